Context: an optimization exercise on an open-source flow, tuned for small area, a short achievable clock period and few clock cycles. The choices shown serve that exercise and are no tape-out recipe.
Where RTL was checked, it was by simulation tests only, not by an equivalence proof against the original.
Runs are listed by start time; runs that overlapped did not see each other's results, and the first one shown may already differ from the original design.
Not every run is shown, and edits may drop behaviour that the tests do not exercise.
For runs 13, 14, 19, 20, 24 and 27, only the layout was checked, not whether the RTL still works.

==> design/flow/design.v <==
module neuron_pe #(
    parameter int N     = 6,
    parameter int BITS  = 16,
    parameter int FRAC  = 8,
    parameter int LANES = 2
) (
    input  logic                  clk,
    input  logic                  rst_n,
    input  logic                  load_w,
    input  logic                  start,
    input  logic                  bp,
    input  logic [1:0]            act_sel,
    input  logic [N*BITS-1:0]     x,
    input  logic [N*BITS-1:0]     w,
    input  logic [BITS-1:0]       b,
    input  logic [BITS-1:0]       dz_in,
    input  logic [BITS-1:0]       w_in,
    input  logic [BITS-1:0]       lr,
    output logic                  busy,
    output logic                  done,
    output logic [BITS-1:0]       y,
    output logic [(N+1)*BITS-1:0] w_out
);
    localparam int K  = (N + LANES - 1) / LANES;
    localparam int CW = (K > 1) ? $clog2(K) : 1;
    typedef logic signed [BITS-1:0] word_t;
    typedef enum logic [2:0] {
        IDLE,
        FWD_MAC,
        FWD_ACT,
        BWD_GRAD,
        BWD_UPD,
        DONE
    } state_t;
    function automatic word_t sat_narrow(input logic signed [2*BITS-1:0] v);
        logic signed [2*BITS-1:0] hi;
        logic signed [2*BITS-1:0] lo;
        hi = {{(BITS+1){1'b0}}, {(BITS-1){1'b1}}};
        lo = {{(BITS+1){1'b1}}, {(BITS-1){1'b0}}};
        if (v > hi)
            sat_narrow = {1'b0, {(BITS-1){1'b1}}};
        else if (v < lo)
            sat_narrow = {1'b1, {(BITS-1){1'b0}}};
        else
            sat_narrow = v[BITS-1:0];
    endfunction
    function automatic word_t pmul(input word_t a, input word_t c);
        logic signed [2*BITS-1:0] prod;
        prod = $signed({{BITS{a[BITS-1]}}, a} * {{BITS{c[BITS-1]}}, c});
        pmul = sat_narrow(prod >>> FRAC);
    endfunction
    function automatic word_t sadd(input word_t a, input word_t c);
        logic signed [BITS:0] s;
        s = {a[BITS-1], a} + {c[BITS-1], c};
        if (s[BITS] != s[BITS-1])
            sadd = {s[BITS], {(BITS-1){~s[BITS]}}};
        else
            sadd = s[BITS-1:0];
    endfunction
    function automatic word_t act_gate(input logic [1:0] a, input logic neg,
                                       input word_t v);
        act_gate = v;
        if (neg && (a != 2'b00)) begin
            if (a == 2'b10)
                act_gate = v >>> 3;
            else
                act_gate = '0;
        end
    endfunction
    state_t         state;
    logic [CW-1:0]  cnt;
    word_t          store [0:N];
    word_t          xr    [0:N-1];
    word_t          acc;
    word_t          z_r;
    word_t          dz_r;
    logic [1:0]     act_r;
    int             step;
    word_t          lane_x  [0:LANES-1];
    word_t          lane_w  [0:LANES-1];
    logic           lane_ok [0:LANES-1];
    word_t          lane_p1 [0:LANES-1];
    word_t          mac_sum;
    word_t          store_nxt [0:N];
    word_t          grad;
    word_t          dz_nxt;
    always_comb begin
        step    = (K - 1) - int'(cnt);
        mac_sum = acc;
        for (int k = 0; k <= N; k++)
            store_nxt[k] = store[k];
        if (cnt == CW'(K - 1))
            store_nxt[0] = sadd(store[0], pmul(word_t'(lr), dz_r));
        for (int l = 0; l < LANES; l++) begin
            lane_x[l]  = '0;
            lane_w[l]  = '0;
            lane_ok[l] = 1'b0;
            for (int i = 0; i < N; i++) begin
                if (i == step * LANES + l) begin
                    lane_x[l]  = xr[i];
                    lane_w[l]  = store[i + 1];
                    lane_ok[l] = 1'b1;
                end
            end
            lane_p1[l] = pmul(lane_x[l], (state == FWD_MAC) ? lane_w[l] : dz_r);
            if (lane_ok[l])
                mac_sum = sadd(mac_sum, lane_p1[l]);
            for (int i = 0; i < N; i++) begin
                if (i == step * LANES + l)
                    store_nxt[i + 1] = sadd(store[i + 1],
                                            pmul(word_t'(lr), lane_p1[l]));
            end
        end
        grad   = pmul(word_t'(dz_in), word_t'(w_in));
        dz_nxt = act_gate(act_r, z_r[BITS-1], grad);
    end
    always_ff @(posedge clk or negedge rst_n) begin
        if (!rst_n) begin
            state <= IDLE;
            cnt   <= '0;
            busy  <= 1'b0;
            done  <= 1'b0;
            y     <= '0;
            acc   <= '0;
            z_r   <= '0;
            dz_r  <= '0;
            act_r <= '0;
            for (int k = 0; k <= N; k++)
                store[k] <= '0;
            for (int i = 0; i < N; i++)
                xr[i] <= '0;
        end else begin
            done <= 1'b0;
            case (state)
                IDLE: begin
                    if (load_w) begin
                        store[0] <= b;
                        for (int i = 0; i < N; i++)
                            store[i + 1] <= w[i*BITS +: BITS];
                    end else if (start) begin
                        for (int i = 0; i < N; i++)
                            xr[i] <= x[i*BITS +: BITS];
                        act_r <= act_sel;
                        busy  <= 1'b1;
                        if (bp) begin
                            state <= BWD_GRAD;
                        end else begin
                            state <= FWD_MAC;
                            acc   <= store[0];
                            cnt   <= CW'(K - 1);
                        end
                    end
                end
                FWD_MAC: begin
                    acc <= mac_sum;
                    if (cnt == '0)
                        state <= FWD_ACT;
                    else
                        cnt <= cnt - CW'(1);
                end
                FWD_ACT: begin
                    z_r   <= acc;
                    y     <= act_gate(act_r, acc[BITS-1], acc);
                    state <= DONE;
                    done  <= 1'b1;
                end
                BWD_GRAD: begin
                    dz_r  <= dz_nxt;
                    cnt   <= CW'(K - 1);
                    state <= BWD_UPD;
                end
                BWD_UPD: begin
                    for (int k = 0; k <= N; k++)
                        store[k] <= store_nxt[k];
                    if (cnt == '0) begin
                        state <= DONE;
                        done  <= 1'b1;
                    end else begin
                        cnt <= cnt - CW'(1);
                    end
                end
                DONE: begin
                    busy  <= 1'b0;
                    state <= IDLE;
                end
                default: begin
                    busy  <= 1'b0;
                    state <= IDLE;
                end
            endcase
        end
    end
    generate
        for (genvar k = 0; k <= N; k++) begin : g_wout
            assign w_out[k*BITS +: BITS] = store[k];
        end
    endgenerate
endmodule
==> design/flow/run.sh <==
#!/bin/bash
# synth_recipe.tcl (not shown) runs the flow's synth.tcl, then flattens the netlist and writes it again
# the make line also repeats each setting of config.mk as NAME=value (left out here)
make -C /OpenROAD-flow-scripts/flow DESIGN_CONFIG=/design/flow/config.mk WORK_HOME=/design/flow/orfs CLKGATE_MAP_FILE= SYNTH_SCRIPT=/design/flow/synth_recipe.tcl finish
==> design/flow/config.mk <==
export PLATFORM = sky130hd
export DESIGN_NAME = neuron_pe
export DESIGN_NICKNAME = neuron_pe
export VERILOG_FILES = /design/flow/design.v
export SDC_FILE = /design/flow/constraint.sdc
export NUM_CORES = 4
export LEC_CHECK = 0
export CAP_MARGIN = 20
export CORE_MARGIN = 2
export CORE_UTILIZATION = 40
export SLEW_MARGIN = 20
==> design/flow/constraint.sdc <==
create_clock -name core_clock -period 22.0 [get_ports {clk}]
set_input_delay 4.4000 -clock core_clock [delete_from_list [all_inputs] [get_ports {clk}]]
set_output_delay 4.4000 -clock core_clock [all_outputs]
set_load 0.01 [all_outputs]
==> impl_metrics.csv, run 1 <==
group,metric,value,unit
critical_path,cp.arrival,21.38,ns
sta,period_share,95.2,%
clocking,htreeDepth,2,
drt,drtAntennaViolNets,0,
synth,ys_types,89,
drt,drtIter0Drc,4989,
drt,vias_per_cell,5.36,
critical_path,cp-start-kind,"flop",
synth,yosys_warnings,8,
critical_path,critPathKind,"flop to flop",
synth,avgSynthCellArea,8.73,sq um
drt,dr.pass1.iters,5,
synth,ys_ff_latch,266,
sta,worst_slew_pin_slew,1.25,ns
sta,skew,0.0287,ns
critical_path,cpMostUsedCell,"fa_1",
clocking,clock-sinks,266,
clocking,clk_latency,0.60,ns
floorplanning,start_util,40.3,%
critical_path,reg2reg_setup_slack,1.05,ns
synth,syn_area,78700,sq um
floorplanning,row_count,162,
layout,layout-drive-gt1-share,4.43,%
critical_path,end_kind,"flop",
placed_design,gp_congestion,0.991,
global_routing,grt_pass1_vias,68000,
sta,fmax,0.0477,GHz
synth,synth_area_leaders,"fa_1 40%, ha_1 9.9%, inv_1 9.1%",
global_routing,antenna_found_initial,11,
drt,remaining_drc_errors,0,
worst_hold_path,hold_end,"dz_r[7]$_DFFE_PN0P_",
critical_path,r2r-start,"state[1]$_DFFE_PN0P_",
synth,syn_inst,9018,
clocking,cts_root_buf,"clkbuf_16",
layout,area_growth,10.4,%
critical_path,max_stage_delay,0.88,ns
clocking,cts_buffer_depth,3,
critical_path,cp-startpoint,"state[1]$_DFFE_PN0P_",
placed_design,io_buffers,392,
drt,wl_per_cell,22.9,microns
sta,report.final.slew_viol_count,0,
sta,layout_setup_ws,1.05,ns
floorplanning,die_width,448,microns
sta,hold_violations,0,
global_routing,grt.overflow.total,0,
floorplanning,ioPinCount,393,
clocking,ctsHoldBuffers,0,
drt,vias,63600,
worst_hold_path,min_path_cells,2,
critical_path,rr_endpoint,"store[6][13]$_DFFE_PN0P_",
global_routing,grt_max_degree,89,
synth,yosysTopAreaCellShare,40.1,%
floorplanning,die_h,448,microns
synth,synth_edf_count,0,
worst_hold_path,hold_start,"dz_r[7]$_DFFE_PN0P_",
layout,multiInputGateArea,63600,sq um
drt,drt_wl_total,271000,microns
critical_path,critPathMaxFanout,34,
status,status,"finished clean",
clocking,cts_tree,"built",
sta,period_minus_slack,20.95,ns
critical_path,cp.required,22.44,ns
floorplanning,dieArea,200000,sq um
layout,post-route-util,44.5,%
synth,ys.flop_type,"dfrtp_1",
synth,synth_common_cells,"1918 x inv_1, 1577 x fa_1, 1137 x nand2_1, 621 x ha_1, 514 x nor2_1",
critical_path,crit_path_top_delay_cell,"or3b_2",
synth,synthArstFlopShare,100,%
layout,register_area,6660,sq um
global_routing,grt_usage,27.6,%
worst_hold_path,hp-class,"flop to flop",
placed_design,pre_cts_ws,-0.155,ns
global_routing,grt_pass1_wl,418000,microns
synth,synth_most_common_cell,"inv_1",
synth,synth_area_leader_cell,"fa_1",
layout,final_net_count,11700,
sta,final-setup-viol-count,0,
sta,max_slew_margin,16.1,%
placed_design,dp_hpwl,223000,microns
synth,ys_seq_area_share,8.46,%
clocking,numCtsBuffers,34,
critical_path,path_delay_family,"compound AO/OA/AOI/OAI gates",
clocking,path_clk_slew,0.06,ns
job,cap_viol_max_count,0,
critical_path,reg2reg_depth,76,
critical_path,cp.buffers_inverters,14,
floorplanning,core,195000,sq um
synth,syn_nets,11500,
layout,fill_cells,19000,
-- how the worst max path moves through the flow --
stage	to	slack, ns	cells past startpoint
6_report	store[6][13]$_DFFE_PN0P_	1.05	76
5_1_grt	store[3][9]$_DFFE_PN0P_	-0.01	76
4_1_cts	store[1][0]$_DFFE_PN0P_	0.02	71
3_5_place_dp	store[1][0]$_DFFE_PN0P_	-0.15	71
3_3_place_gp	store[1][0]$_DFFE_PN0P_	0.47	72
2_1_floorplan	store[5][1]$_DFFE_PN0P_	3.09	77
-- metal layers --
layer | track usage (%) | part of all wire (%) | wire, microns | vias to the layer above
met1 | 35.1 | 40 | 108000 | 32500
met4 | 16.0 | 7.0 | 18900 | 2
li1 | - | - | - | 28300
met3 | 3.55 | 6.4 | 17400 | 537
met2 | 45.1 | 47 | 127000 | 2242
met5 | 0 | 0.0029 | 8 | -
-- kinds of logic after synthesis --
| family | count (synthesis) | synth area share [%] |
|---|---|---|
| buf+inv | 2294 | 11.0 |
| mux | 110 | 1.57 |
| fa+ha+maj | 2202 | 50.0 |
| simple gates | 2500 | 14.6 |
| flops | 266 | 8.46 |
| xor+xnor | 287 | 3.19 |
| compound gates | 1359 | 11.2 |
-- tightest hold or removal path: stages, from the launching register on --
cell and delay [ns]:
dfrtp_1 0.35, nand2_1 0.05, o21ai_0 0.06
-- through the flow --
stage	hold WS [ns]	setup TNS, ns	std cells	area [sq um]
floorplan	0.472	0	9018	78700
global placement	0.469	0	11800	85500
detailed placement	0.474	-1.66	11800	85500
CTS	0.487	0	11800	86700
global route	0.521	-0.0252	11900	86900
finish	0.488	0	11900	86900
-- final cells by class --
type | count | share of cell area, %
Multi-Input combinational cell | 6458 | 73.2
Inverter | 1919 | 8.29
Sequential cell | 266 | 7.66
Timing Repair Buffer | 525 | 5.67
Tap cell | 2624 | 3.78
Clock buffer | 43 | 1.08
Clock inverter | 16 | 0.301
Antenna cell | 7 | 0.0202
-- sequential cells by signal (all words and copies together), names as in the netlist --
register / cells
busy: 1
state: 3
y: 16
acc: 16
done: 1
act_r: 2
z_r: 1
cnt: 2
store: 112
xr: 96
dz_r: 16
-- cell usage in the layout, fill, tap and decap left out, drive strengths merged, types with 43 or more instances in the layout --
cell,count
dfrtp,266
clkbuf,43
nor2,514
o21a,68
nor2b,78
clkdlybuf4s50,377
xor2,78
and2,419
buf,148
o21ai,220
mux2,105
nand2,1137
nand2b,89
a21o,153
o221ai,60
ha,621
a21oi,480
inv,1922
o21bai,94
xnor2,209
nand3,61
fa,1577
-- repair_timing --
| action | CTS | global route |
|---|---|---|
| pin swaps | 0 | 1 |
| setup buffers | 0 | 2 |
| endpoints found under the hold margin | 0 | 0 |
| gates resized for setup | 3 | 28 |
| endpoints found under the setup margin | 31 | 96 |
Testbench counts, summed over its fixed seeds: cycles 4,632.
Power of run 1 is left out: the tool's default activity adds up to more than one toggle a clock period on the data nets, which glitch-free logic cannot reach.
==> run 2, diff against run 1 <==
==> design/flow/design.v (replaced) <==
module neuron_pe #(
    parameter int N     = 6,
    parameter int BITS  = 16,
    parameter int FRAC  = 8
) (
    input  logic                  clk,
    input  logic                  rst_n,
    input  logic                  load_w,
    input  logic                  start,
    input  logic                  bp,
    input  logic [1:0]            act_sel,
    input  logic [N*BITS-1:0]     x,
    input  logic [N*BITS-1:0]     w,
    input  logic [BITS-1:0]       b,
    input  logic [BITS-1:0]       dz_in,
    input  logic [BITS-1:0]       w_in,
    input  logic [BITS-1:0]       lr,
    output logic                  busy,
    output logic                  done,
    output logic [BITS-1:0]       y,
    output logic [(N+1)*BITS-1:0] w_out
);
    typedef logic signed [15:0] word_t;
    function automatic word_t sadd(input word_t a, input word_t c);
        logic signed [16:0] s;
        s = {a[15], a} + {c[15], c};
        if (s[16] != s[15])
            sadd = {s[16], {15{~s[16]}}};
        else
            sadd = s[15:0];
    endfunction
    function automatic word_t act_gate(input logic [1:0] a, input logic neg,
                                       input word_t v);
        act_gate = v;
        if (neg && (a != 2'b00)) begin
            if (a == 2'b10)
                act_gate = v >>> 3;
            else
                act_gate = '0;
        end
    endfunction
    logic         mode;        
    logic [3:0]   cnt;
    logic         zneg;
    logic [1:0]   act_r;
    word_t        store [0:6];
    word_t        xr    [0:5];
    word_t        lr_r;
    word_t        D;
    word_t        P;
    wire idle = ~busy;
    wire fwd  = busy & ~mode;
    wire bwd  = busy & mode;
    logic [2:0]   xi;          
    logic [2:0]   wi;          
    word_t        xsel, wsel, opa, opb, prod, s_in1, s_out;
    always_comb begin
        if (fwd) begin
            xi = cnt[2:0];
            wi = cnt[2:0] + 3'd1;
        end else begin
            xi = cnt[3:1] - 3'd1;
            wi = cnt[3:1] - 3'd1;
        end
        xsel = xr[0];
        for (int i = 1; i < 6; i++)
            if (xi == 3'(i)) xsel = xr[i];
        wsel = store[0];
        for (int k = 1; k < 7; k++)
            if (wi == 3'(k)) wsel = store[k];
        if (fwd) begin
            opa = xsel;
            opb = wsel;
        end else if (cnt == 4'd0) begin
            opa = P;
            opb = D;
        end else if (cnt == 4'd1) begin
            opa = lr_r;
            opb = D;
        end else if (cnt[0] == 1'b0) begin
            opa = xsel;
            opb = D;
        end else begin
            opa = lr_r;
            opb = P;
        end
        if (fwd)
            s_in1 = (cnt == 4'd1) ? store[0] : D;
        else
            s_in1 = wsel;
        s_out = sadd(s_in1, P);
    end
    np_pmul u_mul (.a(opa), .b(opb), .y(prod));
    always_ff @(posedge clk) begin
        if (idle) begin
            for (int i = 0; i < 6; i++)
                xr[i] <= x[i*16 +: 16];
            lr_r  <= lr;
            act_r <= act_sel;
            D     <= dz_in;
            P     <= w_in;
        end else begin
            P <= prod;
            if (fwd)
                D <= s_out;
            else if (cnt == 4'd0)
                D <= act_gate(act_r, zneg, prod);
        end
    end
    always_ff @(posedge clk or negedge rst_n) begin
        if (!rst_n) begin
            busy <= 1'b0;
            done <= 1'b0;
            mode <= 1'b0;
            cnt  <= '0;
            zneg <= 1'b0;
            y    <= '0;
            for (int k = 0; k < 7; k++)
                store[k] <= '0;
        end else begin
            done <= 1'b0;
            if (idle) begin
                cnt <= '0;
                if (load_w) begin
                    store[0] <= b;
                    for (int i = 0; i < 6; i++)
                        store[i + 1] <= w[i*16 +: 16];
                end else if (start) begin
                    busy <= 1'b1;
                    mode <= bp;
                end
            end else begin
                cnt <= cnt + 4'd1;
                if (done)
                    busy <= 1'b0;
                if (fwd && cnt == 4'd6) begin
                    y    <= act_gate(act_r, s_out[15], s_out);
                    zneg <= s_out[15];
                    done <= 1'b1;
                end
                if (bwd) begin
                    if (cnt[0] == 1'b0 && cnt >= 4'd2)
                        store[cnt[3:1] - 3'd1] <= s_out;
                    if (cnt == 4'd14)
                        done <= 1'b1;
                end
            end
        end
    end
    generate
        for (genvar k = 0; k <= 6; k++) begin : g_wout
            assign w_out[k*16 +: 16] = store[k];
        end
    endgenerate
endmodule
module np_pmul (
    input  logic [15:0] a,
    input  logic [15:0] b,
    output logic [15:0] y
);
    logic [16:0] bx;
    assign bx = {b, 1'b0};
    logic one0, two0, neg0;
    assign one0 = bx[1] ^ bx[0];
    assign two0 = (bx[2] & ~bx[1] & ~bx[0]) | (~bx[2] & bx[1] & bx[0]);
    assign neg0 = bx[2];
    logic [16:0] pp0;
    assign pp0[0] = ((one0 & a[0]) | (two0 & 1'b0)) ^ neg0;
    assign pp0[1] = ((one0 & a[1]) | (two0 & a[0])) ^ neg0;
    assign pp0[2] = ((one0 & a[2]) | (two0 & a[1])) ^ neg0;
    assign pp0[3] = ((one0 & a[3]) | (two0 & a[2])) ^ neg0;
    assign pp0[4] = ((one0 & a[4]) | (two0 & a[3])) ^ neg0;
    assign pp0[5] = ((one0 & a[5]) | (two0 & a[4])) ^ neg0;
    assign pp0[6] = ((one0 & a[6]) | (two0 & a[5])) ^ neg0;
    assign pp0[7] = ((one0 & a[7]) | (two0 & a[6])) ^ neg0;
    assign pp0[8] = ((one0 & a[8]) | (two0 & a[7])) ^ neg0;
    assign pp0[9] = ((one0 & a[9]) | (two0 & a[8])) ^ neg0;
    assign pp0[10] = ((one0 & a[10]) | (two0 & a[9])) ^ neg0;
    assign pp0[11] = ((one0 & a[11]) | (two0 & a[10])) ^ neg0;
    assign pp0[12] = ((one0 & a[12]) | (two0 & a[11])) ^ neg0;
    assign pp0[13] = ((one0 & a[13]) | (two0 & a[12])) ^ neg0;
    assign pp0[14] = ((one0 & a[14]) | (two0 & a[13])) ^ neg0;
    assign pp0[15] = ((one0 & a[15]) | (two0 & a[14])) ^ neg0;
    assign pp0[16] = ((one0 & a[15]) | (two0 & a[15])) ^ neg0;
    logic one1, two1, neg1;
    assign one1 = bx[3] ^ bx[2];
    assign two1 = (bx[4] & ~bx[3] & ~bx[2]) | (~bx[4] & bx[3] & bx[2]);
    assign neg1 = bx[4];
    logic [16:0] pp1;
    assign pp1[0] = ((one1 & a[0]) | (two1 & 1'b0)) ^ neg1;
    assign pp1[1] = ((one1 & a[1]) | (two1 & a[0])) ^ neg1;
    assign pp1[2] = ((one1 & a[2]) | (two1 & a[1])) ^ neg1;
    assign pp1[3] = ((one1 & a[3]) | (two1 & a[2])) ^ neg1;
    assign pp1[4] = ((one1 & a[4]) | (two1 & a[3])) ^ neg1;
    assign pp1[5] = ((one1 & a[5]) | (two1 & a[4])) ^ neg1;
    assign pp1[6] = ((one1 & a[6]) | (two1 & a[5])) ^ neg1;
    assign pp1[7] = ((one1 & a[7]) | (two1 & a[6])) ^ neg1;
    assign pp1[8] = ((one1 & a[8]) | (two1 & a[7])) ^ neg1;
    assign pp1[9] = ((one1 & a[9]) | (two1 & a[8])) ^ neg1;
    assign pp1[10] = ((one1 & a[10]) | (two1 & a[9])) ^ neg1;
    assign pp1[11] = ((one1 & a[11]) | (two1 & a[10])) ^ neg1;
    assign pp1[12] = ((one1 & a[12]) | (two1 & a[11])) ^ neg1;
    assign pp1[13] = ((one1 & a[13]) | (two1 & a[12])) ^ neg1;
    assign pp1[14] = ((one1 & a[14]) | (two1 & a[13])) ^ neg1;
    assign pp1[15] = ((one1 & a[15]) | (two1 & a[14])) ^ neg1;
    assign pp1[16] = ((one1 & a[15]) | (two1 & a[15])) ^ neg1;
    logic one2, two2, neg2;
    assign one2 = bx[5] ^ bx[4];
    assign two2 = (bx[6] & ~bx[5] & ~bx[4]) | (~bx[6] & bx[5] & bx[4]);
    assign neg2 = bx[6];
    logic [16:0] pp2;
    assign pp2[0] = ((one2 & a[0]) | (two2 & 1'b0)) ^ neg2;
    assign pp2[1] = ((one2 & a[1]) | (two2 & a[0])) ^ neg2;
    assign pp2[2] = ((one2 & a[2]) | (two2 & a[1])) ^ neg2;
    assign pp2[3] = ((one2 & a[3]) | (two2 & a[2])) ^ neg2;
    assign pp2[4] = ((one2 & a[4]) | (two2 & a[3])) ^ neg2;
    assign pp2[5] = ((one2 & a[5]) | (two2 & a[4])) ^ neg2;
    assign pp2[6] = ((one2 & a[6]) | (two2 & a[5])) ^ neg2;
    assign pp2[7] = ((one2 & a[7]) | (two2 & a[6])) ^ neg2;
    assign pp2[8] = ((one2 & a[8]) | (two2 & a[7])) ^ neg2;
    assign pp2[9] = ((one2 & a[9]) | (two2 & a[8])) ^ neg2;
    assign pp2[10] = ((one2 & a[10]) | (two2 & a[9])) ^ neg2;
    assign pp2[11] = ((one2 & a[11]) | (two2 & a[10])) ^ neg2;
    assign pp2[12] = ((one2 & a[12]) | (two2 & a[11])) ^ neg2;
    assign pp2[13] = ((one2 & a[13]) | (two2 & a[12])) ^ neg2;
    assign pp2[14] = ((one2 & a[14]) | (two2 & a[13])) ^ neg2;
    assign pp2[15] = ((one2 & a[15]) | (two2 & a[14])) ^ neg2;
    assign pp2[16] = ((one2 & a[15]) | (two2 & a[15])) ^ neg2;
    logic one3, two3, neg3;
    assign one3 = bx[7] ^ bx[6];
    assign two3 = (bx[8] & ~bx[7] & ~bx[6]) | (~bx[8] & bx[7] & bx[6]);
    assign neg3 = bx[8];
    logic [16:0] pp3;
    assign pp3[0] = ((one3 & a[0]) | (two3 & 1'b0)) ^ neg3;
    assign pp3[1] = ((one3 & a[1]) | (two3 & a[0])) ^ neg3;
    assign pp3[2] = ((one3 & a[2]) | (two3 & a[1])) ^ neg3;
    assign pp3[3] = ((one3 & a[3]) | (two3 & a[2])) ^ neg3;
    assign pp3[4] = ((one3 & a[4]) | (two3 & a[3])) ^ neg3;
    assign pp3[5] = ((one3 & a[5]) | (two3 & a[4])) ^ neg3;
    assign pp3[6] = ((one3 & a[6]) | (two3 & a[5])) ^ neg3;
    assign pp3[7] = ((one3 & a[7]) | (two3 & a[6])) ^ neg3;
    assign pp3[8] = ((one3 & a[8]) | (two3 & a[7])) ^ neg3;
    assign pp3[9] = ((one3 & a[9]) | (two3 & a[8])) ^ neg3;
    assign pp3[10] = ((one3 & a[10]) | (two3 & a[9])) ^ neg3;
    assign pp3[11] = ((one3 & a[11]) | (two3 & a[10])) ^ neg3;
    assign pp3[12] = ((one3 & a[12]) | (two3 & a[11])) ^ neg3;
    assign pp3[13] = ((one3 & a[13]) | (two3 & a[12])) ^ neg3;
    assign pp3[14] = ((one3 & a[14]) | (two3 & a[13])) ^ neg3;
    assign pp3[15] = ((one3 & a[15]) | (two3 & a[14])) ^ neg3;
    assign pp3[16] = ((one3 & a[15]) | (two3 & a[15])) ^ neg3;
    logic one4, two4, neg4;
    assign one4 = bx[9] ^ bx[8];
    assign two4 = (bx[10] & ~bx[9] & ~bx[8]) | (~bx[10] & bx[9] & bx[8]);
    assign neg4 = bx[10];
    logic [16:0] pp4;
    assign pp4[0] = ((one4 & a[0]) | (two4 & 1'b0)) ^ neg4;
    assign pp4[1] = ((one4 & a[1]) | (two4 & a[0])) ^ neg4;
    assign pp4[2] = ((one4 & a[2]) | (two4 & a[1])) ^ neg4;
    assign pp4[3] = ((one4 & a[3]) | (two4 & a[2])) ^ neg4;
    assign pp4[4] = ((one4 & a[4]) | (two4 & a[3])) ^ neg4;
    assign pp4[5] = ((one4 & a[5]) | (two4 & a[4])) ^ neg4;
    assign pp4[6] = ((one4 & a[6]) | (two4 & a[5])) ^ neg4;
    assign pp4[7] = ((one4 & a[7]) | (two4 & a[6])) ^ neg4;
    assign pp4[8] = ((one4 & a[8]) | (two4 & a[7])) ^ neg4;
    assign pp4[9] = ((one4 & a[9]) | (two4 & a[8])) ^ neg4;
    assign pp4[10] = ((one4 & a[10]) | (two4 & a[9])) ^ neg4;
    assign pp4[11] = ((one4 & a[11]) | (two4 & a[10])) ^ neg4;
    assign pp4[12] = ((one4 & a[12]) | (two4 & a[11])) ^ neg4;
    assign pp4[13] = ((one4 & a[13]) | (two4 & a[12])) ^ neg4;
    assign pp4[14] = ((one4 & a[14]) | (two4 & a[13])) ^ neg4;
    assign pp4[15] = ((one4 & a[15]) | (two4 & a[14])) ^ neg4;
    assign pp4[16] = ((one4 & a[15]) | (two4 & a[15])) ^ neg4;
    logic one5, two5, neg5;
    assign one5 = bx[11] ^ bx[10];
    assign two5 = (bx[12] & ~bx[11] & ~bx[10]) | (~bx[12] & bx[11] & bx[10]);
    assign neg5 = bx[12];
    logic [16:0] pp5;
    assign pp5[0] = ((one5 & a[0]) | (two5 & 1'b0)) ^ neg5;
    assign pp5[1] = ((one5 & a[1]) | (two5 & a[0])) ^ neg5;
    assign pp5[2] = ((one5 & a[2]) | (two5 & a[1])) ^ neg5;
    assign pp5[3] = ((one5 & a[3]) | (two5 & a[2])) ^ neg5;
    assign pp5[4] = ((one5 & a[4]) | (two5 & a[3])) ^ neg5;
    assign pp5[5] = ((one5 & a[5]) | (two5 & a[4])) ^ neg5;
    assign pp5[6] = ((one5 & a[6]) | (two5 & a[5])) ^ neg5;
    assign pp5[7] = ((one5 & a[7]) | (two5 & a[6])) ^ neg5;
    assign pp5[8] = ((one5 & a[8]) | (two5 & a[7])) ^ neg5;
    assign pp5[9] = ((one5 & a[9]) | (two5 & a[8])) ^ neg5;
    assign pp5[10] = ((one5 & a[10]) | (two5 & a[9])) ^ neg5;
    assign pp5[11] = ((one5 & a[11]) | (two5 & a[10])) ^ neg5;
    assign pp5[12] = ((one5 & a[12]) | (two5 & a[11])) ^ neg5;
    assign pp5[13] = ((one5 & a[13]) | (two5 & a[12])) ^ neg5;
    assign pp5[14] = ((one5 & a[14]) | (two5 & a[13])) ^ neg5;
    assign pp5[15] = ((one5 & a[15]) | (two5 & a[14])) ^ neg5;
    assign pp5[16] = ((one5 & a[15]) | (two5 & a[15])) ^ neg5;
    logic one6, two6, neg6;
    assign one6 = bx[13] ^ bx[12];
    assign two6 = (bx[14] & ~bx[13] & ~bx[12]) | (~bx[14] & bx[13] & bx[12]);
    assign neg6 = bx[14];
    logic [16:0] pp6;
    assign pp6[0] = ((one6 & a[0]) | (two6 & 1'b0)) ^ neg6;
    assign pp6[1] = ((one6 & a[1]) | (two6 & a[0])) ^ neg6;
    assign pp6[2] = ((one6 & a[2]) | (two6 & a[1])) ^ neg6;
    assign pp6[3] = ((one6 & a[3]) | (two6 & a[2])) ^ neg6;
    assign pp6[4] = ((one6 & a[4]) | (two6 & a[3])) ^ neg6;
    assign pp6[5] = ((one6 & a[5]) | (two6 & a[4])) ^ neg6;
    assign pp6[6] = ((one6 & a[6]) | (two6 & a[5])) ^ neg6;
    assign pp6[7] = ((one6 & a[7]) | (two6 & a[6])) ^ neg6;
    assign pp6[8] = ((one6 & a[8]) | (two6 & a[7])) ^ neg6;
    assign pp6[9] = ((one6 & a[9]) | (two6 & a[8])) ^ neg6;
    assign pp6[10] = ((one6 & a[10]) | (two6 & a[9])) ^ neg6;
    assign pp6[11] = ((one6 & a[11]) | (two6 & a[10])) ^ neg6;
    assign pp6[12] = ((one6 & a[12]) | (two6 & a[11])) ^ neg6;
    assign pp6[13] = ((one6 & a[13]) | (two6 & a[12])) ^ neg6;
    assign pp6[14] = ((one6 & a[14]) | (two6 & a[13])) ^ neg6;
    assign pp6[15] = ((one6 & a[15]) | (two6 & a[14])) ^ neg6;
    assign pp6[16] = ((one6 & a[15]) | (two6 & a[15])) ^ neg6;
    logic one7, two7, neg7;
    assign one7 = bx[15] ^ bx[14];
    assign two7 = (bx[16] & ~bx[15] & ~bx[14]) | (~bx[16] & bx[15] & bx[14]);
    assign neg7 = bx[16];
    logic [16:0] pp7;
    assign pp7[0] = ((one7 & a[0]) | (two7 & 1'b0)) ^ neg7;
    assign pp7[1] = ((one7 & a[1]) | (two7 & a[0])) ^ neg7;
    assign pp7[2] = ((one7 & a[2]) | (two7 & a[1])) ^ neg7;
    assign pp7[3] = ((one7 & a[3]) | (two7 & a[2])) ^ neg7;
    assign pp7[4] = ((one7 & a[4]) | (two7 & a[3])) ^ neg7;
    assign pp7[5] = ((one7 & a[5]) | (two7 & a[4])) ^ neg7;
    assign pp7[6] = ((one7 & a[6]) | (two7 & a[5])) ^ neg7;
    assign pp7[7] = ((one7 & a[7]) | (two7 & a[6])) ^ neg7;
    assign pp7[8] = ((one7 & a[8]) | (two7 & a[7])) ^ neg7;
    assign pp7[9] = ((one7 & a[9]) | (two7 & a[8])) ^ neg7;
    assign pp7[10] = ((one7 & a[10]) | (two7 & a[9])) ^ neg7;
    assign pp7[11] = ((one7 & a[11]) | (two7 & a[10])) ^ neg7;
    assign pp7[12] = ((one7 & a[12]) | (two7 & a[11])) ^ neg7;
    assign pp7[13] = ((one7 & a[13]) | (two7 & a[12])) ^ neg7;
    assign pp7[14] = ((one7 & a[14]) | (two7 & a[13])) ^ neg7;
    assign pp7[15] = ((one7 & a[15]) | (two7 & a[14])) ^ neg7;
    assign pp7[16] = ((one7 & a[15]) | (two7 & a[15])) ^ neg7;
    logic t1;
    logic t2;
    assign t1 = pp0[10] ^ pp1[8];
    assign t2 = pp0[10] & pp1[8];
    logic t3;
    logic t4;
    assign t3 = pp0[11] ^ pp1[9];
    assign t4 = pp0[11] & pp1[9];
    logic t5;
    logic t6;
    assign t5 = pp0[12] ^ pp1[10] ^ pp2[8];
    assign t6 = (pp0[12] & pp1[10]) | (pp0[12] & pp2[8]) | (pp1[10] & pp2[8]);
    logic t7;
    logic t8;
    assign t7 = pp3[6] ^ pp4[4];
    assign t8 = pp3[6] & pp4[4];
    logic t9;
    logic t10;
    assign t9 = pp0[13] ^ pp1[11] ^ pp2[9];
    assign t10 = (pp0[13] & pp1[11]) | (pp0[13] & pp2[9]) | (pp1[11] & pp2[9]);
    logic t11;
    logic t12;
    assign t11 = pp3[7] ^ pp4[5];
    assign t12 = pp3[7] & pp4[5];
    logic t13;
    logic t14;
    assign t13 = pp0[14] ^ pp1[12] ^ pp2[10];
    assign t14 = (pp0[14] & pp1[12]) | (pp0[14] & pp2[10]) | (pp1[12] & pp2[10]);
    logic t15;
    logic t16;
    assign t15 = pp3[8] ^ pp4[6] ^ pp5[4];
    assign t16 = (pp3[8] & pp4[6]) | (pp3[8] & pp5[4]) | (pp4[6] & pp5[4]);
    logic t17;
    logic t18;
    assign t17 = pp6[2] ^ pp7[0];
    assign t18 = pp6[2] & pp7[0];
    logic t19;
    logic t20;
    assign t19 = pp0[15] ^ pp1[13] ^ pp2[11];
    assign t20 = (pp0[15] & pp1[13]) | (pp0[15] & pp2[11]) | (pp1[13] & pp2[11]);
    logic t21;
    logic t22;
    assign t21 = pp3[9] ^ pp4[7] ^ pp5[5];
    assign t22 = (pp3[9] & pp4[7]) | (pp3[9] & pp5[5]) | (pp4[7] & pp5[5]);
    logic t23;
    logic t24;
    assign t23 = pp6[3] ^ pp7[1];
    assign t24 = pp6[3] & pp7[1];
    logic t25;
    logic t26;
    assign t25 = ~pp0[16] ^ pp1[14] ^ pp2[12];
    assign t26 = (~pp0[16] & pp1[14]) | (~pp0[16] & pp2[12]) | (pp1[14] & pp2[12]);
    logic t27;
    logic t28;
    assign t27 = pp3[10] ^ pp4[8] ^ pp5[6];
    assign t28 = (pp3[10] & pp4[8]) | (pp3[10] & pp5[6]) | (pp4[8] & pp5[6]);
    logic t29;
    logic t30;
    assign t29 = pp6[4] ^ pp7[2] ^ 1'b1;
    assign t30 = (pp6[4] & pp7[2]) | (pp6[4] & 1'b1) | (pp7[2] & 1'b1);
    logic t31;
    logic t32;
    assign t31 = pp1[15] ^ pp2[13] ^ pp3[11];
    assign t32 = (pp1[15] & pp2[13]) | (pp1[15] & pp3[11]) | (pp2[13] & pp3[11]);
    logic t33;
    logic t34;
    assign t33 = pp4[9] ^ pp5[7] ^ pp6[5];
    assign t34 = (pp4[9] & pp5[7]) | (pp4[9] & pp6[5]) | (pp5[7] & pp6[5]);
    logic t35;
    logic t36;
    assign t35 = pp7[3] ^ 1'b1;
    assign t36 = pp7[3] & 1'b1;
    logic t37;
    logic t38;
    assign t37 = ~pp1[16] ^ pp2[14] ^ pp3[12];
    assign t38 = (~pp1[16] & pp2[14]) | (~pp1[16] & pp3[12]) | (pp2[14] & pp3[12]);
    logic t39;
    logic t40;
    assign t39 = pp4[10] ^ pp5[8] ^ pp6[6];
    assign t40 = (pp4[10] & pp5[8]) | (pp4[10] & pp6[6]) | (pp5[8] & pp6[6]);
    logic t41;
    logic t42;
    assign t41 = pp2[15] ^ pp3[13] ^ pp4[11];
    assign t42 = (pp2[15] & pp3[13]) | (pp2[15] & pp4[11]) | (pp3[13] & pp4[11]);
    logic t43;
    logic t44;
    assign t43 = pp5[9] ^ pp6[7];
    assign t44 = pp5[9] & pp6[7];
    logic t45;
    logic t46;
    assign t45 = ~pp2[16] ^ pp3[14] ^ pp4[12];
    assign t46 = (~pp2[16] & pp3[14]) | (~pp2[16] & pp4[12]) | (pp3[14] & pp4[12]);
    logic t47;
    logic t48;
    assign t47 = pp3[15] ^ pp4[13];
    assign t48 = pp3[15] & pp4[13];
    logic t49;
    logic t50;
    assign t49 = pp0[6] ^ pp1[4];
    assign t50 = pp0[6] & pp1[4];
    logic t51;
    logic t52;
    assign t51 = pp0[7] ^ pp1[5];
    assign t52 = pp0[7] & pp1[5];
    logic t53;
    logic t54;
    assign t53 = pp0[8] ^ pp1[6] ^ pp2[4];
    assign t54 = (pp0[8] & pp1[6]) | (pp0[8] & pp2[4]) | (pp1[6] & pp2[4]);
    logic t55;
    logic t56;
    assign t55 = pp3[2] ^ pp4[0];
    assign t56 = pp3[2] & pp4[0];
    logic t57;
    logic t58;
    assign t57 = pp0[9] ^ pp1[7] ^ pp2[5];
    assign t58 = (pp0[9] & pp1[7]) | (pp0[9] & pp2[5]) | (pp1[7] & pp2[5]);
    logic t59;
    logic t60;
    assign t59 = pp3[3] ^ pp4[1];
    assign t60 = pp3[3] & pp4[1];
    logic t61;
    logic t62;
    assign t61 = t1 ^ pp2[6] ^ pp3[4];
    assign t62 = (t1 & pp2[6]) | (t1 & pp3[4]) | (pp2[6] & pp3[4]);
    logic t63;
    logic t64;
    assign t63 = pp4[2] ^ pp5[0] ^ neg5;
    assign t64 = (pp4[2] & pp5[0]) | (pp4[2] & neg5) | (pp5[0] & neg5);
    logic t65;
    logic t66;
    assign t65 = t2 ^ t3 ^ pp2[7];
    assign t66 = (t2 & t3) | (t2 & pp2[7]) | (t3 & pp2[7]);
    logic t67;
    logic t68;
    assign t67 = pp3[5] ^ pp4[3] ^ pp5[1];
    assign t68 = (pp3[5] & pp4[3]) | (pp3[5] & pp5[1]) | (pp4[3] & pp5[1]);
    logic t69;
    logic t70;
    assign t69 = t4 ^ t5 ^ t7;
    assign t70 = (t4 & t5) | (t4 & t7) | (t5 & t7);
    logic t71;
    logic t72;
    assign t71 = pp5[2] ^ pp6[0] ^ neg6;
    assign t72 = (pp5[2] & pp6[0]) | (pp5[2] & neg6) | (pp6[0] & neg6);
    logic t73;
    logic t74;
    assign t73 = t6 ^ t8 ^ t9;
    assign t74 = (t6 & t8) | (t6 & t9) | (t8 & t9);
    logic t75;
    logic t76;
    assign t75 = t11 ^ pp5[3] ^ pp6[1];
    assign t76 = (t11 & pp5[3]) | (t11 & pp6[1]) | (pp5[3] & pp6[1]);
    logic t77;
    logic t78;
    assign t77 = t10 ^ t12 ^ t13;
    assign t78 = (t10 & t12) | (t10 & t13) | (t12 & t13);
    logic t79;
    logic t80;
    assign t79 = t15 ^ t17 ^ neg7;
    assign t80 = (t15 & t17) | (t15 & neg7) | (t17 & neg7);
    logic t81;
    logic t82;
    assign t81 = t14 ^ t16 ^ t18;
    assign t82 = (t14 & t16) | (t14 & t18) | (t16 & t18);
    logic t83;
    logic t84;
    assign t83 = t19 ^ t21 ^ t23;
    assign t84 = (t19 & t21) | (t19 & t23) | (t21 & t23);
    logic t85;
    logic t86;
    assign t85 = t20 ^ t22 ^ t24;
    assign t86 = (t20 & t22) | (t20 & t24) | (t22 & t24);
    logic t87;
    logic t88;
    assign t87 = t25 ^ t27 ^ t29;
    assign t88 = (t25 & t27) | (t25 & t29) | (t27 & t29);
    logic t89;
    logic t90;
    assign t89 = t26 ^ t28 ^ t30;
    assign t90 = (t26 & t28) | (t26 & t30) | (t28 & t30);
    logic t91;
    logic t92;
    assign t91 = t31 ^ t33 ^ t35;
    assign t92 = (t31 & t33) | (t31 & t35) | (t33 & t35);
    logic t93;
    logic t94;
    assign t93 = t32 ^ t34 ^ t36;
    assign t94 = (t32 & t34) | (t32 & t36) | (t34 & t36);
    logic t95;
    logic t96;
    assign t95 = t37 ^ t39 ^ pp7[4];
    assign t96 = (t37 & t39) | (t37 & pp7[4]) | (t39 & pp7[4]);
    logic t97;
    logic t98;
    assign t97 = t38 ^ t40 ^ t41;
    assign t98 = (t38 & t40) | (t38 & t41) | (t40 & t41);
    logic t99;
    logic t100;
    assign t99 = t43 ^ pp7[5] ^ 1'b1;
    assign t100 = (t43 & pp7[5]) | (t43 & 1'b1) | (pp7[5] & 1'b1);
    logic t101;
    logic t102;
    assign t101 = t42 ^ t44 ^ t45;
    assign t102 = (t42 & t44) | (t42 & t45) | (t44 & t45);
    logic t103;
    logic t104;
    assign t103 = pp5[10] ^ pp6[8] ^ pp7[6];
    assign t104 = (pp5[10] & pp6[8]) | (pp5[10] & pp7[6]) | (pp6[8] & pp7[6]);
    logic t105;
    logic t106;
    assign t105 = t46 ^ t47 ^ pp5[11];
    assign t106 = (t46 & t47) | (t46 & pp5[11]) | (t47 & pp5[11]);
    logic t107;
    logic t108;
    assign t107 = pp6[9] ^ pp7[7] ^ 1'b1;
    assign t108 = (pp6[9] & pp7[7]) | (pp6[9] & 1'b1) | (pp7[7] & 1'b1);
    logic t109;
    logic t110;
    assign t109 = t48 ^ ~pp3[16] ^ pp4[14];
    assign t110 = (t48 & ~pp3[16]) | (t48 & pp4[14]) | (~pp3[16] & pp4[14]);
    logic t111;
    logic t112;
    assign t111 = pp5[12] ^ pp6[10] ^ pp7[8];
    assign t112 = (pp5[12] & pp6[10]) | (pp5[12] & pp7[8]) | (pp6[10] & pp7[8]);
    logic t113;
    logic t114;
    assign t113 = pp4[15] ^ pp5[13] ^ pp6[11];
    assign t114 = (pp4[15] & pp5[13]) | (pp4[15] & pp6[11]) | (pp5[13] & pp6[11]);
    logic t115;
    logic t116;
    assign t115 = pp7[9] ^ 1'b1;
    assign t116 = pp7[9] & 1'b1;
    logic t117;
    logic t118;
    assign t117 = ~pp4[16] ^ pp5[14] ^ pp6[12];
    assign t118 = (~pp4[16] & pp5[14]) | (~pp4[16] & pp6[12]) | (pp5[14] & pp6[12]);
    logic t119;
    logic t120;
    assign t119 = pp5[15] ^ pp6[13];
    assign t120 = pp5[15] & pp6[13];
    logic t121;
    logic t122;
    assign t121 = pp0[4] ^ pp1[2];
    assign t122 = pp0[4] & pp1[2];
    logic t123;
    logic t124;
    assign t123 = pp0[5] ^ pp1[3];
    assign t124 = pp0[5] & pp1[3];
    logic t125;
    logic t126;
    assign t125 = t49 ^ pp2[2] ^ pp3[0];
    assign t126 = (t49 & pp2[2]) | (t49 & pp3[0]) | (pp2[2] & pp3[0]);
    logic t127;
    logic t128;
    assign t127 = t50 ^ t51 ^ pp2[3];
    assign t128 = (t50 & t51) | (t50 & pp2[3]) | (t51 & pp2[3]);
    logic t129;
    logic t130;
    assign t129 = t52 ^ t53 ^ t55;
    assign t130 = (t52 & t53) | (t52 & t55) | (t53 & t55);
    logic t131;
    logic t132;
    assign t131 = t54 ^ t56 ^ t57;
    assign t132 = (t54 & t56) | (t54 & t57) | (t56 & t57);
    logic t133;
    logic t134;
    assign t133 = t58 ^ t60 ^ t61;
    assign t134 = (t58 & t60) | (t58 & t61) | (t60 & t61);
    logic t135;
    logic t136;
    assign t135 = t62 ^ t64 ^ t65;
    assign t136 = (t62 & t64) | (t62 & t65) | (t64 & t65);
    logic t137;
    logic t138;
    assign t137 = t66 ^ t68 ^ t69;
    assign t138 = (t66 & t68) | (t66 & t69) | (t68 & t69);
    logic t139;
    logic t140;
    assign t139 = t70 ^ t72 ^ t73;
    assign t140 = (t70 & t72) | (t70 & t73) | (t72 & t73);
    logic t141;
    logic t142;
    assign t141 = t74 ^ t76 ^ t77;
    assign t142 = (t74 & t76) | (t74 & t77) | (t76 & t77);
    logic t143;
    logic t144;
    assign t143 = t78 ^ t80 ^ t81;
    assign t144 = (t78 & t80) | (t78 & t81) | (t80 & t81);
    logic t145;
    logic t146;
    assign t145 = t82 ^ t84 ^ t85;
    assign t146 = (t82 & t84) | (t82 & t85) | (t84 & t85);
    logic t147;
    logic t148;
    assign t147 = t86 ^ t88 ^ t89;
    assign t148 = (t86 & t88) | (t86 & t89) | (t88 & t89);
    logic t149;
    logic t150;
    assign t149 = t90 ^ t92 ^ t93;
    assign t150 = (t90 & t92) | (t90 & t93) | (t92 & t93);
    logic t151;
    logic t152;
    assign t151 = t94 ^ t96 ^ t97;
    assign t152 = (t94 & t96) | (t94 & t97) | (t96 & t97);
    logic t153;
    logic t154;
    assign t153 = t98 ^ t100 ^ t101;
    assign t154 = (t98 & t100) | (t98 & t101) | (t100 & t101);
    logic t155;
    logic t156;
    assign t155 = t102 ^ t104 ^ t105;
    assign t156 = (t102 & t104) | (t102 & t105) | (t104 & t105);
    logic t157;
    logic t158;
    assign t157 = t106 ^ t108 ^ t109;
    assign t158 = (t106 & t108) | (t106 & t109) | (t108 & t109);
    logic t159;
    logic t160;
    assign t159 = t110 ^ t112 ^ t113;
    assign t160 = (t110 & t112) | (t110 & t113) | (t112 & t113);
    logic t161;
    logic t162;
    assign t161 = t114 ^ t116 ^ t117;
    assign t162 = (t114 & t116) | (t114 & t117) | (t116 & t117);
    logic t163;
    logic t164;
    assign t163 = t118 ^ t119 ^ pp7[11];
    assign t164 = (t118 & t119) | (t118 & pp7[11]) | (t119 & pp7[11]);
    logic t165;
    logic t166;
    assign t165 = t120 ^ ~pp5[16] ^ pp6[14];
    assign t166 = (t120 & ~pp5[16]) | (t120 & pp6[14]) | (~pp5[16] & pp6[14]);
    logic t167;
    logic t168;
    assign t167 = pp6[15] ^ pp7[13];
    assign t168 = pp6[15] & pp7[13];
    logic t169;
    logic t170;
    assign t169 = pp0[2] ^ pp1[0];
    assign t170 = pp0[2] & pp1[0];
    logic t171;
    logic t172;
    assign t171 = pp0[3] ^ pp1[1];
    assign t172 = pp0[3] & pp1[1];
    logic t173;
    logic t174;
    assign t173 = t121 ^ pp2[0] ^ neg2;
    assign t174 = (t121 & pp2[0]) | (t121 & neg2) | (pp2[0] & neg2);
    logic t175;
    logic t176;
    assign t175 = t122 ^ t123 ^ pp2[1];
    assign t176 = (t122 & t123) | (t122 & pp2[1]) | (t123 & pp2[1]);
    logic t177;
    logic t178;
    assign t177 = t124 ^ t125 ^ neg3;
    assign t178 = (t124 & t125) | (t124 & neg3) | (t125 & neg3);
    logic t179;
    logic t180;
    assign t179 = t126 ^ t127 ^ pp3[1];
    assign t180 = (t126 & t127) | (t126 & pp3[1]) | (t127 & pp3[1]);
    logic t181;
    logic t182;
    assign t181 = t128 ^ t129 ^ neg4;
    assign t182 = (t128 & t129) | (t128 & neg4) | (t129 & neg4);
    logic t183;
    logic t184;
    assign t183 = t130 ^ t131 ^ t59;
    assign t184 = (t130 & t131) | (t130 & t59) | (t131 & t59);
    logic t185;
    logic t186;
    assign t185 = t132 ^ t133 ^ t63;
    assign t186 = (t132 & t133) | (t132 & t63) | (t133 & t63);
    logic t187;
    logic t188;
    assign t187 = t134 ^ t135 ^ t67;
    assign t188 = (t134 & t135) | (t134 & t67) | (t135 & t67);
    logic t189;
    logic t190;
    assign t189 = t136 ^ t137 ^ t71;
    assign t190 = (t136 & t137) | (t136 & t71) | (t137 & t71);
    logic t191;
    logic t192;
    assign t191 = t138 ^ t139 ^ t75;
    assign t192 = (t138 & t139) | (t138 & t75) | (t139 & t75);
    logic t193;
    logic t194;
    assign t193 = t140 ^ t141 ^ t79;
    assign t194 = (t140 & t141) | (t140 & t79) | (t141 & t79);
    logic t195;
    logic t196;
    assign t195 = t142 ^ t143 ^ t83;
    assign t196 = (t142 & t143) | (t142 & t83) | (t143 & t83);
    logic t197;
    logic t198;
    assign t197 = t144 ^ t145 ^ t87;
    assign t198 = (t144 & t145) | (t144 & t87) | (t145 & t87);
    logic t199;
    logic t200;
    assign t199 = t146 ^ t147 ^ t91;
    assign t200 = (t146 & t147) | (t146 & t91) | (t147 & t91);
    logic t201;
    logic t202;
    assign t201 = t148 ^ t149 ^ t95;
    assign t202 = (t148 & t149) | (t148 & t95) | (t149 & t95);
    logic t203;
    logic t204;
    assign t203 = t150 ^ t151 ^ t99;
    assign t204 = (t150 & t151) | (t150 & t99) | (t151 & t99);
    logic t205;
    logic t206;
    assign t205 = t152 ^ t153 ^ t103;
    assign t206 = (t152 & t153) | (t152 & t103) | (t153 & t103);
    logic t207;
    logic t208;
    assign t207 = t154 ^ t155 ^ t107;
    assign t208 = (t154 & t155) | (t154 & t107) | (t155 & t107);
    logic t209;
    logic t210;
    assign t209 = t156 ^ t157 ^ t111;
    assign t210 = (t156 & t157) | (t156 & t111) | (t157 & t111);
    logic t211;
    logic t212;
    assign t211 = t158 ^ t159 ^ t115;
    assign t212 = (t158 & t159) | (t158 & t115) | (t159 & t115);
    logic t213;
    logic t214;
    assign t213 = t160 ^ t161 ^ pp7[10];
    assign t214 = (t160 & t161) | (t160 & pp7[10]) | (t161 & pp7[10]);
    logic t215;
    logic t216;
    assign t215 = t162 ^ t163 ^ 1'b1;
    assign t216 = (t162 & t163) | (t162 & 1'b1) | (t163 & 1'b1);
    logic t217;
    logic t218;
    assign t217 = t164 ^ t165 ^ pp7[12];
    assign t218 = (t164 & t165) | (t164 & pp7[12]) | (t165 & pp7[12]);
    logic t219;
    logic t220;
    assign t219 = t166 ^ t167 ^ 1'b1;
    assign t220 = (t166 & t167) | (t166 & 1'b1) | (t167 & 1'b1);
    logic t221;
    logic t222;
    assign t221 = t168 ^ ~pp6[16] ^ pp7[14];
    assign t222 = (t168 & ~pp6[16]) | (t168 & pp7[14]) | (~pp6[16] & pp7[14]);
    logic t223;
    logic t224;
    assign t223 = pp7[15] ^ 1'b1;
    assign t224 = pp7[15] & 1'b1;
    logic [31:0] s0, s1, p;
    assign s0 = {1'b1, t224, t222, t220, t218, t216, t214, t212, t210, t208, t206, t204, t202, t200, t198, t196, t194, t192, t190, t188, t186, t184, t182, t180, t178, t176, t174, t172, t170, t169, pp0[1], pp0[0]};
    assign s1 = {1'b0, ~pp7[16], t223, t221, t219, t217, t215, t213, t211, t209, t207, t205, t203, t201, t199, t197, t195, t193, t191, t189, t187, t185, t183, t181, t179, t177, t175, t173, t171, neg1, 1'b0, neg0};
    assign p = s0 + s1;
    wire ovf = ~((&p[31:23]) | ~(|p[31:23]));
    assign y = ovf ? {p[31], {15{~p[31]}}} : p[23:8];
endmodule
--- a/design/flow/config.mk
+++ b/design/flow/config.mk
@@ -5,6 +5,7 @@
 export SDC_FILE = /design/flow/constraint.sdc
 export NUM_CORES = 4
 export LEC_CHECK = 0
+export ABC_AREA = 1
 export CAP_MARGIN = 20
 export CORE_MARGIN = 2
 export CORE_UTILIZATION = 40
==> impl_metrics.csv, run 2 <==
group,metric,value,unit
global_routing,grt_max_degree,95,
synth,yosysTopAreaCellShare,18.2,%
synth,synth_most_common_cell,"nand2_1",
synth,ys.flop_type,"dfrtp_1",
clocking,ctsHoldBuffers,0,
sta,fin_tns_setup,0,ns
critical_path,crit_path_top_delay_cell,"o21ai_0",
floorplanning,start_util,40.7,%
critical_path,max_stage_delay,0.71,ns
drt,drtIter0Drc,2280,
job,cap_viol_max_count,0,
layout,area_growth,26.5,%
clocking,post_cts_buffers,0,
synth,synthSimpleGateAreaFrac,14.7,%
sta,fmax,0.0838,GHz
layout,regMostFlops,"store",
synth,synth_comb_area_leader,"compound AO/OA/AOI/OAI gates",
drt,dr.pass1.iters,7,
drt,remaining_drc_errors,0,
critical_path,critPathKind,"flop to flop",
clocking,cts_buffer_depth,3,
synth,avgSynthCellArea,8.02,sq um
worst_hold_path,hold_start,"y[11]$_DFFE_PN0P_",
clocking,clock-sinks,282,
status,status,"finished clean",
sta,hold_violations,0,
critical_path,rr_endpoint,"D[9]$_DFFE_PP_",
global_routing,grt_pass1_vias,21300,
layout,largestRegisters,"store x112, xr x96",
critical_path,cp.required,22.29,ns
worst_hold_path,hold_end,"y[11]$_DFFE_PN0P_",
synth,synth_area_leaders,"edfxtp_1 18%, dfrtp_1 16%, nand2_1 8.2%",
floorplanning,core,52800,sq um
layout,post-route-util,51.5,%
clocking,cts_root_buf,"clkbuf_16",
synth,synthAdderAreaFrac,12.3,%
global_routing,grt_pass1_wl,135000,microns
synth,syn_nets,3099,
sta,final-setup-viol-count,0,
layout,final_net_count,3419,
sta,max_slew_margin,32.2,%
layout,layout-drive-gt1-share,5.53,%
floorplanning,ioPinCount,393,
placed_design,io_buffers,392,
global_routing,antenna_found_initial,10,
synth,syn_area,21500,sq um
critical_path,cp-start-kind,"flop",
clocking,numCtsBuffers,34,
critical_path,cpMostUsedCell,"nand2_1",
clocking,htreeDepth,2,
clocking,cts_resized,0,
synth,synth_common_cells,"468 x nand2_1, 350 x a21oi_1, 293 x inv_1, 213 x o21ai_0, 143 x nor2_1",
drt,vias_per_cell,5.86,
synth,ys_seq_area_share,35.5,%
global_routing,grt_usage,32.1,%
critical_path,r2r-start,"busy$_DFF_PN0_",
placed_design,gp_congestion,0.989,
layout,layout_common_cells,"468 x nand2_1, 391 x clkdlybuf4s50_1, 349 x a21oi_1",
critical_path,reg2reg_setup_slack,10.07,ns
floorplanning,dieArea,55500,sq um
clocking,path_clk_slew,0.06,ns
critical_path,reg2reg_depth,47,
sta,period_minus_slack,11.93,ns
synth,ys_ff_latch,282,
synth,synthArstFlopShare,48.2,%
critical_path,critPathMaxFanout,83,
synth,synth_edf_count,130,
sta,worst_slew_pin_slew,1.02,ns
sta,period_share,54.2,%
synth,synth-compound-area-share,22.7,%
synth,synth_xor_area_share,6.33,%
synth,synth_area_leader_cell,"edfxtp_1",
sta,skew,0.0420,ns
drt,vias,21800,
drt,drtAntennaViolNets,0,
floorplanning,die_h,236,microns
layout,largest_reg_flops,112,
clocking,clk_latency,0.58,ns
worst_hold_path,min_path_cells,2,
floorplanning,row_count,84,
critical_path,cp.arrival,12.22,ns
floorplanning,die_width,236,microns
sta,rsz0062_at_grt,"no",
critical_path,end_kind,"flop",
global_routing,grt.overflow.total,0,
synth,muxShareOfSynthArea,0.146,%
drt,drt_wl_total,91000,microns
placed_design,dp_hpwl,71700,microns
worst_hold_path,hp-class,"flop to flop",
synth,syn_inst,2675,
synth,yosys_warnings,3,
synth,ys_types,59,
clocking,cts_tree,"built",
sta,report.final.slew_viol_count,0,
drt,wl_per_cell,24.5,microns
layout,final_common_cell,"nand2_1",
run 2: cell count changes after synthesis, sizes merged, moves of 128 or more:
cell    before  now
ha         621   77
a21o       153    2
edfxtp       0  130
fa        1577   84
nor2       514  148
a21oi      480  352
clkbuf     334  107
xnor2      209   23
and2       419    0
nand2     1137  488
dfrtp      266  136
inv       1918  312
run 2: stage by stage:
step,hold slack [ns],cells,setup slack (ns),area (sq um)
detailed placement,0.484,3647,10.41,26000
CTS,0.501,3709,10.34,27100
global route,0.519,3716,9.34,27200
finish,0.499,3716,10.07,27200
global placement,0.480,3647,10.37,26000
floorplan,0.488,2675,14.03,21500
run 2: cell families after synthesis:
group	after synthesis
AO/OA/AOI/OAI	862
adder cells (fa/ha/maj)	161
AND/OR/NAND/NOR	756
XOR/XNOR	155
flip-flops	282
multiplexers	3
buffers and inverters	456
run 2: worst max path at each step:
stage	start	endpoint	slack (ns)
global placement	busy$_DFF_PN0_	D[10]$_DFFE_PP_	10.37
finish	busy$_DFF_PN0_	D[9]$_DFFE_PP_	10.07
detailed placement	busy$_DFF_PN0_	D[9]$_DFFE_PP_	10.41
global route	busy$_DFF_PN0_	D[9]$_DFFE_PP_	9.34
floorplan	cnt[1]$_DFF_PN0_	D[13]$_DFFE_PP_	14.03
CTS	busy$_DFF_PN0_	D[9]$_DFFE_PP_	10.34
run 2: area by class of cell:
cell class | count | area (sq um)
fill | 5110 | 25600
multi-input combinational | 1937 | 12100
sequential | 282 | 7630
timing repair buffer | 425 | 4180
inverter | 315 | 1190
clock buffer | 48 | 973
tap | 688 | 861
clock inverter | 14 | 198
antenna | 7 | 17.5
run 2: metal layers:
metal | up-vias | track usage, % | wire, microns | part of all wire, %
met5 | - | 0 | 42 | 0.046
met4 | 6 | 13.0 | 4020 | 4.4
met3 | 213 | 6.74 | 8680 | 9.5
met2 | 1224 | 51.1 | 41300 | 45
met1 | 10600 | 42.7 | 37000 | 41
li1 | 9788 | - | - | -
run 2: worst max-delay path: cells and delay by family, from the launching register on:
family | cells | cell delay, ns
AO/OA/AOI/OAI | 12 | 3.56
AND/OR/NAND/NOR | 21 | 2.90
adder cells (fa/ha/maj) | 5 | 2.34
buffers and inverters | 8 | 2.21
flip-flops | 1 | 0.34
XOR/XNOR | 1 | 0.23
Testbench counts for the RTL of run 2, summed over its fixed seeds: cycles 10,008.
Power of run 2 is left out for the same reason.
==> run 3, diff against run 2 <==
--- a/design/flow/design.v
+++ b/design/flow/design.v
@@ -39,6 +39,14 @@
                 act_gate = '0;
         end
     endfunction
+    function automatic word_t mux1h7(input logic [6:0] s, input word_t d0,
+                                     input word_t d1, input word_t d2,
+                                     input word_t d3, input word_t d4,
+                                     input word_t d5, input word_t d6);
+        mux1h7 = ({16{s[0]}} & d0) | ({16{s[1]}} & d1) | ({16{s[2]}} & d2) |
+                 ({16{s[3]}} & d3) | ({16{s[4]}} & d4) | ({16{s[5]}} & d5) |
+                 ({16{s[6]}} & d6);
+    endfunction
     logic         mode;        
     logic [3:0]   cnt;
     logic         zneg;
@@ -48,49 +56,77 @@
     word_t        lr_r;
     word_t        D;
     word_t        P;
+    logic [5:0]   sa_x;        
+    logic         sa_p;        
+    logic         sa_l;        
+    logic [5:0]   sb_w;        
+    logic         sb_d;        
+    logic         sb_p;        
+    logic [6:0]   su;          
+    logic         s0_b;        
+    logic         s0_d;        
+    logic         fin_f;       
     wire idle = ~busy;
     wire fwd  = busy & ~mode;
     wire bwd  = busy & mode;
-    logic [2:0]   xi;          
-    logic [2:0]   wi;          
-    word_t        xsel, wsel, opa, opb, prod, s_in1, s_out;
+    word_t opa, opb, prod, s_in1, s_out;
+    always_comb begin
+        opa = mux1h7({sa_l, sa_x}, xr[0], xr[1], xr[2], xr[3], xr[4], xr[5], lr_r)
+            | ({16{sa_p}} & P);
+        opb = mux1h7({sb_d, sb_w}, store[1], store[2], store[3], store[4],
+                     store[5], store[6], D)
+            | ({16{sb_p}} & P);
+        s_in1 = mux1h7(su, store[0], store[1], store[2], store[3], store[4],
+                       store[5], store[6])
+              | ({16{s0_b}} & store[0]) | ({16{s0_d}} & D);
+        s_out = sadd(s_in1, P);
+    end
+    np_pmul u_mul (.a(opa), .b(opb), .y(prod));
+    logic       n_busy, n_mode, n_f, n_b, n_even;
+    logic [3:0] n_cnt;
     always_comb begin
-        if (fwd) begin
-            xi = cnt[2:0];
-            wi = cnt[2:0] + 3'd1;
+        if (idle) begin
+            n_cnt  = '0;
+            n_busy = start & ~load_w;
+            n_mode = bp;
         end else begin
-            xi = cnt[3:1] - 3'd1;
-            wi = cnt[3:1] - 3'd1;
+            n_cnt  = cnt + 4'd1;
+            n_busy = ~done;
+            n_mode = mode;
         end
-        xsel = xr[0];
-        for (int i = 1; i < 6; i++)
-            if (xi == 3'(i)) xsel = xr[i];
-        wsel = store[0];
-        for (int k = 1; k < 7; k++)
-            if (wi == 3'(k)) wsel = store[k];
-        if (fwd) begin
-            opa = xsel;
-            opb = wsel;
-        end else if (cnt == 4'd0) begin
-            opa = P;
-            opb = D;
-        end else if (cnt == 4'd1) begin
-            opa = lr_r;
-            opb = D;
-        end else if (cnt[0] == 1'b0) begin
-            opa = xsel;
-            opb = D;
+        n_f    = n_busy & ~n_mode;
+        n_b    = n_busy & n_mode;
+        n_even = (n_cnt[0] == 1'b0) && (n_cnt >= 4'd2);
+    end
+    always_ff @(posedge clk or negedge rst_n) begin
+        if (!rst_n) begin
+            sa_x  <= '0;
+            sa_p  <= 1'b0;
+            sa_l  <= 1'b0;
+            sb_w  <= '0;
+            sb_d  <= 1'b0;
+            sb_p  <= 1'b0;
+            su    <= '0;
+            s0_b  <= 1'b0;
+            s0_d  <= 1'b0;
+            fin_f <= 1'b0;
         end else begin
-            opa = lr_r;
-            opb = P;
+            for (int i = 0; i < 6; i++) begin
+                sa_x[i] <= (n_f && n_cnt == 4'(i)) ||
+                           (n_b && n_cnt == 4'(2 + 2*i));
+                sb_w[i] <= n_f && n_cnt == 4'(i);
+            end
+            for (int k = 0; k < 7; k++)
+                su[k] <= n_b && n_cnt == 4'(2 + 2*k);
+            sa_p  <= n_b && n_cnt == 4'd0;
+            sa_l  <= n_b && (n_cnt == 4'd1 || (n_cnt[0] && n_cnt >= 4'd3));
+            sb_d  <= n_b && (n_cnt <= 4'd1 || n_even);
+            sb_p  <= n_b && n_cnt[0] && n_cnt >= 4'd3;
+            s0_b  <= n_f && n_cnt == 4'd1;
+            s0_d  <= n_f && n_cnt != 4'd1;
+            fin_f <= n_f && n_cnt == 4'd6;
         end
-        if (fwd)
-            s_in1 = (cnt == 4'd1) ? store[0] : D;
-        else
-            s_in1 = wsel;
-        s_out = sadd(s_in1, P);
     end
-    np_pmul u_mul (.a(opa), .b(opb), .y(prod));
     always_ff @(posedge clk) begin
         if (idle) begin
             for (int i = 0; i < 6; i++)
@@ -103,7 +139,7 @@
             P <= prod;
             if (fwd)
                 D <= s_out;
-            else if (cnt == 4'd0)
+            else if (sa_p)
                 D <= act_gate(act_r, zneg, prod);
         end
     end
@@ -118,33 +154,22 @@
             for (int k = 0; k < 7; k++)
                 store[k] <= '0;
         end else begin
-            done <= 1'b0;
-            if (idle) begin
-                cnt <= '0;
-                if (load_w) begin
-                    store[0] <= b;
-                    for (int i = 0; i < 6; i++)
-                        store[i + 1] <= w[i*16 +: 16];
-                end else if (start) begin
-                    busy <= 1'b1;
-                    mode <= bp;
-                end
-            end else begin
-                cnt <= cnt + 4'd1;
-                if (done)
-                    busy <= 1'b0;
-                if (fwd && cnt == 4'd6) begin
-                    y    <= act_gate(act_r, s_out[15], s_out);
-                    zneg <= s_out[15];
-                    done <= 1'b1;
-                end
-                if (bwd) begin
-                    if (cnt[0] == 1'b0 && cnt >= 4'd2)
-                        store[cnt[3:1] - 3'd1] <= s_out;
-                    if (cnt == 4'd14)
-                        done <= 1'b1;
-                end
+            busy <= n_busy;
+            mode <= n_mode;
+            cnt  <= n_cnt;
+            done <= fin_f || (bwd && cnt == 4'd14);
+            if (fin_f) begin
+                y    <= act_gate(act_r, s_out[15], s_out);
+                zneg <= s_out[15];
             end
+            if (idle && load_w) begin
+                store[0] <= b;
+                for (int i = 0; i < 6; i++)
+                    store[i + 1] <= w[i*16 +: 16];
+            end
+            for (int k = 0; k < 7; k++)
+                if (su[k])
+                    store[k] <= s_out;
         end
     end
     generate
==> impl_metrics.csv, run 3 <==
group,metric,value,unit
status,status,"finished clean",
critical_path,cp.arrival,9.20,ns
sta,fmax,0.112,GHz
floorplanning,core,55000,sq um
sta,worst_slew_pin_slew,1.11,ns
synth,synth_area_leaders,"dfrtp_1 18%, edfxtp_1 18%, nand2_1 10%",
layout,layout-drive-gt1-share,6.17,%
clocking,numCtsBuffers,35,
worst_hold_path,hp-class,"flop to flop",
drt,wl_per_cell,27.0,microns
floorplanning,dieArea,57500,sq um
sta,skew,0.0256,ns
layout,multiInputGateArea,12000,sq um
worst_hold_path,hold_start,"y[15]$_DFFE_PN0P_",
layout,layout.cells.non_filler,3813,
critical_path,critPathMaxFanout,30,
synth,yosys_warnings,3,
synth,ys_seq_area_share,37.1,%
global_routing,grt.overflow.total,0,
drt,remaining_drc_errors,0,
clocking,post_cts_buffers,0,
synth,avgSynthCellArea,8.20,sq um
global_routing,grt_pass1_vias,22300,
synth,synth_area_leader_cell,"dfrtp_1",
synth,synthArstFlopShare,52.4,%
drt,drt_wl_total,103000,microns
clocking,cts_buffer_depth,3,
critical_path,critPathKind,"flop to flop",
clocking,cts_root_buf,"clkbuf_16",
floorplanning,die_h,240,microns
critical_path,r2r-start,"sb_w[4]$_DFF_PN0_",
floorplanning,row_count,86,
job,cap_viol_max_count,0,
synth,yosysTopAreaCellShare,18.1,%
drt,drtIter0Drc,2393,
critical_path,cp-startpoint,"sb_w[4]$_DFF_PN0_",
critical_path,rr_endpoint,"D[8]$_DFFE_PP_",
drt,drtAntennaViolNets,0,
placed_design,dp_hpwl,80800,microns
clocking,cts_tree,"built",
synth,ys_ff_latch,307,
critical_path,end_kind,"flop",
synth,syn_area,22200,sq um
global_routing,grt_usage,35.8,%
placed_design,io_buffers,392,
synth,synth_common_cells,"610 x nand2_1, 359 x inv_1, 189 x o22ai_1, 161 x dfrtp_1, 154 x nor2_1",
critical_path,cpMostUsedCell,"nand2_1",
layout,final_common_cell,"nand2_1",
layout,register_area,8250,sq um
layout,largest_reg_flops,112,
layout,regMostFlops,"store",
critical_path,reg2reg_setup_slack,13.10,ns
clocking,clock-sinks,307,
critical_path,cp-start-kind,"flop",
clocking,htreeDepth,2,
sta,hold_violations,0,
floorplanning,die_width,240,microns
floorplanning,start_util,40.4,%
clocking,path_clk_slew,0.06,ns
global_routing,grt_pass1_wl,149000,microns
critical_path,crit_path_top_delay_cell,"nor4_4",
synth,synth_most_common_cell,"nand2_1",
sta,rsz0062_at_grt,"no",
drt,vias,22000,
layout,fill_cells,5240,
sta,period_minus_slack,8.90,ns
critical_path,reg2reg_depth,32,
sta,period_share,40.5,%
floorplanning,ioPinCount,393,
critical_path,max_stage_delay,0.96,ns
clocking,clk_latency,0.56,ns
critical_path,crit_end,"D[8]$_DFFE_PP_",
global_routing,grt_max_degree,87,
synth,ys_types,60,
global_routing,antenna_found_initial,3,
layout,area_growth,25.5,%
placed_design,dp_cells,3749,
critical_path,cp.required,22.29,ns
clocking,ctsHoldBuffers,0,
synth,ys.flop_type,"dfrtp_1",
placed_design,gp_congestion,0.964,
sta,fin_tns_setup,0,ns
layout,layout_common_cells,"609 x nand2_1, 391 x clkdlybuf4s50_1, 359 x inv_1",
drt,dr.pass1.iters,6,
synth,syn_nets,3128,
sta,final-setup-viol-count,0,
synth,syn_inst,2711,
sta,max_slew_margin,25.6,%
drt,vias_per_cell,5.78,
layout,largestRegisters,"store x112, xr x96",
worst_hold_path,min_path_cells,2,
sta,report.final.slew_viol_count,0,
layout,final_net_count,3456,
synth,synth_edf_count,130,
clocking,cts_resized,0,
run 3: cell type report:
| class | count | area share [%] |
|---|---|---|
| clock inverters | 10 | 0.314 |
| diodes | 1 | 0.00897 |
| inverters | 380 | 5.13 |
| clock buffers | 52 | 3.51 |
| well taps | 748 | 3.35 |
| repair buffers | 428 | 15.1 |
| multi-input cells | 1887 | 43.0 |
| flip-flops and latches | 307 | 29.6 |
run 3: worst max-delay path: cells and delay by family (launching register included):
family	cells	cell delay, ns
AND/OR/NAND/NOR	16	3.39
adder cells (fa/ha/maj)	5	2.56
AO/OA/AOI/OAI	6	1.27
buffers and inverters	4	0.63
flip-flops	1	0.57
XOR/XNOR	1	0.21
run 3: worst min-delay path by stage:
| stage | slack (ns) | to |
|---|---|---|
| 3_5_place_dp | 0.51 | y[15]$_DFFE_PN0P_ |
| 6_report | 0.52 | y[15]$_DFFE_PN0P_ |
| 4_1_cts | 0.53 | y[15]$_DFFE_PN0P_ |
| 2_1_floorplan | 0.48 | done$_DFF_PN0_ |
| 3_3_place_gp | 0.51 | y[15]$_DFFE_PN0P_ |
| 5_1_grt | 0.56 | y[15]$_DFFE_PN0P_ |
run 3: cell families (layout without fill, tap and decap cells):
| kind of cell | count (synthesis) | count (layout) | share of synthesized area, % |
|---|---|---|---|
| other cells | 0 | 1 | 0 |
| compound gates | 576 | 576 | 16.7 |
| flops | 307 | 307 | 37.1 |
| buf+inv | 517 | 870 | 9.21 |
| simple gates | 1001 | 1001 | 19.3 |
| fa+ha+maj | 154 | 154 | 11.5 |
| xor+xnor | 156 | 156 | 6.23 |
run 3: per-stage QoR:
stage / cell area [sq um] / util [%] / hold WS [ns] / worst slack (ns)
finish: 27900 / 50.8 / 0.520 / 13.10
global route: 27900 / 50.8 / 0.556 / 12.51
CTS: 27900 / 50.7 / 0.527 / 12.95
detailed placement: 26800 / 48.7 / 0.510 / 12.98
global placement: 26800 / 48.7 / 0.514 / 12.88
floorplan: 22200 / - / 0.484 / 15.41
run 3: metal layers:
metal / up-vias / track usage [%] / part of all wire [%]
met4: 2 / 19.4 / 6.1
met5: - / 0 / 0.012
met3: 286 / 6.28 / 8.0
li1: 9755 / - / -
met1: 10800 / 44.4 / 39
met2: 1222 / 59.1 / 47
Testbench counts for the RTL of run 3, summed over its fixed seeds: cycles 10,008.
Power of run 3 is left out for the same reason.
==> run 4, diff against run 3 <==
--- a/design/flow/design.v
+++ b/design/flow/design.v
@@ -48,7 +48,7 @@
                  ({16{s[6]}} & d6);
     endfunction
     logic         mode;        
-    logic [3:0]   cnt;
+    logic [4:0]   cnt;
     logic         zneg;
     logic [1:0]   act_r;
     word_t        store [0:6];
@@ -56,6 +56,8 @@
     word_t        lr_r;
     word_t        D;
     word_t        P;
+    logic [23:0]  r0, r1;      
+    logic         c8;
     logic [5:0]   sa_x;        
     logic         sa_p;        
     logic         sa_l;        
@@ -63,13 +65,16 @@
     logic         sb_d;        
     logic         sb_p;        
     logic [6:0]   su;          
-    logic         s0_b;        
-    logic         s0_d;        
-    logic         fin_f;       
+    logic         s_d;         
+    logic         f0;          
+    logic         f_acc;       
+    logic         f_fin;       
+    logic         b_g;         
+    logic         b_t;         
     wire idle = ~busy;
-    wire fwd  = busy & ~mode;
-    wire bwd  = busy & mode;
-    word_t opa, opb, prod, s_in1, s_out;
+    word_t opa, opb, prod, s_in1, sum;
+    logic [23:0] n_r0, n_r1;
+    logic        n_c8;
     always_comb begin
         opa = mux1h7({sa_l, sa_x}, xr[0], xr[1], xr[2], xr[3], xr[4], xr[5], lr_r)
             | ({16{sa_p}} & P);
@@ -78,56 +83,81 @@
             | ({16{sb_p}} & P);
         s_in1 = mux1h7(su, store[0], store[1], store[2], store[3], store[4],
                        store[5], store[6])
-              | ({16{s0_b}} & store[0]) | ({16{s0_d}} & D);
-        s_out = sadd(s_in1, P);
+              | ({16{s_d}} & D);
+        sum = sadd(s_in1, prod);
     end
-    np_pmul u_mul (.a(opa), .b(opb), .y(prod));
-    logic       n_busy, n_mode, n_f, n_b, n_even;
-    logic [3:0] n_cnt;
+    np_pmul_s1 u_s1 (.a(opa), .b(opb), .r0(n_r0), .r1(n_r1), .c8(n_c8));
+    np_pmul_s2 u_s2 (.r0(r0), .r1(r1), .c8(c8), .y(prod));
+    logic       n_busy, n_mode, n_f, n_b;
+    logic [4:0] n_cnt;
     always_comb begin
         if (idle) begin
             n_cnt  = '0;
             n_busy = start & ~load_w;
             n_mode = bp;
         end else begin
-            n_cnt  = cnt + 4'd1;
+            n_cnt  = cnt + 5'd1;
             n_busy = ~done;
             n_mode = mode;
         end
-        n_f    = n_busy & ~n_mode;
-        n_b    = n_busy & n_mode;
-        n_even = (n_cnt[0] == 1'b0) && (n_cnt >= 4'd2);
+        n_f = n_busy & ~n_mode;
+        n_b = n_busy & n_mode;
+    end
+    logic [5:0] nb_x;
+    logic       nb_ap, nb_al, nb_bd, nb_bp, nb_g, nb_t;
+    logic [6:0] nb_u;
+    always_comb begin
+        nb_x  = '0;
+        nb_ap = 1'b0; nb_al = 1'b0; nb_bd = 1'b0; nb_bp = 1'b0;
+        nb_g  = 1'b0; nb_t  = 1'b0; nb_u  = '0;
+        case (n_cnt)
+            5'd0:  begin nb_ap = 1'b1; nb_bd = 1'b1; end
+            5'd1:  begin nb_g = 1'b1; end
+            5'd2:  begin nb_al = 1'b1; nb_bd = 1'b1; end
+            5'd3:  begin nb_x[0] = 1'b1; nb_bd = 1'b1; nb_u[0] = 1'b1; end
+            5'd4:  begin nb_x[1] = 1'b1; nb_bd = 1'b1; nb_t = 1'b1; end
+            5'd5:  begin nb_al = 1'b1; nb_bp = 1'b1; nb_t = 1'b1; end
+            5'd6:  begin nb_al = 1'b1; nb_bp = 1'b1; nb_u[1] = 1'b1; end
+            5'd7:  begin nb_x[2] = 1'b1; nb_bd = 1'b1; nb_u[2] = 1'b1; end
+            5'd8:  begin nb_x[3] = 1'b1; nb_bd = 1'b1; nb_t = 1'b1; end
+            5'd9:  begin nb_al = 1'b1; nb_bp = 1'b1; nb_t = 1'b1; end
+            5'd10: begin nb_al = 1'b1; nb_bp = 1'b1; nb_u[3] = 1'b1; end
+            5'd11: begin nb_x[4] = 1'b1; nb_bd = 1'b1; nb_u[4] = 1'b1; end
+            5'd12: begin nb_x[5] = 1'b1; nb_bd = 1'b1; nb_t = 1'b1; end
+            5'd13: begin nb_al = 1'b1; nb_bp = 1'b1; nb_t = 1'b1; end
+            5'd14: begin nb_al = 1'b1; nb_bp = 1'b1; nb_u[5] = 1'b1; end
+            5'd15: begin nb_u[6] = 1'b1; end
+            default: ;
+        endcase
     end
     always_ff @(posedge clk or negedge rst_n) begin
         if (!rst_n) begin
-            sa_x  <= '0;
-            sa_p  <= 1'b0;
-            sa_l  <= 1'b0;
-            sb_w  <= '0;
-            sb_d  <= 1'b0;
-            sb_p  <= 1'b0;
             su    <= '0;
-            s0_b  <= 1'b0;
-            s0_d  <= 1'b0;
-            fin_f <= 1'b0;
+            f_fin <= 1'b0;
         end else begin
-            for (int i = 0; i < 6; i++) begin
-                sa_x[i] <= (n_f && n_cnt == 4'(i)) ||
-                           (n_b && n_cnt == 4'(2 + 2*i));
-                sb_w[i] <= n_f && n_cnt == 4'(i);
-            end
-            for (int k = 0; k < 7; k++)
-                su[k] <= n_b && n_cnt == 4'(2 + 2*k);
-            sa_p  <= n_b && n_cnt == 4'd0;
-            sa_l  <= n_b && (n_cnt == 4'd1 || (n_cnt[0] && n_cnt >= 4'd3));
-            sb_d  <= n_b && (n_cnt <= 4'd1 || n_even);
-            sb_p  <= n_b && n_cnt[0] && n_cnt >= 4'd3;
-            s0_b  <= n_f && n_cnt == 4'd1;
-            s0_d  <= n_f && n_cnt != 4'd1;
-            fin_f <= n_f && n_cnt == 4'd6;
+            su    <= n_b ? nb_u : 7'd0;
+            f_fin <= n_f && n_cnt == 5'd6;
         end
     end
     always_ff @(posedge clk) begin
+        for (int i = 0; i < 6; i++) begin
+            sa_x[i] <= (n_f && n_cnt == 5'(i)) || (n_b && nb_x[i]);
+            sb_w[i] <= n_f && n_cnt == 5'(i);
+        end
+        sa_p  <= n_b && nb_ap;
+        sa_l  <= n_b && nb_al;
+        sb_d  <= n_b && nb_bd;
+        sb_p  <= n_b && nb_bp;
+        s_d   <= n_f;
+        f0    <= n_f && n_cnt == 5'd0;
+        f_acc <= n_f && n_cnt >= 5'd1 && n_cnt <= 5'd5;
+        b_g   <= n_b && nb_g;
+        b_t   <= n_b && nb_t;
+    end
+    always_ff @(posedge clk) begin
+        r0 <= n_r0;
+        r1 <= n_r1;
+        c8 <= n_c8;
         if (idle) begin
             for (int i = 0; i < 6; i++)
                 xr[i] <= x[i*16 +: 16];
@@ -136,11 +166,14 @@
             D     <= dz_in;
             P     <= w_in;
         end else begin
-            P <= prod;
-            if (fwd)
-                D <= s_out;
-            else if (sa_p)
+            if (f0)
+                D <= store[0];
+            else if (f_acc)
+                D <= sum;
+            else if (b_g)
                 D <= act_gate(act_r, zneg, prod);
+            if (b_t)
+                P <= prod;
         end
     end
     always_ff @(posedge clk or negedge rst_n) begin
@@ -157,10 +190,10 @@
             busy <= n_busy;
             mode <= n_mode;
             cnt  <= n_cnt;
-            done <= fin_f || (bwd && cnt == 4'd14);
-            if (fin_f) begin
-                y    <= act_gate(act_r, s_out[15], s_out);
-                zneg <= s_out[15];
+            done <= f_fin || (busy && mode && cnt == 5'd15);
+            if (f_fin) begin
+                y    <= act_gate(act_r, sum[15], sum);
+                zneg <= sum[15];
             end
             if (idle && load_w) begin
                 store[0] <= b;
@@ -169,7 +202,7 @@
             end
             for (int k = 0; k < 7; k++)
                 if (su[k])
-                    store[k] <= s_out;
+                    store[k] <= sum;
         end
     end
     generate
@@ -178,10 +211,12 @@
         end
     endgenerate
 endmodule
-module np_pmul (
+module np_pmul_s1 (
     input  logic [15:0] a,
     input  logic [15:0] b,
-    output logic [15:0] y
+    output logic [23:0] r0,
+    output logic [23:0] r1,
+    output logic c8
 );
     logic [16:0] bx;
     assign bx = {b, 1'b0};
@@ -809,10 +844,23 @@
     logic t224;
     assign t223 = pp7[15] ^ 1'b1;
     assign t224 = pp7[15] & 1'b1;
-    logic [31:0] s0, s1, p;
+    logic [31:0] s0, s1;
+    logic [8:0] lo;
     assign s0 = {1'b1, t224, t222, t220, t218, t216, t214, t212, t210, t208, t206, t204, t202, t200, t198, t196, t194, t192, t190, t188, t186, t184, t182, t180, t178, t176, t174, t172, t170, t169, pp0[1], pp0[0]};
     assign s1 = {1'b0, ~pp7[16], t223, t221, t219, t217, t215, t213, t211, t209, t207, t205, t203, t201, t199, t197, t195, t193, t191, t189, t187, t185, t183, t181, t179, t177, t175, t173, t171, neg1, 1'b0, neg0};
-    assign p = s0 + s1;
-    wire ovf = ~((&p[31:23]) | ~(|p[31:23]));
-    assign y = ovf ? {p[31], {15{~p[31]}}} : p[23:8];
+    assign lo = {1'b0, s0[7:0]} + {1'b0, s1[7:0]};
+    assign r0 = s0[31:8];
+    assign r1 = s1[31:8];
+    assign c8 = lo[8];
+endmodule
+module np_pmul_s2 (
+    input  logic [23:0] r0,
+    input  logic [23:0] r1,
+    input  logic        c8,
+    output logic [15:0] y
+);
+    logic [23:0] p;
+    assign p = r0 + r1 + {23'd0, c8};
+    wire ovf = ~((&p[23:15]) | ~(|p[23:15]));
+    assign y = ovf ? {p[23], {15{~p[23]}}} : p[15:0];
 endmodule
==> impl_metrics.csv, run 4 <==
group,metric,value,unit
layout,largestRegisters,"store x112, xr x96",
clocking,post_cts_buffers,0,
critical_path,max_stage_delay,0.67,ns
clocking,cts_buffer_depth,3,
global_routing,grt_pass1_wl,143000,microns
synth,avgSynthCellArea,8.47,sq um
floorplanning,core,57900,sq um
sta,period_minus_slack,6.61,ns
critical_path,cp_cell_sequence,"clkdlybuf4s50_1 -> inv_1 -> nor2_4 -> buf_4 -> buf_4 -> nor2_1 -> inv_1 -> o221ai_1",
worst_hold_path,min_path_cells,2,
critical_path,critPathMaxFanout,69,
global_routing,grt_max_degree,95,
layout,largest_reg_flops,112,
global_routing,grt.overflow.total,0,
clocking,clk_latency,0.59,ns
job,cap_viol_max_count,0,
sta,whs,0.503,ns
critical_path,reg2reg_depth,26,
critical_path,reg2reg_setup_slack,15.71,ns
clocking,ctsHoldBuffers,0,
clocking,htreeDepth,2,
global_routing,antenna_found_initial,2,
clocking,clock-sinks,358,
layout,layout_common_cells,"679 x nand2_1, 391 x clkdlybuf4s50_1, 328 x inv_1",
sta,max_slew_margin,27.3,%
clocking,cts_root_buf,"clkbuf_16",
drt,drtIter0Drc,2857,
drt,wl_per_cell,25.3,microns
synth,yosys_warnings,3,
critical_path,crit_cells,8,
status,status,"finished clean",
placed_design,dp_cells,3818,
critical_path,path_delay_family,"buffers and inverters",
worst_hold_path,hp-class,"flop to flop",
drt,drt_wl_total,98700,microns
synth,ys_seq_area_share,39.8,%
critical_path,crit_path_top_delay_cell,"buf_4",
sta,report.final.slew_viol_count,0,
clocking,path_clk_slew,0.06,ns
synth,yosysTopAreaCellShare,18.6,%
sta,rsz0062_at_grt,"no",
synth,syn_inst,2779,
sta,fin_tns_setup,0,ns
clocking,cts_resized,0,
layout,final_net_count,3522,
layout,final_common_cell,"nand2_1",
clocking,numCtsBuffers,42,
sta,worst_slew_pin_slew,1.09,ns
drt,vias,22500,
layout,regMostFlops,"store",
sta,final-setup-viol-count,0,
drt,remaining_drc_errors,0,
critical_path,critPathKind,"input port to flop",
layout,layout-drive-gt1-share,6.07,%
synth,synth_area_leader_cell,"edfxtp_1",
placed_design,gp_congestion,1.05,
drt,dr.pass1.iters,6,
sta,period_share,30.0,%
synth,syn_nets,3202,
floorplanning,die_h,247,microns
critical_path,cp.required,22.43,ns
synth,synth_edf_count,146,
floorplanning,start_util,40.6,%
sta,skew,0.0500,ns
drt,vias_per_cell,5.76,
layout,post-route-util,50.7,%
synth,syn_area,23500,sq um
synth,synthArstFlopShare,40.5,%
global_routing,grt_usage,32.1,%
clocking,cts_tree,"built",
layout,area_growth,24.9,%
synth,ys.flop_type,"edfxtp_1",
sta,fmax,0.151,GHz
placed_design,io_buffers,392,
sta,hold_violations,0,
drt,drtAntennaViolNets,0,
floorplanning,die_width,247,microns
floorplanning,row_count,88,
layout,diodes,0,
synth,synth_common_cells,"679 x nand2_1, 329 x inv_1, 209 x nand3_1, 151 x o22ai_1, 146 x edfxtp_1",
synth,synth_most_common_cell,"nand2_1",
placed_design,dp_hpwl,76200,microns
critical_path,cp-start-kind,"input port",
critical_path,cp.arrival,7.04,ns
layout,layout.cells.non_filler,3897,
layout,fill_cells,5575,
synth,synth_area_leaders,"edfxtp_1 19%, dfrtp_1 15%, nand2_1 11%",
floorplanning,dieArea,60800,sq um
synth,ys_ff_latch,358,
global_routing,grt_pass1_vias,22000,
floorplanning,ioPinCount,393,
critical_path,cp.buffers_inverters,5,
critical_path,end_kind,"flop",
synth,ys_types,61,
==> run 4: changes by cell type after synthesis, moves of 15 or more <==
cell      change
nand3_1      +70
nand2_1      +69
dfxtp_1      +51
o22ai_1      -38
a22oi_1      -30
inv_1        -30
a21oi_1      -27
nand2_2      -25
nor2_1       -23
o22ai_2      +17
dfrtp_1      -16
edfxtp_1     +16
nand4_1      +16
a31oi_1      -15
==> run 4: layer usage <==
layer,vias to the layer above,global-route usage (%),wire length [microns]
li1,10000,-,-
met1,10800,43.7,40100
met2,1375,49.1,43500
met3,240,7.70,11000
met4,4,12.7,4180
met5,-,0,21
==> run 4: through the flow <==
| stage | area [sq um] | setup slack (ns) |
|---|---|---|
| 2_1_floorplan | 23500 | 16.36 |
| 3_3_place_gp | 28000 | 14.96 |
| 3_5_place_dp | 28000 | 14.91 |
| 4_1_cts | 29400 | 15.52 |
| 5_1_grt | 29400 | 15.26 |
| 6_report | 29400 | 15.39 |
==> run 4: logic make-up after synthesis <==
family                   count (synthesis)  share of synthesized area [%]
AND/OR/NAND/NOR                       1110                           20.1
AO/OA/AOI/OAI                          505                           14.6
buffers and inverters                  493                           8.60
flip-flops                             358                           39.8
adder cells (fa/ha/maj)                160                           11.3
XOR/XNOR                               152                           5.66
multiplexers                             1                         0.0425
==> run 4: path summary, 6_finish.rpt <==
| path | from | to |
|---|---|---|
| min in group asynchronous | rst_n | store[1][1]$_DFFE_PN0P_ |
| max in group asynchronous | rst_n | store[4][0]$_DFFE_PN0P_ |
| worst max-delay path | load_w | store[2][9]$_DFFE_PN0P_ |
| worst min-delay path | y[15]$_DFFE_PN0P_ | y[15]$_DFFE_PN0P_ |
| worst max register to register | r0[0]$_DFF_P_ | D[6]$_DFFE_PP_ |
| worst min register to register | y[15]$_DFFE_PN0P_ | y[15]$_DFFE_PN0P_ |
==> run 4: cell type report <==
cell class                      instances  area [sq um]  share of cell area, %
Multi-Input combinational cell       1928         12200                   41.5
Sequential cell                       358          9350                   31.8
Clock inverter                         20           228                  0.775
Inverter                              344          1300                   4.42
Clock buffer                           57          1180                   4.01
Tap cell                              765           957                   3.26
Timing Repair Buffer                  425          4180                   14.2
==> run 4: worst reg2reg max path, stage by stage (launching register included) <==
cell and delay (ns):
dfxtp_1 0.32, fa_1 0.52, fa_1 0.51, nand3_1 0.11
nand3_1 0.17, nand2_1 0.11, nand2_1 0.10, nand2_1 0.14
nand3_1 0.08, nand2_1 0.09, nand2_1 0.06, nor2_1 0.10
nand2_1 0.09, nand2_2 0.30, a21oi_2 0.12, ha_1 0.24
fa_1 0.46, nand3_1 0.08, nand2_1 0.14, a21oi_1 0.27
o211ai_1 0.12, nand2_1 0.19, inv_2 0.23, nand2_4 0.29
nand2_1 0.63, a21oi_1 0.41, a21oi_1 0.12
Testbench counts for the RTL of run 4, summed over its fixed seeds: cycles 10,392.
Power of run 4 is left out for the same reason.
==> run 5, diff against run 4 <==
==> design/flow/flow/run.sh (new file) <==
#!/bin/bash
# Layout flow: the standard ORFS flow (standard synthesis unchanged), with
# the port buffers that global placement inserts made plain buf_1 cells
# instead of the default delay buffers. Every port still gets its buffer.
set -euo pipefail
export BUFFER_PORTS_ARGS="-buffer_cell sky130_fd_sc_hd__buf_1"
bash standard.sh > standard.log 2>&1
==> design/flow/standard.sh (new file) <==
#!/bin/bash
# synth_recipe.tcl (not shown) runs the flow's synth.tcl, then flattens the netlist and writes it again
# the make line also repeats each setting of config.mk as NAME=value (left out here)
make -C /OpenROAD-flow-scripts/flow DESIGN_CONFIG=/design/flow/config.mk WORK_HOME=/design/flow/orfs CLKGATE_MAP_FILE= SYNTH_SCRIPT=/design/flow/synth_recipe.tcl "${@:-finish}"
removed: design/flow/run.sh
==> impl_metrics.csv, run 5 <==
group,metric,value,unit
clocking,cts_buffer_depth,3,
drt,drtIter0Drc,2771,
synth,ys_seq_area_share,39.8,%
clocking,clk_latency,0.63,ns
drt,dr.pass1.iters,6,
clocking,path_clk_slew,0.06,ns
clocking,ctsHoldBuffers,0,
job,cap_viol_max_count,0,
synth,yosysTopAreaCellShare,18.6,%
floorplanning,row_count,88,
layout,regMostFlops,"store",
drt,drtAntennaViolNets,0,
synth,syn_area,23500,sq um
drt,drt_wl_total,97200,microns
critical_path,cpMostUsedCell,"nand2_1",
drt,wl_per_cell,25.0,microns
drt,route.met3.wl,10900,microns
synth,yosys_warnings,3,
drt,remaining_drc_errors,0,
layout,final_net_count,3520,
synth,synthArstFlopShare,40.5,%
worst_hold_path,hp-class,"flop to flop",
clocking,cts_resized,0,
floorplanning,die_h,247,microns
drt,dr_wl_met2,42600,microns
critical_path,max_stage_delay,0.56,ns
status,status,"finished clean",
clocking,cts_root_buf,"clkbuf_16",
synth,avgSynthCellArea,8.47,sq um
global_routing,grt_max_degree,83,
synth,ys.flop_type,"edfxtp_1",
sta,period_minus_slack,6.27,ns
floorplanning,start_util,40.6,%
drt,vias_per_cell,5.82,
sta,rsz0062_at_grt,"no",
critical_path,cp.arrival,6.58,ns
layout,layout_common_cells,"679 x nand2_1, 391 x buf_1, 328 x inv_1",
floorplanning,core,57900,sq um
layout,diodes,0,
global_routing,antenna_found_initial,1,
synth,synth_area_leader_cell,"edfxtp_1",
layout,fill_cells,5846,
drt,vias,22700,
synth,synth_edf_count,146,
clocking,htreeDepth,2,
sta,skew,0.0676,ns
clocking,clock-sinks,358,
layout,largestRegisters,"store x112, xr x96",
synth,ys_types,61,
layout,area_growth,14.6,%
critical_path,cp.required,22.31,ns
sta,fin_tns_setup,0,ns
critical_path,critPathKind,"flop to flop",
sta,worst_slew_pin_slew,1.10,ns
critical_path,end_kind,"flop",
clocking,post_cts_buffers,0,
global_routing,grt_usage,31.4,%
layout,layout-drive-gt1-share,6.26,%
global_routing,grt.overflow.total,0,
synth,synth_area_leaders,"edfxtp_1 19%, dfrtp_1 15%, nand2_1 11%",
synth,ys_ff_latch,358,
critical_path,crit_path_top_delay_cell,"nand2_1",
critical_path,critPathMaxFanout,34,
synth,synth_most_common_cell,"nand2_1",
sta,hold_violations,0,
floorplanning,die_width,247,microns
placed_design,gp_congestion,1.02,
layout,register_area,9350,sq um
floorplanning,ioPinCount,393,
sta,max_slew_margin,26.8,%
sta,period_share,28.5,%
global_routing,grt_pass1_vias,21600,
floorplanning,dieArea,60800,sq um
layout,final_common_cell,"nand2_1",
global_routing,grt_pass1_wl,141000,microns
drt,wl_met1,39500,microns
drt,routed.top_layer,"met5",
clocking,numCtsBuffers,43,
critical_path,cp-start-kind,"flop",
sta,report.final.slew_viol_count,0,
synth,synth_common_cells,"679 x nand2_1, 329 x inv_1, 209 x nand3_1, 151 x o22ai_1, 146 x edfxtp_1",
placed_design,dp_hpwl,74600,microns
synth,syn_inst,2779,
sta,final-setup-viol-count,0,
synth,syn_nets,3202,
layout,multiInputGateArea,12200,sq um
layout,largest_reg_flops,112,
clocking,cts_tree,"built",
sta,fmax,0.160,GHz
placed_design,io_buffers,392,
[run 5: cell counts after synthesis]
No cell type changed its count.
[run 5: logic make-up after synthesis]
| group | share of synthesized area, % |
|---|---|
| AND/OR/NAND/NOR | 20.1 |
| buffers and inverters | 8.60 |
| flip-flops | 39.8 |
| multiplexers | 0.0425 |
| adder cells (fa/ha/maj) | 11.3 |
| XOR/XNOR | 5.66 |
| AO/OA/AOI/OAI | 14.6 |
[run 5: area by class of cell]
type	count	area share (%)
Inverter	344	4.82
Tap cell	765	3.55
Timing Repair Buffer	422	6.32
Clock inverter	24	0.965
Multi-Input combinational cell	1928	45.3
Clock buffer	56	4.40
Sequential cell	358	34.7
[run 5: final timing paths]
check	from	end	slack, ns	cells after the start
setup / recovery	r0[0]$_DFF_P_	D[11]$_DFFE_PP_	15.73	28
hold / removal	mode$_DFF_PN0_	done$_DFF_PN0_	0.50	2
setup reg to reg	r0[0]$_DFF_P_	D[11]$_DFFE_PP_	15.73	28
hold reg to reg	mode$_DFF_PN0_	done$_DFF_PN0_	0.50	2
max in group asynchronous	rst_n	store[3][5]$_DFFE_PN0P_	16.74	2
min in group asynchronous	rst_n	store[1][11]$_DFFE_PN0P_	3.95	1
[run 5: layer usage]
layer  vias to the layer above  track usage, %
met1                     11000            43.3
met2                      1388            47.8
met3                       239            7.05
met5                         -               0
li1                      10000               -
met4                         2            12.1
[run 5: metrics by stage]
stage / std cells / worst slack [ns] / utilization (%) / hold WS [ns] / instance area (sq um)
after floorplan: 2779 / 16.36 / - / 0.468 / 23500
after global placement: 3817 / 15.32 / 44.0 / 0.483 / 25500
after detailed placement: 3817 / 15.27 / 44.1 / 0.492 / 25500
after CTS: 3897 / 15.91 / 46.5 / 0.507 / 27000
after global routing: 3897 / 15.55 / 46.6 / 0.536 / 27000
final: 3897 / 15.73 / 46.6 / 0.505 / 27000
[run 5: worst max-delay path: cells and delay by family (launching register included)]
| family | cells | cell delay (ns) |
|---|---|---|
| compound gates | 5 | 1.02 |
| flops | 1 | 0.31 |
| buf+inv | 2 | 0.37 |
| fa+ha+maj | 4 | 1.73 |
| simple gates | 17 | 2.56 |
Power of run 5 is left out for the same reason.
==> run 6, diff against run 5 <==
--- a/design/flow/config.mk
+++ b/design/flow/config.mk
@@ -6,7 +6,7 @@
 export NUM_CORES = 4
 export LEC_CHECK = 0
 export ABC_AREA = 1
-export CAP_MARGIN = 20
+export CAP_MARGIN = 40
 export CORE_MARGIN = 2
-export CORE_UTILIZATION = 40
-export SLEW_MARGIN = 20
+export CORE_UTILIZATION = 55
+export SLEW_MARGIN = 60
==> impl_metrics.csv, run 6 <==
group,metric,value,unit
status,status,"finished clean",
sta,rsz0062_at_grt,"no",
sta,final-setup-viol-count,0,
sta,fin_tns_setup,0,ns
global_routing,antenna_found_initial,3,
floorplanning,row_count,75,
critical_path,cp.arrival,6.42,ns
critical_path,crit_path_top_delay_cell,"fa_1",
layout,largestRegisters,"store x112, xr x96",
drt,drtAntennaViolNets,0,
clocking,cts_root_buf,"clkbuf_16",
synth,synth_common_cells,"679 x nand2_1, 329 x inv_1, 209 x nand3_1, 151 x o22ai_1, 146 x edfxtp_1",
sta,report.final.slew_viol_count,0,
drt,vias_per_cell,6.23,
synth,syn_inst,2779,
drt,wl_per_cell,24.9,microns
clocking,ctsHoldBuffers,0,
sta,max_slew_margin,53.3,%
sta,period_minus_slack,6.11,ns
critical_path,cp.required,22.31,ns
drt,drt_wl_total,91400,microns
critical_path,cp.buffers_inverters,2,
worst_hold_path,min_path_cells,2,
synth,yosysTopAreaCellShare,18.6,%
clocking,path_clk_slew,0.07,ns
synth,ys_ff_latch,358,
global_routing,grt_max_degree,80,
layout,post-route-util,63.7,%
clocking,post_cts_buffers,0,
sta,fmax,0.164,GHz
floorplanning,die_h,211,microns
layout,register_area,9380,sq um
placed_design,gp_congestion,1.06,
layout,largest_reg_flops,112,
floorplanning,die_width,211,microns
sta,skew,0.0318,ns
synth,syn_area,23500,sq um
critical_path,reg2reg_depth,30,
synth,ys_seq_area_share,39.8,%
drt,dr.pass1.iters,7,
synth,syn_nets,3202,
layout,layout_common_cells,"666 x nand2_1, 391 x buf_1, 320 x inv_1",
critical_path,crit_cells,30,
layout,area_growth,14.0,%
critical_path,path_delay_family,"simple AND/OR/NAND/NOR gates",
drt,drtIter0Drc,2997,
synth,synth_edf_count,146,
worst_hold_path,hp-class,"flop to flop",
clocking,htreeDepth,2,
layout,fill_cells,3616,
drt,dr_wl_met2,39700,microns
clocking,cts_resized,0,
worst_hold_path,hold_start,"y[15]$_DFFE_PN0P_",
layout,final_common_cell,"nand2_1",
drt,vias,22900,
synth,synthArstFlopShare,40.5,%
critical_path,cp-startpoint,"r0[0]$_DFF_P_",
layout,regMostFlops,"store",
floorplanning,start_util,55.8,%
placed_design,dp_hpwl,70100,microns
global_routing,grt_pass1_wl,134000,microns
critical_path,r2r-start,"r0[0]$_DFF_P_",
sta,period_share,27.8,%
global_routing,grt.overflow.total,0,
layout,multiInputGateArea,12300,sq um
clocking,clk_latency,0.58,ns
floorplanning,ioPinCount,393,
synth,synth_area_leader_cell,"edfxtp_1",
synth,ys_types,61,
sta,hold_violations,0,
synth,ys.flop_type,"edfxtp_1",
layout,final_net_count,3526,
placed_design,io_buffers,392,
critical_path,max_stage_delay,0.51,ns
clocking,cts_buffer_depth,3,
clocking,numCtsBuffers,39,
sta,worst_slew_pin_slew,0.700,ns
critical_path,critPathKind,"flop to flop",
drt,routed.top_layer,"met4",
synth,synth_area_leaders,"edfxtp_1 19%, dfrtp_1 15%, nand2_1 11%",
clocking,cts_tree,"built",
drt,route.met3.wl,10900,microns
job,cap_viol_max_count,0,
global_routing,grt_pass1_vias,21600,
clocking,clock-sinks,358,
synth,yosys_warnings,3,
global_routing,grt_usage,40.8,%
floorplanning,core,42100,sq um
synth,avgSynthCellArea,8.47,sq um
critical_path,cp-start-kind,"flop",
layout,layout-drive-gt1-share,7.79,%
drt,remaining_drc_errors,0,
floorplanning,dieArea,44500,sq um
synth,synth_most_common_cell,"nand2_1",
critical_path,cpMostUsedCell,"nand2_1",
drt,wl_met1,36400,microns
critical_path,critPathMaxFanout,34,
critical_path,end_kind,"flop",
-- run 6: cell counts after synthesis --
Identical to the previous run, type by type.
-- run 6: layer usage --
layer / GRT usage, % / vias to the layer above
met2: 61.4 / 1597
met1: 56.7 / 10900
li1: - / 10000
met5: 0 / -
met4: 17.6 / 0
met3: 9.50 / 316
-- run 6: through the flow --
step	hold WS, ns	setup slack, ns	cell area (sq um)	instances
6_report	0.513	15.89	26800	3673
5_1_grt	0.530	15.52	26800	3672
4_1_cts	0.514	16.06	26700	3669
3_5_place_dp	0.499	15.67	25500	3598
3_3_place_gp	0.477	15.06	25200	3589
2_1_floorplan	0.468	16.36	23500	2779
-- run 6: cells by family after synthesis --
logic type / Yosys count / share of synthesized area [%]
and+or+nand+nor: 1110 / 20.1
DFF: 358 / 39.8
xor gates and xnor gates: 152 / 5.66
buffers and inverters: 493 / 8.60
AOI/OAI and AO/OA: 505 / 14.6
muxes: 1 / 0.0425
adders and majority gates: 160 / 11.3
-- run 6: path summary, 6_finish.rpt --
kind	end	slack [ns]
max	D[12]$_DFFE_PP_	15.89
min in group asynchronous	store[4][7]$_DFFE_PN0P_	3.64
min reg2reg	y[15]$_DFFE_PN0P_	0.51
min	y[15]$_DFFE_PN0P_	0.51
max in group asynchronous	store[2][7]$_DFFE_PN0P_	17.22
max reg2reg	D[12]$_DFFE_PP_	15.89
-- run 6: layout make-up --
class	count	area share (%)
multi-input combinational	1928	46.0
sequential	358	34.9
timing repair buffer	432	7.00
inverter	344	4.87
clock buffer	58	4.21
tap	539	2.51
clock inverter	13	0.443
antenna	1	0.00932
-- run 6: worst register-to-register path: cells and delay by family, from the launching register on --
kind	cells	cell delay (ns)
AND/OR/NAND/NOR	21	2.99
adder cells (fa/ha/maj)	4	1.69
AO/OA/AOI/OAI	3	0.46
buffers and inverters	2	0.40
flip-flops	1	0.32
Power of run 6 is left out for the same reason.
==> run 7, diff against run 6 <==
--- a/design/flow/config.mk
+++ b/design/flow/config.mk
@@ -6,7 +6,7 @@
 export NUM_CORES = 4
 export LEC_CHECK = 0
 export ABC_AREA = 1
-export CAP_MARGIN = 40
+export CAP_MARGIN = 60
 export CORE_MARGIN = 2
-export CORE_UTILIZATION = 55
-export SLEW_MARGIN = 60
+export CORE_UTILIZATION = 40
+export SLEW_MARGIN = 80
==> impl_metrics.csv, run 7 <==
group,metric,value,unit
floorplanning,start_util,40.6,%
synth,yosysTopAreaCellShare,18.6,%
synth,syn_nets,3202,
synth,ys_seq_area_share,39.8,%
drt,drtIter0Drc,2422,
drt,wl_per_cell,24.5,microns
synth,avgSynthCellArea,8.47,sq um
floorplanning,ioPinCount,393,
layout,largest_reg_flops,112,
drt,vias,22900,
critical_path,critPathMaxFanout,6,
global_routing,grt.overflow.total,0,
synth,synth_area_leader_cell,"edfxtp_1",
drt,drt_wl_total,97400,microns
sta,period_share,26.2,%
critical_path,cp-start-kind,"input port",
synth,synth_area_leaders,"edfxtp_1 19%, dfrtp_1 15%, nand2_1 11%",
clocking,cts_resized,0,
synth,syn_inst,2779,
layout,fill_cells,5613,
clocking,cts_root_buf,"clkbuf_16",
clocking,clock-sinks,358,
clocking,numCtsBuffers,41,
sta,skew,0.0365,ns
floorplanning,dieArea,60800,sq um
clocking,htreeDepth,2,
clocking,cts_buffer_depth,3,
layout,layout_common_cells,"662 x nand2_1, 406 x buf_1, 309 x inv_1",
critical_path,cp.arrival,6.28,ns
global_routing,antenna_found_initial,2,
layout,diodes,0,
sta,rsz0062_at_grt,"no",
floorplanning,core,57900,sq um
floorplanning,die_width,247,microns
clocking,path_clk_slew,0.06,ns
sta,final-setup-viol-count,0,
global_routing,grt_pass1_wl,142000,microns
synth,synth_edf_count,146,
critical_path,cp.required,22.52,ns
synth,yosys_warnings,3,
drt,remaining_drc_errors,0,
status,status,"finished clean",
layout,layout-drive-gt1-share,13.2,%
critical_path,critPathKind,"input port to flop",
layout,final_net_count,3604,
synth,ys.flop_type,"edfxtp_1",
floorplanning,die_h,247,microns
sta,fin_tns_setup,0,ns
synth,ys_types,61,
sta,report.final.slew_viol_count,0,
synth,synth_common_cells,"679 x nand2_1, 329 x inv_1, 209 x nand3_1, 151 x o22ai_1, 146 x edfxtp_1",
global_routing,grt_max_degree,53,
layout,multiInputGateArea,13200,sq um
placed_design,dp_hpwl,76200,microns
drt,vias_per_cell,5.74,
sta,period_minus_slack,5.76,ns
floorplanning,row_count,88,
global_routing,grt_usage,31.7,%
worst_hold_path,hp-class,"flop to flop",
placed_design,io_buffers,392,
layout,fin_area,28900,sq um
synth,synth_most_common_cell,"nand2_1",
clocking,post_cts_buffers,0,
drt,dr.pass1.iters,7,
drt,drtAntennaViolNets,0,
clocking,ctsHoldBuffers,0,
placed_design,gp_congestion,1.02,
layout,area_growth,22.8,%
sta,fmax,0.174,GHz
clocking,clk_latency,0.59,ns
sta,hold_violations,0,
global_routing,grt_pass1_vias,22000,
layout,regMostFlops,"store",
job,cap_viol_max_count,0,
layout,largestRegisters,"store x112, xr x96",
placed_design,postPlaceCellArea,27300,sq um
sta,max_slew_margin,76.9,%
synth,synthArstFlopShare,40.5,%
layout,register_area,9450,sq um
clocking,cts_tree,"built",
layout,final_common_cell,"nand2_1",
synth,ys_ff_latch,358,
sta,worst_slew_pin_slew,0.347,ns
synth,syn_area,23500,sq um
critical_path,end_kind,"flop",
run 7: cell count changes in the layout (fill, tap and decap cells not counted), sizes merged:
cell	change
buf	+60
clkbuf	+9
clkinv	+8
clkdlybuf4s50	+3
clkdlybuf4s15	+1
clkdlybuf4s18	+1
diode	-1
inv	-1
run 7: area by class of cell:
type | instances | area share (%)
clock buffers | 56 | 3.93
clock inverters | 20 | 0.671
inverters | 344 | 4.77
multi-input cells | 1928 | 45.6
flip-flops and latches | 358 | 32.7
well taps | 765 | 3.31
repair buffers | 508 | 8.97
run 7: cells by family (layout without fill, tap and decap cells):
kind of cell    count (synthesis)  count (layout)  share of synthesized area, %
mux                             1               1                        0.0425
xor+xnor                      152             152                          5.66
buf+inv                       493             928                          8.60
fa+ha+maj                     160             160                          11.3
flops                         358             358                          39.8
simple gates                 1110            1110                          20.1
compound gates                505             505                          14.6
run 7: worst paths after layout:
kind                            cells after the start           start  slack [ns]                       end
worst max-delay path                               11          load_w       16.24              sb_d$_DFF_P_
worst min-delay path                                2  mode$_DFF_PN0_        0.50            done$_DFF_PN0_
worst max register to register                     30   r0[0]$_DFF_P_       16.34           D[12]$_DFFE_PP_
worst min register to register                      2  mode$_DFF_PN0_        0.50            done$_DFF_PN0_
max in group asynchronous                           4           rst_n       17.50   store[4][7]$_DFFE_PN0P_
min in group asynchronous                           1           rst_n        3.66  store[1][11]$_DFFE_PN0P_
run 7: through the flow:
stage / hold WS (ns) / utilization [%] / std cells / setup slack (ns)
2_1_floorplan: 0.468 / - / 2779 / 16.36
3_3_place_gp: 0.483 / 44.0 / 3817 / 15.32
3_5_place_dp: 0.494 / 47.1 / 3888 / 15.58
4_1_cts: 0.509 / 49.4 / 3964 / 16.20
5_1_grt: 0.534 / 49.9 / 3979 / 15.94
6_report: 0.504 / 49.9 / 3979 / 16.24
run 7: layer usage:
layer / GRT usage [%] / part of all wire, %
met1: 42.9 / 41
met2: 48.7 / 44
met3: 8.13 / 11
met4: 11.8 / 4.0
met5: 0 / 0.028
run 7: worst max-delay path: stages:
cell and delay (ns):
buf_1 0.07, inv_1 0.11, nand3_1 0.10, o21ai_1 0.12
inv_1 0.08, a21oi_1 0.13, inv_1 0.15, nor2_2 0.20
inv_1 0.13, a221oi_1 0.23, clkdlybuf4s50_1 0.55
Power of run 7 is left out for the same reason.
==> run 8, diff against run 7 <==
--- a/design/flow/config.mk
+++ b/design/flow/config.mk
@@ -6,7 +6,7 @@
 export NUM_CORES = 4
 export LEC_CHECK = 0
 export ABC_AREA = 1
-export CAP_MARGIN = 60
+export CAP_MARGIN = 20
 export CORE_MARGIN = 2
 export CORE_UTILIZATION = 40
-export SLEW_MARGIN = 80
+export SLEW_MARGIN = 60
==> impl_metrics.csv, run 8 <==
group,metric,value,unit
floorplanning,start_util,40.6,%
critical_path,critPathMaxFanout,34,
global_routing,antenna_found_initial,1,
synth,yosys_warnings,3,
placed_design,pre_cts_ws,15.49,ns
drt,remaining_drc_errors,0,
critical_path,r2r-start,"r0[0]$_DFF_P_",
status,status,"finished clean",
clocking,htreeDepth,2,
floorplanning,ioPinCount,393,
critical_path,crit_path_top_delay_cell,"fa_1",
critical_path,cp-startpoint,"r0[0]$_DFF_P_",
layout,largest_reg_flops,112,
sta,max_slew_margin,55.2,%
synth,synthArstFlopShare,40.5,%
global_routing,grt_usage,31.4,%
sta,period_minus_slack,6.03,ns
global_routing,gr-usage-met1,43.3,%
layout,largestRegisters,"store x112, xr x96",
critical_path,cp.required,22.34,ns
layout,layout-drive-gt1-share,7.91,%
layout,fill_cells,5776,
global_routing,grt.overflow.total,0,
synth,ys_seq_area_share,39.8,%
layout,multiInputGateArea,12400,sq um
layout,diodes,0,
synth,yosysTopAreaCellShare,18.6,%
sta,skew,0.0560,ns
layout,register_area,9370,sq um
global_routing,grt.busiest_layer,"met2",
synth,syn_inst,2779,
global_routing,met2_usage,47.5,%
sta,report.final.slew_viol_count,0,
clocking,cts_buffer_depth,3,
critical_path,cp.arrival,6.37,ns
placed_design,dp_hpwl,74800,microns
sta,layout_setup_ws,15.97,ns
drt,dr.pass1.iters,7,
sta,worst_slew_pin_slew,0.664,ns
sta,rsz0062_at_grt,"no",
global_routing,use_met3,6.68,%
drt,wl_per_cell,24.9,microns
layout,final_common_cell,"nand2_1",
sta,period_share,27.4,%
clocking,cts_tree,"built",
drt,drtIter0Drc,2772,
floorplanning,die_h,247,microns
layout,final_net_count,3535,
drt,vias_per_cell,5.84,
clocking,cts_resized,0,
drt,drtAntennaViolNets,0,
synth,avgSynthCellArea,8.47,sq um
floorplanning,row_count,88,
sta,final-setup-viol-count,0,
clocking,path_clk_slew,0.06,ns
critical_path,critPathKind,"flop to flop",
synth,synth_common_cells,"679 x nand2_1, 329 x inv_1, 209 x nand3_1, 151 x o22ai_1, 146 x edfxtp_1",
job,cap_viol_max_count,0,
critical_path,cpMostUsedCell,"nand2_1",
sta,fin_tns_setup,0,ns
sta,hold_violations,0,
worst_hold_path,hp-class,"flop to flop",
floorplanning,die_width,247,microns
critical_path,end_kind,"flop",
synth,synth_edf_count,146,
clocking,clk_latency,0.60,ns
clocking,cts_root_buf,"clkbuf_16",
synth,ys.flop_type,"edfxtp_1",
floorplanning,dieArea,60800,sq um
layout,regMostFlops,"store",
critical_path,cp-start-kind,"flop",
global_routing,grt_pass1_wl,140000,microns
clocking,post_cts_buffers,0,
placed_design,gp_congestion,1.02,
clocking,numCtsBuffers,42,
clocking,ctsHoldBuffers,0,
clocking,clock-sinks,358,
synth,synth_area_leaders,"edfxtp_1 19%, dfrtp_1 15%, nand2_1 11%",
critical_path,max_stage_delay,0.52,ns
global_routing,grt_max_degree,72,
synth,ys_types,61,
placed_design,io_buffers,392,
layout,area_growth,16.0,%
synth,synth_area_leader_cell,"edfxtp_1",
synth,syn_nets,3202,
layout,layout_common_cells,"664 x nand2_1, 392 x buf_1, 319 x inv_1",
synth,syn_area,23500,sq um
global_routing,grt_pass1_vias,21600,
worst_hold_path,hold_start,"mode$_DFF_PN0_",
floorplanning,core,57900,sq um
synth,synth_most_common_cell,"nand2_1",
sta,fmax,0.166,GHz
synth,ys_ff_latch,358,
drt,vias,22800,
drt,drt_wl_total,97400,microns
==> run 8: cell counts after synthesis <==
Identical to the previous run, type by type.
==> run 8: final timing paths <==
path,end,slack [ns],cells past startpoint
hold / removal,done$_DFF_PN0_,0.51,2
min in group asynchronous,store[1][11]$_DFFE_PN0P_,3.66,1
max in group asynchronous,su[1]$_DFF_PN0_,17.15,4
setup reg to reg,D[9]$_DFFE_PP_,15.97,30
setup / recovery,D[9]$_DFFE_PP_,15.97,30
hold reg to reg,done$_DFF_PN0_,0.51,2
==> run 8: layer usage <==
metal | share of wire (%) | routed length (microns) | vias up
met2 | 44 | 42400 | 1424
met3 | 11 | 10300 | 265
met5 | 0 | 0 | -
met4 | 4.6 | 4500 | 0
li1 | - | - | 10000
met1 | 41 | 40300 | 11100
==> run 8: worst max-delay path: cells and delay by family, from the launching register on <==
kind                       cells  cell delay [ns]
and+or+nand+nor               20             2.48
adders and majority gates      4             1.71
DFF                            1             0.31
buffers and inverters          3             0.89
AOI/OAI and AO/OA              3             0.42
==> run 8: cell type report <==
cell class / count / share of cell area [%]
clock buffers: 59 / 4.39
inverters: 344 / 4.79
flip-flops and latches: 358 / 34.3
multi-input cells: 1928 / 45.3
well taps: 765 / 3.51
repair buffers: 438 / 6.92
clock inverters: 19 / 0.788
==> run 8: kinds of logic (layout without fill, tap and decap cells) <==
| family | after synthesis | after routing | synth area share, % |
|---|---|---|---|
| buffers and inverters | 493 | 860 | 8.60 |
| adders and majority gates | 160 | 160 | 11.3 |
| DFF | 358 | 358 | 39.8 |
| muxes | 1 | 1 | 0.0425 |
| and+or+nand+nor | 1110 | 1110 | 20.1 |
| xor gates and xnor gates | 152 | 152 | 5.66 |
| AOI/OAI and AO/OA | 505 | 505 | 14.6 |
==> run 8: through the flow <==
stage	util (%)	instances	hold slack, ns	cell area, sq um
6_report	47.1	3911	0.510	27300
5_1_grt	47.1	3911	0.545	27300
4_1_cts	47.0	3907	0.509	27200
3_5_place_dp	44.5	3829	0.497	25800
3_3_place_gp	44.0	3817	0.483	25500
2_1_floorplan	-	2779	0.468	23500
Power of run 8 is left out for the same reason.
==> run 9, diff against run 8 <==
--- a/design/flow/config.mk
+++ b/design/flow/config.mk
@@ -6,7 +6,7 @@
 export NUM_CORES = 4
 export LEC_CHECK = 0
 export ABC_AREA = 1
-export CAP_MARGIN = 20
+export CAP_MARGIN = 60
 export CORE_MARGIN = 2
 export CORE_UTILIZATION = 40
-export SLEW_MARGIN = 60
+export SLEW_MARGIN = 90
==> impl_metrics.csv, run 9 <==
group,metric,value,unit
clocking,ctsHoldBuffers,0,
synth,avgSynthCellArea,8.47,sq um
placed_design,dp_cells,5359,
global_routing,grt_pass1_wl,337000,microns
synth,synth_common_cells,"679 x nand2_1, 329 x inv_1, 209 x nand3_1, 151 x o22ai_1, 146 x edfxtp_1",
placed_design,gp_congestion,1.02,
floorplanning,die_h,247,microns
floorplanning,ioPinCount,393,
floorplanning,die_width,247,microns
clocking,htreeDepth,2,
synth,synth_most_common_cell,"nand2_1",
status,failed_stage,"global routing",
clocking,numCtsBuffers,42,
status,status,"stopped before the end",
clocking,clock-sinks,358,
synth,syn_area,23500,sq um
synth,yosysTopAreaCellShare,18.6,%
synth,synth_area_leaders,"edfxtp_1 19%, dfrtp_1 15%, nand2_1 11%",
placed_design,dp_hpwl,139000,microns
global_routing,grt_pass1_vias,43200,
synth,syn_inst,2779,
status,firstError,"[ERROR GRT-0116] Global routing finished with congestion. Check the congestion regions in the DRC Viewer.",
synth,yosys_warnings,3,
global_routing,grt.overflow.total,27,
global_routing,grt_usage,79.7,%
synth,ys_ff_latch,358,
synth,synth_edf_count,146,
synth,syn_nets,3202,
synth,ys_seq_area_share,39.8,%
floorplanning,start_util,40.6,%
clocking,cts_buffer_depth,3,
synth,synth_area_leader_cell,"edfxtp_1",
clocking,cts_root_buf,"clkbuf_16",
synth,synthArstFlopShare,40.5,%
placed_design,io_buffers,392,
global_routing,grt_max_degree,20,
synth,ys_types,61,
synth,ys.flop_type,"edfxtp_1",
floorplanning,row_count,88,
[run 9: cell counts after synthesis]
Identical to the previous run, type by type.
[run 9: metal layers]
| metal | global-route usage, % | GRT overflow |
|---|---|---|
| met1 | 76.4 | 2 |
| met2 | 91.8 | 9 |
| met3 | 73.7 | 2 |
| met4 | 76.2 | 13 |
| met5 | 57.4 | 1 |
[run 9: worst max-delay path by stage]
stage                          from  slack (ns)                       to
CTS                 su[0]$_DFF_PN0_       0.008         y[1]$_DFFE_PN0P_
detailed placement  su[0]$_DFF_PN0_       -4.78         y[1]$_DFFE_PN0P_
global placement             load_w       15.32  store[4][9]$_DFFE_PN0P_
floorplan                    load_w       16.36  store[0][0]$_DFFE_PN0P_
[run 9: kinds of logic after synthesis]
logic type | synth area share (%)
compound gates | 14.6
xor+xnor | 5.66
buf+inv | 8.60
mux | 0.0425
fa+ha+maj | 11.3
flops | 39.8
simple gates | 20.1
[run 9: metrics by stage]
step                worst slack (ns)  instance area, sq um  utilization [%]  hold WS [ns]
global placement               15.32                 25500             44.0         0.483
CTS                          0.00767                 49300             85.1         0.507
floorplan                      16.36                 23500                -         0.468
detailed placement             -4.78                 48000             82.9         0.497
[run 9: timing repair]
| action | CTS |
|---|---|
| resized for setup | 28 |
| setup endpoints to repair | 145 |
| setup buffers | 5 |
| pin swaps | 10 |
==> run 10, diff against run 9 <==
--- a/design/flow/design.v
+++ b/design/flow/design.v
@@ -64,9 +64,9 @@
     logic [5:0]   sb_w;        
     logic         sb_d;        
     logic         sb_p;        
-    logic [6:0]   su;          
+    logic         rot;         
     logic         s_d;         
-    logic         f0;          
+    logic         s_b;         
     logic         f_acc;       
     logic         f_fin;       
     logic         b_g;         
@@ -81,9 +81,7 @@
         opb = mux1h7({sb_d, sb_w}, store[1], store[2], store[3], store[4],
                      store[5], store[6], D)
             | ({16{sb_p}} & P);
-        s_in1 = mux1h7(su, store[0], store[1], store[2], store[3], store[4],
-                       store[5], store[6])
-              | ({16{s_d}} & D);
+        s_in1 = ({16{s_b}} & store[0]) | ({16{s_d}} & D);
         sum = sadd(s_in1, prod);
     end
     np_pmul_s1 u_s1 (.a(opa), .b(opb), .r0(n_r0), .r1(n_r1), .c8(n_c8));
@@ -105,37 +103,37 @@
     end
     logic [5:0] nb_x;
     logic       nb_ap, nb_al, nb_bd, nb_bp, nb_g, nb_t;
-    logic [6:0] nb_u;
+    logic       nb_u;
     always_comb begin
         nb_x  = '0;
         nb_ap = 1'b0; nb_al = 1'b0; nb_bd = 1'b0; nb_bp = 1'b0;
-        nb_g  = 1'b0; nb_t  = 1'b0; nb_u  = '0;
+        nb_g  = 1'b0; nb_t  = 1'b0; nb_u  = 1'b0;
         case (n_cnt)
             5'd0:  begin nb_ap = 1'b1; nb_bd = 1'b1; end
             5'd1:  begin nb_g = 1'b1; end
             5'd2:  begin nb_al = 1'b1; nb_bd = 1'b1; end
-            5'd3:  begin nb_x[0] = 1'b1; nb_bd = 1'b1; nb_u[0] = 1'b1; end
+            5'd3:  begin nb_x[0] = 1'b1; nb_bd = 1'b1; nb_u = 1'b1; end
             5'd4:  begin nb_x[1] = 1'b1; nb_bd = 1'b1; nb_t = 1'b1; end
             5'd5:  begin nb_al = 1'b1; nb_bp = 1'b1; nb_t = 1'b1; end
-            5'd6:  begin nb_al = 1'b1; nb_bp = 1'b1; nb_u[1] = 1'b1; end
-            5'd7:  begin nb_x[2] = 1'b1; nb_bd = 1'b1; nb_u[2] = 1'b1; end
+            5'd6:  begin nb_al = 1'b1; nb_bp = 1'b1; nb_u = 1'b1; end
+            5'd7:  begin nb_x[2] = 1'b1; nb_bd = 1'b1; nb_u = 1'b1; end
             5'd8:  begin nb_x[3] = 1'b1; nb_bd = 1'b1; nb_t = 1'b1; end
             5'd9:  begin nb_al = 1'b1; nb_bp = 1'b1; nb_t = 1'b1; end
-            5'd10: begin nb_al = 1'b1; nb_bp = 1'b1; nb_u[3] = 1'b1; end
-            5'd11: begin nb_x[4] = 1'b1; nb_bd = 1'b1; nb_u[4] = 1'b1; end
+            5'd10: begin nb_al = 1'b1; nb_bp = 1'b1; nb_u = 1'b1; end
+            5'd11: begin nb_x[4] = 1'b1; nb_bd = 1'b1; nb_u = 1'b1; end
             5'd12: begin nb_x[5] = 1'b1; nb_bd = 1'b1; nb_t = 1'b1; end
             5'd13: begin nb_al = 1'b1; nb_bp = 1'b1; nb_t = 1'b1; end
-            5'd14: begin nb_al = 1'b1; nb_bp = 1'b1; nb_u[5] = 1'b1; end
-            5'd15: begin nb_u[6] = 1'b1; end
+            5'd14: begin nb_al = 1'b1; nb_bp = 1'b1; nb_u = 1'b1; end
+            5'd15: begin nb_u = 1'b1; end
             default: ;
         endcase
     end
     always_ff @(posedge clk or negedge rst_n) begin
         if (!rst_n) begin
-            su    <= '0;
+            rot   <= 1'b0;
             f_fin <= 1'b0;
         end else begin
-            su    <= n_b ? nb_u : 7'd0;
+            rot   <= n_b && nb_u;
             f_fin <= n_f && n_cnt == 5'd6;
         end
     end
@@ -148,8 +146,8 @@
         sa_l  <= n_b && nb_al;
         sb_d  <= n_b && nb_bd;
         sb_p  <= n_b && nb_bp;
-        s_d   <= n_f;
-        f0    <= n_f && n_cnt == 5'd0;
+        s_d   <= n_f && n_cnt >= 5'd2;
+        s_b   <= (n_f && n_cnt == 5'd1) || n_b;
         f_acc <= n_f && n_cnt >= 5'd1 && n_cnt <= 5'd5;
         b_g   <= n_b && nb_g;
         b_t   <= n_b && nb_t;
@@ -166,9 +164,7 @@
             D     <= dz_in;
             P     <= w_in;
         end else begin
-            if (f0)
-                D <= store[0];
-            else if (f_acc)
+            if (f_acc)
                 D <= sum;
             else if (b_g)
                 D <= act_gate(act_r, zneg, prod);
@@ -200,9 +196,11 @@
                 for (int i = 0; i < 6; i++)
                     store[i + 1] <= w[i*16 +: 16];
             end
-            for (int k = 0; k < 7; k++)
-                if (su[k])
-                    store[k] <= sum;
+            if (rot) begin
+                for (int k = 0; k < 6; k++)
+                    store[k] <= store[k + 1];
+                store[6] <= sum;
+            end
         end
     end
     generate
--- a/design/flow/config.mk
+++ b/design/flow/config.mk
@@ -9,4 +9,4 @@
 export CAP_MARGIN = 60
 export CORE_MARGIN = 2
 export CORE_UTILIZATION = 40
-export SLEW_MARGIN = 90
+export SLEW_MARGIN = 80
==> impl_metrics.csv, run 10 <==
group,metric,value,unit
synth,ys_seq_area_share,41.0,%
drt,dr.pass1.iters,6,
drt,drtAntennaViolNets,0,
floorplanning,start_util,40.7,%
drt,drtIter0Drc,2153,
sta,fmax,0.174,GHz
clocking,cts_tree,"built",
clocking,cts_root_buf,"clkbuf_16",
sta,hold_violations,0,
sta,max_slew_margin,78.3,%
critical_path,rr_endpoint,"D[1]$_DFFE_PP_",
placed_design,io_buffers,392,
clocking,post_cts_buffers,0,
status,status,"finished clean",
synth,ys.flop_type,"edfxtp_1",
clocking,ctsHoldBuffers,0,
layout,layout.cells.non_filler,3795,
global_routing,grt_usage,28.5,%
floorplanning,row_count,86,
synth,synth_area_leader_cell,"edfxtp_1",
floorplanning,core,55300,sq um
floorplanning,die_width,241,microns
clocking,clk_latency,0.59,ns
clocking,cts_buffer_depth,3,
drt,wl_per_cell,22.1,microns
sta,period_minus_slack,5.73,ns
synth,synth_area_leaders,"edfxtp_1 19%, dfrtp_1 15%, nand2_1 10%",
sta,report.final.slew_viol_count,0,
synth,avgSynthCellArea,8.60,sq um
critical_path,r2r-start,"r0[0]$_DFF_P_",
layout,layout_common_cells,"611 x nand2_1, 397 x buf_1, 313 x inv_1",
synth,ys_ff_latch,353,
global_routing,grt_pass1_vias,20200,
placed_design,pre_cts_ws,15.93,ns
drt,remaining_drc_errors,0,
synth,synth_edf_count,146,
sta,worst_slew_pin_slew,0.324,ns
clocking,clock-sinks,353,
critical_path,crit_end,"D[1]$_DFFE_PP_",
critical_path,end_kind,"flop",
critical_path,cp.arrival,6.07,ns
drt,vias_per_cell,5.49,
synth,synth_common_cells,"620 x nand2_1, 328 x inv_1, 196 x o22ai_1, 180 x nor2_1, 146 x edfxtp_1",
floorplanning,ioPinCount,393,
global_routing,grt_pass1_wl,124000,microns
global_routing,antenna_found_initial,7,
floorplanning,dieArea,58100,sq um
synth,syn_area,22500,sq um
worst_hold_path,hp-class,"flop to flop",
sta,final-setup-viol-count,0,
drt,vias,20800,
global_routing,grt_max_degree,65,
synth,syn_nets,3040,
global_routing,grt.overflow.total,0,
sta,fin_tns_setup,0,ns
layout,regMostFlops,"store",
layout,largestRegisters,"store x112, xr x96",
drt,drt_wl_total,83900,microns
critical_path,cp.required,22.34,ns
critical_path,cp-startpoint,"r0[0]$_DFF_P_",
synth,yosysTopAreaCellShare,19.5,%
floorplanning,die_h,241,microns
clocking,numCtsBuffers,42,
sta,period_share,26.1,%
critical_path,critPathKind,"flop to flop",
sta,layout_setup_ws,16.27,ns
clocking,htreeDepth,2,
synth,syn_inst,2617,
placed_design,gp_congestion,0.966,
layout,final_net_count,3432,
critical_path,crit_path_top_delay_cell,"fa_1",
critical_path,max_stage_delay,0.54,ns
critical_path,cp-start-kind,"flop",
sta,rsz0062_at_grt,"no",
synth,yosys_warnings,3,
layout,final_common_cell,"nand2_1",
critical_path,reg2reg_depth,29,
sta,skew,0.0595,ns
critical_path,reg2reg_setup_slack,16.27,ns
placed_design,dp_cells,3709,
clocking,cts_resized,0,
critical_path,cpMostUsedCell,"nand2_1",
layout,layout-drive-gt1-share,12.0,%
synth,ys_types,58,
clocking,path_clk_slew,0.06,ns
synth,synth_most_common_cell,"nand2_1",
layout,largest_reg_flops,112,
critical_path,critPathMaxFanout,22,
layout,area_growth,22.3,%
job,cap_viol_max_count,0,
synth,synthArstFlopShare,39.4,%
placed_design,dp_hpwl,65800,microns
[run 10: final cells by class]
cell class	instances	area [sq um]
Sequential cell	353	9290
Clock inverter	17	312
Clock buffer	60	1180
Multi-Input combinational cell	1793	12000
Timing Repair Buffer	476	2410
Fill cell	5366	27800
Antenna cell	5	12.5
Tap cell	748	936
Inverter	343	1340
[run 10: worst min path at each step]
| stage | from | endpoint | slack (ns) | depth (start not counted) |
|---|---|---|---|---|
| after floorplan | mode$_DFF_PN0_ | done$_DFF_PN0_ | 0.47 | 2 |
| after global placement | y[15]$_DFFE_PN0P_ | y[15]$_DFFE_PN0P_ | 0.48 | 2 |
| after detailed placement | y[15]$_DFFE_PN0P_ | y[15]$_DFFE_PN0P_ | 0.49 | 2 |
| after CTS | y[2]$_DFFE_PN0P_ | y[2]$_DFFE_PN0P_ | 0.51 | 2 |
| after global routing | done$_DFF_PN0_ | busy$_DFF_PN0_ | 0.53 | 1 |
| final | y[2]$_DFFE_PN0P_ | y[2]$_DFFE_PN0P_ | 0.49 | 2 |
[run 10: layer usage]
layer  up-vias  GRT usage, %  share of wire (%)
met5         -             0              0.033
met4         4          8.92                3.1
met3       150          5.34                9.1
met2      1006          44.3                 45
met1     10200          40.2                 42
li1       9524             -                  -
[run 10: through the flow]
| stage | utilization (%) | hold WS, ns | instance area (sq um) |
|---|---|---|---|
| after floorplan | - | 0.468 | 22500 |
| after global placement | 44.4 | 0.482 | 24600 |
| after detailed placement | 46.6 | 0.489 | 25800 |
| after CTS | 49.3 | 0.514 | 27300 |
| after global routing | 49.7 | 0.534 | 27500 |
| final | 49.7 | 0.495 | 27500 |
[run 10: cell families after synthesis]
family	Yosys count	share of synthesized area [%]
AO/OA/AOI/OAI	496	14.3
XOR/XNOR	154	6.00
adder cells (fa/ha/maj)	160	11.8
buffers and inverters	471	8.55
flip-flops	353	41.0
AND/OR/NAND/NOR	983	18.4
[run 10: critical path: cells and delay by family (launching register included)]
family                     cells  cell delay (ns)
and+or+nand+nor               19             2.36
adders and majority gates      4             1.70
AOI/OAI and AO/OA              4             0.69
buffers and inverters          2             0.46
DFF                            1             0.31
Testbench counts for the RTL of run 10, summed over its fixed seeds: cycles 10,392.
Power of run 10 is left out for the same reason.
==> run 11, diff against run 10 <==
--- a/design/flow/config.mk
+++ b/design/flow/config.mk
@@ -6,7 +6,7 @@
 export NUM_CORES = 4
 export LEC_CHECK = 0
 export ABC_AREA = 1
-export CAP_MARGIN = 60
+export CAP_MARGIN = 20
 export CORE_MARGIN = 2
 export CORE_UTILIZATION = 40
-export SLEW_MARGIN = 80
+export SLEW_MARGIN = 60
==> impl_metrics.csv, run 11 <==
group,metric,value,unit
placed_design,io_buffers,392,
synth,yosysTopAreaCellShare,19.5,%
placed_design,pre_cts_ws,15.42,ns
layout,area_growth,16.2,%
layout,layout_common_cells,"614 x nand2_1, 391 x buf_1, 324 x inv_1",
drt,vias_per_cell,5.50,
job,cap_viol_max_count,0,
clocking,clk_latency,0.57,ns
floorplanning,row_count,86,
layout,register_area,9240,sq um
global_routing,antenna_found_initial,9,
layout,regMostFlops,"store",
layout,layout-drive-gt1-share,7.68,%
layout,largest_reg_flops,112,
critical_path,critPathMaxFanout,55,
critical_path,cp-start-kind,"input port",
synth,yosys_warnings,3,
critical_path,cp_cell_sequence,"buf_1 -> inv_1 -> nor2_1 -> nor2_4 -> buf_6 -> inv_4 -> buf_4 -> o211ai_1 -> o21ai_0",
drt,remaining_drc_errors,0,
clocking,htreeDepth,2,
sta,hold_violations,0,
critical_path,critPathKind,"input port to flop",
sta,final-setup-viol-count,0,
floorplanning,core,55300,sq um
critical_path,crit_path_top_delay_cell,"buf_4",
synth,synth_common_cells,"620 x nand2_1, 328 x inv_1, 196 x o22ai_1, 180 x nor2_1, 146 x edfxtp_1",
sta,period_share,27.1,%
synth,synth_most_common_cell,"nand2_1",
floorplanning,die_width,241,microns
layout,fill_cells,5462,
synth,ys_types,58,
sta,report.final.slew_viol_count,0,
floorplanning,dieArea,58100,sq um
sta,worst_slew_pin_slew,0.604,ns
synth,syn_inst,2617,
drt,wl_per_cell,22.2,microns
sta,whs,0.495,ns
synth,syn_area,22500,sq um
drt,vias,20600,
clocking,clock-sinks,353,
drt,drtIter0Drc,2326,
sta,period_minus_slack,5.96,ns
clocking,numCtsBuffers,41,
global_routing,grt_max_degree,74,
placed_design,dp_hpwl,64300,microns
critical_path,path_delay_family,"buffers and inverters",
synth,syn_nets,3040,
synth,synth_area_leaders,"edfxtp_1 19%, dfrtp_1 15%, nand2_1 10%",
worst_hold_path,hp-class,"flop to flop",
critical_path,end_kind,"flop",
critical_path,cp.buffers_inverters,5,
critical_path,crit_cells,9,
worst_hold_path,min_path_cells,2,
sta,rsz0062_at_grt,"no",
clocking,cts_buffer_depth,3,
clocking,cts_tree,"built",
drt,drt_wl_total,83400,microns
layout,final_common_cell,"nand2_1",
layout,multiInputGateArea,11500,sq um
drt,dr.pass1.iters,5,
status,status,"finished clean",
sta,fmax,0.168,GHz
placed_design,gp_congestion,0.966,
sta,max_slew_margin,59.4,%
drt,drtAntennaViolNets,0,
sta,skew,0.0342,ns
floorplanning,start_util,40.7,%
synth,ys.flop_type,"edfxtp_1",
synth,synth_area_leader_cell,"edfxtp_1",
clocking,cts_root_buf,"clkbuf_16",
synth,ys_seq_area_share,41.0,%
clocking,path_clk_slew,0.06,ns
synth,synth_edf_count,146,
synth,synthArstFlopShare,39.4,%
layout,final_net_count,3387,
critical_path,max_stage_delay,0.56,ns
layout,largestRegisters,"store x112, xr x96",
critical_path,reg2reg_depth,30,
clocking,post_cts_buffers,0,
global_routing,grt_usage,28.4,%
synth,ys_ff_latch,353,
global_routing,grt.overflow.total,0,
global_routing,grt_pass1_vias,20000,
synth,avgSynthCellArea,8.60,sq um
global_routing,grt_pass1_wl,124000,microns
floorplanning,ioPinCount,393,
sta,layout_setup_ws,16.04,ns
clocking,cts_resized,0,
clocking,ctsHoldBuffers,0,
critical_path,cp.arrival,6.44,ns
floorplanning,die_h,241,microns
sta,fin_tns_setup,0,ns
critical_path,cp.required,22.48,ns
run 11: cell count changes in the layout (fill, tap and decap cells not counted), moves of 10 or more:
cell,change
inv_1,+11
o21ai_0,+22
nand2_2,+10
a21oi_1,+10
o22ai_1,+11
dfxtp_4,-14
xor2_2,-11
nor2_1,+10
xor2_1,+11
nand2_4,-11
o21ai_1,-13
o22ai_2,-11
buf_2,-15
run 11: logic make-up after synthesis:
logic type                 synth area share (%)
AOI/OAI and AO/OA                          14.3
xor gates and xnor gates                   6.00
adders and majority gates                  11.8
buffers and inverters                      8.55
DFF                                        41.0
and+or+nand+nor                            18.4
run 11: cell type report:
type	count	share of cell area, %
Antenna cell	5	0.0479
Clock buffer	59	4.42
Clock inverter	15	0.622
Inverter	343	4.98
Multi-Input combinational cell	1793	43.8
Sequential cell	353	35.3
Tap cell	748	3.58
Timing Repair Buffer	432	7.17
run 11: final timing paths:
kind,from,slack (ns),to
max,load_w,16.04,store[2][9]$_DFFE_PN0P_
min,y[15]$_DFFE_PN0P_,0.50,y[15]$_DFFE_PN0P_
max reg2reg,r0[0]$_DFF_P_,16.09,D[5]$_DFFE_PP_
min reg2reg,y[15]$_DFFE_PN0P_,0.50,y[15]$_DFFE_PN0P_
max in group asynchronous,rst_n,17.10,store[2][9]$_DFFE_PN0P_
min in group asynchronous,rst_n,3.82,y[12]$_DFFE_PN0P_
run 11: per-stage QoR:
step                      util (%)  area, sq um  instances
final                         47.3        26100       3748
after global routing          47.3        26100       3748
after CTS                     47.1        26100       3739
after detailed placement      44.7        24700       3665
after global placement        44.4        24600       3662
after floorplan                  -        22500       2617
run 11: metal layers:
layer  vias up  wire, microns  global-route usage (%)  share of wire (%)
met5         -             35                       0              0.042
met4         6           2970                    9.93                3.6
met3       154           7290                    6.49                8.7
met2       989          37400                    44.0                 45
met1     10000          35600                    39.2                 43
li1       9432              -                       -                  -
run 11: worst reg2reg max path, delay by kind of cell (launching register included):
kind,cells,cell delay [ns]
simple gates,21,2.74
compound gates,4,0.84
buf+inv,1,0.06
fa+ha+maj,4,1.70
flops,1,0.31
Power of run 11 is left out for the same reason.
==> run 12, diff against run 11 <==
--- a/design/flow/config.mk
+++ b/design/flow/config.mk
@@ -9,4 +9,6 @@
 export CAP_MARGIN = 20
 export CORE_MARGIN = 2
 export CORE_UTILIZATION = 40
+export CTS_BUF_LIST = sky130_fd_sc_hd__clkbuf_4 sky130_fd_sc_hd__clkbuf_8
+export CTS_CLUSTER_SIZE = 30
 export SLEW_MARGIN = 60
==> impl_metrics.csv, run 12 <==
group,metric,value,unit
clocking,cts_resized,0,
layout,layout_common_cells,"614 x nand2_1, 391 x buf_1, 324 x inv_1",
global_routing,grt_pass1_vias,20000,
clocking,clock-sinks,353,
synth,synth_area_leaders,"edfxtp_1 19%, dfrtp_1 15%, nand2_1 10%",
drt,remaining_drc_errors,0,
drt,dr.pass1.iters,5,
clocking,htreeDepth,2,
global_routing,grt.overflow.total,0,
sta,period_share,27.1,%
floorplanning,die_h,241,microns
synth,synth_common_cells,"620 x nand2_1, 328 x inv_1, 196 x o22ai_1, 180 x nor2_1, 146 x edfxtp_1",
synth,synth_edf_count,146,
layout,final_net_count,3408,
sta,rsz0062_at_grt,"no",
synth,ys_ff_latch,353,
synth,avgSynthCellArea,8.60,sq um
sta,worst_slew_pin_slew,0.644,ns
clocking,numCtsBuffers,61,
global_routing,antenna_found_initial,9,
sta,max_slew_margin,56.6,%
critical_path,max_stage_delay,0.53,ns
sta,fin_tns_setup,0,ns
placed_design,dp_cells,3665,
layout,area_growth,16.5,%
layout,post-route-util,47.4,%
layout,largest_reg_flops,112,
layout,layout.cells.non_filler,3791,
placed_design,gp_congestion,0.966,
floorplanning,row_count,86,
floorplanning,start_util,40.7,%
placed_design,dp_hpwl,64300,microns
clocking,cts_root_buf,"clkbuf_8",
sta,skew,0.0604,ns
sta,hold_violations,0,
synth,synth_most_common_cell,"nand2_1",
global_routing,grt_max_degree,74,
sta,report.final.slew_viol_count,0,
status,status,"finished clean",
synth,syn_area,22500,sq um
drt,drtIter0Drc,2158,
drt,wl_met1,35700,microns
sta,layout_setup_ws,16.03,ns
placed_design,pre_cts_ws,15.42,ns
critical_path,cp-start-kind,"flop",
synth,syn_inst,2617,
drt,vias_per_cell,5.48,
critical_path,critPathMaxFanout,22,
clocking,clk_latency,0.70,ns
global_routing,grt_pass1_wl,124000,microns
layout,regMostFlops,"store",
critical_path,end_kind,"flop",
clocking,path_clk_slew,0.06,ns
floorplanning,core,55300,sq um
job,cap_viol_max_count,0,
synth,synthArstFlopShare,39.4,%
global_routing,grt_usage,28.4,%
drt,wl_per_cell,22.1,microns
layout,layout-drive-gt1-share,9.41,%
drt,dr_wl_met2,37500,microns
sta,period_minus_slack,5.97,ns
synth,yosysTopAreaCellShare,19.5,%
floorplanning,ioPinCount,393,
synth,synth_area_leader_cell,"edfxtp_1",
synth,ys_types,58,
synth,ys.flop_type,"edfxtp_1",
drt,drt_wl_total,83700,microns
drt,vias,20800,
layout,largestRegisters,"store x112, xr x96",
clocking,post_cts_buffers,0,
sta,final-setup-viol-count,0,
synth,syn_nets,3040,
critical_path,crit_path_top_delay_cell,"fa_1",
placed_design,io_buffers,392,
sta,fmax,0.167,GHz
synth,ys_seq_area_share,41.0,%
worst_hold_path,hp-class,"flop to flop",
critical_path,cp.required,22.42,ns
floorplanning,die_width,241,microns
clocking,cts_tree,"built",
critical_path,critPathKind,"flop to flop",
drt,routed.top_layer,"met5",
clocking,cts_buffer_depth,3,
clocking,ctsHoldBuffers,0,
synth,yosys_warnings,3,
layout,final_common_cell,"nand2_1",
drt,route.met3.wl,7380,microns
floorplanning,dieArea,58100,sq um
critical_path,cp.arrival,6.39,ns
critical_path,cpMostUsedCell,"nand2_1",
drt,drtAntennaViolNets,0,
run 12: changes by cell type in the layout (fill, tap and decap cells not counted), sizes merged:
cell,before,now
buf,428,429
bufinv,3,1
clkbuf,62,106
clkinv,7,11
clkinvlp,2,0
inv,346,344
run 12: final cells by class:
class	instances	area, sq um
clock buffer	103	1250
multi-input combinational	1793	11500
fill	5493	29100
inverter	343	1300
antenna	5	12.5
sequential	353	9240
tap	748	936
timing repair buffer	433	1890
clock inverter	13	105
run 12: worst paths after layout:
path	from	endpoint	slack [ns]	cells past startpoint
min in group asynchronous	rst_n	y[2]$_DFFE_PN0P_	3.70	2
max in group asynchronous	rst_n	store[1][11]$_DFFE_PN0P_	17.24	5
setup reg to reg	r0[0]$_DFF_P_	D[5]$_DFFE_PP_	16.03	30
hold / removal	y[15]$_DFFE_PN0P_	y[15]$_DFFE_PN0P_	0.50	2
setup / recovery	r0[0]$_DFF_P_	D[5]$_DFFE_PP_	16.03	30
hold reg to reg	y[15]$_DFFE_PN0P_	y[15]$_DFFE_PN0P_	0.50	2
run 12: metal layers:
layer  vias to the layer above  GRT usage (%)
met5                         -              0
met4                         6           10.5
met3                       179           6.31
met2                       989           43.9
met1                     10100           39.1
li1                       9482              -
run 12: critical path: cells and delay by family (launching register included):
family | cells | cell delay (ns)
simple gates | 21 | 2.77
fa+ha+maj | 4 | 1.69
flops | 1 | 0.31
buf+inv | 1 | 0.06
compound gates | 4 | 0.86
run 12: metrics by stage:
step | hold slack, ns | instance area [sq um]
floorplan | 0.468 | 22500
global placement | 0.482 | 24600
detailed placement | 0.489 | 24700
CTS | 0.503 | 26100
global route | 0.546 | 26200
finish | 0.495 | 26200
run 12: cells by family after synthesis:
family | synth area share (%)
compound gates | 14.3
xor+xnor | 6.00
fa+ha+maj | 11.8
buf+inv | 8.55
flops | 41.0
simple gates | 18.4
Power of run 12 is left out for the same reason.
==> run 13, diff against run 12 <==
--- a/design/flow/design.v
+++ b/design/flow/design.v
@@ -21,13 +21,21 @@
     output logic [(N+1)*BITS-1:0] w_out
 );
     typedef logic signed [15:0] word_t;
-    function automatic word_t sadd(input word_t a, input word_t c);
-        logic signed [16:0] s;
-        s = {a[15], a} + {c[15], c};
-        if (s[16] != s[15])
-            sadd = {s[16], {15{~s[16]}}};
+    function automatic word_t sadd_cs(input word_t a, input logic [23:0] p,
+                                      input logic [23:0] r0,
+                                      input logic [23:0] r1, input logic c8);
+        logic [15:0] s;
+        logic        ovf_p, ovf_s;
+        word_t       r_ovf, r_nov;
+        ovf_p = p[23:15] != {9{p[23]}};
+        s     = a + r0[15:0] + r1[15:0] + {15'd0, c8};
+        ovf_s = (a[15] == p[15]) && (s[15] != a[15]);
+        r_nov = ovf_s ? {a[15], {15{~a[15]}}} : s;
+        if (p[23])
+            r_ovf = a[15] ? 16'sh8000 : (a ^ 16'sh8000);
         else
-            sadd = s[15:0];
+            r_ovf = a[15] ? (a + 16'sh7fff) : 16'sh7fff;
+        sadd_cs = ovf_p ? r_ovf : r_nov;
     endfunction
     function automatic word_t act_gate(input logic [1:0] a, input logic neg,
                                        input word_t v);
@@ -73,6 +81,7 @@
     logic         b_t;         
     wire idle = ~busy;
     word_t opa, opb, prod, s_in1, sum;
+    logic [23:0] p24;
     logic [23:0] n_r0, n_r1;
     logic        n_c8;
     always_comb begin
@@ -82,10 +91,12 @@
                      store[5], store[6], D)
             | ({16{sb_p}} & P);
         s_in1 = ({16{s_b}} & store[0]) | ({16{s_d}} & D);
-        sum = sadd(s_in1, prod);
+        p24 = r0 + r1 + {23'd0, c8};
+        prod = (p24[23:15] != {9{p24[23]}}) ? {p24[23], {15{~p24[23]}}}
+                                             : p24[15:0];
+        sum = sadd_cs(s_in1, p24, r0, r1, c8);
     end
     np_pmul_s1 u_s1 (.a(opa), .b(opb), .r0(n_r0), .r1(n_r1), .c8(n_c8));
-    np_pmul_s2 u_s2 (.r0(r0), .r1(r1), .c8(c8), .y(prod));
     logic       n_busy, n_mode, n_f, n_b;
     logic [4:0] n_cnt;
     always_comb begin
@@ -191,16 +202,16 @@
                 y    <= act_gate(act_r, sum[15], sum);
                 zneg <= sum[15];
             end
-            if (idle && load_w) begin
-                store[0] <= b;
-                for (int i = 0; i < 6; i++)
-                    store[i + 1] <= w[i*16 +: 16];
-            end
             if (rot) begin
                 for (int k = 0; k < 6; k++)
                     store[k] <= store[k + 1];
                 store[6] <= sum;
             end
+            if (idle && load_w) begin
+                store[0] <= b;
+                for (int i = 0; i < 6; i++)
+                    store[i + 1] <= w[i*16 +: 16];
+            end
         end
     end
     generate
@@ -851,14 +862,3 @@
     assign r1 = s1[31:8];
     assign c8 = lo[8];
 endmodule
-module np_pmul_s2 (
-    input  logic [23:0] r0,
-    input  logic [23:0] r1,
-    input  logic        c8,
-    output logic [15:0] y
-);
-    logic [23:0] p;
-    assign p = r0 + r1 + {23'd0, c8};
-    wire ovf = ~((&p[23:15]) | ~(|p[23:15]));
-    assign y = ovf ? {p[23], {15{~p[23]}}} : p[15:0];
-endmodule
--- a/design/flow/config.mk
+++ b/design/flow/config.mk
@@ -9,6 +9,4 @@
 export CAP_MARGIN = 20
 export CORE_MARGIN = 2
 export CORE_UTILIZATION = 40
-export CTS_BUF_LIST = sky130_fd_sc_hd__clkbuf_4 sky130_fd_sc_hd__clkbuf_8
-export CTS_CLUSTER_SIZE = 30
 export SLEW_MARGIN = 60
==> impl_metrics.csv, run 13 <==
group,metric,value,unit
layout,fill_cells,5790,
layout,regMostFlops,"store",
synth,ys_types,57,
synth,synth_edf_count,146,
critical_path,reg2reg_depth,16,
synth,syn_nets,3260,
sta,final-setup-viol-count,0,
clocking,cts_root_buf,"clkbuf_16",
synth,muxShareOfSynthArea,0,%
global_routing,grt_pass1_wl,130000,microns
clocking,htreeDepth,2,
sta,period_share,26.1,%
critical_path,cp_cell_sequence,"buf_1 -> inv_1 -> nor2_4 -> nor2_2 -> inv_2 -> buf_8 -> buf_16 -> o221ai_1",
floorplanning,core,57900,sq um
drt,dr.pass1.iters,6,
job,cap_viol_max_count,0,
critical_path,end_kind,"flop",
layout,largestRegisters,"store x112, xr x96",
clocking,cts_resized,0,
clocking,clk_latency,0.58,ns
synth,synth_area_leader_cell,"edfxtp_1",
synth,syn_inst,2822,
placed_design,io_buffers,392,
critical_path,crit_end,"store[4][0]$_DFFE_PN0P_",
drt,drtAntennaViolNets,0,
clocking,post_cts_buffers,0,
critical_path,cp.required,22.41,ns
synth,ys_ff_latch,353,
layout,final_common_cell,"nand2_1",
sta,fin_tns_setup,0,ns
drt,wl_per_cell,22.2,microns
drt,vias_per_cell,5.50,
layout,layout_common_cells,"736 x nand2_1, 447 x inv_1, 391 x buf_1",
synth,synthArstFlopShare,39.4,%
synth,avgSynthCellArea,8.32,sq um
global_routing,grt_pass1_vias,21100,
placed_design,gp_congestion,0.941,
critical_path,cp-startpoint,"load_w",
floorplanning,die_width,246,microns
sta,hold_violations,0,
synth,synth_xor_area_share,5.71,%
critical_path,rr_endpoint,"r1[11]$_DFF_P_",
critical_path,reg2reg_setup_slack,16.57,ns
critical_path,cp.arrival,6.15,ns
synth,synth_common_cells,"744 x nand2_1, 453 x inv_1, 162 x o22ai_1, 146 x edfxtp_1, 139 x dfrtp_1",
clocking,path_clk_slew,0.06,ns
placed_design,dp_hpwl,69200,microns
drt,remaining_drc_errors,0,
critical_path,cp-start-kind,"input port",
floorplanning,ioPinCount,393,
sta,worst_slew_pin_slew,0.611,ns
status,status,"finished clean",
synth,syn_area,23500,sq um
critical_path,critPathKind,"input port to flop",
synth,synthAdderAreaFrac,12.6,%
critical_path,critPathMaxFanout,67,
synth,yosys_warnings,3,
sta,report.final.slew_viol_count,0,
floorplanning,start_util,40.6,%
worst_hold_path,hp-class,"flop to flop",
global_routing,grt_max_degree,100,
clocking,ctsHoldBuffers,0,
sta,rsz0062_at_grt,"no",
sta,fmax,0.174,GHz
critical_path,max_stage_delay,0.31,ns
layout,final_net_count,3609,
layout,multiInputGateArea,12100,sq um
floorplanning,dieArea,60700,sq um
drt,drtIter0Drc,2006,
sta,skew,0.0441,ns
critical_path,crit_path_top_delay_cell,"inv_2",
critical_path,crit_cells,8,
clocking,numCtsBuffers,41,
layout,area_growth,16.3,%
synth,ys_seq_area_share,39.3,%
layout,largest_reg_flops,112,
synth,synth_most_common_cell,"nand2_1",
global_routing,antenna_found_initial,2,
drt,vias,21800,
synth,yosysTopAreaCellShare,18.7,%
sta,max_slew_margin,58.9,%
drt,drt_wl_total,88000,microns
global_routing,grt_usage,28.6,%
sta,period_minus_slack,5.74,ns
synth,synthSimpleGateAreaFrac,18.8,%
synth,synth_area_leaders,"edfxtp_1 19%, dfrtp_1 15%, nand2_1 12%",
clocking,cts_buffer_depth,3,
layout,layout-drive-gt1-share,6.28,%
critical_path,cp.buffers_inverters,5,
critical_path,path_delay_family,"buffers and inverters",
clocking,clock-sinks,353,
floorplanning,die_h,246,microns
global_routing,grt.overflow.total,0,
synth,synth-compound-area-share,13.6,%
floorplanning,row_count,88,
clocking,cts_tree,"built",
layout,register_area,9230,sq um
critical_path,r2r-start,"sb_w[5]$_DFF_P_",
synth,ys.flop_type,"edfxtp_1",
synth,synth_comb_area_leader,"simple AND/OR/NAND/NOR gates",
-- run 13: changes by cell type after synthesis, sizes merged, moves of 17 or more --
cell and delta:
nand3 +56, o21ai -17, nand2 +105, a21oi -21, a31oi -27, clkbuf +22
o221ai +86, o22ai -44, nor2 -76, inv +122
-- run 13: worst min-delay path by stage --
stage	start	to	cells after the start
finish	mode$_DFF_PN0_	done$_DFF_PN0_	2
global placement	y[4]$_DFFE_PN0P_	y[4]$_DFFE_PN0P_	2
CTS	mode$_DFF_PN0_	done$_DFF_PN0_	2
global route	y[2]$_DFFE_PN0P_	y[2]$_DFFE_PN0P_	2
floorplan	act_r[0]$_DFFE_PN_	y[15]$_DFFE_PN0P_	1
detailed placement	y[4]$_DFFE_PN0P_	y[4]$_DFFE_PN0P_	2
-- run 13: per-stage QoR --
stage,instance area (sq um),hold slack [ns],std cells,worst slack [ns],utilization [%]
floorplan,23500,0.464,2822,16.25,-
global placement,25700,0.466,3884,15.47,44.3
CTS,27200,0.481,3966,16.29,47.0
global route,27300,0.506,3968,16.15,47.2
finish,27300,0.475,3969,16.26,47.2
detailed placement,25900,0.471,3891,15.69,44.7
-- run 13: cell type report --
| class | instances | area share, % |
|---|---|---|
| antenna | 1 | 0.00916 |
| clock buffer | 51 | 4.11 |
| clock inverter | 24 | 0.879 |
| inverter | 468 | 6.47 |
| multi-input combinational | 1866 | 44.2 |
| sequential | 353 | 33.8 |
| tap | 765 | 3.50 |
| timing repair buffer | 441 | 7.07 |
-- run 13: worst reg2reg max path, cell delays in order, from the launching register on --
cell	delay, ns
dfxtp_1	0.62
clkinv_2	0.34
o22ai_1	0.41
nor4_4	0.09
buf_2	0.20
buf_2	0.19
inv_2	0.36
nor2_1	0.18
o21ai_4	0.47
o22ai_1	0.16
xor2_1	0.19
fa_1	0.52
inv_1	0.05
fa_1	0.45
fa_1	0.49
inv_1	0.05
fa_1	0.50
-- run 13: per-layer routing --
metal	up-vias	global-route usage, %	routed length, microns	part of all wire [%]
met4	2	9.36	3150	3.6
met3	187	6.11	8090	9.2
met1	10500	39.3	37200	42
met5	-	0	13	0.015
met2	1093	44.8	39600	45
li1	10000	-	-	-
-- run 13: cells by family after synthesis --
logic type               count (synthesis)
AO/OA/AOI/OAI                          474
XOR/XNOR                               153
adder cells (fa/ha/maj)                175
buffers and inverters                  603
flip-flops                             353
AND/OR/NAND/NOR                       1064
Power of run 13 is left out for the same reason.
==> run 14, diff against run 13 <==
--- a/design/flow/config.mk
+++ b/design/flow/config.mk
@@ -9,4 +9,4 @@
 export CAP_MARGIN = 20
 export CORE_MARGIN = 2
 export CORE_UTILIZATION = 40
-export SLEW_MARGIN = 60
+export SLEW_MARGIN = 70
==> impl_metrics.csv, run 14 <==
group,metric,value,unit
global_routing,antenna_found_initial,2,
layout,multiInputGateArea,12200,sq um
sta,rsz0062_at_grt,"no",
layout,diodes,0,
floorplanning,core,57900,sq um
layout,post-route-util,47.6,%
synth,syn_inst,2822,
placed_design,postPlaceCellArea,26200,sq um
drt,wl_per_cell,22.1,microns
clocking,cts_resized,0,
global_routing,grt_usage,28.7,%
layout,largest_reg_flops,112,
drt,vias_per_cell,5.49,
global_routing,grt_max_degree,59,
critical_path,reg2reg_setup_slack,16.59,ns
layout,layout-drive-gt1-share,7.34,%
drt,drt_wl_total,88100,microns
layout,final_common_cell,"nand2_1",
synth,synthArstFlopShare,39.4,%
sta,max_slew_margin,68.2,%
placed_design,io_buffers,392,
critical_path,end_kind,"flop",
floorplanning,dieArea,60700,sq um
synth,synth_common_cells,"744 x nand2_1, 453 x inv_1, 162 x o22ai_1, 146 x edfxtp_1, 139 x dfrtp_1",
clocking,ctsHoldBuffers,0,
clocking,htreeDepth,2,
synth,ys_ff_latch,353,
layout,area_growth,17.5,%
layout,largestRegisters,"store x112, xr x96",
layout,regMostFlops,"store",
synth,yosys_warnings,3,
placed_design,gp_congestion,0.941,
layout,fin_area,27600,sq um
floorplanning,die_width,246,microns
drt,remaining_drc_errors,0,
layout,fill_cells,5799,
synth,synth_edf_count,146,
floorplanning,row_count,88,
clocking,path_clk_slew,0.06,ns
layout,register_area,9230,sq um
layout,final_net_count,3625,
global_routing,grt_pass1_wl,131000,microns
sta,report.final.slew_viol_count,0,
global_routing,grt.overflow.total,0,
layout,layout_common_cells,"735 x nand2_1, 439 x inv_1, 395 x buf_1",
synth,yosysTopAreaCellShare,18.7,%
clocking,cts_tree,"built",
critical_path,critPathKind,"input port to flop",
clocking,post_cts_buffers,0,
sta,period_minus_slack,5.76,ns
critical_path,cp.required,22.42,ns
synth,ys_types,57,
synth,synth_area_leader_cell,"edfxtp_1",
synth,ys.flop_type,"edfxtp_1",
global_routing,grt_pass1_vias,21100,
clocking,numCtsBuffers,41,
sta,fin_tns_setup,0,ns
sta,worst_slew_pin_slew,0.475,ns
drt,dr.pass1.iters,8,
critical_path,cp.arrival,6.18,ns
floorplanning,die_h,246,microns
sta,hold_violations,0,
clocking,cts_buffer_depth,3,
clocking,clock-sinks,353,
sta,final-setup-viol-count,0,
synth,synth_area_leaders,"edfxtp_1 19%, dfrtp_1 15%, nand2_1 12%",
clocking,cts_root_buf,"clkbuf_16",
clocking,clk_latency,0.58,ns
critical_path,cp-start-kind,"input port",
synth,synth_most_common_cell,"nand2_1",
synth,syn_area,23500,sq um
synth,syn_nets,3260,
job,cap_viol_max_count,0,
drt,vias,21900,
status,status,"finished clean",
synth,ys_seq_area_share,39.3,%
critical_path,critPathMaxFanout,48,
sta,fmax,0.174,GHz
drt,drtAntennaViolNets,0,
floorplanning,start_util,40.6,%
sta,whs,0.481,ns
floorplanning,ioPinCount,393,
placed_design,dp_hpwl,69700,microns
sta,period_share,26.2,%
synth,avgSynthCellArea,8.32,sq um
sta,skew,0.0437,ns
drt,drtIter0Drc,2220,
worst_hold_path,hp-class,"flop to flop",
==> run 14: final timing paths <==
kind / from / to / cells after the start
max reg2reg: sb_w[1]$_DFF_P_ / r1[12]$_DFF_P_ / 17
min reg2reg: y[4]$_DFFE_PN0P_ / y[4]$_DFFE_PN0P_ / 2
max in group asynchronous: rst_n / store[3][2]$_DFFE_PN0P_ / 4
min: y[4]$_DFFE_PN0P_ / y[4]$_DFFE_PN0P_ / 2
min in group asynchronous: rst_n / store[2][6]$_DFFE_PN0P_ / 1
max: load_w / store[2][12]$_DFFE_PN0P_ / 8
==> run 14: metal layers <==
| layer | wire, microns | vias to the layer above | GRT usage (%) | part of all wire (%) |
|---|---|---|---|---|
| met5 | 26 | - | 0 | 0.030 |
| met4 | 3000 | 4 | 9.20 | 3.4 |
| met3 | 7820 | 197 | 5.61 | 8.9 |
| met2 | 39800 | 1102 | 44.8 | 45 |
| met1 | 37400 | 10500 | 39.9 | 42 |
| li1 | - | 10100 | - | - |
==> run 14: cell families after synthesis <==
| logic type | share of synthesized area (%) |
|---|---|
| buffers and inverters | 10.0 |
| AOI/OAI and AO/OA | 13.6 |
| DFF | 39.3 |
| and+or+nand+nor | 18.8 |
| adders and majority gates | 12.6 |
| xor gates and xnor gates | 5.71 |
==> run 14: final cells by class <==
cell class / instances / area share [%]
repair buffers: 457 / 7.60
clock inverters: 19 / 0.771
well taps: 765 / 3.47
flip-flops and latches: 353 / 33.5
multi-input cells: 1866 / 44.1
inverters: 468 / 6.45
clock buffers: 54 / 4.11
==> run 14: worst max-delay path, stage by stage <==
cell      delay, ns
buf_1          0.10
inv_1          0.09
nor2_4         0.30
nor2_2         0.16
inv_2          0.31
buf_8          0.31
buf_12         0.28
o221ai_1       0.16
==> run 14: per-stage QoR <==
step / worst slack [ns] / instances
final: 16.24 / 3982
after global routing: 16.14 / 3982
after CTS: 16.25 / 3979
after detailed placement: 15.67 / 3906
after global placement: 15.47 / 3884
after floorplan: 16.25 / 2822
Power of run 14 is left out for the same reason.
==> run 15, diff against run 14 <==
==> design/flow/design.v: back to that of run 10 <==
==> impl_metrics.csv, run 15 <==
group,metric,value,unit
floorplanning,row_count,86,
synth,ys_seq_area_share,41.0,%
layout,largest_reg_flops,112,
layout,final_net_count,3401,
drt,drt_wl_total,83400,microns
global_routing,grt.busiest_layer,"met2",
job,cap_viol_max_count,0,
synth,ys.flop_type,"edfxtp_1",
synth,yosys_warnings,3,
sta,whs,0.491,ns
worst_hold_path,min_path_cells,2,
sta,final-setup-viol-count,0,
drt,vias,20700,
global_routing,grt.overflow.total,0,
sta,worst_slew_pin_slew,0.516,ns
clocking,numCtsBuffers,41,
floorplanning,core,55300,sq um
clocking,clk_latency,0.58,ns
global_routing,met2_usage,43.0,%
global_routing,grt_max_degree,69,
clocking,clock-sinks,353,
layout,largestRegisters,"store x112, xr x96",
sta,rsz0062_at_grt,"no",
floorplanning,die_width,241,microns
drt,drtAntennaViolNets,0,
critical_path,cp.required,22.31,ns
worst_hold_path,hp-class,"flop to flop",
floorplanning,start_util,40.7,%
critical_path,end_kind,"flop",
global_routing,grt_usage,28.3,%
global_routing,grt_pass1_wl,122000,microns
critical_path,cpMostUsedCell,"nand2_1",
layout,layout.cells.non_filler,3764,
clocking,cts_resized,0,
synth,synth_most_common_cell,"nand2_1",
drt,drtIter0Drc,2132,
layout,layout-drive-gt1-share,8.40,%
placed_design,gp_congestion,0.966,
sta,max_slew_margin,65.6,%
drt,dr.pass1.iters,5,
global_routing,use_met3,6.44,%
clocking,path_clk_slew,0.06,ns
drt,vias_per_cell,5.50,
critical_path,cp.arrival,6.12,ns
synth,syn_nets,3040,
synth,avgSynthCellArea,8.60,sq um
synth,syn_inst,2617,
synth,syn_area,22500,sq um
synth,yosysTopAreaCellShare,19.5,%
sta,hold_violations,0,
sta,report.final.slew_viol_count,0,
sta,skew,0.0219,ns
synth,ys_ff_latch,353,
sta,fmax,0.172,GHz
critical_path,max_stage_delay,0.55,ns
global_routing,grt_pass1_vias,20000,
clocking,ctsHoldBuffers,0,
synth,synth_area_leader_cell,"edfxtp_1",
floorplanning,dieArea,58100,sq um
synth,synth_common_cells,"620 x nand2_1, 328 x inv_1, 196 x o22ai_1, 180 x nor2_1, 146 x edfxtp_1",
layout,layout_common_cells,"613 x nand2_1, 395 x buf_1, 324 x inv_1",
sta,period_minus_slack,5.81,ns
synth,synth_area_leaders,"edfxtp_1 19%, dfrtp_1 15%, nand2_1 10%",
sta,period_share,26.4,%
synth,synth_edf_count,146,
placed_design,dp_hpwl,65100,microns
clocking,htreeDepth,2,
layout,area_growth,17.5,%
layout,regMostFlops,"store",
status,status,"finished clean",
clocking,post_cts_buffers,0,
placed_design,io_buffers,392,
critical_path,reg2reg_depth,28,
clocking,cts_buffer_depth,3,
layout,fill_cells,5466,
critical_path,critPathKind,"flop to flop",
clocking,cts_root_buf,"clkbuf_16",
global_routing,antenna_found_initial,8,
critical_path,cp-start-kind,"flop",
drt,wl_per_cell,22.2,microns
floorplanning,ioPinCount,393,
layout,final_common_cell,"nand2_1",
clocking,cts_tree,"built",
placed_design,dp_cells,3679,
floorplanning,die_h,241,microns
synth,synthArstFlopShare,39.4,%
drt,remaining_drc_errors,0,
synth,ys_types,58,
global_routing,gr-usage-met1,38.9,%
critical_path,critPathMaxFanout,22,
critical_path,crit_path_top_delay_cell,"fa_1",
sta,fin_tns_setup,0,ns
## run 15: worst paths after layout
kind,endpoint,slack [ns],startpoint
max,D[8]$_DFFE_PP_,16.19,r0[0]$_DFF_P_
min,y[2]$_DFFE_PN0P_,0.49,y[2]$_DFFE_PN0P_
max reg2reg,D[8]$_DFFE_PP_,16.19,r0[0]$_DFF_P_
min reg2reg,y[2]$_DFFE_PN0P_,0.49,y[2]$_DFFE_PN0P_
max in group asynchronous,store[4][9]$_DFFE_PN0P_,17.13,rst_n
min in group asynchronous,y[14]$_DFFE_PN0P_,3.78,rst_n
## run 15: area by class of cell
type                    count  area (sq um)  area share, %
multi-input cells        1793         11500           43.6
flip-flops and latches    353          9260           35.0
repair buffers            446          2020           7.64
inverters                 343          1310           4.96
clock buffers              64          1180           4.48
well taps                 748           936           3.54
clock inverters            12           190          0.719
diodes                      5          12.5         0.0473
## run 15: cells by family after synthesis
kind of cell | count (synthesis) | share of synthesized area, %
xor+xnor | 154 | 6.00
buf+inv | 471 | 8.55
fa+ha+maj | 160 | 11.8
flops | 353 | 41.0
compound gates | 496 | 14.3
simple gates | 983 | 18.4
## run 15: worst max-delay path, delay by kind of cell, from the launching register on
kind | cells | cell delay [ns]
and+or+nand+nor | 20 | 2.61
adders and majority gates | 4 | 1.70
AOI/OAI and AO/OA | 4 | 0.93
DFF | 1 | 0.31
## run 15: metal layers
| metal | wire, microns | vias to the layer above |
|---|---|---|
| met2 | 37100 | 1052 |
| met5 | 24 | - |
| met4 | 3340 | 4 |
| met3 | 7880 | 176 |
| li1 | - | 9474 |
| met1 | 35100 | 9998 |
## run 15: stage by stage
stage                     instance area, sq um  util (%)  setup slack (ns)
final                                    26400      47.8             16.19
after CTS                                26300      47.6             16.26
after global routing                     26400      47.8             15.87
after global placement                   24600      44.4             15.28
after detailed placement                 25000      45.1             15.69
after floorplan                          22500         -             16.33
Testbench counts for the RTL of run 15, summed over its fixed seeds: cycles 10,392.
Power of run 15 is left out for the same reason.
==> run 16, diff against run 15 <==
--- a/design/flow/config.mk
+++ b/design/flow/config.mk
@@ -9,4 +9,6 @@
 export CAP_MARGIN = 20
 export CORE_MARGIN = 2
 export CORE_UTILIZATION = 40
+export CTS_CLUSTER_DIAMETER = 60
+export CTS_CLUSTER_SIZE = 40
 export SLEW_MARGIN = 70
==> impl_metrics.csv, run 16 <==
group,metric,value,unit
critical_path,max_stage_delay,0.53,ns
sta,hold_violations,0,
clocking,htreeDepth,2,
synth,ys.flop_type,"edfxtp_1",
clocking,clk_latency,0.57,ns
drt,drtAntennaViolNets,0,
sta,period_minus_slack,5.75,ns
critical_path,path_delay_family,"simple AND/OR/NAND/NOR gates",
floorplanning,start_util,40.7,%
sta,period_share,26.1,%
global_routing,grt_usage,28.2,%
drt,vias_per_cell,5.46,
worst_hold_path,hold_start,"y[2]$_DFFE_PN0P_",
synth,yosysTopAreaCellShare,19.5,%
status,status,"finished clean",
sta,layout_setup_ws,16.25,ns
layout,layout-drive-gt1-share,8.47,%
placed_design,gp_congestion,0.966,
drt,drt_wl_total,83200,microns
global_routing,grt_max_degree,69,
drt,drtIter0Drc,2094,
synth,ys_seq_area_share,41.0,%
critical_path,end_kind,"flop",
layout,layout_common_cells,"613 x nand2_1, 395 x buf_1, 324 x inv_1",
layout,fill_cells,5485,
synth,synth_common_cells,"620 x nand2_1, 328 x inv_1, 196 x o22ai_1, 180 x nor2_1, 146 x edfxtp_1",
floorplanning,row_count,86,
layout,final_net_count,3394,
placed_design,pre_cts_ws,15.69,ns
critical_path,critPathKind,"flop to flop",
critical_path,cp.arrival,6.05,ns
synth,avgSynthCellArea,8.60,sq um
worst_hold_path,hp-class,"flop to flop",
critical_path,cpMostUsedCell,"nand2_1",
drt,vias,20500,
synth,synth_area_leader_cell,"edfxtp_1",
drt,wl_per_cell,22.2,microns
clocking,cts_buffer_depth,3,
synth,synth_most_common_cell,"nand2_1",
floorplanning,ioPinCount,393,
placed_design,io_buffers,392,
job,cap_viol_max_count,0,
drt,dr.pass1.iters,6,
critical_path,critPathMaxFanout,22,
layout,regMostFlops,"store",
synth,syn_nets,3040,
critical_path,cp-startpoint,"r0[0]$_DFF_P_",
critical_path,r2r-start,"r0[0]$_DFF_P_",
layout,post-route-util,47.6,%
placed_design,dp_hpwl,65100,microns
global_routing,grt_pass1_wl,122000,microns
global_routing,antenna_found_initial,9,
floorplanning,die_h,241,microns
clocking,post_cts_buffers,0,
sta,final-setup-viol-count,0,
floorplanning,dieArea,58100,sq um
critical_path,crit_cells,28,
worst_hold_path,min_path_cells,2,
synth,synthArstFlopShare,39.4,%
clocking,clock-sinks,353,
clocking,cts_tree,"built",
clocking,cts_resized,0,
synth,syn_inst,2617,
sta,fmax,0.174,GHz
synth,yosys_warnings,3,
clocking,ctsHoldBuffers,0,
floorplanning,die_width,241,microns
sta,skew,0.0231,ns
floorplanning,core,55300,sq um
critical_path,reg2reg_depth,28,
critical_path,cp.buffers_inverters,0,
drt,remaining_drc_errors,0,
sta,fin_tns_setup,0,ns
sta,max_slew_margin,69.8,%
clocking,cts_root_buf,"clkbuf_16",
clocking,numCtsBuffers,35,
layout,largestRegisters,"store x112, xr x96",
critical_path,cp.required,22.30,ns
layout,largest_reg_flops,112,
global_routing,grt.overflow.total,0,
synth,ys_ff_latch,353,
sta,worst_slew_pin_slew,0.453,ns
sta,report.final.slew_viol_count,0,
synth,synth_edf_count,146,
global_routing,grt_pass1_vias,19900,
sta,rsz0062_at_grt,"no",
clocking,path_clk_slew,0.06,ns
critical_path,cp-start-kind,"flop",
critical_path,crit_path_top_delay_cell,"fa_1",
layout,area_growth,17.0,%
synth,syn_area,22500,sq um
synth,synth_area_leaders,"edfxtp_1 19%, dfrtp_1 15%, nand2_1 10%",
layout,final_common_cell,"nand2_1",
synth,ys_types,58,
[run 16: cell counts after synthesis]
No cell type changed its count.
[run 16: final timing paths]
check / end / slack [ns]
worst min-delay path: y[2]$_DFFE_PN0P_ / 0.49
worst max-delay path: D[8]$_DFFE_PP_ / 16.25
max in group asynchronous: store[1][10]$_DFFE_PN0P_ / 17.14
worst max register to register: D[8]$_DFFE_PP_ / 16.25
min in group asynchronous: y[13]$_DFFE_PN0P_ / 3.79
worst min register to register: y[2]$_DFFE_PN0P_ / 0.49
[run 16: kinds of logic (layout without fill, tap and decap cells)]
family	after synthesis	in the layout	synth area share [%]
AOI/OAI and AO/OA	496	496	14.3
xor gates and xnor gates	154	154	6.00
adders and majority gates	160	160	11.8
buffers and inverters	471	852	8.55
DFF	353	353	41.0
other	0	6	0
and+or+nand+nor	983	983	18.4
[run 16: per-layer routing]
layer  routed length [microns]  share of wire [%]  global-route usage, %
met5                        24              0.029                      0
met3                      8240                9.9                   6.33
met1                     34400                 41                   38.8
met4                      3140                3.8                   11.4
met2                     37400                 45                   43.0
[run 16: worst reg2reg max path, delay by kind of cell, from the launching register on]
kind	cells	cell delay (ns)
adders and majority gates	4	1.69
DFF	1	0.32
and+or+nand+nor	20	2.61
AOI/OAI and AO/OA	4	0.91
[run 16: stage by stage]
stage          instance area (sq um)  hold WS (ns)  cells
3_3_place_gp                   24600         0.482   3662
3_5_place_dp                   25000         0.492   3679
5_1_grt                        26300         0.534   3751
2_1_floorplan                  22500         0.468   2617
4_1_cts                        26200         0.509   3743
6_report                       26300         0.494   3752
[run 16: cell type report]
type / instances / area (sq um) / share of cell area [%]
antenna: 6 / 15.0 / 0.0571
clock buffer: 44 / 971 / 3.69
clock inverter: 20 / 293 / 1.11
inverter: 343 / 1310 / 4.98
multi-input combinational: 1793 / 11500 / 43.8
sequential: 353 / 9260 / 35.2
tap: 748 / 936 / 3.56
timing repair buffer: 445 / 2010 / 7.63
Power of run 16 is left out for the same reason.
==> run 17, diff against run 16 <==
--- a/design/flow/config.mk
+++ b/design/flow/config.mk
@@ -9,6 +9,6 @@
 export CAP_MARGIN = 20
 export CORE_MARGIN = 2
 export CORE_UTILIZATION = 40
-export CTS_CLUSTER_DIAMETER = 60
-export CTS_CLUSTER_SIZE = 40
+export CTS_CLUSTER_DIAMETER = 100
+export CTS_CLUSTER_SIZE = 30
 export SLEW_MARGIN = 70
==> impl_metrics.csv, run 17 <==
group,metric,value,unit
clocking,ctsHoldBuffers,0,
clocking,cts_resized,0,
worst_hold_path,hp-class,"flop to flop",
drt,drt_wl_total,83100,microns
synth,synth_edf_count,146,
synth,avgSynthCellArea,8.60,sq um
synth,synth_area_leader_cell,"edfxtp_1",
sta,fmax,0.173,GHz
layout,layout-drive-gt1-share,7.55,%
floorplanning,core,55300,sq um
critical_path,crit_path_top_delay_cell,"fa_1",
critical_path,cp.arrival,6.06,ns
clocking,cts_root_buf,"clkbuf_16",
global_routing,met2_usage,42.9,%
status,status,"finished clean",
sta,period_minus_slack,5.77,ns
global_routing,grt_usage,28.0,%
synth,ys_types,58,
layout,multiInputGateArea,11500,sq um
sta,report.final.slew_viol_count,0,
global_routing,grt.busiest_layer,"met2",
drt,drtAntennaViolNets,0,
sta,max_slew_margin,67.6,%
critical_path,reg2reg_setup_slack,16.23,ns
global_routing,use_met3,5.84,%
floorplanning,dieArea,58100,sq um
layout,final_common_cell,"nand2_1",
synth,syn_inst,2617,
clocking,clk_latency,0.56,ns
synth,muxShareOfSynthArea,0,%
critical_path,cp.buffers_inverters,0,
global_routing,antenna_found_initial,9,
layout,fill_cells,5542,
critical_path,end_kind,"flop",
clocking,cts_tree,"built",
floorplanning,die_h,241,microns
clocking,clock-sinks,353,
critical_path,cpMostUsedCell,"nand2_1",
synth,ys.flop_type,"edfxtp_1",
job,cap_viol_max_count,0,
sta,skew,0.0345,ns
worst_hold_path,hold_start,"y[2]$_DFFE_PN0P_",
floorplanning,row_count,86,
global_routing,grt_max_degree,69,
sta,worst_slew_pin_slew,0.486,ns
critical_path,critPathKind,"flop to flop",
sta,rsz0062_at_grt,"no",
global_routing,grt.overflow.total,0,
drt,vias,20500,
critical_path,reg2reg_depth,28,
worst_hold_path,min_path_cells,2,
global_routing,grt_pass1_vias,19700,
synth,syn_nets,3040,
critical_path,cp.required,22.30,ns
synth,yosys_warnings,3,
critical_path,critPathMaxFanout,22,
synth,synth_xor_area_share,6.00,%
placed_design,gp_congestion,0.966,
global_routing,grt_pass1_wl,122000,microns
floorplanning,ioPinCount,393,
worst_hold_path,hold_end,"y[2]$_DFFE_PN0P_",
critical_path,cp-start-kind,"flop",
layout,fin_area,25700,sq um
sta,final-setup-viol-count,0,
drt,wl_per_cell,22.3,microns
drt,remaining_drc_errors,0,
layout,post-route-util,46.5,%
sta,hold_violations,0,
placed_design,postPlaceCellArea,25000,sq um
layout,largest_reg_flops,112,
sta,fin_tns_setup,0,ns
placed_design,io_buffers,392,
layout,register_area,9260,sq um
drt,dr.pass1.iters,5,
synth,synth_common_cells,"620 x nand2_1, 328 x inv_1, 196 x o22ai_1, 180 x nor2_1, 146 x edfxtp_1",
critical_path,rr_endpoint,"D[8]$_DFFE_PP_",
layout,layout_common_cells,"613 x nand2_1, 395 x buf_1, 324 x inv_1",
critical_path,path_delay_family,"simple AND/OR/NAND/NOR gates",
clocking,post_cts_buffers,0,
synth,synth-compound-area-share,14.3,%
layout,area_growth,14.3,%
critical_path,r2r-start,"r0[0]$_DFF_P_",
clocking,cts_buffer_depth,3,
drt,drtIter0Drc,2203,
layout,final_net_count,3378,
synth,synth_area_leaders,"edfxtp_1 19%, dfrtp_1 15%, nand2_1 10%",
synth,synthAdderAreaFrac,11.8,%
synth,synth_comb_area_leader,"simple AND/OR/NAND/NOR gates",
synth,syn_area,22500,sq um
sta,period_share,26.2,%
drt,vias_per_cell,5.50,
synth,ys_seq_area_share,41.0,%
synth,yosysTopAreaCellShare,19.5,%
floorplanning,start_util,40.7,%
layout,largestRegisters,"store x112, xr x96",
clocking,numCtsBuffers,18,
placed_design,dp_hpwl,65100,microns
layout,regMostFlops,"store",
clocking,htreeDepth,1,
global_routing,gr-usage-met1,38.7,%
synth,ys_ff_latch,353,
synth,synthArstFlopShare,39.4,%
synth,synthSimpleGateAreaFrac,18.4,%
synth,synth_most_common_cell,"nand2_1",
critical_path,max_stage_delay,0.55,ns
clocking,path_clk_slew,0.11,ns
floorplanning,die_width,241,microns
==> run 17: cell counts after synthesis <==
No cell type changed its count.
==> run 17: layer usage <==
metal	vias up	share of wire, %
met3	153	9.4
li1	9404	-
met2	1049	45
met4	4	4.0
met5	-	0.029
met1	9863	42
==> run 17: tightest hold or removal path, cell delays in order, from the launching register on <==
cell and delay, ns:
dfrtp_1 0.36, nand2_1 0.05, nand2_1 0.06
==> run 17: area by class of cell <==
| cell class | count | share of cell area [%] |
|---|---|---|
| diodes | 6 | 0.0584 |
| flip-flops and latches | 353 | 36.0 |
| multi-input cells | 1793 | 44.8 |
| well taps | 748 | 3.64 |
| clock inverters | 9 | 0.540 |
| repair buffers | 446 | 7.92 |
| inverters | 343 | 5.10 |
| clock buffers | 23 | 1.91 |
==> run 17: kinds of logic (layout without fill, tap and decap cells) <==
group | Yosys count | after routing
buffers and inverters | 471 | 821
AND/OR/NAND/NOR | 983 | 983
adder cells (fa/ha/maj) | 160 | 160
XOR/XNOR | 154 | 154
AO/OA/AOI/OAI | 496 | 496
other | 0 | 6
flip-flops | 353 | 353
==> run 17: how the worst max path moves through the flow <==
stage / slack, ns / end / start / cells past startpoint
after floorplan: 16.33 / store[1][11]$_DFFE_PN0P_ / load_w / 9
after global placement: 15.28 / store[1][9]$_DFFE_PN0P_ / load_w / 9
after detailed placement: 15.69 / store[3][9]$_DFFE_PN0P_ / load_w / 9
after CTS: 16.28 / w_out[110] / store[6][14]$_DFFE_PN0P_ / 1
after global routing: 15.88 / D[8]$_DFFE_PP_ / r0[0]$_DFF_P_ / 28
final: 16.23 / D[8]$_DFFE_PP_ / r0[0]$_DFF_P_ / 28
==> run 17: stage by stage <==
step                setup slack (ns)  hold slack [ns]  std cells
floorplan                      16.33            0.468       2617
global placement               15.28            0.482       3662
detailed placement             15.69            0.492       3679
CTS                            16.28            0.522       3711
global route                   15.88            0.558       3720
finish                         16.23            0.501       3721
Power of run 17 is left out for the same reason.
==> run 18, diff against run 17 <==
--- a/design/flow/config.mk
+++ b/design/flow/config.mk
@@ -9,6 +9,6 @@
 export CAP_MARGIN = 20
 export CORE_MARGIN = 2
 export CORE_UTILIZATION = 40
-export CTS_CLUSTER_DIAMETER = 100
-export CTS_CLUSTER_SIZE = 30
+export CTS_CLUSTER_DIAMETER = 80
+export CTS_CLUSTER_SIZE = 35
 export SLEW_MARGIN = 70
==> impl_metrics.csv, run 18 <==
group,metric,value,unit
sta,max_slew_margin,69.8,%
clocking,clock-sinks,353,
clocking,numCtsBuffers,23,
clocking,clk_latency,0.60,ns
drt,remaining_drc_errors,0,
clocking,htreeDepth,1,
floorplanning,core,55300,sq um
sta,fmax,0.175,GHz
floorplanning,dieArea,58100,sq um
worst_hold_path,hp-class,"flop to flop",
layout,area_growth,15.1,%
floorplanning,die_width,241,microns
global_routing,grt.overflow.total,0,
sta,rsz0062_at_grt,"no",
critical_path,cp_cell_sequence,"buf_1",
status,status,"finished clean",
sta,report.final.slew_viol_count,0,
synth,ys_ff_latch,353,
drt,drtIter0Drc,2130,
critical_path,critPathMaxFanout,4,
clocking,cts_resized,0,
global_routing,grt_max_degree,69,
synth,synth_common_cells,"620 x nand2_1, 328 x inv_1, 196 x o22ai_1, 180 x nor2_1, 146 x edfxtp_1",
placed_design,io_buffers,392,
drt,wl_met1,34900,microns
critical_path,path_delay_family,"flip-flops",
clocking,cts_root_buf,"clkbuf_16",
layout,largestRegisters,"store x112, xr x96",
synth,yosys_warnings,3,
critical_path,cp.buffers_inverters,1,
critical_path,max_stage_delay,0.55,ns
drt,wl_per_cell,22.2,microns
clocking,post_cts_buffers,0,
sta,skew,0.0437,ns
synth,syn_inst,2617,
drt,dr_wl_met2,37400,microns
layout,fin_area,25900,sq um
sta,period_minus_slack,5.72,ns
layout,layout_common_cells,"613 x nand2_1, 395 x buf_1, 324 x inv_1",
layout,layout-drive-gt1-share,7.93,%
drt,vias,20500,
drt,drtAntennaViolNets,0,
clocking,path_clk_slew,0.10,ns
floorplanning,start_util,40.7,%
clocking,cts_buffer_depth,3,
floorplanning,row_count,86,
synth,synth_edf_count,146,
synth,synthArstFlopShare,39.4,%
sta,worst_slew_pin_slew,0.450,ns
drt,dr.pass1.iters,5,
layout,regMostFlops,"store",
synth,ys.flop_type,"edfxtp_1",
placed_design,gp_congestion,0.966,
critical_path,cp-start-kind,"flop",
sta,fin_tns_setup,0,ns
sta,layout_setup_ws,16.28,ns
critical_path,end_kind,"output pin",
placed_design,postPlaceCellArea,25000,sq um
synth,yosysTopAreaCellShare,19.5,%
synth,avgSynthCellArea,8.60,sq um
synth,ys_seq_area_share,41.0,%
sta,hold_violations,0,
sta,final-setup-viol-count,0,
job,cap_viol_max_count,0,
global_routing,grt_pass1_wl,122000,microns
synth,ys_types,58,
floorplanning,ioPinCount,393,
clocking,cts_tree,"built",
global_routing,grt_pass1_vias,19700,
clocking,ctsHoldBuffers,0,
synth,synth_area_leader_cell,"edfxtp_1",
drt,route.met3.wl,7650,microns
critical_path,cp.required,17.60,ns
global_routing,antenna_found_initial,9,
critical_path,cp.arrival,1.32,ns
drt,drt_wl_total,82800,microns
synth,syn_nets,3040,
floorplanning,die_h,241,microns
layout,largest_reg_flops,112,
synth,synth_most_common_cell,"nand2_1",
layout,final_net_count,3382,
placed_design,pre_cts_ws,15.69,ns
sta,period_share,26.0,%
global_routing,grt_usage,28.0,%
drt,vias_per_cell,5.49,
critical_path,crit_path_top_delay_cell,"dfrtp_1",
drt,routed.top_layer,"met5",
synth,synth_area_leaders,"edfxtp_1 19%, dfrtp_1 15%, nand2_1 10%",
layout,final_common_cell,"nand2_1",
critical_path,critPathKind,"flop to output pin",
placed_design,dp_hpwl,65100,microns
synth,syn_area,22500,sq um
==> run 18: cell counts after synthesis <==
No cell type changed its count.
==> run 18: cells by family (layout without fill, tap and decap cells) <==
family                     Yosys count  count (layout)  synth area share, %
buffers and inverters              471             830                 8.55
DFF                                353             353                 41.0
other                                0               5                    0
AOI/OAI and AO/OA                  496             496                 14.3
xor gates and xnor gates           154             154                 6.00
adders and majority gates          160             160                 11.8
and+or+nand+nor                    983             983                 18.4
==> run 18: metal layers <==
layer	GRT usage, %	vias up
met5	0	-
met4	9.24	4
met3	5.19	138
met2	43.6	1026
met1	39.3	9912
li1	-	9406
==> run 18: area by class of cell <==
| cell class | instances | area, sq um |
|---|---|---|
| Tap cell | 748 | 936 |
| Multi-Input combinational cell | 1793 | 11500 |
| Fill cell | 5506 | 29400 |
| Antenna cell | 5 | 12.5 |
| Clock buffer | 24 | 601 |
| Inverter | 343 | 1310 |
| Clock inverter | 18 | 244 |
| Sequential cell | 353 | 9260 |
| Timing Repair Buffer | 445 | 2010 |
==> run 18: worst paths after layout <==
check	startpoint	end	slack (ns)	cells after the start
min in group asynchronous	rst_n	rot$_DFF_PN0_	3.76	2
worst min-delay path	y[2]$_DFFE_PN0P_	y[2]$_DFFE_PN0P_	0.50	2
worst max register to register	r0[0]$_DFF_P_	D[8]$_DFFE_PP_	16.29	28
worst min register to register	y[2]$_DFFE_PN0P_	y[2]$_DFFE_PN0P_	0.50	2
worst max-delay path	store[6][13]$_DFFE_PN0P_	w_out[109]	16.28	1
max in group asynchronous	rst_n	store[4][9]$_DFFE_PN0P_	17.14	6
==> run 18: stage by stage <==
step / instances / utilization (%) / hold WS [ns]
after floorplan: 2617 / - / 0.468
after global placement: 3662 / 44.4 / 0.482
after detailed placement: 3679 / 45.1 / 0.492
after CTS: 3721 / 46.7 / 0.520
after global routing: 3728 / 46.8 / 0.556
final: 3729 / 46.8 / 0.500
Power of run 18 is left out for the same reason.
==> run 19, diff against run 18 <==
--- a/design/flow/design.v
+++ b/design/flow/design.v
@@ -59,7 +59,7 @@
     logic [23:0]  r0, r1;      
     logic         c8;
     logic [5:0]   sa_x;        
-    logic         sa_p;        
+    logic         l_ld;        
     logic         sa_l;        
     logic [5:0]   sb_w;        
     logic         sb_d;        
@@ -76,8 +76,7 @@
     logic [23:0] n_r0, n_r1;
     logic        n_c8;
     always_comb begin
-        opa = mux1h7({sa_l, sa_x}, xr[0], xr[1], xr[2], xr[3], xr[4], xr[5], lr_r)
-            | ({16{sa_p}} & P);
+        opa = mux1h7({sa_l, sa_x}, xr[0], xr[1], xr[2], xr[3], xr[4], xr[5], lr_r);
         opb = mux1h7({sb_d, sb_w}, store[1], store[2], store[3], store[4],
                      store[5], store[6], D)
             | ({16{sb_p}} & P);
@@ -109,7 +108,7 @@
         nb_ap = 1'b0; nb_al = 1'b0; nb_bd = 1'b0; nb_bp = 1'b0;
         nb_g  = 1'b0; nb_t  = 1'b0; nb_u  = 1'b0;
         case (n_cnt)
-            5'd0:  begin nb_ap = 1'b1; nb_bd = 1'b1; end
+            5'd0:  begin nb_ap = 1'b1; nb_al = 1'b1; nb_bp = 1'b1; end
             5'd1:  begin nb_g = 1'b1; end
             5'd2:  begin nb_al = 1'b1; nb_bd = 1'b1; end
             5'd3:  begin nb_x[0] = 1'b1; nb_bd = 1'b1; nb_u = 1'b1; end
@@ -142,7 +141,7 @@
             sa_x[i] <= (n_f && n_cnt == 5'(i)) || (n_b && nb_x[i]);
             sb_w[i] <= n_f && n_cnt == 5'(i);
         end
-        sa_p  <= n_b && nb_ap;
+        l_ld  <= n_b && nb_ap;
         sa_l  <= n_b && nb_al;
         sb_d  <= n_b && nb_bd;
         sb_p  <= n_b && nb_bp;
@@ -159,18 +158,19 @@
         if (idle) begin
             for (int i = 0; i < 6; i++)
                 xr[i] <= x[i*16 +: 16];
-            lr_r  <= lr;
+            lr_r  <= dz_in;
             act_r <= act_sel;
-            D     <= dz_in;
             P     <= w_in;
         end else begin
-            if (f_acc)
-                D <= sum;
-            else if (b_g)
-                D <= act_gate(act_r, zneg, prod);
+            if (l_ld)
+                lr_r <= lr;
             if (b_t)
                 P <= prod;
         end
+        if (f_acc)
+            D <= sum;
+        else if (b_g)
+            D <= act_gate(act_r, zneg, prod);
     end
     always_ff @(posedge clk or negedge rst_n) begin
         if (!rst_n) begin
--- a/design/flow/config.mk
+++ b/design/flow/config.mk
@@ -10,5 +10,5 @@
 export CORE_MARGIN = 2
 export CORE_UTILIZATION = 40
 export CTS_CLUSTER_DIAMETER = 80
-export CTS_CLUSTER_SIZE = 35
+export CTS_CLUSTER_SIZE = 30
 export SLEW_MARGIN = 70
==> impl_metrics.csv, run 19 <==
group,metric,value,unit
status,status,"finished clean",
synth,synth_xor_area_share,5.95,%
synth,ys_ff_latch,353,
critical_path,max_stage_delay,0.56,ns
clocking,numCtsBuffers,27,
synth,yosys_warnings,3,
synth,synth_area_leader_cell,"edfxtp_1",
critical_path,critPathKind,"flop to flop",
global_routing,grt_pass1_wl,120000,microns
clocking,htreeDepth,1,
drt,remaining_drc_errors,0,
global_routing,grt_pass1_vias,19900,
synth,synthSimpleGateAreaFrac,18.9,%
drt,drtIter0Drc,1807,
clocking,ctsHoldBuffers,0,
sta,hold_violations,0,
global_routing,antenna_found_initial,6,
sta,skew,0.0437,ns
global_routing,grt.overflow.total,0,
clocking,cts_tree,"built",
synth,synthArstFlopShare,39.4,%
drt,wl_per_cell,21.3,microns
synth,synth_area_leaders,"edfxtp_1 20%, dfrtp_1 16%, nand2_1 11%",
sta,period_share,27.3,%
layout,largest_reg_flops,112,
drt,vias_per_cell,5.48,
global_routing,grt_usage,27.3,%
floorplanning,start_util,40.5,%
floorplanning,row_count,86,
clocking,cts_resized,0,
critical_path,end_kind,"flop",
layout,area_growth,16.5,%
layout,largestRegisters,"store x112, xr x96",
layout,layout_common_cells,"657 x nand2_1, 392 x buf_1, 295 x inv_1",
placed_design,dp_hpwl,62400,microns
layout,layout-drive-gt1-share,7.71,%
synth,ys.flop_type,"edfxtp_1",
critical_path,critPathMaxFanout,19,
synth,ys_seq_area_share,41.3,%
clocking,cts_root_buf,"clkbuf_16",
synth,syn_nets,3039,
floorplanning,dieArea,57800,sq um
sta,max_slew_margin,71.3,%
sta,final-setup-viol-count,0,
clocking,cts_buffer_depth,3,
synth,muxShareOfSynthArea,0,%
critical_path,cp.required,22.37,ns
worst_hold_path,hp-class,"flop to flop",
layout,final_common_cell,"nand2_1",
synth,synth_most_common_cell,"nand2_1",
clocking,clk_latency,0.62,ns
placed_design,io_buffers,392,
critical_path,reg2reg_setup_slack,16.00,ns
critical_path,cp-start-kind,"flop",
critical_path,crit_path_top_delay_cell,"fa_1",
sta,fin_tns_setup,0,ns
drt,dr.pass1.iters,5,
floorplanning,ioPinCount,393,
critical_path,cp.arrival,6.37,ns
clocking,post_cts_buffers,0,
synth,synth-compound-area-share,14.0,%
global_routing,grt_max_degree,73,
critical_path,cpMostUsedCell,"nand2_1",
floorplanning,die_width,240,microns
synth,avgSynthCellArea,8.54,sq um
clocking,path_clk_slew,0.10,ns
synth,synth_comb_area_leader,"simple AND/OR/NAND/NOR gates",
placed_design,gp_congestion,0.973,
synth,syn_inst,2617,
sta,fmax,0.167,GHz
sta,worst_slew_pin_slew,0.431,ns
sta,period_minus_slack,6.00,ns
synth,yosysTopAreaCellShare,19.6,%
synth,syn_area,22300,sq um
layout,final_net_count,3383,
synth,ys_types,58,
floorplanning,core,55200,sq um
synth,synthAdderAreaFrac,11.8,%
sta,rsz0062_at_grt,"no",
synth,synth_edf_count,146,
drt,drt_wl_total,79500,microns
sta,report.final.slew_viol_count,0,
drt,drtAntennaViolNets,0,
drt,vias,20500,
clocking,clock-sinks,353,
floorplanning,die_h,240,microns
synth,synth_common_cells,"665 x nand2_1, 299 x inv_1, 205 x nor2_1, 198 x o22ai_1, 146 x edfxtp_1",
job,cap_viol_max_count,0,
layout,regMostFlops,"store",
## run 19: layer usage
metal	vias to the layer above	share of wire [%]	global-route usage (%)
met5	-	0.082	0
met4	10	4.4	10.8
met3	190	8.1	3.75
met2	1091	46	45.7
met1	9768	41	35.6
li1	9399	-	-
## run 19: path summary, 6_finish.rpt
path / from / endpoint / cells past startpoint
worst min register to register: done$_DFF_PN0_ / busy$_DFF_PN0_ / 1
worst max register to register: r0[0]$_DFF_P_ / D[13]$_DFFE_PP_ / 32
worst max-delay path: r0[0]$_DFF_P_ / D[13]$_DFFE_PP_ / 32
min in group asynchronous: rst_n / store[1][2]$_DFFE_PN0P_ / 1
worst min-delay path: done$_DFF_PN0_ / busy$_DFF_PN0_ / 1
max in group asynchronous: rst_n / store[3][4]$_DFFE_PN0P_ / 4
## run 19: cell type report
cell class,count,area (sq um)
well taps,748,936
inverters,321,1240
fillers,5472,29200
repair buffers,444,1980
clock inverters,23,415
clock buffers,27,676
diodes,2,5.00
flip-flops and latches,353,9260
multi-input cells,1814,11500
## run 19: cell families (layout without fill, tap and decap cells)
kind of cell / Yosys count / count (layout)
buffers and inverters: 450 / 815
other: 0 / 2
DFF: 353 / 353
AOI/OAI and AO/OA: 479 / 479
xor gates and xnor gates: 151 / 151
and+or+nand+nor: 1025 / 1025
adders and majority gates: 159 / 159
## run 19: per-stage QoR
step,util (%),instances,hold WS [ns],setup WS (ns),area (sq um)
5_1_grt,47.1,3730,0.541,15.66,26000
3_5_place_dp,45.0,3678,0.498,15.86,24900
4_1_cts,47.0,3728,0.521,16.13,25900
2_1_floorplan,-,2617,0.485,16.37,22300
6_report,47.1,3732,0.514,16.00,26000
3_3_place_gp,44.4,3662,0.496,15.51,24500
## run 19: critical path, delay by kind of cell (launching register included)
kind                       cells  cell delay (ns)
AOI/OAI and AO/OA              2             0.44
adders and majority gates      4             1.78
buffers and inverters          1             0.32
DFF                            1             0.33
and+or+nand+nor               25             2.91
Power of run 19 is left out for the same reason.
==> run 20, diff against run 19 <==
--- a/design/flow/config.mk
+++ b/design/flow/config.mk
@@ -10,5 +10,5 @@
 export CORE_MARGIN = 2
 export CORE_UTILIZATION = 40
 export CTS_CLUSTER_DIAMETER = 80
-export CTS_CLUSTER_SIZE = 30
+export CTS_CLUSTER_SIZE = 35
 export SLEW_MARGIN = 70
==> impl_metrics.csv, run 20 <==
group,metric,value,unit
synth,ys.flop_type,"edfxtp_1",
clocking,cts_resized,0,
critical_path,cp.required,22.37,ns
floorplanning,die_h,240,microns
clocking,cts_tree,"built",
layout,final_common_cell,"nand2_1",
sta,layout_setup_ws,16.00,ns
global_routing,antenna_found_initial,6,
clocking,clk_latency,0.63,ns
floorplanning,die_width,240,microns
sta,worst_slew_pin_slew,0.437,ns
worst_hold_path,hp-class,"flop to flop",
critical_path,reg2reg_setup_slack,16.00,ns
synth,synth_area_leader_cell,"edfxtp_1",
critical_path,crit_path_top_delay_cell,"fa_1",
placed_design,io_buffers,392,
floorplanning,start_util,40.5,%
layout,regMostFlops,"store",
global_routing,grt.overflow.total,0,
drt,vias_per_cell,5.48,
placed_design,pre_cts_ws,15.86,ns
drt,drtAntennaViolNets,0,
sta,rsz0062_at_grt,"no",
critical_path,max_stage_delay,0.56,ns
sta,hold_violations,0,
synth,synth_most_common_cell,"nand2_1",
synth,syn_area,22300,sq um
critical_path,cp-start-kind,"flop",
clocking,post_cts_buffers,0,
global_routing,grt_pass1_wl,120000,microns
layout,fill_cells,5459,
drt,drt_wl_total,79300,microns
sta,report.final.slew_viol_count,0,
layout,post-route-util,47.2,%
critical_path,path_delay_family,"simple AND/OR/NAND/NOR gates",
critical_path,critPathMaxFanout,19,
status,status,"finished clean",
synth,ys_ff_latch,353,
layout,layout_common_cells,"657 x nand2_1, 392 x buf_1, 295 x inv_1",
layout,final_net_count,3385,
floorplanning,ioPinCount,393,
critical_path,cpMostUsedCell,"nand2_1",
layout,largestRegisters,"store x112, xr x96",
synth,ys_types,58,
drt,drtIter0Drc,1815,
placed_design,dp_hpwl,62400,microns
floorplanning,dieArea,57800,sq um
clocking,ctsHoldBuffers,0,
drt,vias,20400,
drt,wl_per_cell,21.2,microns
synth,synth_common_cells,"665 x nand2_1, 299 x inv_1, 205 x nor2_1, 198 x o22ai_1, 146 x edfxtp_1",
sta,fmax,0.167,GHz
synth,yosysTopAreaCellShare,19.6,%
critical_path,critPathKind,"flop to flop",
sta,final-setup-viol-count,0,
layout,largest_reg_flops,112,
sta,period_share,27.3,%
sta,skew,0.0550,ns
synth,synth_area_leaders,"edfxtp_1 20%, dfrtp_1 16%, nand2_1 11%",
synth,synthArstFlopShare,39.4,%
clocking,cts_root_buf,"clkbuf_16",
clocking,path_clk_slew,0.10,ns
synth,ys_seq_area_share,41.3,%
placed_design,gp_congestion,0.973,
layout,area_growth,16.7,%
layout,layout-drive-gt1-share,7.74,%
clocking,clock-sinks,353,
clocking,htreeDepth,1,
job,cap_viol_max_count,0,
synth,syn_inst,2617,
drt,dr.pass1.iters,6,
clocking,cts_buffer_depth,3,
global_routing,grt_max_degree,73,
sta,fin_tns_setup,0,ns
sta,whs,0.517,ns
critical_path,cp.buffers_inverters,1,
synth,avgSynthCellArea,8.54,sq um
critical_path,end_kind,"flop",
floorplanning,core,55200,sq um
synth,syn_nets,3039,
clocking,numCtsBuffers,27,
global_routing,grt_pass1_vias,19800,
synth,synth_edf_count,146,
sta,period_minus_slack,6.00,ns
synth,yosys_warnings,3,
floorplanning,row_count,86,
sta,max_slew_margin,70.8,%
drt,remaining_drc_errors,0,
global_routing,grt_usage,27.3,%
critical_path,cp.arrival,6.37,ns
==> run 20: cell counts after synthesis <==
No cell type changed its count.
==> run 20: layout make-up <==
type / count / area [sq um] / share of cell area [%]
tap: 748 / 936 / 3.59
multi-input combinational: 1814 / 11500 / 44.2
sequential: 353 / 9260 / 35.5
timing repair buffer: 446 / 2000 / 7.68
inverter: 321 / 1240 / 4.74
antenna: 1 / 2.50 / 0.00960
clock inverter: 23 / 453 / 1.74
clock buffer: 27 / 676 / 2.59
==> run 20: cell families after synthesis <==
| logic type | synth area share (%) |
|---|---|
| and+or+nand+nor | 18.9 |
| AOI/OAI and AO/OA | 14.0 |
| buffers and inverters | 8.06 |
| DFF | 41.3 |
| adders and majority gates | 11.8 |
| xor gates and xnor gates | 5.95 |
==> run 20: through the flow <==
| stage | area [sq um] | std cells |
|---|---|---|
| 2_1_floorplan | 22300 | 2617 |
| 3_3_place_gp | 24500 | 3662 |
| 3_5_place_dp | 24900 | 3678 |
| 4_1_cts | 26000 | 3728 |
| 5_1_grt | 26100 | 3732 |
| 6_report | 26100 | 3733 |
==> run 20: routing by layer <==
layer  track usage (%)  vias up  wire length [microns]
li1                  -     9400                      -
met1              35.7     9783                  32400
met2              45.7     1075                  36900
met3              3.73      172                   6510
met4              10.7       10                   3350
met5                 0        -                     65
==> run 20: path summary, 6_finish.rpt <==
kind                           startpoint                  endpoint  cells after the start
min                        done$_DFF_PN0_            busy$_DFF_PN0_                      1
max                         r0[0]$_DFF_P_           D[13]$_DFFE_PP_                     32
max reg2reg                 r0[0]$_DFF_P_           D[13]$_DFFE_PP_                     32
max in group asynchronous           rst_n   store[3][4]$_DFFE_PN0P_                      4
min in group asynchronous           rst_n  store[1][13]$_DFFE_PN0P_                      1
min reg2reg                done$_DFF_PN0_            busy$_DFF_PN0_                      1
Power of run 20 is left out for the same reason.
==> run 21, diff against run 20 <==
--- a/design/flow/design.v
+++ b/design/flow/design.v
@@ -59,7 +59,7 @@
     logic [23:0]  r0, r1;      
     logic         c8;
     logic [5:0]   sa_x;        
-    logic         l_ld;        
+    logic         sa_p;        
     logic         sa_l;        
     logic [5:0]   sb_w;        
     logic         sb_d;        
@@ -76,7 +76,8 @@
     logic [23:0] n_r0, n_r1;
     logic        n_c8;
     always_comb begin
-        opa = mux1h7({sa_l, sa_x}, xr[0], xr[1], xr[2], xr[3], xr[4], xr[5], lr_r);
+        opa = mux1h7({sa_l, sa_x}, xr[0], xr[1], xr[2], xr[3], xr[4], xr[5], lr_r)
+            | ({16{sa_p}} & P);
         opb = mux1h7({sb_d, sb_w}, store[1], store[2], store[3], store[4],
                      store[5], store[6], D)
             | ({16{sb_p}} & P);
@@ -108,7 +109,7 @@
         nb_ap = 1'b0; nb_al = 1'b0; nb_bd = 1'b0; nb_bp = 1'b0;
         nb_g  = 1'b0; nb_t  = 1'b0; nb_u  = 1'b0;
         case (n_cnt)
-            5'd0:  begin nb_ap = 1'b1; nb_al = 1'b1; nb_bp = 1'b1; end
+            5'd0:  begin nb_ap = 1'b1; nb_bd = 1'b1; end
             5'd1:  begin nb_g = 1'b1; end
             5'd2:  begin nb_al = 1'b1; nb_bd = 1'b1; end
             5'd3:  begin nb_x[0] = 1'b1; nb_bd = 1'b1; nb_u = 1'b1; end
@@ -141,7 +142,7 @@
             sa_x[i] <= (n_f && n_cnt == 5'(i)) || (n_b && nb_x[i]);
             sb_w[i] <= n_f && n_cnt == 5'(i);
         end
-        l_ld  <= n_b && nb_ap;
+        sa_p  <= n_b && nb_ap;
         sa_l  <= n_b && nb_al;
         sb_d  <= n_b && nb_bd;
         sb_p  <= n_b && nb_bp;
@@ -158,19 +159,18 @@
         if (idle) begin
             for (int i = 0; i < 6; i++)
                 xr[i] <= x[i*16 +: 16];
-            lr_r  <= dz_in;
+            lr_r  <= lr;
             act_r <= act_sel;
+            D     <= dz_in;
             P     <= w_in;
         end else begin
-            if (l_ld)
-                lr_r <= lr;
+            if (f_acc)
+                D <= sum;
+            else if (b_g)
+                D <= act_gate(act_r, zneg, prod);
             if (b_t)
                 P <= prod;
         end
-        if (f_acc)
-            D <= sum;
-        else if (b_g)
-            D <= act_gate(act_r, zneg, prod);
     end
     always_ff @(posedge clk or negedge rst_n) begin
         if (!rst_n) begin
--- a/design/flow/config.mk
+++ b/design/flow/config.mk
@@ -10,5 +10,5 @@
 export CORE_MARGIN = 2
 export CORE_UTILIZATION = 40
 export CTS_CLUSTER_DIAMETER = 80
-export CTS_CLUSTER_SIZE = 35
+export CTS_CLUSTER_SIZE = 30
 export SLEW_MARGIN = 70
==> impl_metrics.csv, run 21 <==
group,metric,value,unit
synth,synth_common_cells,"620 x nand2_1, 328 x inv_1, 196 x o22ai_1, 180 x nor2_1, 146 x edfxtp_1",
global_routing,grt_usage,28.0,%
critical_path,cp-start-kind,"flop",
floorplanning,dieArea,58100,sq um
sta,report.final.slew_viol_count,0,
floorplanning,ioPinCount,393,
synth,ys_ff_latch,353,
clocking,path_clk_slew,0.09,ns
floorplanning,row_count,86,
critical_path,critPathKind,"flop to flop",
drt,vias_per_cell,5.51,
floorplanning,core,55300,sq um
drt,drt_wl_total,83000,microns
critical_path,max_stage_delay,0.54,ns
drt,wl_per_cell,22.2,microns
synth,synth_most_common_cell,"nand2_1",
placed_design,gp_congestion,0.966,
status,status,"finished clean",
synth,yosys_warnings,3,
critical_path,reg2reg_setup_slack,16.26,ns
clocking,clock-sinks,353,
floorplanning,die_width,241,microns
floorplanning,start_util,40.7,%
clocking,cts_buffer_depth,3,
synth,synth_area_leader_cell,"edfxtp_1",
sta,rsz0062_at_grt,"no",
layout,largest_reg_flops,112,
sta,max_slew_margin,68.8,%
clocking,htreeDepth,1,
layout,layout_common_cells,"613 x nand2_1, 395 x buf_1, 324 x inv_1",
layout,final_net_count,3382,
clocking,cts_root_buf,"clkbuf_16",
layout,final_common_cell,"nand2_1",
worst_hold_path,hp-class,"flop to flop",
clocking,cts_resized,0,
synth,syn_inst,2617,
placed_design,dp_hpwl,65100,microns
synth,synth_area_leaders,"edfxtp_1 19%, dfrtp_1 15%, nand2_1 10%",
synth,ys.flop_type,"edfxtp_1",
job,cap_viol_max_count,0,
clocking,ctsHoldBuffers,0,
sta,period_share,26.1,%
sta,period_minus_slack,5.74,ns
floorplanning,die_h,241,microns
layout,area_growth,15.2,%
layout,layout.cells.non_filler,3730,
clocking,cts_tree,"built",
global_routing,grt_pass1_vias,19700,
drt,remaining_drc_errors,0,
global_routing,antenna_found_initial,10,
global_routing,grt.overflow.total,0,
synth,syn_nets,3040,
placed_design,dp_cells,3679,
synth,yosysTopAreaCellShare,19.5,%
drt,dr.pass1.iters,6,
sta,skew,0.0442,ns
synth,synth_edf_count,146,
sta,fin_tns_setup,0,ns
sta,worst_slew_pin_slew,0.469,ns
global_routing,grt_max_degree,69,
synth,syn_area,22500,sq um
sta,fmax,0.174,GHz
drt,drtAntennaViolNets,0,
layout,fill_cells,5510,
critical_path,crit_path_top_delay_cell,"fa_1",
synth,ys_seq_area_share,41.0,%
critical_path,critPathMaxFanout,22,
critical_path,cpMostUsedCell,"nand2_1",
clocking,numCtsBuffers,23,
drt,drtIter0Drc,2123,
drt,vias,20500,
layout,largestRegisters,"store x112, xr x96",
clocking,clk_latency,0.59,ns
critical_path,cp.required,22.31,ns
layout,layout-drive-gt1-share,7.93,%
sta,final-setup-viol-count,0,
clocking,post_cts_buffers,0,
synth,synthArstFlopShare,39.4,%
placed_design,io_buffers,392,
synth,avgSynthCellArea,8.60,sq um
sta,hold_violations,0,
global_routing,grt_pass1_wl,122000,microns
synth,ys_types,58,
critical_path,end_kind,"flop",
critical_path,cp.arrival,6.05,ns
layout,regMostFlops,"store",
run 21: cell count changes after synthesis, moves of 13 or more:
cell,before,now
o21ai_0,45,72
a21oi_1,95,82
nor2_1,205,180
nand3_1,61,74
a31oi_1,19,33
inv_1,299,328
nand2_1,665,620
run 21: area by class of cell:
class | count | area, sq um | share of cell area, %
repair buffers | 445 | 2010 | 7.75
multi-input cells | 1793 | 11500 | 44.5
flip-flops and latches | 353 | 9260 | 35.7
clock buffers | 25 | 604 | 2.33
diodes | 6 | 15.0 | 0.0579
clock inverters | 17 | 255 | 0.985
inverters | 343 | 1310 | 5.06
well taps | 748 | 936 | 3.61
run 21: critical path, delay by kind of cell (launching register included):
family	cells	cell delay (ns)
compound gates	4	0.89
fa+ha+maj	4	1.68
flops	1	0.32
simple gates	20	2.60
run 21: stage by stage:
step | cell area (sq um) | hold WS [ns] | util [%] | worst slack (ns)
global route | 25900 | 0.556 | 46.8 | 15.88
detailed placement | 25000 | 0.492 | 45.1 | 15.69
floorplan | 22500 | 0.468 | - | 16.33
finish | 25900 | 0.500 | 46.8 | 16.26
global placement | 24600 | 0.482 | 44.4 | 15.28
CTS | 25800 | 0.520 | 46.7 | 16.26
run 21: path summary, 6_finish.rpt:
check,cells after the start,start,to
setup / recovery,28,r0[0]$_DFF_P_,D[8]$_DFFE_PP_
hold / removal,2,y[2]$_DFFE_PN0P_,y[2]$_DFFE_PN0P_
setup reg to reg,28,r0[0]$_DFF_P_,D[8]$_DFFE_PP_
hold reg to reg,2,y[2]$_DFFE_PN0P_,y[2]$_DFFE_PN0P_
max in group asynchronous,6,rst_n,store[4][9]$_DFFE_PN0P_
min in group asynchronous,2,rst_n,rot$_DFF_PN0_
run 21: kinds of logic (layout without fill, tap and decap cells):
logic type | after synthesis | after routing | share of synthesized area (%)
AND/OR/NAND/NOR | 983 | 983 | 18.4
flip-flops | 353 | 353 | 41.0
XOR/XNOR | 154 | 154 | 6.00
adder cells (fa/ha/maj) | 160 | 160 | 11.8
other | 0 | 6 | 0
AO/OA/AOI/OAI | 496 | 496 | 14.3
buffers and inverters | 471 | 830 | 8.55
run 21: routing by layer:
layer | track usage (%) | vias to the layer above | share of wire [%]
met2 | 43.6 | 1002 | 45
met4 | 9.20 | 6 | 3.4
met3 | 5.03 | 145 | 9.2
met5 | 0 | - | 0.052
li1 | - | 9405 | -
met1 | 39.4 | 9978 | 42
Testbench counts for the RTL of run 21, summed over its fixed seeds: cycles 10,392.
Power of run 21 is left out for the same reason.
==> run 22, diff against run 21 <==
--- a/design/flow/config.mk
+++ b/design/flow/config.mk
@@ -6,7 +6,7 @@
 export NUM_CORES = 4
 export LEC_CHECK = 0
 export ABC_AREA = 1
-export CAP_MARGIN = 20
+export CAP_MARGIN = 0
 export CORE_MARGIN = 2
 export CORE_UTILIZATION = 40
 export CTS_CLUSTER_DIAMETER = 80
==> impl_metrics.csv, run 22 <==
group,metric,value,unit
critical_path,reg2reg_depth,28,
layout,largest_reg_flops,112,
clocking,cts_resized,0,
drt,wl_per_cell,22.2,microns
drt,dr_wl_met2,37400,microns
drt,drtIter0Drc,2123,
synth,yosys_warnings,3,
critical_path,cpMostUsedCell,"nand2_1",
worst_hold_path,hold_start,"y[2]$_DFFE_PN0P_",
synth,ys_ff_latch,353,
synth,synth_common_cells,"620 x nand2_1, 328 x inv_1, 196 x o22ai_1, 180 x nor2_1, 146 x edfxtp_1",
clocking,htreeDepth,1,
drt,dr.pass1.iters,6,
layout,layout-drive-gt1-share,7.93,%
critical_path,max_stage_delay,0.54,ns
sta,worst_slew_pin_slew,0.469,ns
synth,synth_area_leader_cell,"edfxtp_1",
sta,fin_tns_setup,0,ns
layout,final_common_cell,"nand2_1",
layout,largestRegisters,"store x112, xr x96",
clocking,post_cts_buffers,0,
synth,syn_nets,3040,
synth,ys_types,58,
global_routing,grt.overflow.total,0,
global_routing,grt_pass1_vias,19700,
floorplanning,row_count,86,
sta,max_slew_margin,68.8,%
floorplanning,core,55300,sq um
critical_path,r2r-start,"r0[0]$_DFF_P_",
placed_design,dp_hpwl,65100,microns
synth,synthArstFlopShare,39.4,%
clocking,numCtsBuffers,23,
worst_hold_path,hold_end,"y[2]$_DFFE_PN0P_",
synth,ys.flop_type,"edfxtp_1",
sta,report.final.slew_viol_count,0,
clocking,cts_buffer_depth,3,
drt,vias,20500,
critical_path,crit_path_top_delay_cell,"fa_1",
synth,synth_edf_count,146,
clocking,clk_latency,0.59,ns
critical_path,end_kind,"flop",
sta,period_share,26.1,%
floorplanning,dieArea,58100,sq um
synth,syn_inst,2617,
worst_hold_path,hp-class,"flop to flop",
placed_design,gp_congestion,0.966,
critical_path,cp.arrival,6.05,ns
drt,route.met3.wl,7660,microns
sta,rsz0062_at_grt,"no",
sta,final-setup-viol-count,0,
critical_path,reg2reg_setup_slack,16.26,ns
clocking,cts_tree,"built",
sta,period_minus_slack,5.74,ns
drt,wl_met1,35000,microns
synth,yosysTopAreaCellShare,19.5,%
synth,avgSynthCellArea,8.60,sq um
job,cap_viol_max_count,0,
sta,fmax,0.174,GHz
layout,final_net_count,3382,
layout,fin_area,25900,sq um
floorplanning,start_util,40.7,%
synth,synth_area_leaders,"edfxtp_1 19%, dfrtp_1 15%, nand2_1 10%",
global_routing,antenna_found_initial,10,
sta,hold_violations,0,
layout,area_growth,15.2,%
drt,routed.top_layer,"met5",
critical_path,cp-start-kind,"flop",
worst_hold_path,min_path_cells,2,
floorplanning,ioPinCount,393,
clocking,cts_root_buf,"clkbuf_16",
synth,ys_seq_area_share,41.0,%
layout,layout_common_cells,"613 x nand2_1, 395 x buf_1, 324 x inv_1",
critical_path,critPathKind,"flop to flop",
floorplanning,die_width,241,microns
layout,regMostFlops,"store",
drt,drt_wl_total,83000,microns
floorplanning,die_h,241,microns
synth,syn_area,22500,sq um
synth,synth_most_common_cell,"nand2_1",
drt,remaining_drc_errors,0,
global_routing,grt_usage,28.0,%
sta,skew,0.0442,ns
drt,vias_per_cell,5.51,
global_routing,grt_max_degree,69,
critical_path,cp.required,22.31,ns
clocking,clock-sinks,353,
clocking,ctsHoldBuffers,0,
placed_design,postPlaceCellArea,25000,sq um
status,status,"finished clean",
global_routing,grt_pass1_wl,122000,microns
critical_path,rr_endpoint,"D[8]$_DFFE_PP_",
critical_path,critPathMaxFanout,22,
clocking,path_clk_slew,0.09,ns
drt,drtAntennaViolNets,0,
placed_design,io_buffers,392,
## run 22: through the flow
step | hold WS [ns] | util (%) | std cells | setup WS [ns]
2_1_floorplan | 0.468 | - | 2617 | 16.33
3_3_place_gp | 0.482 | 44.4 | 3662 | 15.28
3_5_place_dp | 0.492 | 45.1 | 3679 | 15.69
4_1_cts | 0.520 | 46.7 | 3721 | 16.26
5_1_grt | 0.556 | 46.8 | 3728 | 15.88
6_report | 0.500 | 46.8 | 3730 | 16.26
## run 22: critical path, delay by kind of cell, from the launching register on
kind                     cells  cell delay, ns
AND/OR/NAND/NOR             20            2.60
AO/OA/AOI/OAI                4            0.89
adder cells (fa/ha/maj)      4            1.68
flip-flops                   1            0.32
## run 22: kinds of logic (layout without fill, tap and decap cells)
family,count (synthesis),count (layout),share of synthesized area (%)
flops,353,353,41.0
simple gates,983,983,18.4
xor+xnor,154,154,6.00
buf+inv,471,830,8.55
fa+ha+maj,160,160,11.8
compound gates,496,496,14.3
other cells,0,6,0
## run 22: cell type report
| type | count | area (sq um) |
|---|---|---|
| Fill cell | 5510 | 29400 |
| Multi-Input combinational cell | 1793 | 11500 |
| Inverter | 343 | 1310 |
| Antenna cell | 6 | 15.0 |
| Timing Repair Buffer | 445 | 2010 |
| Tap cell | 748 | 936 |
| Clock inverter | 17 | 255 |
| Clock buffer | 25 | 604 |
| Sequential cell | 353 | 9260 |
## run 22: metal layers
metal / GRT usage, % / vias to the layer above
met5: 0 / -
li1: - / 9405
met1: 39.4 / 9978
met3: 5.03 / 145
met4: 9.20 / 6
met2: 43.6 / 1002
## run 22: worst max-delay path by stage
stage	startpoint	end	slack [ns]
after floorplan	load_w	store[1][11]$_DFFE_PN0P_	16.33
after global placement	load_w	store[1][9]$_DFFE_PN0P_	15.28
after detailed placement	load_w	store[3][9]$_DFFE_PN0P_	15.69
after CTS	store[6][14]$_DFFE_PN0P_	w_out[110]	16.26
after global routing	r0[0]$_DFF_P_	D[8]$_DFFE_PP_	15.88
final	r0[0]$_DFF_P_	D[8]$_DFFE_PP_	16.26
Power of run 22 is left out for the same reason.
==> run 23, diff against run 22 <==
--- a/design/flow/config.mk
+++ b/design/flow/config.mk
@@ -6,9 +6,9 @@
 export NUM_CORES = 4
 export LEC_CHECK = 0
 export ABC_AREA = 1
-export CAP_MARGIN = 0
+export CAP_MARGIN = 20
 export CORE_MARGIN = 2
 export CORE_UTILIZATION = 40
 export CTS_CLUSTER_DIAMETER = 80
 export CTS_CLUSTER_SIZE = 30
-export SLEW_MARGIN = 70
+export SLEW_MARGIN = 50
==> impl_metrics.csv, run 23 <==
group,metric,value,unit
sta,final-setup-viol-count,0,
layout,layout.cells.non_filler,3709,
layout,largest_reg_flops,112,
layout,register_area,9240,sq um
drt,dr.pass1.iters,5,
worst_hold_path,hp-class,"flop to flop",
critical_path,end_kind,"flop",
worst_hold_path,min_path_cells,2,
layout,layout_common_cells,"619 x nand2_1, 391 x buf_1, 326 x inv_1",
sta,max_slew_margin,45.3,%
critical_path,r2r-start,"r0[0]$_DFF_P_",
clocking,path_clk_slew,0.09,ns
sta,period_share,28.8,%
clocking,clock-sinks,353,
global_routing,grt_pass1_vias,19500,
layout,regMostFlops,"store",
clocking,post_cts_buffers,0,
synth,syn_nets,3040,
floorplanning,start_util,40.7,%
drt,drt_wl_total,82900,microns
sta,report.final.slew_viol_count,0,
drt,drtAntennaViolNets,0,
synth,avgSynthCellArea,8.60,sq um
sta,rsz0062_at_grt,"no",
status,status,"finished clean",
drt,wl_per_cell,22.3,microns
placed_design,dp_hpwl,64200,microns
synth,synth_edf_count,146,
critical_path,critPathKind,"input port to flop",
drt,vias_per_cell,5.51,
layout,layout-drive-gt1-share,6.53,%
critical_path,critPathMaxFanout,55,
floorplanning,row_count,86,
floorplanning,ioPinCount,393,
critical_path,rr_endpoint,"D[8]$_DFFE_PP_",
synth,yosys_warnings,3,
critical_path,cp.required,22.44,ns
layout,fill_cells,5537,
critical_path,cp-start-kind,"input port",
layout,final_net_count,3363,
drt,drtIter0Drc,2191,
placed_design,io_buffers,392,
layout,area_growth,13.5,%
placed_design,gp_congestion,0.966,
sta,skew,0.0276,ns
global_routing,grt_usage,27.9,%
sta,fin_tns_setup,0,ns
layout,multiInputGateArea,11400,sq um
floorplanning,die_h,241,microns
clocking,cts_resized,0,
sta,hold_violations,0,
critical_path,reg2reg_setup_slack,15.89,ns
drt,remaining_drc_errors,0,
clocking,cts_buffer_depth,3,
synth,syn_area,22500,sq um
synth,synth_most_common_cell,"nand2_1",
floorplanning,dieArea,58100,sq um
worst_hold_path,hold_end,"y[2]$_DFFE_PN0P_",
clocking,numCtsBuffers,23,
critical_path,cp.arrival,6.77,ns
synth,ys.flop_type,"edfxtp_1",
sta,period_minus_slack,6.34,ns
synth,ys_types,58,
clocking,ctsHoldBuffers,0,
global_routing,grt_pass1_wl,121000,microns
synth,syn_inst,2617,
sta,fmax,0.158,GHz
layout,largestRegisters,"store x112, xr x96",
worst_hold_path,hold_start,"y[2]$_DFFE_PN0P_",
critical_path,reg2reg_depth,28,
placed_design,pre_cts_ws,15.19,ns
layout,post-route-util,46.2,%
synth,synth_area_leader_cell,"edfxtp_1",
synth,synth_area_leaders,"edfxtp_1 19%, dfrtp_1 15%, nand2_1 10%",
synth,synth_common_cells,"620 x nand2_1, 328 x inv_1, 196 x o22ai_1, 180 x nor2_1, 146 x edfxtp_1",
floorplanning,core,55300,sq um
sta,worst_slew_pin_slew,0.814,ns
drt,vias,20400,
clocking,cts_tree,"built",
global_routing,antenna_found_initial,10,
sta,layout_setup_ws,15.66,ns
synth,yosysTopAreaCellShare,19.5,%
placed_design,dp_cells,3663,
synth,ys_ff_latch,353,
floorplanning,die_width,241,microns
global_routing,grt.overflow.total,0,
global_routing,grt_max_degree,93,
clocking,cts_root_buf,"clkbuf_16",
clocking,htreeDepth,1,
job,cap_viol_max_count,0,
clocking,clk_latency,0.58,ns
layout,final_common_cell,"nand2_1",
synth,ys_seq_area_share,41.0,%
synth,synthArstFlopShare,39.4,%
[run 23: worst max-delay path by stage]
| stage | from | to | cells past startpoint |
|---|---|---|---|
| 6_report | load_w | store[3][9]$_DFFE_PN0P_ | 9 |
| 5_1_grt | r0[0]$_DFF_P_ | D[5]$_DFFE_PP_ | 30 |
| 4_1_cts | load_w | store[2][9]$_DFFE_PN0P_ | 9 |
| 3_5_place_dp | load_w | store[3][9]$_DFFE_PN0P_ | 9 |
| 3_3_place_gp | load_w | store[1][9]$_DFFE_PN0P_ | 9 |
| 2_1_floorplan | load_w | store[1][11]$_DFFE_PN0P_ | 9 |
[run 23: routing by layer]
metal	up-vias	global-route usage [%]	part of all wire, %
met5	-	0	0.071
met1	9851	38.8	42
li1	9365	-	-
met2	1041	42.7	45
met3	168	6.20	9.6
met4	8	10.4	4.0
[run 23: per-stage QoR]
step / area, sq um / hold WS, ns
after floorplan: 22500 / 0.468
after global placement: 24600 / 0.482
after detailed placement: 24600 / 0.498
after CTS: 25500 / 0.524
after global routing: 25500 / 0.553
final: 25500 / 0.506
[run 23: cell families (layout without fill, tap and decap cells)]
| kind of cell | Yosys count | count (layout) | synth area share (%) |
|---|---|---|---|
| buf+inv | 471 | 810 | 8.55 |
| simple gates | 983 | 983 | 18.4 |
| other cells | 0 | 5 | 0 |
| compound gates | 496 | 496 | 14.3 |
| fa+ha+maj | 160 | 160 | 11.8 |
| xor+xnor | 154 | 154 | 6.00 |
| flops | 353 | 353 | 41.0 |
[run 23: worst max-delay path, cell delays in order]
cell and delay, ns:
buf_1 0.07, inv_1 0.07, nor2_1 0.11, nor2_4 0.11, buf_4 0.47, clkinv_2 0.67
buf_4 0.53, o211ai_1 0.16, o21ai_0 0.12
[run 23: cell type report]
type / count / area share, %
clock buffer: 25 / 2.28
inverter: 343 / 5.10
sequential: 353 / 36.2
antenna: 5 / 0.0490
multi-input combinational: 1793 / 44.8
clock inverter: 16 / 1.00
timing repair buffer: 426 / 6.95
tap: 748 / 3.67
Power of run 23 is left out for the same reason.
==> run 24, diff against run 23 <==
--- a/design/flow/design.v
+++ b/design/flow/design.v
@@ -54,7 +54,8 @@
     word_t        store [0:6];
     word_t        xr    [0:5];
     word_t        lr_r;
-    word_t        D;
+    word_t        D;           
+    word_t        ACC;         
     word_t        P;
     logic [23:0]  r0, r1;      
     logic         c8;
@@ -81,7 +82,7 @@
         opb = mux1h7({sb_d, sb_w}, store[1], store[2], store[3], store[4],
                      store[5], store[6], D)
             | ({16{sb_p}} & P);
-        s_in1 = ({16{s_b}} & store[0]) | ({16{s_d}} & D);
+        s_in1 = ({16{s_b}} & store[0]) | ({16{s_d}} & ACC);
         sum = sadd(s_in1, prod);
     end
     np_pmul_s1 u_s1 (.a(opa), .b(opb), .r0(n_r0), .r1(n_r1), .c8(n_c8));
@@ -153,6 +154,8 @@
         b_t   <= n_b && nb_t;
     end
     always_ff @(posedge clk) begin
+        if (f_acc)
+            ACC <= sum;
         r0 <= n_r0;
         r1 <= n_r1;
         c8 <= n_c8;
@@ -164,9 +167,7 @@
             D     <= dz_in;
             P     <= w_in;
         end else begin
-            if (f_acc)
-                D <= sum;
-            else if (b_g)
+            if (b_g)
                 D <= act_gate(act_r, zneg, prod);
             if (b_t)
                 P <= prod;
--- a/design/flow/config.mk
+++ b/design/flow/config.mk
@@ -11,4 +11,4 @@
 export CORE_UTILIZATION = 40
 export CTS_CLUSTER_DIAMETER = 80
 export CTS_CLUSTER_SIZE = 30
-export SLEW_MARGIN = 50
+export SLEW_MARGIN = 70
==> impl_metrics.csv, run 24 <==
group,metric,value,unit
status,status,"finished clean",
drt,dr.pass1.iters,6,
floorplanning,die_width,241,microns
layout,largest_reg_flops,112,
drt,drtIter0Drc,2033,
critical_path,cp.arrival,6.30,ns
layout,register_area,9740,sq um
synth,ys.flop_type,"edfxtp_1",
layout,largestRegisters,"store x112, xr x96",
synth,syn_nets,2950,
synth,yosysTopAreaCellShare,21.7,%
global_routing,grt_pass1_vias,19500,
drt,drtAntennaViolNets,0,
critical_path,end_kind,"flop",
sta,fin_tns_setup,0,ns
synth,synth_area_leader_cell,"edfxtp_1",
drt,drt_wl_total,82200,microns
floorplanning,core,55200,sq um
synth,syn_area,22400,sq um
global_routing,grt_pass1_wl,121000,microns
critical_path,r2r-start,"r0[0]$_DFF_P_",
clocking,path_clk_slew,0.09,ns
sta,rsz0062_at_grt,"no",
critical_path,critPathMaxFanout,15,
placed_design,gp_congestion,1.02,
layout,layout-drive-gt1-share,7.56,%
global_routing,grt.overflow.total,0,
drt,wl_per_cell,22.6,microns
worst_hold_path,hold_start,"done$_DFF_PN0_",
sta,report.final.slew_viol_count,0,
synth,synth_edf_count,162,
clocking,clk_latency,0.60,ns
clocking,numCtsBuffers,25,
placed_design,dp_cells,3584,
placed_design,io_buffers,392,
floorplanning,start_util,40.6,%
layout,multiInputGateArea,11300,sq um
floorplanning,row_count,86,
clocking,cts_resized,0,
global_routing,antenna_found_initial,8,
critical_path,cp.required,22.49,ns
drt,vias_per_cell,5.56,
clocking,ctsHoldBuffers,0,
clocking,cts_tree,"built",
sta,skew,0.0290,ns
clocking,htreeDepth,1,
sta,hold_violations,0,
critical_path,max_stage_delay,0.49,ns
layout,area_growth,16.1,%
placed_design,dp_hpwl,64200,microns
critical_path,cpMostUsedCell,"nand2_1",
layout,final_common_cell,"nand2_1",
floorplanning,die_h,241,microns
worst_hold_path,hp-class,"flop to flop",
global_routing,grt_max_degree,71,
layout,regMostFlops,"store",
layout,layout_common_cells,"534 x nand2_1, 391 x buf_1, 276 x inv_1",
sta,fmax,0.172,GHz
floorplanning,ioPinCount,393,
synth,ys_ff_latch,369,
drt,remaining_drc_errors,0,
synth,syn_inst,2527,
sta,worst_slew_pin_slew,0.528,ns
critical_path,crit_path_top_delay_cell,"fa_1",
critical_path,cp-startpoint,"r0[0]$_DFF_P_",
synth,synth_common_cells,"545 x nand2_1, 281 x inv_1, 223 x o22ai_1, 203 x nor2_1, 162 x edfxtp_1",
synth,ys_seq_area_share,43.3,%
sta,period_share,26.4,%
synth,synthArstFlopShare,37.7,%
sta,max_slew_margin,64.6,%
layout,post-route-util,47.2,%
synth,synth_most_common_cell,"nand2_1",
sta,period_minus_slack,5.81,ns
synth,avgSynthCellArea,8.87,sq um
clocking,post_cts_buffers,0,
clocking,cts_root_buf,"clkbuf_16",
sta,final-setup-viol-count,0,
global_routing,grt_usage,27.9,%
floorplanning,dieArea,57900,sq um
clocking,clock-sinks,369,
layout,final_net_count,3288,
layout,fill_cells,5410,
synth,ys_types,56,
critical_path,cp-start-kind,"flop",
clocking,cts_buffer_depth,3,
critical_path,critPathKind,"flop to flop",
layout,layout.cells.non_filler,3638,
job,cap_viol_max_count,0,
synth,synth_area_leaders,"edfxtp_1 22%, dfrtp_1 16%, nand2_1 9.1%",
synth,yosys_warnings,3,
drt,vias,20200,
run 24: changes by cell type after synthesis, sizes merged, moves of 18 or more:
cell and change:
nand2 -74, inv -54, a21oi +37, o21ai -30, nand3 +29, a31oi -27, o211ai -18
run 24: final timing paths:
check,cells past startpoint,endpoint,slack (ns)
max in group asynchronous,5,store[4][5]$_DFFE_PN0P_,16.95
min reg2reg,1,busy$_DFF_PN0_,0.52
max reg2reg,32,y[3]$_DFFE_PN0P_,16.19
min in group asynchronous,1,zneg$_DFFE_PN0P_,3.70
min,1,busy$_DFF_PN0_,0.52
max,32,y[3]$_DFFE_PN0P_,16.19
run 24: kinds of logic after synthesis:
| logic type | Yosys count | synth area share (%) |
|---|---|---|
| xor gates and xnor gates | 154 | 6.13 |
| AOI/OAI and AO/OA | 477 | 13.3 |
| and+or+nand+nor | 949 | 18.0 |
| adders and majority gates | 160 | 11.8 |
| muxes | 1 | 0.0447 |
| DFF | 369 | 43.3 |
| buffers and inverters | 417 | 7.42 |
run 24: per-layer routing:
metal  routed length [microns]  GRT usage (%)
met1                     33700           38.0
met2                     37000           43.5
met3                      8080           6.19
met4                      3270           10.4
met5                       113           1.09
run 24: area by class of cell:
class / instances / share of cell area (%)
tap: 748 / 3.60
multi-input combinational: 1741 / 43.4
antenna: 7 / 0.0673
clock buffer: 26 / 2.42
timing repair buffer: 439 / 7.67
clock inverter: 19 / 1.22
sequential: 369 / 37.4
inverter: 289 / 4.26
run 24: metrics by stage:
stage	setup slack, ns	hold slack [ns]	instance area, sq um
6_report	16.19	0.517	26000
5_1_grt	15.72	0.551	26000
4_1_cts	16.23	0.519	26000
3_5_place_dp	15.92	0.496	25000
3_3_place_gp	15.20	0.493	24500
2_1_floorplan	16.49	0.488	22400
run 24: critical path: cells and delay by family, from the launching register on:
family                     cells  cell delay, ns
adders and majority gates      4            1.63
buffers and inverters          1            0.25
and+or+nand+nor               23            2.68
xor gates and xnor gates       1            0.31
AOI/OAI and AO/OA              3            0.47
DFF                            1            0.33
Power of run 24 is left out for the same reason.
==> run 25, diff against run 24 <==
--- a/design/flow/design.v
+++ b/design/flow/design.v
@@ -54,8 +54,7 @@
     word_t        store [0:6];
     word_t        xr    [0:5];
     word_t        lr_r;
-    word_t        D;           
-    word_t        ACC;         
+    word_t        D;
     word_t        P;
     logic [23:0]  r0, r1;      
     logic         c8;
@@ -82,7 +81,7 @@
         opb = mux1h7({sb_d, sb_w}, store[1], store[2], store[3], store[4],
                      store[5], store[6], D)
             | ({16{sb_p}} & P);
-        s_in1 = ({16{s_b}} & store[0]) | ({16{s_d}} & ACC);
+        s_in1 = ({16{s_b}} & store[0]) | ({16{s_d}} & D);
         sum = sadd(s_in1, prod);
     end
     np_pmul_s1 u_s1 (.a(opa), .b(opb), .r0(n_r0), .r1(n_r1), .c8(n_c8));
@@ -154,8 +153,6 @@
         b_t   <= n_b && nb_t;
     end
     always_ff @(posedge clk) begin
-        if (f_acc)
-            ACC <= sum;
         r0 <= n_r0;
         r1 <= n_r1;
         c8 <= n_c8;
@@ -167,7 +164,9 @@
             D     <= dz_in;
             P     <= w_in;
         end else begin
-            if (b_g)
+            if (f_acc)
+                D <= sum;
+            else if (b_g)
                 D <= act_gate(act_r, zneg, prod);
             if (b_t)
                 P <= prod;
--- a/design/flow/config.mk
+++ b/design/flow/config.mk
@@ -11,4 +11,5 @@
 export CORE_UTILIZATION = 40
 export CTS_CLUSTER_DIAMETER = 80
 export CTS_CLUSTER_SIZE = 30
+export GPL_ROUTABILITY_DRIVEN = 0
 export SLEW_MARGIN = 70
==> impl_metrics.csv, run 25 <==
group,metric,value,unit
layout,largest_reg_flops,112,
critical_path,critPathMaxFanout,22,
layout,largestRegisters,"store x112, xr x96",
critical_path,cp-start-kind,"flop",
critical_path,max_stage_delay,0.54,ns
critical_path,critPathKind,"flop to flop",
sta,fmax,0.173,GHz
drt,drt_wl_total,81700,microns
synth,synthArstFlopShare,39.4,%
floorplanning,die_h,241,microns
layout,regMostFlops,"store",
synth,syn_inst,2617,
clocking,htreeDepth,1,
clocking,clk_latency,0.57,ns
drt,wl_per_cell,22.0,microns
synth,synth_area_leaders,"edfxtp_1 19%, dfrtp_1 15%, nand2_1 10%",
floorplanning,start_util,40.7,%
sta,report.final.slew_viol_count,0,
worst_hold_path,hold_end,"y[2]$_DFFE_PN0P_",
clocking,cts_root_buf,"clkbuf_16",
drt,drtIter0Drc,2115,
synth,ys.flop_type,"edfxtp_1",
clocking,path_clk_slew,0.10,ns
sta,max_slew_margin,68.4,%
placed_design,pre_cts_ws,15.83,ns
global_routing,grt_pass1_wl,121000,microns
sta,period_share,26.2,%
floorplanning,ioPinCount,393,
global_routing,grt_max_degree,63,
sta,worst_slew_pin_slew,0.475,ns
job,cap_viol_max_count,0,
layout,post-route-util,46.5,%
critical_path,r2r-start,"r0[0]$_DFF_P_",
synth,ys_seq_area_share,41.0,%
critical_path,cp.arrival,6.04,ns
critical_path,cp.required,22.27,ns
layout,final_common_cell,"nand2_1",
sta,rsz0062_at_grt,"no",
global_routing,antenna_found_initial,3,
layout,layout-drive-gt1-share,7.58,%
synth,syn_nets,3040,
global_routing,grt_pass1_vias,19800,
sta,whs,0.499,ns
critical_path,end_kind,"flop",
synth,synth_common_cells,"620 x nand2_1, 328 x inv_1, 196 x o22ai_1, 180 x nor2_1, 146 x edfxtp_1",
synth,avgSynthCellArea,8.60,sq um
sta,layout_setup_ws,16.23,ns
floorplanning,core,55300,sq um
sta,final-setup-viol-count,0,
worst_hold_path,hp-class,"flop to flop",
synth,yosysTopAreaCellShare,19.5,%
critical_path,crit_path_top_delay_cell,"fa_1",
critical_path,reg2reg_setup_slack,16.23,ns
global_routing,grt_usage,27.6,%
layout,area_growth,14.2,%
synth,yosys_warnings,3,
clocking,post_cts_buffers,0,
status,status,"finished clean",
floorplanning,die_width,241,microns
synth,ys_ff_latch,353,
layout,layout_common_cells,"613 x nand2_1, 395 x buf_1, 324 x inv_1",
synth,synth_edf_count,146,
clocking,numCtsBuffers,21,
sta,fin_tns_setup,0,ns
sta,period_minus_slack,5.77,ns
sta,hold_violations,0,
drt,vias_per_cell,5.56,
drt,vias,20700,
layout,final_net_count,3376,
clocking,ctsHoldBuffers,0,
synth,ys_types,58,
worst_hold_path,hold_start,"y[2]$_DFFE_PN0P_",
drt,remaining_drc_errors,0,
global_routing,grt.overflow.total,0,
worst_hold_path,min_path_cells,2,
placed_design,io_buffers,392,
clocking,clock-sinks,353,
sta,skew,0.0316,ns
drt,drtAntennaViolNets,0,
clocking,cts_buffer_depth,3,
synth,synth_most_common_cell,"nand2_1",
clocking,cts_resized,0,
clocking,cts_tree,"built",
synth,synth_area_leader_cell,"edfxtp_1",
drt,dr.pass1.iters,6,
critical_path,reg2reg_depth,28,
floorplanning,row_count,86,
critical_path,cpMostUsedCell,"nand2_1",
floorplanning,dieArea,58100,sq um
critical_path,rr_endpoint,"D[14]$_DFFE_PP_",
placed_design,dp_hpwl,63900,microns
synth,syn_area,22500,sq um
## run 25: per-layer routing
metal / GRT usage [%] / wire length, microns
met3: 4.80 / 7380
met4: 9.43 / 3070
met1: 38.5 / 34100
met5: 0 / 0
met2: 43.3 / 37100
## run 25: worst max-delay path by stage
stage	cells after the start	endpoint	start	slack [ns]
2_1_floorplan	9	store[1][11]$_DFFE_PN0P_	load_w	16.33
3_3_place_gp	9	store[0][4]$_DFFE_PN0P_	load_w	15.59
3_5_place_dp	10	store[1][3]$_DFFE_PN0P_	load_w	15.83
4_1_cts	1	w_out[110]	store[6][14]$_DFFE_PN0P_	16.29
5_1_grt	32	D[11]$_DFFE_PP_	r0[0]$_DFF_P_	15.85
6_report	28	D[14]$_DFFE_PP_	r0[0]$_DFF_P_	16.23
## run 25: critical path, delay by kind of cell (launching register included)
family / cells / cell delay (ns)
adder cells (fa/ha/maj): 4 / 1.69
AO/OA/AOI/OAI: 5 / 1.03
AND/OR/NAND/NOR: 19 / 2.44
flip-flops: 1 / 0.33
## run 25: final cells by class
cell class              instances  area (sq um)
inverters                     343          1310
clock inverters                15           178
well taps                     748           936
multi-input cells            1793         11500
diodes                          3          7.51
repair buffers                441          1960
clock buffers                  22           529
fillers                      5479         29600
flip-flops and latches        353          9260
## run 25: cell families after synthesis
logic type / after synthesis / synth area share (%)
DFF: 353 / 41.0
xor gates and xnor gates: 154 / 6.00
adders and majority gates: 160 / 11.8
and+or+nand+nor: 983 / 18.4
buffers and inverters: 471 / 8.55
AOI/OAI and AO/OA: 496 / 14.3
## run 25: through the flow
stage / instance area (sq um) / cells
2_1_floorplan: 22500 / 2617
3_3_place_gp: 24500 / 3659
3_5_place_dp: 24900 / 3675
4_1_cts: 25600 / 3712
5_1_grt: 25700 / 3718
6_report: 25700 / 3718
Testbench counts for the RTL of run 25, summed over its fixed seeds: cycles 10,392.
Power of run 25 is left out for the same reason.
==> run 26, diff against run 25 <==
--- a/design/flow/config.mk
+++ b/design/flow/config.mk
@@ -11,5 +11,5 @@
 export CORE_UTILIZATION = 40
 export CTS_CLUSTER_DIAMETER = 80
 export CTS_CLUSTER_SIZE = 30
-export GPL_ROUTABILITY_DRIVEN = 0
+export PLACE_DENSITY = 0.7
 export SLEW_MARGIN = 70
==> impl_metrics.csv, run 26 <==
group,metric,value,unit
sta,period_minus_slack,5.78,ns
drt,drt_wl_total,79700,microns
clocking,clk_latency,0.57,ns
global_routing,antenna_found_initial,8,
synth,synth_area_leaders,"edfxtp_1 19%, dfrtp_1 15%, nand2_1 10%",
layout,largest_reg_flops,112,
sta,fmax,0.173,GHz
drt,vias,20600,
critical_path,cp-startpoint,"r0[0]$_DFF_P_",
status,status,"finished clean",
synth,synthArstFlopShare,39.4,%
synth,synth_area_leader_cell,"edfxtp_1",
sta,skew,0.0276,ns
synth,avgSynthCellArea,8.60,sq um
worst_hold_path,hold_start,"y[2]$_DFFE_PN0P_",
drt,vias_per_cell,5.54,
drt,wl_per_cell,21.4,microns
floorplanning,dieArea,58100,sq um
placed_design,io_buffers,392,
synth,synth_most_common_cell,"nand2_1",
critical_path,rr_endpoint,"D[4]$_DFFE_PP_",
clocking,cts_resized,0,
worst_hold_path,hold_end,"y[2]$_DFFE_PN0P_",
drt,drtIter0Drc,2058,
synth,ys_seq_area_share,41.0,%
worst_hold_path,hp-class,"flop to flop",
sta,worst_slew_pin_slew,0.489,ns
sta,hold_violations,0,
synth,yosysTopAreaCellShare,19.5,%
critical_path,end_kind,"flop",
clocking,clock-sinks,353,
sta,period_share,26.3,%
clocking,post_cts_buffers,0,
global_routing,grt_usage,26.8,%
sta,fin_tns_setup,0,ns
drt,remaining_drc_errors,0,
synth,yosys_warnings,3,
global_routing,grt_max_degree,80,
sta,max_slew_margin,67.1,%
clocking,ctsHoldBuffers,0,
clocking,htreeDepth,1,
drt,drtAntennaViolNets,0,
synth,synth_common_cells,"620 x nand2_1, 328 x inv_1, 196 x o22ai_1, 180 x nor2_1, 146 x edfxtp_1",
critical_path,max_stage_delay,0.54,ns
clocking,numCtsBuffers,22,
sta,report.final.slew_viol_count,0,
layout,post-route-util,46.8,%
critical_path,cpMostUsedCell,"nand2_1",
layout,layout-drive-gt1-share,7.73,%
sta,final-setup-viol-count,0,
critical_path,cp.arrival,6.08,ns
floorplanning,die_width,241,microns
drt,dr.pass1.iters,8,
synth,ys_ff_latch,353,
layout,final_net_count,3382,
layout,fill_cells,5446,
job,cap_viol_max_count,0,
floorplanning,row_count,86,
critical_path,reg2reg_setup_slack,16.22,ns
synth,ys_types,58,
synth,ys.flop_type,"edfxtp_1",
layout,regMostFlops,"store",
synth,synth_edf_count,146,
clocking,cts_buffer_depth,3,
layout,layout_common_cells,"613 x nand2_1, 395 x buf_1, 324 x inv_1",
synth,syn_inst,2617,
critical_path,cp.required,22.31,ns
layout,area_growth,15.0,%
clocking,cts_root_buf,"clkbuf_16",
layout,final_common_cell,"nand2_1",
worst_hold_path,min_path_cells,2,
floorplanning,core,55300,sq um
critical_path,crit_path_top_delay_cell,"fa_1",
global_routing,grt_pass1_wl,118000,microns
global_routing,grt.overflow.total,0,
floorplanning,die_h,241,microns
critical_path,cp-start-kind,"flop",
critical_path,reg2reg_depth,32,
critical_path,critPathKind,"flop to flop",
placed_design,dp_hpwl,62400,microns
critical_path,cp.buffers_inverters,2,
floorplanning,ioPinCount,393,
layout,largestRegisters,"store x112, xr x96",
synth,syn_area,22500,sq um
floorplanning,start_util,40.7,%
placed_design,gp_congestion,0.954,
synth,syn_nets,3040,
global_routing,grt_pass1_vias,19500,
clocking,cts_tree,"built",
critical_path,critPathMaxFanout,24,
clocking,path_clk_slew,0.09,ns
critical_path,path_delay_family,"simple AND/OR/NAND/NOR gates",
sta,rsz0062_at_grt,"no",
critical_path,r2r-start,"r0[0]$_DFF_P_",
[run 26: cell counts after synthesis]
Identical to the previous run, type by type.
[run 26: worst min-delay path: cells and delay by family, from the launching register on]
family / cells / cell delay (ns)
and+or+nand+nor: 2 / 0.11
DFF: 1 / 0.35
[run 26: worst max-delay path by stage]
stage / end / slack [ns] / depth (start not counted)
finish: D[4]$_DFFE_PP_ / 16.22 / 32
global placement: store[1][1]$_DFFE_PN0P_ / 15.59 / 9
floorplan: store[1][11]$_DFFE_PN0P_ / 16.33 / 9
detailed placement: store[3][12]$_DFFE_PN0P_ / 15.82 / 11
global route: D[11]$_DFFE_PP_ / 15.82 / 30
CTS: w_out[27] / 16.29 / 1
[run 26: final cells by class]
cell class | instances | area, sq um | share of cell area (%)
Antenna cell | 5 | 12.5 | 0.0484
Clock buffer | 25 | 583 | 2.25
Clock inverter | 15 | 189 | 0.731
Inverter | 343 | 1310 | 5.08
Multi-Input combinational cell | 1793 | 11500 | 44.5
Sequential cell | 353 | 9260 | 35.8
Tap cell | 748 | 936 | 3.62
Timing Repair Buffer | 446 | 2060 | 7.96
[run 26: per-stage QoR]
stage | hold slack (ns) | worst slack [ns] | std cells | cell area [sq um]
final | 0.499 | 16.22 | 3728 | 25900
after global routing | 0.525 | 15.82 | 3726 | 25900
after CTS | 0.499 | 16.29 | 3721 | 25800
after detailed placement | 0.478 | 15.82 | 3681 | 25000
after global placement | 0.464 | 15.59 | 3661 | 24500
after floorplan | 0.468 | 16.33 | 2617 | 22500
[run 26: logic make-up (layout without fill, tap and decap cells)]
logic type / Yosys count / in the layout / synth area share [%]
buffers and inverters: 471 / 829 / 8.55
DFF: 353 / 353 / 41.0
xor gates and xnor gates: 154 / 154 / 6.00
AOI/OAI and AO/OA: 496 / 496 / 14.3
and+or+nand+nor: 983 / 983 / 18.4
other: 0 / 5 / 0
adders and majority gates: 160 / 160 / 11.8
[run 26: metal layers]
metal	GRT usage, %	wire length, microns	vias up
met2	42.2	35900	1119
met5	0	39	-
met4	9.05	3110	6
met3	5.63	7920	193
li1	-	-	9418
met1	36.8	32700	9910
Power of run 26 is left out for the same reason.
==> run 27, diff against run 26 <==
--- a/design/flow/design.v
+++ b/design/flow/design.v
@@ -56,8 +56,9 @@
     word_t        lr_r;
     word_t        D;
     word_t        P;
-    logic [23:0]  r0, r1;      
-    logic         c8;
+    logic [15:0]  r0, r1;      
+    logic [7:0]   plo;         
+    logic         c16;
     logic [5:0]   sa_x;        
     logic         sa_p;        
     logic         sa_l;        
@@ -73,8 +74,9 @@
     logic         b_t;         
     wire idle = ~busy;
     word_t opa, opb, prod, s_in1, sum;
-    logic [23:0] n_r0, n_r1;
-    logic        n_c8;
+    logic [15:0] n_r0, n_r1;
+    logic [7:0]  n_plo;
+    logic        n_c16;
     always_comb begin
         opa = mux1h7({sa_l, sa_x}, xr[0], xr[1], xr[2], xr[3], xr[4], xr[5], lr_r)
             | ({16{sa_p}} & P);
@@ -84,8 +86,9 @@
         s_in1 = ({16{s_b}} & store[0]) | ({16{s_d}} & D);
         sum = sadd(s_in1, prod);
     end
-    np_pmul_s1 u_s1 (.a(opa), .b(opb), .r0(n_r0), .r1(n_r1), .c8(n_c8));
-    np_pmul_s2 u_s2 (.r0(r0), .r1(r1), .c8(c8), .y(prod));
+    np_pmul_s1 u_s1 (.a(opa), .b(opb), .r0(n_r0), .r1(n_r1), .plo(n_plo),
+                     .c16(n_c16));
+    np_pmul_s2 u_s2 (.r0(r0), .r1(r1), .plo(plo), .c16(c16), .y(prod));
     logic       n_busy, n_mode, n_f, n_b;
     logic [4:0] n_cnt;
     always_comb begin
@@ -155,7 +158,8 @@
     always_ff @(posedge clk) begin
         r0 <= n_r0;
         r1 <= n_r1;
-        c8 <= n_c8;
+        plo <= n_plo;
+        c16 <= n_c16;
         if (idle) begin
             for (int i = 0; i < 6; i++)
                 xr[i] <= x[i*16 +: 16];
@@ -212,9 +216,10 @@
 module np_pmul_s1 (
     input  logic [15:0] a,
     input  logic [15:0] b,
-    output logic [23:0] r0,
-    output logic [23:0] r1,
-    output logic c8
+    output logic [15:0] r0,
+    output logic [15:0] r1,
+    output logic [7:0] plo,
+    output logic c16
 );
     logic [16:0] bx;
     assign bx = {b, 1'b0};
@@ -843,22 +848,25 @@
     assign t223 = pp7[15] ^ 1'b1;
     assign t224 = pp7[15] & 1'b1;
     logic [31:0] s0, s1;
-    logic [8:0] lo;
+    logic [16:0] lo;
     assign s0 = {1'b1, t224, t222, t220, t218, t216, t214, t212, t210, t208, t206, t204, t202, t200, t198, t196, t194, t192, t190, t188, t186, t184, t182, t180, t178, t176, t174, t172, t170, t169, pp0[1], pp0[0]};
     assign s1 = {1'b0, ~pp7[16], t223, t221, t219, t217, t215, t213, t211, t209, t207, t205, t203, t201, t199, t197, t195, t193, t191, t189, t187, t185, t183, t181, t179, t177, t175, t173, t171, neg1, 1'b0, neg0};
-    assign lo = {1'b0, s0[7:0]} + {1'b0, s1[7:0]};
-    assign r0 = s0[31:8];
-    assign r1 = s1[31:8];
-    assign c8 = lo[8];
+    assign lo = {1'b0, s0[15:0]} + {1'b0, s1[15:0]};
+    assign r0 = s0[31:16];
+    assign r1 = s1[31:16];
+    assign plo = lo[15:8];
+    assign c16 = lo[16];
 endmodule
 module np_pmul_s2 (
-    input  logic [23:0] r0,
-    input  logic [23:0] r1,
-    input  logic        c8,
+    input  logic [15:0] r0,
+    input  logic [15:0] r1,
+    input  logic [7:0]  plo,
+    input  logic        c16,
     output logic [15:0] y
 );
     logic [23:0] p;
-    assign p = r0 + r1 + {23'd0, c8};
+    assign p[7:0]  = plo;
+    assign p[23:8] = r0 + r1 + {15'd0, c16};
     wire ovf = ~((&p[23:15]) | ~(|p[23:15]));
     assign y = ovf ? {p[23], {15{~p[23]}}} : p[15:0];
 endmodule
--- a/design/flow/config.mk
+++ b/design/flow/config.mk
@@ -11,5 +11,4 @@
 export CORE_UTILIZATION = 40
 export CTS_CLUSTER_DIAMETER = 80
 export CTS_CLUSTER_SIZE = 30
-export PLACE_DENSITY = 0.7
 export SLEW_MARGIN = 70
==> impl_metrics.csv, run 27 <==
group,metric,value,unit
placed_design,postPlaceCellArea,24800,sq um
clocking,cts_tree,"built",
synth,synth_area_leaders,"edfxtp_1 20%, dfrtp_1 16%, nand2_1 11%",
drt,remaining_drc_errors,0,
layout,regMostFlops,"store",
drt,vias,20500,
layout,final_net_count,3402,
synth,synth_area_leader_cell,"edfxtp_1",
critical_path,end_kind,"flop",
clocking,htreeDepth,1,
sta,period_minus_slack,6.34,ns
worst_hold_path,hold_end,"y[7]$_DFFE_PN0P_",
layout,largest_reg_flops,112,
critical_path,max_stage_delay,0.56,ns
clocking,cts_resized,0,
clocking,numCtsBuffers,24,
critical_path,cp-start-kind,"flop",
drt,vias_per_cell,5.48,
worst_hold_path,hold_start,"y[7]$_DFFE_PN0P_",
placed_design,dp_hpwl,64800,microns
sta,period_share,28.8,%
synth,synthArstFlopShare,40.3,%
synth,ys.flop_type,"edfxtp_1",
sta,worst_slew_pin_slew,0.471,ns
critical_path,cpMostUsedCell,"fa_1",
synth,avgSynthCellArea,8.43,sq um
synth,ys_types,55,
layout,fin_area,25800,sq um
floorplanning,ioPinCount,393,
placed_design,dp_cells,3694,
synth,syn_area,22300,sq um
critical_path,critPathMaxFanout,19,
critical_path,crit_path_top_delay_cell,"fa_1",
sta,report.final.slew_viol_count,0,
floorplanning,die_h,240,microns
global_routing,grt_pass1_wl,122000,microns
clocking,clock-sinks,345,
critical_path,cp.required,22.52,ns
layout,final_common_cell,"nand2_1",
floorplanning,die_width,240,microns
drt,drt_wl_total,82100,microns
floorplanning,start_util,40.4,%
sta,hold_violations,0,
layout,layout-drive-gt1-share,6.91,%
status,status,"finished clean",
critical_path,cp.arrival,6.86,ns
global_routing,antenna_found_initial,7,
clocking,ctsHoldBuffers,0,
sta,skew,0.0348,ns
clocking,cts_buffer_depth,3,
synth,ys_ff_latch,345,
floorplanning,core,55100,sq um
critical_path,reg2reg_setup_slack,15.66,ns
global_routing,grt_usage,28.2,%
layout,post-route-util,46.8,%
layout,layout_common_cells,"633 x nand2_1, 392 x buf_1, 316 x inv_1",
drt,wl_per_cell,21.9,microns
critical_path,critPathKind,"flop to flop",
floorplanning,dieArea,57600,sq um
drt,dr.pass1.iters,6,
clocking,cts_root_buf,"clkbuf_16",
synth,synth_most_common_cell,"nand2_1",
global_routing,grt_pass1_vias,19900,
synth,syn_nets,3065,
clocking,clk_latency,0.60,ns
layout,area_growth,15.9,%
placed_design,io_buffers,392,
synth,yosysTopAreaCellShare,19.7,%
sta,fmax,0.158,GHz
clocking,path_clk_slew,0.09,ns
critical_path,cp_cell_sequence,"clkinv_1 -> o22ai_1 -> nor3_4 -> buf_2 -> clkinv_2 -> nor2_1 -> inv_1 -> nand2_2 -> o22ai_1 -> xor2_1 -> fa_1 -> inv_1 -> fa_1 -> inv_1 -> fa_1 -> fa_1 -> ha_1 -> a21oi_1 -> o21ai_0 -> a21oi_1 -> xor2_1",
sta,rsz0062_at_grt,"no",
sta,max_slew_margin,68.2,%
sta,fin_tns_setup,0,ns
critical_path,r2r-start,"sb_w[0]$_DFF_P_",
layout,layout.cells.non_filler,3748,
synth,synth_edf_count,146,
synth,synth_common_cells,"642 x nand2_1, 324 x inv_1, 213 x o22ai_1, 187 x nor2_1, 146 x edfxtp_1",
job,cap_viol_max_count,0,
critical_path,rr_endpoint,"plo[6]$_DFF_P_",
clocking,post_cts_buffers,0,
drt,drtAntennaViolNets,0,
synth,syn_inst,2642,
synth,ys_seq_area_share,40.7,%
drt,drtIter0Drc,2122,
sta,final-setup-viol-count,0,
worst_hold_path,hp-class,"flop to flop",
layout,largestRegisters,"store x112, xr x96",
global_routing,grt_max_degree,87,
placed_design,gp_congestion,1.00,
layout,fill_cells,5584,
worst_hold_path,min_path_cells,2,
floorplanning,row_count,86,
global_routing,grt.overflow.total,0,
synth,yosys_warnings,3,
critical_path,reg2reg_depth,21,
-- run 27: per-layer routing --
metal  vias to the layer above  GRT usage, %  part of all wire (%)  routed length [microns]
met4                         8          9.54                   3.6                     2930
li1                       9475             -                     -                        -
met3                       165          6.15                   8.9                     7290
met1                      9941          39.2                    43                    35100
met5                         -             0                 0.062                       51
met2                       959          43.7                    45                    36700
-- run 27: cells by family (layout without fill, tap and decap cells) --
family | after synthesis | after routing | share of synthesized area, %
XOR/XNOR | 147 | 147 | 5.87
other | 0 | 3 | 0
AND/OR/NAND/NOR | 1032 | 1032 | 19.3
adder cells (fa/ha/maj) | 160 | 160 | 11.9
buffers and inverters | 470 | 825 | 8.43
flip-flops | 345 | 345 | 40.7
AO/OA/AOI/OAI | 488 | 488 | 13.8
-- run 27: worst max-delay path, delay by kind of cell, from the launching register on --
family | cells | cell delay (ns)
AO/OA/AOI/OAI | 5 | 0.99
buffers and inverters | 6 | 1.10
XOR/XNOR | 2 | 0.36
AND/OR/NAND/NOR | 3 | 0.93
flip-flops | 1 | 0.44
adder cells (fa/ha/maj) | 5 | 2.43
-- run 27: how the worst max path moves through the flow --
stage / startpoint / end / slack [ns] / depth (start not counted)
finish: sb_w[0]$_DFF_P_ / plo[6]$_DFF_P_ / 15.66 / 21
floorplan: load_w / store[0][12]$_DFFE_PN0P_ / 16.45 / 6
global route: P[1]$_DFFE_PP_ / plo[7]$_DFF_P_ / 15.24 / 24
global placement: load_w / store[4][6]$_DFFE_PN0P_ / 15.44 / 8
CTS: sb_w[0]$_DFF_P_ / plo[6]$_DFF_P_ / 15.71 / 20
detailed placement: sb_w[0]$_DFF_P_ / plo[6]$_DFF_P_ / 15.80 / 20
-- run 27: stage by stage --
stage               setup WS (ns)  hold WS [ns]
floorplan                   16.45         0.468
global placement            15.44         0.485
detailed placement          15.80         0.490
CTS                         15.71         0.518
global route                15.24         0.541
finish                      15.66         0.515
-- run 27: final cells by class --
type	count	area [sq um]	area share (%)
diodes	3	7.51	0.0291
clock buffers	27	612	2.37
clock inverters	17	270	1.05
inverters	338	1290	5.01
multi-input cells	1827	11600	45.0
flip-flops and latches	345	9090	35.2
well taps	748	936	3.63
repair buffers	443	1990	7.72
Power of run 27 is left out for the same reason.
==> run 28, diff against run 27 <==
--- a/design/flow/design.v
+++ b/design/flow/design.v
@@ -56,9 +56,8 @@
     word_t        lr_r;
     word_t        D;
     word_t        P;
-    logic [15:0]  r0, r1;      
-    logic [7:0]   plo;         
-    logic         c16;
+    logic [23:0]  r0, r1;      
+    logic         c8;
     logic [5:0]   sa_x;        
     logic         sa_p;        
     logic         sa_l;        
@@ -73,10 +72,10 @@
     logic         b_g;         
     logic         b_t;         
     wire idle = ~busy;
+    assign sb_w = sa_x & {6{~mode}};
     word_t opa, opb, prod, s_in1, sum;
-    logic [15:0] n_r0, n_r1;
-    logic [7:0]  n_plo;
-    logic        n_c16;
+    logic [23:0] n_r0, n_r1;
+    logic        n_c8;
     always_comb begin
         opa = mux1h7({sa_l, sa_x}, xr[0], xr[1], xr[2], xr[3], xr[4], xr[5], lr_r)
             | ({16{sa_p}} & P);
@@ -86,9 +85,8 @@
         s_in1 = ({16{s_b}} & store[0]) | ({16{s_d}} & D);
         sum = sadd(s_in1, prod);
     end
-    np_pmul_s1 u_s1 (.a(opa), .b(opb), .r0(n_r0), .r1(n_r1), .plo(n_plo),
-                     .c16(n_c16));
-    np_pmul_s2 u_s2 (.r0(r0), .r1(r1), .plo(plo), .c16(c16), .y(prod));
+    np_pmul_s1 u_s1 (.a(opa), .b(opb), .r0(n_r0), .r1(n_r1), .c8(n_c8));
+    np_pmul_s2 u_s2 (.r0(r0), .r1(r1), .c8(c8), .y(prod));
     logic       n_busy, n_mode, n_f, n_b;
     logic [4:0] n_cnt;
     always_comb begin
@@ -143,7 +141,6 @@
     always_ff @(posedge clk) begin
         for (int i = 0; i < 6; i++) begin
             sa_x[i] <= (n_f && n_cnt == 5'(i)) || (n_b && nb_x[i]);
-            sb_w[i] <= n_f && n_cnt == 5'(i);
         end
         sa_p  <= n_b && nb_ap;
         sa_l  <= n_b && nb_al;
@@ -158,8 +155,7 @@
     always_ff @(posedge clk) begin
         r0 <= n_r0;
         r1 <= n_r1;
-        plo <= n_plo;
-        c16 <= n_c16;
+        c8 <= n_c8;
         if (idle) begin
             for (int i = 0; i < 6; i++)
                 xr[i] <= x[i*16 +: 16];
@@ -216,10 +212,9 @@
 module np_pmul_s1 (
     input  logic [15:0] a,
     input  logic [15:0] b,
-    output logic [15:0] r0,
-    output logic [15:0] r1,
-    output logic [7:0] plo,
-    output logic c16
+    output logic [23:0] r0,
+    output logic [23:0] r1,
+    output logic c8
 );
     logic [16:0] bx;
     assign bx = {b, 1'b0};
@@ -401,472 +396,357 @@
     assign pp7[16] = ((one7 & a[15]) | (two7 & a[15])) ^ neg7;
     logic t1;
     logic t2;
-    assign t1 = pp0[10] ^ pp1[8];
-    assign t2 = pp0[10] & pp1[8];
+    assign {t2, t1} = {1'b0, pp0[10]} + {1'b0, pp1[8]};
     logic t3;
     logic t4;
-    assign t3 = pp0[11] ^ pp1[9];
-    assign t4 = pp0[11] & pp1[9];
+    assign {t4, t3} = {1'b0, pp0[11]} + {1'b0, pp1[9]};
     logic t5;
     logic t6;
-    assign t5 = pp0[12] ^ pp1[10] ^ pp2[8];
-    assign t6 = (pp0[12] & pp1[10]) | (pp0[12] & pp2[8]) | (pp1[10] & pp2[8]);
+    assign {t6, t5} = {1'b0, pp0[12]} + {1'b0, pp1[10]} + {1'b0, pp2[8]};
     logic t7;
     logic t8;
-    assign t7 = pp3[6] ^ pp4[4];
-    assign t8 = pp3[6] & pp4[4];
+    assign {t8, t7} = {1'b0, pp3[6]} + {1'b0, pp4[4]};
     logic t9;
     logic t10;
-    assign t9 = pp0[13] ^ pp1[11] ^ pp2[9];
-    assign t10 = (pp0[13] & pp1[11]) | (pp0[13] & pp2[9]) | (pp1[11] & pp2[9]);
+    assign {t10, t9} = {1'b0, pp0[13]} + {1'b0, pp1[11]} + {1'b0, pp2[9]};
     logic t11;
     logic t12;
-    assign t11 = pp3[7] ^ pp4[5];
-    assign t12 = pp3[7] & pp4[5];
+    assign {t12, t11} = {1'b0, pp3[7]} + {1'b0, pp4[5]};
     logic t13;
     logic t14;
-    assign t13 = pp0[14] ^ pp1[12] ^ pp2[10];
-    assign t14 = (pp0[14] & pp1[12]) | (pp0[14] & pp2[10]) | (pp1[12] & pp2[10]);
+    assign {t14, t13} = {1'b0, pp0[14]} + {1'b0, pp1[12]} + {1'b0, pp2[10]};
     logic t15;
     logic t16;
-    assign t15 = pp3[8] ^ pp4[6] ^ pp5[4];
-    assign t16 = (pp3[8] & pp4[6]) | (pp3[8] & pp5[4]) | (pp4[6] & pp5[4]);
+    assign {t16, t15} = {1'b0, pp3[8]} + {1'b0, pp4[6]} + {1'b0, pp5[4]};
     logic t17;
     logic t18;
-    assign t17 = pp6[2] ^ pp7[0];
-    assign t18 = pp6[2] & pp7[0];
+    assign {t18, t17} = {1'b0, pp6[2]} + {1'b0, pp7[0]};
     logic t19;
     logic t20;
-    assign t19 = pp0[15] ^ pp1[13] ^ pp2[11];
-    assign t20 = (pp0[15] & pp1[13]) | (pp0[15] & pp2[11]) | (pp1[13] & pp2[11]);
+    assign {t20, t19} = {1'b0, pp0[15]} + {1'b0, pp1[13]} + {1'b0, pp2[11]};
     logic t21;
     logic t22;
-    assign t21 = pp3[9] ^ pp4[7] ^ pp5[5];
-    assign t22 = (pp3[9] & pp4[7]) | (pp3[9] & pp5[5]) | (pp4[7] & pp5[5]);
+    assign {t22, t21} = {1'b0, pp3[9]} + {1'b0, pp4[7]} + {1'b0, pp5[5]};
     logic t23;
     logic t24;
-    assign t23 = pp6[3] ^ pp7[1];
-    assign t24 = pp6[3] & pp7[1];
+    assign {t24, t23} = {1'b0, pp6[3]} + {1'b0, pp7[1]};
     logic t25;
     logic t26;
-    assign t25 = ~pp0[16] ^ pp1[14] ^ pp2[12];
-    assign t26 = (~pp0[16] & pp1[14]) | (~pp0[16] & pp2[12]) | (pp1[14] & pp2[12]);
+    assign {t26, t25} = {1'b0, ~pp0[16]} + {1'b0, pp1[14]} + {1'b0, pp2[12]};
     logic t27;
     logic t28;
-    assign t27 = pp3[10] ^ pp4[8] ^ pp5[6];
-    assign t28 = (pp3[10] & pp4[8]) | (pp3[10] & pp5[6]) | (pp4[8] & pp5[6]);
+    assign {t28, t27} = {1'b0, pp3[10]} + {1'b0, pp4[8]} + {1'b0, pp5[6]};
     logic t29;
     logic t30;
-    assign t29 = pp6[4] ^ pp7[2] ^ 1'b1;
-    assign t30 = (pp6[4] & pp7[2]) | (pp6[4] & 1'b1) | (pp7[2] & 1'b1);
+    assign {t30, t29} = {1'b0, pp6[4]} + {1'b0, pp7[2]} + {1'b0, 1'b1};
     logic t31;
     logic t32;
-    assign t31 = pp1[15] ^ pp2[13] ^ pp3[11];
-    assign t32 = (pp1[15] & pp2[13]) | (pp1[15] & pp3[11]) | (pp2[13] & pp3[11]);
+    assign {t32, t31} = {1'b0, pp1[15]} + {1'b0, pp2[13]} + {1'b0, pp3[11]};
     logic t33;
     logic t34;
-    assign t33 = pp4[9] ^ pp5[7] ^ pp6[5];
-    assign t34 = (pp4[9] & pp5[7]) | (pp4[9] & pp6[5]) | (pp5[7] & pp6[5]);
+    assign {t34, t33} = {1'b0, pp4[9]} + {1'b0, pp5[7]} + {1'b0, pp6[5]};
     logic t35;
     logic t36;
-    assign t35 = pp7[3] ^ 1'b1;
-    assign t36 = pp7[3] & 1'b1;
+    assign {t36, t35} = {1'b0, pp7[3]} + {1'b0, 1'b1};
     logic t37;
     logic t38;
-    assign t37 = ~pp1[16] ^ pp2[14] ^ pp3[12];
-    assign t38 = (~pp1[16] & pp2[14]) | (~pp1[16] & pp3[12]) | (pp2[14] & pp3[12]);
+    assign {t38, t37} = {1'b0, ~pp1[16]} + {1'b0, pp2[14]} + {1'b0, pp3[12]};
     logic t39;
     logic t40;
-    assign t39 = pp4[10] ^ pp5[8] ^ pp6[6];
-    assign t40 = (pp4[10] & pp5[8]) | (pp4[10] & pp6[6]) | (pp5[8] & pp6[6]);
+    assign {t40, t39} = {1'b0, pp4[10]} + {1'b0, pp5[8]} + {1'b0, pp6[6]};
     logic t41;
     logic t42;
-    assign t41 = pp2[15] ^ pp3[13] ^ pp4[11];
-    assign t42 = (pp2[15] & pp3[13]) | (pp2[15] & pp4[11]) | (pp3[13] & pp4[11]);
+    assign {t42, t41} = {1'b0, pp2[15]} + {1'b0, pp3[13]} + {1'b0, pp4[11]};
     logic t43;
     logic t44;
-    assign t43 = pp5[9] ^ pp6[7];
-    assign t44 = pp5[9] & pp6[7];
+    assign {t44, t43} = {1'b0, pp5[9]} + {1'b0, pp6[7]};
     logic t45;
     logic t46;
-    assign t45 = ~pp2[16] ^ pp3[14] ^ pp4[12];
-    assign t46 = (~pp2[16] & pp3[14]) | (~pp2[16] & pp4[12]) | (pp3[14] & pp4[12]);
+    assign {t46, t45} = {1'b0, ~pp2[16]} + {1'b0, pp3[14]} + {1'b0, pp4[12]};
     logic t47;
     logic t48;
-    assign t47 = pp3[15] ^ pp4[13];
-    assign t48 = pp3[15] & pp4[13];
+    assign {t48, t47} = {1'b0, pp3[15]} + {1'b0, pp4[13]};
     logic t49;
     logic t50;
-    assign t49 = pp0[6] ^ pp1[4];
-    assign t50 = pp0[6] & pp1[4];
+    assign {t50, t49} = {1'b0, pp0[6]} + {1'b0, pp1[4]};
     logic t51;
     logic t52;
-    assign t51 = pp0[7] ^ pp1[5];
-    assign t52 = pp0[7] & pp1[5];
+    assign {t52, t51} = {1'b0, pp0[7]} + {1'b0, pp1[5]};
     logic t53;
     logic t54;
-    assign t53 = pp0[8] ^ pp1[6] ^ pp2[4];
-    assign t54 = (pp0[8] & pp1[6]) | (pp0[8] & pp2[4]) | (pp1[6] & pp2[4]);
+    assign {t54, t53} = {1'b0, pp0[8]} + {1'b0, pp1[6]} + {1'b0, pp2[4]};
     logic t55;
     logic t56;
-    assign t55 = pp3[2] ^ pp4[0];
-    assign t56 = pp3[2] & pp4[0];
+    assign {t56, t55} = {1'b0, pp3[2]} + {1'b0, pp4[0]};
     logic t57;
     logic t58;
-    assign t57 = pp0[9] ^ pp1[7] ^ pp2[5];
-    assign t58 = (pp0[9] & pp1[7]) | (pp0[9] & pp2[5]) | (pp1[7] & pp2[5]);
+    assign {t58, t57} = {1'b0, pp0[9]} + {1'b0, pp1[7]} + {1'b0, pp2[5]};
     logic t59;
     logic t60;
-    assign t59 = pp3[3] ^ pp4[1];
-    assign t60 = pp3[3] & pp4[1];
+    assign {t60, t59} = {1'b0, pp3[3]} + {1'b0, pp4[1]};
     logic t61;
     logic t62;
-    assign t61 = t1 ^ pp2[6] ^ pp3[4];
-    assign t62 = (t1 & pp2[6]) | (t1 & pp3[4]) | (pp2[6] & pp3[4]);
+    assign {t62, t61} = {1'b0, t1} + {1'b0, pp2[6]} + {1'b0, pp3[4]};
     logic t63;
     logic t64;
-    assign t63 = pp4[2] ^ pp5[0] ^ neg5;
-    assign t64 = (pp4[2] & pp5[0]) | (pp4[2] & neg5) | (pp5[0] & neg5);
+    assign {t64, t63} = {1'b0, pp4[2]} + {1'b0, pp5[0]} + {1'b0, neg5};
     logic t65;
     logic t66;
-    assign t65 = t2 ^ t3 ^ pp2[7];
-    assign t66 = (t2 & t3) | (t2 & pp2[7]) | (t3 & pp2[7]);
+    assign {t66, t65} = {1'b0, t2} + {1'b0, t3} + {1'b0, pp2[7]};
     logic t67;
     logic t68;
-    assign t67 = pp3[5] ^ pp4[3] ^ pp5[1];
-    assign t68 = (pp3[5] & pp4[3]) | (pp3[5] & pp5[1]) | (pp4[3] & pp5[1]);
+    assign {t68, t67} = {1'b0, pp3[5]} + {1'b0, pp4[3]} + {1'b0, pp5[1]};
     logic t69;
     logic t70;
-    assign t69 = t4 ^ t5 ^ t7;
-    assign t70 = (t4 & t5) | (t4 & t7) | (t5 & t7);
+    assign {t70, t69} = {1'b0, t4} + {1'b0, t5} + {1'b0, t7};
     logic t71;
     logic t72;
-    assign t71 = pp5[2] ^ pp6[0] ^ neg6;
-    assign t72 = (pp5[2] & pp6[0]) | (pp5[2] & neg6) | (pp6[0] & neg6);
+    assign {t72, t71} = {1'b0, pp5[2]} + {1'b0, pp6[0]} + {1'b0, neg6};
     logic t73;
     logic t74;
-    assign t73 = t6 ^ t8 ^ t9;
-    assign t74 = (t6 & t8) | (t6 & t9) | (t8 & t9);
+    assign {t74, t73} = {1'b0, t6} + {1'b0, t8} + {1'b0, t9};
     logic t75;
     logic t76;
-    assign t75 = t11 ^ pp5[3] ^ pp6[1];
-    assign t76 = (t11 & pp5[3]) | (t11 & pp6[1]) | (pp5[3] & pp6[1]);
+    assign {t76, t75} = {1'b0, t11} + {1'b0, pp5[3]} + {1'b0, pp6[1]};
     logic t77;
     logic t78;
-    assign t77 = t10 ^ t12 ^ t13;
-    assign t78 = (t10 & t12) | (t10 & t13) | (t12 & t13);
+    assign {t78, t77} = {1'b0, t10} + {1'b0, t12} + {1'b0, t13};
     logic t79;
     logic t80;
-    assign t79 = t15 ^ t17 ^ neg7;
-    assign t80 = (t15 & t17) | (t15 & neg7) | (t17 & neg7);
+    assign {t80, t79} = {1'b0, t15} + {1'b0, t17} + {1'b0, neg7};
     logic t81;
     logic t82;
-    assign t81 = t14 ^ t16 ^ t18;
-    assign t82 = (t14 & t16) | (t14 & t18) | (t16 & t18);
+    assign {t82, t81} = {1'b0, t14} + {1'b0, t16} + {1'b0, t18};
     logic t83;
     logic t84;
-    assign t83 = t19 ^ t21 ^ t23;
-    assign t84 = (t19 & t21) | (t19 & t23) | (t21 & t23);
+    assign {t84, t83} = {1'b0, t19} + {1'b0, t21} + {1'b0, t23};
     logic t85;
     logic t86;
-    assign t85 = t20 ^ t22 ^ t24;
-    assign t86 = (t20 & t22) | (t20 & t24) | (t22 & t24);
+    assign {t86, t85} = {1'b0, t20} + {1'b0, t22} + {1'b0, t24};
     logic t87;
     logic t88;
-    assign t87 = t25 ^ t27 ^ t29;
-    assign t88 = (t25 & t27) | (t25 & t29) | (t27 & t29);
+    assign {t88, t87} = {1'b0, t25} + {1'b0, t27} + {1'b0, t29};
     logic t89;
     logic t90;
-    assign t89 = t26 ^ t28 ^ t30;
-    assign t90 = (t26 & t28) | (t26 & t30) | (t28 & t30);
+    assign {t90, t89} = {1'b0, t26} + {1'b0, t28} + {1'b0, t30};
     logic t91;
     logic t92;
-    assign t91 = t31 ^ t33 ^ t35;
-    assign t92 = (t31 & t33) | (t31 & t35) | (t33 & t35);
+    assign {t92, t91} = {1'b0, t31} + {1'b0, t33} + {1'b0, t35};
     logic t93;
     logic t94;
-    assign t93 = t32 ^ t34 ^ t36;
-    assign t94 = (t32 & t34) | (t32 & t36) | (t34 & t36);
+    assign {t94, t93} = {1'b0, t32} + {1'b0, t34} + {1'b0, t36};
     logic t95;
     logic t96;
-    assign t95 = t37 ^ t39 ^ pp7[4];
-    assign t96 = (t37 & t39) | (t37 & pp7[4]) | (t39 & pp7[4]);
+    assign {t96, t95} = {1'b0, t37} + {1'b0, t39} + {1'b0, pp7[4]};
     logic t97;
     logic t98;
-    assign t97 = t38 ^ t40 ^ t41;
-    assign t98 = (t38 & t40) | (t38 & t41) | (t40 & t41);
+    assign {t98, t97} = {1'b0, t38} + {1'b0, t40} + {1'b0, t41};
     logic t99;
     logic t100;
-    assign t99 = t43 ^ pp7[5] ^ 1'b1;
-    assign t100 = (t43 & pp7[5]) | (t43 & 1'b1) | (pp7[5] & 1'b1);
+    assign {t100, t99} = {1'b0, t43} + {1'b0, pp7[5]} + {1'b0, 1'b1};
     logic t101;
     logic t102;
-    assign t101 = t42 ^ t44 ^ t45;
-    assign t102 = (t42 & t44) | (t42 & t45) | (t44 & t45);
+    assign {t102, t101} = {1'b0, t42} + {1'b0, t44} + {1'b0, t45};
     logic t103;
     logic t104;
-    assign t103 = pp5[10] ^ pp6[8] ^ pp7[6];
-    assign t104 = (pp5[10] & pp6[8]) | (pp5[10] & pp7[6]) | (pp6[8] & pp7[6]);
+    assign {t104, t103} = {1'b0, pp5[10]} + {1'b0, pp6[8]} + {1'b0, pp7[6]};
     logic t105;
     logic t106;
-    assign t105 = t46 ^ t47 ^ pp5[11];
-    assign t106 = (t46 & t47) | (t46 & pp5[11]) | (t47 & pp5[11]);
+    assign {t106, t105} = {1'b0, t46} + {1'b0, t47} + {1'b0, pp5[11]};
     logic t107;
     logic t108;
-    assign t107 = pp6[9] ^ pp7[7] ^ 1'b1;
-    assign t108 = (pp6[9] & pp7[7]) | (pp6[9] & 1'b1) | (pp7[7] & 1'b1);
+    assign {t108, t107} = {1'b0, pp6[9]} + {1'b0, pp7[7]} + {1'b0, 1'b1};
     logic t109;
     logic t110;
-    assign t109 = t48 ^ ~pp3[16] ^ pp4[14];
-    assign t110 = (t48 & ~pp3[16]) | (t48 & pp4[14]) | (~pp3[16] & pp4[14]);
+    assign {t110, t109} = {1'b0, t48} + {1'b0, ~pp3[16]} + {1'b0, pp4[14]};
     logic t111;
     logic t112;
-    assign t111 = pp5[12] ^ pp6[10] ^ pp7[8];
-    assign t112 = (pp5[12] & pp6[10]) | (pp5[12] & pp7[8]) | (pp6[10] & pp7[8]);
+    assign {t112, t111} = {1'b0, pp5[12]} + {1'b0, pp6[10]} + {1'b0, pp7[8]};
     logic t113;
     logic t114;
-    assign t113 = pp4[15] ^ pp5[13] ^ pp6[11];
-    assign t114 = (pp4[15] & pp5[13]) | (pp4[15] & pp6[11]) | (pp5[13] & pp6[11]);
+    assign {t114, t113} = {1'b0, pp4[15]} + {1'b0, pp5[13]} + {1'b0, pp6[11]};
     logic t115;
     logic t116;
-    assign t115 = pp7[9] ^ 1'b1;
-    assign t116 = pp7[9] & 1'b1;
+    assign {t116, t115} = {1'b0, pp7[9]} + {1'b0, 1'b1};
     logic t117;
     logic t118;
-    assign t117 = ~pp4[16] ^ pp5[14] ^ pp6[12];
-    assign t118 = (~pp4[16] & pp5[14]) | (~pp4[16] & pp6[12]) | (pp5[14] & pp6[12]);
+    assign {t118, t117} = {1'b0, ~pp4[16]} + {1'b0, pp5[14]} + {1'b0, pp6[12]};
     logic t119;
     logic t120;
-    assign t119 = pp5[15] ^ pp6[13];
-    assign t120 = pp5[15] & pp6[13];
+    assign {t120, t119} = {1'b0, pp5[15]} + {1'b0, pp6[13]};
     logic t121;
     logic t122;
-    assign t121 = pp0[4] ^ pp1[2];
-    assign t122 = pp0[4] & pp1[2];
+    assign {t122, t121} = {1'b0, pp0[4]} + {1'b0, pp1[2]};
     logic t123;
     logic t124;
-    assign t123 = pp0[5] ^ pp1[3];
-    assign t124 = pp0[5] & pp1[3];
+    assign {t124, t123} = {1'b0, pp0[5]} + {1'b0, pp1[3]};
     logic t125;
     logic t126;
-    assign t125 = t49 ^ pp2[2] ^ pp3[0];
-    assign t126 = (t49 & pp2[2]) | (t49 & pp3[0]) | (pp2[2] & pp3[0]);
+    assign {t126, t125} = {1'b0, t49} + {1'b0, pp2[2]} + {1'b0, pp3[0]};
     logic t127;
     logic t128;
-    assign t127 = t50 ^ t51 ^ pp2[3];
-    assign t128 = (t50 & t51) | (t50 & pp2[3]) | (t51 & pp2[3]);
+    assign {t128, t127} = {1'b0, t50} + {1'b0, t51} + {1'b0, pp2[3]};
     logic t129;
     logic t130;
-    assign t129 = t52 ^ t53 ^ t55;
-    assign t130 = (t52 & t53) | (t52 & t55) | (t53 & t55);
+    assign {t130, t129} = {1'b0, t52} + {1'b0, t53} + {1'b0, t55};
     logic t131;
     logic t132;
-    assign t131 = t54 ^ t56 ^ t57;
-    assign t132 = (t54 & t56) | (t54 & t57) | (t56 & t57);
+    assign {t132, t131} = {1'b0, t54} + {1'b0, t56} + {1'b0, t57};
     logic t133;
     logic t134;
-    assign t133 = t58 ^ t60 ^ t61;
-    assign t134 = (t58 & t60) | (t58 & t61) | (t60 & t61);
+    assign {t134, t133} = {1'b0, t58} + {1'b0, t60} + {1'b0, t61};
     logic t135;
     logic t136;
-    assign t135 = t62 ^ t64 ^ t65;
-    assign t136 = (t62 & t64) | (t62 & t65) | (t64 & t65);
+    assign {t136, t135} = {1'b0, t62} + {1'b0, t64} + {1'b0, t65};
     logic t137;
     logic t138;
-    assign t137 = t66 ^ t68 ^ t69;
-    assign t138 = (t66 & t68) | (t66 & t69) | (t68 & t69);
+    assign {t138, t137} = {1'b0, t66} + {1'b0, t68} + {1'b0, t69};
     logic t139;
     logic t140;
-    assign t139 = t70 ^ t72 ^ t73;
-    assign t140 = (t70 & t72) | (t70 & t73) | (t72 & t73);
+    assign {t140, t139} = {1'b0, t70} + {1'b0, t72} + {1'b0, t73};
     logic t141;
     logic t142;
-    assign t141 = t74 ^ t76 ^ t77;
-    assign t142 = (t74 & t76) | (t74 & t77) | (t76 & t77);
+    assign {t142, t141} = {1'b0, t74} + {1'b0, t76} + {1'b0, t77};
     logic t143;
     logic t144;
-    assign t143 = t78 ^ t80 ^ t81;
-    assign t144 = (t78 & t80) | (t78 & t81) | (t80 & t81);
+    assign {t144, t143} = {1'b0, t78} + {1'b0, t80} + {1'b0, t81};
     logic t145;
     logic t146;
-    assign t145 = t82 ^ t84 ^ t85;
-    assign t146 = (t82 & t84) | (t82 & t85) | (t84 & t85);
+    assign {t146, t145} = {1'b0, t82} + {1'b0, t84} + {1'b0, t85};
     logic t147;
     logic t148;
-    assign t147 = t86 ^ t88 ^ t89;
-    assign t148 = (t86 & t88) | (t86 & t89) | (t88 & t89);
+    assign {t148, t147} = {1'b0, t86} + {1'b0, t88} + {1'b0, t89};
     logic t149;
     logic t150;
-    assign t149 = t90 ^ t92 ^ t93;
-    assign t150 = (t90 & t92) | (t90 & t93) | (t92 & t93);
+    assign {t150, t149} = {1'b0, t90} + {1'b0, t92} + {1'b0, t93};
     logic t151;
     logic t152;
-    assign t151 = t94 ^ t96 ^ t97;
-    assign t152 = (t94 & t96) | (t94 & t97) | (t96 & t97);
+    assign {t152, t151} = {1'b0, t94} + {1'b0, t96} + {1'b0, t97};
     logic t153;
     logic t154;
-    assign t153 = t98 ^ t100 ^ t101;
-    assign t154 = (t98 & t100) | (t98 & t101) | (t100 & t101);
+    assign {t154, t153} = {1'b0, t98} + {1'b0, t100} + {1'b0, t101};
     logic t155;
     logic t156;
-    assign t155 = t102 ^ t104 ^ t105;
-    assign t156 = (t102 & t104) | (t102 & t105) | (t104 & t105);
+    assign {t156, t155} = {1'b0, t102} + {1'b0, t104} + {1'b0, t105};
     logic t157;
     logic t158;
-    assign t157 = t106 ^ t108 ^ t109;
-    assign t158 = (t106 & t108) | (t106 & t109) | (t108 & t109);
+    assign {t158, t157} = {1'b0, t106} + {1'b0, t108} + {1'b0, t109};
     logic t159;
     logic t160;
-    assign t159 = t110 ^ t112 ^ t113;
-    assign t160 = (t110 & t112) | (t110 & t113) | (t112 & t113);
+    assign {t160, t159} = {1'b0, t110} + {1'b0, t112} + {1'b0, t113};
     logic t161;
     logic t162;
-    assign t161 = t114 ^ t116 ^ t117;
-    assign t162 = (t114 & t116) | (t114 & t117) | (t116 & t117);
+    assign {t162, t161} = {1'b0, t114} + {1'b0, t116} + {1'b0, t117};
     logic t163;
     logic t164;
-    assign t163 = t118 ^ t119 ^ pp7[11];
-    assign t164 = (t118 & t119) | (t118 & pp7[11]) | (t119 & pp7[11]);
+    assign {t164, t163} = {1'b0, t118} + {1'b0, t119} + {1'b0, pp7[11]};
     logic t165;
     logic t166;
-    assign t165 = t120 ^ ~pp5[16] ^ pp6[14];
-    assign t166 = (t120 & ~pp5[16]) | (t120 & pp6[14]) | (~pp5[16] & pp6[14]);
+    assign {t166, t165} = {1'b0, t120} + {1'b0, ~pp5[16]} + {1'b0, pp6[14]};
     logic t167;
     logic t168;
-    assign t167 = pp6[15] ^ pp7[13];
-    assign t168 = pp6[15] & pp7[13];
+    assign {t168, t167} = {1'b0, pp6[15]} + {1'b0, pp7[13]};
     logic t169;
     logic t170;
-    assign t169 = pp0[2] ^ pp1[0];
-    assign t170 = pp0[2] & pp1[0];
+    assign {t170, t169} = {1'b0, pp0[2]} + {1'b0, pp1[0]};
     logic t171;
     logic t172;
-    assign t171 = pp0[3] ^ pp1[1];
-    assign t172 = pp0[3] & pp1[1];
+    assign {t172, t171} = {1'b0, pp0[3]} + {1'b0, pp1[1]};
     logic t173;
     logic t174;
-    assign t173 = t121 ^ pp2[0] ^ neg2;
-    assign t174 = (t121 & pp2[0]) | (t121 & neg2) | (pp2[0] & neg2);
+    assign {t174, t173} = {1'b0, t121} + {1'b0, pp2[0]} + {1'b0, neg2};
     logic t175;
     logic t176;
-    assign t175 = t122 ^ t123 ^ pp2[1];
-    assign t176 = (t122 & t123) | (t122 & pp2[1]) | (t123 & pp2[1]);
+    assign {t176, t175} = {1'b0, t122} + {1'b0, t123} + {1'b0, pp2[1]};
     logic t177;
     logic t178;
-    assign t177 = t124 ^ t125 ^ neg3;
-    assign t178 = (t124 & t125) | (t124 & neg3) | (t125 & neg3);
+    assign {t178, t177} = {1'b0, t124} + {1'b0, t125} + {1'b0, neg3};
     logic t179;
     logic t180;
-    assign t179 = t126 ^ t127 ^ pp3[1];
-    assign t180 = (t126 & t127) | (t126 & pp3[1]) | (t127 & pp3[1]);
+    assign {t180, t179} = {1'b0, t126} + {1'b0, t127} + {1'b0, pp3[1]};
     logic t181;
     logic t182;
-    assign t181 = t128 ^ t129 ^ neg4;
-    assign t182 = (t128 & t129) | (t128 & neg4) | (t129 & neg4);
+    assign {t182, t181} = {1'b0, t128} + {1'b0, t129} + {1'b0, neg4};
     logic t183;
     logic t184;
-    assign t183 = t130 ^ t131 ^ t59;
-    assign t184 = (t130 & t131) | (t130 & t59) | (t131 & t59);
+    assign {t184, t183} = {1'b0, t130} + {1'b0, t131} + {1'b0, t59};
     logic t185;
     logic t186;
-    assign t185 = t132 ^ t133 ^ t63;
-    assign t186 = (t132 & t133) | (t132 & t63) | (t133 & t63);
+    assign {t186, t185} = {1'b0, t132} + {1'b0, t133} + {1'b0, t63};
     logic t187;
     logic t188;
-    assign t187 = t134 ^ t135 ^ t67;
-    assign t188 = (t134 & t135) | (t134 & t67) | (t135 & t67);
+    assign {t188, t187} = {1'b0, t134} + {1'b0, t135} + {1'b0, t67};
     logic t189;
     logic t190;
-    assign t189 = t136 ^ t137 ^ t71;
-    assign t190 = (t136 & t137) | (t136 & t71) | (t137 & t71);
+    assign {t190, t189} = {1'b0, t136} + {1'b0, t137} + {1'b0, t71};
     logic t191;
     logic t192;
-    assign t191 = t138 ^ t139 ^ t75;
-    assign t192 = (t138 & t139) | (t138 & t75) | (t139 & t75);
+    assign {t192, t191} = {1'b0, t138} + {1'b0, t139} + {1'b0, t75};
     logic t193;
     logic t194;
-    assign t193 = t140 ^ t141 ^ t79;
-    assign t194 = (t140 & t141) | (t140 & t79) | (t141 & t79);
+    assign {t194, t193} = {1'b0, t140} + {1'b0, t141} + {1'b0, t79};
     logic t195;
     logic t196;
-    assign t195 = t142 ^ t143 ^ t83;
-    assign t196 = (t142 & t143) | (t142 & t83) | (t143 & t83);
+    assign {t196, t195} = {1'b0, t142} + {1'b0, t143} + {1'b0, t83};
     logic t197;
     logic t198;
-    assign t197 = t144 ^ t145 ^ t87;
-    assign t198 = (t144 & t145) | (t144 & t87) | (t145 & t87);
+    assign {t198, t197} = {1'b0, t144} + {1'b0, t145} + {1'b0, t87};
     logic t199;
     logic t200;
-    assign t199 = t146 ^ t147 ^ t91;
-    assign t200 = (t146 & t147) | (t146 & t91) | (t147 & t91);
+    assign {t200, t199} = {1'b0, t146} + {1'b0, t147} + {1'b0, t91};
     logic t201;
     logic t202;
-    assign t201 = t148 ^ t149 ^ t95;
-    assign t202 = (t148 & t149) | (t148 & t95) | (t149 & t95);
+    assign {t202, t201} = {1'b0, t148} + {1'b0, t149} + {1'b0, t95};
     logic t203;
     logic t204;
-    assign t203 = t150 ^ t151 ^ t99;
-    assign t204 = (t150 & t151) | (t150 & t99) | (t151 & t99);
+    assign {t204, t203} = {1'b0, t150} + {1'b0, t151} + {1'b0, t99};
     logic t205;
     logic t206;
-    assign t205 = t152 ^ t153 ^ t103;
-    assign t206 = (t152 & t153) | (t152 & t103) | (t153 & t103);
+    assign {t206, t205} = {1'b0, t152} + {1'b0, t153} + {1'b0, t103};
     logic t207;
     logic t208;
-    assign t207 = t154 ^ t155 ^ t107;
-    assign t208 = (t154 & t155) | (t154 & t107) | (t155 & t107);
+    assign {t208, t207} = {1'b0, t154} + {1'b0, t155} + {1'b0, t107};
     logic t209;
     logic t210;
-    assign t209 = t156 ^ t157 ^ t111;
-    assign t210 = (t156 & t157) | (t156 & t111) | (t157 & t111);
+    assign {t210, t209} = {1'b0, t156} + {1'b0, t157} + {1'b0, t111};
     logic t211;
     logic t212;
-    assign t211 = t158 ^ t159 ^ t115;
-    assign t212 = (t158 & t159) | (t158 & t115) | (t159 & t115);
+    assign {t212, t211} = {1'b0, t158} + {1'b0, t159} + {1'b0, t115};
     logic t213;
     logic t214;
-    assign t213 = t160 ^ t161 ^ pp7[10];
-    assign t214 = (t160 & t161) | (t160 & pp7[10]) | (t161 & pp7[10]);
+    assign {t214, t213} = {1'b0, t160} + {1'b0, t161} + {1'b0, pp7[10]};
     logic t215;
     logic t216;
-    assign t215 = t162 ^ t163 ^ 1'b1;
-    assign t216 = (t162 & t163) | (t162 & 1'b1) | (t163 & 1'b1);
+    assign {t216, t215} = {1'b0, t162} + {1'b0, t163} + {1'b0, 1'b1};
     logic t217;
     logic t218;
-    assign t217 = t164 ^ t165 ^ pp7[12];
-    assign t218 = (t164 & t165) | (t164 & pp7[12]) | (t165 & pp7[12]);
+    assign {t218, t217} = {1'b0, t164} + {1'b0, t165} + {1'b0, pp7[12]};
     logic t219;
     logic t220;
-    assign t219 = t166 ^ t167 ^ 1'b1;
-    assign t220 = (t166 & t167) | (t166 & 1'b1) | (t167 & 1'b1);
+    assign {t220, t219} = {1'b0, t166} + {1'b0, t167} + {1'b0, 1'b1};
     logic t221;
     logic t222;
-    assign t221 = t168 ^ ~pp6[16] ^ pp7[14];
-    assign t222 = (t168 & ~pp6[16]) | (t168 & pp7[14]) | (~pp6[16] & pp7[14]);
+    assign {t222, t221} = {1'b0, t168} + {1'b0, ~pp6[16]} + {1'b0, pp7[14]};
     logic t223;
     logic t224;
-    assign t223 = pp7[15] ^ 1'b1;
-    assign t224 = pp7[15] & 1'b1;
+    assign {t224, t223} = {1'b0, pp7[15]} + {1'b0, 1'b1};
     logic [31:0] s0, s1;
-    logic [16:0] lo;
+    logic [8:0] lo;
     assign s0 = {1'b1, t224, t222, t220, t218, t216, t214, t212, t210, t208, t206, t204, t202, t200, t198, t196, t194, t192, t190, t188, t186, t184, t182, t180, t178, t176, t174, t172, t170, t169, pp0[1], pp0[0]};
     assign s1 = {1'b0, ~pp7[16], t223, t221, t219, t217, t215, t213, t211, t209, t207, t205, t203, t201, t199, t197, t195, t193, t191, t189, t187, t185, t183, t181, t179, t177, t175, t173, t171, neg1, 1'b0, neg0};
-    assign lo = {1'b0, s0[15:0]} + {1'b0, s1[15:0]};
-    assign r0 = s0[31:16];
-    assign r1 = s1[31:16];
-    assign plo = lo[15:8];
-    assign c16 = lo[16];
+    assign lo = {1'b0, s0[7:0]} + {1'b0, s1[7:0]};
+    assign r0 = s0[31:8];
+    assign r1 = s1[31:8];
+    assign c8 = lo[8];
 endmodule
 module np_pmul_s2 (
-    input  logic [15:0] r0,
-    input  logic [15:0] r1,
-    input  logic [7:0]  plo,
-    input  logic        c16,
+    input  logic [23:0] r0,
+    input  logic [23:0] r1,
+    input  logic        c8,
     output logic [15:0] y
 );
     logic [23:0] p;
-    assign p[7:0]  = plo;
-    assign p[23:8] = r0 + r1 + {15'd0, c16};
+    assign p = r0 + r1 + {23'd0, c8};
     wire ovf = ~((&p[23:15]) | ~(|p[23:15]));
     assign y = ovf ? {p[23], {15{~p[23]}}} : p[15:0];
 endmodule
==> impl_metrics.csv, run 28 <==
group,metric,value,unit
status,status,"finished clean",
placed_design,io_buffers,392,
global_routing,grt_pass1_wl,126000,microns
synth,syn_inst,2661,
sta,max_slew_margin,69.0,%
layout,regMostFlops,"store",
synth,synth_common_cells,"702 x nand2_1, 340 x inv_1, 167 x nor2_1, 151 x o22ai_1, 146 x edfxtp_1",
synth,synth_area_leader_cell,"edfxtp_1",
clocking,clk_latency,0.59,ns
sta,period_share,26.2,%
sta,worst_slew_pin_slew,0.465,ns
critical_path,end_kind,"flop",
floorplanning,start_util,40.5,%
synth,synth-compound-area-share,14.7,%
critical_path,cp-start-kind,"flop",
layout,area_growth,15.4,%
job,cap_viol_max_count,0,
clocking,cts_resized,0,
layout,largestRegisters,"store x112, xr x96",
placed_design,dp_hpwl,66900,microns
synth,muxShareOfSynthArea,0,%
synth,synthAdderAreaFrac,11.6,%
drt,drtAntennaViolNets,0,
clocking,htreeDepth,1,
global_routing,grt.overflow.total,0,
layout,layout-drive-gt1-share,7.01,%
clocking,ctsHoldBuffers,0,
sta,skew,0.0282,ns
synth,ys_types,51,
synth,synth_most_common_cell,"nand2_1",
sta,hold_violations,0,
synth,synth_area_leaders,"edfxtp_1 20%, dfrtp_1 16%, nand2_1 12%",
clocking,path_clk_slew,0.09,ns
critical_path,critPathMaxFanout,15,
sta,fmax,0.173,GHz
sta,rsz0062_at_grt,"no",
layout,layout_common_cells,"692 x nand2_1, 391 x buf_1, 334 x inv_1",
synth,synth_comb_area_leader,"simple AND/OR/NAND/NOR gates",
synth,ys_ff_latch,347,
sta,fin_tns_setup,0,ns
clocking,post_cts_buffers,0,
sta,whs,0.518,ns
synth,avgSynthCellArea,8.40,sq um
clocking,cts_tree,"built",
layout,largest_reg_flops,112,
drt,drtIter0Drc,2040,
synth,synth_xor_area_share,5.84,%
layout,final_common_cell,"nand2_1",
placed_design,gp_congestion,0.982,
floorplanning,core,55200,sq um
drt,vias_per_cell,5.48,
synth,ys_seq_area_share,40.7,%
synth,synth_edf_count,146,
synth,yosysTopAreaCellShare,19.6,%
drt,wl_per_cell,22.5,microns
synth,synthArstFlopShare,40.1,%
floorplanning,dieArea,57800,sq um
global_routing,grt_max_degree,139,
floorplanning,die_h,240,microns
floorplanning,row_count,86,
global_routing,antenna_found_initial,7,
clocking,clock-sinks,347,
floorplanning,ioPinCount,393,
worst_hold_path,hp-class,"flop to flop",
drt,vias,20600,
synth,syn_area,22300,sq um
placed_design,postPlaceCellArea,25000,sq um
drt,drt_wl_total,84700,microns
layout,fin_area,25800,sq um
sta,report.final.slew_viol_count,0,
global_routing,grt_usage,29.1,%
critical_path,cp.arrival,6.21,ns
synth,syn_nets,3079,
critical_path,critPathKind,"flop to flop",
clocking,cts_root_buf,"clkbuf_16",
critical_path,cp.required,22.44,ns
global_routing,grt_pass1_vias,20300,
floorplanning,die_width,240,microns
clocking,numCtsBuffers,23,
synth,yosys_warnings,3,
sta,period_minus_slack,5.77,ns
synth,ys.flop_type,"edfxtp_1",
drt,dr.pass1.iters,6,
drt,remaining_drc_errors,0,
clocking,cts_buffer_depth,3,
synth,synthSimpleGateAreaFrac,18.5,%
sta,final-setup-viol-count,0,
layout,final_net_count,3414,
run 28: changes by cell type after synthesis, moves of 16 or more:
cell,before,now
nor2_1,187,167
a21oi_1,115,85
o211ai_1,16,59
inv_1,324,340
nand2_1,642,702
o21ai_0,55,90
o22ai_1,213,151
o22ai_2,1,27
nand3_1,127,67
a31oi_1,10,33
run 28: stage by stage:
stage / worst slack [ns] / cells / util (%)
after floorplan: 16.49 / 2661 / -
after global placement: 15.44 / 3707 / 44.4
after detailed placement: 16.06 / 3718 / 45.2
after CTS: 16.27 / 3759 / 46.6
after global routing: 15.80 / 3764 / 46.7
final: 16.23 / 3765 / 46.7
run 28: layer usage:
metal | GRT usage, % | part of all wire, % | vias up
met5 | 0 | 0.044 | -
met4 | 9.11 | 3.0 | 6
met3 | 4.52 | 7.5 | 140
met1 | 40.4 | 43 | 10100
met2 | 46.7 | 47 | 857
li1 | - | - | 9496
run 28: final cells by class:
type | instances | area [sq um]
clock buffers | 28 | 614
clock inverters | 13 | 169
diodes | 5 | 12.5
inverters | 358 | 1380
fillers | 5545 | 29400
flip-flops and latches | 347 | 9130
well taps | 748 | 936
multi-input cells | 1827 | 11600
repair buffers | 439 | 1970
run 28: cells by family (layout without fill, tap and decap cells):
group           Yosys count  after routing
compound gates          505            505
xor+xnor                149            149
fa+ha+maj               155            155
buf+inv                 487            838
flops                   347            347
other cells               0              5
simple gates           1018           1018
run 28: path summary, 6_finish.rpt:
path / start / to / cells past startpoint / slack [ns]
min reg2reg: y[15]$_DFFE_PN0P_ / y[15]$_DFFE_PN0P_ / 2 / 0.52
min: y[15]$_DFFE_PN0P_ / y[15]$_DFFE_PN0P_ / 2 / 0.52
min in group asynchronous: rst_n / y[12]$_DFFE_PN0P_ / 1 / 3.72
max reg2reg: mode$_DFF_PN0_ / r1[12]$_DFF_P_ / 18 / 16.23
max in group asynchronous: rst_n / store[1][6]$_DFFE_PN0P_ / 4 / 17.28
max: mode$_DFF_PN0_ / r1[12]$_DFF_P_ / 18 / 16.23
run 28: critical path, cell delays in order (launching register included):
cell and delay, ns:
dfrtp_1 0.54, inv_2 0.23, nand2_2 0.23, inv_1 0.33, a21oi_1 0.12, nand4_1 0.21, buf_4 0.29, clkinv_2 0.34
or2_2 0.46, nand2_2 0.11, nand2_4 0.17, o22ai_1 0.19, xor2_1 0.21, fa_1 0.50, fa_1 0.55, inv_1 0.05
fa_1 0.53, inv_1 0.05, fa_1 0.48
Testbench counts for the RTL of run 28, summed over its fixed seeds: cycles 10,392.
Power of run 28 is left out for the same reason.

static timing again, ports no longer ideal:
Ports are ideal in the flow. The routed layouts listed here were re-timed in OpenROAD.
Step 1 sets driving cells, clkbuf_16 on the clock port and buf_2 on the other inputs (assumed; they add their load-dependent delay and slew).
Step 2 times the ports against the registers' clock, not the clock port: input delays grow and output delays shrink by t, the midpoint of the rising clock arrivals with the driver on.
Three values: no drivers, after step 1, after step 2; two values: the first two.
run	shift t [ns]	setup WS [ns]	hold WS [ns]	worst setup path after step 2	worst slew at a driven data input, ns
run 1	0.659	1.051 / 1.051 / 1.051	0.488 / 0.488 / 0.488	register to register	0.22
run 2	0.613	10.069 / 10.069 / 10.069	0.499 / 0.499 / 0.499	register to register	0.11
run 3	0.601	13.097 / 13.097 / 13.097	0.520 / 0.520 / 0.520	register to register	0.10
run 4	0.631	15.392 / 15.428 / 14.797	0.503 / 0.503 / 0.503	input to register	0.07
run 5	0.658	15.732 / 15.732 / 15.153	0.505 / 0.505 / 0.505	input to register	0.07
run 6	0.618	15.886 / 15.886 / 15.576	0.513 / 0.513 / 0.513	input to register	0.06
run 7	0.639	16.244 / 16.196 / 15.638	0.504 / 0.504 / 0.504	input to register	0.07
run 8	0.635	15.966 / 15.966 / 15.473	0.510 / 0.510 / 0.510	input to register	0.07
run 10	0.615	16.267 / 16.229 / 15.827	0.495 / 0.495 / 0.495	input to register	0.10
run 11	0.616	16.041 / 16.079 / 15.463	0.495 / 0.495 / 0.495	input to register	0.10
run 12	0.732	16.028 / 16.028 / 15.551	0.495 / 0.495 / 0.495	input to register	0.10
run 13	0.614	16.260 / 16.259 / 15.680	0.475 / 0.475 / 0.475	input to register	0.09
run 14	0.621	16.242 / 16.243 / 15.658	0.481 / 0.481 / 0.481	input to register	0.10
run 15	0.622	16.192 / 16.192 / 15.729	0.491 / 0.491 / 0.491	input to register	0.10
run 16	0.618	16.248 / 16.248 / 15.764	0.494 / 0.494 / 0.494	input to register	0.09
run 17	0.603	16.233 / 16.212 / 15.830	0.501 / 0.501 / 0.501	input to register	0.10
run 18	0.636	16.280 / 16.218 / 15.737	0.500 / 0.500 / 0.500	input to register	0.09
run 19	0.651	16.004 / 16.004 / 15.723	0.514 / 0.514 / 0.514	input to register	0.09
run 20	0.657	16.002 / 16.002 / 15.769	0.517 / 0.517 / 0.517	input to register	0.10
run 21	0.635	16.263 / 16.206 / 15.721	0.500 / 0.500 / 0.500	input to register	0.09
run 22	0.635	16.263 / 16.206 / 15.721	0.500 / 0.500 / 0.500	input to register	0.09
run 23	0.630	15.664 / 15.705 / 15.075	0.506 / 0.506 / 0.506	input to register	0.10
run 24	0.643	16.188 / 16.177 / 15.856	0.517 / 0.517 / 0.517	input to register	0.11
run 25	0.611	16.229 / 16.225 / 15.757	0.499 / 0.499 / 0.499	input to register	0.10
run 26	0.620	16.225 / 16.225 / 15.740	0.499 / 0.499 / 0.499	input to register	0.10
run 27	0.646	15.659 / 15.659 / 15.659	0.515 / 0.515 / 0.515	register to register	0.09
run 28	0.631	16.235 / 16.186 / 15.963	0.518 / 0.518 / 0.518	input to register	0.09
After both steps every run listed still meets setup and hold. The setup slack of run 7, which loses most, moves by -0.048 ns with the drivers and by -0.606 ns with both steps.
